From an optimization exercise on the open Yosys and OpenROAD flow, aimed at small area and a short achievable clock period; shortcuts taken in it are not production practice. RTL that was checked went through simulation tests only; none was proved equivalent to the original. The runs stand in the order in which they began. Some may have run side by side, so a run need not build on the results above it, and the first need not be the original design. The series may have gaps, and a smaller design here may also do less where the tests do not look. Function not checked in runs 3 to 8, 12, 14 to 17, 27, 28, 32 and 33: the RTL went through the layout flow alone. Power figures rest on the tool's default switching activity, not on a simulated workload.

File: run.sh
#!/bin/bash
# synth_recipe.tcl (not shown) runs the flow's synth.tcl, then flattens the netlist and writes it again
# the make line also repeats each setting of config.mk as NAME=value (left out here)
make -C /OpenROAD-flow-scripts/flow DESIGN_CONFIG=/design/flow/config.mk WORK_HOME=/design/flow/orfs CLKGATE_MAP_FILE= SYNTH_SCRIPT=/design/flow/synth_recipe.tcl finish
File: config.mk
export PLATFORM = sky130hd
export DESIGN_NAME = executeUnit
export DESIGN_NICKNAME = executeUnit
export VERILOG_FILES = /design/flow/design.v
export SDC_FILE = /design/flow/constraint.sdc
export NUM_CORES = 4
export LEC_CHECK = 0
export CAP_MARGIN = 20
export CORE_MARGIN = 2
export CORE_UTILIZATION = 40
export SETUP_SLACK_MARGIN = 0.2
export SLEW_MARGIN = 20
File: constraint.sdc
create_clock -name core_clock -period 5.0 [get_ports {Clk}]
set_input_delay 1.0000 -clock core_clock [delete_from_list [all_inputs] [get_ports {Clk}]]
set_output_delay 1.0000 -clock core_clock [all_outputs]
set_load 0.01 [all_outputs]
File: design.v
`timescale 1ns/100ps
package exStagePkg;
  typedef enum logic [6-1:0] {
    opRtype = 6'h00,
    opBeq   = 6'h04,
    opAddi  = 6'h08,
    opSlti  = 6'h0A,
    opAndi  = 6'h0C,
    opOri   = 6'h0D,
    opLw    = 6'h23,
    opSw    = 6'h2B
  } aluOpT;
  typedef enum logic [3:0] {
    aluAnd = 4'b0000,
    aluOr  = 4'b0001,
    aluAdd = 4'b0010,
    aluXor = 4'b0011,
    aluSub = 4'b0110,
    aluSlt = 4'b0111,
    aluSll = 4'b1000,
    aluSrl = 4'b1001,
    aluNor = 4'b1100
  } aluFuncT;
  typedef struct packed {
    logic regWrite;
    logic memToReg;
    logic branch;
    logic memRead;
    logic memWrite;
    logic regDst;
    logic aluSrc;
  } ctrlT;
  typedef struct packed {
    ctrlT                       ctrl;
    aluOpT                      aluOp;
    logic [32-1:0]     pcPlus4;
    logic [32-1:0]     readData1;
    logic [32-1:0]     readData2;
    logic [32-1:0]     signExt;
    logic [5-1:0] rt;
    logic [5-1:0] rd;
  } idExT;
  typedef struct packed {
    logic                       regWrite;
    logic                       memToReg;
    logic                       branch;
    logic                       memRead;
    logic                       memWrite;
    logic [32-1:0]     branchTarget;
    logic                       zero;
    logic [32-1:0]     aluResult;
    logic [32-1:0]     readData2;
    logic [5-1:0] writeReg;
  } exMemT;
endpackage
`timescale 1ns/100ps
module aluControl (
  input  exStagePkg::aluOpT                   aluOp,
  input  logic [6-1:0] funct,
  output exStagePkg::aluFuncT                 aluFunc
);
  localparam logic [6-1:0] FunctSll = 6'h00;
  localparam logic [6-1:0] FunctSrl = 6'h02;
  localparam logic [6-1:0] FunctAdd = 6'h20;
  localparam logic [6-1:0] FunctSub = 6'h22;
  localparam logic [6-1:0] FunctAnd = 6'h24;
  localparam logic [6-1:0] FunctOr  = 6'h25;
  localparam logic [6-1:0] FunctXor = 6'h26;
  localparam logic [6-1:0] FunctNor = 6'h27;
  localparam logic [6-1:0] FunctSlt = 6'h2A;
  exStagePkg::aluFuncT rtypeFunc;
  always_comb begin
    case (funct)
      FunctAdd: rtypeFunc = exStagePkg::aluAdd;
      FunctSub: rtypeFunc = exStagePkg::aluSub;
      FunctAnd: rtypeFunc = exStagePkg::aluAnd;
      FunctOr:  rtypeFunc = exStagePkg::aluOr;
      FunctXor: rtypeFunc = exStagePkg::aluXor;
      FunctNor: rtypeFunc = exStagePkg::aluNor;
      FunctSlt: rtypeFunc = exStagePkg::aluSlt;
      FunctSll: rtypeFunc = exStagePkg::aluSll;
      FunctSrl: rtypeFunc = exStagePkg::aluSrl;
      default:  rtypeFunc = exStagePkg::aluAdd;
    endcase
  end
  always_comb begin
    case (aluOp)
      exStagePkg::opRtype: aluFunc = rtypeFunc;
      exStagePkg::opAddi,
      exStagePkg::opLw,
      exStagePkg::opSw:    aluFunc = exStagePkg::aluAdd;
      exStagePkg::opAndi:  aluFunc = exStagePkg::aluAnd;
      exStagePkg::opOri:   aluFunc = exStagePkg::aluOr;
      exStagePkg::opSlti:  aluFunc = exStagePkg::aluSlt;
      exStagePkg::opBeq:   aluFunc = exStagePkg::aluSub;
      default: aluFunc = exStagePkg::aluAdd;
    endcase
  end
endmodule
`timescale 1ns/100ps
module alu32 (
  input  exStagePkg::aluFuncT                          aluFunc,
  input  logic [32-1:0]           a,
  input  logic [32-1:0]           b,
  input  logic [$clog2(32)-1:0]   shamt,
  output logic [32-1:0]           result,
  output logic                             zero
);
  logic [32-1:0] sum;
  logic [32-1:0] diff;
  logic                   lessThan;
  assign sum  = a + b;
  assign diff = a - b;
  assign lessThan = $signed(a) < $signed(b);
  always_comb begin
    case (aluFunc)
      exStagePkg::aluAnd: begin
        result = a & b;
      end
      exStagePkg::aluOr: begin
        result = a | b;
      end
      exStagePkg::aluAdd: begin
        result = sum;
      end
      exStagePkg::aluSub: begin
        result = diff;
      end
      exStagePkg::aluSlt: begin
        result = {{(32-1){1'b0}}, lessThan};
      end
      exStagePkg::aluNor: begin
        result = ~(a | b);
      end
      exStagePkg::aluXor: begin
        result = a ^ b;
      end
      exStagePkg::aluSll: begin
        result = b << shamt;
      end
      exStagePkg::aluSrl: begin
        result = b >> shamt;
      end
      default: begin
        result = sum;
      end
    endcase
  end
  assign zero = (result == '0);
endmodule
`timescale 1ns/100ps
module stageEx (
  input  exStagePkg::idExT  idEx,
  output exStagePkg::exMemT exMem
);
  exStagePkg::aluFuncT                     aluFunc;
  logic [32-1:0]      aluB;
  logic [32-1:0]      aluResult;
  logic                        zero;
  logic [32-1:0]      branchTarget;
  logic [5-1:0]  writeReg;
  assign aluB = idEx.ctrl.aluSrc ? idEx.signExt : idEx.readData2;
  assign writeReg = idEx.ctrl.regDst ? idEx.rd : idEx.rt;
  assign branchTarget = idEx.pcPlus4 + (idEx.signExt << 2);
  aluControl aluControl_i (
    .aluOp   (idEx.aluOp),
    .funct   (idEx.signExt[6-1:0]),
    .aluFunc (aluFunc)
  );
  alu32 alu32_i (
    .aluFunc (aluFunc),
    .a       (idEx.readData1),
    .b       (aluB),
    .shamt   (idEx.signExt[10:6]),
    .result  (aluResult),
    .zero    (zero)
  );
  always_comb begin
    exMem.regWrite     = idEx.ctrl.regWrite;
    exMem.memToReg     = idEx.ctrl.memToReg;
    exMem.branch       = idEx.ctrl.branch;
    exMem.memRead      = idEx.ctrl.memRead;
    exMem.memWrite     = idEx.ctrl.memWrite;
    exMem.branchTarget = branchTarget;
    exMem.zero         = zero;
    exMem.aluResult    = aluResult;
    exMem.readData2    = idEx.readData2;
    exMem.writeReg     = writeReg;
  end
endmodule
`timescale 1ns/100ps
module executeUnit (
  input  logic  Clk,
  input  logic  reset,
  input  exStagePkg::idExT  idExIn,
  output exStagePkg::exMemT exMemOut
);
  exStagePkg::idExT  idExQ;
  exStagePkg::exMemT exMemD;
  always_ff @(posedge Clk) begin
    if (reset) begin
      idExQ <= '0;
    end else begin
      idExQ <= idExIn;
    end
  end
  stageEx stageEx_i (
    .idEx  (idExQ),
    .exMem (exMemD)
  );
  always_ff @(posedge Clk) begin
    if (reset) begin
      exMemOut <= '0;
    end else begin
      exMemOut <= exMemD;
    end
  end
endmodule
==> summary.txt, run 1 <==
Status
  – Status: complete, no violations

Placement
  – Setup WS pre-CTS: 0.340 ns
  – Routability-driven placement congestion ratio: 0.996
  – Post-DP HPWL: 58.6 mm
  – Cell Area, Placed: 0.0239 mm²
  – PortBufs: 259

Worst setup path
  – WP data required: 5.50 ns
  – CP Class: flip-flop to flip-flop
  – Critical path destination: exMemOut[69]$_SDFF_PP0_
  – FF-to-FF setup slack: 0.27 ns
  – FF-to-FF Start: idExQ[144]$_SDFF_PP0_
  – Setup crit start kind: flip-flop
  – R2R depth: 16
  – CP max FO: 12
  – Worst r2r dst: exMemOut[69]$_SDFF_PP0_
  – Crit path capture type: flip-flop
  – Critical path data arrival time: 5.23 ns
  – Worst setup path startpoint: idExQ[144]$_SDFF_PP0_

Global routing
  – GR Util All Layers: 28.7%
  – Vias in the first global route: 18800
  – Remaining Overflow, GRT: 0
  – Largest net degree at the start of global routing: 143
  – Global-route wire length before repair: 113 mm
  – Initial antenna violation count: 0

Synthesis
  – Top_reg_cell synth: dfxtp_1
  – Synthesized area per cell: 8.45 µm²
  – Syn nets: 2598
  – #FFs+latches synth: 258
  – Synth unique cells: 96
  – Top cell types by occurrence after synthesis: 258 x dfxtp_1, 222 x nor2b_1, 183 x nor2_1
  – Largest area contributor in the netlist: dfxtp_1
  – Sequential element share of the synthesized area: 26.5%
  – Most frequent cell after synthesis: dfxtp_1
  – Post-synth top area share: 26.5%
  – Number of warnings issued by yosys: 4
  – Synth Instances: 2305
  – Fraction of registers with async set or reset after synthesis: 0%
  – Synthesized area: 0.0195 mm²
  – Top post-synthesis cells by area: dfxtp_1 27%, ha_1 8.8%, nor2b_1 7.1%
  – Number of synthesized flops with an enable pin: 0

Routing
  – DR DRC count: 0
  – DR top layer: met4
  – Met1 WL: 32.6 mm
  – DRT Wirelength: 74.9 mm
  – 1st-iter DRT viols: 2038
  – Via count: 19500
  – Routed Antenna Nets: 0
  – Met3 Wirelength: 6.53 mm
  – Drt via density: 5.92
  – WL per Instance: 22.8 µm
  – First drt pass iteration count: 5
  – DR WL met2: 33.2 mm

Timing
  – Max Fclk: 0.211 GHz
  – Final Hold Viols: 0
  – PnR worst setup slack: 0.271 ns
  – Final Setup Violations: 0
  – Max Slew Vio Count: 0
  – RSZ-0062 raised after global routing: false
  – Clock skew: 0.0137 ns
  – Final TNS setup: 0 ns
  – Final worst path period need: 4.73 ns
  – WHS: 0.434 ns
  – Final worst-path cycle share: 94.6%
  – Tightest Pin Transition: 1.02 ns
  – Slew HR: 31.5%

Floorplan
  – Die height: 225 µm
  – Initial core utilization: 40.6%
  – I/O pin cnt: 260
  – Number of cell rows: 80
  – Core area: 0.0479 mm²
  – Die Area: 0.0505 mm²
  – Chip width: 225 µm

Layout
  – Finished Cell Area: 0.0250 mm²
  – Fin util: 52.1%
  – Area Growth Syn to Fin: 28.2%
  – Ant diodes: 0
  – Layout net count: 2945
  – Share of cells above drive strength 1: 14.8%

Worst hold path
  – Worst hold path type: flip-flop to flip-flop
  – Hold Path Cell Cnt: 1
  – Hold wc startpoint: idExQ[146]$_SDFF_PP0_

Clock tree
  – Root buffer selected by CTS: clkbuf_16
  – CTS tree: built
  – Clock latency (worst-skew pair): 0.59 ns
  – Post-CTS Setup Bufs: 0
  – CTS H-tree depth: 1
  – Cts bufs inserted: 29
  – Reg clk slew, reported paths: 0.06 ns
  – Clock buffer depth: 3
  – Post-CTS sizing: 0
  – Sink Count: 258
  – # hold bufs at CTS: 0

Run
  – Max-cap violation count: 0

Power
  – Peak VDD IR: 0.000241 V
  – PwrDens: 269 mW/mm²
  – Static leakage: 10.3 nW
[where the power goes]
group	switching, mW	internal (mW)
logic	1.14	0.968
registers	0.110	2.20
clock network	0.881	1.41
total	2.14	4.57
[per-stage QoR]
step | instances | total power [mW]
2_1_floorplan | 2305 | 3.49
3_3_place_gp | 3236 | 4.40
3_5_place_dp | 3236 | 4.40
4_1_cts | 3286 | 6.71
5_1_grt | 3286 | 6.99
6_report | 3286 | 6.71
[critical path: stages (launching register included)]
cell	delay, ns
dfxtp_4	0.48
mux2_2	0.42
inv_1	0.14
ha_1	0.30
or2_2	0.32
a221oi_1	0.37
buf_4	0.20
o21a_1	0.11
or3_1	0.10
a21oi_1	0.06
a2111oi_0	0.37
a31oi_1	0.32
a2111oi_1	0.40
nand4_1	0.20
nor4_1	0.35
nand4_1	0.23
nor4b_2	0.28
[registers in the layout, indices dropped and copies added, names as in the netlist]
signal,flops
idExQ,151
exMemOut,107
[routing by layer]
metal  GRT usage (%)  up-vias
met4            9.25        0
met5               0        -
li1                -     9069
met2            45.5      962
met3            4.90      159
met1            39.7     9271
[cell families (layout without fill, tap and decap cells)]
group	after synthesis	after routing	share of synthesized area, %
and+or+nand+nor	799	799	21.3
buffers and inverters	266	632	5.48
xor gates and xnor gates	46	46	2.07
adders and majority gates	140	140	9.11
AOI/OAI and AO/OA	602	602	21.2
muxes	194	194	14.3
DFF	258	258	26.5
[placed cells by master (no fill, tap or decap), types with 9 or more instances in the layout]
cell type	instances
a221oi_1	25
and3_1	19
nand2_1	150
inv_1	111
buf_4	203
o21bai_1	13
mux2_2	34
o21a_1	12
and2_1	15
ha_1	136
dfxtp_1	253
a211oi_1	41
mux4_2	58
a211o_1	13
clkbuf_16	29
xor2_1	18
mux2i_1	92
clkdlybuf4s50_1	258
or2_2	9
nand2b_1	24
o21ai_0	105
or3_1	13
nor3_1	48
nand4_1	15
a221o_1	14
a21o_1	32
nor4_1	22
nand3_1	36
o211ai_1	33
o22ai_1	21
a22oi_1	21
a22o_1	9
nor2b_1	222
nor2_1	183
a31oi_1	18
xnor2_1	28
a21oi_1	125
o31ai_1	18
[worst min-delay path by stage]
stage                                to  slack [ns]
3_3_place_gp   exMemOut[105]$_SDFF_PP0_        0.41
2_1_floorplan  exMemOut[102]$_SDFF_PP0_        0.41
4_1_cts         exMemOut[70]$_SDFF_PP0_        0.44
6_report       exMemOut[102]$_SDFF_PP0_        0.43
5_1_grt        exMemOut[103]$_SDFF_PP0_        0.45
3_5_place_dp   exMemOut[102]$_SDFF_PP0_        0.42
[area by class of cell]
| cell class | instances | area (µm²) |
|---|---|---|
| Clock buffer | 38 | 820 |
| Clock inverter | 12 | 211 |
| Fill cell | 4468 | 23000 |
| Inverter | 115 | 432 |
| Multi-Input combinational cell | 1781 | 13300 |
| Sequential cell | 258 | 5180 |
| Tap cell | 615 | 769 |
| Timing Repair Buffer | 467 | 4220 |
==> run 2, diff against run 1 <==
==> design.v (replaced) <==
`timescale 1ns/100ps
module executeUnit (
  input  logic         Clk,
  input  logic         reset,
  input  logic [150:0] idExIn,
  output logic [106:0] exMemOut
);
  logic [4:0]  inCtrl;
  logic        regDst, aluSrc;
  logic [5:0]  aluOp, funct;
  logic [31:0] pcPlus4, rdA, rdB, imm;
  logic [4:0]  rt, rd, shamt;
  assign inCtrl  = idExIn[150:146];
  assign regDst  = idExIn[145];
  assign aluSrc  = idExIn[144];
  assign aluOp   = idExIn[143:138];
  assign pcPlus4 = idExIn[137:106];
  assign rdA     = idExIn[105:74];
  assign rdB     = idExIn[73:42];
  assign imm     = idExIn[41:10];
  assign rt      = idExIn[9:5];
  assign rd      = idExIn[4:0];
  assign funct   = imm[5:0];
  assign shamt   = imm[10:6];
  logic isR;
  logic dSub, dSlt, dAnd, dOr, dXor, dNor, dSll, dSrl, dArith;
  assign isR  = (aluOp == 6'h00);
  assign dSlt = (isR & (funct == 6'h2A)) | (aluOp == 6'h0A);
  assign dSub = (isR & (funct == 6'h22)) | (aluOp == 6'h04) | dSlt;
  assign dAnd = (isR & (funct == 6'h24)) | (aluOp == 6'h0C);
  assign dOr  = (isR & (funct == 6'h25)) | (aluOp == 6'h0D);
  assign dXor =  isR & (funct == 6'h26);
  assign dNor =  isR & (funct == 6'h27);
  assign dSll =  isR & (funct == 6'h00);
  assign dSrl =  isR & (funct == 6'h02);
  assign dArith = ~(dSlt | dAnd | dOr | dXor | dNor | dSll | dSrl);
  logic [31:0] opB, opBrev, opY;
  assign opB = aluSrc ? imm : rdB;
  always_comb for (int i = 0; i < 32; i++) opBrev[i] = opB[31-i];
  assign opY = dSll ? opBrev : (opB ^ {32{dSub}});
  logic        killQ;                  
  logic [4:0]  ctrlQ, wrQ, shamtQ;
  logic [31:0] rd2Q, btQ, xQ, yQ;
  logic        cinQ, sltQ, arithQ, shiftQ, sllQ;
  logic [2:0]  lutQ;                   
  always_ff @(posedge Clk) begin
    killQ  <= reset;
    ctrlQ  <= inCtrl;
    wrQ    <= regDst ? rd : rt;
    rd2Q   <= rdB;
    btQ    <= pcPlus4 + {imm[29:0], 2'b00};
    xQ     <= rdA;
    yQ     <= opY;
    shamtQ <= shamt;
    cinQ   <= dSub;
    sltQ   <= dSlt;
    arithQ <= dArith;
    shiftQ <= dSll | dSrl;
    sllQ   <= dSll;
    lutQ   <= {dAnd | dOr, dOr | dXor, dNor};
  end
  logic [31:0] sum, p, g, lres, sh, shres, other;
  logic        lt, zAdd, zOther, zero;
  logic [31:0] aluRes;
  assign sum = xQ + yQ + {31'd0, cinQ};
  assign p   = xQ ^ yQ;
  assign g   = xQ & yQ;
  always_comb
    for (int i = 0; i < 32; i++)
      lres[i] = g[i] ? lutQ[2] : (p[i] ? lutQ[1] : lutQ[0]);
  assign sh = yQ >> shamtQ;
  always_comb for (int i = 0; i < 32; i++) shres[i] = sllQ ? sh[31-i] : sh[i];
  assign other = shiftQ ? shres : lres;
  assign lt = (xQ[31] == yQ[31]) ? xQ[31] : sum[31];
  logic [31:0] kin;
  assign kin  = {xQ[30:0] | yQ[30:0], cinQ};
  assign zAdd = (p == kin);
  assign zOther = (other == 32'd0);
  always_comb begin
    if (arithQ) begin
      aluRes = sum;
      zero   = zAdd;
    end else if (sltQ) begin
      aluRes = {31'd0, lt};
      zero   = ~lt;
    end else begin
      aluRes = other;
      zero   = zOther;
    end
  end
  logic clr;
  assign clr = reset | killQ;
  always_ff @(posedge Clk) begin
    exMemOut[106:102] <= clr ? 5'd0 : ctrlQ;
    exMemOut[101:70]  <= clr ? 32'd0 : btQ;
    exMemOut[69]      <= ~reset & (killQ | zero);
    exMemOut[68:37]   <= clr ? 32'd0 : aluRes;
    exMemOut[36:5]    <= clr ? 32'd0 : rd2Q;
    exMemOut[4:0]     <= clr ? 5'd0 : wrQ;
  end
endmodule
==> run 2 against run 1 <==
Compared with the run above: core utilization fell by 0.18 points; critical path depth decreased by 3; synthesized area fell by 26%; fmax rose by 6.4%; clock power is essentially flat; critical path type is now primary input to flip-flop; register-to-register slack improved by 0.56 ns; cell area is 26% lower; non-clock buffer count decreased by 177; still clean.
==> summary.txt, run 2 <==
Synthesis
  – Simple-gate share of the synthesized area: 15.1% (-6.2 points)
  – Number of warnings issued by yosys: 1 (-3)
  – Sequential element share of the synthesized area: 36.0% (+9.4 points)
  – Post-synth top area share: 36.0% (+9.4 points)
  – Top post-synthesis cells by area: dfxtp_1 36%, ha_1 8.0%, mux2i_1 6.6%
  – Synth unique cells: 77 (-20%)
  – Largest area contributor in the netlist: dfxtp_1
  – Top_reg_cell synth: dfxtp_1
  – Largest family of logic cells by synthesized area: compound AO/OA/AOI/OAI gates
  – Number of synthesized flops with an enable pin: 0 (unchanged)
  – Synthesized area: 0.0144 mm² (-26%)
  – Most frequent cell after synthesis: dfxtp_1
  – Fraction of registers with async set or reset after synthesis: 0% (unchanged)
  – Mux cell area share after synthesis: 13.1% (-1.1 points)
  – Post-synthesis compound-gate area fraction: 15.8% (-5.5 points)
  – Synthesized area per cell: 9.03 µm² (+6.9%)
  – XOR/XNOR Fraction of Synth Area: 6.56% (+4.5 points)
  – Adder-Cell Fraction of Synth Area: 8.40% (-0.71 points)
  – Synth Instances: 1597 (-31%)
  – Syn nets: 1845 (-29%)
  – Top cell types by occurrence after synthesis: 259 x dfxtp_1, 182 x nor2_1, 130 x a21oi_1
  – #FFs+latches synth: 259 (+0.39%)

Power
  – Static leakage: 7.96 nW (-23%)
  – Peak VDD IR: 0.000284 V (+18%)
  – PwrDens: 329 mW/mm² (+23%)

Clock tree
  – Clock latency (worst-skew pair): 0.59 ns (about the same)
  – Root buffer selected by CTS: clkbuf_16
  – CTS tree: built
  – Post-CTS Setup Bufs: 0 (unchanged)
  – Cts bufs inserted: 29 (unchanged)
  – # hold bufs at CTS: 0 (unchanged)
  – Reg clk slew, reported paths: 0.06 ns (about the same)
  – Clock buffer depth: 3 (unchanged)
  – CTS H-tree depth: 1 (unchanged)
  – Sink Count: 259 (+0.39%)

Floorplan
  – Initial core utilization: 40.5% (-0.077 points)
  – Die Area: 0.0376 mm² (-26%)
  – Number of cell rows: 69 (-14%)
  – I/O pin cnt: 260 (unchanged)
  – Chip width: 194 µm (-14%)
  – Core area: 0.0356 mm² (-26%)
  – Die height: 194 µm (-14%)

Worst setup path
  – Setup crit start kind: primary input
  – CP Class: primary input to flip-flop
  – Worst r2r dst: exMemOut[69]$_DFF_P_
  – FF-to-FF Start: yQ[10]$_DFF_P_
  – R2R depth: 13 (-3)
  – FF-to-FF setup slack: 0.83 ns (+0.56 ns)
  – WP data required: 5.46 ns (-0.04 ns)
  – CP max FO: 8 (-4)
  – Crit path capture type: flip-flop
  – Critical path data arrival time: 4.90 ns (-0.33 ns)

Timing
  – Clock skew: 0.0245 ns (+0.0108 ns)
  – Slew HR: 25.8% (-5.7 points)
  – Max Slew Vio Count: 0 (unchanged)
  – Tightest Pin Transition: 1.11 ns (+0.0969 ns)
  – Final worst path period need: 4.44 ns (-0.285 ns)
  – RSZ-0062 raised after global routing: false
  – Final Hold Viols: 0 (unchanged)
  – Final Setup Violations: 0 (unchanged)
  – Final worst-path cycle share: 88.9% (-5.7 points)
  – Max Fclk: 0.225 GHz (+6.4%)
  – PnR worst setup slack: 0.556 ns (+0.285 ns)

Placement
  – Post-DP HPWL: 36.8 mm (-37%)
  – Inst Count DP: 2256 (-30%)
  – PortBufs: 259 (unchanged)
  – Setup WS pre-CTS: -0.242 ns (-0.582 ns)
  – Routability-driven placement congestion ratio: 0.960 (-3.6%)

Worst hold path
  – Hold wc startpoint: btQ[12]$_DFF_P_
  – WHS Endpoint: exMemOut[82]$_SDFF_PP0_
  – Worst hold path type: flip-flop to flip-flop
  – Hold Path Cell Cnt: 1 (unchanged)

Run
  – Max-cap violation count: 0 (unchanged)

Routing
  – DR DRC count: 0 (unchanged)
  – 1st-iter DRT viols: 969 (-52%)
  – WL per Instance: 20.3 µm (-11%)
  – Via count: 12400 (-36%)
  – Drt via density: 5.38 (-9.2%)
  – DRT Wirelength: 46.9 mm (-37%)
  – First drt pass iteration count: 5 (unchanged)
  – Routed Antenna Nets: 0 (unchanged)

Layout
  – Non-Filler Instances: 2310 (-30%)
  – Fin util: 51.9% (-0.18 points)
  – Layout net count: 2074 (-30%)
  – Area Growth Syn to Fin: 28.0%
  – Share of cells above drive strength 1: 7.79% (-7.0 points)
  – Largest Register: exMemOut
  – Ant diodes: 0 (unchanged)
  – Max reg flops: 107 (-29%)
  – Commonest non-fill, non-tap cells in the layout: 258 x dfxtp_1, 258 x clkdlybuf4s50_1, 181 x nor2_1

Global routing
  – Largest net degree at the start of global routing: 75 (-48%)
  – Initial antenna violation count: 0 (unchanged)
  – Remaining Overflow, GRT: 0 (unchanged)
  – GR Util All Layers: 24.3% (-4.4 points)
  – Global-route wire length before repair: 71.5 mm (-37%)
  – Vias in the first global route: 12400 (-34%)

Status
  – Status: complete, no violations
==> run 2: cell types whose count changed after synthesis, sizes merged, moves of 45 or more <==
cell	previous run	this run
nand2	150	72
o21ai	110	62
nor2b	222	13
and2	18	81
ha	137	92
==> run 2: layout make-up <==
class | instances | area, µm²
clock buffer | 37 | 816
clock inverter | 17 | 216
fill | 3316 | 17100
inverter | 88 | 330
multi-input combinational | 1158 | 8510
sequential | 259 | 5190
tap | 461 | 577
timing repair buffer | 290 | 2820
==> run 2: logic make-up after synthesis <==
family | count (synthesis)
flops | 259
simple gates | 449
buf+inv | 180
compound gates | 359
fa+ha+maj | 95
mux | 147
xor+xnor | 108
==> run 2: timing repair <==
action                                 CTS  global route
endpoints found under the hold margin    0             0
gates resized for setup                  0             1
setup endpoints to repair                0             2
==> run 2: worst max path at each step <==
stage,endpoint,slack [ns],from
2_1_floorplan,btQ[28]$_DFF_P_,1.32,idExIn[10]
3_3_place_gp,btQ[28]$_DFF_P_,-0.10,idExIn[11]
3_5_place_dp,btQ[28]$_DFF_P_,-0.24,idExIn[11]
4_1_cts,btQ[28]$_DFF_P_,0.34,idExIn[11]
5_1_grt,btQ[28]$_DFF_P_,0.27,idExIn[11]
6_report,btQ[28]$_DFF_P_,0.56,idExIn[11]
==> run 2: where the power goes <==
group / switching, mW / internal (mW) / leakage (nW)
clock network: 0.896 / 1.37 / 0.509
registers: 0.110 / 2.24 / 2.16
logic: 0.765 / 0.704 / 5.29
==> run 2: per-stage QoR <==
step	hold slack [ns]	area [µm²]	power [mW]	setup TNS, ns
floorplan	0.406	14400	3.26	0
global placement	0.407	17400	3.84	-0.181
detailed placement	0.410	17400	3.85	-0.511
CTS	0.415	18500	6.14	0
global route	0.432	18500	6.37	0
finish	0.407	18500	6.08	0
==> run 2: critical path, cell delays in order <==
cell and delay, ns:
clkdlybuf4s50_1 0.64, inv_1 0.16, fa_1 0.50, nor2b_1 0.13, o21ai_0 0.12, a21boi_1 0.29, o211ai_1 0.16, a2111oi_1 0.64
o2111ai_1 0.27, a211oi_1 0.48, o311ai_1 0.21, nor2b_1 0.18, xnor2_1 0.12
==> run 2: per-layer routing <==
metal,routed length (µm),up-vias,GRT usage (%)
met3,3440,82,5.95
met5,0,-,0
met4,1900,0,9.23
li1,-,6037,-
met1,20300,5858,30.8
met2,21200,447,39.9
==> run 3, diff against run 2 <==
--- a/design.v
+++ b/design.v
@@ -1 +1,37 @@
+`timescale 1ns/100ps
+module pfxAdd #(
+  parameter int N = 32
+) (
+  input  logic [N-1:0] a,
+  input  logic [N-1:0] b,
+  input  logic         cin,
+  output logic [N-1:0] s,
+  output logic         co
+);
+  localparam int L = $clog2(N);
+  logic [N-1:0] gg [0:L];
+  logic [N-1:0] pp [0:L];
+  logic [N-1:0] p;
+  assign p = a ^ b;
+  always_comb begin
+    gg[0] = a & b;
+    pp[0] = p;
+    gg[0][0] = (a[0] & b[0]) | (p[0] & cin);
+    for (int k = 0; k < L; k++) begin
+      for (int i = 0; i < N; i++) begin
+        if ((i >> k) & 1) begin
+          int j;
+          j = ((i >> k) << k) - 1;
+          gg[k+1][i] = gg[k][i] | (pp[k][i] & gg[k][j]);
+          pp[k+1][i] = pp[k][i] & pp[k][j];
+        end else begin
+          gg[k+1][i] = gg[k][i];
+          pp[k+1][i] = pp[k][i];
+        end
+      end
+    end
+  end
+  assign s  = p ^ {gg[L][N-2:0], cin};
+  assign co = gg[L][N-1];
+endmodule
 `timescale 1ns/100ps
@@ -40,2 +76,7 @@
   assign opY = dSll ? opBrev : (opB ^ {32{dSub}});
+  logic [29:0] btHi;
+  logic        btCo;
+  pfxAdd #(.N(30)) btAdd_i (
+    .a (pcPlus4[31:2]), .b (imm[29:0]), .cin (1'b0), .s (btHi), .co (btCo)
+  );
   logic        killQ;                  
@@ -50,3 +91,3 @@
     rd2Q   <= rdB;
-    btQ    <= pcPlus4 + {imm[29:0], 2'b00};
+    btQ    <= {btHi, pcPlus4[1:0]};
     xQ     <= rdA;
@@ -64,3 +105,6 @@
   logic [31:0] aluRes;
-  assign sum = xQ + yQ + {31'd0, cinQ};
+  logic sumCo;
+  pfxAdd #(.N(32)) aluAdd_i (
+    .a (xQ), .b (yQ), .cin (cinQ), .s (sum), .co (sumCo)
+  );
   assign p   = xQ ^ yQ;
--- a/config.mk
+++ b/config.mk
@@ -10,3 +10,3 @@
 export CORE_UTILIZATION = 40
-export SETUP_SLACK_MARGIN = 0.2
+export SETUP_SLACK_MARGIN = 2.5
 export SLEW_MARGIN = 20
==> run 3 against run 2 <==
Compared with the run above: global-route usage is 2.3 points higher; first-iteration DRC count is 6.1% lower; register-to-register slack better by 1.1 ns; sequential share of layout area is 0.93 points lower; wire length is 5.8% higher; critical path depth is 1 lower; highest routed layer is now met5; die area is 3.9% lower; non-clock buffer count is 41 higher.
==> summary.txt, run 3 <==
Status
  – Status: complete, no violations

Worst setup path
  – Buf/Inv on CP: 0 (-2)
  – CP Class: flip-flop to flip-flop
  – Cells along the critical path: fa_2 -> fa_2 -> a211oi_4 -> o21ai_2 -> a21oi_2 -> o21bai_2 -> a21o_1 -> a21o_1 -> fa_2 -> xor2_1 -> a22oi_1 -> nor2_1
  – Critical path data arrival time: 3.54 ns (-1.36 ns)
  – CP max stage cell: fa_2
  – CP max FO: 3 (-5)
  – CP most frequent cell: fa_2
  – Max stage delay on crit path: 0.38 ns (-0.26 ns)
  – Setup crit start kind: flip-flop
  – Crit path capture type: flip-flop
  – WP data required: 5.44 ns (-0.02 ns)
  – Worst path top cell family by delay: compound AO/OA/AOI/OAI gates

Routing
  – DRT Wirelength: 49.6 mm (+5.8%)
  – WL per Instance: 22.2 µm (+9.2%)
  – Routed Antenna Nets: 0 (unchanged)
  – DR DRC count: 0 (unchanged)
  – 1st-iter DRT viols: 910 (-6.1%)
  – Drt via density: 5.53 (+2.9%)
  – First drt pass iteration count: 7 (+2)
  – Via count: 12400 (-0.32%)

Timing
  – Final Hold Viols: 0 (unchanged)
  – Final TNS setup: 0 ns (unchanged)
  – Max Fclk: 0.323 GHz (+44%)
  – Final worst path period need: 3.09 ns (-1.35 ns)
  – Slew HR: 25.6% (-0.18 points)
  – Tightest Pin Transition: 1.12 ns (+0.00270 ns)
  – Max Slew Vio Count: 0 (unchanged)
  – Clock skew: 0.0244 ns (-0.0000789 ns)
  – Final Setup Violations: 0 (unchanged)
  – RSZ-0062 raised after global routing: true
  – Final worst-path cycle share: 61.8% (-27 points)

Global routing
  – Remaining Overflow, GRT: 0 (unchanged)
  – Global-route wire length before repair: 73.7 mm (+3.1%)
  – Initial antenna violation count: 2 (+2)
  – Largest net degree at the start of global routing: 71 (-5.3%)
  – Vias in the first global route: 12300 (-0.18%)
  – GR Util All Layers: 26.6% (+2.3 points)

Clock tree
  – Clock buffer depth: 3 (unchanged)
  – # hold bufs at CTS: 0 (unchanged)
  – Sink Count: 259 (unchanged)
  – Cts bufs inserted: 28 (-3.4%)
  – CTS tree: built
  – Root buffer selected by CTS: clkbuf_16
  – Clock latency (worst-skew pair): 0.59 ns (about the same)
  – Reg clk slew, reported paths: 0.06 ns (about the same)
  – CTS H-tree depth: 1 (unchanged)

Synthesis
  – Synthesized area per cell: 9.41 µm² (+4.2%)
  – Most frequent cell after synthesis: dfxtp_1
  – Top post-synthesis cells by area: dfxtp_1 37%, ha_1 8.2%, mux2i_1 5.6%
  – Synth Instances: 1472 (-7.8%)
  – Synth unique cells: 81 (+5.2%)
  – Synthesized area: 0.0139 mm² (-3.9%)
  – Sequential element share of the synthesized area: 37.4% (+1.5 points)
  – #FFs+latches synth: 259 (unchanged)
  – Post-synth top area share: 37.4% (+1.5 points)
  – Top_reg_cell synth: dfxtp_1
  – Syn nets: 1727 (-6.4%)
  – Number of synthesized flops with an enable pin: 0 (unchanged)
  – Top cell types by occurrence after synthesis: 259 x dfxtp_1, 129 x nor2_1, 101 x a21oi_1
  – Largest area contributor in the netlist: dfxtp_1
  – Fraction of registers with async set or reset after synthesis: 0% (unchanged)
  – Number of warnings issued by yosys: 7 (+6)

Placement
  – PortBufs: 259 (unchanged)
  – Post-DP HPWL: 36.1 mm (-1.9%)
  – Routability-driven placement congestion ratio: 1.00 (+4.6%)

Run
  – Max-cap violation count: 0 (unchanged)

Layout
  – Share of cells above drive strength 1: 20.7% (+13 points)
  – Commonest non-fill, non-tap cells in the layout: 230 x dfxtp_1, 203 x clkdlybuf4s50_1, 119 x nor2_1
  – Largest Register: exMemOut
  – Most common cell after layout, fill and taps aside: dfxtp_1
  – # fillers: 3037 (-8.4%)
  – Layout net count: 2017 (-2.7%)
  – Fin util: 56.5% (+4.6 points)
  – Area Growth Syn to Fin: 39.7%
  – Max reg flops: 107 (unchanged)

Floorplan
  – I/O pin cnt: 260 (unchanged)
  – Core area: 0.0343 mm² (-3.6%)
  – Die Area: 0.0361 mm² (-3.9%)
  – Die height: 190 µm (-1.9%)
  – Initial core utilization: 40.4% (-0.14 points)
  – Chip width: 190 µm (-1.9%)
  – Number of cell rows: 68 (-1.4%)

Power
  – Static leakage: 8.13 nW (+2.1%)
  – PwrDens: 321 mW/mm² (-2.7%)
  – Peak VDD IR: 0.000259 V (-8.7%)

Worst hold path
  – Worst hold path type: flip-flop to flip-flop
==> run 3: cell types whose count changed in the layout (fill, tap and decap cells not counted), sizes merged, moves of 18 or more <==
cell,delta
clkdlybuf4s50,-55
dlygate4sd2,+27
nor2,-53
buf,+47
a21oi,-29
a21o,-18
a211oi,+22
mux2i,-18
==> run 3: report_power, final <==
part	total, mW	leakage (nW)	switching, mW	internal (mW)
combinational	1.62	5.46	0.827	0.797
clock	2.22	0.500	0.867	1.35
sequential	2.36	2.17	0.123	2.24
==> run 3: metrics by stage <==
stage	cells	hold WS (ns)	worst slack [ns]	cell area [µm²]	power, mW
after global placement	2118	0.407	1.24	16900	3.76
final	2238	0.421	1.91	19400	6.21
after CTS	2217	0.423	1.94	19000	6.17
after floorplan	1472	0.406	2.14	14100	3.19
after detailed placement	2118	0.410	1.13	16900	3.76
after global routing	2237	0.433	1.80	19400	6.47
==> run 3: cell families after synthesis <==
group                      share of synthesized area (%)
AOI/OAI and AO/OA                                   16.0
xor gates and xnor gates                            6.39
adders and majority gates                           9.81
and+or+nand+nor                                     14.2
DFF                                                 37.4
muxes                                               10.7
buffers and inverters                               5.49
==> run 3: area by class of cell <==
cell class / count / area (µm²) / area share [%]
well taps: 455 / 569 / 2.94
clock buffers: 37 / 815 / 4.21
clock inverters: 13 / 200 / 1.03
flip-flops and latches: 259 / 5260 / 27.2
inverters: 91 / 349 / 1.80
diodes: 1 / 2.50 / 0.0129
multi-input cells: 1051 / 8970 / 46.3
repair buffers: 331 / 3190 / 16.5
==> run 3: worst paths after layout <==
check             slack (ns)                       end              from  cells after the start
hold / removal          0.42  exMemOut[104]$_SDFF_PP0_  ctrlQ[2]$_DFF_P_                      1
setup reg to reg        1.91   exMemOut[54]$_SDFF_PP0_     yQ[0]$_DFF_P_                     12
hold reg to reg         0.42  exMemOut[104]$_SDFF_PP0_  ctrlQ[2]$_DFF_P_                      1
setup / recovery        1.91   exMemOut[54]$_SDFF_PP0_     yQ[0]$_DFF_P_                     12
==> run 3: what timing repair did <==
item,CTS,global route
pin swaps,63,47
resized for setup,229,97
cloned,3,4
setup buffers,46,16
endpoints found under the setup margin,93,94
==> run 3: per-layer routing <==
metal | GRT usage (%) | up-vias | wire [µm]
met2 | 42.9 | 622 | 22500
met5 | 0 | - | 7
li1 | - | 5748 | -
met1 | 33.6 | 5864 | 20400
met3 | 7.10 | 148 | 4460
met4 | 11.0 | 2 | 2270
==> run 4, diff against run 3 <==
==> design.v (replaced) <==
`timescale 1ns/100ps
module pfxCarry #(
  parameter int N = 32
) (
  input  logic [N-1:0] p,
  input  logic [N-1:0] g,
  output logic [N-1:0] c
);
  localparam int L = $clog2(N);
  logic [N-1:0] gg [0:L];
  logic [N-1:0] pp [0:L];
  always_comb begin
    gg[0] = g;
    pp[0] = p;
    for (int k = 0; k < L; k++) begin
      for (int i = 0; i < N; i++) begin
        if (i >= (1 << k)) begin
          gg[k+1][i] = gg[k][i] | (pp[k][i] & gg[k][i - (1 << k)]);
          pp[k+1][i] = pp[k][i] & pp[k][i - (1 << k)];
        end else begin
          gg[k+1][i] = gg[k][i];
          pp[k+1][i] = pp[k][i];
        end
      end
    end
  end
  assign c = gg[L];
endmodule
module pfxAdd #(
  parameter int N = 32
) (
  input  logic [N-1:0] a,
  input  logic [N-1:0] b,
  output logic [N-1:0] s,
  output logic         co
);
  logic [N-1:0] p, c;
  assign p = a ^ b;
  pfxCarry #(.N(N)) carry_i (.p (p), .g (a & b), .c (c));
  assign s  = p ^ {c[N-2:0], 1'b0};
  assign co = c[N-1];
endmodule
`timescale 1ns/100ps
module executeUnit (
  input  logic         Clk,
  input  logic         reset,
  input  logic [150:0] idExIn,
  output logic [106:0] exMemOut
);
  logic [4:0]  inCtrl;
  logic        regDst, aluSrc;
  logic [5:0]  aluOp, funct;
  logic [31:0] pcPlus4, rdA, rdB, imm;
  logic [4:0]  rt, rd, shamt;
  assign inCtrl  = idExIn[150:146];
  assign regDst  = idExIn[145];
  assign aluSrc  = idExIn[144];
  assign aluOp   = idExIn[143:138];
  assign pcPlus4 = idExIn[137:106];
  assign rdA     = idExIn[105:74];
  assign rdB     = idExIn[73:42];
  assign imm     = idExIn[41:10];
  assign rt      = idExIn[9:5];
  assign rd      = idExIn[4:0];
  assign funct   = imm[5:0];
  assign shamt   = imm[10:6];
  logic isR;
  logic dSub, dSlt, dAnd, dOr, dXor, dNor, dSll, dSrl, dShift, dArith;
  assign isR    = (aluOp == 6'h00);
  assign dSlt   = (isR & (funct == 6'h2A)) | (aluOp == 6'h0A);
  assign dSub   = (isR & (funct == 6'h22)) | (aluOp == 6'h04) | dSlt;
  assign dAnd   = (isR & (funct == 6'h24)) | (aluOp == 6'h0C);
  assign dOr    = (isR & (funct == 6'h25)) | (aluOp == 6'h0D);
  assign dXor   =  isR & (funct == 6'h26);
  assign dNor   =  isR & (funct == 6'h27);
  assign dSll   =  isR & (funct == 6'h00);
  assign dSrl   =  isR & (funct == 6'h02);
  assign dShift = dSll | dSrl;
  assign dArith = ~(dSlt | dAnd | dOr | dXor | dNor | dShift);
  logic [31:0] opB, opBx, inP, inG, shIn, shPre;
  assign opB  = aluSrc ? imm : rdB;
  assign opBx = opB ^ {32{dSub}};
  always_comb for (int i = 0; i < 32; i++) shIn[i] = dSll ? opB[31-i] : opB[i];
  assign shPre = shamt[4] ? {16'd0, shIn[31:16]} : shIn;
  assign inP = dShift ? shPre : (rdA ^ opBx);
  assign inG = dShift ? 32'd0 : (rdA & opBx);
  logic [14:0] btLo, btHi0;
  logic        btLoCo, btHiCo;
  pfxAdd #(.N(15)) btLoAdd_i (.a (pcPlus4[16:2]),  .b (imm[14:0]),  .s (btLo),  .co (btLoCo));
  pfxAdd #(.N(15)) btHiAdd_i (.a (pcPlus4[31:17]), .b (imm[29:15]), .s (btHi0), .co (btHiCo));
  logic        killQ;                  
  logic [4:0]  ctrlQ, wrQ;
  logic [31:0] rd2Q, pQ, gQ;
  logic        cinQ;
  logic        sumQ, sltQ, shiftQ, sllQ;
  logic [2:0]  lutQ;                   
  logic [3:0]  shamtQ;
  logic [14:0] btLoQ, btHi0Q;
  logic [1:0]  btPcQ;
  logic        btCQ;
  always_ff @(posedge Clk) begin
    killQ  <= reset;
    ctrlQ  <= inCtrl;
    wrQ    <= regDst ? rd : rt;
    rd2Q   <= rdB;
    pQ     <= inP;
    gQ     <= {inG[31:1], inG[0] | (inP[0] & dSub)};
    cinQ   <= dSub;
    sumQ   <= dArith;
    sltQ   <= dSlt;
    shiftQ <= dShift;
    sllQ   <= dSll;
    lutQ   <= {dAnd | dOr, dOr | dXor, dNor};
    shamtQ <= shamt[3:0];
    btPcQ  <= pcPlus4[1:0];
    btLoQ  <= btLo;
    btHi0Q <= btHi0;
    btCQ   <= btLoCo;
  end
  logic [31:0] carry, sum, lres, sh, shres, other;
  logic        lt, zAdd, zOther, zero;
  logic [31:0] aluRes;
  pfxCarry #(.N(32)) aluCarry_i (.p (pQ), .g (gQ), .c (carry));
  assign sum = pQ ^ {carry[30:0], cinQ};
  always_comb
    for (int i = 0; i < 32; i++)
      lres[i] = gQ[i] ? lutQ[2] : (pQ[i] ? lutQ[1] : lutQ[0]);
  assign sh = pQ >> shamtQ;
  always_comb for (int i = 0; i < 32; i++) shres[i] = sllQ ? sh[31-i] : sh[i];
  assign other = shiftQ ? shres : lres;
  assign lt = pQ[31] ? sum[31] : gQ[31];
  logic [31:0] kin;
  assign kin  = {pQ[30:0] | gQ[30:0], cinQ};
  assign zAdd = (pQ == kin);
  assign zOther = (other == 32'd0);
  always_comb begin
    if (sumQ) begin
      aluRes = sum;
      zero   = zAdd;
    end else if (sltQ) begin
      aluRes = {31'd0, lt};
      zero   = ~lt;
    end else begin
      aluRes = other;
      zero   = zOther;
    end
  end
  logic [14:0] btHi;
  assign btHi = btHi0Q + {14'd0, btCQ};
  logic clr;
  assign clr = reset | killQ;
  always_ff @(posedge Clk) begin
    exMemOut[106:102] <= clr ? 5'd0 : ctrlQ;
    exMemOut[101:70]  <= clr ? 32'd0 : {btHi, btLoQ, btPcQ};
    exMemOut[69]      <= ~reset & (killQ | zero);
    exMemOut[68:37]   <= clr ? 32'd0 : aluRes;
    exMemOut[36:5]    <= clr ? 32'd0 : rd2Q;
    exMemOut[4:0]     <= clr ? 5'd0 : wrQ;
  end
endmodule
==> flow/run.sh (new file) <==
#!/bin/bash
# Own layout flow: the standard ORFS flow with three changes.
#  * ABC maps for delay (dch; map -D) instead of ORFS's area-recovering script.
#  * Yosys does not extract full/half adder cells, so ABC sees the whole
#    carry logic (ADDER_MAP_FILE empty).
#  * Port buffers are buf_2 cells instead of clkdlybuf4s50_1 delay cells.
# The synthesis itself is otherwise ORFS's (synth_recipe.tcl), so the registers
# and their names are the standard synthesis's.
set -euo pipefail
W=$PWD
rm -rf "$W/scripts_own"
cp -r "$FLOW_HOME/scripts" "$W/scripts_own"
cp "$W/flow/abc_speed.script" "$W/scripts_own/abc_speed.script"
export SCRIPTS_DIR="$W/scripts_own"
export ADDER_MAP_FILE=
export BUFFER_PORTS_ARGS="-buffer_cell sky130_fd_sc_hd__buf_2"
bash standard.sh synth > "$W/own_synth.log" 2>&1
bash standard.sh > "$W/own_layout.log" 2>&1
==> flow/abc_speed.script (new file) <==
strash
dch
map -D 800
buffer -p
upsize -D 800
dnsize -D 800
stime -p
==> standard.sh (new file) <==
#!/bin/bash
# synth_recipe.tcl (not shown) runs the flow's synth.tcl, then flattens the netlist and writes it again
# the make line also repeats each setting of config.mk as NAME=value (left out here)
make -C /OpenROAD-flow-scripts/flow DESIGN_CONFIG=/design/flow/config.mk WORK_HOME=/design/flow/orfs CLKGATE_MAP_FILE= SYNTH_SCRIPT=/design/flow/synth_recipe.tcl "${@:-finish}"
--- a/config.mk
+++ b/config.mk
@@ -10,3 +10,3 @@
 export CORE_UTILIZATION = 40
-export SETUP_SLACK_MARGIN = 2.5
+export SETUP_SLACK_MARGIN = 2.6
 export SLEW_MARGIN = 20
removed: run.sh
==> run 4 against run 3 <==
Compared with the run above: synthesized cell count grew 47%; critical path type unchanged; hold slack got worse by 0.037 ns; combinational power is 15% lower; die area grew 5.9%; via count rose by 30%; critical endpoint is now exMemOut[69]$_DFF_P_; still clean on timing, DRC and antenna.
==> summary.txt, run 4 <==
Floorplan
  – I/O pin cnt: 260 (unchanged)
  – Number of cell rows: 70 (+2.9%)
  – Die height: 196 µm (+2.9%)
  – Chip width: 196 µm (+2.9%)
  – Core area: 0.0363 mm² (+6.0%)
  – Initial core utilization: 40.4% (about the same)
  – Die Area: 0.0383 mm² (+5.9%)

Worst setup path
  – Worst path depth: 10 (-2)
  – Worst path top cell family by delay: compound AO/OA/AOI/OAI gates
  – Max stage delay on crit path: 0.39 ns (about the same)
  – CP max stage cell: buf_4
  – CP Class: flip-flop to flip-flop
  – WP data required: 5.49 ns (+0.05 ns)
  – Crit path capture type: flip-flop
  – Cells along the critical path: buf_4 -> inv_1 -> buf_4 -> a31oi_1 -> o2bb2ai_1 -> nand4_1 -> nor2_2 -> nand4_1 -> o2bb2ai_2 -> a21oi_1
  – CP max FO: 34 (+31)
  – R2R depth: 10 (-2)
  – Setup crit start kind: flip-flop
  – Critical path data arrival time: 2.97 ns (-0.57 ns)
  – Buf/Inv on CP: 3 (+3)

Clock tree
  – # hold bufs at CTS: 0 (unchanged)
  – Reg clk slew, reported paths: 0.06 ns (about the same)
  – Clock buffer depth: 3 (unchanged)
  – Cts bufs inserted: 28 (unchanged)
  – Clock latency (worst-skew pair): 0.56 ns (-0.03 ns)
  – CTS tree: built
  – Sink Count: 259 (unchanged)
  – Root buffer selected by CTS: clkbuf_16
  – CTS H-tree depth: 1 (unchanged)

Timing
  – Max Slew Vio Count: 0 (unchanged)
  – Final Setup Violations: 0 (unchanged)
  – Final worst-path cycle share: 49.8% (-12 points)
  – Max Fclk: 0.402 GHz (+24%)
  – Final TNS setup: 0 ns (unchanged)
  – Slew HR: 37.4% (+12 points)
  – Tightest Pin Transition: 0.929 ns (-0.187 ns)
  – Final Hold Viols: 0 (unchanged)
  – RSZ-0062 raised after global routing: true
  – Final worst path period need: 2.49 ns (-0.604 ns)
  – Clock skew: 0.0276 ns (+0.00320 ns)
  – WHS: 0.383 ns (-0.0371 ns)
  – PnR worst setup slack: 2.51 ns (+0.604 ns)

Worst hold path
  – Hold Path Cell Cnt: 2 (+1)
  – Worst hold path type: flip-flop to flip-flop

Placement
  – Setup WS pre-CTS: 1.40 ns (+0.273 ns)
  – PortBufs: 259 (unchanged)
  – Post-DP HPWL: 44.3 mm (+23%)
  – Routability-driven placement congestion ratio: 1.04 (+4.0%)
  – Cell Area, Placed: 0.0163 mm² (-3.5%)

Power
  – Static leakage: 8.67 nW (+6.8%)
  – Final Power: 5.77 mW (-7.1%)
  – Peak VDD IR: 0.000273 V (+5.3%)
  – PwrDens: 317 mW/mm² (-1.3%)

Synthesis
  – Post-synthesis compound-gate area fraction: 21.6% (+5.6 points)
  – Synth unique cells: 59 (-27%)
  – Syn nets: 2311 (+34%)
  – XOR/XNOR Fraction of Synth Area: 5.67% (-0.72 points)
  – Mux cell area share after synthesis: 1.23% (-9.5 points)
  – Most frequent cell after synthesis: nor2_1
  – Adder-Cell Fraction of Synth Area: 0% (-9.8 points)
  – Number of synthesized flops with an enable pin: 0 (unchanged)
  – Synth Instances: 2158 (+47%)
  – Sequential element share of the synthesized area: 35.3% (-2.1 points)
  – Number of warnings issued by yosys: 7 (unchanged)
  – #FFs+latches synth: 259 (unchanged)
  – Top cell types by occurrence after synthesis: 306 x nor2_1, 289 x inv_1, 259 x dfxtp_1
  – Simple-gate share of the synthesized area: 25.2% (+11 points)
  – Top_reg_cell synth: dfxtp_1
  – Synthesized area: 0.0147 mm² (+6.0%)
  – Fraction of registers with async set or reset after synthesis: 0% (unchanged)
  – Top post-synthesis cells by area: dfxtp_1 35%, nor2_1 7.8%, inv_1 7.4%
  – Synthesized area per cell: 6.80 µm² (-28%)
  – Post-synth top area share: 35.3% (-2.1 points)
  – Largest family of logic cells by synthesized area: simple AND/OR/NAND/NOR gates
  – Largest area contributor in the netlist: dfxtp_1

Run
  – Max-cap violation count: 0 (unchanged)

Layout
  – Layout net count: 2557 (+27%)
  – Area Growth Syn to Fin: 24.1%
  – Largest Register: exMemOut
  – Commonest non-fill, non-tap cells in the layout: 298 x nor2_1, 282 x inv_1, 256 x buf_2
  – Share of cells above drive strength 1: 21.3% (+0.63 points)
  – Finished Cell Area: 0.0182 mm² (-5.9%)
  – Max reg flops: 107 (unchanged)
  – Most common cell after layout, fill and taps aside: nor2_1

Global routing
  – Vias in the first global route: 15300 (+24%)
  – Remaining Overflow, GRT: 0 (unchanged)
  – Global-route wire length before repair: 88.9 mm (+21%)
  – Largest net degree at the start of global routing: 60 (-15%)
  – GR Util All Layers: 30.3% (+3.7 points)
  – Initial antenna violation count: 4 (+2)

Routing
  – WL per Instance: 20.6 µm (-6.9%)
  – First drt pass iteration count: 6 (-1)
  – DR DRC count: 0 (unchanged)
  – Via count: 16000 (+30%)
  – Drt via density: 5.55 (+0.23%)
  – DRT Wirelength: 59.6 mm (+20%)
  – Routed Antenna Nets: 0 (unchanged)
  – 1st-iter DRT viols: 1497 (+65%)

Status
  – Status: complete, no violations
==> run 4: cell types whose count changed after synthesis, moves of 41 or more <==
cell,before,now
nand2_1,63,230
xnor2_1,66,25
ha_1,91,0
nor2_1,129,306
and2_1,88,3
inv_1,89,289
o211ai_1,9,60
nand3_1,15,199
o21ai_0,47,158
mux2i_1,77,9
a21oi_1,101,201
==> run 4: cell type report <==
class	instances	area, µm²
Multi-Input combinational cell	1488	8300
Inverter	293	1150
Fill cell	3641	18100
Sequential cell	259	5240
Tap cell	468	586
Timing Repair Buffer	330	2030
Antenna cell	1	2.50
Timing Repair inverter	4	30.0
Clock inverter	4	28.8
Clock buffer	45	846
==> run 4: kinds of logic after synthesis <==
kind of cell	count (synthesis)
AND/OR/NAND/NOR	843
AO/OA/AOI/OAI	531
buffers and inverters	413
flip-flops	259
XOR/XNOR	95
multiplexers	17
==> run 4: stage by stage <==
step	instances	utilization, %
floorplan	2158	-
global placement	2783	44.7
detailed placement	2783	44.7
CTS	2862	48.4
global route	2891	50.1
finish	2892	50.1
==> run 4: what timing repair did <==
| action | CTS | global route |
|---|---|---|
| endpoints found under the hold margin | 0 | 0 |
| setup buffers | 25 | 26 |
| setup endpoints to repair | 123 | 60 |
| gates resized for setup | 54 | 102 |
| pin swaps | 6 | 25 |
| gates cloned | 5 | 3 |
==> run 4: worst min-delay path, cell delays in order, from the launching register on <==
cell     delay [ns]
dfxtp_1        0.29
inv_1          0.04
nor2_1         0.03
==> run 4: metal layers <==
| metal | GRT usage, % | wire length, µm |
|---|---|---|
| met1 | 38.3 | 24400 |
| met2 | 48.7 | 26400 |
| met3 | 5.04 | 4920 |
| met4 | 17.5 | 3920 |
| met5 | 0 | 34 |
==> run 4: worst paths after layout <==
kind,from,end,slack (ns)
worst max-delay path,shiftQ$_DFF_P_,exMemOut[69]$_DFF_P_,2.51
worst min-delay path,btPcQ[0]$_DFF_P_,exMemOut[70]$_SDFF_PP0_,0.38
worst min register to register,btPcQ[0]$_DFF_P_,exMemOut[70]$_SDFF_PP0_,0.38
worst max register to register,shiftQ$_DFF_P_,exMemOut[69]$_DFF_P_,2.51
==> run 4: report_power, final <==
group | total (mW) | switching [mW] | internal (mW)
registers | 2.45 | 0.202 | 2.25
logic | 1.37 | 0.862 | 0.505
clock network | 1.95 | 0.805 | 1.15
total | 5.77 | 1.87 | 3.90
==> run 5, diff against run 4 <==
==> run.sh (new file) <==
#!/bin/bash
# synth_recipe.tcl (not shown) runs the flow's synth.tcl, then flattens the netlist and writes it again
# the make line also repeats each setting of config.mk as NAME=value (left out here)
make -C /OpenROAD-flow-scripts/flow DESIGN_CONFIG=/design/flow/config.mk WORK_HOME=/design/flow/orfs CLKGATE_MAP_FILE= SYNTH_SCRIPT=/design/flow/synth_recipe.tcl finish
removed: flow/run.sh
removed: flow/abc_speed.script
removed: standard.sh
==> run 5 against run 4 <==
Compared with the run above: still clean on timing, DRC and antenna; critical path depth is 2 higher; sequential power is 5% higher; core utilization is 9.1 points higher; via count is 12% lower; wire length is 2.5% higher; fmax is 22% lower; synthesized area is 0.66% higher; global-route usage is 0.58 points higher; flip-flop and latch count stayed put; largest power group unchanged.
==> summary.txt, run 5 <==
Layout
  – Commonest non-fill, non-tap cells in the layout: 218 x dfxtp_1, 121 x dlygate4sd2_1, 115 x clkdlybuf4s50_1
  – Most common cell after layout, fill and taps aside: dfxtp_1
  – Layout net count: 2166 (-15%)
  – Largest Register: exMemOut
  – Max reg flops: 107 (unchanged)
  – Area Growth Syn to Fin: 46.4%
  – Share of cells above drive strength 1: 27.9% (+6.5 points)
  – Non-Filler Instances: 2439 (-16%)

Worst setup path
  – CP max FO: 5 (-85%)
  – Crit path capture type: flip-flop
  – Critical path data arrival time: 3.70 ns (+0.73 ns)
  – WP data required: 5.51 ns (+0.02 ns)
  – CP Class: flip-flop to flip-flop
  – Setup crit start kind: flip-flop
  – R2R depth: 12 (+2)

Synthesis
  – Number of synthesized flops with an enable pin: 0 (unchanged)
  – Synthesized area per cell: 9.22 µm² (+36%)
  – Syn nets: 1822 (-21%)
  – Top cell types by occurrence after synthesis: 259 x dfxtp_1, 122 x nand2_1, 118 x nor2_1
  – Number of warnings issued by yosys: 7 (unchanged)
  – Adder-Cell Fraction of Synth Area: 5.69% (+5.7 points)
  – Top post-synthesis cells by area: dfxtp_1 35%, mux2i_1 7.8%, mux4_2 7.0%
  – Synth unique cells: 69 (+17%)
  – Most frequent cell after synthesis: dfxtp_1
  – Post-synthesis compound-gate area fraction: 16.1% (-5.5 points)
  – Sequential element share of the synthesized area: 35.1% (-0.23 points)
  – Top_reg_cell synth: dfxtp_1
  – Largest area contributor in the netlist: dfxtp_1
  – Post-synth top area share: 35.1% (-0.23 points)
  – Synthesized area: 0.0148 mm² (+0.66%)
  – Largest family of logic cells by synthesized area: multiplexers
  – Synth Instances: 1603 (-26%)
  – #FFs+latches synth: 259 (unchanged)
  – Mux cell area share after synthesis: 16.8% (+16 points)
  – XOR/XNOR Fraction of Synth Area: 6.81% (+1.1 points)
  – Simple-gate share of the synthesized area: 15.5% (-9.7 points)
  – Fraction of registers with async set or reset after synthesis: 0% (unchanged)

Routing
  – 1st-iter DRT viols: 1184 (-21%)
  – Routed Antenna Nets: 0 (unchanged)
  – WL per Instance: 25.1 µm (+22%)
  – First drt pass iteration count: 5 (-1)
  – DR DRC count: 0 (unchanged)
  – Via count: 14200 (-12%)
  – DRT Wirelength: 61.1 mm (+2.5%)
  – Drt via density: 5.81 (+4.7%)

Clock tree
  – Cts bufs inserted: 29 (+3.6%)
  – Clock latency (worst-skew pair): 0.59 ns (+0.03 ns)
  – Clock buffer depth: 3 (unchanged)
  – CTS tree: built
  – Root buffer selected by CTS: clkbuf_16
  – Sink Count: 259 (unchanged)
  – Reg clk slew, reported paths: 0.06 ns (about the same)
  – CTS H-tree depth: 1 (unchanged)

Worst hold path
  – Worst hold path type: flip-flop to flip-flop
  – Hold Path Cell Cnt: 1 (-1)

Floorplan
  – Die Area: 0.0385 mm² (+0.64%)
  – I/O pin cnt: 260 (unchanged)
  – Number of cell rows: 70 (unchanged)
  – Chip width: 196 µm (+0.32%)
  – Core area: 0.0365 mm² (+0.48%)
  – Die height: 196 µm (+0.32%)
  – Initial core utilization: 40.5% (+0.070 points)

Timing
  – Final worst-path cycle share: 63.9% (+14 points)
  – RSZ-0062 raised after global routing: true
  – Final Setup Violations: 0 (unchanged)
  – Final Hold Viols: 0 (unchanged)
  – Tightest Pin Transition: 1.01 ns (+0.0828 ns)
  – Max Fclk: 0.313 GHz (-22%)
  – Final TNS setup: 0 ns (unchanged)
  – Slew HR: 32.6% (-4.9 points)
  – Clock skew: 0.0136 ns (-0.0140 ns)
  – Final worst path period need: 3.19 ns (+0.706 ns)
  – Max Slew Vio Count: 0 (unchanged)

Global routing
  – Remaining Overflow, GRT: 0 (unchanged)
  – Global-route wire length before repair: 88.9 mm (about the same)
  – GR Util All Layers: 30.8% (+0.58 points)
  – Vias in the first global route: 14100 (-7.7%)
  – Largest net degree at the start of global routing: 84 (+40%)
  – Initial antenna violation count: 7 (+3)

Status
  – Status: complete, no violations

Power
  – PwrDens: 314 mW/mm² (-0.97%)
  – Sw frac: 31.7% (-0.66 points)
  – Static leakage: 9.19 nW (+5.9%)
  – Seq pwr share: 37.8% (-4.7 points)
  – NetSw: 2.15 mW (+15%)
  – Peak VDD IR: 0.000351 V (+29%)
  – Logic pwr share: 28.2% (+4.5 points)
  – Clk pwr share: 33.9% (about the same)
  – Internal power: 4.63 mW (+19%)

Placement
  – Inst Count DP: 2232 (-20%)
  – Post-DP HPWL: 43.1 mm (-2.7%)
  – PortBufs: 259 (unchanged)
  – Routability-driven placement congestion ratio: 0.951 (-8.9%)

Run
  – Max-cap violation count: 0 (unchanged)
run 5: cell count changes in the layout (fill, tap and decap cells not counted), sizes merged, moves of 106 or more:
cell / before / now
mux2i: 9 / 115
nand3: 199 / 23
nor2: 312 / 119
clkdlybuf4s50: 0 / 115
buf: 328 / 184
dlygate4sd2: 0 / 121
a21oi: 204 / 72
nand2: 231 / 124
inv: 284 / 34
run 5: final timing paths:
path / start / end / slack [ns]
worst max-delay path: shamtQ[0]$_DFF_P_ / exMemOut[69]$_DFF_P_ / 1.81
worst min-delay path: rd2Q[3]$_DFF_P_ / exMemOut[8]$_SDFF_PP0_ / 0.42
worst max register to register: shamtQ[0]$_DFF_P_ / exMemOut[69]$_DFF_P_ / 1.81
worst min register to register: rd2Q[3]$_DFF_P_ / exMemOut[8]$_SDFF_PP0_ / 0.42
run 5: cell families after synthesis:
group	Yosys count
and+or+nand+nor	466
AOI/OAI and AO/OA	364
DFF	259
muxes	181
buffers and inverters	152
xor gates and xnor gates	115
adders and majority gates	66
run 5: power by group through the flow:
stage                     registers [mW]  clock network, mW  logic (mW)
final                               2.57               2.30        1.91
after global routing                2.58               2.42        2.04
after CTS                           2.55               2.34        1.73
after detailed placement            2.60                  0        1.50
after global placement              2.60                  0        1.50
after floorplan                     2.42                  0        1.02
run 5: final cells by class:
| class | instances | area, µm² |
|---|---|---|
| sequential | 259 | 5280 |
| tap | 468 | 586 |
| fill | 3164 | 14900 |
| multi-input combinational | 1195 | 10400 |
| clock buffer | 38 | 840 |
| inverter | 36 | 145 |
| antenna | 2 | 5.00 |
| clock inverter | 15 | 210 |
| timing repair buffer | 426 | 4180 |
run 5: layer usage:
layer | share of wire, % | wire length [µm] | global-route usage (%)
met5 | 0.093 | 57 | 0
met4 | 6.3 | 3880 | 18.4
met3 | 8.1 | 4980 | 7.67
met2 | 46 | 27900 | 49.3
met1 | 40 | 24300 | 37.7
run 5: per-stage QoR:
step / utilization, % / power, mW / cell area [µm²] / hold WS [ns] / setup WS [ns]
after floorplan: - / 3.43 / 15100 / 0.406 / 2.05
after global placement: 48.8 / 4.10 / 17800 / 0.407 / 1.05
after detailed placement: 48.8 / 4.10 / 17800 / 0.411 / 0.903
after CTS: 56.2 / 6.63 / 20500 / 0.424 / 1.81
after global routing: 59.3 / 7.05 / 21600 / 0.431 / 1.72
final: 59.3 / 6.79 / 21600 / 0.422 / 1.81
run 5: what timing repair did:
| item | in CTS | in global routing |
|---|---|---|
| endpoints found under the hold margin | 0 | 0 |
| gates resized for setup | 465 | 149 |
| pin swaps | 94 | 104 |
| hold buffers | 0 | 0 |
| cloned | 4 | 3 |
| setup buffers | 102 | 43 |
| setup endpoints to repair | 227 | 78 |
run 5: critical path, stage by stage, from the launching register on:
cell and delay [ns]:
dfxtp_4 0.40, buf_12 0.14, buf_12 0.10, mux4_2 0.53, mux4_2 0.50, buf_4 0.15, a22oi_2 0.21, o21ai_2 0.12
nor4_4 0.27, nand3_1 0.18, nor4_2 0.26, o21ai_1 0.09, a21oi_1 0.17
==> run 6, diff against run 5 <==
--- a/design.v
+++ b/design.v
@@ -2,3 +2,4 @@
 module pfxCarry #(
-  parameter int N = 32
+  parameter int N  = 32,
+  parameter bit KS = 1
 ) (
@@ -16,5 +17,8 @@
       for (int i = 0; i < N; i++) begin
-        if (i >= (1 << k)) begin
-          gg[k+1][i] = gg[k][i] | (pp[k][i] & gg[k][i - (1 << k)]);
-          pp[k+1][i] = pp[k][i] & pp[k][i - (1 << k)];
+        int j;
+        if (KS) j = i - (1 << k);
+        else    j = ((i >> k) & 1) ? (((i >> k) << k) - 1) : -1;
+        if (j >= 0) begin
+          gg[k+1][i] = gg[k][i] | (pp[k][i] & gg[k][j]);
+          pp[k+1][i] = pp[k][i] & pp[k][j];
         end else begin
@@ -29,3 +33,4 @@
 module pfxAdd #(
-  parameter int N = 32
+  parameter int N  = 32,
+  parameter bit KS = 1
 ) (
@@ -38,3 +43,3 @@
   assign p = a ^ b;
-  pfxCarry #(.N(N)) carry_i (.p (p), .g (a & b), .c (c));
+  pfxCarry #(.N(N), .KS(KS)) carry_i (.p (p), .g (a & b), .c (c));
   assign s  = p ^ {c[N-2:0], 1'b0};
@@ -49,2 +54,3 @@
 );
+  localparam bit KS = 1;
   logic [4:0]  inCtrl;
@@ -67,3 +73,3 @@
   logic isR;
-  logic dSub, dSlt, dAnd, dOr, dXor, dNor, dSll, dSrl, dShift, dArith;
+  logic dSub, dSlt, dAnd, dOr, dXor, dNor, dSll, dSrl, dShift, dLogic, dArith;
   assign isR    = (aluOp == 6'h00);
@@ -78,14 +84,17 @@
   assign dShift = dSll | dSrl;
-  assign dArith = ~(dSlt | dAnd | dOr | dXor | dNor | dShift);
-  logic [31:0] opB, opBx, inP, inG, shIn, shPre;
+  assign dLogic = dAnd | dOr | dXor | dNor;
+  assign dArith = ~(dSlt | dLogic | dShift);
+  logic [31:0] opB, t, gAdd, gSub, inP, inG, shIn, shPre;
   assign opB  = aluSrc ? imm : rdB;
-  assign opBx = opB ^ {32{dSub}};
+  assign t    = rdA ^ opB;
+  assign gAdd = rdA & opB;
+  assign gSub = rdA & ~opB;
   always_comb for (int i = 0; i < 32; i++) shIn[i] = dSll ? opB[31-i] : opB[i];
   assign shPre = shamt[4] ? {16'd0, shIn[31:16]} : shIn;
-  assign inP = dShift ? shPre : (rdA ^ opBx);
-  assign inG = dShift ? 32'd0 : (rdA & opBx);
+  assign inP = dShift ? shPre : (dSub ? ~t : t);
+  assign inG = dShift ? 32'd0 : (dSub ? gSub : gAdd);
   logic [14:0] btLo, btHi0;
   logic        btLoCo, btHiCo;
-  pfxAdd #(.N(15)) btLoAdd_i (.a (pcPlus4[16:2]),  .b (imm[14:0]),  .s (btLo),  .co (btLoCo));
-  pfxAdd #(.N(15)) btHiAdd_i (.a (pcPlus4[31:17]), .b (imm[29:15]), .s (btHi0), .co (btHiCo));
+  pfxAdd #(.N(15), .KS(KS)) btLoAdd_i (.a (pcPlus4[16:2]),  .b (imm[14:0]),  .s (btLo),  .co (btLoCo));
+  pfxAdd #(.N(15), .KS(KS)) btHiAdd_i (.a (pcPlus4[31:17]), .b (imm[29:15]), .s (btHi0), .co (btHiCo));
   logic        killQ;                  
@@ -94,3 +103,3 @@
   logic        cinQ;
-  logic        sumQ, sltQ, shiftQ, sllQ;
+  logic        sumQ, sltQ, srlQ, sllQ, logicQ;
   logic [2:0]  lutQ;                   
@@ -110,4 +119,5 @@
     sltQ   <= dSlt;
-    shiftQ <= dShift;
+    srlQ   <= dSrl;
     sllQ   <= dSll;
+    logicQ <= dLogic;
     lutQ   <= {dAnd | dOr, dOr | dXor, dNor};
@@ -119,6 +129,6 @@
   end
-  logic [31:0] carry, sum, lres, sh, shres, other;
-  logic        lt, zAdd, zOther, zero;
+  logic [31:0] carry, sum, lres, sh, shRev;
+  logic        lt, zAdd, zSh, zL, zero;
   logic [31:0] aluRes;
-  pfxCarry #(.N(32)) aluCarry_i (.p (pQ), .g (gQ), .c (carry));
+  pfxCarry #(.N(32), .KS(KS)) aluCarry_i (.p (pQ), .g (gQ), .c (carry));
   assign sum = pQ ^ {carry[30:0], cinQ};
@@ -128,4 +138,3 @@
   assign sh = pQ >> shamtQ;
-  always_comb for (int i = 0; i < 32; i++) shres[i] = sllQ ? sh[31-i] : sh[i];
-  assign other = shiftQ ? shres : lres;
+  always_comb for (int i = 0; i < 32; i++) shRev[i] = sh[31-i];
   assign lt = pQ[31] ? sum[31] : gQ[31];
@@ -134,15 +143,7 @@
   assign zAdd = (pQ == kin);
-  assign zOther = (other == 32'd0);
-  always_comb begin
-    if (sumQ) begin
-      aluRes = sum;
-      zero   = zAdd;
-    end else if (sltQ) begin
-      aluRes = {31'd0, lt};
-      zero   = ~lt;
-    end else begin
-      aluRes = other;
-      zero   = zOther;
-    end
-  end
+  assign zSh  = (sh == 32'd0);
+  assign zL   = (lres == 32'd0);
+  assign aluRes = ({32{sumQ}} & sum) | ({32{srlQ}} & sh) | ({32{sllQ}} & shRev) |
+                  lres | {31'd0, sltQ & lt};
+  assign zero   = (sumQ & zAdd) | (sltQ & ~lt) | ((srlQ | sllQ) & zSh) | (logicQ & zL);
   logic [14:0] btHi;
==> flow/run.sh (new file) <==
#!/bin/bash
# Own layout flow: the standard ORFS flow with three changes.
#  * ABC maps for delay (dch; map -D) instead of ORFS's area-recovering script.
#  * Yosys does not extract full/half adder cells, so ABC sees the whole
#    carry logic (ADDER_MAP_FILE empty).
#  * Port buffers are buf_2 cells instead of clkdlybuf4s50_1 delay cells.
# The synthesis itself is otherwise ORFS's (synth_recipe.tcl), so the registers
# and their names are the standard synthesis's.
set -euo pipefail
W=$PWD
rm -rf "$W/scripts_own"
cp -r "$FLOW_HOME/scripts" "$W/scripts_own"
cp "$W/flow/abc_speed.script" "$W/scripts_own/abc_speed.script"
export SCRIPTS_DIR="$W/scripts_own"
export ADDER_MAP_FILE=
export BUFFER_PORTS_ARGS="-buffer_cell sky130_fd_sc_hd__buf_2"
bash standard.sh synth > "$W/own_synth.log" 2>&1
bash standard.sh > "$W/own_layout.log" 2>&1
==> flow/abc_speed.script (new file) <==
strash
dch
map -D 800
buffer -p
upsize -D 800
dnsize -D 800
stime -p
==> standard.sh (new file) <==
#!/bin/bash
# synth_recipe.tcl (not shown) runs the flow's synth.tcl, then flattens the netlist and writes it again
# the make line also repeats each setting of config.mk as NAME=value (left out here)
make -C /OpenROAD-flow-scripts/flow DESIGN_CONFIG=/design/flow/config.mk WORK_HOME=/design/flow/orfs CLKGATE_MAP_FILE= SYNTH_SCRIPT=/design/flow/synth_recipe.tcl "${@:-finish}"
removed: run.sh
==> run 6 against run 5 <==
Compared with the run above: combinational power fell by 26%; global-route usage up 0.70 points; non-clock buffer count decreased by 134; core utilization down 11 points; first-iteration DRC count grew 39%; final cell count is 24% higher; clock-buffer cell count rose by 2; critical path type unchanged.
==> summary.txt, run 6 <==
Status
  – Status: complete, no violations

Worst setup path
  – Critical path data arrival time: 2.82 ns (-0.88 ns)
  – Worst setup path startpoint: gQ[0]$_DFF_P_
  – Crit path capture type: flip-flop
  – FF-to-FF Start: gQ[0]$_DFF_P_
  – CP max FO: 5 (unchanged)
  – CP Class: flip-flop to flip-flop
  – WP data required: 5.39 ns (-0.12 ns)
  – Setup crit start kind: flip-flop

Synthesis
  – Number of synthesized flops with an enable pin: 0 (unchanged)
  – Syn nets: 2430 (+33%)
  – Synthesized area per cell: 6.68 µm² (-28%)
  – Post-synth top area share: 34.2% (-0.87 points)
  – Sequential element share of the synthesized area: 34.2% (-0.87 points)
  – Top_reg_cell synth: dfxtp_1
  – Synth Instances: 2277 (+42%)
  – #FFs+latches synth: 260 (+0.39%)
  – Synth unique cells: 56 (-19%)
  – Fraction of registers with async set or reset after synthesis: 0% (unchanged)
  – Top post-synthesis cells by area: dfxtp_1 34%, nand2_1 10%, inv_1 6.9%
  – Synthesized area: 0.0152 mm² (+2.9%)
  – Top cell types by occurrence after synthesis: 405 x nand2_1, 278 x inv_1, 267 x nor2_1
  – Most frequent cell after synthesis: nand2_1
  – Number of warnings issued by yosys: 7 (unchanged)
  – Largest area contributor in the netlist: dfxtp_1

Routing
  – Routed Antenna Nets: 0 (unchanged)
  – 1st-iter DRT viols: 1641 (+39%)
  – DR DRC count: 0 (unchanged)
  – First drt pass iteration count: 8 (+3)
  – Via count: 17000 (+20%)
  – DRT Wirelength: 64.1 mm (+4.9%)
  – WL per Instance: 21.2 µm (-15%)
  – Drt via density: 5.63 (-3.0%)

Placement
  – Inst Count DP: 2948 (+32%)
  – Routability-driven placement congestion ratio: 1.09 (+14%)
  – Post-DP HPWL: 49.4 mm (+15%)
  – Cell Area, Placed: 0.0168 mm² (-6.0%)
  – PortBufs: 259 (unchanged)
  – Setup WS pre-CTS: 1.47 ns (+0.571 ns)

Clock tree
  – Root buffer selected by CTS: clkbuf_16
  – Clock buffer depth: 3 (unchanged)
  – CTS tree: built
  – Sink Count: 260 (+0.39%)
  – Clock latency (worst-skew pair): 0.58 ns (about the same)
  – Reg clk slew, reported paths: 0.06 ns (about the same)
  – Cts bufs inserted: 29 (unchanged)
  – # hold bufs at CTS: 0 (unchanged)
  – CTS H-tree depth: 1 (unchanged)

Floorplan
  – Die Area: 0.0396 mm² (+2.9%)
  – I/O pin cnt: 260 (unchanged)
  – Core area: 0.0376 mm² (+2.9%)
  – Number of cell rows: 71 (+1.4%)
  – Initial core utilization: 40.5% (about the same)
  – Chip width: 199 µm (+1.4%)
  – Die height: 199 µm (+1.4%)

Timing
  – Slew HR: 34.0% (+1.4 points)
  – PnR worst setup slack: 2.58 ns (+0.772 ns)
  – Final TNS setup: 0 ns (unchanged)
  – RSZ-0062 raised after global routing: true
  – Final worst-path cycle share: 48.4% (-15 points)
  – Tightest Pin Transition: 0.979 ns (-0.0320 ns)
  – Final worst path period need: 2.42 ns (-0.772 ns)
  – Final Hold Viols: 0 (unchanged)
  – Max Slew Vio Count: 0 (unchanged)
  – Final Setup Violations: 0 (unchanged)
  – Clock skew: 0.0136 ns (+0.0000638 ns)
  – Max Fclk: 0.413 GHz (+32%)

Layout
  – Most common cell after layout, fill and taps aside: nand2_1
  – Max reg flops: 107 (unchanged)
  – Commonest non-fill, non-tap cells in the layout: 404 x nand2_1, 276 x inv_1, 267 x nor2_1
  – Non-Filler Instances: 3019 (+24%)
  – Area of the multi-input gates: 0.00847 mm² (-19%)
  – Largest Register: exMemOut
  – Area Growth Syn to Fin: 18.5%
  – Register area: 0.00525 mm² (-0.62%)
  – Share of cells above drive strength 1: 16.8% (-11 points)
  – # fillers: 3933 (+24%)
  – Layout net count: 2639 (+22%)
  – Finished Cell Area: 0.0180 mm² (-17%)
  – Fin util: 48.0% (-11 points)

Power
  – Peak VDD IR: 0.000291 V (-17%)
  – Static leakage: 8.52 nW (-7.3%)
  – PwrDens: 337 mW/mm² (+7.6%)

Global routing
  – GR Util All Layers: 31.5% (+0.70 points)
  – Global-route wire length before repair: 93.4 mm (+5.1%)
  – Vias in the first global route: 15500 (+9.4%)
  – Largest net degree at the start of global routing: 70 (-17%)
  – Remaining Overflow, GRT: 0 (unchanged)
  – Initial antenna violation count: 8 (+1)

Worst hold path
  – Hold wc startpoint: rd2Q[16]$_DFF_P_
  – Worst hold path type: flip-flop to flip-flop

Run
  – Max-cap violation count: 0 (unchanged)
run 6: critical path, cell delays in order (launching register included):
cell and delay (ns):
dfxtp_1 0.38, nand2_1 0.11, nand2_1 0.17, a21oi_1 0.56, o21ai_0 0.31, o21ai_0 0.45
a41oi_1 0.24
run 6: area by class of cell:
cell class	instances	area share, %
Multi-Input combinational cell	1617	47.0
Sequential cell	260	29.1
Timing Repair Buffer	292	8.90
Inverter	286	6.05
Clock buffer	40	4.59
Tap cell	511	3.55
Clock inverter	10	0.798
Antenna cell	3	0.0416
run 6: where the power goes:
group          leakage (nW)  total, mW  internal [mW]  switching, mW
logic                  5.87       1.41          0.466          0.941
registers              2.17       2.50           2.26          0.247
clock network         0.483       2.17           1.31          0.866
total                  8.52       6.08           4.03           2.05
run 6: path summary, 6_finish.rpt:
kind,endpoint,slack [ns],cells after the start
hold reg to reg,exMemOut[21]$_SDFF_PP0_,0.40,2
setup / recovery,exMemOut[48]$_SDFF_PP0_,2.58,6
setup reg to reg,exMemOut[48]$_SDFF_PP0_,2.58,6
hold / removal,exMemOut[21]$_SDFF_PP0_,0.40,2
run 6: layer usage:
layer  up-vias  part of all wire (%)  global-route usage [%]
li1       8067                     -                       -
met1      7778                    40                    40.4
met2       950                    44                    49.6
met3       201                    10                    7.10
met4         8                   5.4                    16.0
met5         -                 0.086                       0
run 6: what timing repair did:
action / 4_1_cts / 5_1_grt
setup buffers: 3 / 12
resized for setup: 34 / 35
setup endpoints to repair: 72 / 60
gates cloned: 3 / 0
pin swaps: 3 / 4
run 6: per-stage QoR:
stage / power [mW] / hold slack (ns)
CTS: 6.06 / 0.403
finish: 6.08 / 0.402
global route: 6.32 / 0.415
global placement: 3.87 / 0.394
floorplan: 3.29 / 0.394
detailed placement: 3.87 / 0.398
run 6: cells by family after synthesis:
family / count (synthesis) / synth area share, %
simple gates: 962 / 27.1
xor+xnor: 73 / 4.79
buf+inv: 403 / 10.6
mux: 7 / 0.502
compound gates: 572 / 22.8
flops: 260 / 34.2
==> run 7, diff against run 6 <==
--- a/design.v
+++ b/design.v
@@ -54,3 +54,3 @@
 );
-  localparam bit KS = 1;
+  localparam bit KS = 0;
   logic [4:0]  inCtrl;
==> run 7 against run 6 <==
Compared with the run above: largest power group unchanged; cell area decreased by 2.7%; via count decreased by 6.0%; sequential share of layout area increased by 0.69 points; still clean on timing, DRC and antenna; synthesized cell count decreased by 9.6%; register-to-register slack got worse by 0.04 ns; clock skew about the same; synthesized area decreased by 6.3%; critical endpoint is now exMemOut[69]$_DFF_P_; flip-flop and latch count unchanged; clock-buffer cell count decreased by 2.
==> summary.txt, run 7 <==
Layout
  – Max reg flops: 107 (unchanged)
  – Share of cells above drive strength 1: 19.4% (+2.6 points)
  – Most common cell after layout, fill and taps aside: nand2_1
  – Largest Register: exMemOut
  – Area Growth Syn to Fin: 23.0%
  – Fin util: 49.7% (+1.7 points)
  – Layout net count: 2455 (-7.0%)
  – # fillers: 3603 (-8.4%)
  – Commonest non-fill, non-tap cells in the layout: 319 x nand2_1, 258 x buf_2, 247 x dfxtp_1
  – Non-Filler Instances: 2787 (-7.7%)

Timing
  – Max Slew Vio Count: 0 (unchanged)
  – RSZ-0062 raised after global routing: true
  – WHS: 0.403 ns (+0.000926 ns)
  – Final worst path period need: 2.46 ns (+0.0425 ns)
  – Clock skew: 0.0136 ns (-0.0000668 ns)
  – Final TNS setup: 0 ns (unchanged)
  – Tightest Pin Transition: 1.22 ns (+0.244 ns)
  – Final Setup Violations: 0 (unchanged)
  – Final Hold Viols: 0 (unchanged)
  – Max Fclk: 0.406 GHz (-1.7%)
  – Final worst-path cycle share: 49.3% (+0.85 points)
  – Slew HR: 17.6% (-16 points)

Global routing
  – Most Used Layer, Global Route: met2
  – Global-route wire length before repair: 87.6 mm (-6.3%)
  – Met2 Usage GRT: 49.2% (-0.46 points)
  – GRT met1 Usage: 39.6% (-0.85 points)
  – Vias in the first global route: 14700 (-4.7%)
  – Remaining Overflow, GRT: 0 (unchanged)
  – Initial antenna violation count: 6 (-2)
  – Largest net degree at the start of global routing: 70 (unchanged)
  – Met3 GRT Util: 6.02% (-1.1 points)
  – GR Util All Layers: 31.3% (-0.29 points)

Floorplan
  – Die height: 193 µm (-3.1%)
  – Core area: 0.0353 mm² (-6.0%)
  – Number of cell rows: 69 (-2.8%)
  – I/O pin cnt: 260 (unchanged)
  – Chip width: 193 µm (-3.1%)
  – Initial core utilization: 40.4% (-0.10 points)
  – Die Area: 0.0372 mm² (-6.2%)

Routing
  – WL per Instance: 21.5 µm (+1.4%)
  – DRT Wirelength: 60.0 mm (-6.4%)
  – DR DRC count: 0 (unchanged)
  – Drt via density: 5.74 (+1.9%)
  – First drt pass iteration count: 6 (-2)
  – Via count: 16000 (-6.0%)
  – Routed Antenna Nets: 0 (unchanged)
  – 1st-iter DRT viols: 1289 (-21%)

Worst setup path
  – CP max stage cell: dfxtp_2
  – Buf/Inv on CP: 1 (+1)
  – Cells along the critical path: buf_6 -> o211ai_1 -> nand3_1 -> nand3_1 -> nand2_1 -> nand4_1 -> nor2_1 -> nand4_1 -> a31oi_1
  – Worst setup path startpoint: shamtQ[1]$_DFF_P_
  – WP data required: 5.48 ns (+0.09 ns)
  – FF-to-FF Start: shamtQ[1]$_DFF_P_
  – Crit path capture type: flip-flop
  – CP Class: flip-flop to flip-flop
  – Critical path data arrival time: 2.94 ns (+0.12 ns)
  – Max stage delay on crit path: 0.52 ns (-0.04 ns)
  – Setup crit start kind: flip-flop
  – CP max FO: 22 (+17)
  – Worst path top cell family by delay: simple AND/OR/NAND/NOR gates

Synthesis
  – Number of warnings issued by yosys: 7 (unchanged)
  – Top_reg_cell synth: dfxtp_1
  – Syn nets: 2211 (-9.0%)
  – Top post-synthesis cells by area: dfxtp_1 37%, nand2_1 8.4%, nand3_1 6.7%
  – Synth Instances: 2058 (-9.6%)
  – #FFs+latches synth: 260 (unchanged)
  – Synth unique cells: 63 (+13%)
  – Top cell types by occurrence after synthesis: 320 x nand2_1, 260 x dfxtp_1, 245 x inv_1
  – Largest area contributor in the netlist: dfxtp_1
  – Most frequent cell after synthesis: nand2_1
  – Sequential element share of the synthesized area: 36.5% (+2.3 points)
  – Post-synth top area share: 36.5% (+2.3 points)
  – Synthesized area per cell: 6.93 µm² (+3.7%)
  – Fraction of registers with async set or reset after synthesis: 0% (unchanged)
  – Number of synthesized flops with an enable pin: 0 (unchanged)
  – Synthesized area: 0.0143 mm² (-6.3%)

Clock tree
  – Cts bufs inserted: 29 (unchanged)
  – CTS tree: built
  – Clock buffer depth: 3 (unchanged)
  – Sink Count: 260 (unchanged)
  – Clock latency (worst-skew pair): 0.57 ns (about the same)
  – CTS H-tree depth: 1 (unchanged)
  – Root buffer selected by CTS: clkbuf_16
  – Reg clk slew, reported paths: 0.07 ns (about the same)
  – # hold bufs at CTS: 0 (unchanged)

Placement
  – Inst Count DP: 2705 (-8.2%)
  – PortBufs: 259 (unchanged)
  – Post-DP HPWL: 46.0 mm (-6.9%)
  – Routability-driven placement congestion ratio: 1.02 (-6.7%)

Power
  – Static leakage: 8.31 nW (-2.4%)
  – PwrDens: 339 mW/mm² (+0.56%)
  – Peak VDD IR: 0.000251 V (-14%)

Run
  – Max-cap violation count: 0 (unchanged)

Worst hold path
  – Worst hold path type: flip-flop to flip-flop
  – Hold wc startpoint: btLoQ[10]$_DFF_P_

Status
  – Status: complete, no violations
run 7: cell count changes after synthesis, moves of 13 or more:
cell | previous run | this run
a22oi_1 | 5 | 25
a31oi_1 | 17 | 39
nand3_1 | 170 | 192
nand2_1 | 405 | 320
a21oi_1 | 171 | 135
o22ai_1 | 17 | 4
xor2_1 | 39 | 22
nor2_1 | 267 | 231
inv_1 | 278 | 245
buf_2 | 52 | 26
a41oi_1 | 20 | 2
o21ai_0 | 180 | 131
run 7: where the power goes:
group / switching (mW) / total [mW] / leakage [nW] / internal, mW
sequential: 0.163 / 2.41 / 2.17 / 2.24
clock: 0.891 / 2.25 / 0.502 / 1.36
combinational: 0.845 / 1.29 / 5.64 / 0.445
total: 1.90 / 5.95 / 8.31 / 4.05
run 7: through the flow:
step	total power [mW]	setup slack, ns	area [µm²]
after floorplan	3.16	2.51	14300
after global placement	3.65	1.76	15900
after detailed placement	3.66	1.63	15900
after CTS	5.92	2.55	17100
after global routing	6.21	2.49	17500
final	5.95	2.54	17500
run 7: tightest hold or removal path: stages, from the launching register on:
cell	delay (ns)
dfxtp_1	0.30
inv_1	0.04
nor2_1	0.03
run 7: area by class of cell:
| type | instances | area, µm² | share of cell area, % |
|---|---|---|---|
| clock inverter | 16 | 200 | 1.14 |
| timing repair buffer | 304 | 1810 | 10.3 |
| tap | 461 | 577 | 3.29 |
| antenna | 1 | 2.50 | 0.0143 |
| timing repair inverter | 2 | 15.0 | 0.0856 |
| sequential | 260 | 5220 | 29.8 |
| inverter | 254 | 977 | 5.57 |
| clock buffer | 38 | 820 | 4.67 |
| multi-input combinational | 1451 | 7910 | 45.1 |
run 7: cell families (layout without fill, tap and decap cells):
family | count (synthesis) | count (layout) | share of synthesized area (%)
compound gates | 530 | 530 | 23.5
xor+xnor | 44 | 44 | 3.23
buf+inv | 349 | 614 | 9.55
flops | 260 | 260 | 36.5
mux | 11 | 11 | 0.816
other cells | 0 | 1 | 0
simple gates | 864 | 866 | 26.4
run 7: path summary, 6_finish.rpt:
path	endpoint	slack, ns	depth (start not counted)
max	exMemOut[69]$_DFF_P_	2.54	9
max reg2reg	exMemOut[69]$_DFF_P_	2.54	9
min	exMemOut[82]$_SDFF_PP0_	0.40	2
min reg2reg	exMemOut[82]$_SDFF_PP0_	0.40	2
run 7: what timing repair did:
action | in CTS | in global routing
cloned | 3 | 4
resized for setup | 29 | 55
pin swaps | 2 | 7
setup buffers | 6 | 14
endpoints found under the setup margin | 91 | 73
run 7: per-layer routing:
layer | vias to the layer above | part of all wire (%)
met2 | 885 | 44
met4 | 6 | 7.0
li1 | 7540 | -
met5 | - | 0.063
met3 | 195 | 8.6
met1 | 7364 | 41
==> run 8, diff against run 7 <==
--- a/design.v
+++ b/design.v
@@ -54,3 +54,4 @@
 );
-  localparam bit KS = 0;
+  localparam bit KS_ALU = 1;
+  localparam bit KS_BT  = 0;
   logic [4:0]  inCtrl;
@@ -94,7 +95,7 @@
   assign inP = dShift ? shPre : (dSub ? ~t : t);
-  assign inG = dShift ? 32'd0 : (dSub ? gSub : gAdd);
+  assign inG = dSub ? gSub : gAdd;
   logic [14:0] btLo, btHi0;
   logic        btLoCo, btHiCo;
-  pfxAdd #(.N(15), .KS(KS)) btLoAdd_i (.a (pcPlus4[16:2]),  .b (imm[14:0]),  .s (btLo),  .co (btLoCo));
-  pfxAdd #(.N(15), .KS(KS)) btHiAdd_i (.a (pcPlus4[31:17]), .b (imm[29:15]), .s (btHi0), .co (btHiCo));
+  pfxAdd #(.N(15), .KS(KS_BT)) btLoAdd_i (.a (pcPlus4[16:2]),  .b (imm[14:0]),  .s (btLo),  .co (btLoCo));
+  pfxAdd #(.N(15), .KS(KS_BT)) btHiAdd_i (.a (pcPlus4[31:17]), .b (imm[29:15]), .s (btHi0), .co (btHiCo));
   logic        killQ;                  
@@ -132,3 +133,3 @@
   logic [31:0] aluRes;
-  pfxCarry #(.N(32), .KS(KS)) aluCarry_i (.p (pQ), .g (gQ), .c (carry));
+  pfxCarry #(.N(32), .KS(KS_ALU)) aluCarry_i (.p (pQ), .g (gQ), .c (carry));
   assign sum = pQ ^ {carry[30:0], cinQ};
@@ -143,3 +144,5 @@
   assign zAdd = (pQ == kin);
-  assign zSh  = (sh == 32'd0);
+  logic [15:0] keep;
+  always_comb for (int k = 0; k < 16; k++) keep[k] = (k >= shamtQ);
+  assign zSh  = ~|pQ[31:16] & ~|(pQ[15:0] & keep);
   assign zL   = (lres == 32'd0);
==> run 8 against run 7 <==
Compared with the run above: power up 9.7%; first-iteration DRC count up 46%; clock skew up 0.0048 ns; fmax up 0.73%; cell area up 6.7%; synthesized cell count up 17%; still clean on timing, DRC and antenna; die area up 9.7%; critical path depth down 1; flip-flop and latch count unchanged.
==> summary.txt, run 8 <==
Status
  – Status: complete, no violations

Timing
  – Clock skew: 0.0183 ns (+0.00476 ns)
  – Final TNS setup: 0 ns (unchanged)
  – Max Slew Vio Count: 0 (unchanged)
  – RSZ-0062 raised after global routing: true
  – Max Fclk: 0.409 GHz (+0.73%)
  – Tightest Pin Transition: 0.947 ns (-0.276 ns)
  – Slew HR: 36.2% (+19 points)
  – Final Setup Violations: 0 (unchanged)
  – Final Hold Viols: 0 (unchanged)
  – Final worst-path cycle share: 48.9% (-0.36 points)
  – Final worst path period need: 2.45 ns (-0.0179 ns)
  – PnR worst setup slack: 2.55 ns (+0.0179 ns)

Clock tree
  – CTS tree: built
  – Cts bufs inserted: 29 (unchanged)
  – Sink Count: 260 (unchanged)
  – Clock latency (worst-skew pair): 0.58 ns (about the same)
  – Root buffer selected by CTS: clkbuf_16
  – Reg clk slew, reported paths: 0.06 ns (about the same)
  – Clock buffer depth: 3 (unchanged)
  – CTS H-tree depth: 1 (unchanged)

Synthesis
  – Adder-Cell Fraction of Synth Area: 0.0639% (+0.064 points)
  – Top cell types by occurrence after synthesis: 477 x nand2_1, 287 x inv_1, 260 x dfxtp_1
  – Fraction of registers with async set or reset after synthesis: 0% (unchanged)
  – Post-synthesis compound-gate area fraction: 26.5% (+3.0 points)
  – #FFs+latches synth: 260 (unchanged)
  – Largest area contributor in the netlist: dfxtp_1
  – Largest family of logic cells by synthesized area: compound AO/OA/AOI/OAI gates
  – Synthesized area: 0.0157 mm² (+9.9%)
  – XOR/XNOR Fraction of Synth Area: 3.19% (-0.044 points)
  – Sequential element share of the synthesized area: 33.2% (-3.3 points)
  – Post-synth top area share: 33.2% (-3.3 points)
  – Synthesized area per cell: 6.53 µm² (-5.7%)
  – Syn nets: 2552 (+15%)
  – Simple-gate share of the synthesized area: 26.0% (-0.46 points)
  – Synth Instances: 2399 (+17%)
  – Synth unique cells: 61 (-3.2%)
  – Number of synthesized flops with an enable pin: 0 (unchanged)
  – Mux cell area share after synthesis: 0.559% (-0.26 points)
  – Most frequent cell after synthesis: nand2_1
  – Top_reg_cell synth: dfxtp_1
  – Top post-synthesis cells by area: dfxtp_1 33%, nand2_1 11%, o21ai_0 7.2%
  – Number of warnings issued by yosys: 7 (unchanged)

Global routing
  – Vias in the first global route: 17000 (+15%)
  – Remaining Overflow, GRT: 0 (unchanged)
  – GR Util All Layers: 32.9% (+1.7 points)
  – Global-route wire length before repair: 103 mm (+18%)
  – Initial antenna violation count: 5 (-1)
  – Largest net degree at the start of global routing: 57 (-19%)

Power
  – Peak VDD IR: 0.000252 V (+0.46%)
  – Static leakage: 9.03 nW (+8.6%)
  – PwrDens: 349 mW/mm² (+2.7%)

Worst setup path
  – Critical path data arrival time: 2.95 ns (about the same)
  – WP data required: 5.50 ns (+0.02 ns)
  – CP max FO: 27 (+23%)
  – Setup crit start kind: flip-flop
  – CP Class: flip-flop to flip-flop
  – Crit path capture type: flip-flop

Floorplan
  – I/O pin cnt: 260 (unchanged)
  – Die height: 202 µm (+4.7%)
  – Initial core utilization: 40.6% (+0.17 points)
  – Chip width: 202 µm (+4.7%)
  – Die Area: 0.0408 mm² (+9.7%)
  – Core area: 0.0386 mm² (+9.5%)
  – Number of cell rows: 72 (+4.3%)

Routing
  – 1st-iter DRT viols: 1887 (+46%)
  – First drt pass iteration count: 6 (unchanged)
  – Routed Antenna Nets: 0 (unchanged)
  – DR DRC count: 0 (unchanged)
  – WL per Instance: 22.2 µm (+2.9%)
  – Via count: 17900 (+12%)
  – DRT Wirelength: 69.5 mm (+16%)
  – Drt via density: 5.70 (-0.72%)

Layout
  – Most common cell after layout, fill and taps aside: nand2_1
  – Max reg flops: 107 (unchanged)
  – Area Growth Syn to Fin: 19.4%
  – Share of cells above drive strength 1: 16.4% (-3.0 points)
  – # fillers: 4009 (+11%)
  – Largest Register: exMemOut
  – Area of the multi-input gates: 0.00897 mm² (+13%)
  – Commonest non-fill, non-tap cells in the layout: 476 x nand2_1, 285 x inv_1, 258 x buf_2
  – Non-Filler Instances: 3137 (+13%)
  – Register area: 0.00524 mm² (+0.31%)
  – Layout net count: 2747 (+12%)

Placement
  – Inst Count DP: 3070 (+13%)
  – Routability-driven placement congestion ratio: 1.04 (+2.7%)
  – Post-DP HPWL: 53.1 mm (+16%)
  – Setup WS pre-CTS: 1.62 ns (-0.0105 ns)
  – PortBufs: 259 (unchanged)

Worst hold path
  – Worst hold path type: flip-flop to flip-flop

Run
  – Max-cap violation count: 0 (unchanged)
## run 8: power breakdown
| group | internal [mW] | switching [mW] |
|---|---|---|
| logic | 0.499 | 1.02 |
| registers | 2.26 | 0.283 |
| clock network | 1.57 | 0.900 |
## run 8: layout make-up
cell class              count  area share, %
multi-input cells        1716           47.9
diodes                      2         0.0267
repair inverters            1         0.0401
clock inverters            17           1.66
inverters                 292           5.94
flip-flops and latches    260           28.0
well taps                 518           3.46
repair buffers            294           8.61
clock buffers              37           4.36
## run 8: critical path, stage by stage, from the launching register on
cell and delay (ns):
dfxtp_1 0.30, buf_4 0.24, inv_1 0.30, o21ai_0 0.15, o22ai_2 0.35, nand4_1 0.36, nor3_1 0.22, nand4_1 0.19
a41oi_1 0.24
## run 8: what timing repair did
item / in CTS / in global routing
gates cloned: 3 / 0
pin swaps: 2 / 4
hold endpoints to repair: 0 / 0
setup endpoints to repair: 116 / 95
hold buffers: 0 / 0
resized for setup: 38 / 43
setup buffers: 2 / 6
## run 8: routing by layer
metal	track usage (%)	routed length [µm]	up-vias
li1	-	-	8468
met1	41.5	28100	8285
met2	53.3	30900	919
met3	5.48	5910	192
met4	19.1	4620	4
met5	0	25	-
## run 8: logic make-up (layout without fill, tap and decap cells)
family	after synthesis	after routing
fa+ha+maj	1	1
buf+inv	425	641
compound gates	686	686
simple gates	962	964
other cells	0	2
flops	260	260
mux	8	8
xor+xnor	57	57
## run 8: metrics by stage
stage                     cell area (µm²)  hold slack, ns  utilization, %  total power [mW]
after floorplan                     15700           0.394               -              3.36
after global placement              17300           0.395            44.7              4.01
after detailed placement            17300           0.398            44.7              4.01
after CTS                           18500           0.406            48.0              6.50
after global routing                18700           0.419            48.4              6.80
final                               18700           0.398            48.4              6.53
## run 8: path summary, 6_finish.rpt
| path | startpoint | endpoint | slack [ns] | cells past startpoint |
|---|---|---|---|---|
| max reg2reg | lutQ[1]$_DFF_P_ | exMemOut[69]$_DFF_P_ | 2.55 | 8 |
| min reg2reg | rd2Q[2]$_DFF_P_ | exMemOut[7]$_SDFF_PP0_ | 0.40 | 2 |
| min | rd2Q[2]$_DFF_P_ | exMemOut[7]$_SDFF_PP0_ | 0.40 | 2 |
| max | lutQ[1]$_DFF_P_ | exMemOut[69]$_DFF_P_ | 2.55 | 8 |
==> run 9, diff against run 8 <==
--- a/design.v
+++ b/design.v
@@ -54,3 +54,3 @@
 );
-  localparam bit KS_ALU = 1;
+  localparam bit KS_ALU = 0;
   localparam bit KS_BT  = 0;
==> run 9 against run 8 <==
Compared with the run above: still clean; combinational power fell by 9.9%; fmax increased by 2.2%; cell area shrank 4.0%; worst setup slack improved by 0.054 ns; first-iteration DRC count down 33%; hold slack improved by 0.0049 ns; die area decreased by 5.2%; via count decreased by 9.0%.
==> summary.txt, run 9 <==
Floorplan
  – Die height: 197 µm (-2.6%)
  – I/O pin cnt: 260 (unchanged)
  – Core area: 0.0366 mm² (-5.3%)
  – Die Area: 0.0387 mm² (-5.2%)
  – Initial core utilization: 40.6% (about the same)
  – Chip width: 197 µm (-2.6%)
  – Number of cell rows: 70 (-2.8%)

Timing
  – Tightest Pin Transition: 0.916 ns (-0.0316 ns)
  – WHS: 0.402 ns (+0.00489 ns)
  – RSZ-0062 raised after global routing: true
  – Final worst-path cycle share: 47.8% (-1.1 points)
  – Slew HR: 38.3% (+2.1 points)
  – PnR worst setup slack: 2.61 ns (+0.0536 ns)
  – Max Slew Vio Count: 0 (unchanged)
  – Final Setup Violations: 0 (unchanged)
  – Final TNS setup: 0 ns (unchanged)
  – Final worst path period need: 2.39 ns (-0.0536 ns)
  – Max Fclk: 0.418 GHz (+2.2%)
  – Clock skew: 0.0253 ns (+0.00697 ns)
  – Final Hold Viols: 0 (unchanged)

Worst setup path
  – Max stage delay on crit path: 0.45 ns (+0.09 ns)
  – Crit path capture type: flip-flop
  – CP max stage cell: dfxtp_1
  – CP max FO: 24 (-11%)
  – Worst path top cell family by delay: compound AO/OA/AOI/OAI gates
  – WP data required: 5.47 ns (-0.03 ns)
  – Buf/Inv on CP: 2 (unchanged)
  – Setup crit start kind: flip-flop
  – CP most frequent cell: nor2_1
  – Critical path data arrival time: 2.87 ns (-0.08 ns)
  – Cells along the critical path: inv_1 -> buf_4 -> nor2_1 -> o22ai_2 -> o2111ai_1 -> nor2_1 -> nand4_1 -> a41oi_2
  – FF-to-FF Start: lutQ[0]$_DFF_P_
  – Worst setup path startpoint: lutQ[0]$_DFF_P_
  – CP Class: flip-flop to flip-flop

Layout
  – Max reg flops: 107 (unchanged)
  – Finished Cell Area: 0.0180 mm² (-4.0%)
  – Register area: 0.00523 mm² (-0.26%)
  – Commonest non-fill, non-tap cells in the layout: 344 x nand2_1, 283 x nor2_1, 275 x inv_1
  – Most common cell after layout, fill and taps aside: nand2_1
  – Area Growth Syn to Fin: 21.0%
  – Share of cells above drive strength 1: 17.8% (+1.4 points)
  – Fin util: 49.1% (+0.64 points)
  – Layout net count: 2584 (-5.9%)
  – Area of the multi-input gates: 0.00822 mm² (-8.3%)
  – Non-Filler Instances: 2927 (-6.7%)
  – # fillers: 3764 (-6.1%)
  – Largest Register: exMemOut

Synthesis
  – Post-synthesis compound-gate area fraction: 25.5% (-0.98 points)
  – Top_reg_cell synth: dfxtp_1
  – Top cell types by occurrence after synthesis: 344 x nand2_1, 283 x nor2_1, 279 x inv_1
  – Number of synthesized flops with an enable pin: 0 (unchanged)
  – Number of warnings issued by yosys: 7 (unchanged)
  – Sequential element share of the synthesized area: 35.0% (+1.8 points)
  – Most frequent cell after synthesis: nand2_1
  – Synthesized area per cell: 6.77 µm² (+3.6%)
  – Fraction of registers with async set or reset after synthesis: 0% (unchanged)
  – Largest area contributor in the netlist: dfxtp_1
  – Synth Instances: 2193 (-8.6%)
  – Synthesized area: 0.0149 mm² (-5.3%)
  – Syn nets: 2346 (-8.1%)
  – XOR/XNOR Fraction of Synth Area: 4.66% (+1.5 points)
  – Adder-Cell Fraction of Synth Area: 0% (-0.064 points)
  – Largest family of logic cells by synthesized area: compound AO/OA/AOI/OAI gates
  – Simple-gate share of the synthesized area: 23.5% (-2.5 points)
  – Mux cell area share after synthesis: 0.649% (+0.090 points)
  – Top post-synthesis cells by area: dfxtp_1 35%, nand2_1 8.7%, o21ai_0 7.4%
  – Synth unique cells: 62 (+1.6%)
  – #FFs+latches synth: 260 (unchanged)
  – Post-synth top area share: 35.0% (+1.8 points)

Power
  – Static leakage: 8.50 nW (-5.8%)
  – Peak VDD IR: 0.000291 V (+15%)
  – Final Power: 6.16 mW (-5.6%)
  – PwrDens: 343 mW/mm² (-1.7%)
  – Sw frac: 33.7% (about the same)
  – NetSw: 2.08 mW (-5.7%)
  – Seq pwr share: 39.8% (+0.9 points)
  – Clk pwr share: 37.9% (about the same)
  – Logic pwr share: 22.3% (-0.9 points)
  – Internal power: 4.08 mW (-5.6%)

Clock tree
  – CTS tree: built
  – Root buffer selected by CTS: clkbuf_16
  – CTS H-tree depth: 1 (unchanged)
  – Clock latency (worst-skew pair): 0.60 ns (+0.02 ns)
  – # hold bufs at CTS: 0 (unchanged)
  – Sink Count: 260 (unchanged)
  – Cts bufs inserted: 30 (+3.4%)
  – Reg clk slew, reported paths: 0.07 ns (about the same)
  – Clock buffer depth: 3 (unchanged)

Placement
  – Setup WS pre-CTS: 1.39 ns (-0.237 ns)
  – Inst Count DP: 2831 (-7.8%)
  – Post-DP HPWL: 45.0 mm (-15%)
  – Routability-driven placement congestion ratio: 0.983 (-5.8%)
  – Cell Area, Placed: 0.0164 mm² (-5.0%)
  – PortBufs: 259 (unchanged)

Worst hold path
  – Worst hold path type: flip-flop to flip-flop
  – Hold wc startpoint: rd2Q[9]$_DFF_P_

Global routing
  – Largest net degree at the start of global routing: 75 (+32%)
  – Global-route wire length before repair: 88.8 mm (-14%)
  – Remaining Overflow, GRT: 0 (unchanged)
  – Initial antenna violation count: 12 (+7)
  – GR Util All Layers: 30.0% (-2.9 points)
  – Vias in the first global route: 15300 (-10%)

Routing
  – 1st-iter DRT viols: 1256 (-33%)
  – Routed Antenna Nets: 0 (unchanged)
  – First drt pass iteration count: 6 (unchanged)
  – Via count: 16300 (-9.0%)
  – WL per Instance: 20.3 µm (-8.2%)
  – DR DRC count: 0 (unchanged)
  – Drt via density: 5.56 (-2.4%)
  – DRT Wirelength: 59.6 mm (-14%)

Run
  – Max-cap violation count: 0 (unchanged)

Status
  – Status: complete, no violations
run 9: cell types whose count changed in the layout (fill, tap and decap cells not counted), sizes merged, moves of 18 or more:
cell | previous run | this run
o21bai | 36 | 18
o22ai | 11 | 34
nand4 | 50 | 24
nand3 | 133 | 99
nand2 | 478 | 344
nor2 | 245 | 294
a21oi | 201 | 130
run 9: what timing repair did:
action,CTS,global route
pin swaps,9,5
endpoints found under the setup margin,94,84
resized for setup,23,41
cloned,5,1
setup buffers,20,10
run 9: cell families after synthesis:
logic type,after synthesis
AOI/OAI and AO/OA,625
xor gates and xnor gates,79
buffers and inverters,397
DFF,260
muxes,9
and+or+nand+nor,823
run 9: worst register-to-register path, cell delays in order (launching register included):
cell,delay (ns)
dfxtp_1,0.45
inv_1,0.10
buf_4,0.32
nor2_1,0.11
o22ai_2,0.38
o2111ai_1,0.23
nor2_1,0.20
nand4_1,0.18
a41oi_2,0.33
run 9: path summary, 6_finish.rpt:
| check | end | slack, ns | cells after the start |
|---|---|---|---|
| worst min-delay path | exMemOut[14]$_SDFF_PP0_ | 0.40 | 2 |
| worst min register to register | exMemOut[14]$_SDFF_PP0_ | 0.40 | 2 |
| worst max-delay path | exMemOut[69]$_DFF_P_ | 2.61 | 8 |
| worst max register to register | exMemOut[69]$_DFF_P_ | 2.61 | 8 |
run 9: power by group through the flow:
stage          Clock, mW  Sequential, mW  Combinational [mW]
2_1_floorplan          0            2.40               0.881
3_3_place_gp           0            2.48                1.30
3_5_place_dp           0            2.48                1.31
4_1_cts             2.37            2.44                1.33
5_1_grt             2.46            2.47                1.51
6_report            2.33            2.45                1.37
run 9: cell type report:
type	instances	share of cell area, %
Tap cell	468	3.26
Inverter	287	6.11
Sequential cell	260	29.1
Clock inverter	24	1.62
Clock buffer	32	4.33
Timing Repair Buffer	310	9.69
Multi-Input combinational cell	1540	45.8
Timing Repair inverter	2	0.0836
Antenna cell	4	0.0557
run 9: layer usage:
metal	GRT usage [%]	vias to the layer above	routed length, µm
met5	0	-	92
met4	17.2	16	3810
met3	5.95	196	4930
met2	48.1	781	26500
met1	37.7	7436	24200
li1	-	7837	-
==> run 10, diff against run 9 <==
==> flow/abc_speed.script (replaced) <==
strash
dch
map -D 1000
buffer -p
upsize -D 1000
dnsize -D 1000
stime -p
==> run 10 against run 9 <==
Compared with the run above: still clean on timing, DRC and antenna; non-clock buffer count is 18 lower; final cell count fell by 3.1%; register-to-register slack is essentially flat; cell area fell by 3.4%; critical path depth did not move; core utilization shrank 0.15 points; wire length decreased by 4.7%; worst setup slack lost 0.066 ns; sequential share of layout area up 1.0 points; flip-flop and latch count stayed put; fmax decreased by 2.7%; power is 1.3% lower.
==> summary.txt, run 10 <==
Global routing
  – Vias in the first global route: 14600 (-4.4%)
  – GRT met1 Usage: 37.2% (-0.55 points)
  – Met3 GRT Util: 5.04% (-0.92 points)
  – Met2 Usage GRT: 46.0% (-2.2 points)
  – Largest net degree at the start of global routing: 82 (+9.3%)
  – Remaining Overflow, GRT: 0 (unchanged)
  – Most Used Layer, Global Route: met2
  – GR Util All Layers: 28.6% (-1.4 points)
  – Initial antenna violation count: 7 (-5)
  – Global-route wire length before repair: 84.0 mm (-5.4%)

Synthesis
  – Top post-synthesis cells by area: dfxtp_1 36%, nand2_1 9.3%, nor2_1 7.5%
  – Fraction of registers with async set or reset after synthesis: 0% (unchanged)
  – Synth Instances: 2122 (-3.2%)
  – Sequential element share of the synthesized area: 36.3% (+1.2 points)
  – Synthesized area: 0.0143 mm² (-3.4%)
  – Largest area contributor in the netlist: dfxtp_1
  – Most frequent cell after synthesis: nand2_1
  – Top_reg_cell synth: dfxtp_1
  – Top cell types by occurrence after synthesis: 355 x nand2_1, 286 x nor2_1, 260 x dfxtp_1
  – #FFs+latches synth: 260 (unchanged)
  – Synthesized area per cell: 6.76 µm² (-0.15%)
  – Synth unique cells: 63 (+1.6%)
  – Post-synth top area share: 36.3% (+1.2 points)
  – Syn nets: 2275 (-3.0%)
  – Number of warnings issued by yosys: 7 (unchanged)
  – Number of synthesized flops with an enable pin: 0 (unchanged)

Clock tree
  – Root buffer selected by CTS: clkbuf_16
  – Clock latency (worst-skew pair): 0.60 ns (about the same)
  – CTS H-tree depth: 1 (unchanged)
  – Sink Count: 260 (unchanged)
  – CTS tree: built
  – Reg clk slew, reported paths: 0.07 ns (about the same)
  – Cts bufs inserted: 29 (-3.3%)
  – Clock buffer depth: 3 (unchanged)

Floorplan
  – I/O pin cnt: 260 (unchanged)
  – Number of cell rows: 69 (-1.4%)
  – Core area: 0.0355 mm² (-3.1%)
  – Die height: 193 µm (-1.7%)
  – Chip width: 193 µm (-1.7%)
  – Die Area: 0.0374 mm² (-3.3%)
  – Initial core utilization: 40.4% (-0.13 points)

Layout
  – Area of the multi-input gates: 0.00791 mm² (-3.8%)
  – Area Growth Syn to Fin: 21.0% (about the same)
  – Most common cell after layout, fill and taps aside: nand2_1
  – Max reg flops: 107 (unchanged)
  – Fin util: 48.9% (-0.15 points)
  – Register area: 0.00523 mm² (about the same)
  – Layout net count: 2500 (-3.3%)
  – Largest Register: exMemOut
  – Share of cells above drive strength 1: 18.7% (+0.94 points)
  – Commonest non-fill, non-tap cells in the layout: 353 x nand2_1, 284 x nor2_1, 258 x buf_2
  – # fillers: 3631 (-3.5%)
  – Non-Filler Instances: 2835 (-3.1%)

Run
  – Max-cap violation count: 0 (unchanged)

Timing
  – Clock skew: 0.0408 ns (+0.0155 ns)
  – Max Fclk: 0.407 GHz (-2.7%)
  – RSZ-0062 raised after global routing: true
  – Tightest Pin Transition: 0.744 ns (-0.172 ns)
  – Slew HR: 50.2% (+12 points)
  – PnR worst setup slack: 2.54 ns (-0.0661 ns)
  – Max Slew Vio Count: 0 (unchanged)
  – Final worst path period need: 2.46 ns (+0.0661 ns)
  – Final TNS setup: 0 ns (unchanged)
  – Final worst-path cycle share: 49.2% (+1.3 points)
  – Final Setup Violations: 0 (unchanged)
  – Final Hold Viols: 0 (unchanged)

Placement
  – PortBufs: 259 (unchanged)
  – Routability-driven placement congestion ratio: 0.995 (+1.2%)
  – Setup WS pre-CTS: 1.63 ns (+0.248 ns)
  – Post-DP HPWL: 42.7 mm (-5.1%)
  – Inst Count DP: 2754 (-2.7%)

Routing
  – 1st-iter DRT viols: 1311 (+4.4%)
  – Routed Antenna Nets: 0 (unchanged)
  – Drt via density: 5.52 (-0.72%)
  – WL per Instance: 20.0 µm (-1.6%)
  – First drt pass iteration count: 6 (unchanged)
  – DRT Wirelength: 56.7 mm (-4.7%)
  – Via count: 15600 (-3.8%)
  – DR DRC count: 0 (unchanged)

Worst setup path
  – Setup crit start kind: primary input
  – WP data required: 5.44 ns (-0.03 ns)
  – Crit path capture type: flip-flop
  – CP max FO: 41 (+71%)
  – Critical path data arrival time: 2.90 ns (+0.03 ns)
  – CP Class: primary input to flip-flop

Status
  – Status: complete, no violations

Power
  – Peak VDD IR: 0.000313 V (+7.5%)
  – PwrDens: 350 mW/mm² (+2.1%)
  – Static leakage: 8.33 nW (-2.1%)
  – Final Power: 6.08 mW (-1.3%)

Worst hold path
  – Worst hold path type: flip-flop to flip-flop
## run 10: changes by cell type in the layout (fill, tap and decap cells not counted), sizes merged, moves of 10 or more
cell and delta:
nand3 -10, and2 +23, nand2 +12, xnor2 +11, o21ai -14, buf -18
inv -34, o21bai -10, nor3b -15, o211ai -36, or2 +27, xor2 -18
o21a +10
## run 10: logic make-up (layout without fill, tap and decap cells)
kind of cell             count (synthesis)  after routing  synth area share [%]
flip-flops                             260            260                  36.3
buffers and inverters                  358            603                  9.70
XOR/XNOR                                72             72                  4.40
AO/OA/AOI/OAI                          566            567                  23.5
AND/OR/NAND/NOR                        851            852                  25.1
multiplexers                            14             14                  1.02
adder cells (fa/ha/maj)                  1              1                0.0698
other                                    0              5                     0
## run 10: final cells by class
class,instances,area share [%]
antenna,5,0.0721
clock buffer,35,4.60
clock inverter,18,1.27
inverter,255,5.73
multi-input combinational,1506,45.6
sequential,260,30.1
tap,461,3.32
timing repair buffer,292,9.19
timing repair inverter,3,0.115
## run 10: what timing repair did
action / in CTS / in global routing
hold buffers: 0 / 0
setup endpoints to repair: 52 / 78
setup buffers: 3 / 14
pin swaps: 1 / 2
cloned: 4 / 2
gates resized for setup: 18 / 65
## run 10: worst max-delay path: stages
cell and delay, ns:
buf_2 0.12, nor2_1 0.58, nand3_1 0.28, nor2_4 0.22
buf_6 0.21, inv_6 0.14, a211oi_1 0.24, a31oi_1 0.07
## run 10: path summary, 6_finish.rpt
path	slack, ns	to	depth (start not counted)	from
max	2.54	pQ[13]$_DFF_P_	8	idExIn[14]
min	0.38	exMemOut[74]$_SDFF_PP0_	2	btLoQ[2]$_DFF_P_
max reg2reg	2.61	exMemOut[66]$_SDFF_PP0_	10	shamtQ[0]$_DFF_P_
min reg2reg	0.38	exMemOut[74]$_SDFF_PP0_	2	btLoQ[2]$_DFF_P_
## run 10: routing by layer
| layer | wire length, µm | part of all wire [%] |
|---|---|---|
| met3 | 5110 | 9.0 |
| met1 | 23000 | 41 |
| met2 | 25400 | 45 |
| met4 | 3150 | 5.6 |
| met5 | 37 | 0.065 |
## run 10: power by group
part | total (mW) | switching, mW | leakage [nW] | internal (mW)
combinational | 1.38 | 0.895 | 5.66 | 0.481
sequential | 2.44 | 0.186 | 2.17 | 2.26
clock | 2.26 | 0.912 | 0.501 | 1.35
## run 10: per-stage QoR
step	hold WS [ns]	cell area (µm²)
3_3_place_gp	0.394	15900
5_1_grt	0.391	17400
4_1_cts	0.390	17000
6_report	0.382	17400
3_5_place_dp	0.398	15900
2_1_floorplan	0.394	14300
==> run 11, diff against run 10 <==
==> flow/abc_speed.script (replaced) <==
strash
dch
map -D 800
buffer -p
upsize -D 800
dnsize -D 800
stime -p
--- a/config.mk
+++ b/config.mk
@@ -10,3 +10,3 @@
 export CORE_UTILIZATION = 40
-export SETUP_SLACK_MARGIN = 2.6
+export SETUP_SLACK_MARGIN = 3.0
 export SLEW_MARGIN = 20
==> run 11 against run 10 <==
Compared with the run above: clock-buffer cell count up 9; clock skew down 0.025 ns; clock power is 2% lower; highest routed layer unchanged; via count rose by 8.3%; still clean on timing, DRC and antenna; largest cell class unchanged; die area grew 3.4%; critical path depth grew 1; hold slack improved by 0.017 ns.
==> summary.txt, run 11 <==
Status
  – Status: complete, no violations

Routing
  – WL per Instance: 20.8 µm (+3.9%)
  – Via count: 16900 (+8.3%)
  – 1st-iter DRT viols: 1396 (+6.5%)
  – DRT Wirelength: 62.3 mm (+9.8%)
  – DR DRC count: 0 (unchanged)
  – Routed Antenna Nets: 0 (unchanged)
  – First drt pass iteration count: 7 (+1)
  – Drt via density: 5.65 (+2.4%)

Timing
  – Clock skew: 0.0162 ns (-0.0246 ns)
  – Max Slew Vio Count: 0 (unchanged)
  – Final Setup Violations: 0 (unchanged)
  – Slew HR: 46.8% (-3.5 points)
  – Final Hold Viols: 0 (unchanged)
  – Final TNS setup: 0 ns (unchanged)
  – Max Fclk: 0.487 GHz (+20%)
  – Tightest Pin Transition: 0.793 ns (+0.0493 ns)
  – Final worst path period need: 2.05 ns (-0.406 ns)
  – WHS: 0.399 ns (+0.0169 ns)
  – RSZ-0062 raised after global routing: true
  – Final worst-path cycle share: 41.0% (-8.1 points)

Worst hold path
  – Hold Path Cell Cnt: 2 (unchanged)
  – Worst hold path type: flip-flop to flip-flop

Layout
  – Most common cell after layout, fill and taps aside: nand2_1
  – Area Growth Syn to Fin: 36.3%
  – Largest Register: exMemOut
  – Commonest non-fill, non-tap cells in the layout: 333 x nand2_1, 249 x inv_1, 242 x nor2_1
  – Non-Filler Instances: 2997 (+5.7%)
  – Max reg flops: 107 (unchanged)
  – Fin util: 55.3% (+6.4 points)
  – Layout net count: 2650 (+6.0%)
  – Share of cells above drive strength 1: 29.8% (+11 points)

Synthesis
  – Number of synthesized flops with an enable pin: 0 (unchanged)
  – Sequential element share of the synthesized area: 35.0% (-1.2 points)
  – Fraction of registers with async set or reset after synthesis: 0% (unchanged)
  – Synth unique cells: 62 (-1.6%)
  – Number of warnings issued by yosys: 7 (unchanged)
  – Top cell types by occurrence after synthesis: 344 x nand2_1, 283 x nor2_1, 279 x inv_1
  – Top post-synthesis cells by area: dfxtp_1 35%, nand2_1 8.7%, o21ai_0 7.4%
  – Synthesized area per cell: 6.77 µm² (+0.15%)
  – Syn nets: 2346 (+3.1%)
  – Synthesized area: 0.0149 mm² (+3.5%)
  – #FFs+latches synth: 260 (unchanged)
  – Largest area contributor in the netlist: dfxtp_1
  – Top_reg_cell synth: dfxtp_1
  – Most frequent cell after synthesis: nand2_1
  – Synth Instances: 2193 (+3.3%)
  – Post-synth top area share: 35.0% (-1.2 points)

Clock tree
  – CTS H-tree depth: 1 (unchanged)
  – Reg clk slew, reported paths: 0.06 ns (about the same)
  – Sink Count: 260 (unchanged)
  – CTS tree: built
  – Cts bufs inserted: 30 (+3.4%)
  – Root buffer selected by CTS: clkbuf_16
  – Clock latency (worst-skew pair): 0.58 ns (-0.02 ns)
  – Clock buffer depth: 3 (unchanged)

Global routing
  – GR Util All Layers: 30.4% (+1.8 points)
  – Global-route wire length before repair: 90.8 mm (+8.0%)
  – Vias in the first global route: 15700 (+7.3%)
  – Initial antenna violation count: 13 (+6)
  – Largest net degree at the start of global routing: 57 (-30%)
  – Remaining Overflow, GRT: 0 (unchanged)

Floorplan
  – Die Area: 0.0387 mm² (+3.4%)
  – Die height: 197 µm (+1.7%)
  – Chip width: 197 µm (+1.7%)
  – Core area: 0.0366 mm² (+3.2%)
  – I/O pin cnt: 260 (unchanged)
  – Number of cell rows: 70 (+1.4%)
  – Initial core utilization: 40.6% (+0.13 points)

Power
  – Peak VDD IR: 0.000292 V (-6.8%)
  – PwrDens: 310 mW/mm² (-11%)
  – Static leakage: 9.22 nW (+11%)

Placement
  – Post-DP HPWL: 44.5 mm (+4.3%)
  – Routability-driven placement congestion ratio: 0.973 (-2.2%)
  – PortBufs: 259 (unchanged)
  – Inst Count DP: 2832 (+2.8%)

Worst setup path
  – Crit path capture type: flip-flop
  – CP max FO: 6 (-85%)
  – FF-to-FF Start: lutQ[0]$_DFF_P_
  – Max stage delay on crit path: 0.36 ns (-0.22 ns)
  – WP data required: 5.50 ns (+0.06 ns)
  – R2R depth: 8 (-2)
  – Critical path destination: pQ[14]$_DFF_P_
  – Worst setup path startpoint: idExIn[12]
  – CP most frequent cell: nor2_4
  – Critical path data arrival time: 2.55 ns (-0.35 ns)
  – CP max stage cell: a211oi_4
  – Cells along the critical path: buf_4 -> nor2_4 -> nand3_2 -> a211oi_4 -> nor2_4 -> buf_6 -> clkbuf_16 -> xor2_1 -> o21ai_1
  – FF-to-FF setup slack: 2.97 ns (+0.36 ns)
  – Worst r2r dst: exMemOut[69]$_DFF_P_
  – Setup crit start kind: primary input
  – CP Class: primary input to flip-flop

Run
  – Max-cap violation count: 0 (unchanged)
==> run 11: changes by cell type after synthesis, moves of 12 or more <==
cell	before	now
and2_0	15	0
buf_2	26	42
inv_1	238	279
nor3b_1	1	16
o211ai_1	22	58
o21ai_0	145	221
o21ai_1	86	24
o21bai_1	6	18
or2_0	16	0
xor2_1	49	67
==> run 11: metrics by stage <==
step                total power [mW]  instance area [µm²]  setup slack (ns)
detailed placement              3.82                16700              1.41
global placement                3.81                16700              1.44
global route                    6.56                20200              2.90
CTS                             6.14                18800              2.84
floorplan                       3.31                15200              2.73
finish                          6.28                20200              2.95
==> run 11: cell families (layout without fill, tap and decap cells) <==
group / Yosys count / after routing / share of synthesized area [%]
and+or+nand+nor: 823 / 828 / 23.5
AOI/OAI and AO/OA: 625 / 625 / 25.5
buffers and inverters: 397 / 720 / 10.6
DFF: 260 / 260 / 35.0
xor gates and xnor gates: 79 / 79 / 4.66
muxes: 9 / 9 / 0.649
other: 0 / 8 / 0
==> run 11: critical path, delay by kind of cell <==
kind,cells,cell delay [ns]
XOR/XNOR,1,0.15
AO/OA/AOI/OAI,2,0.52
buffers and inverters,3,0.47
AND/OR/NAND/NOR,3,0.41
==> run 11: layout make-up <==
class,instances,area [µm²]
diodes,8,20.0
clock buffers,44,905
clock inverters,12,106
fillers,3455,16400
inverters,287,1190
multi-input cells,1541,9040
flip-flops and latches,260,5380
well taps,468,586
repair buffers,375,2990
repair inverters,2,12.5
==> run 11: routing by layer <==
metal / track usage (%) / wire length [µm] / up-vias
met1: 39.1 / 25200 / 7774
met4: 17.7 / 4030 / 8
met2: 47.5 / 27400 / 919
met3: 6.09 / 5640 / 233
li1: - / - / 8002
met5: 0 / 46 / -
==> run 11: worst min-delay path by stage <==
stage	startpoint	end	slack, ns
2_1_floorplan	wrQ[0]$_DFF_P_	exMemOut[0]$_SDFF_PP0_	0.39
3_3_place_gp	ctrlQ[4]$_DFF_P_	exMemOut[106]$_SDFF_PP0_	0.39
3_5_place_dp	rd2Q[14]$_DFF_P_	exMemOut[19]$_SDFF_PP0_	0.40
4_1_cts	rd2Q[28]$_DFF_P_	exMemOut[33]$_SDFF_PP0_	0.40
5_1_grt	rd2Q[28]$_DFF_P_	exMemOut[33]$_SDFF_PP0_	0.40
6_report	btLoQ[3]$_DFF_P_	exMemOut[75]$_SDFF_PP0_	0.40
==> run 11: power by group <==
part | total (mW) | internal [mW] | leakage [nW] | switching, mW
Combinational | 1.60 | 0.598 | 6.53 | 0.999
Sequential | 2.47 | 2.27 | 2.19 | 0.205
Clock | 2.21 | 1.31 | 0.489 | 0.905
Total | 6.28 | 4.17 | 9.22 | 2.11
==> run 11: repair_timing <==
action | 4_1_cts | 5_1_grt
resized for setup | 199 | 275
gates cloned | 9 | 9
endpoints found under the setup margin | 214 | 203
setup buffers | 44 | 39
pin swaps | 30 | 64
hold buffers | 0 | 0
==> run 12, diff against run 11 <==
--- a/design.v
+++ b/design.v
@@ -147,3 +147,11 @@
   assign zSh  = ~|pQ[31:16] & ~|(pQ[15:0] & keep);
-  assign zL   = (lres == 32'd0);
+  logic [31:0] pg;
+  logic zG, zP, zPG, aPG;
+  assign pg  = pQ | gQ;
+  assign zG  = ~|gQ;
+  assign zP  = ~|pQ;
+  assign zPG = ~|pg;
+  assign aPG = &pg;
+  assign zL = (lutQ[2] & ~lutQ[1] & zG) | (lutQ[2] & lutQ[1] & zPG) |
+              (~lutQ[2] & lutQ[1] & zP) | (lutQ[0] & aPG);
   assign aluRes = ({32{sumQ}} & sum) | ({32{srlQ}} & sh) | ({32{sllQ}} & shRev) |
==> run 12 against run 11 <==
Compared with the run above: clock-buffer cell count is 6 lower; largest cell class unchanged; worst setup slack worse by 0.14 ns; hold slack improved by 0.0012 ns; clock skew is 0.013 ns higher; global-route usage rose by 1.6 points; clock power about the same; still clean; sequential power rose by 2%; via count grew 3.1%; wire length increased by 6.6%; register-to-register slack worse by 0.16 ns; combinational power up 5%; synthesized area grew 1.7%; largest power group unchanged; highest routed layer unchanged.
==> summary.txt, run 12 <==
Timing
  – Clock skew: 0.0292 ns (+0.0131 ns)
  – Final worst path period need: 2.19 ns (+0.138 ns)
  – Final Setup Violations: 0 (unchanged)
  – Max Slew Vio Count: 0 (unchanged)
  – Final Hold Viols: 0 (unchanged)
  – RSZ-0062 raised after global routing: true
  – Slew HR: 50.2% (+3.4 points)
  – Final worst-path cycle share: 43.8% (+2.8 points)
  – Final TNS setup: 0 ns (unchanged)
  – Tightest Pin Transition: 0.740 ns (-0.0535 ns)
  – WHS: 0.400 ns (+0.00116 ns)
  – Max Fclk: 0.457 GHz (-6.3%)

Clock tree
  – Sink Count: 260 (unchanged)
  – Reg clk slew, reported paths: 0.06 ns (about the same)
  – Root buffer selected by CTS: clkbuf_16
  – CTS H-tree depth: 1 (unchanged)
  – Clock latency (worst-skew pair): 0.60 ns (+0.02 ns)
  – Clock buffer depth: 3 (unchanged)
  – CTS tree: built
  – Cts bufs inserted: 28 (-6.7%)

Layout
  – Layout net count: 2706 (+2.1%)
  – Share of cells above drive strength 1: 27.2% (-2.5 points)
  – Max reg flops: 107 (unchanged)
  – Largest Register: exMemOut
  – Commonest non-fill, non-tap cells in the layout: 370 x nand2_1, 283 x nor2_1, 255 x inv_1
  – Most common cell after layout, fill and taps aside: nand2_1
  – Area Growth Syn to Fin: 33.4%

Worst setup path
  – FF-to-FF Start: gQ[26]$_DFF_P_
  – FF-to-FF setup slack: 2.81 ns (-0.16 ns)
  – Worst r2r dst: exMemOut[69]$_DFF_P_
  – Setup crit start kind: flip-flop
  – WP data required: 5.50 ns (about the same)
  – Critical path data arrival time: 2.69 ns (+0.14 ns)
  – Worst setup path startpoint: gQ[26]$_DFF_P_
  – Buf/Inv on CP: 0 (-3)
  – Critical path destination: exMemOut[69]$_DFF_P_
  – Worst path top cell family by delay: compound AO/OA/AOI/OAI gates
  – Crit path capture type: flip-flop
  – CP Class: flip-flop to flip-flop
  – CP max FO: 5 (-1)
  – Max stage delay on crit path: 0.50 ns (+0.14 ns)
  – Cells along the critical path: nor2_1 -> nand2_1 -> nand4_1 -> a221oi_4 -> nand4_1 -> o211a_1 -> a31oi_1
  – CP most frequent cell: nand4_1
  – R2R depth: 7 (-1)
  – Worst path depth: 7 (-2)
  – CP max stage cell: a221oi_4

Synthesis
  – Most frequent cell after synthesis: nand2_1
  – Synth unique cells: 68 (+9.7%)
  – Synthesized area: 0.0151 mm² (+1.7%)
  – Number of synthesized flops with an enable pin: 0 (unchanged)
  – Syn nets: 2409 (+2.7%)
  – Top cell types by occurrence after synthesis: 380 x nand2_1, 309 x nor2_1, 275 x inv_1
  – Mux cell area share after synthesis: 0.704% (+0.055 points)
  – Number of warnings issued by yosys: 7 (unchanged)
  – Synth Instances: 2256 (+2.9%)
  – #FFs+latches synth: 260 (unchanged)
  – Sequential element share of the synthesized area: 34.5% (-0.60 points)
  – Top_reg_cell synth: dfxtp_1
  – Post-synth top area share: 34.5% (-0.60 points)
  – Top post-synthesis cells by area: dfxtp_1 34%, nand2_1 9.4%, nor2_1 7.7%
  – Simple-gate share of the synthesized area: 25.0% (+1.5 points)
  – Fraction of registers with async set or reset after synthesis: 0% (unchanged)
  – Synthesized area per cell: 6.70 µm² (-1.1%)
  – Post-synthesis compound-gate area fraction: 25.0% (-0.57 points)
  – Largest family of logic cells by synthesized area: simple AND/OR/NAND/NOR gates
  – XOR/XNOR Fraction of Synth Area: 4.17% (-0.49 points)
  – Adder-Cell Fraction of Synth Area: 0% (unchanged)
  – Largest area contributor in the netlist: dfxtp_1

Floorplan
  – Die Area: 0.0393 mm² (+1.7%)
  – Chip width: 198 µm (+0.85%)
  – Die height: 198 µm (+0.85%)
  – I/O pin cnt: 260 (unchanged)
  – Initial core utilization: 40.4% (-0.17 points)
  – Number of cell rows: 71 (+1.4%)
  – Core area: 0.0374 mm² (+2.2%)

Power
  – Peak VDD IR: 0.000298 V (+2.2%)
  – Static leakage: 9.03 nW (-2.1%)
  – PwrDens: 320 mW/mm² (+3.0%)
  – Final Power: 6.44 mW (+2.6%)

Global routing
  – Vias in the first global route: 16100 (+2.3%)
  – Initial antenna violation count: 5 (-8)
  – Largest net degree at the start of global routing: 65 (+14%)
  – Global-route wire length before repair: 95.5 mm (+5.3%)
  – GR Util All Layers: 32.0% (+1.6 points)
  – Remaining Overflow, GRT: 0 (unchanged)

Routing
  – First drt pass iteration count: 6 (-1)
  – Drt via density: 5.66 (+0.17%)
  – Routed Antenna Nets: 0 (unchanged)
  – WL per Instance: 21.5 µm (+3.5%)
  – 1st-iter DRT viols: 1752 (+26%)
  – DRT Wirelength: 66.4 mm (+6.6%)
  – DR DRC count: 0 (unchanged)
  – Via count: 17500 (+3.1%)

Run
  – Max-cap violation count: 0 (unchanged)

Worst hold path
  – Worst hold path type: flip-flop to flip-flop

Placement
  – Routability-driven placement congestion ratio: 1.01 (+4.0%)
  – Post-DP HPWL: 46.8 mm (+5.2%)
  – PortBufs: 259 (unchanged)

Status
  – Status: complete, no violations
-- run 12: changes by cell type after synthesis, sizes merged, moves of 12 or more --
| cell | change |
|---|---|
| nor2 | +26 |
| a21oi | +34 |
| nand2 | +38 |
| a22oi | +20 |
| a31oi | -15 |
| o22ai | -20 |
| nand3 | -12 |
-- run 12: cells by family (layout without fill, tap and decap cells) --
| family | after synthesis | in the layout |
|---|---|---|
| simple gates | 890 | 896 |
| compound gates | 631 | 632 |
| xor+xnor | 72 | 72 |
| flops | 260 | 260 |
| mux | 10 | 10 |
| other cells | 0 | 3 |
| buf+inv | 393 | 702 |
-- run 12: power breakdown --
part           leakage, nW  total (mW)  internal, mW  switching [mW]
clock network        0.487        2.23          1.34           0.894
registers             2.20        2.53          2.27           0.259
logic                 6.34        1.68         0.651            1.03
total                 9.03        6.44          4.26            2.19
-- run 12: metrics by stage --
stage | area [µm²] | std cells | util, % | setup WS [ns]
floorplan | 15300 | 2256 | - | 2.72
global placement | 16800 | 2931 | 44.8 | 1.70
detailed placement | 16800 | 2931 | 44.8 | 1.66
CTS | 18900 | 3027 | 50.4 | 2.93
global route | 20200 | 3083 | 53.9 | 2.84
finish | 20200 | 3086 | 53.9 | 2.81
-- run 12: worst min path at each step --
stage / from / end / slack (ns) / depth (start not counted)
after floorplan: wrQ[0]$_DFF_P_ / exMemOut[0]$_SDFF_PP0_ / 0.39 / 2
after global placement: rd2Q[16]$_DFF_P_ / exMemOut[21]$_SDFF_PP0_ / 0.39 / 2
after detailed placement: rd2Q[18]$_DFF_P_ / exMemOut[23]$_SDFF_PP0_ / 0.40 / 2
after CTS: wrQ[4]$_DFF_P_ / exMemOut[4]$_SDFF_PP0_ / 0.40 / 2
after global routing: rd2Q[1]$_DFF_P_ / exMemOut[6]$_SDFF_PP0_ / 0.41 / 2
final: rd2Q[1]$_DFF_P_ / exMemOut[6]$_SDFF_PP0_ / 0.40 / 2
-- run 12: worst min-delay path, stage by stage (launching register included) --
cell     delay, ns
dfxtp_1       0.30
inv_1         0.04
nor2_1        0.03
-- run 12: final cells by class --
type	instances	area, µm²
Fill cell	3619	17200
Multi-Input combinational cell	1610	9000
Sequential cell	260	5400
Timing Repair Buffer	368	2950
Inverter	281	1140
Clock buffer	38	808
Tap cell	511	639
Clock inverter	11	186
Timing Repair inverter	4	27.5
Antenna cell	3	7.51
-- run 12: routing by layer --
metal	wire length [µm]	vias to the layer above	global-route usage, %
li1	-	8168	-
met1	26100	7988	40.2
met2	29000	1029	50.6
met3	6490	279	6.80
met4	4830	4	18.9
met5	25	-	0
-- run 12: repair_timing --
item,4_1_cts,5_1_grt
setup buffers,37,47
cloned,10,9
pin swaps,17,45
gates resized for setup,214,236
hold buffers,0,0
endpoints found under the setup margin,265,228
==> run 13, diff against run 12 <==
--- a/design.v
+++ b/design.v
@@ -147,11 +147,3 @@
   assign zSh  = ~|pQ[31:16] & ~|(pQ[15:0] & keep);
-  logic [31:0] pg;
-  logic zG, zP, zPG, aPG;
-  assign pg  = pQ | gQ;
-  assign zG  = ~|gQ;
-  assign zP  = ~|pQ;
-  assign zPG = ~|pg;
-  assign aPG = &pg;
-  assign zL = (lutQ[2] & ~lutQ[1] & zG) | (lutQ[2] & lutQ[1] & zPG) |
-              (~lutQ[2] & lutQ[1] & zP) | (lutQ[0] & aPG);
+  assign zL   = (lres == 32'd0);
   assign aluRes = ({32{sumQ}} & sum) | ({32{srlQ}} & sh) | ({32{sllQ}} & shRev) |
--- a/config.mk
+++ b/config.mk
@@ -10,3 +10,3 @@
 export CORE_UTILIZATION = 40
-export SETUP_SLACK_MARGIN = 3.0
+export SETUP_SLACK_MARGIN = 2.8
 export SLEW_MARGIN = 20
==> run 13 against run 12 <==
Compared with the run above: still clean; die area shrank 1.7%; sequential share of layout area grew 2.0 points; wire length shrank 9.4%; hold slack gained 0.0019 ns; synthesized cell count shrank 2.8%; clock power is essentially flat; largest cell class unchanged; largest power group unchanged.
==> summary.txt, run 13 <==
Worst hold path
  – Hold Path Cell Cnt: 2 (unchanged)
  – Worst hold path type: flip-flop to flip-flop

Synthesis
  – Synth unique cells: 62 (-8.8%)
  – Fraction of registers with async set or reset after synthesis: 0% (unchanged)
  – Post-synth top area share: 35.0% (+0.60 points)
  – Largest area contributor in the netlist: dfxtp_1
  – Synth Instances: 2193 (-2.8%)
  – Top_reg_cell synth: dfxtp_1
  – Synthesized area: 0.0149 mm² (-1.7%)
  – Number of warnings issued by yosys: 7 (unchanged)
  – #FFs+latches synth: 260 (unchanged)
  – Number of synthesized flops with an enable pin: 0 (unchanged)
  – Synthesized area per cell: 6.77 µm² (+1.1%)
  – Top post-synthesis cells by area: dfxtp_1 35%, nand2_1 8.7%, o21ai_0 7.4%
  – Top cell types by occurrence after synthesis: 344 x nand2_1, 283 x nor2_1, 279 x inv_1
  – Most frequent cell after synthesis: nand2_1
  – Sequential element share of the synthesized area: 35.0% (+0.60 points)
  – Syn nets: 2346 (-2.6%)

Placement
  – Routability-driven placement congestion ratio: 0.988 (-2.4%)
  – Post-DP HPWL: 45.7 mm (-2.3%)
  – PortBufs: 259 (unchanged)
  – Inst Count DP: 2834 (-3.3%)

Worst setup path
  – Critical path data arrival time: 2.69 ns (about the same)
  – Setup crit start kind: flip-flop
  – R2R depth: 8 (+1)
  – CP Class: flip-flop to flip-flop
  – Crit path capture type: flip-flop
  – CP max FO: 14 (+9)
  – WP data required: 5.51 ns (about the same)

Clock tree
  – Clock buffer depth: 3 (unchanged)
  – Root buffer selected by CTS: clkbuf_16
  – # hold bufs at CTS: 0 (unchanged)
  – Cts bufs inserted: 29 (+3.6%)
  – Clock latency (worst-skew pair): 0.60 ns (about the same)
  – Reg clk slew, reported paths: 0.06 ns (about the same)
  – CTS tree: built
  – Sink Count: 260 (unchanged)
  – CTS H-tree depth: 1 (unchanged)

Routing
  – First drt pass iteration count: 5 (-1)
  – 1st-iter DRT viols: 1237 (-29%)
  – Via count: 16300 (-6.9%)
  – Drt via density: 5.54 (-2.1%)
  – DRT Wirelength: 60.2 mm (-9.4%)
  – Routed Antenna Nets: 0 (unchanged)
  – DR DRC count: 0 (unchanged)
  – WL per Instance: 20.5 µm (-4.7%)

Floorplan
  – Number of cell rows: 70 (-1.4%)
  – Die height: 197 µm (-0.84%)
  – I/O pin cnt: 260 (unchanged)
  – Die Area: 0.0387 mm² (-1.7%)
  – Initial core utilization: 40.6% (+0.17 points)
  – Core area: 0.0366 mm² (-2.1%)
  – Chip width: 197 µm (-0.84%)

Layout
  – Layout net count: 2592 (-4.2%)
  – Non-Filler Instances: 2936 (-4.9%)
  – Area Growth Syn to Fin: 23.1%
  – Most common cell after layout, fill and taps aside: nand2_1
  – Share of cells above drive strength 1: 20.1% (-7.1 points)
  – Commonest non-fill, non-tap cells in the layout: 344 x nand2_1, 276 x nor2_1, 270 x inv_1
  – # fillers: 3821 (+5.6%)
  – Max reg flops: 107 (unchanged)
  – Largest Register: exMemOut

Run
  – Max-cap violation count: 0 (unchanged)

Global routing
  – Global-route wire length before repair: 90.2 mm (-5.5%)
  – Remaining Overflow, GRT: 0 (unchanged)
  – Initial antenna violation count: 12 (+7)
  – Largest net degree at the start of global routing: 58 (-11%)
  – GR Util All Layers: 30.4% (-1.6 points)
  – Vias in the first global route: 15400 (-3.9%)

Timing
  – Final worst-path cycle share: 43.6% (-0.25 points)
  – Max Fclk: 0.459 GHz (+0.57%)
  – Final Setup Violations: 0 (unchanged)
  – WHS: 0.402 ns (+0.00193 ns)
  – RSZ-0062 raised after global routing: true
  – Final worst path period need: 2.18 ns (-0.0124 ns)
  – Final TNS setup: 0 ns (unchanged)
  – Max Slew Vio Count: 0 (unchanged)
  – Tightest Pin Transition: 0.884 ns (+0.145 ns)
  – Final Hold Viols: 0 (unchanged)
  – Clock skew: 0.0290 ns (-0.000244 ns)
  – Slew HR: 40.4% (-9.7 points)

Power
  – PwrDens: 332 mW/mm² (+3.9%)
  – Peak VDD IR: 0.000321 V (+7.7%)
  – Static leakage: 8.60 nW (-4.7%)

Status
  – Status: complete, no violations
## run 13: cell types whose count changed in the layout (fill, tap and decap cells not counted), sizes merged, moves of 12 or more
cell	before	now
o21ai	259	247
o22ai	14	34
nand2	382	344
buf	358	318
nor2	321	294
a21oi	164	130
a31oi	22	37
a22oi	27	7
## run 13: layout make-up
type	count	area, µm²	share of cell area (%)
timing repair inverter	2	12.5	0.0685
clock buffer	45	846	4.63
multi-input combinational	1540	8420	46.1
clock inverter	9	139	0.760
inverter	287	1130	6.19
tap	468	586	3.20
timing repair buffer	319	1860	10.2
antenna	6	15.0	0.0821
sequential	260	5270	28.8
## run 13: metrics by stage
stage	instance area (µm²)	util (%)	total power, mW	setup slack [ns]
4_1_cts	17900	49.0	6.05	2.78
3_5_place_dp	16500	45.1	3.80	1.54
6_report	18300	49.9	6.07	2.82
2_1_floorplan	15000	-	3.29	2.73
5_1_grt	18300	49.9	6.35	2.75
3_3_place_gp	16500	45.1	3.80	1.61
## run 13: report_power, final
part           switching (mW)  leakage, nW  internal, mW  total [mW]
clock network           0.886        0.484          1.32        2.20
registers               0.204         2.17          2.26        2.46
logic                   0.915         5.95         0.486        1.40
total                    2.00         8.60          4.07        6.07
## run 13: worst paths after layout
check                  start                     end  slack, ns
max reg2reg  lutQ[1]$_DFF_P_    exMemOut[69]$_DFF_P_       2.82
min          rd2Q[0]$_DFF_P_  exMemOut[5]$_SDFF_PP0_       0.40
max          lutQ[1]$_DFF_P_    exMemOut[69]$_DFF_P_       2.82
min reg2reg  rd2Q[0]$_DFF_P_  exMemOut[5]$_SDFF_PP0_       0.40
## run 13: cells by family (layout without fill, tap and decap cells)
group                     count (synthesis)  in the layout  share of synthesized area [%]
other                                     0              6                              0
xor gates and xnor gates                 79             79                           4.66
AOI/OAI and AO/OA                       625            625                           25.5
muxes                                     9              9                          0.649
and+or+nand+nor                         823            827                           23.5
buffers and inverters                   397            662                           10.6
DFF                                     260            260                           35.0
## run 13: what timing repair did
| item | CTS | global route |
|---|---|---|
| setup endpoints to repair | 156 | 95 |
| endpoints found under the hold margin | 0 | 0 |
| pin swaps | 11 | 8 |
| gates cloned | 6 | 1 |
| setup buffers | 18 | 17 |
| gates resized for setup | 74 | 68 |
## run 13: layer usage
layer	part of all wire, %	wire, µm	global-route usage [%]
met1	41	24800	38.4
met2	43	26200	47.8
met3	8.1	4890	6.37
met4	7.1	4280	18.3
met5	0.10	63	0
## run 13: critical path: stages (launching register included)
cell and delay, ns:
dfxtp_2 0.43, inv_4 0.16, buf_4 0.23, o21ai_0 0.12, o22ai_2 0.19, nand3_1 0.21, nor3_1 0.24, nand4_1 0.23
a41oi_1 0.27
==> run 14, diff against run 13 <==
--- a/design.v
+++ b/design.v
@@ -147,3 +147,11 @@
   assign zSh  = ~|pQ[31:16] & ~|(pQ[15:0] & keep);
-  assign zL   = (lres == 32'd0);
+  logic [31:0] pg;
+  logic zG, zP, zPG, aPG;
+  assign pg  = pQ | gQ;
+  assign zG  = ~|gQ;
+  assign zP  = ~|pQ;
+  assign zPG = ~|pg;
+  assign aPG = &pg;
+  assign zL = (lutQ[2] & ~lutQ[1] & zG) | (lutQ[2] & lutQ[1] & zPG) |
+              (~lutQ[2] & lutQ[1] & zP) | (lutQ[0] & aPG);
   assign aluRes = ({32{sumQ}} & sum) | ({32{srlQ}} & sh) | ({32{sllQ}} & shRev) |
--- a/flow/run.sh
+++ b/flow/run.sh
@@ -1,3 +1,3 @@
 #!/bin/bash
-# Own layout flow: the standard ORFS flow with three changes.
+# Own layout flow: the standard ORFS flow with these changes.
 #  * ABC maps for delay (dch; map -D) instead of ORFS's area-recovering script.
@@ -5,3 +5,4 @@
 #    carry logic (ADDER_MAP_FILE empty).
-#  * Port buffers are buf_2 cells instead of clkdlybuf4s50_1 delay cells.
+#  * Port buffers: buf_2 on outputs (before global placement), buf_1 on
+#    inputs (right after it), instead of clkdlybuf4s50_1 delay cells.
 # The synthesis itself is otherwise ORFS's (synth_recipe.tcl), so the registers
@@ -15,3 +16,4 @@
 export ADDER_MAP_FILE=
-export BUFFER_PORTS_ARGS="-buffer_cell sky130_fd_sc_hd__buf_2"
+export BUFFER_PORTS_ARGS="-outputs -buffer_cell sky130_fd_sc_hd__buf_2"
+export POST_GLOBAL_PLACE_TCL="$W/flow/post_gpl.tcl"
 bash standard.sh synth > "$W/own_synth.log" 2>&1
==> flow/post_gpl.tcl (new file) <==
# Input ports get the smallest buffer; the output ports were buffered with
# buf_2 before global placement (they drive the 10 fF output load).
buffer_ports -inputs -buffer_cell sky130_fd_sc_hd__buf_1
estimate_parasitics -placement
==> run 14 against run 13 <==
Compared with the run above: critical path type unchanged; cell area grew 0.63%; power grew 3.4%; highest routed layer is now met4; worst setup slack lost 0.029 ns; sequential share of layout area shrank 0.17 points; fmax shrank 1.3%; register-to-register slack lost 0.03 ns; clock-buffer cell count shrank 8; first-iteration DRC count grew 58%; still clean; sequential power grew 2%; global-route usage grew 0.40 points; synthesized cell count grew 2.9%.
==> summary.txt, run 14 <==
Status
  – Status: complete, no violations

Worst setup path
  – R2R depth: 4 (-4)
  – Critical path data arrival time: 2.70 ns (about the same)
  – FF-to-FF Start: lutQ[1]$_DFF_P_
  – Buf/Inv on CP: 1 (-1)
  – Cells along the critical path: clkinvlp_2 -> nand2_1 -> a221oi_1 -> a31oi_1
  – Worst path top cell family by delay: buffers and inverters
  – Setup crit start kind: flip-flop
  – FF-to-FF setup slack: 2.79 ns (-0.03 ns)
  – CP Class: flip-flop to flip-flop
  – Crit path capture type: flip-flop
  – Max stage delay on crit path: 0.76 ns (+0.33 ns)
  – CP max FO: 16 (+2)
  – Worst r2r dst: exMemOut[38]$_SDFF_PP0_
  – CP max stage cell: clkinvlp_2
  – WP data required: 5.49 ns (-0.02 ns)

Power
  – Final Power: 6.28 mW (+3.4%)
  – Peak VDD IR: 0.000326 V (+1.7%)
  – PwrDens: 341 mW/mm² (+2.8%)
  – Static leakage: 8.15 nW (-5.3%)

Routing
  – Via count: 17200 (+5.6%)
  – 1st-iter DRT viols: 1958 (+58%)
  – Routed Antenna Nets: 0 (unchanged)
  – DR DRC count: 0 (unchanged)
  – WL per Instance: 20.5 µm (about the same)
  – First drt pass iteration count: 6 (+1)
  – DRT Wirelength: 62.4 mm (+3.6%)
  – Drt via density: 5.65 (+2.0%)

Timing
  – Clock skew: 0.0236 ns (-0.00544 ns)
  – RSZ-0062 raised after global routing: true
  – Max Slew Vio Count: 0 (unchanged)
  – Slew HR: 26.0% (-14 points)
  – Max Fclk: 0.453 GHz (-1.3%)
  – WHS: 0.393 ns (-0.00937 ns)
  – Final worst path period need: 2.21 ns (+0.0289 ns)
  – Final Hold Viols: 0 (unchanged)
  – Tightest Pin Transition: 1.11 ns (+0.225 ns)
  – Final TNS setup: 0 ns (unchanged)
  – Final worst-path cycle share: 44.1% (+0.58 points)
  – Final Setup Violations: 0 (unchanged)

Synthesis
  – Most frequent cell after synthesis: nand2_1
  – Syn nets: 2409 (+2.7%)
  – Top_reg_cell synth: dfxtp_1
  – Sequential element share of the synthesized area: 34.5% (-0.60 points)
  – Top cell types by occurrence after synthesis: 380 x nand2_1, 309 x nor2_1, 275 x inv_1
  – Synthesized area: 0.0151 mm² (+1.7%)
  – Synth Instances: 2256 (+2.9%)
  – Synthesized area per cell: 6.70 µm² (-1.1%)
  – Synth unique cells: 68 (+9.7%)
  – #FFs+latches synth: 260 (unchanged)
  – Post-synth top area share: 34.5% (-0.60 points)
  – Fraction of registers with async set or reset after synthesis: 0% (unchanged)
  – Number of warnings issued by yosys: 7 (unchanged)
  – Largest area contributor in the netlist: dfxtp_1
  – Number of synthesized flops with an enable pin: 0 (unchanged)
  – Top post-synthesis cells by area: dfxtp_1 34%, nand2_1 9.4%, nor2_1 7.7%

Worst hold path
  – Hold Path Cell Cnt: 2 (unchanged)
  – Worst hold path type: flip-flop to flip-flop
  – Hold wc startpoint: btLoQ[4]$_DFF_P_
  – WHS Endpoint: exMemOut[76]$_SDFF_PP0_

Layout
  – Area of the multi-input gates: 0.00858 mm² (+1.9%)
  – Largest Register: exMemOut
  – Most common cell after layout, fill and taps aside: nand2_1
  – Share of cells above drive strength 1: 13.9% (-6.2 points)
  – Layout net count: 2659 (+2.6%)
  – Max reg flops: 107 (unchanged)
  – Register area: 0.00527 mm² (about the same)
  – # fillers: 3745 (-2.0%)
  – Area Growth Syn to Fin: 21.7%
  – Ant diodes: 0 (-6)
  – Commonest non-fill, non-tap cells in the layout: 379 x nand2_1, 302 x nor2_1, 269 x inv_1

Clock tree
  – # hold bufs at CTS: 0 (unchanged)
  – Root buffer selected by CTS: clkbuf_16
  – CTS H-tree depth: 1 (unchanged)
  – Reg clk slew, reported paths: 0.06 ns (about the same)
  – Sink Count: 260 (unchanged)
  – Cts bufs inserted: 29 (unchanged)
  – CTS tree: built
  – Clock buffer depth: 3 (unchanged)
  – Clock latency (worst-skew pair): 0.61 ns (about the same)

Floorplan
  – Chip width: 198 µm (+0.85%)
  – Die Area: 0.0393 mm² (+1.7%)
  – Number of cell rows: 71 (+1.4%)
  – Core area: 0.0374 mm² (+2.2%)
  – I/O pin cnt: 260 (unchanged)
  – Die height: 198 µm (+0.85%)
  – Initial core utilization: 40.4% (-0.17 points)

Placement
  – PortBufs: 259 (unchanged)
  – Post-DP HPWL: 45.5 mm (-0.60%)

Global routing
  – Largest net degree at the start of global routing: 56 (-3.4%)
  – Global-route wire length before repair: 91.7 mm (+1.6%)
  – GR Util All Layers: 30.8% (+0.40 points)
  – Vias in the first global route: 15700 (+1.6%)
  – Initial antenna violation count: 0 (-12)
  – Remaining Overflow, GRT: 0 (unchanged)

Run
  – Max-cap violation count: 0 (unchanged)
==> run 14: cell count changes after synthesis, sizes merged, moves of 7 or more <==
cell    previous run  this run
nand2            344       382
a21oi            130       164
nor2             290       316
a22oi              7        27
o22ai             34        14
a31oi             37        22
nand3             99        87
nand4             24        35
o21ai            247       258
o21bai            18         7
xor2              67        56
a32oi              8         1
nor4               4        11
==> run 14: repair_timing <==
item,CTS,global route
pin swaps,8,12
setup buffers,11,34
endpoints found under the setup margin,101,83
gates resized for setup,74,83
gates cloned,9,0
==> run 14: area by class of cell <==
type | count | area share (%)
clock buffers | 37 | 4.38
clock inverters | 16 | 1.12
inverters | 281 | 5.92
multi-input cells | 1608 | 46.7
flip-flops and latches | 260 | 28.6
well taps | 511 | 3.48
repair buffers | 322 | 9.67
repair inverters | 4 | 0.150
==> run 14: stage by stage <==
stage / utilization, % / instance area (µm²) / std cells / setup slack (ns)
6_report: 49.2 / 18400 / 3039 / 2.79
3_5_place_dp: 44.1 / 16500 / 2932 / 1.49
4_1_cts: 47.8 / 17900 / 3005 / 2.80
2_1_floorplan: - / 15200 / 2256 / 2.72
3_3_place_gp: 42.5 / 15900 / 2779 / 1.80
5_1_grt: 49.2 / 18400 / 3039 / 2.74
==> run 14: kinds of logic (layout without fill, tap and decap cells) <==
logic type / count (synthesis) / after routing / synth area share (%)
xor+xnor: 72 / 72 / 4.17
compound gates: 631 / 632 / 25.0
simple gates: 890 / 894 / 25.0
buf+inv: 393 / 660 / 10.7
flops: 260 / 260 / 34.5
mux: 10 / 10 / 0.704
==> run 14: worst register-to-register path, cell delays in order, from the launching register on <==
cell	delay [ns]
dfxtp_2	0.69
clkinvlp_2	0.76
nand2_1	0.22
a221oi_1	0.13
a31oi_1	0.29
==> run 14: layer usage <==
layer  routed length (µm)  share of wire, %  GRT usage [%]
met3                 6060               9.7           5.20
met5                    0                 0              0
met4                 3800               6.1           17.3
met1                24900                40           40.1
met2                27600                44           48.3
==> run 14: how the worst max path moves through the flow <==
stage	from	to	slack, ns	cells past startpoint
2_1_floorplan	idExIn[12]	pQ[2]$_DFF_P_	2.72	7
3_3_place_gp	idExIn[12]	pQ[30]$_DFF_P_	1.80	8
3_5_place_dp	idExIn[11]	pQ[30]$_DFF_P_	1.49	10
4_1_cts	idExIn[144]	pQ[18]$_DFF_P_	2.80	6
5_1_grt	idExIn[14]	btCQ$_DFF_P_	2.74	9
6_report	lutQ[1]$_DFF_P_	exMemOut[38]$_SDFF_PP0_	2.79	4
==> run 14: report_power, final <==
part / internal, mW / switching, mW
logic: 0.519 / 0.984
clock network: 1.35 / 0.920
registers: 2.26 / 0.244
total: 4.13 / 2.15
==> run 15, diff against run 14 <==
--- a/flow/run.sh
+++ b/flow/run.sh
@@ -5,2 +5,3 @@
 #    carry logic (ADDER_MAP_FILE empty).
+#  * Clock tree from clkbuf_8 cells, without dummy loads.
 #  * Port buffers: buf_2 on outputs (before global placement), buf_1 on
@@ -18,2 +19,3 @@
 export POST_GLOBAL_PLACE_TCL="$W/flow/post_gpl.tcl"
+export CTS_ARGS="-sink_clustering_enable -repair_clock_nets -buf_list sky130_fd_sc_hd__clkbuf_8 -dont_use_dummy_load"
 bash standard.sh synth > "$W/own_synth.log" 2>&1
==> run 15 against run 14 <==
Compared with the run above: still clean on timing, DRC and antenna; wire length rose by 0.27%; clock power fell by about 30%; die area did not move; synthesized cell count did not move; critical path type is now primary input to flip-flop; largest power group unchanged.
==> summary.txt, run 15 <==
Timing
  – Max Fclk: 0.440 GHz (-2.9%)
  – WHS: 0.392 ns (-0.000417 ns)
  – RSZ-0062 raised after global routing: true
  – Final Hold Viols: 0 (unchanged)
  – Max Slew Vio Count: 0 (unchanged)
  – Clock skew: 0.0649 ns (+0.0414 ns)
  – Final TNS setup: 0 ns (unchanged)
  – Final Setup Violations: 0 (unchanged)
  – Slew HR: 27.1% (+1.2 points)
  – Tightest Pin Transition: 1.08 ns (-0.0278 ns)
  – Final worst-path cycle share: 45.5% (+1.3 points)
  – Final worst path period need: 2.27 ns (+0.0665 ns)

Worst setup path
  – WP data required: 5.46 ns (-0.03 ns)
  – Cells along the critical path: buf_4 -> o21ai_0 -> xor2_1 -> nor3b_1 -> o21ai_0 -> nand2_1
  – Worst path top cell family by delay: compound AO/OA/AOI/OAI gates
  – CP max stage cell: o21ai_0
  – FF-to-FF Start: gQ[20]$_DFF_P_
  – Worst r2r dst: exMemOut[65]$_SDFF_PP0_
  – Crit path capture type: flip-flop
  – Setup crit start kind: primary input
  – CP most frequent cell: o21ai_0
  – R2R depth: 7 (+3)
  – Critical path data arrival time: 2.73 ns (+0.03 ns)
  – CP Class: primary input to flip-flop
  – Worst setup path startpoint: idExIn[144]
  – Buf/Inv on CP: 1 (unchanged)
  – FF-to-FF setup slack: 2.78 ns (about the same)
  – Worst path depth: 6 (+2)
  – Max stage delay on crit path: 0.89 ns (+0.13 ns)
  – CP max FO: 34 (+18)
  – Critical path destination: pQ[18]$_DFF_P_

Status
  – Status: complete, no violations

Routing
  – DRT Wirelength: 62.5 mm (+0.27%)
  – Met1 WL: 25.4 mm (+1.9%)
  – Drt via density: 5.65 (about the same)
  – WL per Instance: 20.7 µm (+0.70%)
  – Routed Antenna Nets: 0 (unchanged)
  – 1st-iter DRT viols: 1808 (-7.7%)
  – First drt pass iteration count: 8 (+2)
  – DR top layer: met4
  – DR DRC count: 0 (unchanged)
  – Via count: 17100 (-0.42%)
  – DR WL met2: 27.9 mm (+1.2%)
  – Met3 Wirelength: 5.45 mm (-10%)

Clock tree
  – Sink Count: 260 (unchanged)
  – Reg clk slew, reported paths: 0.06 ns (about the same)
  – CTS tree: built
  – # hold bufs at CTS: 0 (unchanged)
  – Clock latency (worst-skew pair): 0.63 ns (+0.02 ns)
  – Clock buffer depth: 3 (unchanged)
  – Root buffer selected by CTS: clkbuf_8
  – Cts bufs inserted: 45 (+55%)
  – CTS H-tree depth: 2 (+1)

Floorplan
  – Die Area: 0.0393 mm² (unchanged)
  – Number of cell rows: 71 (unchanged)
  – Die height: 198 µm (unchanged)
  – I/O pin cnt: 260 (unchanged)
  – Core area: 0.0374 mm² (unchanged)
  – Initial core utilization: 40.4% (unchanged)
  – Chip width: 198 µm (unchanged)

Synthesis
  – Most frequent cell after synthesis: nand2_1
  – Synth unique cells: 68 (unchanged)
  – Synthesized area: 0.0151 mm² (unchanged)
  – Number of synthesized flops with an enable pin: 0 (unchanged)
  – #FFs+latches synth: 260 (unchanged)
  – Post-synth top area share: 34.5% (unchanged)
  – Number of warnings issued by yosys: 7 (unchanged)
  – Fraction of registers with async set or reset after synthesis: 0% (unchanged)
  – Largest area contributor in the netlist: dfxtp_1
  – Syn nets: 2409 (unchanged)
  – Sequential element share of the synthesized area: 34.5% (unchanged)
  – Synth Instances: 2256 (unchanged)
  – Top post-synthesis cells by area: dfxtp_1 34%, nand2_1 9.4%, nor2_1 7.7%
  – Top cell types by occurrence after synthesis: 380 x nand2_1, 309 x nor2_1, 275 x inv_1
  – Top_reg_cell synth: dfxtp_1
  – Synthesized area per cell: 6.70 µm² (unchanged)

Global routing
  – Initial antenna violation count: 0 (unchanged)
  – GR Util All Layers: 31.0% (+0.20 points)
  – Global-route wire length before repair: 91.7 mm (about the same)
  – Vias in the first global route: 15700 (+0.026%)
  – Remaining Overflow, GRT: 0 (unchanged)
  – Largest net degree at the start of global routing: 56 (unchanged)

Placement
  – PortBufs: 259 (unchanged)
  – Post-DP HPWL: 45.5 mm (unchanged)
  – Cell Area, Placed: 0.0165 mm² (unchanged)

Layout
  – # fillers: 3834 (+2.4%)
  – Max reg flops: 107 (unchanged)
  – Finished Cell Area: 0.0179 mm² (-2.8%)
  – Ant diodes: 0 (unchanged)
  – Share of cells above drive strength 1: 13.3% (-0.56 points)
  – Largest Register: exMemOut
  – Area Growth Syn to Fin: 18.3%
  – Commonest non-fill, non-tap cells in the layout: 379 x nand2_1, 300 x nor2_1, 270 x inv_1
  – Layout net count: 2670 (+0.41%)
  – Most common cell after layout, fill and taps aside: nand2_1

Power
  – Static leakage: 7.94 nW (-2.6%)
  – PwrDens: 313 mW/mm² (-8.3%)
  – Peak VDD IR: 0.000281 V (-14%)

Worst hold path
  – Worst hold path type: flip-flop to flip-flop

Run
  – Max-cap violation count: 0 (unchanged)
## run 15: cell counts after synthesis
No cell type changed its count.
## run 15: power by group
part | total (mW) | internal (mW) | leakage [nW] | switching, mW
Combinational | 1.48 | 0.504 | 5.44 | 0.979
Sequential | 2.51 | 2.26 | 2.17 | 0.243
Clock | 1.60 | 0.790 | 0.324 | 0.815
Total | 5.59 | 3.56 | 7.94 | 2.04
## run 15: layout make-up
cell class | count | area [µm²] | area share (%)
sequential | 260 | 5270 | 29.5
multi-input combinational | 1608 | 8570 | 47.9
timing repair buffer | 317 | 1670 | 9.33
inverter | 281 | 1090 | 6.08
tap | 511 | 639 | 3.58
clock buffer | 45 | 619 | 3.46
timing repair inverter | 4 | 30.0 | 0.168
## run 15: stage by stage
| step | setup slack, ns | std cells | util [%] | power, mW |
|---|---|---|---|---|
| floorplan | 2.72 | 2256 | - | 3.35 |
| CTS | 2.78 | 3006 | 46.9 | 5.55 |
| finish | 2.73 | 3026 | 47.8 | 5.59 |
| global placement | 1.80 | 2779 | 42.5 | 3.78 |
| detailed placement | 1.49 | 2932 | 44.1 | 3.88 |
| global route | 2.70 | 3026 | 47.8 | 5.87 |
## run 15: per-layer routing
layer	vias up	global-route usage, %
met5	-	0
met4	0	18.0
met3	211	5.43
met2	969	48.8
met1	7878	39.8
li1	8048	-
## run 15: worst reg2reg max path, cell delays in order, from the launching register on
cell,delay (ns)
dfxtp_1,0.61
a21oi_1,0.17
o21ai_0,0.43
o21bai_1,0.30
a21oi_1,0.13
a31oi_1,0.17
o21ai_1,0.10
a21oi_1,0.20
## run 15: logic make-up after synthesis
logic type	count (synthesis)	share of synthesized area, %
AND/OR/NAND/NOR	890	25.0
multiplexers	10	0.704
flip-flops	260	34.5
XOR/XNOR	72	4.17
buffers and inverters	393	10.7
AO/OA/AOI/OAI	631	25.0
## run 15: worst min-delay path by stage
| stage | start | endpoint | slack, ns | depth (start not counted) |
|---|---|---|---|---|
| 2_1_floorplan | wrQ[0]$_DFF_P_ | exMemOut[0]$_SDFF_PP0_ | 0.39 | 2 |
| 3_3_place_gp | btLoQ[0]$_DFF_P_ | exMemOut[72]$_SDFF_PP0_ | 0.39 | 2 |
| 3_5_place_dp | ctrlQ[2]$_DFF_P_ | exMemOut[104]$_SDFF_PP0_ | 0.40 | 2 |
| 4_1_cts | rd2Q[30]$_DFF_P_ | exMemOut[35]$_SDFF_PP0_ | 0.40 | 2 |
| 5_1_grt | rd2Q[30]$_DFF_P_ | exMemOut[35]$_SDFF_PP0_ | 0.41 | 2 |
| 6_report | rd2Q[30]$_DFF_P_ | exMemOut[35]$_SDFF_PP0_ | 0.39 | 2 |
## run 15: timing repair
| action | CTS | global route |
|---|---|---|
| setup endpoints to repair | 100 | 87 |
| hold endpoints to repair | 0 | 0 |
| setup buffers | 20 | 20 |
| resized for setup | 76 | 74 |
| pin swaps | 10 | 10 |
| cloned | 9 | 0 |
==> run 16, diff against run 15 <==
--- a/design.v
+++ b/design.v
@@ -87,11 +87,21 @@
   assign dArith = ~(dSlt | dLogic | dShift);
-  logic [31:0] opB, t, gAdd, gSub, inP, inG, shIn, shPre;
-  assign opB  = aluSrc ? imm : rdB;
-  assign t    = rdA ^ opB;
-  assign gAdd = rdA & opB;
-  assign gSub = rdA & ~opB;
+  logic [31:0] opB, inP, inG, shIn, shPre;
+  logic [3:0]  lutP, lutG;
+  assign opB = aluSrc ? imm : rdB;
+  always_comb begin
+    if (dArith | dSlt) begin
+      lutP = dSub ? 4'b1001 : 4'b0110;
+      lutG = dSub ? 4'b0100 : 4'b1000;
+    end else begin
+      lutP = {dAnd | dOr, dOr | dXor, dOr | dXor, dNor};
+      lutG = 4'b0000;
+    end
+  end
   always_comb for (int i = 0; i < 32; i++) shIn[i] = dSll ? opB[31-i] : opB[i];
   assign shPre = shamt[4] ? {16'd0, shIn[31:16]} : shIn;
-  assign inP = dShift ? shPre : (dSub ? ~t : t);
-  assign inG = dSub ? gSub : gAdd;
+  always_comb
+    for (int i = 0; i < 32; i++) begin
+      inP[i] = lutP[{rdA[i], opB[i]}] | (dShift & shPre[i]);
+      inG[i] = lutG[{rdA[i], opB[i]}];
+    end
   logic [14:0] btLo, btHi0;
@@ -104,4 +114,3 @@
   logic        cinQ;
-  logic        sumQ, sltQ, srlQ, sllQ, logicQ;
-  logic [2:0]  lutQ;                   
+  logic        sumQ, sltQ, srlQ, sllQ;
   logic [3:0]  shamtQ;
@@ -118,3 +127,3 @@
     cinQ   <= dSub;
-    sumQ   <= dArith;
+    sumQ   <= dArith | dLogic;
     sltQ   <= dSlt;
@@ -122,4 +131,2 @@
     sllQ   <= dSll;
-    logicQ <= dLogic;
-    lutQ   <= {dAnd | dOr, dOr | dXor, dNor};
     shamtQ <= shamt[3:0];
@@ -130,4 +137,4 @@
   end
-  logic [31:0] carry, sum, lres, sh, shRev;
-  logic        lt, zAdd, zSh, zL, zero;
+  logic [31:0] carry, sum, sh, shRev;
+  logic        lt, zAdd, zSh, zero;
   logic [31:0] aluRes;
@@ -135,5 +142,2 @@
   assign sum = pQ ^ {carry[30:0], cinQ};
-  always_comb
-    for (int i = 0; i < 32; i++)
-      lres[i] = gQ[i] ? lutQ[2] : (pQ[i] ? lutQ[1] : lutQ[0]);
   assign sh = pQ >> shamtQ;
@@ -147,14 +151,5 @@
   assign zSh  = ~|pQ[31:16] & ~|(pQ[15:0] & keep);
-  logic [31:0] pg;
-  logic zG, zP, zPG, aPG;
-  assign pg  = pQ | gQ;
-  assign zG  = ~|gQ;
-  assign zP  = ~|pQ;
-  assign zPG = ~|pg;
-  assign aPG = &pg;
-  assign zL = (lutQ[2] & ~lutQ[1] & zG) | (lutQ[2] & lutQ[1] & zPG) |
-              (~lutQ[2] & lutQ[1] & zP) | (lutQ[0] & aPG);
   assign aluRes = ({32{sumQ}} & sum) | ({32{srlQ}} & sh) | ({32{sllQ}} & shRev) |
-                  lres | {31'd0, sltQ & lt};
-  assign zero   = (sumQ & zAdd) | (sltQ & ~lt) | ((srlQ | sllQ) & zSh) | (logicQ & zL);
+                  {31'd0, sltQ & lt};
+  assign zero   = (sumQ & zAdd) | (sltQ & ~lt) | ((srlQ | sllQ) & zSh);
   logic [14:0] btHi;
==> flow/run.sh (replaced) <==
#!/bin/bash
# Own layout flow: the standard ORFS flow with three changes.
#  * ABC maps for delay (dch; map -D) instead of ORFS's area-recovering script.
#  * Yosys does not extract full/half adder cells, so ABC sees the whole
#    carry logic (ADDER_MAP_FILE empty).
#  * Port buffers are buf_2 cells instead of clkdlybuf4s50_1 delay cells.
# The synthesis itself is otherwise ORFS's (synth_recipe.tcl), so the registers
# and their names are the standard synthesis's.
set -euo pipefail
W=$PWD
rm -rf "$W/scripts_own"
cp -r "$FLOW_HOME/scripts" "$W/scripts_own"
cp "$W/flow/abc_speed.script" "$W/scripts_own/abc_speed.script"
export SCRIPTS_DIR="$W/scripts_own"
export ADDER_MAP_FILE=
export BUFFER_PORTS_ARGS="-buffer_cell sky130_fd_sc_hd__buf_2"
bash standard.sh synth > "$W/own_synth.log" 2>&1
bash standard.sh > "$W/own_layout.log" 2>&1
removed: flow/post_gpl.tcl
==> run 16 against run 15 <==
Compared with the run above: still clean on timing, DRC and antenna; fmax down 3.8%; combinational power down 11%; first-iteration DRC count down 36%; clock power up about 40%; wire length down 13%; die area down 9.4%; critical endpoint is now pQ[21]$_DFF_P_; hold slack better by 0.012 ns.
==> summary.txt, run 16 <==
Timing
  – Max Fclk: 0.423 GHz (-3.8%)
  – Final TNS setup: 0 ns (unchanged)
  – WHS: 0.405 ns (+0.0123 ns)
  – Slew HR: 38.6% (+11 points)
  – Final Setup Violations: 0 (unchanged)
  – Clock skew: 0.0203 ns (-0.0446 ns)
  – Tightest Pin Transition: 0.911 ns (-0.171 ns)
  – PnR worst setup slack: 2.64 ns (-0.0908 ns)
  – Max Slew Vio Count: 0 (unchanged)
  – Final worst-path cycle share: 47.3% (+1.8 points)
  – Final worst path period need: 2.36 ns (+0.0908 ns)
  – RSZ-0062 raised after global routing: true
  – Final Hold Viols: 0 (unchanged)

Layout
  – Layout net count: 2449 (-8.3%)
  – Commonest non-fill, non-tap cells in the layout: 304 x nand2_1, 255 x buf_2, 248 x inv_1
  – # fillers: 3339 (-13%)
  – Largest Register: exMemOut
  – Share of cells above drive strength 1: 25.1% (+12 points)
  – Finished Cell Area: 0.0179 mm² (about the same)
  – Most common cell after layout, fill and taps aside: nand2_1
  – Fin util: 53.2% (+5.4 points)
  – Non-Filler Instances: 2770 (-8.5%)
  – Max reg flops: 107 (unchanged)
  – Area Growth Syn to Fin: 30.8%

Worst setup path
  – Setup crit start kind: primary input
  – WP data required: 5.50 ns (+0.04 ns)
  – Critical path data arrival time: 2.86 ns (+0.13 ns)
  – CP max FO: 7 (-79%)
  – Crit path capture type: flip-flop
  – CP Class: primary input to flip-flop

Clock tree
  – Cts bufs inserted: 29 (-36%)
  – Reg clk slew, reported paths: 0.06 ns (about the same)
  – Clock latency (worst-skew pair): 0.57 ns (-0.06 ns)
  – CTS tree: built
  – Sink Count: 256 (-1.5%)
  – CTS H-tree depth: 1 (-1)
  – Clock buffer depth: 3 (unchanged)
  – Root buffer selected by CTS: clkbuf_16

Synthesis
  – Synthesized area: 0.0137 mm² (-9.6%)
  – Sequential element share of the synthesized area: 37.5% (+3.1 points)
  – Most frequent cell after synthesis: nand2_1
  – Number of synthesized flops with an enable pin: 0 (unchanged)
  – Top post-synthesis cells by area: dfxtp_1 38%, nand2_1 8.4%, o21ai_0 7.7%
  – Synth unique cells: 62 (-8.8%)
  – Largest area contributor in the netlist: dfxtp_1
  – Syn nets: 2161 (-10%)
  – Number of warnings issued by yosys: 7 (unchanged)
  – Top_reg_cell synth: dfxtp_1
  – Synth Instances: 2008 (-11%)
  – #FFs+latches synth: 256 (-1.5%)
  – Post-synth top area share: 37.5% (+3.1 points)
  – Top cell types by occurrence after synthesis: 306 x nand2_1, 264 x nor2_1, 256 x dfxtp_1
  – Synthesized area per cell: 6.80 µm² (+1.6%)
  – Fraction of registers with async set or reset after synthesis: 0% (unchanged)

Routing
  – 1st-iter DRT viols: 1156 (-36%)
  – First drt pass iteration count: 8 (unchanged)
  – Drt via density: 5.52 (-2.3%)
  – Via count: 15300 (-11%)
  – Routed Antenna Nets: 0 (unchanged)
  – DR DRC count: 0 (unchanged)
  – WL per Instance: 19.6 µm (-5.0%)
  – DRT Wirelength: 54.4 mm (-13%)

Placement
  – Routability-driven placement congestion ratio: 1.00
  – Post-DP HPWL: 39.5 mm (-13%)
  – Setup WS pre-CTS: 1.67 ns (+0.184 ns)
  – Cell Area, Placed: 0.0155 mm² (-5.9%)
  – PortBufs: 259 (unchanged)
  – Inst Count DP: 2652 (-9.5%)

Power
  – Peak VDD IR: 0.000264 V (-6.0%)
  – Final Power: 5.90 mW (+5.4%)
  – PwrDens: 330 mW/mm² (+5.4%)
  – Static leakage: 8.31 nW (+4.7%)

Worst hold path
  – Worst hold path type: flip-flop to flip-flop

Global routing
  – Initial antenna violation count: 10 (+10)
  – Largest net degree at the start of global routing: 63 (+13%)
  – Vias in the first global route: 14000 (-11%)
  – GR Util All Layers: 28.6% (-2.3 points)
  – Global-route wire length before repair: 79.4 mm (-13%)
  – Remaining Overflow, GRT: 0 (unchanged)

Floorplan
  – Die Area: 0.0357 mm² (-9.4%)
  – Number of cell rows: 67 (-5.6%)
  – Die height: 189 µm (-4.8%)
  – Core area: 0.0336 mm² (-10%)
  – I/O pin cnt: 260 (unchanged)
  – Initial core utilization: 40.6% (+0.25 points)
  – Chip width: 189 µm (-4.8%)

Status
  – Status: complete, no violations

Run
  – Max-cap violation count: 0 (unchanged)
[run 16: changes by cell type after synthesis, sizes merged, moves of 11 or more]
cell    delta
buf       -14
a41oi     -13
xor2      -30
nor2      -48
nand4     -11
nor3b     -14
o211ai    -31
nand2     -71
inv       -22
a21oi     +16
[run 16: cell type report]
type                            instances  area (µm²)  share of cell area [%]
Multi-Input combinational cell       1405        7840                    43.8
Sequential cell                       256        5170                    28.9
Timing Repair Buffer                  344        2290                    12.8
Inverter                              258         978                    5.47
Clock buffer                           39         823                    4.61
Tap cell                              448         561                    3.14
Clock inverter                         11         180                    1.01
Antenna cell                            7        17.5                  0.0980
Timing Repair inverter                  2        15.0                  0.0840
[run 16: final timing paths]
kind / start / end / slack [ns] / depth (start not counted)
min reg2reg: rd2Q[23]$_DFF_P_ / exMemOut[28]$_SDFF_PP0_ / 0.40 / 2
max reg2reg: pQ[2]$_DFF_P_ / exMemOut[65]$_SDFF_PP0_ / 2.85 / 8
max: idExIn[142] / pQ[21]$_DFF_P_ / 2.64 / 10
min: rd2Q[23]$_DFF_P_ / exMemOut[28]$_SDFF_PP0_ / 0.40 / 2
[run 16: repair_timing]
| action | in CTS | in global routing |
|---|---|---|
| pin swaps | 24 | 32 |
| cloned | 9 | 7 |
| setup endpoints to repair | 151 | 131 |
| resized for setup | 96 | 128 |
| hold buffers | 0 | 0 |
| setup buffers | 28 | 17 |
[run 16: critical path: stages]
cell       delay, ns
buf_2           0.14
nor2_4          0.17
nand4_1         0.21
a21oi_4         0.31
nor2_2          0.09
nand4_4         0.18
nand2_4         0.13
bufbuf_16       0.31
o21ai_1         0.15
a22o_1          0.17
[run 16: where the power goes]
part / total, mW / switching, mW / leakage, nW / internal, mW
sequential: 2.35 / 0.138 / 2.13 / 2.22
combinational: 1.31 / 0.834 / 5.68 / 0.473
clock: 2.24 / 0.877 / 0.493 / 1.36
[run 16: cells by family (layout without fill, tap and decap cells)]
kind of cell	count (synthesis)	count (layout)	synth area share, %
compound gates	610	610	25.7
xor+xnor	38	38	2.44
fa+ha+maj	2	2	0.147
buf+inv	351	654	10.4
flops	256	256	37.5
mux	11	11	0.852
other cells	0	7	0
simple gates	740	744	23.0
[run 16: metal layers]
metal  vias to the layer above  part of all wire, %  global-route usage (%)
li1                       7332                    -                       -
met1                      6955                   40                    35.8
met2                       809                   45                    47.0
met3                       189                  7.7                    4.92
met4                        10                  6.7                    15.5
met5                         -                 0.13                       0
==> run 17, diff against run 16 <==
--- a/flow/run.sh
+++ b/flow/run.sh
@@ -1,3 +1,3 @@
 #!/bin/bash
-# Own layout flow: the standard ORFS flow with three changes.
+# Own layout flow: the standard ORFS flow with these changes.
 #  * ABC maps for delay (dch; map -D) instead of ORFS's area-recovering script.
@@ -5,3 +5,5 @@
 #    carry logic (ADDER_MAP_FILE empty).
-#  * Port buffers are buf_2 cells instead of clkdlybuf4s50_1 delay cells.
+#  * Clock tree from clkbuf_8 cells, without dummy loads.
+#  * Port buffers: buf_2 on outputs (before global placement), buf_1 on
+#    inputs (right after it), instead of clkdlybuf4s50_1 delay cells.
 # The synthesis itself is otherwise ORFS's (synth_recipe.tcl), so the registers
@@ -15,3 +17,5 @@
 export ADDER_MAP_FILE=
-export BUFFER_PORTS_ARGS="-buffer_cell sky130_fd_sc_hd__buf_2"
+export BUFFER_PORTS_ARGS="-outputs -buffer_cell sky130_fd_sc_hd__buf_2"
+export POST_GLOBAL_PLACE_TCL="$W/flow/post_gpl.tcl"
+export CTS_ARGS="-sink_clustering_enable -repair_clock_nets -buf_list sky130_fd_sc_hd__clkbuf_8 -dont_use_dummy_load"
 bash standard.sh synth > "$W/own_synth.log" 2>&1
==> flow/post_gpl.tcl (new file) <==
# Input ports get the smallest buffer; the output ports were buffered with
# buf_2 before global placement (they drive the 10 fF output load).
buffer_ports -inputs -buffer_cell sky130_fd_sc_hd__buf_1
estimate_parasitics -placement
==> run 17 against run 16 <==
Compared with the run above: still clean; critical path depth grew 3; global-route usage grew 0.50 points; sequential power is essentially flat; core utilization shrank 0.45 points; final cell count is essentially flat; flip-flop and latch count is the same; wire length grew 0.62%; via count shrank 0.46%; hold slack lost 0.0087 ns; synthesized area is the same; sequential share of layout area grew 0.22 points; power shrank 12%; critical endpoint is now pQ[14]$_DFF_P_; highest routed layer is now met4.
==> summary.txt, run 17 <==
Global routing
  – Initial antenna violation count: 0 (-10)
  – Global-route wire length before repair: 80.1 mm (+0.94%)
  – Vias in the first global route: 14100 (+1.2%)
  – Met2 Usage GRT: 47.5% (+0.57 points)
  – Most Used Layer, Global Route: met2
  – GRT met1 Usage: 36.8% (+1.0 points)
  – GR Util All Layers: 29.1% (+0.50 points)
  – Remaining Overflow, GRT: 0 (unchanged)
  – Largest net degree at the start of global routing: 63 (unchanged)
  – Met3 GRT Util: 4.56% (-0.35 points)

Worst setup path
  – WP data required: 5.53 ns (+0.03 ns)
  – Setup crit start kind: primary input
  – Critical path data arrival time: 2.86 ns (about the same)
  – Crit path capture type: flip-flop
  – CP Class: primary input to flip-flop
  – CP max FO: 9 (+2)

Synthesis
  – Post-synth top area share: 37.5% (unchanged)
  – Synth unique cells: 62 (unchanged)
  – Most frequent cell after synthesis: nand2_1
  – Largest area contributor in the netlist: dfxtp_1
  – Top_reg_cell synth: dfxtp_1
  – Sequential element share of the synthesized area: 37.5% (unchanged)
  – Syn nets: 2161 (unchanged)
  – Number of synthesized flops with an enable pin: 0 (unchanged)
  – Synthesized area: 0.0137 mm² (unchanged)
  – #FFs+latches synth: 256 (unchanged)
  – Number of warnings issued by yosys: 7 (unchanged)
  – Fraction of registers with async set or reset after synthesis: 0% (unchanged)
  – Synth Instances: 2008 (unchanged)
  – Top post-synthesis cells by area: dfxtp_1 38%, nand2_1 8.4%, o21ai_0 7.7%
  – Synthesized area per cell: 6.80 µm² (unchanged)
  – Top cell types by occurrence after synthesis: 306 x nand2_1, 264 x nor2_1, 256 x dfxtp_1

Timing
  – RSZ-0062 raised after global routing: true
  – Max Slew Vio Count: 0 (unchanged)
  – Tightest Pin Transition: 1.06 ns (+0.151 ns)
  – Final worst-path cycle share: 46.6% (-0.63 points)
  – Final worst path period need: 2.33 ns (-0.0316 ns)
  – Clock skew: 0.0631 ns (+0.0429 ns)
  – Max Fclk: 0.429 GHz (+1.4%)
  – Final TNS setup: 0 ns (unchanged)
  – Final Hold Viols: 0 (unchanged)
  – Final Setup Violations: 0 (unchanged)
  – Slew HR: 28.4% (-10 points)

Placement
  – Inst Count DP: 2645 (-0.26%)
  – Post-DP HPWL: 39.0 mm (-1.2%)
  – PortBufs: 259 (unchanged)

Clock tree
  – CTS H-tree depth: 2 (+1)
  – Clock latency (worst-skew pair): 0.59 ns (+0.02 ns)
  – Sink Count: 256 (unchanged)
  – Clock buffer depth: 3 (unchanged)
  – Reg clk slew, reported paths: 0.06 ns (about the same)
  – Cts bufs inserted: 44 (+52%)
  – Root buffer selected by CTS: clkbuf_8
  – CTS tree: built

Floorplan
  – Initial core utilization: 40.6% (unchanged)
  – Die height: 189 µm (unchanged)
  – Chip width: 189 µm (unchanged)
  – Number of cell rows: 67 (unchanged)
  – Die Area: 0.0357 mm² (unchanged)
  – Core area: 0.0336 mm² (unchanged)
  – I/O pin cnt: 260 (unchanged)

Routing
  – Via count: 15200 (-0.46%)
  – Drt via density: 5.49 (-0.49%)
  – DR DRC count: 0 (unchanged)
  – DRT Wirelength: 54.7 mm (+0.62%)
  – WL per Instance: 19.8 µm (+0.58%)
  – First drt pass iteration count: 6 (-2)
  – Routed Antenna Nets: 0 (unchanged)
  – 1st-iter DRT viols: 1412 (+22%)

Power
  – Peak VDD IR: 0.000242 V (-8.3%)
  – Static leakage: 7.89 nW (-5.1%)
  – PwrDens: 294 mW/mm² (-11%)

Run
  – Max-cap violation count: 0 (unchanged)

Layout
  – Ant diodes: 0 (-7)
  – # fillers: 3315 (-0.72%)
  – Non-Filler Instances: 2771 (+0.036%)
  – Most common cell after layout, fill and taps aside: nand2_1
  – Largest Register: exMemOut
  – Share of cells above drive strength 1: 20.5% (-4.6 points)
  – Area Growth Syn to Fin: 29.7%
  – Commonest non-fill, non-tap cells in the layout: 300 x nand2_1, 244 x inv_1, 239 x nor2_1
  – Max reg flops: 107 (unchanged)
  – Layout net count: 2478 (+1.2%)

Status
  – Status: complete, no violations

Worst hold path
  – Worst hold path type: flip-flop to flip-flop
## run 17: changes by cell type in the layout (fill, tap and decap cells not counted), sizes merged
cell and delta:
bufinv -4, clkinvlp +2, buf +5, nor2 +1
nand2 +2, clkbuf +10, clkinv -3, diode -7
inv -5
## run 17: critical path, stage by stage
cell	delay, ns
buf_4	0.15
nor2_1	0.14
nand4_1	0.22
a21oi_4	0.28
buf_6	0.14
nor2_4	0.03
nand4_4	0.17
buf_12	0.19
buf_8	0.12
nand2_8	0.07
a21oi_1	0.16
o22ai_1	0.10
nand2_1	0.08
## run 17: final cells by class
class / instances / area [µm²] / share of cell area [%]
Clock buffer: 44 / 606 / 3.42
Inverter: 258 / 986 / 5.56
Multi-Input combinational cell: 1408 / 8010 / 45.2
Sequential cell: 256 / 5170 / 29.2
Tap cell: 448 / 561 / 3.16
Timing Repair Buffer: 354 / 2370 / 13.4
Timing Repair inverter: 3 / 22.5 / 0.127
## run 17: repair_timing
| item | in CTS | in global routing |
|---|---|---|
| pin swaps | 36 | 31 |
| resized for setup | 160 | 129 |
| cloned | 14 | 8 |
| hold buffers | 0 | 0 |
| setup endpoints to repair | 161 | 103 |
| setup buffers | 45 | 15 |
## run 17: kinds of logic after synthesis
group / synth area share [%]
mux: 0.852
compound gates: 25.7
simple gates: 23.0
fa+ha+maj: 0.147
buf+inv: 10.4
xor+xnor: 2.44
flops: 37.5
## run 17: path summary, 6_finish.rpt
path	startpoint	endpoint	slack, ns	cells past startpoint
setup / recovery	idExIn[15]	pQ[14]$_DFF_P_	2.67	13
hold / removal	rd2Q[9]$_DFF_P_	exMemOut[14]$_SDFF_PP0_	0.40	2
setup reg to reg	pQ[9]$_DFF_P_	exMemOut[58]$_SDFF_PP0_	2.82	7
hold reg to reg	rd2Q[9]$_DFF_P_	exMemOut[14]$_SDFF_PP0_	0.40	2
## run 17: layer usage
layer / part of all wire (%) / vias up
met1: 40 / 6965
met2: 46 / 753
met5: 0 / -
li1: - / 7330
met3: 7.8 / 177
met4: 6.2 / 0
## run 17: stage by stage
| stage | util [%] | total power, mW | hold slack [ns] | instance area, µm² | worst slack [ns] |
|---|---|---|---|---|---|
| after global routing | 52.7 | 5.47 | 0.413 | 17700 | 2.61 |
| after floorplan | - | 3.11 | 0.394 | 13900 | 2.53 |
| after global placement | 43.7 | 3.42 | 0.394 | 14700 | 1.39 |
| after detailed placement | 45.5 | 3.53 | 0.397 | 15300 | 1.07 |
| final | 52.7 | 5.21 | 0.396 | 17700 | 2.67 |
| after CTS | 50.6 | 5.15 | 0.396 | 17000 | 2.76 |
## run 17: power by group
| group | internal (mW) | switching [mW] | leakage, nW | total, mW |
|---|---|---|---|---|
| Sequential | 2.22 | 0.137 | 2.13 | 2.36 |
| Combinational | 0.458 | 0.844 | 5.44 | 1.30 |
| Clock | 0.773 | 0.782 | 0.316 | 1.55 |
| Total | 3.45 | 1.76 | 7.89 | 5.21 |
==> run 18, diff against run 17 <==
--- a/design.v
+++ b/design.v
@@ -90,12 +90,11 @@
   assign opB = aluSrc ? imm : rdB;
-  always_comb begin
-    if (dArith | dSlt) begin
-      lutP = dSub ? 4'b1001 : 4'b0110;
-      lutG = dSub ? 4'b0100 : 4'b1000;
-    end else begin
-      lutP = {dAnd | dOr, dOr | dXor, dOr | dXor, dNor};
-      lutG = 4'b0000;
-    end
-  end
-  always_comb for (int i = 0; i < 32; i++) shIn[i] = dSll ? opB[31-i] : opB[i];
+  logic dAndi, dOri, dNone;
+  assign dAndi = dAnd | dOr;                   
+  assign dOri  = dOr | dXor;                   
+  assign dNone = dAnd | dNor | dShift;         
+  assign lutP = {dSub | dAndi, ~(dSub | dNone), ~(dSub | dNone), dSub | dNor};
+  assign lutG = {~(dSub | dLogic | dShift), dSub, 2'b00};
+  always_comb
+    for (int i = 0; i < 32; i++)
+      shIn[i] = (dSll & opB[31-i]) | (dSrl & opB[i]);
   assign shPre = shamt[4] ? {16'd0, shIn[31:16]} : shIn;
@@ -103,3 +102,3 @@
     for (int i = 0; i < 32; i++) begin
-      inP[i] = lutP[{rdA[i], opB[i]}] | (dShift & shPre[i]);
+      inP[i] = lutP[{rdA[i], opB[i]}] | shPre[i];
       inG[i] = lutG[{rdA[i], opB[i]}];
==> flow/run.sh (replaced) <==
#!/bin/bash
# Own layout flow: the standard ORFS flow with three changes.
#  * ABC maps for delay (dch; map -D) instead of ORFS's area-recovering script.
#  * Yosys does not extract full/half adder cells, so ABC sees the whole
#    carry logic (ADDER_MAP_FILE empty).
#  * Port buffers are buf_2 cells instead of clkdlybuf4s50_1 delay cells.
# The synthesis itself is otherwise ORFS's (synth_recipe.tcl), so the registers
# and their names are the standard synthesis's.
set -euo pipefail
W=$PWD
rm -rf "$W/scripts_own"
cp -r "$FLOW_HOME/scripts" "$W/scripts_own"
cp "$W/flow/abc_speed.script" "$W/scripts_own/abc_speed.script"
export SCRIPTS_DIR="$W/scripts_own"
export ADDER_MAP_FILE=
export BUFFER_PORTS_ARGS="-buffer_cell sky130_fd_sc_hd__buf_2"
bash standard.sh synth > "$W/own_synth.log" 2>&1
bash standard.sh > "$W/own_layout.log" 2>&1
removed: flow/post_gpl.tcl
==> run 18 against run 17 <==
Compared with the run above: critical path depth shrank 3; still clean; non-clock buffer count shrank 35; hold slack gained 0.0082 ns; critical path type unchanged; synthesized cell count grew 1.4%; register-to-register slack gained 0.07 ns; core utilization shrank 1.4 points; largest power group unchanged; wire length shrank 3.2%; fmax grew 7.4%; clock skew shrank 0.049 ns; power grew 13%; final cell count is the same; highest routed layer is now met5; critical endpoint is now pQ[17]$_DFF_P_; largest cell class unchanged.
==> summary.txt, run 18 <==
Status
  – Status: complete, no violations

Layout
  – Register area: 0.00515 mm² (-0.29%)
  – # fillers: 3433 (+3.6%)
  – Layout net count: 2443 (-1.4%)
  – Non-Filler Instances: 2771 (unchanged)
  – Area Growth Syn to Fin: 27.1%
  – Largest Register: exMemOut
  – Share of cells above drive strength 1: 22.7% (+2.2 points)
  – Max reg flops: 107 (unchanged)
  – Most common cell after layout, fill and taps aside: nand2_1
  – Fin util: 51.3% (-1.4 points)
  – Commonest non-fill, non-tap cells in the layout: 350 x nand2_1, 259 x nor2_1, 253 x buf_2
  – Area of the multi-input gates: 0.00794 mm² (-0.89%)
  – Finished Cell Area: 0.0176 mm² (-0.74%)

Synthesis
  – Top_reg_cell synth: dfxtp_1
  – Number of synthesized flops with an enable pin: 0 (unchanged)
  – Top cell types by occurrence after synthesis: 358 x nand2_1, 267 x nor2_1, 256 x dfxtp_1
  – #FFs+latches synth: 256 (unchanged)
  – Fraction of registers with async set or reset after synthesis: 0% (unchanged)
  – Syn nets: 2189 (+1.3%)
  – Post-synth top area share: 37.0% (-0.48 points)
  – Synth unique cells: 62 (unchanged)
  – Synthesized area: 0.0138 mm² (+1.3%)
  – Top post-synthesis cells by area: dfxtp_1 37%, nand2_1 9.7%, o21ai_0 7.7%
  – Sequential element share of the synthesized area: 37.0% (-0.48 points)
  – Synthesized area per cell: 6.80 µm² (about the same)
  – Number of warnings issued by yosys: 7 (unchanged)
  – Largest area contributor in the netlist: dfxtp_1
  – Most frequent cell after synthesis: nand2_1
  – Synth Instances: 2036 (+1.4%)

Timing
  – Final TNS setup: 0 ns (unchanged)
  – RSZ-0062 raised after global routing: true
  – WHS: 0.404 ns (+0.00823 ns)
  – Final worst-path cycle share: 43.4% (-3.2 points)
  – Max Fclk: 0.460 GHz (+7.4%)
  – Slew HR: 56.9% (+28 points)
  – Final worst path period need: 2.17 ns (-0.160 ns)
  – Tightest Pin Transition: 0.641 ns (-0.421 ns)
  – Clock skew: 0.0137 ns (-0.0495 ns)
  – Final Setup Violations: 0 (unchanged)
  – PnR worst setup slack: 2.83 ns (+0.160 ns)
  – Final Hold Viols: 0 (unchanged)
  – Max Slew Vio Count: 0 (unchanged)

Worst setup path
  – CP max FO: 15 (+6)
  – Crit path capture type: flip-flop
  – Critical path data arrival time: 2.61 ns (-0.25 ns)
  – CP max stage cell: nor2_4
  – WP data required: 5.44 ns (-0.09 ns)
  – CP Class: primary input to flip-flop
  – Setup crit start kind: primary input
  – Cells along the critical path: buf_2 -> nor2_2 -> nand3_4 -> buf_4 -> nand3b_1 -> nand2_2 -> nor2_4 -> nand2_8 -> o21ai_0 -> o221ai_1
  – Max stage delay on crit path: 0.34 ns (+0.06 ns)

Placement
  – Cell Area, Placed: 0.0156 mm² (+2.2%)
  – Inst Count DP: 2667 (+0.83%)
  – PortBufs: 259 (unchanged)
  – Post-DP HPWL: 37.9 mm (-2.8%)
  – Setup WS pre-CTS: 1.38 ns (+0.302 ns)
  – Routability-driven placement congestion ratio: 0.917

Routing
  – DRT Wirelength: 53.0 mm (-3.2%)
  – Routed Antenna Nets: 0 (unchanged)
  – DR DRC count: 0 (unchanged)
  – WL per Instance: 19.1 µm (-3.2%)
  – 1st-iter DRT viols: 1241 (-12%)
  – Via count: 15300 (+0.47%)
  – First drt pass iteration count: 6 (unchanged)
  – Drt via density: 5.52 (+0.47%)

Floorplan
  – Number of cell rows: 68 (+1.5%)
  – Chip width: 190 µm (+0.64%)
  – Die height: 190 µm (+0.64%)
  – Initial core utilization: 40.4% (-0.27 points)
  – Die Area: 0.0361 mm² (+1.3%)
  – Core area: 0.0343 mm² (+2.0%)
  – I/O pin cnt: 260 (unchanged)

Clock tree
  – CTS tree: built
  – Cts bufs inserted: 29 (-34%)
  – Clock latency (worst-skew pair): 0.59 ns (about the same)
  – Reg clk slew, reported paths: 0.07 ns (about the same)
  – # hold bufs at CTS: 0 (unchanged)
  – Sink Count: 256 (unchanged)
  – Clock buffer depth: 3 (unchanged)
  – CTS H-tree depth: 1 (-1)
  – Root buffer selected by CTS: clkbuf_16

Global routing
  – GR Util All Layers: 28.0% (-1.1 points)
  – Initial antenna violation count: 10 (+10)
  – Largest net degree at the start of global routing: 56 (-11%)
  – Remaining Overflow, GRT: 0 (unchanged)
  – Vias in the first global route: 14200 (+0.43%)
  – Global-route wire length before repair: 79.0 mm (-1.5%)

Power
  – PwrDens: 335 mW/mm² (+14%)
  – Final Power: 5.89 mW (+13%)
  – Static leakage: 8.11 nW (+2.8%)
  – Peak VDD IR: 0.000325 V (+34%)

Worst hold path
  – Worst hold path type: flip-flop to flip-flop

Run
  – Max-cap violation count: 0 (unchanged)
## run 18: area by class of cell
| cell class | instances | area share (%) |
|---|---|---|
| Multi-Input combinational cell | 1462 | 45.1 |
| Sequential cell | 256 | 29.3 |
| Timing Repair Buffer | 319 | 11.4 |
| Inverter | 218 | 4.79 |
| Clock buffer | 34 | 4.46 |
| Tap cell | 455 | 3.24 |
| Clock inverter | 19 | 1.49 |
| Timing Repair inverter | 4 | 0.156 |
| Antenna cell | 4 | 0.0569 |
## run 18: final timing paths
kind	depth (start not counted)	from	slack (ns)	to
worst min register to register	2	rd2Q[12]$_DFF_P_	0.40	exMemOut[17]$_SDFF_PP0_
worst max register to register	9	shamtQ[1]$_DFF_P_	2.89	exMemOut[68]$_SDFF_PP0_
worst min-delay path	2	rd2Q[12]$_DFF_P_	0.40	exMemOut[17]$_SDFF_PP0_
worst max-delay path	10	idExIn[138]	2.83	pQ[17]$_DFF_P_
## run 18: cell families (layout without fill, tap and decap cells)
| group | count (synthesis) | count (layout) | synth area share, % |
|---|---|---|---|
| buf+inv | 322 | 594 | 9.41 |
| flops | 256 | 256 | 37.0 |
| xor+xnor | 27 | 27 | 1.71 |
| compound gates | 626 | 627 | 27.1 |
| other cells | 0 | 4 | 0 |
| mux | 9 | 9 | 0.696 |
| simple gates | 796 | 799 | 24.0 |
## run 18: where the power goes
group          internal [mW]  switching, mW  total, mW
Combinational          0.425          0.790       1.22
Clock                   1.39          0.934       2.33
Sequential              2.21          0.142       2.35
## run 18: repair_timing
action / CTS / global route
pin swaps: 9 / 16
endpoints found under the setup margin: 107 / 100
cloned: 5 / 6
setup buffers: 19 / 17
gates resized for setup: 53 / 77
## run 18: per-layer routing
| metal | vias up | global-route usage, % | part of all wire [%] |
|---|---|---|---|
| met5 | - | 0 | 0.12 |
| met4 | 10 | 14.9 | 6.0 |
| met3 | 180 | 6.16 | 8.4 |
| met2 | 714 | 44.0 | 44 |
| met1 | 6946 | 36.0 | 42 |
| li1 | 7447 | - | - |
## run 18: worst max-delay path: cells and delay by family
family,cells,cell delay (ns)
AO/OA/AOI/OAI,2,0.37
buffers and inverters,2,0.26
AND/OR/NAND/NOR,6,0.96
==> run 19, diff against run 18 <==
--- a/flow/run.sh
+++ b/flow/run.sh
@@ -1,3 +1,3 @@
 #!/bin/bash
-# Own layout flow: the standard ORFS flow with three changes.
+# Own layout flow: the standard ORFS flow with these changes.
 #  * ABC maps for delay (dch; map -D) instead of ORFS's area-recovering script.
@@ -5,3 +5,5 @@
 #    carry logic (ADDER_MAP_FILE empty).
-#  * Port buffers are buf_2 cells instead of clkdlybuf4s50_1 delay cells.
+#  * Clock tree from clkbuf_8 cells, without dummy loads.
+#  * Port buffers: buf_2 on outputs (before global placement), buf_1 on
+#    inputs (right after it), instead of clkdlybuf4s50_1 delay cells.
 # The synthesis itself is otherwise ORFS's (synth_recipe.tcl), so the registers
@@ -15,3 +17,5 @@
 export ADDER_MAP_FILE=
-export BUFFER_PORTS_ARGS="-buffer_cell sky130_fd_sc_hd__buf_2"
+export BUFFER_PORTS_ARGS="-outputs -buffer_cell sky130_fd_sc_hd__buf_2"
+export POST_GLOBAL_PLACE_TCL="$W/flow/post_gpl.tcl"
+export CTS_ARGS="-sink_clustering_enable -repair_clock_nets -buf_list sky130_fd_sc_hd__clkbuf_8 -dont_use_dummy_load"
 bash standard.sh synth > "$W/own_synth.log" 2>&1
==> flow/post_gpl.tcl (new file) <==
# Input ports get the smallest buffer; the output ports were buffered with
# buf_2 before global placement (they drive the 10 fF output load).
buffer_ports -inputs -buffer_cell sky130_fd_sc_hd__buf_1
estimate_parasitics -placement
==> run 19 against run 18 <==
Compared with the run above: still clean; first-iteration DRC count rose by 0.89%; sequential share of layout area increased by 1.1 points; global-route usage decreased by 0.25 points; critical endpoint is now pQ[18]$_DFF_P_; largest cell class unchanged.
==> summary.txt, run 19 <==
Status
  – Status: complete, no violations

Placement
  – PortBufs: 259 (unchanged)
  – Cell Area, Placed: 0.0154 mm² (-1.1%)
  – Post-DP HPWL: 37.0 mm (-2.4%)

Routing
  – DRT Wirelength: 52.0 mm (-2.0%)
  – First drt pass iteration count: 6 (unchanged)
  – WL per Instance: 18.9 µm (-1.3%)
  – 1st-iter DRT viols: 1252 (+0.89%)
  – Drt via density: 5.57 (+0.91%)
  – Via count: 15300 (+0.18%)
  – Routed Antenna Nets: 0 (unchanged)
  – DR DRC count: 0 (unchanged)

Worst hold path
  – Worst hold path type: flip-flop to flip-flop

Timing
  – Tightest Pin Transition: 0.584 ns (-0.0565 ns)
  – Max Fclk: 0.449 GHz (-2.5%)
  – Final Hold Viols: 0 (unchanged)
  – Final worst path period need: 2.23 ns (+0.0553 ns)
  – Max Slew Vio Count: 0 (unchanged)
  – Final Setup Violations: 0 (unchanged)
  – Final worst-path cycle share: 44.5% (+1.1 points)
  – Clock skew: 0.0532 ns (+0.0396 ns)
  – RSZ-0062 raised after global routing: true
  – Slew HR: 60.5% (+3.7 points)
  – Final TNS setup: 0 ns (unchanged)

Global routing
  – Vias in the first global route: 14000 (-1.3%)
  – Met2 Usage GRT: 45.8% (+1.8 points)
  – Largest net degree at the start of global routing: 66 (+18%)
  – GR Util All Layers: 27.8% (-0.25 points)
  – GRT met1 Usage: 35.3% (-0.67 points)
  – Initial antenna violation count: 0 (-10)
  – Most Used Layer, Global Route: met2
  – Remaining Overflow, GRT: 0 (unchanged)
  – Global-route wire length before repair: 77.7 mm (-1.6%)
  – Met3 GRT Util: 5.44% (-0.72 points)

Run
  – Max-cap violation count: 0 (unchanged)

Synthesis
  – Synth unique cells: 62 (unchanged)
  – Post-synth top area share: 37.0% (unchanged)
  – Number of warnings issued by yosys: 7 (unchanged)
  – Fraction of registers with async set or reset after synthesis: 0% (unchanged)
  – Syn nets: 2189 (unchanged)
  – Sequential element share of the synthesized area: 37.0% (unchanged)
  – Top_reg_cell synth: dfxtp_1
  – Most frequent cell after synthesis: nand2_1
  – #FFs+latches synth: 256 (unchanged)
  – Largest area contributor in the netlist: dfxtp_1
  – Top cell types by occurrence after synthesis: 358 x nand2_1, 267 x nor2_1, 256 x dfxtp_1
  – Synthesized area per cell: 6.80 µm² (unchanged)
  – Number of synthesized flops with an enable pin: 0 (unchanged)
  – Top post-synthesis cells by area: dfxtp_1 37%, nand2_1 9.7%, o21ai_0 7.7%
  – Synthesized area: 0.0138 mm² (unchanged)
  – Synth Instances: 2036 (unchanged)

Layout
  – Max reg flops: 107 (unchanged)
  – Largest Register: exMemOut
  – Area of the multi-input gates: 0.00795 mm² (+0.11%)
  – Most common cell after layout, fill and taps aside: nand2_1
  – Commonest non-fill, non-tap cells in the layout: 349 x nand2_1, 260 x nor2_1, 244 x dfxtp_1
  – Layout net count: 2451 (+0.33%)
  – Area Growth Syn to Fin: 22.4%
  – Ant diodes: 0 (-4)
  – Register area: 0.00514 mm² (-0.22%)
  – Finished Cell Area: 0.0169 mm² (-3.7%)
  – Share of cells above drive strength 1: 15.9% (-6.8 points)
  – # fillers: 3484 (+1.5%)

Floorplan
  – Die Area: 0.0361 mm² (unchanged)
  – I/O pin cnt: 260 (unchanged)
  – Initial core utilization: 40.4% (unchanged)
  – Chip width: 190 µm (unchanged)
  – Core area: 0.0343 mm² (unchanged)
  – Die height: 190 µm (unchanged)
  – Number of cell rows: 68 (unchanged)

Clock tree
  – # hold bufs at CTS: 0 (unchanged)
  – CTS tree: built
  – Sink Count: 256 (unchanged)
  – CTS H-tree depth: 2 (+1)
  – Cts bufs inserted: 45 (+55%)
  – Clock latency (worst-skew pair): 0.61 ns (+0.02 ns)
  – Reg clk slew, reported paths: 0.06 ns (about the same)
  – Root buffer selected by CTS: clkbuf_8
  – Clock buffer depth: 3 (unchanged)

Worst setup path
  – Critical path data arrival time: 2.68 ns (+0.07 ns)
  – CP Class: primary input to flip-flop
  – Crit path capture type: flip-flop
  – Setup crit start kind: primary input
  – CP max FO: 16 (+1)
  – WP data required: 5.46 ns (+0.02 ns)

Power
  – Final Power: 5.15 mW (-13%)
  – Peak VDD IR: 0.000333 V (+2.4%)
  – Static leakage: 7.51 nW (-7.4%)
  – PwrDens: 304 mW/mm² (-9.2%)
## run 19: cell types whose count changed in the layout (fill, tap and decap cells not counted), sizes merged
cell	before	now
diode	4	0
bufinv	5	0
clkbuf	39	49
clkinv	9	2
nand3	86	85
clkinvlp	10	6
buf	313	308
inv	217	213
## run 19: critical path, stage by stage
cell,delay (ns)
buf_1,0.19
nor2_2,0.09
nand3_4,0.09
buf_4,0.17
a21o_1,0.18
o2111ai_4,0.21
nor2_4,0.19
buf_6,0.20
o21ai_0,0.10
o221ai_1,0.25
## run 19: worst paths after layout
check                     from                      end  slack, ns  cells after the start
max reg2reg  shamtQ[0]$_DFF_P_  exMemOut[53]$_SDFF_PP0_       2.90                      8
min           rd2Q[11]$_DFF_P_  exMemOut[16]$_SDFF_PP0_       0.39                      2
max                idExIn[140]           pQ[18]$_DFF_P_       2.77                     10
min reg2reg   rd2Q[11]$_DFF_P_  exMemOut[16]$_SDFF_PP0_       0.39                      2
## run 19: final cells by class
type / count / share of cell area [%]
multi-input cells: 1461 / 46.9
flip-flops and latches: 256 / 30.4
repair buffers: 313 / 10.6
inverters: 218 / 4.98
clock buffers: 45 / 3.66
well taps: 455 / 3.36
repair inverters: 3 / 0.133
## run 19: routing by layer
layer,vias up,part of all wire (%),wire [µm]
met3,119,8.9,4630
met4,0,4.0,2100
met2,783,46,23900
li1,7430,-,-
met1,6993,41,21400
met5,-,0,0
## run 19: metrics by stage
| step | std cells | setup slack, ns | utilization, % | hold slack [ns] |
|---|---|---|---|---|
| after CTS | 2735 | 2.81 | 48.4 | 0.398 |
| final | 2751 | 2.77 | 49.4 | 0.394 |
| after detailed placement | 2662 | 1.39 | 45.1 | 0.397 |
| after global routing | 2751 | 2.76 | 49.4 | 0.415 |
| after global placement | 2507 | 1.56 | 43.2 | 0.395 |
| after floorplan | 2036 | 2.65 | - | 0.394 |
## run 19: cell families after synthesis
group	after synthesis	synth area share [%]
AOI/OAI and AO/OA	626	27.1
DFF	256	37.0
buffers and inverters	322	9.41
and+or+nand+nor	796	24.0
muxes	9	0.696
xor gates and xnor gates	27	1.71
## run 19: what timing repair did
| item | CTS | global route |
|---|---|---|
| setup endpoints to repair | 170 | 105 |
| resized for setup | 66 | 62 |
| setup buffers | 22 | 13 |
| gates cloned | 6 | 3 |
| pin swaps | 11 | 7 |
## run 19: power breakdown
part | total (mW) | switching, mW | internal [mW]
clock | 1.57 | 0.783 | 0.790
sequential | 2.36 | 0.145 | 2.21
combinational | 1.22 | 0.800 | 0.424
==> run 20, diff against run 19 <==
--- a/config.mk
+++ b/config.mk
@@ -10,3 +10,3 @@
 export CORE_UTILIZATION = 40
-export SETUP_SLACK_MARGIN = 2.8
+export SETUP_SLACK_MARGIN = 2.9
 export SLEW_MARGIN = 20
==> run 20 against run 19 <==
Compared with the run above: still clean on timing, DRC and antenna; critical path depth unchanged; hold slack got worse by 0.0012 ns; sequential share of layout area decreased by 1.3 points; synthesized area did not move; global-route usage rose by 0.37 points; clock power is essentially flat; power grew 1.6%; combinational power increased by 7%; non-clock buffer count is 26 higher; synthesized cell count did not move; sequential power barely moved; highest routed layer is now met5.
==> summary.txt, run 20 <==
Status
  – Status: complete, no violations

Worst setup path
  – CP max stage cell: o2111a_2
  – Setup crit start kind: primary input
  – Worst path top cell family by delay: compound AO/OA/AOI/OAI gates
  – Buf/Inv on CP: 4 (+1)
  – Crit path capture type: flip-flop
  – WP data required: 5.43 ns (-0.03 ns)
  – Critical path data arrival time: 2.62 ns (-0.06 ns)
  – Max stage delay on crit path: 0.34 ns (+0.09 ns)
  – CP max FO: 8 (-8)
  – CP Class: primary input to flip-flop
  – Cells along the critical path: clkbuf_2 -> inv_1 -> nand3_1 -> inv_1 -> nand3_1 -> o2111a_2 -> buf_6 -> nand2_8 -> o21ai_0 -> o221ai_1

Placement
  – Post-DP HPWL: 37.4 mm (+1.1%)
  – Cell Area, Placed: 0.0155 mm² (about the same)
  – Inst Count DP: 2660 (-0.075%)
  – PortBufs: 259 (unchanged)

Layout
  – Finished Cell Area: 0.0178 mm² (+5.0%)
  – Non-Filler Instances: 2784 (+1.2%)
  – Largest Register: exMemOut
  – Max reg flops: 107 (unchanged)
  – Area Growth Syn to Fin: 28.5%
  – Layout net count: 2484 (+1.3%)
  – Ant diodes: 0 (unchanged)
  – Share of cells above drive strength 1: 20.4% (+4.5 points)
  – Commonest non-fill, non-tap cells in the layout: 348 x nand2_1, 252 x nor2_1, 223 x dfxtp_1
  – Most common cell after layout, fill and taps aside: nand2_1

Floorplan
  – Core area: 0.0343 mm² (unchanged)
  – I/O pin cnt: 260 (unchanged)
  – Initial core utilization: 40.4% (unchanged)
  – Number of cell rows: 68 (unchanged)
  – Chip width: 190 µm (unchanged)
  – Die Area: 0.0361 mm² (unchanged)
  – Die height: 190 µm (unchanged)

Global routing
  – Remaining Overflow, GRT: 0 (unchanged)
  – Vias in the first global route: 14200 (+1.6%)
  – Initial antenna violation count: 1 (+1)
  – GR Util All Layers: 28.1% (+0.37 points)
  – Largest net degree at the start of global routing: 44 (-33%)
  – Global-route wire length before repair: 79.1 mm (+1.8%)

Routing
  – DR top layer: met5
  – Via count: 15700 (+2.6%)
  – DR DRC count: 0 (unchanged)
  – DRT Wirelength: 54.3 mm (+4.5%)
  – Met1 WL: 21.9 mm (+2.5%)
  – WL per Instance: 19.5 µm (+3.2%)
  – Drt via density: 5.65 (+1.4%)
  – First drt pass iteration count: 6 (unchanged)
  – Routed Antenna Nets: 0 (unchanged)
  – 1st-iter DRT viols: 1343 (+7.3%)
  – DR WL met2: 24.8 mm (+4.0%)
  – Met3 Wirelength: 4.96 mm (+7.1%)

Timing
  – Clock skew: 0.0687 ns (+0.0155 ns)
  – Max Fclk: 0.458 GHz (+2.1%)
  – Final TNS setup: 0 ns (unchanged)
  – Tightest Pin Transition: 0.739 ns (+0.155 ns)
  – Final worst-path cycle share: 43.6% (-0.90 points)
  – Max Slew Vio Count: 0 (unchanged)
  – RSZ-0062 raised after global routing: true
  – Final worst path period need: 2.18 ns (-0.0449 ns)
  – Slew HR: 50.3% (-10 points)
  – Final Setup Violations: 0 (unchanged)
  – Final Hold Viols: 0 (unchanged)

Synthesis
  – Synth unique cells: 62 (unchanged)
  – Synthesized area: 0.0138 mm² (unchanged)
  – Number of warnings issued by yosys: 7 (unchanged)
  – Sequential element share of the synthesized area: 37.0% (unchanged)
  – Largest area contributor in the netlist: dfxtp_1
  – Fraction of registers with async set or reset after synthesis: 0% (unchanged)
  – Most frequent cell after synthesis: nand2_1
  – Number of synthesized flops with an enable pin: 0 (unchanged)
  – #FFs+latches synth: 256 (unchanged)
  – Top cell types by occurrence after synthesis: 358 x nand2_1, 267 x nor2_1, 256 x dfxtp_1
  – Top_reg_cell synth: dfxtp_1
  – Post-synth top area share: 37.0% (unchanged)
  – Synthesized area per cell: 6.80 µm² (unchanged)
  – Synth Instances: 2036 (unchanged)
  – Top post-synthesis cells by area: dfxtp_1 37%, nand2_1 9.7%, o21ai_0 7.7%
  – Syn nets: 2189 (unchanged)

Clock tree
  – CTS tree: built
  – Root buffer selected by CTS: clkbuf_8
  – Cts bufs inserted: 45 (unchanged)
  – Sink Count: 256 (unchanged)
  – Reg clk slew, reported paths: 0.05 ns (about the same)
  – CTS H-tree depth: 2 (unchanged)
  – # hold bufs at CTS: 0 (unchanged)
  – Clock latency (worst-skew pair): 0.62 ns (about the same)
  – Clock buffer depth: 3 (unchanged)

Power
  – Static leakage: 7.79 nW (+3.7%)
  – PwrDens: 294 mW/mm² (-3.3%)
  – Peak VDD IR: 0.000241 V (-28%)
  – Final Power: 5.23 mW (+1.6%)

Worst hold path
  – Worst hold path type: flip-flop to flip-flop

Run
  – Max-cap violation count: 0 (unchanged)
[run 20: cell counts after synthesis]
Identical to the previous run, type by type.
[run 20: logic make-up (layout without fill, tap and decap cells)]
kind of cell / after synthesis / in the layout / synth area share (%)
AND/OR/NAND/NOR: 796 / 802 / 24.0
AO/OA/AOI/OAI: 626 / 627 / 27.1
buffers and inverters: 322 / 608 / 9.41
flip-flops: 256 / 256 / 37.0
XOR/XNOR: 27 / 27 / 1.71
multiplexers: 9 / 9 / 0.696
[run 20: power breakdown]
part	switching [mW]	internal (mW)	leakage, nW
logic	0.844	0.462	5.33
registers	0.144	2.21	2.14
clock network	0.780	0.789	0.324
total	1.77	3.46	7.79
[run 20: layout make-up]
| type | instances | area (µm²) |
|---|---|---|
| Inverter | 218 | 871 |
| Timing Repair inverter | 6 | 42.5 |
| Timing Repair Buffer | 339 | 2240 |
| Clock buffer | 45 | 619 |
| Sequential cell | 256 | 5180 |
| Tap cell | 455 | 569 |
| Multi-Input combinational cell | 1465 | 8270 |
| Fill cell | 3347 | 16500 |
[run 20: through the flow]
stage | util [%] | hold slack, ns | setup WS [ns]
final | 51.9 | 0.393 | 2.82
after global routing | 51.9 | 0.411 | 2.77
after CTS | 49.3 | 0.397 | 2.85
after detailed placement | 45.1 | 0.398 | 1.16
after global placement | 43.3 | 0.394 | 1.46
after floorplan | - | 0.394 | 2.65
[run 20: path summary, 6_finish.rpt]
path | from | endpoint | slack [ns] | cells after the start
setup / recovery | idExIn[139] | pQ[8]$_DFF_P_ | 2.82 | 10
hold / removal | rd2Q[6]$_DFF_P_ | exMemOut[11]$_SDFF_PP0_ | 0.39 | 2
setup reg to reg | pQ[6]$_DFF_P_ | exMemOut[62]$_SDFF_PP0_ | 2.98 | 9
hold reg to reg | rd2Q[6]$_DFF_P_ | exMemOut[11]$_SDFF_PP0_ | 0.39 | 2
[run 20: layer usage]
layer	GRT usage (%)	vias up
met2	46.1	851
met1	36.0	7204
met4	12.7	2
li1	-	7514
met3	5.20	158
met5	0	-
[run 20: repair_timing]
item	4_1_cts	5_1_grt
setup buffers	36	23
setup endpoints to repair	179	110
gates cloned	10	10
pin swaps	18	36
resized for setup	111	184
[run 20: worst reg2reg max path, delay by kind of cell (launching register included)]
kind / cells / cell delay [ns]
flip-flops: 1 / 0.55
AO/OA/AOI/OAI: 5 / 0.79
AND/OR/NAND/NOR: 2 / 0.28
buffers and inverters: 2 / 0.30
==> run 21, diff against run 20 <==
--- a/config.mk
+++ b/config.mk
@@ -10,3 +10,3 @@
 export CORE_UTILIZATION = 40
-export SETUP_SLACK_MARGIN = 2.9
+export SETUP_SLACK_MARGIN = 3.0
 export SLEW_MARGIN = 20
==> run 21 against run 20 <==
Compared with the run above: register-to-register slack better by 0.04 ns; synthesized area is the same; cell area grew 8.1%; hold slack about the same; sequential power hardly changed; core utilization up 4.2 points; final cell count up 1.4%.
==> summary.txt, run 21 <==
Timing
  – WHS: 0.393 ns (+0.0000430 ns)
  – RSZ-0062 raised after global routing: true
  – PnR worst setup slack: 2.83 ns (+0.0110 ns)
  – Final Hold Viols: 0 (unchanged)
  – Tightest Pin Transition: 0.551 ns (-0.188 ns)
  – Clock skew: 0.0844 ns (+0.0156 ns)
  – Final worst-path cycle share: 43.4% (-0.22 points)
  – Final TNS setup: 0 ns (unchanged)
  – Max Fclk: 0.461 GHz (+0.51%)
  – Slew HR: 63.2% (+13 points)
  – Max Slew Vio Count: 0 (unchanged)
  – Final Setup Violations: 0 (unchanged)
  – Final worst path period need: 2.17 ns (-0.0110 ns)

Global routing
  – Remaining Overflow, GRT: 0 (unchanged)
  – Largest net degree at the start of global routing: 53 (+20%)
  – Initial antenna violation count: 0 (-1)
  – Global-route wire length before repair: 83.7 mm (+5.9%)
  – GR Util All Layers: 29.9% (+1.7 points)
  – Vias in the first global route: 14900 (+4.8%)

Placement
  – PortBufs: 259 (unchanged)
  – Setup WS pre-CTS: 1.24 ns (+0.0770 ns)
  – Inst Count DP: 2661 (+0.038%)
  – Post-DP HPWL: 37.0 mm (-1.2%)
  – Cell Area, Placed: 0.0156 mm² (+0.76%)

Synthesis
  – Top cell types by occurrence after synthesis: 358 x nand2_1, 267 x nor2_1, 256 x dfxtp_1
  – Number of warnings issued by yosys: 7 (unchanged)
  – Largest family of logic cells by synthesized area: compound AO/OA/AOI/OAI gates
  – Adder-Cell Fraction of Synth Area: 0% (unchanged)
  – #FFs+latches synth: 256 (unchanged)
  – Simple-gate share of the synthesized area: 24.0% (unchanged)
  – Top_reg_cell synth: dfxtp_1
  – Most frequent cell after synthesis: nand2_1
  – Post-synth top area share: 37.0% (unchanged)
  – Synthesized area: 0.0138 mm² (unchanged)
  – Top post-synthesis cells by area: dfxtp_1 37%, nand2_1 9.7%, o21ai_0 7.7%
  – Mux cell area share after synthesis: 0.696% (unchanged)
  – Synth unique cells: 62 (unchanged)
  – Sequential element share of the synthesized area: 37.0% (unchanged)
  – Synth Instances: 2036 (unchanged)
  – Largest area contributor in the netlist: dfxtp_1
  – XOR/XNOR Fraction of Synth Area: 1.71% (unchanged)
  – Post-synthesis compound-gate area fraction: 27.1% (unchanged)
  – Fraction of registers with async set or reset after synthesis: 0% (unchanged)
  – Number of synthesized flops with an enable pin: 0 (unchanged)
  – Synthesized area per cell: 6.80 µm² (unchanged)
  – Syn nets: 2189 (unchanged)

Floorplan
  – Number of cell rows: 68 (unchanged)
  – Initial core utilization: 40.4% (unchanged)
  – I/O pin cnt: 260 (unchanged)
  – Core area: 0.0343 mm² (unchanged)
  – Die height: 190 µm (unchanged)
  – Chip width: 190 µm (unchanged)
  – Die Area: 0.0361 mm² (unchanged)

Clock tree
  – CTS H-tree depth: 2 (unchanged)
  – Sink Count: 256 (unchanged)
  – Root buffer selected by CTS: clkbuf_8
  – Clock buffer depth: 3 (unchanged)
  – Cts bufs inserted: 46 (+2.2%)
  – Reg clk slew, reported paths: 0.06 ns (about the same)
  – CTS tree: built
  – Clock latency (worst-skew pair): 0.63 ns (about the same)

Worst setup path
  – Crit path capture type: flip-flop
  – Setup crit start kind: primary input
  – FF-to-FF setup slack: 3.02 ns (+0.04 ns)
  – Worst path top cell family by delay: compound AO/OA/AOI/OAI gates
  – WP data required: 5.49 ns (+0.06 ns)
  – CP max FO: 17 (+9)
  – Buf/Inv on CP: 4 (unchanged)
  – Max stage delay on crit path: 0.33 ns (about the same)
  – CP max stage cell: a22oi_1
  – Cells along the critical path: buf_4 -> nor2_4 -> nand3_4 -> buf_12 -> buf_4 -> nor2_4 -> buf_12 -> a22oi_1 -> nand2_1 -> o21ai_0 -> o221ai_1
  – CP Class: primary input to flip-flop
  – Critical path data arrival time: 2.66 ns (+0.04 ns)

Routing
  – DR DRC count: 0 (unchanged)
  – Routed Antenna Nets: 0 (unchanged)
  – DRT Wirelength: 57.1 mm (+5.2%)
  – 1st-iter DRT viols: 1370 (+2.0%)
  – Via count: 16200 (+2.8%)
  – WL per Instance: 20.2 µm (+3.8%)
  – Drt via density: 5.73 (+1.4%)
  – First drt pass iteration count: 6 (unchanged)

Layout
  – Fin util: 56.1% (+4.2 points)
  – Largest Register: exMemOut
  – Most common cell after layout, fill and taps aside: nand2_1
  – Share of cells above drive strength 1: 28.2% (+7.8 points)
  – Commonest non-fill, non-tap cells in the layout: 344 x nand2_1, 224 x nor2_1, 194 x inv_1
  – Non-Filler Instances: 2822 (+1.4%)
  – Finished Cell Area: 0.0192 mm² (+8.1%)
  – Ant diodes: 0 (unchanged)
  – Layout net count: 2522 (+1.5%)
  – Max reg flops: 107 (unchanged)
  – Area Growth Syn to Fin: 38.9%

Power
  – Logic pwr share: 26.4% (+1.4 points)
  – Seq pwr share: 44.0% (-1.1 points)
  – Clk pwr share: 29.6% (-0.4 points)
  – Sw frac: 34.0% (+0.20 points)
  – NetSw: 1.84 mW (+3.8%)
  – Internal power: 3.56 mW (+2.8%)
  – Static leakage: 8.26 nW (+6.1%)
  – Final Power: 5.40 mW (+3.2%)
  – Peak VDD IR: 0.000280 V (+16%)
  – PwrDens: 281 mW/mm² (-4.6%)

Worst hold path
  – Worst hold path type: flip-flop to flip-flop

Run
  – Max-cap violation count: 0 (unchanged)

Status
  – Status: complete, no violations
## run 21: cell counts after synthesis
No cell type changed its count.
## run 21: what timing repair did
item	in CTS	in global routing
gates resized for setup	264	280
gates cloned	18	4
hold buffers	0	0
setup buffers	67	26
pin swaps	43	52
endpoints found under the setup margin	275	229
## run 21: layer usage
metal	GRT usage (%)	routed length, µm	vias to the layer above
li1	-	-	7602
met1	37.8	22300	7423
met2	47.4	25600	915
met3	6.14	5410	233
met4	16.8	3780	0
met5	0	0	-
## run 21: kinds of logic after synthesis
kind of cell / Yosys count
simple gates: 796
flops: 256
buf+inv: 322
compound gates: 626
xor+xnor: 27
mux: 9
## run 21: worst paths after layout
check / from / end / cells after the start
hold reg to reg: wrQ[0]$_DFF_P_ / exMemOut[0]$_SDFF_PP0_ / 2
hold / removal: wrQ[0]$_DFF_P_ / exMemOut[0]$_SDFF_PP0_ / 2
setup reg to reg: pQ[2]$_DFF_P_ / exMemOut[63]$_SDFF_PP0_ / 9
setup / recovery: idExIn[138] / pQ[12]$_DFF_P_ / 11
## run 21: layout make-up
cell class / instances / area, µm²
Tap cell: 455 / 569
Fill cell: 3173 / 15100
Sequential cell: 256 / 5250
Timing Repair Buffer: 380 / 3050
Multi-Input combinational cell: 1464 / 8810
Clock buffer: 46 / 633
Timing Repair inverter: 3 / 20.0
Inverter: 218 / 890
## run 21: worst register-to-register path: cells and delay by family (launching register included)
family | cells | cell delay, ns
simple gates | 1 | 0.14
compound gates | 6 | 0.95
flops | 1 | 0.45
buf+inv | 2 | 0.31
## run 21: power by group through the flow
stage	clock network (mW)	logic, mW	registers (mW)
floorplan	0	0.758	2.34
global placement	0	1.02	2.38
detailed placement	0	1.12	2.39
CTS	1.63	1.27	2.36
global route	1.70	1.55	2.39
finish	1.60	1.43	2.37
==> run 22, diff against run 21 <==
==> flow/run.sh (replaced) <==
#!/bin/bash
# Own layout flow: the standard ORFS flow with three changes.
#  * ABC maps for delay (dch; map -D) instead of ORFS's area-recovering script.
#  * Yosys does not extract full/half adder cells, so ABC sees the whole
#    carry logic (ADDER_MAP_FILE empty).
#  * Port buffers are buf_2 cells instead of clkdlybuf4s50_1 delay cells.
# The synthesis itself is otherwise ORFS's (synth_recipe.tcl), so the registers
# and their names are the standard synthesis's.
set -euo pipefail
W=$PWD
rm -rf "$W/scripts_own"
cp -r "$FLOW_HOME/scripts" "$W/scripts_own"
cp "$W/flow/abc_speed.script" "$W/scripts_own/abc_speed.script"
export SCRIPTS_DIR="$W/scripts_own"
export ADDER_MAP_FILE=
export BUFFER_PORTS_ARGS="-buffer_cell sky130_fd_sc_hd__buf_2"
bash standard.sh synth > "$W/own_synth.log" 2>&1
bash standard.sh > "$W/own_layout.log" 2>&1
--- a/config.mk
+++ b/config.mk
@@ -10,3 +10,3 @@
 export CORE_UTILIZATION = 40
-export SETUP_SLACK_MARGIN = 3.0
+export SETUP_SLACK_MARGIN = 2.9
 export SLEW_MARGIN = 20
removed: flow/post_gpl.tcl
==> run 22 against run 21 <==
Compared with the run above: still clean on timing, DRC and antenna; register-to-register slack worse by 0.14 ns; cell area down 7.1%; synthesized area unchanged; hold slack better by 0.0068 ns; flip-flop and latch count unchanged; global-route usage down 1.8 points; clock skew down 0.070 ns; final cell count down 1.6%; core utilization down 4.0 points; wire length down 6.5%; critical path type is now flip-flop to flip-flop; largest cell class unchanged.
==> summary.txt, run 22 <==
Synthesis
  – Number of synthesized flops with an enable pin: 0 (unchanged)
  – Mux cell area share after synthesis: 0.696% (unchanged)
  – Post-synthesis compound-gate area fraction: 27.1% (unchanged)
  – Number of warnings issued by yosys: 7 (unchanged)
  – Fraction of registers with async set or reset after synthesis: 0% (unchanged)
  – Most frequent cell after synthesis: nand2_1
  – Post-synth top area share: 37.0% (unchanged)
  – Top post-synthesis cells by area: dfxtp_1 37%, nand2_1 9.7%, o21ai_0 7.7%
  – #FFs+latches synth: 256 (unchanged)
  – Sequential element share of the synthesized area: 37.0% (unchanged)
  – Synthesized area per cell: 6.80 µm² (unchanged)
  – Largest area contributor in the netlist: dfxtp_1
  – Syn nets: 2189 (unchanged)
  – XOR/XNOR Fraction of Synth Area: 1.71% (unchanged)
  – Largest family of logic cells by synthesized area: compound AO/OA/AOI/OAI gates
  – Synth Instances: 2036 (unchanged)
  – Adder-Cell Fraction of Synth Area: 0% (unchanged)
  – Top_reg_cell synth: dfxtp_1
  – Top cell types by occurrence after synthesis: 358 x nand2_1, 267 x nor2_1, 256 x dfxtp_1
  – Simple-gate share of the synthesized area: 24.0% (unchanged)
  – Synth unique cells: 62 (unchanged)
  – Synthesized area: 0.0138 mm² (unchanged)

Routing
  – DR DRC count: 0 (unchanged)
  – First drt pass iteration count: 6 (unchanged)
  – DRT Wirelength: 53.4 mm (-6.5%)
  – WL per Instance: 19.2 µm (-5.0%)
  – 1st-iter DRT viols: 1316 (-3.9%)
  – Routed Antenna Nets: 0 (unchanged)
  – Drt via density: 5.56 (-2.9%)
  – Via count: 15500 (-4.4%)

Layout
  – Layout net count: 2451 (-2.8%)
  – Max reg flops: 107 (unchanged)
  – Largest Register: exMemOut
  – Non-Filler Instances: 2778 (-1.6%)
  – Most common cell after layout, fill and taps aside: nand2_1
  – Area Growth Syn to Fin: 29.1%
  – Share of cells above drive strength 1: 24.4% (-3.8 points)
  – Commonest non-fill, non-tap cells in the layout: 348 x nand2_1, 255 x nor2_1, 250 x buf_2

Clock tree
  – # hold bufs at CTS: 0 (unchanged)
  – Sink Count: 256 (unchanged)
  – Clock buffer depth: 3 (unchanged)
  – Reg clk slew, reported paths: 0.07 ns (about the same)
  – CTS tree: built
  – CTS H-tree depth: 1 (-1)
  – Cts bufs inserted: 29 (-37%)
  – Clock latency (worst-skew pair): 0.59 ns (-0.04 ns)
  – Root buffer selected by CTS: clkbuf_16

Power
  – Peak VDD IR: 0.000282 V (+0.74%)
  – Static leakage: 8.19 nW (-0.93%)
  – PwrDens: 322 mW/mm² (+15%)

Global routing
  – Met2 Usage GRT: 46.4% (-0.93 points)
  – Initial antenna violation count: 12 (+12)
  – GR Util All Layers: 28.1% (-1.8 points)
  – GRT met1 Usage: 36.0% (-1.8 points)
  – Largest net degree at the start of global routing: 54 (+1.9%)
  – Most Used Layer, Global Route: met2
  – Vias in the first global route: 14200 (-4.7%)
  – Met3 GRT Util: 5.48% (-0.66 points)
  – Remaining Overflow, GRT: 0 (unchanged)
  – Global-route wire length before repair: 79.3 mm (-5.3%)

Timing
  – WHS: 0.400 ns (+0.00677 ns)
  – Final worst-path cycle share: 42.4% (-0.98 points)
  – Slew HR: 57.5% (-5.6 points)
  – Max Fclk: 0.471 GHz (+2.3%)
  – Clock skew: 0.0145 ns (-0.0699 ns)
  – Final worst path period need: 2.12 ns (-0.0492 ns)
  – Final Setup Violations: 0 (unchanged)
  – Tightest Pin Transition: 0.637 ns (+0.0857 ns)
  – RSZ-0062 raised after global routing: true
  – Max Slew Vio Count: 0 (unchanged)
  – Final TNS setup: 0 ns (unchanged)
  – Final Hold Viols: 0 (unchanged)

Floorplan
  – Number of cell rows: 68 (unchanged)
  – I/O pin cnt: 260 (unchanged)
  – Chip width: 190 µm (unchanged)
  – Initial core utilization: 40.4% (unchanged)
  – Die height: 190 µm (unchanged)
  – Core area: 0.0343 mm² (unchanged)
  – Die Area: 0.0361 mm² (unchanged)

Placement
  – Routability-driven placement congestion ratio: 0.922
  – PortBufs: 259 (unchanged)
  – Inst Count DP: 2661 (unchanged)
  – Post-DP HPWL: 38.3 mm (+3.5%)

Worst setup path
  – Max stage delay on crit path: 0.54 ns (+0.21 ns)
  – Critical path data arrival time: 2.57 ns (-0.09 ns)
  – Crit path capture type: flip-flop
  – CP max FO: 7 (-10)
  – Setup crit start kind: flip-flop
  – Cells along the critical path: nand4_1 -> inv_1 -> a21oi_4 -> o21ai_2 -> a21oi_1 -> o21ai_0 -> a21oi_1
  – WP data required: 5.45 ns (-0.04 ns)
  – CP max stage cell: dfxtp_1
  – CP most frequent cell: a21oi_1
  – Buf/Inv on CP: 1 (-3)
  – CP Class: flip-flop to flip-flop
  – Worst path top cell family by delay: compound AO/OA/AOI/OAI gates

Worst hold path
  – Worst hold path type: flip-flop to flip-flop

Run
  – Max-cap violation count: 0 (unchanged)

Status
  – Status: complete, no violations
-- run 22: cell counts after synthesis --
Identical to the previous run, type by type.
-- run 22: path summary, 6_finish.rpt --
| path | depth (start not counted) | start | end | slack, ns |
|---|---|---|---|---|
| worst max register to register | 7 | pQ[4]$_DFF_P_ | exMemOut[63]$_SDFF_PP0_ | 2.88 |
| worst min-delay path | 2 | rd2Q[15]$_DFF_P_ | exMemOut[20]$_SDFF_PP0_ | 0.40 |
| worst max-delay path | 7 | pQ[4]$_DFF_P_ | exMemOut[63]$_SDFF_PP0_ | 2.88 |
| worst min register to register | 2 | rd2Q[15]$_DFF_P_ | exMemOut[20]$_SDFF_PP0_ | 0.40 |
-- run 22: power by group --
group	switching (mW)	internal, mW	total (mW)
combinational	0.818	0.447	1.26
clock	0.890	1.25	2.14
sequential	0.142	2.21	2.35
-- run 22: per-layer routing --
layer / part of all wire [%] / wire length, µm
met1: 42 / 22200
met2: 46 / 24300
met3: 8.5 / 4510
met4: 4.3 / 2310
met5: 0.12 / 65
-- run 22: cell families after synthesis --
group           after synthesis
flops                       256
xor+xnor                     27
simple gates                796
mux                           9
buf+inv                     322
compound gates              626
-- run 22: worst register-to-register path: stages, from the launching register on --
cell and delay (ns):
dfxtp_1 0.54, nand4_1 0.19, inv_1 0.14, a21oi_4 0.12
o21ai_2 0.50, a21oi_1 0.13, o21ai_0 0.24, a21oi_1 0.12
-- run 22: stage by stage --
step	power (mW)	setup slack, ns	area, µm²	utilization, %
CTS	5.71	2.88	17100	50.0
floorplan	3.09	2.65	14200	-
global route	6.02	2.83	17900	52.1
global placement	3.50	1.55	15600	45.6
finish	5.76	2.88	17900	52.1
detailed placement	3.51	1.44	15600	45.6
-- run 22: what timing repair did --
action / 4_1_cts / 5_1_grt
gates cloned: 7 / 9
setup buffers: 23 / 22
resized for setup: 79 / 127
pin swaps: 14 / 30
endpoints found under the setup margin: 168 / 103
-- run 22: final cells by class --
cell class                      instances  area (µm²)
Antenna cell                            6        15.0
Clock buffer                           39         813
Clock inverter                         11         141
Fill cell                            3439       16400
Inverter                              218         857
Multi-Input combinational cell       1464        8120
Sequential cell                       256        5170
Tap cell                              455         569
Timing Repair Buffer                  326        2160
Timing Repair inverter                  3        20.0
==> run 23, diff against run 22 <==
--- a/flow/run.sh
+++ b/flow/run.sh
@@ -2,3 +2,4 @@
 # Own layout flow: the standard ORFS flow with three changes.
-#  * ABC maps for delay (dch; map -D) instead of ORFS's area-recovering script.
+#  * ABC maps for delay (dch; map -D) instead of ORFS's area-recovering script,
+#    without its own buffering and upsizing (the layout repair sizes gates).
 #  * Yosys does not extract full/half adder cells, so ABC sees the whole
==> flow/abc_speed.script (replaced) <==
strash
dch
map -D 800
topo
dnsize -D 800
stime -p
==> run 23 against run 22 <==
Compared with the run above: clock power grew 12%; highest routed layer unchanged; first-iteration DRC count grew 7.3%; fmax shrank 4.2%; power grew 5.0%; clock skew grew 0.016 ns; largest cell class unchanged; hold slack lost 0.0084 ns; worst setup slack lost 0.094 ns.
==> summary.txt, run 23 <==
Power
  – Static leakage: 7.70 nW (-5.9%)
  – Final Power: 6.04 mW (+5.0%)
  – Peak VDD IR: 0.000297 V (+5.3%)
  – PwrDens: 328 mW/mm² (+1.7%)

Run
  – Max-cap violation count: 0 (unchanged)

Synthesis
  – Synthesized area: 0.0133 mm² (-4.2%)
  – Syn nets: 2085 (-4.8%)
  – Largest family of logic cells by synthesized area: compound AO/OA/AOI/OAI gates
  – Fraction of registers with async set or reset after synthesis: 0% (unchanged)
  – Top_reg_cell synth: dfxtp_1
  – Adder-Cell Fraction of Synth Area: 0% (unchanged)
  – Synth unique cells: 39 (-37%)
  – Synth Instances: 1932 (-5.1%)
  – Post-synth top area share: 38.7% (+1.6 points)
  – Top cell types by occurrence after synthesis: 359 x nand2_1, 273 x nor2_1, 256 x dfxtp_1
  – Post-synthesis compound-gate area fraction: 28.0% (+0.91 points)
  – XOR/XNOR Fraction of Synth Area: 1.78% (+0.076 points)
  – Sequential element share of the synthesized area: 38.7% (+1.6 points)
  – Synthesized area per cell: 6.86 µm² (+0.91%)
  – Mux cell area share after synthesis: 0.727% (+0.031 points)
  – Number of synthesized flops with an enable pin: 0 (unchanged)
  – Number of warnings issued by yosys: 7 (unchanged)
  – #FFs+latches synth: 256 (unchanged)
  – Simple-gate share of the synthesized area: 24.6% (+0.58 points)
  – Most frequent cell after synthesis: nand2_1
  – Largest area contributor in the netlist: dfxtp_1
  – Top post-synthesis cells by area: dfxtp_1 39%, nand2_1 10%, o21ai_0 8.8%

Worst setup path
  – CP max FO: 6 (-1)
  – Setup crit start kind: primary input
  – Worst path depth: 12 (+5)
  – CP max stage cell: o2111ai_4
  – Worst path top cell family by delay: buffers and inverters
  – Critical path data arrival time: 2.67 ns (+0.10 ns)
  – R2R depth: 9 (+2)
  – Crit path capture type: flip-flop
  – Cells along the critical path: buf_12 -> clkinv_8 -> nor2_4 -> nand4_1 -> buf_4 -> o2111ai_4 -> buf_12 -> nor2_4 -> buf_12 -> clkbuf_16 -> o211ai_1 -> o221ai_1
  – Buf/Inv on CP: 6 (+5)
  – WP data required: 5.46 ns (about the same)
  – Max stage delay on crit path: 0.25 ns (-0.29 ns)
  – FF-to-FF Start: shamtQ[0]$_DFF_P_
  – Worst r2r dst: exMemOut[66]$_SDFF_PP0_
  – CP Class: primary input to flip-flop
  – CP most frequent cell: buf_12
  – FF-to-FF setup slack: 2.92 ns (+0.04 ns)

Layout
  – Most common cell after layout, fill and taps aside: nand2_1
  – Area Growth Syn to Fin: 39.1%
  – Largest Register: exMemOut
  – Share of cells above drive strength 1: 26.8% (+2.4 points)
  – Commonest non-fill, non-tap cells in the layout: 348 x nand2_1, 248 x buf_2, 243 x nor2_1
  – Max reg flops: 107 (unchanged)
  – Fin util: 56.5% (+4.4 points)
  – Layout net count: 2474 (+0.94%)
  – # fillers: 3122 (-9.2%)
  – Finished Cell Area: 0.0184 mm² (+3.2%)

Global routing
  – Largest net degree at the start of global routing: 98 (+81%)
  – Initial antenna violation count: 11 (-1)
  – GR Util All Layers: 30.1% (+2.0 points)
  – Global-route wire length before repair: 80.1 mm (+1.0%)
  – Vias in the first global route: 14400 (+1.3%)
  – Remaining Overflow, GRT: 0 (unchanged)

Floorplan
  – Chip width: 186 µm (-2.1%)
  – I/O pin cnt: 260 (unchanged)
  – Initial core utilization: 40.6% (+0.26 points)
  – Core area: 0.0326 mm² (-4.9%)
  – Number of cell rows: 66 (-2.9%)
  – Die height: 186 µm (-2.1%)
  – Die Area: 0.0346 mm² (-4.2%)

Timing
  – Final worst-path cycle share: 44.3% (+1.9 points)
  – Final Setup Violations: 0 (unchanged)
  – Max Slew Vio Count: 0 (unchanged)
  – WHS: 0.392 ns (-0.00843 ns)
  – Slew HR: 52.3% (-5.2 points)
  – Max Fclk: 0.451 GHz (-4.2%)
  – Tightest Pin Transition: 0.709 ns (+0.0719 ns)
  – Final TNS setup: 0 ns (unchanged)
  – Final Hold Viols: 0 (unchanged)
  – Clock skew: 0.0309 ns (+0.0164 ns)
  – RSZ-0062 raised after global routing: true
  – Final worst path period need: 2.22 ns (+0.0936 ns)

Routing
  – Routed Antenna Nets: 0 (unchanged)
  – 1st-iter DRT viols: 1412 (+7.3%)
  – DR DRC count: 0 (unchanged)
  – Via count: 15900 (+2.8%)
  – DRT Wirelength: 55.6 mm (+4.2%)
  – Drt via density: 5.69 (+2.3%)
  – WL per Instance: 19.9 µm (+3.7%)
  – First drt pass iteration count: 6 (unchanged)

Placement
  – Cell Area, Placed: 0.0154 mm² (-1.4%)
  – Routability-driven placement congestion ratio: 0.941 (+2.1%)
  – PortBufs: 259 (unchanged)
  – Post-DP HPWL: 36.6 mm (-4.3%)

Status
  – Status: complete, no violations

Clock tree
  – CTS tree: built
  – CTS H-tree depth: 1 (unchanged)
  – Clock buffer depth: 3 (unchanged)
  – Clock latency (worst-skew pair): 0.59 ns (about the same)
  – Root buffer selected by CTS: clkbuf_16
  – Reg clk slew, reported paths: 0.07 ns (about the same)
  – Cts bufs inserted: 31 (+6.9%)
  – Sink Count: 256 (unchanged)

Worst hold path
  – WHS Endpoint: exMemOut[9]$_SDFF_PP0_
  – Hold Path Cell Cnt: 2 (unchanged)
  – Worst hold path type: flip-flop to flip-flop
  – Hold wc startpoint: rd2Q[4]$_DFF_P_
-- run 23: cell type report --
type	instances	area [µm²]	share of cell area, %
Multi-Input combinational cell	1467	8300	45.0
Sequential cell	256	5170	28.0
Timing Repair inverter	2	13.8	0.0747
Tap cell	442	553	3.00
Clock buffer	38	862	4.68
Antenna cell	4	10.0	0.0543
Inverter	218	938	5.09
Clock inverter	19	235	1.28
Timing Repair Buffer	345	2350	12.8
-- run 23: worst max path at each step --
| stage | end | start |
|---|---|---|
| 6_report | pQ[29]$_DFF_P_ | idExIn[11] |
| 3_3_place_gp | pQ[24]$_DFF_P_ | idExIn[140] |
| 5_1_grt | pQ[29]$_DFF_P_ | idExIn[11] |
| 3_5_place_dp | pQ[23]$_DFF_P_ | idExIn[140] |
| 2_1_floorplan | pQ[10]$_DFF_P_ | idExIn[143] |
| 4_1_cts | exMemOut[67]$_SDFF_PP0_ | pQ[21]$_DFF_P_ |
-- run 23: kinds of logic after synthesis --
logic type	after synthesis
DFF	256
xor gates and xnor gates	27
and+or+nand+nor	796
muxes	9
AOI/OAI and AO/OA	626
buffers and inverters	218
-- run 23: metrics by stage --
stage          std cells  setup WS [ns]
2_1_floorplan       1932           2.15
3_3_place_gp        2640           1.46
3_5_place_dp        2640           1.40
4_1_cts             2743           2.81
5_1_grt             2789           2.73
6_report            2791           2.78
-- run 23: where the power goes --
group / switching (mW) / internal, mW / leakage [nW] / total (mW)
logic: 0.824 / 0.459 / 5.04 / 1.28
clock network: 0.953 / 1.44 / 0.528 / 2.39
registers: 0.159 / 2.21 / 2.13 / 2.37
-- run 23: worst reg2reg max path, delay by kind of cell, from the launching register on --
family	cells	cell delay [ns]
flops	1	0.40
simple gates	2	0.18
compound gates	6	1.20
buf+inv	1	0.16
-- run 23: metal layers --
metal / vias up / part of all wire [%] / global-route usage (%)
met2: 791 / 46 / 49.3
met5: - / 0.13 / 0
met3: 218 / 8.3 / 6.03
met1: 7289 / 39 / 37.3
li1: 7584 / - / -
met4: 12 / 6.4 / 16.0
-- run 23: what timing repair did --
| item | in CTS | in global routing |
|---|---|---|
| resized for setup | 103 | 208 |
| pin swaps | 18 | 34 |
| setup buffers | 36 | 34 |
| gates cloned | 10 | 10 |
| hold buffers | 0 | 0 |
| endpoints found under the setup margin | 167 | 105 |
==> run 24, diff against run 23 <==
--- a/flow/run.sh
+++ b/flow/run.sh
@@ -2,4 +2,3 @@
 # Own layout flow: the standard ORFS flow with three changes.
-#  * ABC maps for delay (dch; map -D) instead of ORFS's area-recovering script,
-#    without its own buffering and upsizing (the layout repair sizes gates).
+#  * ABC maps for delay (dch; map -D) instead of ORFS's area-recovering script.
 #  * Yosys does not extract full/half adder cells, so ABC sees the whole
==> flow/abc_speed.script (replaced) <==
strash
dch
map -D 800
buffer -p
upsize -D 800
dnsize -D 800
stime -p
--- a/config.mk
+++ b/config.mk
@@ -9,3 +9,4 @@
 export CORE_MARGIN = 2
-export CORE_UTILIZATION = 40
+export CORE_UTILIZATION = 55
+export PLACE_DENSITY = 0.7
 export SETUP_SLACK_MARGIN = 2.9
==> run 24 against run 23 <==
Compared with the run above: global-route usage up 9.1 points; fmax fell by 1.4%; sequential share of layout area up 0.64 points; synthesized area up 4.4%; power down 5.2%; largest power group is now registers; flip-flop and latch count unchanged; die area shrank 24%; critical endpoint is now pQ[8]$_DFF_P_; critical path depth is 1 lower.
==> summary.txt, run 24 <==
Status
  – Status: complete, no violations

Power
  – Peak VDD IR: 0.000333 V (+12%)
  – Final Power: 5.73 mW (-5.2%)
  – PwrDens: 319 mW/mm² (-2.7%)
  – Static leakage: 8.27 nW (+7.4%)

Synthesis
  – Fraction of registers with async set or reset after synthesis: 0% (unchanged)
  – Number of synthesized flops with an enable pin: 0 (unchanged)
  – Most frequent cell after synthesis: nand2_1
  – Post-synth top area share: 37.0% (-1.6 points)
  – Top_reg_cell synth: dfxtp_1
  – #FFs+latches synth: 256 (unchanged)
  – Top post-synthesis cells by area: dfxtp_1 37%, nand2_1 9.7%, o21ai_0 7.7%
  – Synthesized area: 0.0138 mm² (+4.4%)
  – Largest area contributor in the netlist: dfxtp_1
  – Sequential element share of the synthesized area: 37.0% (-1.6 points)
  – Synthesized area per cell: 6.80 µm² (-0.90%)
  – Synth unique cells: 62 (+59%)
  – Synth Instances: 2036 (+5.4%)
  – Syn nets: 2189 (+5.0%)
  – Number of warnings issued by yosys: 7 (unchanged)
  – Top cell types by occurrence after synthesis: 358 x nand2_1, 267 x nor2_1, 256 x dfxtp_1

Layout
  – Commonest non-fill, non-tap cells in the layout: 348 x nand2_1, 249 x buf_2, 248 x nor2_1
  – Most common cell after layout, fill and taps aside: nand2_1
  – Non-Filler Instances: 2647 (-5.2%)
  – Area Growth Syn to Fin: 29.8%
  – Share of cells above drive strength 1: 25.9% (-0.92 points)
  – Fin util: 72.0% (+15 points)
  – Largest Register: exMemOut
  – Layout net count: 2447 (-1.1%)
  – Max reg flops: 107 (unchanged)

Global routing
  – Most Used Layer, Global Route: met2
  – Initial antenna violation count: 5 (-6)
  – Global-route wire length before repair: 81.2 mm (+1.4%)
  – Vias in the first global route: 15100 (+4.7%)
  – Largest net degree at the start of global routing: 57 (-42%)
  – GR Util All Layers: 39.2% (+9.1 points)
  – Met3 GRT Util: 8.35% (+2.3 points)
  – GRT met1 Usage: 47.5% (+10 points)
  – Met2 Usage GRT: 64.8% (+15 points)
  – Remaining Overflow, GRT: 0 (unchanged)

Worst setup path
  – Worst r2r dst: exMemOut[52]$_SDFF_PP0_
  – FF-to-FF Start: shamtQ[1]$_DFF_P_
  – WP data required: 5.40 ns (-0.06 ns)
  – CP max FO: 17 (+11)
  – Critical path data arrival time: 2.65 ns (-0.02 ns)
  – FF-to-FF setup slack: 2.89 ns (-0.03 ns)
  – R2R depth: 7 (-2)
  – CP Class: primary input to flip-flop
  – Setup crit start kind: primary input
  – Crit path capture type: flip-flop

Placement
  – Inst Count DP: 2539 (-3.8%)
  – Setup WS pre-CTS: 1.39 ns (-0.00271 ns)
  – PortBufs: 259 (unchanged)
  – Routability-driven placement congestion ratio: 0.963 (+2.3%)
  – Post-DP HPWL: 37.6 mm (+2.6%)

Routing
  – Drt via density: 6.11 (+7.3%)
  – 1st-iter DRT viols: 1978 (+40%)
  – DRT Wirelength: 55.2 mm (-0.77%)
  – Via count: 16200 (+1.8%)
  – DR DRC count: 0 (unchanged)
  – WL per Instance: 20.8 µm (+4.6%)
  – First drt pass iteration count: 7 (+1)
  – Routed Antenna Nets: 0 (unchanged)

Floorplan
  – Number of cell rows: 58 (-12%)
  – Die height: 163 µm (-13%)
  – Core area: 0.0250 mm² (-23%)
  – Chip width: 163 µm (-13%)
  – Die Area: 0.0265 mm² (-24%)
  – I/O pin cnt: 260 (unchanged)
  – Initial core utilization: 55.5% (+15 points)

Clock tree
  – Reg clk slew, reported paths: 0.06 ns (about the same)
  – Clock latency (worst-skew pair): 0.56 ns (-0.03 ns)
  – CTS H-tree depth: 1 (unchanged)
  – Root buffer selected by CTS: clkbuf_16
  – CTS tree: built
  – Sink Count: 256 (unchanged)
  – Clock buffer depth: 3 (unchanged)
  – # hold bufs at CTS: 0 (unchanged)
  – Cts bufs inserted: 28 (-9.7%)

Worst hold path
  – Worst hold path type: flip-flop to flip-flop
  – WHS Endpoint: exMemOut[86]$_SDFF_PP0_
  – Hold wc startpoint: btLoQ[14]$_DFF_P_
  – Hold Path Cell Cnt: 2 (unchanged)

Timing
  – Final worst-path cycle share: 44.9% (+0.64 points)
  – Clock skew: 0.0111 ns (-0.0198 ns)
  – Final Hold Viols: 0 (unchanged)
  – Slew HR: 37.8% (-15 points)
  – Max Fclk: 0.445 GHz (-1.4%)
  – Final worst path period need: 2.25 ns (+0.0321 ns)
  – Final Setup Violations: 0 (unchanged)
  – Max Slew Vio Count: 0 (unchanged)
  – Final TNS setup: 0 ns (unchanged)
  – Tightest Pin Transition: 0.925 ns (+0.216 ns)
  – PnR worst setup slack: 2.75 ns (-0.0321 ns)
  – RSZ-0062 raised after global routing: true

Run
  – Max-cap violation count: 0 (unchanged)
-- run 24: routing by layer --
| layer | up-vias | routed length [µm] |
|---|---|---|
| li1 | 7469 | - |
| met1 | 7413 | 20300 |
| met2 | 1048 | 24900 |
| met3 | 249 | 6170 |
| met4 | 2 | 3860 |
| met5 | - | 12 |
-- run 24: timing repair --
action	4_1_cts	5_1_grt
gates resized for setup	98	156
gates cloned	8	6
setup buffers	26	15
endpoints found under the setup margin	166	104
pin swaps	20	25
-- run 24: logic make-up after synthesis --
family	after synthesis	synth area share, %
xor+xnor	27	1.71
buf+inv	322	9.41
simple gates	796	24.0
mux	9	0.696
compound gates	626	27.1
flops	256	37.0
-- run 24: worst max-delay path by stage --
stage / start / end / slack, ns / cells past startpoint
floorplan: idExIn[13] / pQ[29]$_DFF_P_ / 2.65 / 10
global placement: idExIn[140] / gQ[11]$_DFF_P_ / 1.52 / 9
detailed placement: idExIn[140] / gQ[16]$_DFF_P_ / 1.39 / 9
CTS: idExIn[12] / gQ[11]$_DFF_P_ / 2.84 / 11
global route: idExIn[142] / pQ[8]$_DFF_P_ / 2.74 / 11
finish: idExIn[140] / pQ[8]$_DFF_P_ / 2.75 / 11
-- run 24: critical path, cell delays in order --
cell	delay (ns)
buf_2	0.14
nor2_4	0.06
nand3_4	0.11
buf_6	0.15
buf_12	0.11
nor2_4	0.04
buf_12	0.15
a22oi_1	0.32
nand2_1	0.12
o21ai_0	0.21
o221ai_1	0.23
-- run 24: per-stage QoR --
stage	hold WS, ns	instance area [µm²]
floorplan	0.394	14200
global placement	0.394	15500
global route	0.418	18000
detailed placement	0.399	15500
finish	0.408	18000
CTS	0.408	17200
-- run 24: layout make-up --
class	count	area, µm²
Fill cell	2023	6990
Clock inverter	13	161
Antenna cell	5	12.5
Multi-Input combinational cell	1460	8310
Clock buffer	35	757
Timing Repair Buffer	329	2300
Timing Repair inverter	1	7.51
Tap cell	330	413
Inverter	218	858
Sequential cell	256	5150
-- run 24: power by group --
group | total (mW) | switching, mW | internal, mW
Clock | 2.09 | 0.862 | 1.22
Sequential | 2.36 | 0.153 | 2.21
Combinational | 1.28 | 0.831 | 0.452
==> run 25, diff against run 24 <==
--- a/flow/run.sh
+++ b/flow/run.sh
@@ -1,3 +1,3 @@
 #!/bin/bash
-# Own layout flow: the standard ORFS flow with three changes.
+# Own layout flow: the standard ORFS flow with four changes.
 #  * ABC maps for delay (dch; map -D) instead of ORFS's area-recovering script.
@@ -5,2 +5,3 @@
 #    carry logic (ADDER_MAP_FILE empty).
+#  * Clock tree from clkbuf_8 cells, without dummy loads.
 #  * Port buffers are buf_2 cells instead of clkdlybuf4s50_1 delay cells.
@@ -16,2 +17,3 @@
 export BUFFER_PORTS_ARGS="-buffer_cell sky130_fd_sc_hd__buf_2"
+export CTS_ARGS="-sink_clustering_enable -repair_clock_nets -buf_list sky130_fd_sc_hd__clkbuf_8 -dont_use_dummy_load"
 bash standard.sh synth > "$W/own_synth.log" 2>&1
--- a/config.mk
+++ b/config.mk
@@ -9,5 +9,4 @@
 export CORE_MARGIN = 2
-export CORE_UTILIZATION = 55
-export PLACE_DENSITY = 0.7
-export SETUP_SLACK_MARGIN = 2.9
+export CORE_UTILIZATION = 40
+export SETUP_SLACK_MARGIN = 2.95
 export SLEW_MARGIN = 20
==> run 25 against run 24 <==
Compared with the run above: fmax up 3.4%; die area rose by 37%; global-route usage shrank 9.3 points; flip-flop and latch count unchanged; cell area up 3.3%; core utilization decreased by 18 points; final cell count grew 5.7%; critical path type unchanged; largest power group unchanged.
==> summary.txt, run 25 <==
Routing
  – WL per Instance: 20.4 µm (-2.1%)
  – 1st-iter DRT viols: 1563 (-21%)
  – Drt via density: 5.74 (-6.1%)
  – First drt pass iteration count: 8 (+1)
  – DRT Wirelength: 57.1 mm (+3.5%)
  – DR DRC count: 0 (unchanged)
  – Routed Antenna Nets: 0 (unchanged)
  – Via count: 16100 (-0.69%)

Clock tree
  – Clock buffer depth: 3 (unchanged)
  – Reg clk slew, reported paths: 0.06 ns (about the same)
  – Clock latency (worst-skew pair): 0.62 ns (+0.06 ns)
  – Sink Count: 256 (unchanged)
  – CTS tree: built
  – Root buffer selected by CTS: clkbuf_8
  – Cts bufs inserted: 45 (+61%)
  – CTS H-tree depth: 2 (+1)

Worst setup path
  – WP data required: 5.48 ns (+0.08 ns)
  – CP Class: primary input to flip-flop
  – Setup crit start kind: primary input
  – Worst path top cell family by delay: compound AO/OA/AOI/OAI gates
  – CP most frequent cell: inv_1
  – CP max FO: 7 (-10)
  – Max stage delay on crit path: 0.44 ns (+0.12 ns)
  – CP max stage cell: o2111a_2
  – Critical path data arrival time: 2.66 ns (about the same)
  – FF-to-FF setup slack: 2.98 ns (+0.09 ns)
  – Crit path capture type: flip-flop
  – Cells along the critical path: buf_2 -> inv_1 -> nand3_1 -> inv_1 -> nand3_2 -> o2111a_2 -> buf_12 -> nand2_4 -> o21ai_0 -> o221ai_1
  – Buf/Inv on CP: 4 (unchanged)

Timing
  – Max Slew Vio Count: 0 (unchanged)
  – Final Setup Violations: 0 (unchanged)
  – RSZ-0062 raised after global routing: true
  – Clock skew: 0.0637 ns (+0.0526 ns)
  – Final worst-path cycle share: 43.5% (-1.5 points)
  – Tightest Pin Transition: 0.796 ns (-0.129 ns)
  – Slew HR: 46.4% (+8.6 points)
  – Final Hold Viols: 0 (unchanged)
  – Final worst path period need: 2.17 ns (-0.0730 ns)
  – Final TNS setup: 0 ns (unchanged)
  – Max Fclk: 0.460 GHz (+3.4%)

Synthesis
  – Number of synthesized flops with an enable pin: 0 (unchanged)
  – Synth unique cells: 62 (unchanged)
  – Top_reg_cell synth: dfxtp_1
  – Fraction of registers with async set or reset after synthesis: 0% (unchanged)
  – Synthesized area per cell: 6.80 µm² (unchanged)
  – Post-synth top area share: 37.0% (unchanged)
  – Sequential element share of the synthesized area: 37.0% (unchanged)
  – Top cell types by occurrence after synthesis: 358 x nand2_1, 267 x nor2_1, 256 x dfxtp_1
  – Top post-synthesis cells by area: dfxtp_1 37%, nand2_1 9.7%, o21ai_0 7.7%
  – Syn nets: 2189 (unchanged)
  – Most frequent cell after synthesis: nand2_1
  – Synth Instances: 2036 (unchanged)
  – Number of warnings issued by yosys: 7 (unchanged)
  – #FFs+latches synth: 256 (unchanged)
  – Largest area contributor in the netlist: dfxtp_1
  – Synthesized area: 0.0138 mm² (unchanged)

Layout
  – Commonest non-fill, non-tap cells in the layout: 346 x nand2_1, 242 x nor2_1, 215 x buf_2
  – # fillers: 3337 (+65%)
  – Area Growth Syn to Fin: 34.1%
  – Largest Register: exMemOut
  – Finished Cell Area: 0.0186 mm² (+3.3%)
  – Layout net count: 2494 (+1.9%)
  – Most common cell after layout, fill and taps aside: nand2_1
  – Share of cells above drive strength 1: 29.5% (+3.6 points)
  – Max reg flops: 107 (unchanged)

Floorplan
  – Initial core utilization: 40.4% (-15 points)
  – Chip width: 190 µm (+17%)
  – Number of cell rows: 68 (+17%)
  – Core area: 0.0343 mm² (+37%)
  – I/O pin cnt: 260 (unchanged)
  – Die height: 190 µm (+17%)
  – Die Area: 0.0361 mm² (+37%)

Global routing
  – Remaining Overflow, GRT: 0 (unchanged)
  – Global-route wire length before repair: 83.3 mm (+2.5%)
  – Initial antenna violation count: 6 (+1)
  – Vias in the first global route: 14800 (-2.0%)
  – GR Util All Layers: 29.9% (-9.3 points)
  – Largest net degree at the start of global routing: 56 (-1.8%)

Placement
  – Routability-driven placement congestion ratio: 0.927 (-3.7%)
  – PortBufs: 259 (unchanged)
  – Cell Area, Placed: 0.0157 mm² (+1.1%)
  – Post-DP HPWL: 38.8 mm (+3.2%)

Run
  – Max-cap violation count: 0 (unchanged)

Power
  – Peak VDD IR: 0.000282 V (-16%)
  – PwrDens: 287 mW/mm² (-10%)
  – Static leakage: 8.43 nW (+1.9%)

Status
  – Status: complete, no violations

Worst hold path
  – Worst hold path type: flip-flop to flip-flop
==> run 25: path summary, 6_finish.rpt <==
path / start / cells after the start / to
setup / recovery: idExIn[139] / 10 / pQ[1]$_DFF_P_
hold / removal: rd2Q[19]$_DFF_P_ / 2 / exMemOut[24]$_SDFF_PP0_
setup reg to reg: pQ[9]$_DFF_P_ / 8 / exMemOut[58]$_SDFF_PP0_
hold reg to reg: rd2Q[19]$_DFF_P_ / 2 / exMemOut[24]$_SDFF_PP0_
==> run 25: metrics by stage <==
step	setup WS [ns]	hold slack, ns	cells	util [%]	power (mW)
after detailed placement	1.41	0.398	2664	45.7	3.52
after global placement	1.46	0.395	2664	45.7	3.51
after global routing	2.80	0.413	2796	54.1	5.57
final	2.83	0.395	2799	54.2	5.32
after CTS	2.90	0.393	2759	50.9	5.22
after floorplan	2.65	0.394	2036	-	3.09
==> run 25: what timing repair did <==
action                     in CTS  in global routing
setup buffers                  38                 28
cloned                         12                  7
setup endpoints to repair     219                158
pin swaps                      26                 51
hold buffers                    0                  0
gates resized for setup       179                217
==> run 25: cell type report <==
type	instances	area [µm²]	area share, %
Multi-Input combinational cell	1464	8470	45.6
Timing Repair Buffer	355	2800	15.1
Tap cell	455	569	3.07
Sequential cell	256	5220	28.1
Inverter	218	863	4.65
Clock buffer	45	619	3.34
Timing Repair inverter	1	7.51	0.0404
Antenna cell	5	12.5	0.0674
==> run 25: routing by layer <==
| metal | vias to the layer above | GRT usage (%) | part of all wire [%] |
|---|---|---|---|
| met5 | - | 0 | 0.021 |
| met3 | 249 | 6.60 | 9.4 |
| met1 | 7374 | 37.3 | 40 |
| met4 | 2 | 18.6 | 6.8 |
| met2 | 904 | 46.8 | 44 |
| li1 | 7541 | - | - |
==> run 25: cell families (layout without fill, tap and decap cells) <==
| logic type | count (synthesis) | in the layout | synth area share, % |
|---|---|---|---|
| DFF | 256 | 256 | 37.0 |
| muxes | 9 | 9 | 0.696 |
| and+or+nand+nor | 796 | 801 | 24.0 |
| AOI/OAI and AO/OA | 626 | 627 | 27.1 |
| other | 0 | 5 | 0 |
| xor gates and xnor gates | 27 | 27 | 1.71 |
| buffers and inverters | 322 | 619 | 9.41 |
==> run 25: report_power, final <==
part | leakage (nW) | internal, mW | switching (mW) | total [mW]
clock network | 0.324 | 0.789 | 0.795 | 1.58
registers | 2.15 | 2.22 | 0.159 | 2.37
logic | 5.96 | 0.511 | 0.852 | 1.36
total | 8.43 | 3.52 | 1.81 | 5.32
==> run 25: tightest hold or removal path: cells and delay by family, from the launching register on <==
family	cells	cell delay [ns]
buf+inv	1	0.05
flops	1	0.29
simple gates	1	0.04
==> run 26, diff against run 25 <==
--- a/config.mk
+++ b/config.mk
@@ -9,4 +9,4 @@
 export CORE_MARGIN = 2
-export CORE_UTILIZATION = 40
-export SETUP_SLACK_MARGIN = 2.95
+export CORE_UTILIZATION = 30
+export SETUP_SLACK_MARGIN = 2.9
 export SLEW_MARGIN = 20
==> run 26 against run 25 <==
Compared with the run above: still clean; register-to-register slack worse by 0.08 ns; core utilization down 14 points; sequential share of layout area up 0.26 points.
==> summary.txt, run 26 <==
Layout
  – # fillers: 4765 (+43%)
  – Max reg flops: 107 (unchanged)
  – Most common cell after layout, fill and taps aside: nand2_1
  – Area Growth Syn to Fin: 32.2%
  – Finished Cell Area: 0.0183 mm² (-1.4%)
  – Share of cells above drive strength 1: 26.6% (-2.9 points)
  – Largest Register: exMemOut
  – Commonest non-fill, non-tap cells in the layout: 349 x nand2_1, 250 x nor2_1, 233 x buf_2
  – Non-Filler Instances: 2932 (+4.8%)
  – Layout net count: 2484 (-0.40%)

Routing
  – DRT Wirelength: 59.3 mm (+3.9%)
  – Drt via density: 5.51 (-4.0%)
  – WL per Instance: 20.2 µm (-0.86%)
  – 1st-iter DRT viols: 1818 (+16%)
  – DR DRC count: 0 (unchanged)
  – First drt pass iteration count: 6 (-2)
  – Routed Antenna Nets: 0 (unchanged)
  – Via count: 16200 (+0.53%)

Floorplan
  – Die Area: 0.0479 mm² (+33%)
  – Die height: 219 µm (+15%)
  – Initial core utilization: 30.4% (-9.9 points)
  – Number of cell rows: 78 (+15%)
  – I/O pin cnt: 260 (unchanged)
  – Chip width: 219 µm (+15%)
  – Core area: 0.0455 mm² (+33%)

Worst setup path
  – CP max FO: 11 (+4)
  – CP Class: primary input to flip-flop
  – WP data required: 5.43 ns (-0.05 ns)
  – Crit path capture type: flip-flop
  – Setup crit start kind: primary input
  – FF-to-FF Start: shamtQ[0]$_DFF_P_
  – FF-to-FF setup slack: 2.90 ns (-0.08 ns)
  – Critical path data arrival time: 2.63 ns (-0.03 ns)
  – R2R depth: 7 (-1)
  – Worst r2r dst: exMemOut[61]$_SDFF_PP0_

Synthesis
  – Synth Instances: 2036 (unchanged)
  – Most frequent cell after synthesis: nand2_1
  – Fraction of registers with async set or reset after synthesis: 0% (unchanged)
  – #FFs+latches synth: 256 (unchanged)
  – Syn nets: 2189 (unchanged)
  – Largest area contributor in the netlist: dfxtp_1
  – Post-synth top area share: 37.0% (unchanged)
  – Synth unique cells: 62 (unchanged)
  – Synthesized area per cell: 6.80 µm² (unchanged)
  – Top cell types by occurrence after synthesis: 358 x nand2_1, 267 x nor2_1, 256 x dfxtp_1
  – Top_reg_cell synth: dfxtp_1
  – Number of synthesized flops with an enable pin: 0 (unchanged)
  – Number of warnings issued by yosys: 7 (unchanged)
  – Top post-synthesis cells by area: dfxtp_1 37%, nand2_1 9.7%, o21ai_0 7.7%
  – Sequential element share of the synthesized area: 37.0% (unchanged)
  – Synthesized area: 0.0138 mm² (unchanged)

Global routing
  – Initial antenna violation count: 9 (+3)
  – Met3 GRT Util: 5.10% (-1.5 points)
  – Largest net degree at the start of global routing: 66 (+18%)
  – Met2 Usage GRT: 37.3% (-9.5 points)
  – Vias in the first global route: 14500 (-1.9%)
  – Global-route wire length before repair: 85.1 mm (+2.2%)
  – GR Util All Layers: 23.2% (-6.7 points)
  – Most Used Layer, Global Route: met2
  – GRT met1 Usage: 30.1% (-7.2 points)
  – Remaining Overflow, GRT: 0 (unchanged)

Timing
  – Clock skew: 0.0756 ns (+0.0119 ns)
  – Final TNS setup: 0 ns (unchanged)
  – Tightest Pin Transition: 0.797 ns (+0.00116 ns)
  – RSZ-0062 raised after global routing: true
  – Final worst-path cycle share: 43.8% (+0.32 points)
  – Final Hold Viols: 0 (unchanged)
  – Max Fclk: 0.457 GHz (-0.72%)
  – Slew HR: 46.4% (about the same)
  – Final Setup Violations: 0 (unchanged)
  – WHS: 0.397 ns (+0.00193 ns)
  – Final worst path period need: 2.19 ns (+0.0158 ns)
  – Max Slew Vio Count: 0 (unchanged)

Run
  – Max-cap violation count: 0 (unchanged)

Placement
  – Routability-driven placement congestion ratio: 0.965 (+4.1%)
  – Inst Count DP: 2806 (+5.3%)
  – Post-DP HPWL: 41.1 mm (+6.1%)
  – PortBufs: 259 (unchanged)
  – Cell Area, Placed: 0.0158 mm² (+0.98%)

Power
  – Internal power: 3.47 mW (-1.2%)
  – Sw frac: 34.4% (+0.45 points)
  – Peak VDD IR: 0.000267 V (-5.1%)
  – Static leakage: 8.26 nW (-2.1%)
  – PwrDens: 289 mW/mm² (+0.93%)
  – Final Power: 5.30 mW (-0.52%)
  – Seq pwr share: 44.8% (+0.2 points)
  – Clk pwr share: 30.3% (+0.5 points)
  – Logic pwr share: 24.9% (-0.7 points)
  – NetSw: 1.82 mW (+0.82%)

Worst hold path
  – Hold wc startpoint: rd2Q[11]$_DFF_P_
  – Worst hold path type: flip-flop to flip-flop
  – WHS Endpoint: exMemOut[16]$_SDFF_PP0_
  – Hold Path Cell Cnt: 2 (unchanged)

Status
  – Status: complete, no violations

Clock tree
  – Clock buffer depth: 3 (unchanged)
  – CTS H-tree depth: 2 (unchanged)
  – Root buffer selected by CTS: clkbuf_8
  – CTS tree: built
  – Clock latency (worst-skew pair): 0.64 ns (+0.02 ns)
  – Sink Count: 256 (unchanged)
  – Cts bufs inserted: 45 (unchanged)
  – Reg clk slew, reported paths: 0.06 ns (about the same)
[run 26: area by class of cell]
cell class	instances	area (µm²)	share of cell area, %
multi-input cells	1467	8320	45.4
repair buffers	343	2550	13.9
flip-flops and latches	256	5190	28.4
clock buffers	45	619	3.38
diodes	3	7.51	0.0410
well taps	600	751	4.10
inverters	218	866	4.73
[run 26: worst max-delay path by stage]
stage,start,slack [ns],cells past startpoint,end
global placement,idExIn[14],1.47,9,gQ[29]$_DFF_P_
global route,idExIn[142],2.74,12,gQ[0]$_DFF_P_
finish,idExIn[142],2.81,11,pQ[1]$_DFF_P_
floorplan,idExIn[13],2.65,10,pQ[29]$_DFF_P_
detailed placement,idExIn[14],1.40,9,gQ[11]$_DFF_P_
CTS,shamtQ[0]$_DFF_P_,2.82,8,exMemOut[60]$_SDFF_PP0_
[run 26: routing by layer]
metal	routed length, µm	share of wire [%]
met3	5690	9.6
met2	26600	45
met1	24400	41
met4	2620	4.4
met5	57	0.096
[run 26: cells by family (layout without fill, tap and decap cells)]
family                 count (synthesis)  count (layout)  synth area share, %
other                                  0               3                    0
AND/OR/NAND/NOR                      796             803                 24.0
flip-flops                           256             256                 37.0
multiplexers                           9               9                0.696
buffers and inverters                322             606                 9.41
AO/OA/AOI/OAI                        626             628                 27.1
XOR/XNOR                              27              27                 1.71
[run 26: power by group through the flow]
stage               combinational (mW)  sequential (mW)  clock [mW]
global route                      1.43             2.39        1.72
finish                            1.32             2.37        1.60
global placement                  1.12             2.39           0
detailed placement                1.13             2.39           0
CTS                               1.22             2.36        1.64
floorplan                        0.745             2.34           0
[run 26: repair_timing]
item                       4_1_cts  5_1_grt
setup endpoints to repair      183      121
pin swaps                       20       38
resized for setup              114      172
cloned                          11       11
hold buffers                     0        0
setup buffers                   26       30
[run 26: worst max-delay path: stages]
cell and delay, ns:
buf_2 0.11, nor2_4 0.15, nand3_4 0.16, buf_12 0.17, o2111ai_4 0.27, buf_12 0.17
buf_4 0.12, nor2_4 0.04, buf_12 0.14, o21ai_1 0.15, o221ai_1 0.14
[run 26: through the flow]
stage | util, % | setup WS, ns
2_1_floorplan | - | 2.65
3_3_place_gp | 34.8 | 1.47
3_5_place_dp | 34.8 | 1.40
4_1_cts | 37.9 | 2.82
5_1_grt | 40.2 | 2.74
6_report | 40.2 | 2.81
==> run 27, diff against run 26 <==
--- a/design.v
+++ b/design.v
@@ -136,2 +136,4 @@
   end
+  logic clr;
+  assign clr = reset | killQ;
   logic [31:0] carry, sum, sh, shRev;
@@ -150,4 +152,9 @@
   assign zSh  = ~|pQ[31:16] & ~|(pQ[15:0] & keep);
-  assign aluRes = ({32{sumQ}} & sum) | ({32{srlQ}} & sh) | ({32{sllQ}} & shRev) |
-                  {31'd0, sltQ & lt};
+  logic selSum, selSrl, selSll, selSlt;
+  assign selSum = sumQ & ~clr;
+  assign selSrl = srlQ & ~clr;
+  assign selSll = sllQ & ~clr;
+  assign selSlt = sltQ & ~clr;
+  assign aluRes = ({32{selSum}} & sum) | ({32{selSrl}} & sh) | ({32{selSll}} & shRev) |
+                  {31'd0, selSlt & lt};
   assign zero   = (sumQ & zAdd) | (sltQ & ~lt) | ((srlQ | sllQ) & zSh);
@@ -155,4 +162,2 @@
   assign btHi = btHi0Q + {14'd0, btCQ};
-  logic clr;
-  assign clr = reset | killQ;
   always_ff @(posedge Clk) begin
@@ -161,3 +166,3 @@
     exMemOut[69]      <= ~reset & (killQ | zero);
-    exMemOut[68:37]   <= clr ? 32'd0 : aluRes;
+    exMemOut[68:37]   <= aluRes;
     exMemOut[36:5]    <= clr ? 32'd0 : rd2Q;
--- a/config.mk
+++ b/config.mk
@@ -9,3 +9,3 @@
 export CORE_MARGIN = 2
-export CORE_UTILIZATION = 30
+export CORE_UTILIZATION = 40
 export SETUP_SLACK_MARGIN = 2.9
==> run 27 against run 26 <==
Compared with the run above: synthesized cell count decreased by 0.20%; wire length decreased by 4.5%; core utilization increased by 12 points; critical path depth decreased by 2; critical path type unchanged; highest routed layer unchanged.
==> summary.txt, run 27 <==
Layout
  – Max reg flops: 107 (unchanged)
  – Share of cells above drive strength 1: 24.0% (-2.6 points)
  – Area Growth Syn to Fin: 27.2%
  – Largest Register: exMemOut
  – Fin util: 52.0% (+12 points)
  – Commonest non-fill, non-tap cells in the layout: 381 x nand2_1, 246 x buf_2, 223 x dfxtp_1
  – Layout net count: 2475 (-0.36%)
  – # fillers: 3465 (-27%)
  – Most common cell after layout, fill and taps aside: nand2_1
  – Finished Cell Area: 0.0175 mm² (-4.2%)

Placement
  – Routability-driven placement congestion ratio: 0.940 (-2.5%)
  – Post-DP HPWL: 41.4 mm (+0.71%)
  – Cell Area, Placed: 0.0155 mm² (-2.1%)
  – PortBufs: 259 (unchanged)
  – Setup WS pre-CTS: 1.55 ns (+0.143 ns)

Status
  – Status: complete, no violations

Routing
  – DR DRC count: 0 (unchanged)
  – WL per Instance: 20.4 µm (+0.86%)
  – First drt pass iteration count: 6 (unchanged)
  – Via count: 15600 (-3.2%)
  – 1st-iter DRT viols: 1547 (-15%)
  – DRT Wirelength: 56.7 mm (-4.5%)
  – Drt via density: 5.63 (+2.2%)
  – Routed Antenna Nets: 0 (unchanged)

Global routing
  – Remaining Overflow, GRT: 0 (unchanged)
  – GR Util All Layers: 30.2% (+7.0 points)
  – Largest net degree at the start of global routing: 46 (-30%)
  – Global-route wire length before repair: 83.4 mm (-2.0%)
  – Initial antenna violation count: 12 (+3)
  – Vias in the first global route: 14200 (-2.0%)

Worst setup path
  – Max stage delay on crit path: 0.26 ns (about the same)
  – CP max stage cell: nor2_1
  – Setup crit start kind: primary input
  – CP max FO: 28 (+17)
  – CP Class: primary input to flip-flop
  – Worst path top cell family by delay: compound AO/OA/AOI/OAI gates
  – Crit path capture type: flip-flop
  – WP data required: 5.46 ns (+0.03 ns)
  – Critical path data arrival time: 2.61 ns (-0.02 ns)
  – Buf/Inv on CP: 2 (-3)
  – Cells along the critical path: clkbuf_4 -> nor2_1 -> nand3_2 -> a21o_1 -> o2111ai_4 -> nor2_4 -> buf_12 -> o211ai_1 -> o221ai_1

Synthesis
  – Top cell types by occurrence after synthesis: 393 x nand2_1, 256 x dfxtp_1, 236 x nor2_1
  – Largest area contributor in the netlist: dfxtp_1
  – Synth Instances: 2032 (-0.20%)
  – Top_reg_cell synth: dfxtp_1
  – Synthesized area per cell: 6.78 µm² (-0.21%)
  – #FFs+latches synth: 256 (unchanged)
  – Sequential element share of the synthesized area: 37.2% (+0.15 points)
  – Top post-synthesis cells by area: dfxtp_1 37%, nand2_1 11%, o21ai_0 7.7%
  – Post-synth top area share: 37.2% (+0.15 points)
  – Number of warnings issued by yosys: 7 (unchanged)
  – Number of synthesized flops with an enable pin: 0 (unchanged)
  – Synthesized area: 0.0138 mm² (-0.41%)
  – Fraction of registers with async set or reset after synthesis: 0% (unchanged)
  – Syn nets: 2185 (-0.18%)
  – Synth unique cells: 68 (+9.7%)
  – Most frequent cell after synthesis: nand2_1

Clock tree
  – Cts bufs inserted: 46 (+2.2%)
  – Sink Count: 256 (unchanged)
  – CTS tree: built
  – Root buffer selected by CTS: clkbuf_8
  – Clock latency (worst-skew pair): 0.62 ns (-0.02 ns)
  – Reg clk slew, reported paths: 0.06 ns (about the same)
  – Clock buffer depth: 3 (unchanged)
  – CTS H-tree depth: 2 (unchanged)

Timing
  – PnR worst setup slack: 2.85 ns (+0.0396 ns)
  – RSZ-0062 raised after global routing: true
  – Max Fclk: 0.465 GHz (+1.8%)
  – Final Hold Viols: 0 (unchanged)
  – Final worst path period need: 2.15 ns (-0.0396 ns)
  – Final TNS setup: 0 ns (unchanged)
  – Max Slew Vio Count: 0 (unchanged)
  – Tightest Pin Transition: 0.651 ns (-0.146 ns)
  – Clock skew: 0.0254 ns (-0.0501 ns)
  – Slew HR: 56.6% (+10 points)
  – Final Setup Violations: 0 (unchanged)
  – Final worst-path cycle share: 43.0% (-0.79 points)

Power
  – PwrDens: 298 mW/mm² (+3.1%)
  – Peak VDD IR: 0.000185 V (-31%)
  – Static leakage: 8.14 nW (-1.5%)

Floorplan
  – Number of cell rows: 67 (-14%)
  – Core area: 0.0337 mm² (-26%)
  – Die height: 190 µm (-13%)
  – I/O pin cnt: 260 (unchanged)
  – Chip width: 190 µm (-13%)
  – Die Area: 0.0360 mm² (-25%)
  – Initial core utilization: 40.9% (+10 points)

Run
  – Max-cap violation count: 0 (unchanged)

Worst hold path
  – Worst hold path type: flip-flop to flip-flop
==> run 27: cell types whose count changed after synthesis, sizes merged, moves of 8 or more <==
cell,change
nor4,+9
o21ai,+20
a32oi,-12
nand2,+34
nor2,-30
o221ai,-9
o211ai,+20
a21oi,-27
a31oi,-36
nor3,-8
nand3,+26
==> run 27: layout make-up <==
type | count | area [µm²] | area share [%]
Antenna cell | 8 | 20.0 | 0.114
Tap cell | 448 | 561 | 3.20
Inverter | 228 | 885 | 5.05
Multi-Input combinational cell | 1458 | 8030 | 45.8
Clock buffer | 46 | 633 | 3.61
Sequential cell | 256 | 5220 | 29.8
Timing Repair inverter | 2 | 15.0 | 0.0856
Timing Repair Buffer | 330 | 2170 | 12.4
==> run 27: worst reg2reg max path: stages, from the launching register on <==
cell,delay (ns)
dfxtp_4,0.36
a21oi_4,0.24
o21ai_4,0.09
a21oi_4,0.26
o21ai_4,0.12
buf_4,0.16
buf_8,0.14
nand2_1,0.06
o2111ai_1,0.09
o211ai_1,0.32
nand3_1,0.13
==> run 27: power by group <==
group | switching (mW) | leakage [nW] | total, mW | internal [mW]
logic | 0.792 | 5.67 | 1.24 | 0.445
registers | 0.162 | 2.14 | 2.38 | 2.21
clock network | 0.808 | 0.331 | 1.61 | 0.806
total | 1.76 | 8.14 | 5.23 | 3.47
==> run 27: path summary, 6_finish.rpt <==
path / from / slack, ns / to / depth (start not counted)
worst max register to register: gQ[0]$_DFF_P_ / 2.91 / exMemOut[65]$_DFF_P_ / 10
worst max-delay path: idExIn[10] / 2.85 / pQ[27]$_DFF_P_ / 9
worst min-delay path: btLoQ[3]$_DFF_P_ / 0.39 / exMemOut[75]$_SDFF_PP0_ / 2
worst min register to register: btLoQ[3]$_DFF_P_ / 0.39 / exMemOut[75]$_SDFF_PP0_ / 2
==> run 27: logic make-up (layout without fill, tap and decap cells) <==
| logic type | after synthesis | count (layout) | share of synthesized area, % |
|---|---|---|---|
| adder cells (fa/ha/maj) | 2 | 2 | 0.145 |
| XOR/XNOR | 20 | 20 | 1.27 |
| flip-flops | 256 | 256 | 37.2 |
| AND/OR/NAND/NOR | 832 | 835 | 25.8 |
| multiplexers | 7 | 7 | 0.554 |
| AO/OA/AOI/OAI | 594 | 594 | 25.8 |
| buffers and inverters | 321 | 606 | 9.21 |
| other | 0 | 8 | 0 |
==> run 27: metal layers <==
layer  vias to the layer above  GRT usage, %  routed length (µm)
li1                       7465             -                   -
met5                         -             0                  60
met1                      7133          37.8               22400
met2                       833          46.9               25200
met3                       197          6.57                5170
met4                        10          19.7                3810
==> run 27: what timing repair did <==
| action | 4_1_cts | 5_1_grt |
|---|---|---|
| pin swaps | 19 | 27 |
| gates cloned | 4 | 7 |
| hold buffers | 0 | 0 |
| resized for setup | 110 | 144 |
| setup endpoints to repair | 100 | 119 |
| setup buffers | 22 | 28 |
==> run 27: stage by stage <==
step | cells | hold WS, ns | total power, mW
final | 2776 | 0.394 | 5.23
after global routing | 2773 | 0.412 | 5.49
after CTS | 2733 | 0.392 | 5.15
after detailed placement | 2661 | 0.398 | 3.48
after global placement | 2661 | 0.394 | 3.47
after floorplan | 2032 | 0.394 | 3.06
==> run 28, diff against run 27 <==
--- a/config.mk
+++ b/config.mk
@@ -10,3 +10,3 @@
 export CORE_UTILIZATION = 40
-export SETUP_SLACK_MARGIN = 2.9
+export SETUP_SLACK_MARGIN = 2.85
 export SLEW_MARGIN = 20
==> run 28 against run 27 <==
Compared with the run above: cell area shrank 1.5%; sequential share of layout area grew 0.16 points; via count shrank 0.23%.
==> summary.txt, run 28 <==
Routing
  – Routed Antenna Nets: 0 (unchanged)
  – Drt via density: 5.62 (-0.23%)
  – WL per Instance: 19.9 µm (-2.5%)
  – Via count: 15600 (-0.23%)
  – 1st-iter DRT viols: 1701 (+10%)
  – DR DRC count: 0 (unchanged)
  – First drt pass iteration count: 6 (unchanged)
  – DRT Wirelength: 55.2 mm (-2.5%)

Floorplan
  – I/O pin cnt: 260 (unchanged)
  – Die Area: 0.0360 mm² (unchanged)
  – Core area: 0.0337 mm² (unchanged)
  – Initial core utilization: 40.9% (unchanged)
  – Chip width: 190 µm (unchanged)
  – Die height: 190 µm (unchanged)
  – Number of cell rows: 67 (unchanged)

Layout
  – Share of cells above drive strength 1: 22.5% (-1.5 points)
  – Commonest non-fill, non-tap cells in the layout: 386 x nand2_1, 247 x buf_2, 231 x dfxtp_1
  – Layout net count: 2479 (+0.16%)
  – Max reg flops: 107 (unchanged)
  – Most common cell after layout, fill and taps aside: nand2_1
  – Fin util: 51.3% (-0.77 points)
  – Area Growth Syn to Fin: 25.3%
  – Register area: 0.00517 mm² (-0.96%)
  – Largest Register: exMemOut
  – Non-Filler Instances: 2776 (unchanged)
  – Area of the multi-input gates: 0.00791 mm² (-1.5%)
  – # fillers: 3424 (-1.2%)

Timing
  – Final worst-path cycle share: 43.1% (+0.079 points)
  – Clock skew: 0.0392 ns (+0.0138 ns)
  – Final TNS setup: 0 ns (unchanged)
  – Final Hold Viols: 0 (unchanged)
  – Final worst path period need: 2.15 ns (+0.00396 ns)
  – Tightest Pin Transition: 0.729 ns (+0.0777 ns)
  – Final Setup Violations: 0 (unchanged)
  – Max Fclk: 0.464 GHz (-0.18%)
  – RSZ-0062 raised after global routing: true
  – Max Slew Vio Count: 0 (unchanged)
  – Slew HR: 51.4% (-5.2 points)

Synthesis
  – Largest family of logic cells by synthesized area: simple AND/OR/NAND/NOR gates
  – Syn nets: 2185 (unchanged)
  – #FFs+latches synth: 256 (unchanged)
  – Number of synthesized flops with an enable pin: 0 (unchanged)
  – Simple-gate share of the synthesized area: 25.8% (unchanged)
  – Sequential element share of the synthesized area: 37.2% (unchanged)
  – Synth unique cells: 68 (unchanged)
  – Post-synth top area share: 37.2% (unchanged)
  – Synth Instances: 2032 (unchanged)
  – Number of warnings issued by yosys: 7 (unchanged)
  – Top cell types by occurrence after synthesis: 393 x nand2_1, 256 x dfxtp_1, 236 x nor2_1
  – Synthesized area: 0.0138 mm² (unchanged)
  – Top_reg_cell synth: dfxtp_1
  – Adder-Cell Fraction of Synth Area: 0.145% (unchanged)
  – Most frequent cell after synthesis: nand2_1
  – Largest area contributor in the netlist: dfxtp_1
  – Fraction of registers with async set or reset after synthesis: 0% (unchanged)
  – Synthesized area per cell: 6.78 µm² (unchanged)
  – Mux cell area share after synthesis: 0.554% (unchanged)
  – Post-synthesis compound-gate area fraction: 25.8% (unchanged)
  – XOR/XNOR Fraction of Synth Area: 1.27% (unchanged)
  – Top post-synthesis cells by area: dfxtp_1 37%, nand2_1 11%, o21ai_0 7.7%

Power
  – PwrDens: 298 mW/mm² (-0.16%)
  – Peak VDD IR: 0.000200 V (+8.2%)
  – Static leakage: 8.09 nW (-0.52%)
  – Final Power: 5.14 mW (-1.6%)

Global routing
  – Initial antenna violation count: 9 (-3)
  – Vias in the first global route: 14300 (+0.82%)
  – GR Util All Layers: 29.6% (-0.61 points)
  – Global-route wire length before repair: 81.4 mm (-2.4%)
  – Remaining Overflow, GRT: 0 (unchanged)
  – Largest net degree at the start of global routing: 51 (+11%)

Clock tree
  – Root buffer selected by CTS: clkbuf_8
  – Cts bufs inserted: 46 (unchanged)
  – # hold bufs at CTS: 0 (unchanged)
  – Sink Count: 256 (unchanged)
  – Clock buffer depth: 3 (unchanged)
  – CTS tree: built
  – Clock latency (worst-skew pair): 0.60 ns (-0.02 ns)
  – Reg clk slew, reported paths: 0.05 ns (about the same)
  – CTS H-tree depth: 2 (unchanged)

Run
  – Max-cap violation count: 0 (unchanged)

Worst setup path
  – Crit path capture type: flip-flop
  – Setup crit start kind: primary input
  – Critical path data arrival time: 2.60 ns (about the same)
  – WP data required: 5.45 ns (about the same)
  – CP Class: primary input to flip-flop
  – CP max FO: 31 (+11%)

Placement
  – Post-DP HPWL: 40.6 mm (-2.0%)
  – Routability-driven placement congestion ratio: 0.972 (+3.3%)
  – Inst Count DP: 2659 (-0.075%)
  – PortBufs: 259 (unchanged)

Status
  – Status: complete, no violations

Worst hold path
  – Worst hold path type: flip-flop to flip-flop
run 28: cell counts after synthesis:
Identical to the previous run, type by type.
run 28: repair_timing:
action,in CTS,in global routing
cloned,7,4
pin swaps,17,26
gates resized for setup,77,101
setup endpoints to repair,98,103
setup buffers,28,28
run 28: power by group:
part	total, mW	switching, mW	leakage [nW]	internal (mW)
clock	1.60	0.791	0.331	0.805
sequential	2.37	0.159	2.13	2.21
combinational	1.17	0.762	5.63	0.411
run 28: worst paths after layout:
| kind | startpoint | to | slack (ns) | cells past startpoint |
|---|---|---|---|---|
| worst max-delay path | idExIn[15] | gQ[5]$_DFF_P_ | 2.85 | 10 |
| worst min-delay path | rd2Q[11]$_DFF_P_ | exMemOut[16]$_SDFF_PP0_ | 0.40 | 2 |
| worst max register to register | shamtQ[2]$_DFF_P_ | exMemOut[69]$_DFF_P_ | 2.87 | 8 |
| worst min register to register | rd2Q[11]$_DFF_P_ | exMemOut[16]$_SDFF_PP0_ | 0.40 | 2 |
run 28: critical path, stage by stage:
cell and delay [ns]:
buf_6 0.10, inv_4 0.04, nor2_4 0.19, nand4_4 0.18, buf_4 0.18, o21ai_2 0.24
nor2_4 0.12, nand3_1 0.14, buf_8 0.24, a21oi_1 0.15
run 28: cell families (layout without fill, tap and decap cells):
kind of cell | Yosys count | after routing
fa+ha+maj | 2 | 2
other cells | 0 | 4
mux | 7 | 7
flops | 256 | 256
simple gates | 832 | 837
buf+inv | 321 | 606
xor+xnor | 20 | 20
compound gates | 594 | 596
run 28: cell type report:
type	count	share of cell area (%)
Inverter	228	5.11
Antenna cell	4	0.0580
Timing Repair Buffer	331	12.2
Timing Repair inverter	1	0.0435
Sequential cell	256	29.9
Multi-Input combinational cell	1462	45.8
Clock buffer	46	3.67
Tap cell	448	3.25
run 28: per-layer routing:
layer,up-vias,track usage (%),share of wire (%)
met5,-,0,0.12
met4,10,16.2,5.8
met3,181,5.90,9.5
met2,825,47.7,45
met1,7132,37.1,40
li1,7454,-,-
run 28: stage by stage:
step | area, µm² | hold WS (ns) | setup WS, ns
3_3_place_gp | 15500 | 0.394 | 1.33
4_1_cts | 16600 | 0.390 | 2.79
6_report | 17300 | 0.397 | 2.85
2_1_floorplan | 14000 | 0.394 | 2.65
3_5_place_dp | 15500 | 0.397 | 1.25
5_1_grt | 17300 | 0.409 | 2.81
==> run 29, diff against run 28 <==
--- a/design.v
+++ b/design.v
@@ -136,4 +136,2 @@
   end
-  logic clr;
-  assign clr = reset | killQ;
   logic [31:0] carry, sum, sh, shRev;
@@ -152,9 +150,4 @@
   assign zSh  = ~|pQ[31:16] & ~|(pQ[15:0] & keep);
-  logic selSum, selSrl, selSll, selSlt;
-  assign selSum = sumQ & ~clr;
-  assign selSrl = srlQ & ~clr;
-  assign selSll = sllQ & ~clr;
-  assign selSlt = sltQ & ~clr;
-  assign aluRes = ({32{selSum}} & sum) | ({32{selSrl}} & sh) | ({32{selSll}} & shRev) |
-                  {31'd0, selSlt & lt};
+  assign aluRes = ({32{sumQ}} & sum) | ({32{srlQ}} & sh) | ({32{sllQ}} & shRev) |
+                  {31'd0, sltQ & lt};
   assign zero   = (sumQ & zAdd) | (sltQ & ~lt) | ((srlQ | sllQ) & zSh);
@@ -162,2 +155,4 @@
   assign btHi = btHi0Q + {14'd0, btCQ};
+  logic clr;
+  assign clr = reset | killQ;
   always_ff @(posedge Clk) begin
@@ -166,3 +161,3 @@
     exMemOut[69]      <= ~reset & (killQ | zero);
-    exMemOut[68:37]   <= aluRes;
+    exMemOut[68:37]   <= clr ? 32'd0 : aluRes;
     exMemOut[36:5]    <= clr ? 32'd0 : rd2Q;
--- a/config.mk
+++ b/config.mk
@@ -10,3 +10,3 @@
 export CORE_UTILIZATION = 40
-export SETUP_SLACK_MARGIN = 2.85
+export SETUP_SLACK_MARGIN = 2.9
 export SLEW_MARGIN = 20
==> run 29 against run 28 <==
Compared with the run above: first-iteration DRC count down 26%; global-route usage down 1.0 points; cell area up 0.86%; hold slack better by 0.00095 ns; critical path type unchanged; largest cell class unchanged; non-clock buffer count down 2; synthesized cell count up 0.20%; clock-buffer cell count down 3; fmax up 1.3%; sequential share of layout area down 0.24 points; worst setup slack better by 0.027 ns; die area up 0.40%.
==> summary.txt, run 29 <==
Power
  – Peak VDD IR: 0.000204 V (+2.2%)
  – Static leakage: 8.01 nW (-1.0%)
  – PwrDens: 295 mW/mm² (-0.87%)
  – Final Power: 5.14 mW (about the same)

Synthesis
  – Synth unique cells: 62 (-8.8%)
  – Largest family of logic cells by synthesized area: compound AO/OA/AOI/OAI gates
  – Post-synth top area share: 37.0% (-0.15 points)
  – Fraction of registers with async set or reset after synthesis: 0% (unchanged)
  – Synth Instances: 2036 (+0.20%)
  – Adder-Cell Fraction of Synth Area: 0% (-0.15 points)
  – Largest area contributor in the netlist: dfxtp_1
  – Number of warnings issued by yosys: 7 (unchanged)
  – Synthesized area: 0.0138 mm² (+0.41%)
  – Post-synthesis compound-gate area fraction: 27.1% (+1.3 points)
  – Number of synthesized flops with an enable pin: 0 (unchanged)
  – Synthesized area per cell: 6.80 µm² (+0.21%)
  – #FFs+latches synth: 256 (unchanged)
  – Mux cell area share after synthesis: 0.696% (+0.14 points)
  – Top_reg_cell synth: dfxtp_1
  – Simple-gate share of the synthesized area: 24.0% (-1.8 points)
  – Sequential element share of the synthesized area: 37.0% (-0.15 points)
  – Top post-synthesis cells by area: dfxtp_1 37%, nand2_1 9.7%, o21ai_0 7.7%
  – XOR/XNOR Fraction of Synth Area: 1.71% (+0.44 points)
  – Most frequent cell after synthesis: nand2_1
  – Syn nets: 2189 (+0.18%)
  – Top cell types by occurrence after synthesis: 358 x nand2_1, 267 x nor2_1, 256 x dfxtp_1

Timing
  – Final TNS setup: 0 ns (unchanged)
  – WHS: 0.398 ns (+0.000955 ns)
  – Final worst path period need: 2.13 ns (-0.0267 ns)
  – Final Hold Viols: 0 (unchanged)
  – Final Setup Violations: 0 (unchanged)
  – Clock skew: 0.0612 ns (+0.0220 ns)
  – Max Fclk: 0.470 GHz (+1.3%)
  – Slew HR: 58.1% (+6.7 points)
  – Final worst-path cycle share: 42.6% (-0.53 points)
  – RSZ-0062 raised after global routing: true
  – Tightest Pin Transition: 0.628 ns (-0.100 ns)
  – Max Slew Vio Count: 0 (unchanged)

Clock tree
  – Cts bufs inserted: 43 (-6.5%)
  – Reg clk slew, reported paths: 0.06 ns (about the same)
  – Clock buffer depth: 3 (unchanged)
  – CTS H-tree depth: 2 (unchanged)
  – Root buffer selected by CTS: clkbuf_8
  – Sink Count: 256 (unchanged)
  – # hold bufs at CTS: 0 (unchanged)
  – Clock latency (worst-skew pair): 0.62 ns (+0.02 ns)
  – CTS tree: built

Floorplan
  – Initial core utilization: 40.4% (-0.54 points)
  – Core area: 0.0343 mm² (+1.7%)
  – Die Area: 0.0361 mm² (+0.40%)
  – I/O pin cnt: 260 (unchanged)
  – Chip width: 190 µm (+0.20%)
  – Die height: 190 µm (+0.20%)
  – Number of cell rows: 68 (+1.5%)

Layout
  – Largest Register: exMemOut
  – Area Growth Syn to Fin: 25.8%
  – Commonest non-fill, non-tap cells in the layout: 349 x nand2_1, 253 x nor2_1, 252 x buf_2
  – Finished Cell Area: 0.0174 mm² (+0.86%)
  – Max reg flops: 107 (unchanged)
  – Layout net count: 2467 (-0.48%)
  – Share of cells above drive strength 1: 24.4% (+1.9 points)
  – Most common cell after layout, fill and taps aside: nand2_1

Placement
  – Routability-driven placement congestion ratio: 0.922 (-5.1%)
  – PortBufs: 259 (unchanged)
  – Post-DP HPWL: 38.3 mm (-5.7%)
  – Cell Area, Placed: 0.0156 mm² (+1.0%)

Worst setup path
  – CP max FO: 6 (-81%)
  – Cells along the critical path: buf_2 -> nor2_4 -> nand3_1 -> inv_1 -> nand3_1 -> o2111a_2 -> buf_12 -> buf_16 -> nand3_1 -> nand3_1 -> a41oi_2
  – Critical path data arrival time: 2.61 ns (about the same)
  – WP data required: 5.48 ns (+0.03 ns)
  – CP Class: primary input to flip-flop
  – CP most frequent cell: nand3_1
  – CP max stage cell: o2111a_2
  – Worst path top cell family by delay: simple AND/OR/NAND/NOR gates
  – Buf/Inv on CP: 4 (unchanged)
  – Setup crit start kind: primary input
  – Max stage delay on crit path: 0.27 ns (+0.03 ns)
  – Crit path capture type: flip-flop

Routing
  – DR DRC count: 0 (unchanged)
  – First drt pass iteration count: 6 (unchanged)
  – DRT Wirelength: 53.7 mm (-2.7%)
  – WL per Instance: 19.4 µm (-2.6%)
  – Via count: 15600 (-0.17%)
  – Drt via density: 5.62 (about the same)
  – Routed Antenna Nets: 0 (unchanged)
  – 1st-iter DRT viols: 1255 (-26%)

Worst hold path
  – Worst hold path type: flip-flop to flip-flop

Run
  – Max-cap violation count: 0 (unchanged)

Global routing
  – Largest net degree at the start of global routing: 54 (+5.9%)
  – Vias in the first global route: 14500 (+0.91%)
  – Global-route wire length before repair: 79.8 mm (-1.9%)
  – Remaining Overflow, GRT: 0 (unchanged)
  – GR Util All Layers: 28.5% (-1.0 points)
  – Initial antenna violation count: 13 (+4)

Status
  – Status: complete, no violations
run 29: changes by cell type in the layout (fill, tap and decap cells not counted), moves of 21 or more:
cell	change
nor2_1	+33
a31oi_1	+36
o211ai_1	-21
nand3_1	-26
nand2_1	-37
a21oi_2	+42
run 29: path summary, 6_finish.rpt:
check | from | to | slack (ns) | depth (start not counted)
setup / recovery | idExIn[142] | gQ[0]$_DFF_P_ | 2.87 | 11
hold / removal | btLoQ[3]$_DFF_P_ | exMemOut[75]$_SDFF_PP0_ | 0.40 | 2
setup reg to reg | shamtQ[0]$_DFF_P_ | exMemOut[60]$_SDFF_PP0_ | 2.97 | 7
hold reg to reg | btLoQ[3]$_DFF_P_ | exMemOut[75]$_SDFF_PP0_ | 0.40 | 2
run 29: tightest hold or removal path: stages (launching register included):
cell and delay (ns):
dfxtp_1 0.29, inv_1 0.04, nor2_1 0.03
run 29: per-stage QoR:
step,cells,utilization [%],setup WS [ns]
after floorplan,2036,-,2.65
after global placement,2661,45.6,1.55
after detailed placement,2661,45.6,1.44
after CTS,2738,49.1,2.87
after global routing,2771,50.8,2.79
final,2773,50.8,2.87
run 29: what timing repair did:
action                     CTS  global route
setup endpoints to repair  169           100
gates cloned                 8             6
setup buffers               26            23
hold endpoints to repair     0             0
pin swaps                   17            26
resized for setup           90            94
run 29: area by class of cell:
type                    instances  area, µm²
clock buffers                  43        592
multi-input cells            1463       8060
repair inverters                3       20.0
diodes                          6       15.0
flip-flops and latches        256       5170
fillers                      3480      16900
repair buffers                329       2140
well taps                     455        569
inverters                     218        857
run 29: report_power, final:
group	internal, mW	leakage (nW)	switching, mW
registers	2.21	2.13	0.142
clock network	0.756	0.309	0.772
logic	0.445	5.57	0.813
run 29: logic make-up after synthesis:
group	count (synthesis)
DFF	256
buffers and inverters	322
AOI/OAI and AO/OA	626
xor gates and xnor gates	27
muxes	9
and+or+nand+nor	796
run 29: metal layers:
layer | part of all wire (%) | vias to the layer above | GRT usage, %
met5 | 0.16 | - | 0
met4 | 5.1 | 12 | 14.5
met3 | 8.6 | 167 | 6.01
met2 | 45 | 782 | 46.2
met1 | 41 | 7128 | 35.8
li1 | - | 7487 | -
==> run 30, diff against run 29 <==
--- a/config.mk
+++ b/config.mk
@@ -12 +12,2 @@
 export SLEW_MARGIN = 20
+export TNS_END_PERCENT = 20
==> run 30 against run 29 <==
Compared with the run above: final cell count down 0.36%; largest cell class unchanged; hold slack worse by 0.010 ns; still clean on timing, DRC and antenna; clock skew up 0.011 ns; non-clock buffer count down 8.
==> summary.txt, run 30 <==
Status
  – Status: complete, no violations

Clock tree
  – Sink Count: 256 (unchanged)
  – Cts bufs inserted: 45 (+4.7%)
  – CTS tree: built
  – # hold bufs at CTS: 0 (unchanged)
  – Reg clk slew, reported paths: 0.07 ns (about the same)
  – CTS H-tree depth: 2 (unchanged)
  – Clock latency (worst-skew pair): 0.63 ns (about the same)
  – Clock buffer depth: 3 (unchanged)
  – Root buffer selected by CTS: clkbuf_8

Routing
  – Drt via density: 5.68 (+1.2%)
  – Via count: 15700 (+0.79%)
  – WL per Instance: 20.4 µm (+5.2%)
  – DR DRC count: 0 (unchanged)
  – Routed Antenna Nets: 0 (unchanged)
  – DRT Wirelength: 56.3 mm (+4.9%)
  – First drt pass iteration count: 5 (-1)
  – 1st-iter DRT viols: 1614 (+29%)

Floorplan
  – Chip width: 190 µm (unchanged)
  – Initial core utilization: 40.4% (unchanged)
  – Die height: 190 µm (unchanged)
  – I/O pin cnt: 260 (unchanged)
  – Die Area: 0.0361 mm² (unchanged)
  – Number of cell rows: 68 (unchanged)
  – Core area: 0.0343 mm² (unchanged)

Timing
  – Final worst-path cycle share: 43.8% (+1.2 points)
  – Final TNS setup: 0 ns (unchanged)
  – Final worst path period need: 2.19 ns (+0.0619 ns)
  – Clock skew: 0.0724 ns (+0.0112 ns)
  – Final Setup Violations: 0 (unchanged)
  – Slew HR: 59.9% (+1.8 points)
  – RSZ-0062 raised after global routing: true
  – Final Hold Viols: 0 (unchanged)
  – Tightest Pin Transition: 0.598 ns (-0.0303 ns)
  – Max Slew Vio Count: 0 (unchanged)
  – Max Fclk: 0.457 GHz (-2.8%)
  – PnR worst setup slack: 2.81 ns (-0.0619 ns)

Placement
  – PortBufs: 259 (unchanged)
  – Cell Area, Placed: 0.0154 mm² (-1.2%)
  – Inst Count DP: 2662 (+0.038%)
  – Setup WS pre-CTS: 1.35 ns (-0.0878 ns)
  – Routability-driven placement congestion ratio: 0.955 (+3.6%)
  – Post-DP HPWL: 40.2 mm (+5.1%)

Worst setup path
  – Worst r2r dst: exMemOut[68]$_SDFF_PP0_
  – R2R depth: 9 (+2)
  – Crit path capture type: flip-flop
  – FF-to-FF Start: pQ[9]$_DFF_P_
  – CP Class: primary input to flip-flop
  – Critical path data arrival time: 2.63 ns (+0.02 ns)
  – Setup crit start kind: primary input
  – WP data required: 5.44 ns (-0.04 ns)
  – CP max FO: 35 (+29)
  – FF-to-FF setup slack: 2.83 ns (-0.14 ns)

Power
  – Final Power: 5.22 mW (+1.5%)
  – Peak VDD IR: 0.000208 V (+2.0%)
  – PwrDens: 300 mW/mm² (+1.5%)
  – Static leakage: 8.08 nW (+0.84%)

Global routing
  – Global-route wire length before repair: 83.3 mm (+4.4%)
  – Vias in the first global route: 14600 (+0.88%)
  – Initial antenna violation count: 12 (-1)
  – Remaining Overflow, GRT: 0 (unchanged)
  – GR Util All Layers: 30.0% (+1.4 points)
  – Largest net degree at the start of global routing: 68 (+26%)

Synthesis
  – Synth unique cells: 62 (unchanged)
  – Top cell types by occurrence after synthesis: 358 x nand2_1, 267 x nor2_1, 256 x dfxtp_1
  – Most frequent cell after synthesis: nand2_1
  – Number of warnings issued by yosys: 7 (unchanged)
  – Sequential element share of the synthesized area: 37.0% (unchanged)
  – Number of synthesized flops with an enable pin: 0 (unchanged)
  – Fraction of registers with async set or reset after synthesis: 0% (unchanged)
  – Top post-synthesis cells by area: dfxtp_1 37%, nand2_1 9.7%, o21ai_0 7.7%
  – #FFs+latches synth: 256 (unchanged)
  – Synthesized area per cell: 6.80 µm² (unchanged)
  – Largest area contributor in the netlist: dfxtp_1
  – Syn nets: 2189 (unchanged)
  – Synth Instances: 2036 (unchanged)
  – Top_reg_cell synth: dfxtp_1
  – Post-synth top area share: 37.0% (unchanged)
  – Synthesized area: 0.0138 mm² (unchanged)

Layout
  – Max reg flops: 107 (unchanged)
  – Finished Cell Area: 0.0174 mm² (about the same)
  – Commonest non-fill, non-tap cells in the layout: 349 x nand2_1, 258 x nor2_1, 247 x buf_2
  – Non-Filler Instances: 2763 (-0.36%)
  – Most common cell after layout, fill and taps aside: nand2_1
  – Layout net count: 2458 (-0.36%)
  – Largest Register: exMemOut
  – Share of cells above drive strength 1: 22.3% (-2.1 points)
  – Area Growth Syn to Fin: 25.8% (about the same)

Worst hold path
  – Hold Path Cell Cnt: 2 (unchanged)
  – Hold wc startpoint: rd2Q[13]$_DFF_P_
  – WHS Endpoint: exMemOut[18]$_SDFF_PP0_
  – Worst hold path type: flip-flop to flip-flop

Run
  – Max-cap violation count: 0 (unchanged)
==> run 30: cell types whose count changed in the layout (fill, tap and decap cells not counted), moves of 6 or more <==
cell,delta
o21ai_0,-7
buf_6,+8
dfxtp_1,+6
nor2_2,-6
a32oi_1,-6
buf_4,-12
a21oi_2,-29
a21oi_1,+29
o21ai_1,+9
dfxtp_2,-8
a32oi_2,+6
==> run 30: worst max-delay path by stage <==
stage | slack [ns] | from | end | cells past startpoint
after global routing | 2.76 | idExIn[12] | btLoQ[14]$_DFF_P_ | 11
after global placement | 1.44 | idExIn[140] | pQ[11]$_DFF_P_ | 11
after CTS | 2.86 | exMemOut[89]$_SDFF_PP0_ | exMemOut[89] | 1
after floorplan | 2.65 | idExIn[13] | pQ[29]$_DFF_P_ | 10
final | 2.81 | idExIn[144] | gQ[0]$_DFF_P_ | 9
after detailed placement | 1.35 | idExIn[140] | pQ[11]$_DFF_P_ | 11
==> run 30: cell type report <==
type,count,area [µm²]
multi-input cells,1462,8000
repair inverters,1,7.51
clock buffers,45,619
well taps,455,569
repair buffers,321,2180
fillers,3444,16900
diodes,5,12.5
inverters,218,853
flip-flops and latches,256,5170
==> run 30: report_power, final <==
group,total (mW),switching (mW),internal [mW]
Clock,1.59,0.801,0.789
Combinational,1.26,0.810,0.449
Sequential,2.37,0.154,2.21
Total,5.22,1.77,3.45
==> run 30: timing repair <==
action	CTS	global route
resized for setup	122	114
cloned	8	4
pin swaps	20	32
endpoints found under the setup margin	181	142
setup buffers	23	16
==> run 30: metal layers <==
layer / vias to the layer above / share of wire [%] / track usage, % / wire [µm]
met2: 777 / 46 / 49.8 / 26000
met3: 191 / 9.1 / 7.60 / 5130
li1: 7452 / - / - / -
met1: 7267 / 39 / 36.1 / 22100
met5: - / 0.15 / 0 / 84
met4: 12 / 5.4 / 14.6 / 3050
==> run 30: cell families after synthesis <==
| logic type | after synthesis | synth area share (%) |
|---|---|---|
| DFF | 256 | 37.0 |
| xor gates and xnor gates | 27 | 1.71 |
| muxes | 9 | 0.696 |
| AOI/OAI and AO/OA | 626 | 27.1 |
| buffers and inverters | 322 | 9.41 |
| and+or+nand+nor | 796 | 24.0 |
==> run 30: critical path: stages <==
cell	delay, ns
buf_12	0.19
inv_6	0.14
or2_2	0.30
o21ai_0	0.15
inv_2	0.14
a22oi_1	0.22
nand2_1	0.13
o21ai_0	0.17
a41oi_1	0.17
==> run 30: through the flow <==
| step | hold WS [ns] | utilization [%] |
|---|---|---|
| finish | 0.387 | 50.8 |
| global route | 0.411 | 50.8 |
| CTS | 0.395 | 49.1 |
| detailed placement | 0.400 | 45.0 |
| global placement | 0.394 | 45.0 |
| floorplan | 0.394 | - |
==> run 31, diff against run 30 <==
--- a/flow/run.sh
+++ b/flow/run.sh
@@ -5,3 +5,4 @@
 #    carry logic (ADDER_MAP_FILE empty).
-#  * Clock tree from clkbuf_8 cells, without dummy loads.
+#  * Clock tree from clkbuf_8 cells in clusters of up to 14 sinks, without
+#    dummy loads.
 #  * Port buffers are buf_2 cells instead of clkdlybuf4s50_1 delay cells.
@@ -17,3 +18,3 @@
 export BUFFER_PORTS_ARGS="-buffer_cell sky130_fd_sc_hd__buf_2"
-export CTS_ARGS="-sink_clustering_enable -repair_clock_nets -buf_list sky130_fd_sc_hd__clkbuf_8 -dont_use_dummy_load"
+export CTS_ARGS="-sink_clustering_enable -repair_clock_nets -buf_list sky130_fd_sc_hd__clkbuf_8 -dont_use_dummy_load -sink_clustering_size 14 -sink_clustering_max_diameter 80"
 bash standard.sh synth > "$W/own_synth.log" 2>&1
--- a/config.mk
+++ b/config.mk
@@ -12,2 +12 @@
 export SLEW_MARGIN = 20
-export TNS_END_PERCENT = 20
==> run 31 against run 30 <==
Compared with the run above: core utilization increased by 0.34 points; critical path depth is 1 higher; clock skew grew 0.027 ns; first-iteration DRC count decreased by 21%; die area stayed put; flip-flop and latch count is the same; fmax grew 0.27%; register-to-register slack gained 0.12 ns; wire length is 5.3% lower; highest routed layer unchanged; via count is 1.1% lower; synthesized area unchanged; sequential share of layout area about the same.
==> summary.txt, run 31 <==
Synthesis
  – Most frequent cell after synthesis: nand2_1
  – Simple-gate share of the synthesized area: 24.0% (unchanged)
  – Synthesized area: 0.0138 mm² (unchanged)
  – Sequential element share of the synthesized area: 37.0% (unchanged)
  – Synth unique cells: 62 (unchanged)
  – Adder-Cell Fraction of Synth Area: 0% (unchanged)
  – Syn nets: 2189 (unchanged)
  – XOR/XNOR Fraction of Synth Area: 1.71% (unchanged)
  – Number of warnings issued by yosys: 7 (unchanged)
  – Largest family of logic cells by synthesized area: compound AO/OA/AOI/OAI gates
  – Top_reg_cell synth: dfxtp_1
  – Synth Instances: 2036 (unchanged)
  – Number of synthesized flops with an enable pin: 0 (unchanged)
  – Top cell types by occurrence after synthesis: 358 x nand2_1, 267 x nor2_1, 256 x dfxtp_1
  – Largest area contributor in the netlist: dfxtp_1
  – Post-synthesis compound-gate area fraction: 27.1% (unchanged)
  – Mux cell area share after synthesis: 0.696% (unchanged)
  – Post-synth top area share: 37.0% (unchanged)
  – Synthesized area per cell: 6.80 µm² (unchanged)
  – Top post-synthesis cells by area: dfxtp_1 37%, nand2_1 9.7%, o21ai_0 7.7%
  – #FFs+latches synth: 256 (unchanged)
  – Fraction of registers with async set or reset after synthesis: 0% (unchanged)

Floorplan
  – Chip width: 190 µm (unchanged)
  – Number of cell rows: 68 (unchanged)
  – I/O pin cnt: 260 (unchanged)
  – Initial core utilization: 40.4% (unchanged)
  – Core area: 0.0343 mm² (unchanged)
  – Die height: 190 µm (unchanged)
  – Die Area: 0.0361 mm² (unchanged)

Worst setup path
  – Crit path capture type: flip-flop
  – FF-to-FF Start: pQ[11]$_DFF_P_
  – Worst path top cell family by delay: compound AO/OA/AOI/OAI gates
  – Setup crit start kind: primary input
  – WP data required: 5.49 ns (+0.05 ns)
  – R2R depth: 9 (unchanged)
  – Cells along the critical path: buf_4 -> nor2_4 -> nand3_4 -> buf_12 -> a21o_1 -> o2111ai_4 -> nor2_4 -> buf_12 -> o21ai_0 -> o221ai_1
  – Worst setup path startpoint: idExIn[140]
  – Max stage delay on crit path: 0.33 ns (+0.03 ns)
  – Worst path depth: 10 (+1)
  – Buf/Inv on CP: 3 (unchanged)
  – Critical path destination: pQ[18]$_DFF_P_
  – FF-to-FF setup slack: 2.95 ns (+0.12 ns)
  – Worst r2r dst: exMemOut[63]$_SDFF_PP0_
  – Critical path data arrival time: 2.67 ns (+0.04 ns)
  – CP max FO: 16 (-54%)
  – CP Class: primary input to flip-flop
  – CP max stage cell: nor2_4

Routing
  – Via count: 15500 (-1.1%)
  – Drt via density: 5.64 (-0.81%)
  – DRT Wirelength: 53.4 mm (-5.3%)
  – Routed Antenna Nets: 0 (unchanged)
  – 1st-iter DRT viols: 1268 (-21%)
  – WL per Instance: 19.4 µm (-5.0%)
  – DR DRC count: 0 (unchanged)
  – First drt pass iteration count: 6 (+1)

Clock tree
  – Sink Count: 256 (unchanged)
  – CTS H-tree depth: 1 (-1)
  – Root buffer selected by CTS: clkbuf_8
  – Clock latency (worst-skew pair): 0.62 ns (about the same)
  – # hold bufs at CTS: 0 (unchanged)
  – CTS tree: built
  – Cts bufs inserted: 25 (-44%)
  – Reg clk slew, reported paths: 0.08 ns (about the same)
  – Clock buffer depth: 3 (unchanged)

Timing
  – Slew HR: 58.4% (-1.5 points)
  – RSZ-0062 raised after global routing: true
  – Max Fclk: 0.458 GHz (+0.27%)
  – Final TNS setup: 0 ns (unchanged)
  – Final worst-path cycle share: 43.7% (-0.12 points)
  – Tightest Pin Transition: 0.619 ns (+0.0209 ns)
  – Max Slew Vio Count: 0 (unchanged)
  – Final worst path period need: 2.18 ns (-0.00579 ns)
  – Final Setup Violations: 0 (unchanged)
  – Clock skew: 0.0995 ns (+0.0271 ns)
  – Final Hold Viols: 0 (unchanged)

Layout
  – Largest Register: exMemOut
  – Non-Filler Instances: 2754 (-0.33%)
  – Commonest non-fill, non-tap cells in the layout: 349 x nand2_1, 253 x nor2_1, 217 x buf_2
  – Layout net count: 2448 (-0.41%)
  – Share of cells above drive strength 1: 25.2% (+2.8 points)
  – Max reg flops: 107 (unchanged)
  – Area Growth Syn to Fin: 26.6%
  – Most common cell after layout, fill and taps aside: nand2_1
  – # fillers: 3444 (unchanged)
  – Finished Cell Area: 0.0175 mm² (+0.66%)
  – Fin util: 51.1% (+0.34 points)

Global routing
  – Largest net degree at the start of global routing: 54 (-21%)
  – Remaining Overflow, GRT: 0 (unchanged)
  – Initial antenna violation count: 13 (+1)
  – Vias in the first global route: 14300 (-2.0%)
  – Global-route wire length before repair: 79.4 mm (-4.6%)
  – GR Util All Layers: 28.1% (-1.8 points)

Placement
  – PortBufs: 259 (unchanged)
  – Routability-driven placement congestion ratio: 0.922 (-3.5%)
  – Post-DP HPWL: 38.3 mm (-4.8%)
  – Inst Count DP: 2661 (-0.038%)
  – Cell Area, Placed: 0.0156 mm² (+1.2%)

Status
  – Status: complete, no violations

Power
  – PwrDens: 272 mW/mm² (-9.3%)
  – Static leakage: 7.97 nW (-1.3%)
  – Peak VDD IR: 0.000185 V (-11%)

Worst hold path
  – Hold wc startpoint: ctrlQ[4]$_DFF_P_
  – Worst hold path type: flip-flop to flip-flop

Run
  – Max-cap violation count: 0 (unchanged)
==> run 31: cell count changes in the layout (fill, tap and decap cells not counted), moves of 7 or more <==
cell	before	now
buf_4	36	43
o21ai_0	178	187
clkbuf_8	45	25
a21oi_1	144	112
a21oi_2	19	51
o21ai_1	45	34
buf_6	16	41
buf_2	247	217
dfxtp_1	233	198
dfxtp_2	18	54
==> run 31: layer usage <==
layer	global-route usage [%]	vias to the layer above	part of all wire (%)
li1	-	7445	-
met1	35.7	7083	41
met2	46.0	797	45
met3	5.59	184	8.7
met4	12.9	12	5.3
met5	0	-	0.12
==> run 31: worst min path at each step <==
stage                                     to  slack (ns)  cells after the start
finish              exMemOut[106]$_SDFF_PP0_        0.36                      2
global route        exMemOut[106]$_SDFF_PP0_        0.38                      2
CTS                 exMemOut[106]$_SDFF_PP0_        0.37                      2
detailed placement   exMemOut[77]$_SDFF_PP0_        0.40                      2
global placement      exMemOut[4]$_SDFF_PP0_        0.39                      2
floorplan             exMemOut[0]$_SDFF_PP0_        0.39                      2
==> run 31: cell families (layout without fill, tap and decap cells) <==
logic type / after synthesis / in the layout
simple gates: 796 / 800
xor+xnor: 27 / 27
buf+inv: 322 / 574
compound gates: 626 / 627
flops: 256 / 256
mux: 9 / 9
other cells: 0 / 6
==> run 31: through the flow <==
step	worst slack [ns]	power (mW)	hold WS, ns
finish	2.82	4.76	0.356
global route	2.79	5.01	0.382
CTS	2.87	4.71	0.369
detailed placement	1.44	3.51	0.397
global placement	1.55	3.50	0.394
floorplan	2.65	3.09	0.394
==> run 31: worst min-delay path: stages, from the launching register on <==
cell,delay (ns)
dfxtp_1,0.29
inv_1,0.05
nor2_1,0.03
==> run 31: timing repair <==
item,4_1_cts,5_1_grt
pin swaps,16,17
endpoints found under the setup margin,189,131
setup buffers,23,20
gates resized for setup,125,136
gates cloned,9,10
==> run 31: report_power, final <==
part           internal (mW)  switching, mW  leakage [nW]  total [mW]
Sequential              2.21          0.148          2.14        2.36
Clock                  0.443          0.682         0.180        1.12
Combinational          0.466          0.812          5.65        1.28
Total                   3.12           1.64          7.97        4.76
==> run 31: cell type report <==
class / instances / area (µm²) / share of cell area [%]
multi-input cells: 1463 / 8080 / 46.1
clock buffers: 25 / 344 / 1.96
repair buffers: 327 / 2420 / 13.8
flip-flops and latches: 256 / 5210 / 29.7
repair inverters: 4 / 27.5 / 0.157
inverters: 218 / 860 / 4.91
well taps: 455 / 569 / 3.25
diodes: 6 / 15.0 / 0.0857
==> run 32, diff against run 31 <==
--- a/design.v
+++ b/design.v
@@ -105,2 +105,6 @@
     end
+  logic [3:0] lutG0;
+  logic       inG0;
+  assign lutG0 = {lutG[3] | dSub, dSub, 1'b0, dSub};
+  assign inG0  = lutG0[{rdA[0], opB[0]}];
   logic [14:0] btLo, btHi0;
@@ -124,3 +128,3 @@
     pQ     <= inP;
-    gQ     <= {inG[31:1], inG[0] | (inP[0] & dSub)};
+    gQ     <= {inG[31:1], inG0};
     cinQ   <= dSub;
@@ -136,2 +140,4 @@
   end
+  logic clr;
+  assign clr = reset | killQ;
   logic [31:0] carry, sum, sh, shRev;
@@ -150,4 +156,9 @@
   assign zSh  = ~|pQ[31:16] & ~|(pQ[15:0] & keep);
-  assign aluRes = ({32{sumQ}} & sum) | ({32{srlQ}} & sh) | ({32{sllQ}} & shRev) |
-                  {31'd0, sltQ & lt};
+  logic selSum, selSrl, selSll, selSlt;
+  assign selSum = sumQ & ~clr;
+  assign selSrl = srlQ & ~clr;
+  assign selSll = sllQ & ~clr;
+  assign selSlt = sltQ & ~clr;
+  assign aluRes = ({32{selSum}} & sum) | ({32{selSrl}} & sh) | ({32{selSll}} & shRev) |
+                  {31'd0, selSlt & lt};
   assign zero   = (sumQ & zAdd) | (sltQ & ~lt) | ((srlQ | sllQ) & zSh);
@@ -155,4 +166,2 @@
   assign btHi = btHi0Q + {14'd0, btCQ};
-  logic clr;
-  assign clr = reset | killQ;
   always_ff @(posedge Clk) begin
@@ -161,3 +170,3 @@
     exMemOut[69]      <= ~reset & (killQ | zero);
-    exMemOut[68:37]   <= clr ? 32'd0 : aluRes;
+    exMemOut[68:37]   <= aluRes;
     exMemOut[36:5]    <= clr ? 32'd0 : rd2Q;
--- a/flow/run.sh
+++ b/flow/run.sh
@@ -5,4 +5,3 @@
 #    carry logic (ADDER_MAP_FILE empty).
-#  * Clock tree from clkbuf_8 cells in clusters of up to 14 sinks, without
-#    dummy loads.
+#  * Clock tree from clkbuf_8 cells, without dummy loads.
 #  * Port buffers are buf_2 cells instead of clkdlybuf4s50_1 delay cells.
@@ -18,3 +17,3 @@
 export BUFFER_PORTS_ARGS="-buffer_cell sky130_fd_sc_hd__buf_2"
-export CTS_ARGS="-sink_clustering_enable -repair_clock_nets -buf_list sky130_fd_sc_hd__clkbuf_8 -dont_use_dummy_load -sink_clustering_size 14 -sink_clustering_max_diameter 80"
+export CTS_ARGS="-sink_clustering_enable -repair_clock_nets -buf_list sky130_fd_sc_hd__clkbuf_8 -dont_use_dummy_load"
 bash standard.sh synth > "$W/own_synth.log" 2>&1
==> run 32 against run 31 <==
Compared with the run above: register-to-register slack worse by 0.03 ns; wire length is 9.2% higher; critical path depth unchanged; hold slack better by 0.046 ns; non-clock buffer count up 6; worst setup slack improved by 0.013 ns; die area about the same; clock power grew 42%; final cell count grew 0.36%; global-route usage rose by 2.3 points; sequential power is essentially flat.
==> summary.txt, run 32 <==
Worst setup path
  – Worst setup path startpoint: idExIn[142]
  – WP data required: 5.43 ns (-0.06 ns)
  – Worst r2r dst: exMemOut[64]$_DFF_P_
  – Crit path capture type: flip-flop
  – R2R depth: 8 (-1)
  – Critical path data arrival time: 2.60 ns (-0.07 ns)
  – FF-to-FF Start: pQ[3]$_DFF_P_
  – Setup crit start kind: primary input
  – FF-to-FF setup slack: 2.92 ns (-0.03 ns)
  – Critical path destination: pQ[0]$_DFF_P_
  – CP Class: primary input to flip-flop
  – CP max FO: 11 (-5)

Power
  – PwrDens: 291 mW/mm² (+7.3%)
  – Static leakage: 8.24 nW (+3.4%)
  – Peak VDD IR: 0.000234 V (+26%)

Timing
  – Max Fclk: 0.461 GHz (+0.60%)
  – RSZ-0062 raised after global routing: true
  – Clock skew: 0.0546 ns (-0.0449 ns)
  – Tightest Pin Transition: 0.773 ns (+0.154 ns)
  – Final Hold Viols: 0 (unchanged)
  – Final Setup Violations: 0 (unchanged)
  – Final worst path period need: 2.17 ns (-0.0131 ns)
  – Max Slew Vio Count: 0 (unchanged)
  – PnR worst setup slack: 2.83 ns (+0.0131 ns)
  – Final worst-path cycle share: 43.4% (-0.26 points)
  – Slew HR: 48.1% (-10 points)
  – Final TNS setup: 0 ns (unchanged)

Layout
  – # fillers: 3398 (-1.3%)
  – Share of cells above drive strength 1: 24.5% (-0.67 points)
  – Area Growth Syn to Fin: 27.9%
  – Finished Cell Area: 0.0177 mm² (+1.1%)
  – Layout net count: 2454 (+0.25%)
  – Most common cell after layout, fill and taps aside: nand2_1
  – Non-Filler Instances: 2764 (+0.36%)
  – Max reg flops: 107 (unchanged)
  – Largest Register: exMemOut
  – Commonest non-fill, non-tap cells in the layout: 381 x nand2_1, 250 x buf_2, 225 x dfxtp_1

Clock tree
  – Clock latency (worst-skew pair): 0.60 ns (-0.02 ns)
  – Root buffer selected by CTS: clkbuf_8
  – Clock buffer depth: 3 (unchanged)
  – CTS H-tree depth: 2 (+1)
  – Cts bufs inserted: 45 (+80%)
  – Sink Count: 256 (unchanged)
  – Reg clk slew, reported paths: 0.06 ns (-0.02 ns)
  – # hold bufs at CTS: 0 (unchanged)
  – CTS tree: built

Routing
  – 1st-iter DRT viols: 1635 (+29%)
  – Drt via density: 5.76 (+2.2%)
  – Routed Antenna Nets: 0 (unchanged)
  – DR DRC count: 0 (unchanged)
  – First drt pass iteration count: 10 (+4)
  – DRT Wirelength: 58.2 mm (+9.2%)
  – WL per Instance: 21.1 µm (+8.8%)
  – Via count: 15900 (+2.6%)

Global routing
  – Largest net degree at the start of global routing: 56 (+3.7%)
  – Remaining Overflow, GRT: 0 (unchanged)
  – Global-route wire length before repair: 84.2 mm (+5.9%)
  – GR Util All Layers: 30.4% (+2.3 points)
  – Initial antenna violation count: 15 (+2)
  – Vias in the first global route: 14700 (+3.0%)

Floorplan
  – Chip width: 190 µm (about the same)
  – Die Area: 0.0361 mm² (about the same)
  – Core area: 0.0343 mm² (unchanged)
  – Number of cell rows: 68 (unchanged)
  – Initial core utilization: 40.4% (about the same)
  – I/O pin cnt: 260 (unchanged)
  – Die height: 190 µm (about the same)

Synthesis
  – Most frequent cell after synthesis: nand2_1
  – Post-synth top area share: 37.0% (about the same)
  – Number of warnings issued by yosys: 7 (unchanged)
  – Adder-Cell Fraction of Synth Area: 0.144% (+0.14 points)
  – Top_reg_cell synth: dfxtp_1
  – Mux cell area share after synthesis: 1.35% (+0.65 points)
  – Synth Instances: 2013 (-1.1%)
  – Sequential element share of the synthesized area: 37.0% (about the same)
  – #FFs+latches synth: 256 (unchanged)
  – Largest area contributor in the netlist: dfxtp_1
  – Top cell types by occurrence after synthesis: 390 x nand2_1, 256 x dfxtp_1, 226 x o21ai_0
  – Fraction of registers with async set or reset after synthesis: 0% (unchanged)
  – Simple-gate share of the synthesized area: 24.9% (+0.89 points)
  – Synth unique cells: 60 (-3.2%)
  – Largest family of logic cells by synthesized area: compound AO/OA/AOI/OAI gates
  – XOR/XNOR Fraction of Synth Area: 1.14% (-0.57 points)
  – Post-synthesis compound-gate area fraction: 25.6% (-1.5 points)
  – Syn nets: 2166 (-1.1%)
  – Synthesized area: 0.0139 mm² (about the same)
  – Number of synthesized flops with an enable pin: 0 (unchanged)
  – Top post-synthesis cells by area: dfxtp_1 37%, nand2_1 11%, o21ai_0 8.2%
  – Synthesized area per cell: 6.88 µm² (+1.2%)

Run
  – Max-cap violation count: 0 (unchanged)

Placement
  – PortBufs: 259 (unchanged)
  – Setup WS pre-CTS: 1.42 ns (-0.0195 ns)
  – Post-DP HPWL: 40.6 mm (+6.1%)
  – Cell Area, Placed: 0.0155 mm² (-1.0%)
  – Routability-driven placement congestion ratio: 0.962 (+4.3%)
  – Inst Count DP: 2639 (-0.83%)

Worst hold path
  – Worst hold path type: flip-flop to flip-flop

Status
  – Status: complete, no violations
## run 32: cell types whose count changed after synthesis, sizes merged, moves of 9 or more
cell	before	now
nand3	85	144
a32oi	16	1
nand2	359	391
o21ai	233	244
a41oi	4	26
nor2	273	205
a21oi	166	113
mux2i	4	13
buf	41	50
o311ai	4	41
o22ai	17	33
o221ai	31	12
a31oi	45	10
## run 32: cell families after synthesis
family / Yosys count
flip-flops: 256
adder cells (fa/ha/maj): 2
AO/OA/AOI/OAI: 580
XOR/XNOR: 18
buffers and inverters: 331
multiplexers: 18
AND/OR/NAND/NOR: 808
## run 32: repair_timing
item,4_1_cts,5_1_grt
gates cloned,13,6
setup endpoints to repair,123,102
setup buffers,26,25
pin swaps,15,35
resized for setup,114,138
hold endpoints to repair,0,0
## run 32: per-stage QoR
| step | utilization (%) | hold slack [ns] | power, mW |
|---|---|---|---|
| floorplan | - | 0.394 | 3.04 |
| global placement | 45.1 | 0.394 | 3.45 |
| detailed placement | 45.1 | 0.400 | 3.45 |
| CTS | 49.1 | 0.403 | 5.10 |
| global route | 51.6 | 0.417 | 5.40 |
| finish | 51.7 | 0.402 | 5.16 |
## run 32: area by class of cell
class	instances	area [µm²]	share of cell area, %
multi-input cells	1437	8200	46.3
clock buffers	45	619	3.50
flip-flops and latches	256	5190	29.3
diodes	10	25.0	0.141
repair buffers	333	2200	12.4
inverters	226	887	5.01
well taps	455	569	3.21
repair inverters	2	15.0	0.0848
## run 32: power breakdown
group	internal [mW]	total (mW)	switching [mW]
Sequential	2.21	2.37	0.155
Combinational	0.430	1.21	0.778
Clock	0.790	1.59	0.796
## run 32: how the worst min path moves through the flow
stage | endpoint | depth (start not counted) | slack, ns | startpoint
2_1_floorplan | exMemOut[0]$_SDFF_PP0_ | 2 | 0.39 | wrQ[0]$_DFF_P_
3_3_place_gp | exMemOut[105]$_SDFF_PP0_ | 2 | 0.39 | ctrlQ[3]$_DFF_P_
3_5_place_dp | exMemOut[10]$_SDFF_PP0_ | 2 | 0.40 | rd2Q[5]$_DFF_P_
4_1_cts | exMemOut[22]$_SDFF_PP0_ | 2 | 0.40 | rd2Q[17]$_DFF_P_
5_1_grt | exMemOut[8]$_SDFF_PP0_ | 2 | 0.42 | rd2Q[3]$_DFF_P_
6_report | exMemOut[22]$_SDFF_PP0_ | 2 | 0.40 | rd2Q[17]$_DFF_P_
## run 32: critical path: stages
cell      delay, ns
buf_6          0.09
nor2_4         0.16
nand4_4        0.18
clkinv_4       0.14
nand4_4        0.18
buf_12         0.22
nand3b_4       0.20
o21ai_1        0.13
o311ai_1       0.15
nand3_1        0.12
## run 32: per-layer routing
layer  global-route usage [%]  part of all wire [%]  vias to the layer above
met2                     49.8                    46                      873
met3                     6.88                   9.3                      218
met1                     36.2                    38                     7346
met5                        0                 0.072                        -
li1                         -                     -                     7476
met4                     19.1                   6.5                        8
==> run 33, diff against run 32 <==
--- a/config.mk
+++ b/config.mk
@@ -10,3 +10,3 @@
 export CORE_UTILIZATION = 40
-export SETUP_SLACK_MARGIN = 2.9
+export SETUP_SLACK_MARGIN = 2.85
 export SLEW_MARGIN = 20
==> run 33 against run 32 <==
Compared with the run above: largest cell class unchanged; register-to-register slack got worse by 0.09 ns; worst setup slack got worse by 0.0027 ns; wire length fell by 1.5%; power fell by 0.24%; synthesized cell count did not move; flip-flop and latch count did not move; first-iteration DRC count fell by 1.1%; cell area fell by 2.0%; sequential power barely moved.
==> summary.txt, run 33 <==
Status
  – Status: complete, no violations

Routing
  – DRT Wirelength: 57.4 mm (-1.5%)
  – First drt pass iteration count: 6 (-4)
  – Routed Antenna Nets: 0 (unchanged)
  – DR DRC count: 0 (unchanged)
  – WL per Instance: 20.7 µm (-1.9%)
  – 1st-iter DRT viols: 1617 (-1.1%)
  – Drt via density: 5.76 (about the same)
  – Via count: 16000 (+0.31%)

Synthesis
  – Synthesized area: 0.0139 mm² (unchanged)
  – Syn nets: 2166 (unchanged)
  – Sequential element share of the synthesized area: 37.0% (unchanged)
  – Top post-synthesis cells by area: dfxtp_1 37%, nand2_1 11%, o21ai_0 8.2%
  – Synth unique cells: 60 (unchanged)
  – Top_reg_cell synth: dfxtp_1
  – Fraction of registers with async set or reset after synthesis: 0% (unchanged)
  – Most frequent cell after synthesis: nand2_1
  – Synth Instances: 2013 (unchanged)
  – Synthesized area per cell: 6.88 µm² (unchanged)
  – Number of warnings issued by yosys: 7 (unchanged)
  – #FFs+latches synth: 256 (unchanged)
  – Post-synth top area share: 37.0% (unchanged)
  – Largest area contributor in the netlist: dfxtp_1
  – Number of synthesized flops with an enable pin: 0 (unchanged)
  – Top cell types by occurrence after synthesis: 390 x nand2_1, 256 x dfxtp_1, 226 x o21ai_0

Worst setup path
  – Critical path data arrival time: 2.66 ns (+0.06 ns)
  – FF-to-FF Start: shamtQ[0]$_DFF_P_
  – CP max FO: 16 (+5)
  – Setup crit start kind: flip-flop
  – FF-to-FF setup slack: 2.83 ns (-0.09 ns)
  – Worst r2r dst: exMemOut[60]$_DFF_P_
  – R2R depth: 9 (+1)
  – WP data required: 5.49 ns (+0.06 ns)
  – Crit path capture type: flip-flop
  – CP Class: flip-flop to flip-flop

Timing
  – Clock skew: 0.0813 ns (+0.0267 ns)
  – Final TNS setup: 0 ns (unchanged)
  – Final worst-path cycle share: 43.5% (+0.055 points)
  – RSZ-0062 raised after global routing: true
  – Tightest Pin Transition: 0.612 ns (-0.161 ns)
  – Max Fclk: 0.460 GHz (-0.13%)
  – Final Setup Violations: 0 (unchanged)
  – Final worst path period need: 2.17 ns (+0.00274 ns)
  – Max Slew Vio Count: 0 (unchanged)
  – Final Hold Viols: 0 (unchanged)
  – Slew HR: 58.8% (+11 points)
  – WHS: 0.388 ns (-0.0143 ns)

Power
  – Peak VDD IR: 0.000206 V (-12%)
  – PwrDens: 297 mW/mm² (+1.8%)
  – Static leakage: 8.18 nW (-0.76%)

Clock tree
  – Sink Count: 256 (unchanged)
  – Clock buffer depth: 3 (unchanged)
  – Reg clk slew, reported paths: 0.06 ns (about the same)
  – CTS H-tree depth: 2 (unchanged)
  – Cts bufs inserted: 46 (+2.2%)
  – Root buffer selected by CTS: clkbuf_8
  – CTS tree: built
  – # hold bufs at CTS: 0 (unchanged)
  – Clock latency (worst-skew pair): 0.64 ns (+0.04 ns)

Floorplan
  – Number of cell rows: 68 (unchanged)
  – Chip width: 190 µm (unchanged)
  – Die Area: 0.0361 mm² (unchanged)
  – Initial core utilization: 40.4% (unchanged)
  – Die height: 190 µm (unchanged)
  – Core area: 0.0343 mm² (unchanged)
  – I/O pin cnt: 260 (unchanged)

Global routing
  – Global-route wire length before repair: 84.2 mm (about the same)
  – Remaining Overflow, GRT: 0 (unchanged)
  – Initial antenna violation count: 15 (unchanged)
  – GR Util All Layers: 30.5% (about the same)
  – Largest net degree at the start of global routing: 45 (-20%)
  – Vias in the first global route: 14600 (-0.96%)

Layout
  – Max reg flops: 107 (unchanged)
  – Share of cells above drive strength 1: 23.4% (-1.1 points)
  – Area Growth Syn to Fin: 25.3%
  – Most common cell after layout, fill and taps aside: nand2_1
  – Commonest non-fill, non-tap cells in the layout: 381 x nand2_1, 257 x buf_2, 225 x dfxtp_1
  – Largest Register: exMemOut
  – Layout net count: 2467 (+0.53%)

Worst hold path
  – Hold wc startpoint: rd2Q[25]$_DFF_P_
  – Hold Path Cell Cnt: 2 (unchanged)
  – WHS Endpoint: exMemOut[30]$_SDFF_PP0_
  – Worst hold path type: flip-flop to flip-flop

Run
  – Max-cap violation count: 0 (unchanged)

Placement
  – PortBufs: 259 (unchanged)
  – Post-DP HPWL: 40.6 mm (-0.12%)
  – Routability-driven placement congestion ratio: 0.959 (-0.24%)
run 33: cell count changes in the layout (fill, tap and decap cells not counted), sizes merged:
cell / change
buf: +15
clkinvlp: +4
clkinv: -2
diode: -2
clkbuf: -1
inv: -1
nand3: -1
nor2: -1
run 33: stage by stage:
step	cell area, µm²	std cells	power [mW]	utilization [%]	setup slack (ns)
2_1_floorplan	14000	2013	3.03	-	2.73
3_3_place_gp	15400	2639	3.43	44.9	1.38
3_5_place_dp	15400	2639	3.44	44.9	1.36
4_1_cts	16600	2717	5.10	48.4	2.77
5_1_grt	17400	2773	5.41	50.6	2.76
6_report	17400	2775	5.15	50.6	2.83
run 33: timing repair:
item                                    4_1_cts  5_1_grt
endpoints found under the setup margin       98      100
endpoints found under the hold margin         0        0
gates resized for setup                      98       94
pin swaps                                    10       23
setup buffers                                24       43
cloned                                        8        7
run 33: worst max path at each step:
stage / depth (start not counted) / from / end / slack [ns]
4_1_cts: 9 / shamtQ[0]$_DFF_P_ / exMemOut[53]$_DFF_P_ / 2.77
6_report: 9 / shamtQ[0]$_DFF_P_ / exMemOut[60]$_DFF_P_ / 2.83
5_1_grt: 9 / shamtQ[0]$_DFF_P_ / exMemOut[60]$_DFF_P_ / 2.76
2_1_floorplan: 10 / idExIn[15] / pQ[18]$_DFF_P_ / 2.73
3_3_place_gp: 10 / idExIn[15] / pQ[30]$_DFF_P_ / 1.38
3_5_place_dp: 10 / idExIn[15] / pQ[21]$_DFF_P_ / 1.36
run 33: kinds of logic (layout without fill, tap and decap cells):
kind of cell / after synthesis / in the layout / share of synthesized area, %
xor gates and xnor gates: 18 / 18 / 1.14
and+or+nand+nor: 808 / 817 / 24.9
adders and majority gates: 2 / 2 / 0.145
DFF: 256 / 256 / 37.0
buffers and inverters: 331 / 621 / 9.86
AOI/OAI and AO/OA: 580 / 580 / 25.6
other: 0 / 8 / 0
muxes: 18 / 18 / 1.35
run 33: power breakdown:
| part | total (mW) | internal, mW | switching [mW] | leakage (nW) |
|---|---|---|---|---|
| combinational | 1.19 | 0.431 | 0.764 | 5.71 |
| sequential | 2.37 | 2.21 | 0.152 | 2.14 |
| clock | 1.59 | 0.805 | 0.786 | 0.331 |
run 33: area by class of cell:
class	instances	area, µm²
Inverter	226	897
Antenna cell	8	20.0
Fill cell	3480	16900
Timing Repair inverter	3	20.0
Multi-Input combinational cell	1435	7890
Timing Repair Buffer	346	2110
Clock buffer	46	633
Sequential cell	256	5210
Tap cell	455	569
run 33: layer usage:
metal	part of all wire (%)	vias to the layer above	GRT usage (%)	routed length, µm
li1	-	7490	-	-
met1	38	7353	36.3	21700
met2	46	896	49.4	26200
met3	9.5	218	7.51	5430
met4	6.9	14	18.8	3940
met5	0.14	-	0	78
run 33: critical path: stages, from the launching register on:
cell and delay (ns):
dfxtp_4 0.51, buf_4 0.17, nand2_1 0.05, a21boi_1 0.17
o21ai_1 0.43, nand2_1 0.16, nand3_1 0.14, nand3_1 0.08
nand2_1 0.19, o21bai_1 0.17
==> run 34, diff against run 33 <==
--- a/design.v
+++ b/design.v
@@ -105,6 +105,2 @@
     end
-  logic [3:0] lutG0;
-  logic       inG0;
-  assign lutG0 = {lutG[3] | dSub, dSub, 1'b0, dSub};
-  assign inG0  = lutG0[{rdA[0], opB[0]}];
   logic [14:0] btLo, btHi0;
@@ -128,3 +124,3 @@
     pQ     <= inP;
-    gQ     <= {inG[31:1], inG0};
+    gQ     <= {inG[31:1], inG[0] | (inP[0] & dSub)};
     cinQ   <= dSub;
@@ -140,4 +136,2 @@
   end
-  logic clr;
-  assign clr = reset | killQ;
   logic [31:0] carry, sum, sh, shRev;
@@ -156,9 +150,4 @@
   assign zSh  = ~|pQ[31:16] & ~|(pQ[15:0] & keep);
-  logic selSum, selSrl, selSll, selSlt;
-  assign selSum = sumQ & ~clr;
-  assign selSrl = srlQ & ~clr;
-  assign selSll = sllQ & ~clr;
-  assign selSlt = sltQ & ~clr;
-  assign aluRes = ({32{selSum}} & sum) | ({32{selSrl}} & sh) | ({32{selSll}} & shRev) |
-                  {31'd0, selSlt & lt};
+  assign aluRes = ({32{sumQ}} & sum) | ({32{srlQ}} & sh) | ({32{sllQ}} & shRev) |
+                  {31'd0, sltQ & lt};
   assign zero   = (sumQ & zAdd) | (sltQ & ~lt) | ((srlQ | sllQ) & zSh);
@@ -166,2 +155,4 @@
   assign btHi = btHi0Q + {14'd0, btCQ};
+  logic clr;
+  assign clr = reset | killQ;
   always_ff @(posedge Clk) begin
@@ -170,3 +161,3 @@
     exMemOut[69]      <= ~reset & (killQ | zero);
-    exMemOut[68:37]   <= aluRes;
+    exMemOut[68:37]   <= clr ? 32'd0 : aluRes;
     exMemOut[36:5]    <= clr ? 32'd0 : rd2Q;
--- a/config.mk
+++ b/config.mk
@@ -10,3 +10,4 @@
 export CORE_UTILIZATION = 40
-export SETUP_SLACK_MARGIN = 2.85
+export GPL_TIMING_DRIVEN = 0
+export SETUP_SLACK_MARGIN = 2.9
 export SLEW_MARGIN = 20
==> run 34 against run 33 <==
Compared with the run above: clock power fell by 4%; fmax rose by 0.75%; sequential share of layout area fell by 1.1 points; die area barely moved; final cell count rose by 1.9%; cell area rose by 2.2%; first-iteration DRC count fell by 21%; still clean; global-route usage rose by 1.6 points; clock-buffer cell count fell by 3; non-clock buffer count rose by 45; synthesized area barely moved.
==> summary.txt, run 34 <==
Run
  – Max-cap violation count: 0 (unchanged)

Timing
  – Final Hold Viols: 0 (unchanged)
  – PnR worst setup slack: 2.84 ns (+0.0162 ns)
  – Final worst path period need: 2.16 ns (-0.0162 ns)
  – Final TNS setup: 0 ns (unchanged)
  – Clock skew: 0.0444 ns (-0.0369 ns)
  – Tightest Pin Transition: 0.739 ns (+0.127 ns)
  – Final Setup Violations: 0 (unchanged)
  – Max Fclk: 0.464 GHz (+0.75%)
  – Max Slew Vio Count: 0 (unchanged)
  – RSZ-0062 raised after global routing: true
  – Final worst-path cycle share: 43.2% (-0.32 points)
  – WHS: 0.381 ns (-0.00668 ns)
  – Slew HR: 50.7% (-8.1 points)

Clock tree
  – CTS tree: built
  – # hold bufs at CTS: 0 (unchanged)
  – Cts bufs inserted: 43 (-6.5%)
  – Clock buffer depth: 3 (unchanged)
  – Root buffer selected by CTS: clkbuf_8
  – CTS H-tree depth: 2 (unchanged)
  – Sink Count: 256 (unchanged)
  – Clock latency (worst-skew pair): 0.59 ns (-0.05 ns)
  – Reg clk slew, reported paths: 0.06 ns (about the same)

Global routing
  – Largest net degree at the start of global routing: 12 (-73%)
  – Vias in the first global route: 14800 (+1.7%)
  – GR Util All Layers: 32.1% (+1.6 points)
  – Initial antenna violation count: 11 (-4)
  – Remaining Overflow, GRT: 0 (unchanged)
  – Global-route wire length before repair: 87.5 mm (+3.8%)

Synthesis
  – Number of warnings issued by yosys: 7 (unchanged)
  – Post-synth top area share: 37.0% (about the same)
  – Synthesized area: 0.0138 mm² (about the same)
  – Top_reg_cell synth: dfxtp_1
  – Most frequent cell after synthesis: nand2_1
  – Sequential element share of the synthesized area: 37.0% (about the same)
  – Syn nets: 2189 (+1.1%)
  – Number of synthesized flops with an enable pin: 0 (unchanged)
  – Fraction of registers with async set or reset after synthesis: 0% (unchanged)
  – Synthesized area per cell: 6.80 µm² (-1.2%)
  – Top post-synthesis cells by area: dfxtp_1 37%, nand2_1 9.7%, o21ai_0 7.7%
  – Synth unique cells: 62 (+3.3%)
  – Top cell types by occurrence after synthesis: 358 x nand2_1, 267 x nor2_1, 256 x dfxtp_1
  – Largest area contributor in the netlist: dfxtp_1
  – #FFs+latches synth: 256 (unchanged)
  – Synth Instances: 2036 (+1.1%)

Layout
  – Non-Filler Instances: 2829 (+1.9%)
  – Layout net count: 2521 (+2.2%)
  – Share of cells above drive strength 1: 26.1% (+2.7 points)
  – Fin util: 51.7% (+1.1 points)
  – Max reg flops: 107 (unchanged)
  – Most common cell after layout, fill and taps aside: nand2_1
  – Commonest non-fill, non-tap cells in the layout: 341 x nand2_1, 271 x buf_2, 250 x nor2_1, 250 x dfxtp_1, 204 x inv_1
  – Largest Register: exMemOut
  – # fillers: 3422 (-1.7%)
  – Area Growth Syn to Fin: 28.1%

Power
  – Seq pwr share: 44.4% (-1.5 points)
  – Peak VDD IR: 0.000261 V (+27%)
  – Logic pwr share: 26.3% (+3.1 points)
  – Internal power: 3.43 mW (-0.59%)
  – PwrDens: 294 mW/mm² (-1.1%)
  – NetSw: 1.78 mW (+4.4%)
  – Clk pwr share: 29.2% (-1.7 points)
  – Sw frac: 34.1% (+1.1 points)
  – Static leakage: 8.18 nW (about the same)

Floorplan
  – Die Area: 0.0361 mm² (about the same)
  – Initial core utilization: 40.4% (about the same)
  – Die height: 190 µm (about the same)
  – Number of cell rows: 68 (unchanged)
  – Core area: 0.0343 mm² (unchanged)
  – Chip width: 190 µm (about the same)
  – I/O pin cnt: 260 (unchanged)

Routing
  – DRT Wirelength: 59.4 mm (+3.5%)
  – Routed Antenna Nets: 0 (unchanged)
  – First drt pass iteration count: 6 (unchanged)
  – WL per Instance: 21.0 µm (+1.5%)
  – 1st-iter DRT viols: 1282 (-21%)
  – DR DRC count: 0 (unchanged)
  – Drt via density: 5.60 (-2.6%)
  – Via count: 15900 (-0.74%)

Placement
  – Post-DP HPWL: 46.1 mm (+14%)
  – Routability-driven placement congestion ratio: 1.01 (+5.1%)
  – Setup WS pre-CTS: 1.40 ns (+0.0369 ns)
  – PortBufs: 257 (-0.77%)
  – Inst Count DP: 2748 (+4.1%)

Worst hold path
  – Worst hold path type: flip-flop to flip-flop
  – Hold Path Cell Cnt: 2 (unchanged)

Worst setup path
  – Critical path data arrival time: 2.65 ns (about the same)
  – Setup crit start kind: primary input
  – CP max FO: 10 (-6)
  – Crit path capture type: flip-flop
  – CP Class: primary input to flip-flop
  – WP data required: 5.49 ns (about the same)
  – R2R depth: 9 (unchanged)

Status
  – Status: complete, no violations
-- run 34: changes by cell type after synthesis, moves of 15 or more --
cell      change
a21oi_1      +53
a31oi_1      +35
a32oi_1      +15
a41oi_1      -22
nand2_1      -32
nand3_1      -58
nor2_1       +67
o221ai_1     +19
o22ai_1      -15
o311ai_0     -38
-- run 34: layout make-up --
class                   count  area [µm²]  area share [%]
diodes                      8        20.0           0.113
well taps                 455         569            3.21
flip-flops and latches    256        5130            28.9
inverters                 218         831            4.69
multi-input cells        1458        8260            46.6
clock buffers              43         592            3.34
plain buffers             104         729            4.11
repair buffers            287        1600            9.02
-- run 34: worst max-delay path, stage by stage --
cell,delay [ns]
buf_4,0.16
nor4_4,0.36
nand3_2,0.16
o2111a_1,0.16
buf_6,0.16
nand2_4,0.10
buf_8,0.15
o21ai_0,0.11
o221ai_2,0.25
-- run 34: worst paths after layout --
check | slack [ns] | startpoint | to
min | 0.38 | rd2Q[6]$_DFF_P_ | exMemOut[11]$_SDFF_PP0_
min reg2reg | 0.38 | rd2Q[6]$_DFF_P_ | exMemOut[11]$_SDFF_PP0_
max | 2.84 | idExIn[10] | pQ[9]$_DFF_P_
max reg2reg | 2.93 | pQ[2]$_DFF_P_ | exMemOut[37]$_SDFF_PP0_
-- run 34: metal layers --
metal  up-vias  global-route usage [%]  share of wire, %
li1       7582                       -                 -
met1      7234                    37.7                39
met2       820                    54.0                45
met3       211                    6.70               8.5
met4         6                    18.8               7.1
met5         -                       0             0.069
-- run 34: stage by stage --
step / power, mW / cell area (µm²)
2_1_floorplan: 3.09 / 14200
3_3_place_gp: 3.57 / 16000
3_5_place_dp: 3.58 / 16000
4_1_cts: 5.16 / 17100
5_1_grt: 5.46 / 17700
6_report: 5.21 / 17700
-- run 34: repair_timing --
item / 4_1_cts / 5_1_grt
setup buffers: 10 / 17
cloned: 1 / 2
setup endpoints to repair: 161 / 95
resized for setup: 113 / 168
pin swaps: 18 / 41
-- run 34: logic make-up after synthesis --
family,count (synthesis),synth area share (%)
DFF,256,37.0
AOI/OAI and AO/OA,626,27.1
buffers and inverters,322,9.41
and+or+nand+nor,796,24.0
xor gates and xnor gates,27,1.71
muxes,9,0.696
-- run 34: power by group through the flow --
stage / registers (mW) / clock network, mW / logic, mW
3_3_place_gp: 2.35 / 0 / 1.22
3_5_place_dp: 2.35 / 0 / 1.23
2_1_floorplan: 2.34 / 0 / 0.745
4_1_cts: 2.31 / 1.57 / 1.28
6_report: 2.31 / 1.52 / 1.37
5_1_grt: 2.33 / 1.65 / 1.48
==> run 35, diff against run 34 <==
--- a/config.mk
+++ b/config.mk
@@ -7,7 +7,6 @@
 export LEC_CHECK = 0
-export CAP_MARGIN = 20
+export CAP_MARGIN = 5
 export CORE_MARGIN = 2
 export CORE_UTILIZATION = 40
-export GPL_TIMING_DRIVEN = 0
 export SETUP_SLACK_MARGIN = 2.9
-export SLEW_MARGIN = 20
+export SLEW_MARGIN = 5
==> run 35 against run 34 <==
Compared with the run above: still clean; clock-buffer cell count stayed put; fmax grew 1.4%; first-iteration DRC count decreased by 2.1%; sequential power up 2%; hold slack improved by 0.017 ns; die area is the same; flip-flop and latch count unchanged; worst setup slack improved by 0.030 ns; highest routed layer unchanged.
==> summary.txt, run 35 <==
Timing
  – Final worst path period need: 2.13 ns (-0.0296 ns)
  – Final TNS setup: 0 ns (unchanged)
  – Max Fclk: 0.470 GHz (+1.4%)
  – Max Slew Vio Count: 0 (unchanged)
  – Final Hold Viols: 0 (unchanged)
  – RSZ-0062 raised after global routing: true
  – Clock skew: 0.0612 ns (+0.0168 ns)
  – Slew HR: 58.1% (+7.4 points)
  – Final Setup Violations: 0 (unchanged)
  – Tightest Pin Transition: 0.628 ns (-0.111 ns)
  – WHS: 0.398 ns (+0.0166 ns)
  – Final worst-path cycle share: 42.6% (-0.59 points)

Clock tree
  – CTS H-tree depth: 2 (unchanged)
  – Cts bufs inserted: 43 (unchanged)
  – Reg clk slew, reported paths: 0.06 ns (about the same)
  – Clock latency (worst-skew pair): 0.62 ns (+0.03 ns)
  – Sink Count: 256 (unchanged)
  – CTS tree: built
  – Root buffer selected by CTS: clkbuf_8
  – Clock buffer depth: 3 (unchanged)

Worst setup path
  – Max stage delay on crit path: 0.27 ns (-0.09 ns)
  – WP data required: 5.48 ns (about the same)
  – R2R depth: 7 (-2)
  – Worst path top cell family by delay: simple AND/OR/NAND/NOR gates
  – CP Class: primary input to flip-flop
  – Critical path data arrival time: 2.61 ns (-0.04 ns)
  – Buf/Inv on CP: 4 (+1)
  – Setup crit start kind: primary input
  – CP max stage cell: o2111a_2
  – Crit path capture type: flip-flop
  – Worst path depth: 11 (+2)
  – CP max FO: 6 (-4)
  – Cells along the critical path: buf_2 -> nor2_4 -> nand3_1 -> inv_1 -> nand3_1 -> o2111a_2 -> buf_12 -> buf_16 -> nand3_1 -> nand3_1 -> a41oi_2
  – CP most frequent cell: nand3_1

Floorplan
  – Chip width: 190 µm (unchanged)
  – Number of cell rows: 68 (unchanged)
  – I/O pin cnt: 260 (unchanged)
  – Core area: 0.0343 mm² (unchanged)
  – Initial core utilization: 40.4% (unchanged)
  – Die Area: 0.0361 mm² (unchanged)
  – Die height: 190 µm (unchanged)

Synthesis
  – Synthesized area per cell: 6.80 µm² (unchanged)
  – Syn nets: 2189 (unchanged)
  – Top_reg_cell synth: dfxtp_1
  – Synth Instances: 2036 (unchanged)
  – Top cell types by occurrence after synthesis: 358 x nand2_1, 267 x nor2_1, 256 x dfxtp_1
  – Top post-synthesis cells by area: dfxtp_1 37%, nand2_1 9.7%, o21ai_0 7.7%
  – Synthesized area: 0.0138 mm² (unchanged)
  – Fraction of registers with async set or reset after synthesis: 0% (unchanged)
  – Number of synthesized flops with an enable pin: 0 (unchanged)
  – Number of warnings issued by yosys: 7 (unchanged)
  – Synth unique cells: 62 (unchanged)
  – Post-synth top area share: 37.0% (unchanged)
  – Most frequent cell after synthesis: nand2_1
  – #FFs+latches synth: 256 (unchanged)
  – Sequential element share of the synthesized area: 37.0% (unchanged)
  – Largest area contributor in the netlist: dfxtp_1

Placement
  – PortBufs: 259 (+0.78%)
  – Routability-driven placement congestion ratio: 0.922 (-8.6%)
  – Post-DP HPWL: 38.3 mm (-17%)
  – Inst Count DP: 2661 (-3.2%)
  – Cell Area, Placed: 0.0156 mm² (-2.7%)

Power
  – Peak VDD IR: 0.000204 V (-22%)
  – PwrDens: 295 mW/mm² (+0.50%)
  – Static leakage: 8.01 nW (-2.0%)
  – Final Power: 5.14 mW (-1.3%)

Global routing
  – Global-route wire length before repair: 79.8 mm (-8.8%)
  – Initial antenna violation count: 13 (+2)
  – Largest net degree at the start of global routing: 54 (+42)
  – Remaining Overflow, GRT: 0 (unchanged)
  – GR Util All Layers: 28.5% (-3.5 points)
  – Vias in the first global route: 14500 (-2.5%)

Status
  – Status: complete, no violations

Layout
  – Most common cell after layout, fill and taps aside: nand2_1
  – Area Growth Syn to Fin: 25.8%
  – Layout net count: 2467 (-2.1%)
  – Max reg flops: 107 (unchanged)
  – Commonest non-fill, non-tap cells in the layout: 349 x nand2_1, 253 x nor2_1, 252 x buf_2
  – Largest Register: exMemOut
  – Non-Filler Instances: 2773 (-2.0%)
  – Finished Cell Area: 0.0174 mm² (-1.8%)
  – Share of cells above drive strength 1: 24.4% (-1.6 points)

Worst hold path
  – Worst hold path type: flip-flop to flip-flop
  – Hold Path Cell Cnt: 2 (unchanged)

Routing
  – Routed Antenna Nets: 0 (unchanged)
  – WL per Instance: 19.4 µm (-7.7%)
  – Drt via density: 5.62 (+0.24%)
  – First drt pass iteration count: 6 (unchanged)
  – 1st-iter DRT viols: 1255 (-2.1%)
  – DRT Wirelength: 53.7 mm (-9.5%)
  – DR DRC count: 0 (unchanged)
  – Via count: 15600 (-1.7%)

Run
  – Max-cap violation count: 0 (unchanged)
## run 35: routing by layer
layer,vias up,GRT usage [%],part of all wire [%]
met3,167,6.01,8.6
met2,782,46.2,45
met1,7128,35.8,41
met5,-,0,0.16
met4,12,14.5,5.1
li1,7487,-,-
## run 35: power breakdown
group	leakage, nW	switching [mW]	internal, mW
sequential	2.13	0.142	2.21
combinational	5.57	0.813	0.445
clock	0.309	0.772	0.756
total	8.01	1.73	3.41
## run 35: per-stage QoR
stage	setup WS, ns	utilization [%]
final	2.87	50.8
after global routing	2.79	50.8
after CTS	2.87	49.1
after detailed placement	1.44	45.6
after global placement	1.55	45.6
after floorplan	2.65	-
## run 35: final timing paths
path / start / to / slack [ns]
worst max-delay path: idExIn[142] / gQ[0]$_DFF_P_ / 2.87
worst min-delay path: btLoQ[3]$_DFF_P_ / exMemOut[75]$_SDFF_PP0_ / 0.40
worst max register to register: shamtQ[0]$_DFF_P_ / exMemOut[60]$_SDFF_PP0_ / 2.97
worst min register to register: btLoQ[3]$_DFF_P_ / exMemOut[75]$_SDFF_PP0_ / 0.40
## run 35: cell families after synthesis
logic type | share of synthesized area [%]
compound gates | 27.1
xor+xnor | 1.71
buf+inv | 9.41
flops | 37.0
mux | 0.696
simple gates | 24.0
## run 35: cell type report
class | count | area (µm²)
antenna | 6 | 15.0
clock buffer | 43 | 592
fill | 3480 | 16900
inverter | 218 | 857
multi-input combinational | 1463 | 8060
sequential | 256 | 5170
tap | 455 | 569
timing repair buffer | 329 | 2140
timing repair inverter | 3 | 20.0
## run 35: worst min-delay path, cell delays in order, from the launching register on
cell and delay [ns]:
dfxtp_1 0.29, inv_1 0.04, nor2_1 0.03
## run 35: what timing repair did
| action | 4_1_cts | 5_1_grt |
|---|---|---|
| hold buffers | 0 | 0 |
| gates resized for setup | 90 | 94 |
| endpoints found under the hold margin | 0 | 0 |
| setup buffers | 26 | 23 |
| pin swaps | 17 | 26 |
| cloned | 8 | 6 |
| setup endpoints to repair | 169 | 100 |

separate check: timing with driven ports:
No port has a modelled driver above. Below, the same layouts with a new extraction and two added sets of constraints.
Step 1: set_driving_cell puts a clkbuf_16 on Clk and a buf_2 on each other input, an assumption about the parent block.
Step 2 also shifts input and output timing later by t, the mid clock arrival at the registers, as if the neighbouring blocks saw the same clock.
Slacks: ideal ports / drivers / drivers and shift; pairs: ideal ports / drivers.
run	t (ns)	setup WS [ns]	hold WS [ns]	clock arrival spread, ns
run 1	0.652	0.271 / 0.271 / 0.271	0.434 / 0.434 / 0.434	0.014 / 0.014
run 2	0.633	0.556 / 0.585 / -0.049	0.407 / 0.407 / 0.407	0.025 / 0.025
run 3	0.627	1.908 / 1.908 / 1.742	0.421 / 0.421 / 0.421	0.025 / 0.025
run 4	0.595	2.512 / 2.512 / 2.060	0.383 / 0.383 / 0.383	0.028 / 0.028
run 5	0.634	1.807 / 1.807 / 1.724	0.422 / 0.422 / 0.422	0.014 / 0.014
run 6	0.631	2.579 / 2.579 / 2.072	0.402 / 0.402 / 0.402	0.014 / 0.014
run 7	0.613	2.536 / 2.536 / 2.039	0.403 / 0.403 / 0.403	0.013 / 0.013
run 8	0.633	2.554 / 2.554 / 2.035	0.398 / 0.398 / 0.398	0.022 / 0.022
run 9	0.641	2.608 / 2.608 / 2.035	0.402 / 0.402 / 0.402	0.027 / 0.027
run 10	0.627	2.542 / 2.574 / 1.946	0.382 / 0.382 / 0.382	0.043 / 0.043
run 11	0.625	2.948 / 2.921 / 2.352	0.399 / 0.399 / 0.399	0.018 / 0.017
run 12	0.641	2.810 / 2.810 / 2.349	0.400 / 0.400 / 0.400	0.029 / 0.029
run 13	0.634	2.822 / 2.822 / 2.237	0.402 / 0.402 / 0.402	0.032 / 0.032
run 14	0.651	2.794 / 2.794 / 2.273	0.393 / 0.393 / 0.393	0.031 / 0.031
run 15	0.645	2.727 / 2.745 / 2.100	0.392 / 0.392 / 0.392	0.066 / 0.065
run 16	0.615	2.636 / 2.668 / 2.053	0.405 / 0.405 / 0.405	0.021 / 0.020
run 17	0.607	2.668 / 2.692 / 2.084	0.396 / 0.396 / 0.396	0.064 / 0.065
run 18	0.635	2.828 / 2.852 / 2.218	0.404 / 0.404 / 0.404	0.013 / 0.013
run 19	0.630	2.773 / 2.775 / 2.145	0.394 / 0.394 / 0.394	0.058 / 0.058
run 20	0.635	2.818 / 2.844 / 2.209	0.393 / 0.393 / 0.393	0.074 / 0.074
run 21	0.645	2.829 / 2.763 / 2.117	0.393 / 0.393 / 0.393	0.087 / 0.087
run 22	0.631	2.878 / 2.878 / 2.300	0.400 / 0.400 / 0.400	0.014 / 0.015
run 23	0.632	2.785 / 2.759 / 2.127	0.392 / 0.392 / 0.392	0.034 / 0.034
run 24	0.606	2.753 / 2.784 / 2.178	0.408 / 0.408 / 0.408	0.012 / 0.012
run 25	0.641	2.826 / 2.833 / 2.192	0.395 / 0.395 / 0.395	0.065 / 0.064
run 26	0.649	2.810 / 2.813 / 2.164	0.397 / 0.397 / 0.397	0.080 / 0.080
run 27	0.646	2.849 / 2.870 / 2.224	0.394 / 0.394 / 0.394	0.038 / 0.038
run 28	0.640	2.845 / 2.850 / 2.210	0.397 / 0.397 / 0.397	0.054 / 0.054
run 29	0.637	2.872 / 2.872 / 2.265	0.398 / 0.398 / 0.398	0.061 / 0.061
run 30	0.646	2.810 / 2.792 / 2.146	0.387 / 0.387 / 0.387	0.078 / 0.078
run 31	0.617	2.816 / 2.835 / 2.218	0.356 / 0.356 / 0.356	0.100 / 0.099
run 32	0.621	2.829 / 2.845 / 2.224	0.402 / 0.402 / 0.402	0.054 / 0.055
run 33	0.647	2.826 / 2.826 / 2.228	0.388 / 0.388 / 0.388	0.081 / 0.081
run 34	0.621	2.843 / 2.872 / 2.251	0.381 / 0.381 / 0.381	0.052 / 0.052
run 35	0.637	2.872 / 2.872 / 2.265	0.398 / 0.398 / 0.398	0.061 / 0.061
With both steps, setup timing fails in run 2, where it was met with ideal ports. For run 21, which loses most, drivers alone change the setup slack by -0.066 ns; drivers and shift together by -0.712 ns.
